This is an optimization exercise on Yosys and OpenROAD, whose aim is a short achievable clock period and few clock cycles, not a production implementation. Where RTL was checked, it was by simulation tests only, not by an equivalence proof against the original. Runs are listed by start time; runs that overlapped did not see each other's results, and the first one shown may already differ from the original design. Some runs may be left out. An edit can pass the tests and still lose a function that they never use. No functional check of the RTL was part of runs 4, 5, 7 to 11, 14 to 16, 21, 22, 25 and 26. The clock cells of runs 12 to 26 come from the design's own scripts or RTL, not from TritonCTS. No driver is modelled on the clock port, so clock power and skew are understated where the tree is cut down; a real chip needs a root buffer or a tree. Power and IR drop assume default switching activity.

===== flow/config.mk =====
export PLATFORM = sky130hd
export DESIGN_NAME = lsp_prev_engine
export DESIGN_NICKNAME = lsp_prev_engine
export VERILOG_FILES = /design/flow/design.v
export SDC_FILE = /design/flow/constraint.sdc
export NUM_CORES = 4
export LEC_CHECK = 0
export CAP_MARGIN = 20
export CORE_MARGIN = 2
export CORE_UTILIZATION = 40
export SLEW_MARGIN = 20

===== flow/constraint.sdc =====
create_clock -name core_clock -period 13.0 [get_ports {clk}]
set_input_delay 2.6000 -clock core_clock [delete_from_list [all_inputs] [get_ports {clk}]]
set_output_delay 2.6000 -clock core_clock [all_outputs]
set_load 0.01 [all_outputs]

===== flow/design.v =====
module l_mac_sat (
  input  logic signed [31:0] i_acc,
  input  logic signed [15:0] i_a,
  input  logic signed [15:0] i_b,
  input  logic               i_sub,
  output logic signed [31:0] o_result
);
  localparam logic signed [31:0] MAX_32 = 32'sh7FFF_FFFF;
  localparam logic signed [31:0] MIN_32 = 32'sh8000_0000;
  localparam logic signed [15:0] MIN_16 = 16'sh8000;
  function automatic logic signed [31:0] L_mult(input logic signed [15:0] a,
                                                input logic signed [15:0] b);
    logic signed [31:0] prod;
    prod = 32'(a) * 32'(b);
    if (a == MIN_16 && b == MIN_16) begin
      L_mult = MAX_32;
    end else begin
      L_mult = {prod[30:0], 1'b0};
    end
  endfunction
  function automatic logic signed [31:0] L_add_sat(input logic signed [31:0] a,
                                                   input logic signed [31:0] b);
    logic signed [31:0] sum;
    sum = a + b;
    if (a[31] == b[31] && sum[31] != a[31]) begin
      L_add_sat = a[31] ? MIN_32 : MAX_32;
    end else begin
      L_add_sat = sum;
    end
  endfunction
  function automatic logic signed [31:0] L_sub_sat(input logic signed [31:0] a,
                                                   input logic signed [31:0] b);
    logic signed [31:0] diff;
    diff = a - b;
    if (a[31] != b[31] && diff[31] != a[31]) begin
      L_sub_sat = a[31] ? MIN_32 : MAX_32;
    end else begin
      L_sub_sat = diff;
    end
  endfunction
  logic signed [31:0] w_prod;
  always_comb begin
    w_prod   = L_mult(i_a, i_b);
    o_result = i_sub ? L_sub_sat(i_acc, w_prod) : L_add_sat(i_acc, w_prod);
  end
endmodule
module lsp_prev_engine
#(
  parameter int M      = 10,
  parameter int NP     = 4,
  parameter int SHIFT  = 3,
  parameter int ADDR_W = 11,
  parameter int DATA_W = 32
) (
  input  logic              clk,
  input  logic              reset,
  input  logic              start,
  input  logic              mode,
  input  logic [ADDR_W-1:0] x_base,
  input  logic [ADDR_W-1:0] g_base,
  input  logic [ADDR_W-1:0] fp_base,
  input  logic [ADDR_W-1:0] fg_base,
  input  logic [ADDR_W-1:0] out_base,
  input  logic [DATA_W-1:0] readIn,
  output logic [ADDR_W-1:0] readAddr,
  output logic [ADDR_W-1:0] writeAddr,
  output logic [DATA_W-1:0] writeOut,
  output logic              writeEn,
  output logic              busy,
  output logic              done
);
  localparam logic signed [31:0] MAX_32 = 32'sh7FFF_FFFF;
  localparam logic signed [31:0] MIN_32 = 32'sh8000_0000;
  localparam logic signed [15:0] MIN_16 = 16'sh8000;
  localparam logic [3:0] ST_IDLE  = 4'd0;
  localparam logic [3:0] ST_RD_X  = 4'd1;
  localparam logic [3:0] ST_RD_G  = 4'd2;
  localparam logic [3:0] ST_RD_FP = 4'd3;
  localparam logic [3:0] ST_RD_FG = 4'd4;
  localparam logic [3:0] ST_MAC   = 4'd5;
  localparam logic [3:0] ST_FIN   = 4'd6;
  localparam logic [3:0] ST_WR    = 4'd7;
  localparam logic [3:0] ST_DONE  = 4'd8;
  localparam logic MODE_EXTRACT = 1'b0;
  localparam logic MODE_COMPOSE = 1'b1;
  function automatic logic signed [31:0] L_mult(input logic signed [15:0] a,
                                                input logic signed [15:0] b);
    logic signed [31:0] prod;
    prod = 32'(a) * 32'(b);
    if (a == MIN_16 && b == MIN_16) begin
      L_mult = MAX_32;
    end else begin
      L_mult = {prod[30:0], 1'b0};
    end
  endfunction
  function automatic logic signed [31:0] L_shl_sat(input logic signed [31:0] x,
                                                   input integer n);
    logic signed [63:0] wide;
    wide = 64'(x) <<< n;
    if (wide > 64'(MAX_32)) begin
      L_shl_sat = MAX_32;
    end else if (wide < 64'(MIN_32)) begin
      L_shl_sat = MIN_32;
    end else begin
      L_shl_sat = wide[31:0];
    end
  endfunction
  localparam int JW = $clog2(M + 1);
  localparam int KW = $clog2(NP + 1);
  localparam logic [JW-1:0] J_LAST = JW'(M - 1);
  localparam logic [KW-1:0] K_LAST = KW'(NP - 1);
  logic [3:0]         r_state;
  logic [3:0]         w_next;
  logic               r_mode;
  logic [JW-1:0]      r_j;
  logic [KW-1:0]      r_k;
  logic [ADDR_W-1:0]  r_idx;
  logic signed [15:0] r_x;
  logic signed [15:0] r_g;
  logic signed [15:0] r_fp;
  logic signed [31:0] r_acc;
  logic signed [31:0] w_macAcc;
  logic signed [15:0] w_macA;
  logic signed [15:0] w_macB;
  logic               w_macSub;
  logic signed [31:0] w_macOut;
  logic signed [31:0] w_finAcc;
  always_ff @(posedge clk) begin
    if (reset) begin
      r_state <= ST_IDLE;
    end else begin
      r_state <= w_next;
    end
  end
  always_comb begin
    w_next = r_state;
    case (r_state)
      ST_IDLE:  w_next = start ? ST_RD_X : ST_IDLE;
      ST_RD_X:  w_next = ST_RD_G;
      ST_RD_G:  w_next = ST_RD_FP;
      ST_RD_FP: w_next = ST_RD_FG;
      ST_RD_FG: w_next = ST_MAC;
      ST_MAC:   w_next = (r_k == K_LAST) ? ST_FIN : ST_RD_FP;
      ST_FIN:   w_next = ST_WR;
      ST_WR:    w_next = (r_j == J_LAST) ? ST_DONE : ST_RD_X;
      ST_DONE:  w_next = ST_IDLE;
      default:  w_next = ST_IDLE;
    endcase
  end
  always_comb begin
    readAddr  = '0;
    writeAddr = '0;
    writeOut  = '0;
    writeEn   = 1'b0;
    busy      = (r_state != ST_IDLE);
    done      = (r_state == ST_DONE);
    case (r_state)
      ST_RD_X:  readAddr = x_base + ADDR_W'(r_j);
      ST_RD_G:  readAddr = g_base + ADDR_W'(r_j);
      ST_RD_FP: readAddr = fp_base + r_idx;
      ST_RD_FG: readAddr = fg_base + r_idx;
      ST_WR: begin
        writeEn   = 1'b1;
        writeAddr = out_base + ADDR_W'(r_j);
        writeOut  = {{(DATA_W-16){r_acc[31]}}, r_acc[31:16]};
      end
      default: ;
    endcase
  end
  always_comb begin
    w_macAcc = r_acc;
    w_macA   = r_fp;
    w_macB   = readIn[15:0];
    w_macSub = (r_mode == MODE_EXTRACT);
    if (r_state == ST_RD_FP) begin
      w_macAcc = '0;
      w_macA   = r_x;
      w_macSub = 1'b0;
    end
  end
  l_mac_sat u_mac (
    .i_acc    (w_macAcc),
    .i_a      (w_macA),
    .i_b      (w_macB),
    .i_sub    (w_macSub),
    .o_result (w_macOut)
  );
  always_comb begin
    w_finAcc = L_shl_sat(L_mult(r_acc[31:16], r_g), SHIFT);
  end
  always_ff @(posedge clk) begin
    if (reset) begin
      r_mode <= MODE_EXTRACT;
      r_j    <= '0;
      r_k    <= '0;
      r_idx  <= '0;
      r_x    <= '0;
      r_g    <= '0;
      r_fp   <= '0;
      r_acc  <= '0;
    end else begin
      case (r_state)
        ST_IDLE: begin
          if (start) begin
            r_mode <= mode;
            r_j    <= '0;
            r_k    <= '0;
            r_idx  <= '0;
          end
        end
        ST_RD_G: r_x <= readIn[15:0];
        ST_RD_FP: begin
          if (r_k == '0) begin
            r_g   <= readIn[15:0];
            r_acc <= (r_mode == MODE_COMPOSE) ? w_macOut : {r_x, 16'h0000};
          end
        end
        ST_RD_FG: r_fp <= readIn[15:0];
        ST_MAC: begin
          r_acc <= w_macOut;
          r_k   <= r_k + 1'b1;
          r_idx <= r_idx + 1'b1;
        end
        ST_FIN: begin
          if (r_mode == MODE_EXTRACT) begin
            r_acc <= w_finAcc;
          end
        end
        ST_WR: begin
          r_k <= '0;
          if (r_j != J_LAST) begin
            r_j <= r_j + 1'b1;
          end
        end
        default: ;
      endcase
    end
  end
endmodule

===== flow/run.sh =====
#!/bin/bash
# synth_recipe.tcl (not shown) runs the flow's synth.tcl, then flattens the netlist and writes it again
# the make line also repeats each setting of config.mk as NAME=value (left out here)
make -C /OpenROAD-flow-scripts/flow DESIGN_CONFIG=/design/flow/config.mk WORK_HOME=/design/flow/orfs CLKGATE_MAP_FILE= SYNTH_SCRIPT=/design/flow/synth_recipe.tcl finish

==> metrics.csv, run 1 <==
metric;value;unit
status;finished clean;
RePlAce Congestion;0.9138;
drt wl/cell;17.87;um
Synth Flop Type;dfxtp_1;
final count of pins violating max slew;0;
grt total ovfl;0;
Clk Tree Root Cell;clkbuf_16;
Slew Limit Headroom;0.3227;
PostCTS Resize Cnt;0;
hold buffers post-CTS;0;
initial antenna violation count;3;
initial core utilization;0.4039;
kind of critical path;input pin to flip-flop;
antenna viol nets, final;0;
share of flip-flops with an asynchronous set or reset;0;
CTS tree;built;
synthesized area per cell;8.115;um^2
most frequent cell on the critical path;fa_1;
Max stage delay on crit path;0.60;ns
final hold vios;0;
port buffer count;131;
count leader, synth;inv_1;
total number of yosys warnings;2;
Core Footprint;0.07445;mm^2
adder-cell area share of the yosys netlist;0.4476;
Final period util;0.9486;
VDD IR max;0.0001308;V
setup violators final;0;
Nets;4595;
post-synthesis xor/xnor area fraction;0.04049;
post-synthesis simple-gate area fraction;0.2039;
share of cells above drive strength 1;0.05020;
H-tree depth;3;
Synth cell types;88;
Worst Clk Skew;0.01205;ns
Max Fclk;81.09;MHz
Post-synth EDFFs;0;
largest net degree at the start of global routing;71;
largest family of logic cells by synthesized area;adder cells;
first-pass GRT wire length;137000;um
worst hold slack;0.4574;ns
post-placement cell count;4698;
largest area contributor in the netlist;fa_1;
vias in the first global route;24860;
cts bufs inserted;9;
minimum clock period;12.33;ns
Synth area leaders;fa_1 34%, ha_1 10%, inv_1 8.0%;
CP Max Fanout;16;
# fillers;7471;
Compound-Gate Fraction of Synth Area;0.1195;
Yosys top cell area share;0.3449;
DP Area;0.03253;mm^2
Via Count;24610;
RSZ-0062 raised after global routing;no;
area delta synth->final;9.318;%
height of the die;278.2;um
Fin Setup TNS;0;ns
Die Width;278.2;um
WP data arrival;12.59;ns
Pleak;0.01504;uW
# Post-CTS Setup Buffers;0;
CP Capture Type;flip-flop;
Worst Hold Class;flip-flop to flip-flop;
CTS max path bufs;2;
area of the mapped netlist;0.03007;mm^2
die area;0.07738;mm^2
CTS sink count;103;
synth cell count leaders;638 x inv_1, 546 x nand2_1, 518 x fa_1;
mux share of post-synthesis cell area;0.009280;
GRT Total Usage;0.2220;
crit path launch type;input pin;
WL final;84250;um
synthesized instance count;3705;
Std-Cell Rows;100;
post-route DRC violation count;0;
clk slew on worst S/H paths;0.08;ns
register area share after synthesis;0.06858;
Worst Tran Pin Value;1.016;ns
PwrDens;94.72;mW/mm^2
io pins;148;
Yosys reg bits;103;
Finished Layout Cells;4715;
DR iter-0 viols;1390;
max_cap viols;0;
Clk Latency, worst-skew pair;0.40;ns
Max stage delay cell, worst path;fa_1;
post-DR vias/cell;5.220;
fin area;0.03287;mm^2
DR pass1 iterations;5;
post-DP HPWL;68360;um
CP Data Required Time;13.26;ns
## kinds of logic (layout without fill, tap and decap cells)
logic type	Yosys count	count (layout)
compound gates	551	551
fa+ha+maj	765	765
mux	26	26
simple gates	1264	1264
xor+xnor	139	139
other cells	0	1
buf+inv	857	897
flops	103	103
## area by class of cell
class                      instances  area (um^2)  area share
multi-input combinational       2745        24730      0.7523
inverter                         638         2395     0.07286
timing repair buffer             243         2172     0.06609
sequential                       103         2062     0.06274
tap                              969         1212     0.03689
clock buffer                       9        225.2    0.006852
clock inverter                     7        72.57    0.002208
antenna                            1        2.502  0.00007614
## worst paths after layout
check             cells after the start  slack (ns)         to  startpoint
setup / recovery                     40        0.67  r_acc[12]   readIn[4]
hold / removal                        2        0.46   r_fp[11]    r_fp[11]
setup reg to reg                     45        1.25   r_acc[4]  r_state[3]
hold reg to reg                       2        0.46   r_fp[11]    r_fp[11]
## state kept, by name (all words and copies together) (netlist names)
signal and cells:
r_g 16, r_fp 16, r_state 4, r_idx 11
r_x 16, r_acc 32, r_k 3, r_j 4
r_mode 1
## critical path: cells and delay by family
family	cells	cell delay, ns
AOI/OAI and AO/OA	13	2.93
xor gates and xnor gates	1	0.21
buffers and inverters	10	1.78
adders and majority gates	9	4.22
and+or+nand+nor	7	0.82
## layout by cell type, fill, tap and decap left out, types with 45 or more instances in the layout
| master | synthesis | layout |
|---|---|---|
| inv_1 | 638 | 638 |
| nand2_1 | 546 | 546 |
| fa_1 | 518 | 518 |
| ha_1 | 246 | 246 |
| and2_1 | 231 | 231 |
| nor2_1 | 178 | 177 |
| a21oi_1 | 179 | 176 |
| clkdlybuf4s50_1 | 0 | 126 |
| buf_4 | 17 | 112 |
| dfxtp_1 | 103 | 103 |
| xnor2_1 | 101 | 101 |
| o21ai_0 | 80 | 80 |
| nor2b_1 | 53 | 53 |
| nand2b_1 | 46 | 46 |
| nand3_1 | 46 | 46 |
| a21o_1 | 45 | 45 |
## where the power goes
group | leakage, uW | internal [uW] | switching [uW]
Combinational | 0.0141 | 965 | 1450
Clock | 0.000149 | 137 | 154
Sequential | 0.000833 | 347 | 62.5
## per-layer routing
layer	part of all wire	up-vias	GRT usage
met5	0.00011	-	0
met2	0.47	589	0.3705
met1	0.46	12270	0.3166
li1	-	11670	-
met4	0.014	2	0.04089
met3	0.050	74	0.01906
## metrics by stage
step | worst slack [ns] | power, uW | utilization
after floorplan | 0.9150 | 2044 | -
after global placement | 0.03968 | 2767 | 0.4369
after detailed placement | 0.04350 | 2780 | 0.4369
after CTS | 0.4284 | 3081 | 0.4409
after global routing | 0.02785 | 3372 | 0.4415
final | 0.6679 | 3113 | 0.4415
Testbench counts, summed over its fixed seeds: cycles 31,104.
==> inputs of run 2 (changes only) <==
==> flow/design.v (replaced) <==
module lsp_booth_cs31 (
  input  logic [7:0]  one,
  input  logic [7:0]  two,
  input  logic [7:0]  neg,
  input  logic [15:0] b,
  output logic [30:0] s,
  output logic [30:0] c
);
  logic pp1;
  logic pp2;
  logic pp3;
  logic pp4;
  logic pp5;
  logic pp6;
  logic pp7;
  logic pp8;
  logic pp9;
  logic pp10;
  logic pp11;
  logic pp12;
  logic pp13;
  logic pp14;
  logic pp15;
  logic pp16;
  logic pp17;
  logic pp18;
  logic pp19;
  logic pp20;
  logic pp21;
  logic pp22;
  logic pp23;
  logic pp24;
  logic pp25;
  logic pp26;
  logic pp27;
  logic pp28;
  logic pp29;
  logic pp30;
  logic pp31;
  logic pp32;
  logic pp33;
  logic pp34;
  logic pp35;
  logic pp36;
  logic pp37;
  logic pp38;
  logic pp39;
  logic pp40;
  logic pp41;
  logic pp42;
  logic pp43;
  logic pp44;
  logic pp45;
  logic pp46;
  logic pp47;
  logic pp48;
  logic pp49;
  logic pp50;
  logic pp51;
  logic pp52;
  logic pp53;
  logic pp54;
  logic pp55;
  logic pp56;
  logic pp57;
  logic pp58;
  logic pp59;
  logic pp60;
  logic pp61;
  logic pp62;
  logic pp63;
  logic pp64;
  logic pp65;
  logic pp66;
  logic pp67;
  logic pp68;
  logic pp69;
  logic pp70;
  logic pp71;
  logic pp72;
  logic pp73;
  logic pp74;
  logic pp75;
  logic pp76;
  logic pp77;
  logic pp78;
  logic pp79;
  logic pp80;
  logic pp81;
  logic pp82;
  logic pp83;
  logic pp84;
  logic pp85;
  logic pp86;
  logic pp87;
  logic pp88;
  logic pp89;
  logic pp90;
  logic pp91;
  logic pp92;
  logic pp93;
  logic pp94;
  logic pp95;
  logic pp96;
  logic pp97;
  logic pp98;
  logic pp99;
  logic pp100;
  logic pp101;
  logic pp102;
  logic pp103;
  logic pp104;
  logic pp105;
  logic pp106;
  logic pp107;
  logic pp108;
  logic pp109;
  logic pp110;
  logic pp111;
  logic pp112;
  logic pp113;
  logic pp114;
  logic pp115;
  logic pp116;
  logic pp117;
  logic pp118;
  logic pp119;
  logic pp120;
  logic pp121;
  logic pp122;
  logic pp123;
  logic pp124;
  logic pp125;
  logic pp126;
  logic pp127;
  logic pp128;
  logic pp129;
  logic pp130;
  logic pp131;
  logic pp132;
  logic pp133;
  logic pp134;
  logic pp135;
  logic pp136;
  logic s137;
  logic co138;
  logic s139;
  logic co140;
  logic s141;
  logic co142;
  logic s143;
  logic co144;
  logic s145;
  logic co146;
  logic s147;
  logic co148;
  logic s149;
  logic co150;
  logic s151;
  logic co152;
  logic s153;
  logic co154;
  logic s155;
  logic co156;
  logic s157;
  logic co158;
  logic s159;
  logic co160;
  logic s161;
  logic co162;
  logic s163;
  logic co164;
  logic s165;
  logic co166;
  logic s167;
  logic co168;
  logic s169;
  logic co170;
  logic s171;
  logic co172;
  logic s173;
  logic co174;
  logic s175;
  logic co176;
  logic s177;
  logic co178;
  logic s179;
  logic co180;
  logic s181;
  logic co182;
  logic s183;
  logic co184;
  logic s185;
  logic co186;
  logic s187;
  logic co188;
  logic s189;
  logic co190;
  logic s191;
  logic co192;
  logic s193;
  logic co194;
  logic s195;
  logic co196;
  logic s197;
  logic co198;
  logic s199;
  logic co200;
  logic s201;
  logic co202;
  logic s203;
  logic co204;
  logic s205;
  logic co206;
  logic s207;
  logic co208;
  logic s209;
  logic co210;
  logic s211;
  logic co212;
  logic s213;
  logic co214;
  logic s215;
  logic co216;
  logic s217;
  logic co218;
  logic s219;
  logic co220;
  logic s221;
  logic co222;
  logic s223;
  logic co224;
  logic s225;
  logic co226;
  logic s227;
  logic co228;
  logic s229;
  logic co230;
  logic s231;
  logic co232;
  logic s233;
  logic co234;
  logic s235;
  logic co236;
  logic s237;
  logic co238;
  logic s239;
  logic co240;
  logic s241;
  logic co242;
  logic s243;
  logic co244;
  logic s245;
  logic co246;
  logic s247;
  logic co248;
  logic s249;
  logic co250;
  logic s251;
  logic co252;
  logic s253;
  logic co254;
  logic s255;
  logic co256;
  logic s257;
  logic co258;
  logic s259;
  logic co260;
  logic s261;
  logic co262;
  logic s263;
  logic co264;
  logic s265;
  logic co266;
  logic s267;
  logic co268;
  logic s269;
  logic co270;
  logic s271;
  logic co272;
  logic s273;
  logic co274;
  logic s275;
  logic co276;
  logic s277;
  logic co278;
  logic s279;
  logic co280;
  logic s281;
  logic co282;
  logic s283;
  logic co284;
  logic s285;
  logic co286;
  logic s287;
  logic co288;
  logic s289;
  logic co290;
  logic s291;
  logic co292;
  logic s293;
  logic co294;
  logic s295;
  logic co296;
  logic s297;
  logic co298;
  logic s299;
  logic co300;
  logic s301;
  logic co302;
  logic s303;
  logic co304;
  logic s305;
  logic co306;
  logic s307;
  logic co308;
  logic s309;
  logic co310;
  logic s311;
  logic co312;
  logic s313;
  logic co314;
  logic s315;
  logic co316;
  logic s317;
  logic co318;
  logic s319;
  logic co320;
  logic s321;
  logic co322;
  logic s323;
  logic co324;
  logic s325;
  logic co326;
  logic s327;
  logic co328;
  logic s329;
  logic co330;
  logic s331;
  logic co332;
  logic s333;
  logic co334;
  logic s335;
  logic co336;
  logic s337;
  logic co338;
  logic s339;
  logic co340;
  logic s341;
  logic co342;
  logic s343;
  logic co344;
  logic s345;
  logic co346;
  logic s347;
  logic co348;
  logic s349;
  logic co350;
  logic s351;
  logic co352;
  logic s353;
  logic co354;
  logic s355;
  logic co356;
  logic s357;
  logic co358;
  logic s359;
  logic co360;
  assign pp1 = (one[0] & b[0]) ^ neg[0];
  assign pp2 = ((one[0] & b[1]) | (two[0] & b[0])) ^ neg[0];
  assign pp3 = ((one[0] & b[2]) | (two[0] & b[1])) ^ neg[0];
  assign pp4 = ((one[0] & b[3]) | (two[0] & b[2])) ^ neg[0];
  assign pp5 = ((one[0] & b[4]) | (two[0] & b[3])) ^ neg[0];
  assign pp6 = ((one[0] & b[5]) | (two[0] & b[4])) ^ neg[0];
  assign pp7 = ((one[0] & b[6]) | (two[0] & b[5])) ^ neg[0];
  assign pp8 = ((one[0] & b[7]) | (two[0] & b[6])) ^ neg[0];
  assign pp9 = ((one[0] & b[8]) | (two[0] & b[7])) ^ neg[0];
  assign pp10 = ((one[0] & b[9]) | (two[0] & b[8])) ^ neg[0];
  assign pp11 = ((one[0] & b[10]) | (two[0] & b[9])) ^ neg[0];
  assign pp12 = ((one[0] & b[11]) | (two[0] & b[10])) ^ neg[0];
  assign pp13 = ((one[0] & b[12]) | (two[0] & b[11])) ^ neg[0];
  assign pp14 = ((one[0] & b[13]) | (two[0] & b[12])) ^ neg[0];
  assign pp15 = ((one[0] & b[14]) | (two[0] & b[13])) ^ neg[0];
  assign pp16 = ((one[0] & b[15]) | (two[0] & b[14])) ^ neg[0];
  assign pp17 = ~(((one[0] & b[15]) | (two[0] & b[15])) ^ neg[0]);
  assign pp18 = (one[1] & b[0]) ^ neg[1];
  assign pp19 = ((one[1] & b[1]) | (two[1] & b[0])) ^ neg[1];
  assign pp20 = ((one[1] & b[2]) | (two[1] & b[1])) ^ neg[1];
  assign pp21 = ((one[1] & b[3]) | (two[1] & b[2])) ^ neg[1];
  assign pp22 = ((one[1] & b[4]) | (two[1] & b[3])) ^ neg[1];
  assign pp23 = ((one[1] & b[5]) | (two[1] & b[4])) ^ neg[1];
  assign pp24 = ((one[1] & b[6]) | (two[1] & b[5])) ^ neg[1];
  assign pp25 = ((one[1] & b[7]) | (two[1] & b[6])) ^ neg[1];
  assign pp26 = ((one[1] & b[8]) | (two[1] & b[7])) ^ neg[1];
  assign pp27 = ((one[1] & b[9]) | (two[1] & b[8])) ^ neg[1];
  assign pp28 = ((one[1] & b[10]) | (two[1] & b[9])) ^ neg[1];
  assign pp29 = ((one[1] & b[11]) | (two[1] & b[10])) ^ neg[1];
  assign pp30 = ((one[1] & b[12]) | (two[1] & b[11])) ^ neg[1];
  assign pp31 = ((one[1] & b[13]) | (two[1] & b[12])) ^ neg[1];
  assign pp32 = ((one[1] & b[14]) | (two[1] & b[13])) ^ neg[1];
  assign pp33 = ((one[1] & b[15]) | (two[1] & b[14])) ^ neg[1];
  assign pp34 = ~(((one[1] & b[15]) | (two[1] & b[15])) ^ neg[1]);
  assign pp35 = (one[2] & b[0]) ^ neg[2];
  assign pp36 = ((one[2] & b[1]) | (two[2] & b[0])) ^ neg[2];
  assign pp37 = ((one[2] & b[2]) | (two[2] & b[1])) ^ neg[2];
  assign pp38 = ((one[2] & b[3]) | (two[2] & b[2])) ^ neg[2];
  assign pp39 = ((one[2] & b[4]) | (two[2] & b[3])) ^ neg[2];
  assign pp40 = ((one[2] & b[5]) | (two[2] & b[4])) ^ neg[2];
  assign pp41 = ((one[2] & b[6]) | (two[2] & b[5])) ^ neg[2];
  assign pp42 = ((one[2] & b[7]) | (two[2] & b[6])) ^ neg[2];
  assign pp43 = ((one[2] & b[8]) | (two[2] & b[7])) ^ neg[2];
  assign pp44 = ((one[2] & b[9]) | (two[2] & b[8])) ^ neg[2];
  assign pp45 = ((one[2] & b[10]) | (two[2] & b[9])) ^ neg[2];
  assign pp46 = ((one[2] & b[11]) | (two[2] & b[10])) ^ neg[2];
  assign pp47 = ((one[2] & b[12]) | (two[2] & b[11])) ^ neg[2];
  assign pp48 = ((one[2] & b[13]) | (two[2] & b[12])) ^ neg[2];
  assign pp49 = ((one[2] & b[14]) | (two[2] & b[13])) ^ neg[2];
  assign pp50 = ((one[2] & b[15]) | (two[2] & b[14])) ^ neg[2];
  assign pp51 = ~(((one[2] & b[15]) | (two[2] & b[15])) ^ neg[2]);
  assign pp52 = (one[3] & b[0]) ^ neg[3];
  assign pp53 = ((one[3] & b[1]) | (two[3] & b[0])) ^ neg[3];
  assign pp54 = ((one[3] & b[2]) | (two[3] & b[1])) ^ neg[3];
  assign pp55 = ((one[3] & b[3]) | (two[3] & b[2])) ^ neg[3];
  assign pp56 = ((one[3] & b[4]) | (two[3] & b[3])) ^ neg[3];
  assign pp57 = ((one[3] & b[5]) | (two[3] & b[4])) ^ neg[3];
  assign pp58 = ((one[3] & b[6]) | (two[3] & b[5])) ^ neg[3];
  assign pp59 = ((one[3] & b[7]) | (two[3] & b[6])) ^ neg[3];
  assign pp60 = ((one[3] & b[8]) | (two[3] & b[7])) ^ neg[3];
  assign pp61 = ((one[3] & b[9]) | (two[3] & b[8])) ^ neg[3];
  assign pp62 = ((one[3] & b[10]) | (two[3] & b[9])) ^ neg[3];
  assign pp63 = ((one[3] & b[11]) | (two[3] & b[10])) ^ neg[3];
  assign pp64 = ((one[3] & b[12]) | (two[3] & b[11])) ^ neg[3];
  assign pp65 = ((one[3] & b[13]) | (two[3] & b[12])) ^ neg[3];
  assign pp66 = ((one[3] & b[14]) | (two[3] & b[13])) ^ neg[3];
  assign pp67 = ((one[3] & b[15]) | (two[3] & b[14])) ^ neg[3];
  assign pp68 = ~(((one[3] & b[15]) | (two[3] & b[15])) ^ neg[3]);
  assign pp69 = (one[4] & b[0]) ^ neg[4];
  assign pp70 = ((one[4] & b[1]) | (two[4] & b[0])) ^ neg[4];
  assign pp71 = ((one[4] & b[2]) | (two[4] & b[1])) ^ neg[4];
  assign pp72 = ((one[4] & b[3]) | (two[4] & b[2])) ^ neg[4];
  assign pp73 = ((one[4] & b[4]) | (two[4] & b[3])) ^ neg[4];
  assign pp74 = ((one[4] & b[5]) | (two[4] & b[4])) ^ neg[4];
  assign pp75 = ((one[4] & b[6]) | (two[4] & b[5])) ^ neg[4];
  assign pp76 = ((one[4] & b[7]) | (two[4] & b[6])) ^ neg[4];
  assign pp77 = ((one[4] & b[8]) | (two[4] & b[7])) ^ neg[4];
  assign pp78 = ((one[4] & b[9]) | (two[4] & b[8])) ^ neg[4];
  assign pp79 = ((one[4] & b[10]) | (two[4] & b[9])) ^ neg[4];
  assign pp80 = ((one[4] & b[11]) | (two[4] & b[10])) ^ neg[4];
  assign pp81 = ((one[4] & b[12]) | (two[4] & b[11])) ^ neg[4];
  assign pp82 = ((one[4] & b[13]) | (two[4] & b[12])) ^ neg[4];
  assign pp83 = ((one[4] & b[14]) | (two[4] & b[13])) ^ neg[4];
  assign pp84 = ((one[4] & b[15]) | (two[4] & b[14])) ^ neg[4];
  assign pp85 = ~(((one[4] & b[15]) | (two[4] & b[15])) ^ neg[4]);
  assign pp86 = (one[5] & b[0]) ^ neg[5];
  assign pp87 = ((one[5] & b[1]) | (two[5] & b[0])) ^ neg[5];
  assign pp88 = ((one[5] & b[2]) | (two[5] & b[1])) ^ neg[5];
  assign pp89 = ((one[5] & b[3]) | (two[5] & b[2])) ^ neg[5];
  assign pp90 = ((one[5] & b[4]) | (two[5] & b[3])) ^ neg[5];
  assign pp91 = ((one[5] & b[5]) | (two[5] & b[4])) ^ neg[5];
  assign pp92 = ((one[5] & b[6]) | (two[5] & b[5])) ^ neg[5];
  assign pp93 = ((one[5] & b[7]) | (two[5] & b[6])) ^ neg[5];
  assign pp94 = ((one[5] & b[8]) | (two[5] & b[7])) ^ neg[5];
  assign pp95 = ((one[5] & b[9]) | (two[5] & b[8])) ^ neg[5];
  assign pp96 = ((one[5] & b[10]) | (two[5] & b[9])) ^ neg[5];
  assign pp97 = ((one[5] & b[11]) | (two[5] & b[10])) ^ neg[5];
  assign pp98 = ((one[5] & b[12]) | (two[5] & b[11])) ^ neg[5];
  assign pp99 = ((one[5] & b[13]) | (two[5] & b[12])) ^ neg[5];
  assign pp100 = ((one[5] & b[14]) | (two[5] & b[13])) ^ neg[5];
  assign pp101 = ((one[5] & b[15]) | (two[5] & b[14])) ^ neg[5];
  assign pp102 = ~(((one[5] & b[15]) | (two[5] & b[15])) ^ neg[5]);
  assign pp103 = (one[6] & b[0]) ^ neg[6];
  assign pp104 = ((one[6] & b[1]) | (two[6] & b[0])) ^ neg[6];
  assign pp105 = ((one[6] & b[2]) | (two[6] & b[1])) ^ neg[6];
  assign pp106 = ((one[6] & b[3]) | (two[6] & b[2])) ^ neg[6];
  assign pp107 = ((one[6] & b[4]) | (two[6] & b[3])) ^ neg[6];
  assign pp108 = ((one[6] & b[5]) | (two[6] & b[4])) ^ neg[6];
  assign pp109 = ((one[6] & b[6]) | (two[6] & b[5])) ^ neg[6];
  assign pp110 = ((one[6] & b[7]) | (two[6] & b[6])) ^ neg[6];
  assign pp111 = ((one[6] & b[8]) | (two[6] & b[7])) ^ neg[6];
  assign pp112 = ((one[6] & b[9]) | (two[6] & b[8])) ^ neg[6];
  assign pp113 = ((one[6] & b[10]) | (two[6] & b[9])) ^ neg[6];
  assign pp114 = ((one[6] & b[11]) | (two[6] & b[10])) ^ neg[6];
  assign pp115 = ((one[6] & b[12]) | (two[6] & b[11])) ^ neg[6];
  assign pp116 = ((one[6] & b[13]) | (two[6] & b[12])) ^ neg[6];
  assign pp117 = ((one[6] & b[14]) | (two[6] & b[13])) ^ neg[6];
  assign pp118 = ((one[6] & b[15]) | (two[6] & b[14])) ^ neg[6];
  assign pp119 = ~(((one[6] & b[15]) | (two[6] & b[15])) ^ neg[6]);
  assign pp120 = (one[7] & b[0]) ^ neg[7];
  assign pp121 = ((one[7] & b[1]) | (two[7] & b[0])) ^ neg[7];
  assign pp122 = ((one[7] & b[2]) | (two[7] & b[1])) ^ neg[7];
  assign pp123 = ((one[7] & b[3]) | (two[7] & b[2])) ^ neg[7];
  assign pp124 = ((one[7] & b[4]) | (two[7] & b[3])) ^ neg[7];
  assign pp125 = ((one[7] & b[5]) | (two[7] & b[4])) ^ neg[7];
  assign pp126 = ((one[7] & b[6]) | (two[7] & b[5])) ^ neg[7];
  assign pp127 = ((one[7] & b[7]) | (two[7] & b[6])) ^ neg[7];
  assign pp128 = ((one[7] & b[8]) | (two[7] & b[7])) ^ neg[7];
  assign pp129 = ((one[7] & b[9]) | (two[7] & b[8])) ^ neg[7];
  assign pp130 = ((one[7] & b[10]) | (two[7] & b[9])) ^ neg[7];
  assign pp131 = ((one[7] & b[11]) | (two[7] & b[10])) ^ neg[7];
  assign pp132 = ((one[7] & b[12]) | (two[7] & b[11])) ^ neg[7];
  assign pp133 = ((one[7] & b[13]) | (two[7] & b[12])) ^ neg[7];
  assign pp134 = ((one[7] & b[14]) | (two[7] & b[13])) ^ neg[7];
  assign pp135 = ((one[7] & b[15]) | (two[7] & b[14])) ^ neg[7];
  assign pp136 = ~(((one[7] & b[15]) | (two[7] & b[15])) ^ neg[7]);
  assign s137 = pp11 ^ pp26;
  assign co138 = pp11 & pp26;
  assign s139 = pp12 ^ pp27;
  assign co140 = pp12 & pp27;
  assign s141 = pp13 ^ pp28 ^ pp43;
  assign co142 = (pp13 & pp28) | (pp13 & pp43) | (pp28 & pp43);
  assign s143 = pp58 ^ pp73;
  assign co144 = pp58 & pp73;
  assign s145 = pp14 ^ pp29 ^ pp44;
  assign co146 = (pp14 & pp29) | (pp14 & pp44) | (pp29 & pp44);
  assign s147 = pp59 ^ pp74;
  assign co148 = pp59 & pp74;
  assign s149 = pp15 ^ pp30 ^ pp45;
  assign co150 = (pp15 & pp30) | (pp15 & pp45) | (pp30 & pp45);
  assign s151 = pp60 ^ pp75 ^ pp90;
  assign co152 = (pp60 & pp75) | (pp60 & pp90) | (pp75 & pp90);
  assign s153 = pp105 ^ pp120;
  assign co154 = pp105 & pp120;
  assign s155 = pp16 ^ pp31 ^ pp46;
  assign co156 = (pp16 & pp31) | (pp16 & pp46) | (pp31 & pp46);
  assign s157 = pp61 ^ pp76 ^ pp91;
  assign co158 = (pp61 & pp76) | (pp61 & pp91) | (pp76 & pp91);
  assign s159 = pp106 ^ pp121;
  assign co160 = pp106 & pp121;
  assign s161 = pp17 ^ pp32 ^ pp47;
  assign co162 = (pp17 & pp32) | (pp17 & pp47) | (pp32 & pp47);
  assign s163 = pp62 ^ pp77 ^ pp92;
  assign co164 = (pp62 & pp77) | (pp62 & pp92) | (pp77 & pp92);
  assign s165 = pp107 ^ pp122 ^ 1'b1;
  assign co166 = (pp107 & pp122) | (pp107 & 1'b1) | (pp122 & 1'b1);
  assign s167 = pp33 ^ pp48 ^ pp63;
  assign co168 = (pp33 & pp48) | (pp33 & pp63) | (pp48 & pp63);
  assign s169 = pp78 ^ pp93 ^ pp108;
  assign co170 = (pp78 & pp93) | (pp78 & pp108) | (pp93 & pp108);
  assign s171 = pp123 ^ 1'b1;
  assign co172 = pp123 & 1'b1;
  assign s173 = pp34 ^ pp49 ^ pp64;
  assign co174 = (pp34 & pp49) | (pp34 & pp64) | (pp49 & pp64);
  assign s175 = pp79 ^ pp94 ^ pp109;
  assign co176 = (pp79 & pp94) | (pp79 & pp109) | (pp94 & pp109);
  assign s177 = pp50 ^ pp65 ^ pp80;
  assign co178 = (pp50 & pp65) | (pp50 & pp80) | (pp65 & pp80);
  assign s179 = pp95 ^ pp110;
  assign co180 = pp95 & pp110;
  assign s181 = pp51 ^ pp66 ^ pp81;
  assign co182 = (pp51 & pp66) | (pp51 & pp81) | (pp66 & pp81);
  assign s183 = pp67 ^ pp82;
  assign co184 = pp67 & pp82;
  assign s185 = pp7 ^ pp22;
  assign co186 = pp7 & pp22;
  assign s187 = pp8 ^ pp23;
  assign co188 = pp8 & pp23;
  assign s189 = pp9 ^ pp24 ^ pp39;
  assign co190 = (pp9 & pp24) | (pp9 & pp39) | (pp24 & pp39);
  assign s191 = pp54 ^ pp69;
  assign co192 = pp54 & pp69;
  assign s193 = pp10 ^ pp25 ^ pp40;
  assign co194 = (pp10 & pp25) | (pp10 & pp40) | (pp25 & pp40);
  assign s195 = pp55 ^ pp70;
  assign co196 = pp55 & pp70;
  assign s197 = s137 ^ pp41 ^ pp56;
  assign co198 = (s137 & pp41) | (s137 & pp56) | (pp41 & pp56);
  assign s199 = pp71 ^ pp86 ^ neg[5];
  assign co200 = (pp71 & pp86) | (pp71 & neg[5]) | (pp86 & neg[5]);
  assign s201 = s139 ^ pp42 ^ pp57;
  assign co202 = (s139 & pp42) | (s139 & pp57) | (pp42 & pp57);
  assign s203 = pp72 ^ pp87 ^ co138;
  assign co204 = (pp72 & pp87) | (pp72 & co138) | (pp87 & co138);
  assign s205 = s141 ^ s143 ^ pp88;
  assign co206 = (s141 & s143) | (s141 & pp88) | (s143 & pp88);
  assign s207 = pp103 ^ neg[6] ^ co140;
  assign co208 = (pp103 & neg[6]) | (pp103 & co140) | (neg[6] & co140);
  assign s209 = s145 ^ s147 ^ pp89;
  assign co210 = (s145 & s147) | (s145 & pp89) | (s147 & pp89);
  assign s211 = pp104 ^ co142 ^ co144;
  assign co212 = (pp104 & co142) | (pp104 & co144) | (co142 & co144);
  assign s213 = s149 ^ s151 ^ s153;
  assign co214 = (s149 & s151) | (s149 & s153) | (s151 & s153);
  assign s215 = neg[7] ^ co146 ^ co148;
  assign co216 = (neg[7] & co146) | (neg[7] & co148) | (co146 & co148);
  assign s217 = s155 ^ s157 ^ s159;
  assign co218 = (s155 & s157) | (s155 & s159) | (s157 & s159);
  assign s219 = co150 ^ co152 ^ co154;
  assign co220 = (co150 & co152) | (co150 & co154) | (co152 & co154);
  assign s221 = s161 ^ s163 ^ s165;
  assign co222 = (s161 & s163) | (s161 & s165) | (s163 & s165);
  assign s223 = co156 ^ co158 ^ co160;
  assign co224 = (co156 & co158) | (co156 & co160) | (co158 & co160);
  assign s225 = s167 ^ s169 ^ s171;
  assign co226 = (s167 & s169) | (s167 & s171) | (s169 & s171);
  assign s227 = co162 ^ co164 ^ co166;
  assign co228 = (co162 & co164) | (co162 & co166) | (co164 & co166);
  assign s229 = s173 ^ s175 ^ pp124;
  assign co230 = (s173 & s175) | (s173 & pp124) | (s175 & pp124);
  assign s231 = co168 ^ co170 ^ co172;
  assign co232 = (co168 & co170) | (co168 & co172) | (co170 & co172);
  assign s233 = s177 ^ s179 ^ pp125;
  assign co234 = (s177 & s179) | (s177 & pp125) | (s179 & pp125);
  assign s235 = 1'b1 ^ co174 ^ co176;
  assign co236 = (1'b1 & co174) | (1'b1 & co176) | (co174 & co176);
  assign s237 = s181 ^ pp96 ^ pp111;
  assign co238 = (s181 & pp96) | (s181 & pp111) | (pp96 & pp111);
  assign s239 = pp126 ^ co178 ^ co180;
  assign co240 = (pp126 & co178) | (pp126 & co180) | (co178 & co180);
  assign s241 = s183 ^ pp97 ^ pp112;
  assign co242 = (s183 & pp97) | (s183 & pp112) | (pp97 & pp112);
  assign s243 = pp127 ^ 1'b1 ^ co182;
  assign co244 = (pp127 & 1'b1) | (pp127 & co182) | (1'b1 & co182);
  assign s245 = pp68 ^ pp83 ^ pp98;
  assign co246 = (pp68 & pp83) | (pp68 & pp98) | (pp83 & pp98);
  assign s247 = pp113 ^ pp128 ^ co184;
  assign co248 = (pp113 & pp128) | (pp113 & co184) | (pp128 & co184);
  assign s249 = pp84 ^ pp99 ^ pp114;
  assign co250 = (pp84 & pp99) | (pp84 & pp114) | (pp99 & pp114);
  assign s251 = pp129 ^ 1'b1;
  assign co252 = pp129 & 1'b1;
  assign s253 = pp85 ^ pp100 ^ pp115;
  assign co254 = (pp85 & pp100) | (pp85 & pp115) | (pp100 & pp115);
  assign s255 = pp101 ^ pp116;
  assign co256 = pp101 & pp116;
  assign s257 = pp5 ^ pp20;
  assign co258 = pp5 & pp20;
  assign s259 = pp6 ^ pp21;
  assign co260 = pp6 & pp21;
  assign s261 = s185 ^ pp37 ^ pp52;
  assign co262 = (s185 & pp37) | (s185 & pp52) | (pp37 & pp52);
  assign s263 = s187 ^ pp38 ^ pp53;
  assign co264 = (s187 & pp38) | (s187 & pp53) | (pp38 & pp53);
  assign s265 = s189 ^ s191 ^ neg[4];
  assign co266 = (s189 & s191) | (s189 & neg[4]) | (s191 & neg[4]);
  assign s267 = s193 ^ s195 ^ co190;
  assign co268 = (s193 & s195) | (s193 & co190) | (s195 & co190);
  assign s269 = s197 ^ s199 ^ co194;
  assign co270 = (s197 & s199) | (s197 & co194) | (s199 & co194);
  assign s271 = s201 ^ s203 ^ co198;
  assign co272 = (s201 & s203) | (s201 & co198) | (s203 & co198);
  assign s273 = s205 ^ s207 ^ co202;
  assign co274 = (s205 & s207) | (s205 & co202) | (s207 & co202);
  assign s275 = s209 ^ s211 ^ co206;
  assign co276 = (s209 & s211) | (s209 & co206) | (s211 & co206);
  assign s277 = s213 ^ s215 ^ co210;
  assign co278 = (s213 & s215) | (s213 & co210) | (s215 & co210);
  assign s279 = s217 ^ s219 ^ co214;
  assign co280 = (s217 & s219) | (s217 & co214) | (s219 & co214);
  assign s281 = s221 ^ s223 ^ co218;
  assign co282 = (s221 & s223) | (s221 & co218) | (s223 & co218);
  assign s283 = s225 ^ s227 ^ co222;
  assign co284 = (s225 & s227) | (s225 & co222) | (s227 & co222);
  assign s285 = s229 ^ s231 ^ co226;
  assign co286 = (s229 & s231) | (s229 & co226) | (s231 & co226);
  assign s287 = s233 ^ s235 ^ co230;
  assign co288 = (s233 & s235) | (s233 & co230) | (s235 & co230);
  assign s289 = s237 ^ s239 ^ co234;
  assign co290 = (s237 & s239) | (s237 & co234) | (s239 & co234);
  assign s291 = s241 ^ s243 ^ co238;
  assign co292 = (s241 & s243) | (s241 & co238) | (s243 & co238);
  assign s293 = s245 ^ s247 ^ co242;
  assign co294 = (s245 & s247) | (s245 & co242) | (s247 & co242);
  assign s295 = s249 ^ s251 ^ co246;
  assign co296 = (s249 & s251) | (s249 & co246) | (s251 & co246);
  assign s297 = s253 ^ pp130 ^ co250;
  assign co298 = (s253 & pp130) | (s253 & co250) | (pp130 & co250);
  assign s299 = s255 ^ pp131 ^ 1'b1;
  assign co300 = (s255 & pp131) | (s255 & 1'b1) | (pp131 & 1'b1);
  assign s301 = pp102 ^ pp117 ^ pp132;
  assign co302 = (pp102 & pp117) | (pp102 & pp132) | (pp117 & pp132);
  assign s303 = pp118 ^ pp133;
  assign co304 = pp118 & pp133;
  assign s305 = pp3 ^ pp18;
  assign co306 = pp3 & pp18;
  assign s307 = pp4 ^ pp19;
  assign co308 = pp4 & pp19;
  assign s309 = s257 ^ pp35 ^ neg[2];
  assign co310 = (s257 & pp35) | (s257 & neg[2]) | (pp35 & neg[2]);
  assign s311 = s259 ^ pp36 ^ co258;
  assign co312 = (s259 & pp36) | (s259 & co258) | (pp36 & co258);
  assign s313 = s261 ^ neg[3] ^ co260;
  assign co314 = (s261 & neg[3]) | (s261 & co260) | (neg[3] & co260);
  assign s315 = s263 ^ co186 ^ co262;
  assign co316 = (s263 & co186) | (s263 & co262) | (co186 & co262);
  assign s317 = s265 ^ co188 ^ co264;
  assign co318 = (s265 & co188) | (s265 & co264) | (co188 & co264);
  assign s319 = s267 ^ co192 ^ co266;
  assign co320 = (s267 & co192) | (s267 & co266) | (co192 & co266);
  assign s321 = s269 ^ co196 ^ co268;
  assign co322 = (s269 & co196) | (s269 & co268) | (co196 & co268);
  assign s323 = s271 ^ co200 ^ co270;
  assign co324 = (s271 & co200) | (s271 & co270) | (co200 & co270);
  assign s325 = s273 ^ co204 ^ co272;
  assign co326 = (s273 & co204) | (s273 & co272) | (co204 & co272);
  assign s327 = s275 ^ co208 ^ co274;
  assign co328 = (s275 & co208) | (s275 & co274) | (co208 & co274);
  assign s329 = s277 ^ co212 ^ co276;
  assign co330 = (s277 & co212) | (s277 & co276) | (co212 & co276);
  assign s331 = s279 ^ co216 ^ co278;
  assign co332 = (s279 & co216) | (s279 & co278) | (co216 & co278);
  assign s333 = s281 ^ co220 ^ co280;
  assign co334 = (s281 & co220) | (s281 & co280) | (co220 & co280);
  assign s335 = s283 ^ co224 ^ co282;
  assign co336 = (s283 & co224) | (s283 & co282) | (co224 & co282);
  assign s337 = s285 ^ co228 ^ co284;
  assign co338 = (s285 & co228) | (s285 & co284) | (co228 & co284);
  assign s339 = s287 ^ co232 ^ co286;
  assign co340 = (s287 & co232) | (s287 & co286) | (co232 & co286);
  assign s341 = s289 ^ co236 ^ co288;
  assign co342 = (s289 & co236) | (s289 & co288) | (co236 & co288);
  assign s343 = s291 ^ co240 ^ co290;
  assign co344 = (s291 & co240) | (s291 & co290) | (co240 & co290);
  assign s345 = s293 ^ co244 ^ co292;
  assign co346 = (s293 & co244) | (s293 & co292) | (co244 & co292);
  assign s347 = s295 ^ co248 ^ co294;
  assign co348 = (s295 & co248) | (s295 & co294) | (co248 & co294);
  assign s349 = s297 ^ co252 ^ co296;
  assign co350 = (s297 & co252) | (s297 & co296) | (co252 & co296);
  assign s351 = s299 ^ co254 ^ co298;
  assign co352 = (s299 & co254) | (s299 & co298) | (co254 & co298);
  assign s353 = s301 ^ co256 ^ co300;
  assign co354 = (s301 & co256) | (s301 & co300) | (co256 & co300);
  assign s355 = s303 ^ 1'b1 ^ co302;
  assign co356 = (s303 & 1'b1) | (s303 & co302) | (1'b1 & co302);
  assign s357 = pp119 ^ pp134 ^ co304;
  assign co358 = (pp119 & pp134) | (pp119 & co304) | (pp134 & co304);
  assign s359 = pp135 ^ 1'b1;
  assign co360 = pp135 & 1'b1;
  assign s[0] = pp1;
  assign c[0] = neg[0];
  assign s[1] = pp2;
  assign c[1] = 1'b0;
  assign s[2] = s305;
  assign c[2] = neg[1];
  assign s[3] = s307;
  assign c[3] = co306;
  assign s[4] = s309;
  assign c[4] = co308;
  assign s[5] = s311;
  assign c[5] = co310;
  assign s[6] = s313;
  assign c[6] = co312;
  assign s[7] = s315;
  assign c[7] = co314;
  assign s[8] = s317;
  assign c[8] = co316;
  assign s[9] = s319;
  assign c[9] = co318;
  assign s[10] = s321;
  assign c[10] = co320;
  assign s[11] = s323;
  assign c[11] = co322;
  assign s[12] = s325;
  assign c[12] = co324;
  assign s[13] = s327;
  assign c[13] = co326;
  assign s[14] = s329;
  assign c[14] = co328;
  assign s[15] = s331;
  assign c[15] = co330;
  assign s[16] = s333;
  assign c[16] = co332;
  assign s[17] = s335;
  assign c[17] = co334;
  assign s[18] = s337;
  assign c[18] = co336;
  assign s[19] = s339;
  assign c[19] = co338;
  assign s[20] = s341;
  assign c[20] = co340;
  assign s[21] = s343;
  assign c[21] = co342;
  assign s[22] = s345;
  assign c[22] = co344;
  assign s[23] = s347;
  assign c[23] = co346;
  assign s[24] = s349;
  assign c[24] = co348;
  assign s[25] = s351;
  assign c[25] = co350;
  assign s[26] = s353;
  assign c[26] = co352;
  assign s[27] = s355;
  assign c[27] = co354;
  assign s[28] = s357;
  assign c[28] = co356;
  assign s[29] = s359;
  assign c[29] = co358;
  assign s[30] = pp136;
  assign c[30] = co360;
endmodule
module lsp_booth_cs32 (
  input  logic [7:0]  one,
  input  logic [7:0]  two,
  input  logic [7:0]  neg,
  input  logic [15:0] b,
  output logic [31:0] s,
  output logic [31:0] c
);
  logic pp1;
  logic pp2;
  logic pp3;
  logic pp4;
  logic pp5;
  logic pp6;
  logic pp7;
  logic pp8;
  logic pp9;
  logic pp10;
  logic pp11;
  logic pp12;
  logic pp13;
  logic pp14;
  logic pp15;
  logic pp16;
  logic pp17;
  logic pp18;
  logic pp19;
  logic pp20;
  logic pp21;
  logic pp22;
  logic pp23;
  logic pp24;
  logic pp25;
  logic pp26;
  logic pp27;
  logic pp28;
  logic pp29;
  logic pp30;
  logic pp31;
  logic pp32;
  logic pp33;
  logic pp34;
  logic pp35;
  logic pp36;
  logic pp37;
  logic pp38;
  logic pp39;
  logic pp40;
  logic pp41;
  logic pp42;
  logic pp43;
  logic pp44;
  logic pp45;
  logic pp46;
  logic pp47;
  logic pp48;
  logic pp49;
  logic pp50;
  logic pp51;
  logic pp52;
  logic pp53;
  logic pp54;
  logic pp55;
  logic pp56;
  logic pp57;
  logic pp58;
  logic pp59;
  logic pp60;
  logic pp61;
  logic pp62;
  logic pp63;
  logic pp64;
  logic pp65;
  logic pp66;
  logic pp67;
  logic pp68;
  logic pp69;
  logic pp70;
  logic pp71;
  logic pp72;
  logic pp73;
  logic pp74;
  logic pp75;
  logic pp76;
  logic pp77;
  logic pp78;
  logic pp79;
  logic pp80;
  logic pp81;
  logic pp82;
  logic pp83;
  logic pp84;
  logic pp85;
  logic pp86;
  logic pp87;
  logic pp88;
  logic pp89;
  logic pp90;
  logic pp91;
  logic pp92;
  logic pp93;
  logic pp94;
  logic pp95;
  logic pp96;
  logic pp97;
  logic pp98;
  logic pp99;
  logic pp100;
  logic pp101;
  logic pp102;
  logic pp103;
  logic pp104;
  logic pp105;
  logic pp106;
  logic pp107;
  logic pp108;
  logic pp109;
  logic pp110;
  logic pp111;
  logic pp112;
  logic pp113;
  logic pp114;
  logic pp115;
  logic pp116;
  logic pp117;
  logic pp118;
  logic pp119;
  logic pp120;
  logic pp121;
  logic pp122;
  logic pp123;
  logic pp124;
  logic pp125;
  logic pp126;
  logic pp127;
  logic pp128;
  logic pp129;
  logic pp130;
  logic pp131;
  logic pp132;
  logic pp133;
  logic pp134;
  logic pp135;
  logic pp136;
  logic s137;
  logic co138;
  logic s139;
  logic co140;
  logic s141;
  logic co142;
  logic s143;
  logic co144;
  logic s145;
  logic co146;
  logic s147;
  logic co148;
  logic s149;
  logic co150;
  logic s151;
  logic co152;
  logic s153;
  logic co154;
  logic s155;
  logic co156;
  logic s157;
  logic co158;
  logic s159;
  logic co160;
  logic s161;
  logic co162;
  logic s163;
  logic co164;
  logic s165;
  logic co166;
  logic s167;
  logic co168;
  logic s169;
  logic co170;
  logic s171;
  logic co172;
  logic s173;
  logic co174;
  logic s175;
  logic co176;
  logic s177;
  logic co178;
  logic s179;
  logic co180;
  logic s181;
  logic co182;
  logic s183;
  logic co184;
  logic s185;
  logic co186;
  logic s187;
  logic co188;
  logic s189;
  logic co190;
  logic s191;
  logic co192;
  logic s193;
  logic co194;
  logic s195;
  logic co196;
  logic s197;
  logic co198;
  logic s199;
  logic co200;
  logic s201;
  logic co202;
  logic s203;
  logic co204;
  logic s205;
  logic co206;
  logic s207;
  logic co208;
  logic s209;
  logic co210;
  logic s211;
  logic co212;
  logic s213;
  logic co214;
  logic s215;
  logic co216;
  logic s217;
  logic co218;
  logic s219;
  logic co220;
  logic s221;
  logic co222;
  logic s223;
  logic co224;
  logic s225;
  logic co226;
  logic s227;
  logic co228;
  logic s229;
  logic co230;
  logic s231;
  logic co232;
  logic s233;
  logic co234;
  logic s235;
  logic co236;
  logic s237;
  logic co238;
  logic s239;
  logic co240;
  logic s241;
  logic co242;
  logic s243;
  logic co244;
  logic s245;
  logic co246;
  logic s247;
  logic co248;
  logic s249;
  logic co250;
  logic s251;
  logic co252;
  logic s253;
  logic co254;
  logic s255;
  logic co256;
  logic s257;
  logic co258;
  logic s259;
  logic co260;
  logic s261;
  logic co262;
  logic s263;
  logic co264;
  logic s265;
  logic co266;
  logic s267;
  logic co268;
  logic s269;
  logic co270;
  logic s271;
  logic co272;
  logic s273;
  logic co274;
  logic s275;
  logic co276;
  logic s277;
  logic co278;
  logic s279;
  logic co280;
  logic s281;
  logic co282;
  logic s283;
  logic co284;
  logic s285;
  logic co286;
  logic s287;
  logic co288;
  logic s289;
  logic co290;
  logic s291;
  logic co292;
  logic s293;
  logic co294;
  logic s295;
  logic co296;
  logic s297;
  logic co298;
  logic s299;
  logic co300;
  logic s301;
  logic co302;
  logic s303;
  logic co304;
  logic s305;
  logic co306;
  logic s307;
  logic co308;
  logic s309;
  logic co310;
  logic s311;
  logic co312;
  logic s313;
  logic co314;
  logic s315;
  logic co316;
  logic s317;
  logic co318;
  logic s319;
  logic co320;
  logic s321;
  logic co322;
  logic s323;
  logic co324;
  logic s325;
  logic co326;
  logic s327;
  logic co328;
  logic s329;
  logic co330;
  logic s331;
  logic co332;
  logic s333;
  logic co334;
  logic s335;
  logic co336;
  logic s337;
  logic co338;
  logic s339;
  logic co340;
  logic s341;
  logic co342;
  logic s343;
  logic co344;
  logic s345;
  logic co346;
  logic s347;
  logic co348;
  logic s349;
  logic co350;
  logic s351;
  logic co352;
  logic s353;
  logic co354;
  logic s355;
  logic co356;
  logic s357;
  logic co358;
  logic s359;
  logic co360;
  assign pp1 = (one[0] & b[0]) ^ neg[0];
  assign pp2 = ((one[0] & b[1]) | (two[0] & b[0])) ^ neg[0];
  assign pp3 = ((one[0] & b[2]) | (two[0] & b[1])) ^ neg[0];
  assign pp4 = ((one[0] & b[3]) | (two[0] & b[2])) ^ neg[0];
  assign pp5 = ((one[0] & b[4]) | (two[0] & b[3])) ^ neg[0];
  assign pp6 = ((one[0] & b[5]) | (two[0] & b[4])) ^ neg[0];
  assign pp7 = ((one[0] & b[6]) | (two[0] & b[5])) ^ neg[0];
  assign pp8 = ((one[0] & b[7]) | (two[0] & b[6])) ^ neg[0];
  assign pp9 = ((one[0] & b[8]) | (two[0] & b[7])) ^ neg[0];
  assign pp10 = ((one[0] & b[9]) | (two[0] & b[8])) ^ neg[0];
  assign pp11 = ((one[0] & b[10]) | (two[0] & b[9])) ^ neg[0];
  assign pp12 = ((one[0] & b[11]) | (two[0] & b[10])) ^ neg[0];
  assign pp13 = ((one[0] & b[12]) | (two[0] & b[11])) ^ neg[0];
  assign pp14 = ((one[0] & b[13]) | (two[0] & b[12])) ^ neg[0];
  assign pp15 = ((one[0] & b[14]) | (two[0] & b[13])) ^ neg[0];
  assign pp16 = ((one[0] & b[15]) | (two[0] & b[14])) ^ neg[0];
  assign pp17 = ~(((one[0] & b[15]) | (two[0] & b[15])) ^ neg[0]);
  assign pp18 = (one[1] & b[0]) ^ neg[1];
  assign pp19 = ((one[1] & b[1]) | (two[1] & b[0])) ^ neg[1];
  assign pp20 = ((one[1] & b[2]) | (two[1] & b[1])) ^ neg[1];
  assign pp21 = ((one[1] & b[3]) | (two[1] & b[2])) ^ neg[1];
  assign pp22 = ((one[1] & b[4]) | (two[1] & b[3])) ^ neg[1];
  assign pp23 = ((one[1] & b[5]) | (two[1] & b[4])) ^ neg[1];
  assign pp24 = ((one[1] & b[6]) | (two[1] & b[5])) ^ neg[1];
  assign pp25 = ((one[1] & b[7]) | (two[1] & b[6])) ^ neg[1];
  assign pp26 = ((one[1] & b[8]) | (two[1] & b[7])) ^ neg[1];
  assign pp27 = ((one[1] & b[9]) | (two[1] & b[8])) ^ neg[1];
  assign pp28 = ((one[1] & b[10]) | (two[1] & b[9])) ^ neg[1];
  assign pp29 = ((one[1] & b[11]) | (two[1] & b[10])) ^ neg[1];
  assign pp30 = ((one[1] & b[12]) | (two[1] & b[11])) ^ neg[1];
  assign pp31 = ((one[1] & b[13]) | (two[1] & b[12])) ^ neg[1];
  assign pp32 = ((one[1] & b[14]) | (two[1] & b[13])) ^ neg[1];
  assign pp33 = ((one[1] & b[15]) | (two[1] & b[14])) ^ neg[1];
  assign pp34 = ~(((one[1] & b[15]) | (two[1] & b[15])) ^ neg[1]);
  assign pp35 = (one[2] & b[0]) ^ neg[2];
  assign pp36 = ((one[2] & b[1]) | (two[2] & b[0])) ^ neg[2];
  assign pp37 = ((one[2] & b[2]) | (two[2] & b[1])) ^ neg[2];
  assign pp38 = ((one[2] & b[3]) | (two[2] & b[2])) ^ neg[2];
  assign pp39 = ((one[2] & b[4]) | (two[2] & b[3])) ^ neg[2];
  assign pp40 = ((one[2] & b[5]) | (two[2] & b[4])) ^ neg[2];
  assign pp41 = ((one[2] & b[6]) | (two[2] & b[5])) ^ neg[2];
  assign pp42 = ((one[2] & b[7]) | (two[2] & b[6])) ^ neg[2];
  assign pp43 = ((one[2] & b[8]) | (two[2] & b[7])) ^ neg[2];
  assign pp44 = ((one[2] & b[9]) | (two[2] & b[8])) ^ neg[2];
  assign pp45 = ((one[2] & b[10]) | (two[2] & b[9])) ^ neg[2];
  assign pp46 = ((one[2] & b[11]) | (two[2] & b[10])) ^ neg[2];
  assign pp47 = ((one[2] & b[12]) | (two[2] & b[11])) ^ neg[2];
  assign pp48 = ((one[2] & b[13]) | (two[2] & b[12])) ^ neg[2];
  assign pp49 = ((one[2] & b[14]) | (two[2] & b[13])) ^ neg[2];
  assign pp50 = ((one[2] & b[15]) | (two[2] & b[14])) ^ neg[2];
  assign pp51 = ~(((one[2] & b[15]) | (two[2] & b[15])) ^ neg[2]);
  assign pp52 = (one[3] & b[0]) ^ neg[3];
  assign pp53 = ((one[3] & b[1]) | (two[3] & b[0])) ^ neg[3];
  assign pp54 = ((one[3] & b[2]) | (two[3] & b[1])) ^ neg[3];
  assign pp55 = ((one[3] & b[3]) | (two[3] & b[2])) ^ neg[3];
  assign pp56 = ((one[3] & b[4]) | (two[3] & b[3])) ^ neg[3];
  assign pp57 = ((one[3] & b[5]) | (two[3] & b[4])) ^ neg[3];
  assign pp58 = ((one[3] & b[6]) | (two[3] & b[5])) ^ neg[3];
  assign pp59 = ((one[3] & b[7]) | (two[3] & b[6])) ^ neg[3];
  assign pp60 = ((one[3] & b[8]) | (two[3] & b[7])) ^ neg[3];
  assign pp61 = ((one[3] & b[9]) | (two[3] & b[8])) ^ neg[3];
  assign pp62 = ((one[3] & b[10]) | (two[3] & b[9])) ^ neg[3];
  assign pp63 = ((one[3] & b[11]) | (two[3] & b[10])) ^ neg[3];
  assign pp64 = ((one[3] & b[12]) | (two[3] & b[11])) ^ neg[3];
  assign pp65 = ((one[3] & b[13]) | (two[3] & b[12])) ^ neg[3];
  assign pp66 = ((one[3] & b[14]) | (two[3] & b[13])) ^ neg[3];
  assign pp67 = ((one[3] & b[15]) | (two[3] & b[14])) ^ neg[3];
  assign pp68 = ~(((one[3] & b[15]) | (two[3] & b[15])) ^ neg[3]);
  assign pp69 = (one[4] & b[0]) ^ neg[4];
  assign pp70 = ((one[4] & b[1]) | (two[4] & b[0])) ^ neg[4];
  assign pp71 = ((one[4] & b[2]) | (two[4] & b[1])) ^ neg[4];
  assign pp72 = ((one[4] & b[3]) | (two[4] & b[2])) ^ neg[4];
  assign pp73 = ((one[4] & b[4]) | (two[4] & b[3])) ^ neg[4];
  assign pp74 = ((one[4] & b[5]) | (two[4] & b[4])) ^ neg[4];
  assign pp75 = ((one[4] & b[6]) | (two[4] & b[5])) ^ neg[4];
  assign pp76 = ((one[4] & b[7]) | (two[4] & b[6])) ^ neg[4];
  assign pp77 = ((one[4] & b[8]) | (two[4] & b[7])) ^ neg[4];
  assign pp78 = ((one[4] & b[9]) | (two[4] & b[8])) ^ neg[4];
  assign pp79 = ((one[4] & b[10]) | (two[4] & b[9])) ^ neg[4];
  assign pp80 = ((one[4] & b[11]) | (two[4] & b[10])) ^ neg[4];
  assign pp81 = ((one[4] & b[12]) | (two[4] & b[11])) ^ neg[4];
  assign pp82 = ((one[4] & b[13]) | (two[4] & b[12])) ^ neg[4];
  assign pp83 = ((one[4] & b[14]) | (two[4] & b[13])) ^ neg[4];
  assign pp84 = ((one[4] & b[15]) | (two[4] & b[14])) ^ neg[4];
  assign pp85 = ~(((one[4] & b[15]) | (two[4] & b[15])) ^ neg[4]);
  assign pp86 = (one[5] & b[0]) ^ neg[5];
  assign pp87 = ((one[5] & b[1]) | (two[5] & b[0])) ^ neg[5];
  assign pp88 = ((one[5] & b[2]) | (two[5] & b[1])) ^ neg[5];
  assign pp89 = ((one[5] & b[3]) | (two[5] & b[2])) ^ neg[5];
  assign pp90 = ((one[5] & b[4]) | (two[5] & b[3])) ^ neg[5];
  assign pp91 = ((one[5] & b[5]) | (two[5] & b[4])) ^ neg[5];
  assign pp92 = ((one[5] & b[6]) | (two[5] & b[5])) ^ neg[5];
  assign pp93 = ((one[5] & b[7]) | (two[5] & b[6])) ^ neg[5];
  assign pp94 = ((one[5] & b[8]) | (two[5] & b[7])) ^ neg[5];
  assign pp95 = ((one[5] & b[9]) | (two[5] & b[8])) ^ neg[5];
  assign pp96 = ((one[5] & b[10]) | (two[5] & b[9])) ^ neg[5];
  assign pp97 = ((one[5] & b[11]) | (two[5] & b[10])) ^ neg[5];
  assign pp98 = ((one[5] & b[12]) | (two[5] & b[11])) ^ neg[5];
  assign pp99 = ((one[5] & b[13]) | (two[5] & b[12])) ^ neg[5];
  assign pp100 = ((one[5] & b[14]) | (two[5] & b[13])) ^ neg[5];
  assign pp101 = ((one[5] & b[15]) | (two[5] & b[14])) ^ neg[5];
  assign pp102 = ~(((one[5] & b[15]) | (two[5] & b[15])) ^ neg[5]);
  assign pp103 = (one[6] & b[0]) ^ neg[6];
  assign pp104 = ((one[6] & b[1]) | (two[6] & b[0])) ^ neg[6];
  assign pp105 = ((one[6] & b[2]) | (two[6] & b[1])) ^ neg[6];
  assign pp106 = ((one[6] & b[3]) | (two[6] & b[2])) ^ neg[6];
  assign pp107 = ((one[6] & b[4]) | (two[6] & b[3])) ^ neg[6];
  assign pp108 = ((one[6] & b[5]) | (two[6] & b[4])) ^ neg[6];
  assign pp109 = ((one[6] & b[6]) | (two[6] & b[5])) ^ neg[6];
  assign pp110 = ((one[6] & b[7]) | (two[6] & b[6])) ^ neg[6];
  assign pp111 = ((one[6] & b[8]) | (two[6] & b[7])) ^ neg[6];
  assign pp112 = ((one[6] & b[9]) | (two[6] & b[8])) ^ neg[6];
  assign pp113 = ((one[6] & b[10]) | (two[6] & b[9])) ^ neg[6];
  assign pp114 = ((one[6] & b[11]) | (two[6] & b[10])) ^ neg[6];
  assign pp115 = ((one[6] & b[12]) | (two[6] & b[11])) ^ neg[6];
  assign pp116 = ((one[6] & b[13]) | (two[6] & b[12])) ^ neg[6];
  assign pp117 = ((one[6] & b[14]) | (two[6] & b[13])) ^ neg[6];
  assign pp118 = ((one[6] & b[15]) | (two[6] & b[14])) ^ neg[6];
  assign pp119 = ~(((one[6] & b[15]) | (two[6] & b[15])) ^ neg[6]);
  assign pp120 = (one[7] & b[0]) ^ neg[7];
  assign pp121 = ((one[7] & b[1]) | (two[7] & b[0])) ^ neg[7];
  assign pp122 = ((one[7] & b[2]) | (two[7] & b[1])) ^ neg[7];
  assign pp123 = ((one[7] & b[3]) | (two[7] & b[2])) ^ neg[7];
  assign pp124 = ((one[7] & b[4]) | (two[7] & b[3])) ^ neg[7];
  assign pp125 = ((one[7] & b[5]) | (two[7] & b[4])) ^ neg[7];
  assign pp126 = ((one[7] & b[6]) | (two[7] & b[5])) ^ neg[7];
  assign pp127 = ((one[7] & b[7]) | (two[7] & b[6])) ^ neg[7];
  assign pp128 = ((one[7] & b[8]) | (two[7] & b[7])) ^ neg[7];
  assign pp129 = ((one[7] & b[9]) | (two[7] & b[8])) ^ neg[7];
  assign pp130 = ((one[7] & b[10]) | (two[7] & b[9])) ^ neg[7];
  assign pp131 = ((one[7] & b[11]) | (two[7] & b[10])) ^ neg[7];
  assign pp132 = ((one[7] & b[12]) | (two[7] & b[11])) ^ neg[7];
  assign pp133 = ((one[7] & b[13]) | (two[7] & b[12])) ^ neg[7];
  assign pp134 = ((one[7] & b[14]) | (two[7] & b[13])) ^ neg[7];
  assign pp135 = ((one[7] & b[15]) | (two[7] & b[14])) ^ neg[7];
  assign pp136 = ~(((one[7] & b[15]) | (two[7] & b[15])) ^ neg[7]);
  assign s137 = pp11 ^ pp26;
  assign co138 = pp11 & pp26;
  assign s139 = pp12 ^ pp27;
  assign co140 = pp12 & pp27;
  assign s141 = pp13 ^ pp28 ^ pp43;
  assign co142 = (pp13 & pp28) | (pp13 & pp43) | (pp28 & pp43);
  assign s143 = pp58 ^ pp73;
  assign co144 = pp58 & pp73;
  assign s145 = pp14 ^ pp29 ^ pp44;
  assign co146 = (pp14 & pp29) | (pp14 & pp44) | (pp29 & pp44);
  assign s147 = pp59 ^ pp74;
  assign co148 = pp59 & pp74;
  assign s149 = pp15 ^ pp30 ^ pp45;
  assign co150 = (pp15 & pp30) | (pp15 & pp45) | (pp30 & pp45);
  assign s151 = pp60 ^ pp75 ^ pp90;
  assign co152 = (pp60 & pp75) | (pp60 & pp90) | (pp75 & pp90);
  assign s153 = pp105 ^ pp120;
  assign co154 = pp105 & pp120;
  assign s155 = pp16 ^ pp31 ^ pp46;
  assign co156 = (pp16 & pp31) | (pp16 & pp46) | (pp31 & pp46);
  assign s157 = pp61 ^ pp76 ^ pp91;
  assign co158 = (pp61 & pp76) | (pp61 & pp91) | (pp76 & pp91);
  assign s159 = pp106 ^ pp121;
  assign co160 = pp106 & pp121;
  assign s161 = pp17 ^ pp32 ^ pp47;
  assign co162 = (pp17 & pp32) | (pp17 & pp47) | (pp32 & pp47);
  assign s163 = pp62 ^ pp77 ^ pp92;
  assign co164 = (pp62 & pp77) | (pp62 & pp92) | (pp77 & pp92);
  assign s165 = pp107 ^ pp122 ^ 1'b1;
  assign co166 = (pp107 & pp122) | (pp107 & 1'b1) | (pp122 & 1'b1);
  assign s167 = pp33 ^ pp48 ^ pp63;
  assign co168 = (pp33 & pp48) | (pp33 & pp63) | (pp48 & pp63);
  assign s169 = pp78 ^ pp93 ^ pp108;
  assign co170 = (pp78 & pp93) | (pp78 & pp108) | (pp93 & pp108);
  assign s171 = pp123 ^ 1'b1;
  assign co172 = pp123 & 1'b1;
  assign s173 = pp34 ^ pp49 ^ pp64;
  assign co174 = (pp34 & pp49) | (pp34 & pp64) | (pp49 & pp64);
  assign s175 = pp79 ^ pp94 ^ pp109;
  assign co176 = (pp79 & pp94) | (pp79 & pp109) | (pp94 & pp109);
  assign s177 = pp50 ^ pp65 ^ pp80;
  assign co178 = (pp50 & pp65) | (pp50 & pp80) | (pp65 & pp80);
  assign s179 = pp95 ^ pp110;
  assign co180 = pp95 & pp110;
  assign s181 = pp51 ^ pp66 ^ pp81;
  assign co182 = (pp51 & pp66) | (pp51 & pp81) | (pp66 & pp81);
  assign s183 = pp67 ^ pp82;
  assign co184 = pp67 & pp82;
  assign s185 = pp7 ^ pp22;
  assign co186 = pp7 & pp22;
  assign s187 = pp8 ^ pp23;
  assign co188 = pp8 & pp23;
  assign s189 = pp9 ^ pp24 ^ pp39;
  assign co190 = (pp9 & pp24) | (pp9 & pp39) | (pp24 & pp39);
  assign s191 = pp54 ^ pp69;
  assign co192 = pp54 & pp69;
  assign s193 = pp10 ^ pp25 ^ pp40;
  assign co194 = (pp10 & pp25) | (pp10 & pp40) | (pp25 & pp40);
  assign s195 = pp55 ^ pp70;
  assign co196 = pp55 & pp70;
  assign s197 = s137 ^ pp41 ^ pp56;
  assign co198 = (s137 & pp41) | (s137 & pp56) | (pp41 & pp56);
  assign s199 = pp71 ^ pp86 ^ neg[5];
  assign co200 = (pp71 & pp86) | (pp71 & neg[5]) | (pp86 & neg[5]);
  assign s201 = s139 ^ pp42 ^ pp57;
  assign co202 = (s139 & pp42) | (s139 & pp57) | (pp42 & pp57);
  assign s203 = pp72 ^ pp87 ^ co138;
  assign co204 = (pp72 & pp87) | (pp72 & co138) | (pp87 & co138);
  assign s205 = s141 ^ s143 ^ pp88;
  assign co206 = (s141 & s143) | (s141 & pp88) | (s143 & pp88);
  assign s207 = pp103 ^ neg[6] ^ co140;
  assign co208 = (pp103 & neg[6]) | (pp103 & co140) | (neg[6] & co140);
  assign s209 = s145 ^ s147 ^ pp89;
  assign co210 = (s145 & s147) | (s145 & pp89) | (s147 & pp89);
  assign s211 = pp104 ^ co142 ^ co144;
  assign co212 = (pp104 & co142) | (pp104 & co144) | (co142 & co144);
  assign s213 = s149 ^ s151 ^ s153;
  assign co214 = (s149 & s151) | (s149 & s153) | (s151 & s153);
  assign s215 = neg[7] ^ co146 ^ co148;
  assign co216 = (neg[7] & co146) | (neg[7] & co148) | (co146 & co148);
  assign s217 = s155 ^ s157 ^ s159;
  assign co218 = (s155 & s157) | (s155 & s159) | (s157 & s159);
  assign s219 = co150 ^ co152 ^ co154;
  assign co220 = (co150 & co152) | (co150 & co154) | (co152 & co154);
  assign s221 = s161 ^ s163 ^ s165;
  assign co222 = (s161 & s163) | (s161 & s165) | (s163 & s165);
  assign s223 = co156 ^ co158 ^ co160;
  assign co224 = (co156 & co158) | (co156 & co160) | (co158 & co160);
  assign s225 = s167 ^ s169 ^ s171;
  assign co226 = (s167 & s169) | (s167 & s171) | (s169 & s171);
  assign s227 = co162 ^ co164 ^ co166;
  assign co228 = (co162 & co164) | (co162 & co166) | (co164 & co166);
  assign s229 = s173 ^ s175 ^ pp124;
  assign co230 = (s173 & s175) | (s173 & pp124) | (s175 & pp124);
  assign s231 = co168 ^ co170 ^ co172;
  assign co232 = (co168 & co170) | (co168 & co172) | (co170 & co172);
  assign s233 = s177 ^ s179 ^ pp125;
  assign co234 = (s177 & s179) | (s177 & pp125) | (s179 & pp125);
  assign s235 = 1'b1 ^ co174 ^ co176;
  assign co236 = (1'b1 & co174) | (1'b1 & co176) | (co174 & co176);
  assign s237 = s181 ^ pp96 ^ pp111;
  assign co238 = (s181 & pp96) | (s181 & pp111) | (pp96 & pp111);
  assign s239 = pp126 ^ co178 ^ co180;
  assign co240 = (pp126 & co178) | (pp126 & co180) | (co178 & co180);
  assign s241 = s183 ^ pp97 ^ pp112;
  assign co242 = (s183 & pp97) | (s183 & pp112) | (pp97 & pp112);
  assign s243 = pp127 ^ 1'b1 ^ co182;
  assign co244 = (pp127 & 1'b1) | (pp127 & co182) | (1'b1 & co182);
  assign s245 = pp68 ^ pp83 ^ pp98;
  assign co246 = (pp68 & pp83) | (pp68 & pp98) | (pp83 & pp98);
  assign s247 = pp113 ^ pp128 ^ co184;
  assign co248 = (pp113 & pp128) | (pp113 & co184) | (pp128 & co184);
  assign s249 = pp84 ^ pp99 ^ pp114;
  assign co250 = (pp84 & pp99) | (pp84 & pp114) | (pp99 & pp114);
  assign s251 = pp129 ^ 1'b1;
  assign co252 = pp129 & 1'b1;
  assign s253 = pp85 ^ pp100 ^ pp115;
  assign co254 = (pp85 & pp100) | (pp85 & pp115) | (pp100 & pp115);
  assign s255 = pp101 ^ pp116;
  assign co256 = pp101 & pp116;
  assign s257 = pp5 ^ pp20;
  assign co258 = pp5 & pp20;
  assign s259 = pp6 ^ pp21;
  assign co260 = pp6 & pp21;
  assign s261 = s185 ^ pp37 ^ pp52;
  assign co262 = (s185 & pp37) | (s185 & pp52) | (pp37 & pp52);
  assign s263 = s187 ^ pp38 ^ pp53;
  assign co264 = (s187 & pp38) | (s187 & pp53) | (pp38 & pp53);
  assign s265 = s189 ^ s191 ^ neg[4];
  assign co266 = (s189 & s191) | (s189 & neg[4]) | (s191 & neg[4]);
  assign s267 = s193 ^ s195 ^ co190;
  assign co268 = (s193 & s195) | (s193 & co190) | (s195 & co190);
  assign s269 = s197 ^ s199 ^ co194;
  assign co270 = (s197 & s199) | (s197 & co194) | (s199 & co194);
  assign s271 = s201 ^ s203 ^ co198;
  assign co272 = (s201 & s203) | (s201 & co198) | (s203 & co198);
  assign s273 = s205 ^ s207 ^ co202;
  assign co274 = (s205 & s207) | (s205 & co202) | (s207 & co202);
  assign s275 = s209 ^ s211 ^ co206;
  assign co276 = (s209 & s211) | (s209 & co206) | (s211 & co206);
  assign s277 = s213 ^ s215 ^ co210;
  assign co278 = (s213 & s215) | (s213 & co210) | (s215 & co210);
  assign s279 = s217 ^ s219 ^ co214;
  assign co280 = (s217 & s219) | (s217 & co214) | (s219 & co214);
  assign s281 = s221 ^ s223 ^ co218;
  assign co282 = (s221 & s223) | (s221 & co218) | (s223 & co218);
  assign s283 = s225 ^ s227 ^ co222;
  assign co284 = (s225 & s227) | (s225 & co222) | (s227 & co222);
  assign s285 = s229 ^ s231 ^ co226;
  assign co286 = (s229 & s231) | (s229 & co226) | (s231 & co226);
  assign s287 = s233 ^ s235 ^ co230;
  assign co288 = (s233 & s235) | (s233 & co230) | (s235 & co230);
  assign s289 = s237 ^ s239 ^ co234;
  assign co290 = (s237 & s239) | (s237 & co234) | (s239 & co234);
  assign s291 = s241 ^ s243 ^ co238;
  assign co292 = (s241 & s243) | (s241 & co238) | (s243 & co238);
  assign s293 = s245 ^ s247 ^ co242;
  assign co294 = (s245 & s247) | (s245 & co242) | (s247 & co242);
  assign s295 = s249 ^ s251 ^ co246;
  assign co296 = (s249 & s251) | (s249 & co246) | (s251 & co246);
  assign s297 = s253 ^ pp130 ^ co250;
  assign co298 = (s253 & pp130) | (s253 & co250) | (pp130 & co250);
  assign s299 = s255 ^ pp131 ^ 1'b1;
  assign co300 = (s255 & pp131) | (s255 & 1'b1) | (pp131 & 1'b1);
  assign s301 = pp102 ^ pp117 ^ pp132;
  assign co302 = (pp102 & pp117) | (pp102 & pp132) | (pp117 & pp132);
  assign s303 = pp118 ^ pp133;
  assign co304 = pp118 & pp133;
  assign s305 = pp3 ^ pp18;
  assign co306 = pp3 & pp18;
  assign s307 = pp4 ^ pp19;
  assign co308 = pp4 & pp19;
  assign s309 = s257 ^ pp35 ^ neg[2];
  assign co310 = (s257 & pp35) | (s257 & neg[2]) | (pp35 & neg[2]);
  assign s311 = s259 ^ pp36 ^ co258;
  assign co312 = (s259 & pp36) | (s259 & co258) | (pp36 & co258);
  assign s313 = s261 ^ neg[3] ^ co260;
  assign co314 = (s261 & neg[3]) | (s261 & co260) | (neg[3] & co260);
  assign s315 = s263 ^ co186 ^ co262;
  assign co316 = (s263 & co186) | (s263 & co262) | (co186 & co262);
  assign s317 = s265 ^ co188 ^ co264;
  assign co318 = (s265 & co188) | (s265 & co264) | (co188 & co264);
  assign s319 = s267 ^ co192 ^ co266;
  assign co320 = (s267 & co192) | (s267 & co266) | (co192 & co266);
  assign s321 = s269 ^ co196 ^ co268;
  assign co322 = (s269 & co196) | (s269 & co268) | (co196 & co268);
  assign s323 = s271 ^ co200 ^ co270;
  assign co324 = (s271 & co200) | (s271 & co270) | (co200 & co270);
  assign s325 = s273 ^ co204 ^ co272;
  assign co326 = (s273 & co204) | (s273 & co272) | (co204 & co272);
  assign s327 = s275 ^ co208 ^ co274;
  assign co328 = (s275 & co208) | (s275 & co274) | (co208 & co274);
  assign s329 = s277 ^ co212 ^ co276;
  assign co330 = (s277 & co212) | (s277 & co276) | (co212 & co276);
  assign s331 = s279 ^ co216 ^ co278;
  assign co332 = (s279 & co216) | (s279 & co278) | (co216 & co278);
  assign s333 = s281 ^ co220 ^ co280;
  assign co334 = (s281 & co220) | (s281 & co280) | (co220 & co280);
  assign s335 = s283 ^ co224 ^ co282;
  assign co336 = (s283 & co224) | (s283 & co282) | (co224 & co282);
  assign s337 = s285 ^ co228 ^ co284;
  assign co338 = (s285 & co228) | (s285 & co284) | (co228 & co284);
  assign s339 = s287 ^ co232 ^ co286;
  assign co340 = (s287 & co232) | (s287 & co286) | (co232 & co286);
  assign s341 = s289 ^ co236 ^ co288;
  assign co342 = (s289 & co236) | (s289 & co288) | (co236 & co288);
  assign s343 = s291 ^ co240 ^ co290;
  assign co344 = (s291 & co240) | (s291 & co290) | (co240 & co290);
  assign s345 = s293 ^ co244 ^ co292;
  assign co346 = (s293 & co244) | (s293 & co292) | (co244 & co292);
  assign s347 = s295 ^ co248 ^ co294;
  assign co348 = (s295 & co248) | (s295 & co294) | (co248 & co294);
  assign s349 = s297 ^ co252 ^ co296;
  assign co350 = (s297 & co252) | (s297 & co296) | (co252 & co296);
  assign s351 = s299 ^ co254 ^ co298;
  assign co352 = (s299 & co254) | (s299 & co298) | (co254 & co298);
  assign s353 = s301 ^ co256 ^ co300;
  assign co354 = (s301 & co256) | (s301 & co300) | (co256 & co300);
  assign s355 = s303 ^ 1'b1 ^ co302;
  assign co356 = (s303 & 1'b1) | (s303 & co302) | (1'b1 & co302);
  assign s357 = pp119 ^ pp134 ^ co304;
  assign co358 = (pp119 & pp134) | (pp119 & co304) | (pp134 & co304);
  assign s359 = pp135 ^ 1'b1;
  assign co360 = pp135 & 1'b1;
  assign s[0] = pp1;
  assign c[0] = neg[0];
  assign s[1] = pp2;
  assign c[1] = 1'b0;
  assign s[2] = s305;
  assign c[2] = neg[1];
  assign s[3] = s307;
  assign c[3] = co306;
  assign s[4] = s309;
  assign c[4] = co308;
  assign s[5] = s311;
  assign c[5] = co310;
  assign s[6] = s313;
  assign c[6] = co312;
  assign s[7] = s315;
  assign c[7] = co314;
  assign s[8] = s317;
  assign c[8] = co316;
  assign s[9] = s319;
  assign c[9] = co318;
  assign s[10] = s321;
  assign c[10] = co320;
  assign s[11] = s323;
  assign c[11] = co322;
  assign s[12] = s325;
  assign c[12] = co324;
  assign s[13] = s327;
  assign c[13] = co326;
  assign s[14] = s329;
  assign c[14] = co328;
  assign s[15] = s331;
  assign c[15] = co330;
  assign s[16] = s333;
  assign c[16] = co332;
  assign s[17] = s335;
  assign c[17] = co334;
  assign s[18] = s337;
  assign c[18] = co336;
  assign s[19] = s339;
  assign c[19] = co338;
  assign s[20] = s341;
  assign c[20] = co340;
  assign s[21] = s343;
  assign c[21] = co342;
  assign s[22] = s345;
  assign c[22] = co344;
  assign s[23] = s347;
  assign c[23] = co346;
  assign s[24] = s349;
  assign c[24] = co348;
  assign s[25] = s351;
  assign c[25] = co350;
  assign s[26] = s353;
  assign c[26] = co352;
  assign s[27] = s355;
  assign c[27] = co354;
  assign s[28] = s357;
  assign c[28] = co356;
  assign s[29] = s359;
  assign c[29] = co358;
  assign s[30] = pp136;
  assign c[30] = co360;
  assign s[31] = 1'b1;
  assign c[31] = 1'b0;
endmodule
module lsp_prev_engine
#(
  parameter int M      = 10,
  parameter int NP     = 4,
  parameter int SHIFT  = 3,
  parameter int ADDR_W = 11,
  parameter int DATA_W = 32
) (
  input  logic              clk,
  input  logic              reset,
  input  logic              start,
  input  logic              mode,
  input  logic [ADDR_W-1:0] x_base,
  input  logic [ADDR_W-1:0] g_base,
  input  logic [ADDR_W-1:0] fp_base,
  input  logic [ADDR_W-1:0] fg_base,
  input  logic [ADDR_W-1:0] out_base,
  input  logic [DATA_W-1:0] readIn,
  output logic [ADDR_W-1:0] readAddr,
  output logic [ADDR_W-1:0] writeAddr,
  output logic [DATA_W-1:0] writeOut,
  output logic              writeEn,
  output logic              busy,
  output logic              done
);
  localparam logic signed [31:0] MAX_32 = 32'sh7FFF_FFFF;
  localparam logic signed [31:0] MIN_32 = 32'sh8000_0000;
  logic              r_busy, r_done, r_wen;
  logic              r_mode;           
  logic [ADDR_W-1:0] r_raddr, r_waddr, r_wptr;
  logic [ADDR_W-1:0] r_px, r_pg, r_pfp, r_pfg;
  logic [9:0]        r_rph;            
  logic [3:0]        r_rel;            
  logic              r_rlast;          
  logic [9:0]        r_ph1, r_ph2;     
  logic [3:0]        r_wcnt;
  logic              w_start;
  assign w_start = start & ~r_busy;
  logic c_isx, c_isg, c_isfp, c_isfg;    
  logic n_isx, n_isg, n_isfp, n_isfg;    
  always_comb begin
    c_isx  = r_rph[0];
    c_isg  = r_mode ? r_rph[1] : r_rph[9];
    c_isfp = r_mode ? (r_rph[2] | r_rph[4] | r_rph[6] | r_rph[8])
                    : (r_rph[1] | r_rph[3] | r_rph[5] | r_rph[7]);
    c_isfg = r_mode ? (r_rph[3] | r_rph[5] | r_rph[7] | r_rph[9])
                    : (r_rph[2] | r_rph[4] | r_rph[6] | r_rph[8]);
    n_isx  = r_rph[9] & ~r_rlast;
    n_isg  = r_mode ? r_rph[0] : r_rph[8];
    n_isfp = r_mode ? (r_rph[1] | r_rph[3] | r_rph[5] | r_rph[7])
                    : (r_rph[0] | r_rph[2] | r_rph[4] | r_rph[6]);
    n_isfg = r_mode ? (r_rph[2] | r_rph[4] | r_rph[6] | r_rph[8])
                    : (r_rph[1] | r_rph[3] | r_rph[5] | r_rph[7]);
  end
  always_ff @(posedge clk) begin
    if (!r_busy) begin
      r_mode  <= mode;
      r_px    <= x_base;
      r_pg    <= g_base;
      r_pfp   <= fp_base;
      r_pfg   <= fg_base;
      r_wptr  <= out_base;
      r_raddr <= x_base;
      r_rel   <= '0;
      r_rlast <= 1'b0;
      r_wcnt  <= '0;
    end else begin
      if (c_isx)  r_px  <= r_px + 1'b1;
      if (c_isg)  r_pg  <= r_pg + 1'b1;
      if (c_isfp) r_pfp <= r_pfp + 1'b1;
      if (c_isfg) r_pfg <= r_pfg + 1'b1;
      r_raddr <= ({ADDR_W{n_isx}}  & r_px)  | ({ADDR_W{n_isg}}  & r_pg) |
                 ({ADDR_W{n_isfp}} & r_pfp) | ({ADDR_W{n_isfg}} & r_pfg);
      if (r_rph[9]) begin
        r_rel   <= r_rel + 1'b1;
        r_rlast <= (r_rel == 4'(M - 2));
      end
      if (r_wen) begin
        r_wptr <= r_wptr + 1'b1;
        r_wcnt <= r_wcnt + 1'b1;
      end
    end
  end
  always_ff @(posedge clk) begin
    if (reset) begin
      r_busy <= 1'b0;
      r_rph  <= '0;
      r_ph1  <= '0;
      r_ph2  <= '0;
    end else begin
      r_busy <= w_start | (r_busy & ~r_done);
      r_rph  <= {r_rph[8:0], (r_rph[9] & ~r_rlast) | w_start};
      r_ph1  <= r_rph;
      r_ph2  <= r_ph1;
    end
  end
  logic signed [15:0] r_din;      
  logic [15:0]        r_a;        
  logic [7:0]         r_aone, r_atwo, r_aneg;   
  logic               r_amin, r_anz;
  logic [7:0]         r_gone, r_gtwo, r_gneg;   
  logic [31:0]        r_ms, r_mc;    
  logic               r_msign;       
  logic               r_mv, r_fv;    
  logic signed [31:0] r_acc;
  logic [31:0]        r_es, r_ec;    
  logic               r_e1v, r_e2v;
  logic w_sub;
  assign w_sub = ~r_mode;
  logic d_lda, d_ldg, d_mul, d_fin, d_init;
  always_comb begin
    d_lda  = r_mode ? (r_ph2[0] | r_ph2[2] | r_ph2[4] | r_ph2[6] | r_ph2[8])
                    : (r_ph2[0] | r_ph2[1] | r_ph2[3] | r_ph2[5] | r_ph2[7]);
    d_ldg  = r_mode ? r_ph2[1] : r_ph2[9];
    d_mul  = r_mode ? (r_ph2[1] | r_ph2[3] | r_ph2[5] | r_ph2[7] | r_ph2[9])
                    : (r_ph2[2] | r_ph2[4] | r_ph2[6] | r_ph2[8]);
    d_fin  = r_mode ? r_ph2[9] : r_ph2[8];
    d_init = r_mode ? r_ph2[1] : r_ph2[0];
  end
  function automatic logic [23:0] booth_enc(input logic [15:0] v, input logic flip);
    logic [16:0] e;
    logic [7:0] one, two, neg;
    e = {v, 1'b0};
    for (int i = 0; i < 8; i++) begin
      one[i] = e[2*i+1] ^ e[2*i];
      two[i] = (e[2*i+2] & ~e[2*i+1] & ~e[2*i]) | (~e[2*i+2] & e[2*i+1] & e[2*i]);
      neg[i] = e[2*i+2] ^ flip;
    end
    booth_enc = {one, two, neg};
  endfunction
  always_ff @(posedge clk) begin
    r_din <= readIn[15:0];
    if (d_lda) begin
      r_a <= r_din;
      {r_aone, r_atwo, r_aneg} <= booth_enc(r_din, w_sub);
      r_amin <= (r_din == 16'h8000);
      r_anz  <= (r_din != 16'h0000);
    end
    if (d_ldg) begin
      {r_gone, r_gtwo, r_gneg} <= booth_enc(r_din, 1'b0);
    end
  end
  logic [30:0] w_ts, w_tc;
  lsp_booth_cs31 u_mul (
    .one(r_aone), .two(r_atwo), .neg(r_aneg), .b(r_din), .s(w_ts), .c(w_tc)
  );
  logic w_special;
  assign w_special = r_amin & (r_din == 16'sh8000);
  always_ff @(posedge clk) begin
    if (w_special) begin
      r_ms <= w_sub ? 32'h8000_0001 : 32'h7FFF_FFFF;
      r_mc <= 32'h0;
    end else begin
      r_ms <= {w_ts, 1'b0};
      r_mc <= {w_tc, 1'b0};
    end
    r_msign <= r_anz & (r_din != 16'h0000) & (r_a[15] ^ r_din[15] ^ w_sub);
  end
  logic [31:0] w_x3, w_c3, w_sum;
  logic        w_ovf;
  logic [31:0] w_sat;
  always_comb begin
    w_x3  = r_acc ^ r_ms ^ r_mc;
    w_c3  = {((r_acc[30:0] & r_ms[30:0]) | (r_acc[30:0] & r_mc[30:0]) |
              (r_ms[30:0] & r_mc[30:0])), 1'b0};
    w_sum = w_x3 + w_c3;
    w_ovf = (r_acc[31] == r_msign) & (w_sum[31] != r_acc[31]);
    w_sat = w_ovf ? (r_acc[31] ? MIN_32 : MAX_32) : w_sum;
  end
  logic [31:0] w_p;
  logic [15:0] w_eres;
  always_comb begin
    w_p = r_es + r_ec;
    if (w_p[31:27] == 5'b00000 || w_p[31:27] == 5'b11111) begin
      w_eres = w_p[27:12];
    end else begin
      w_eres = w_p[31] ? 16'h8000 : 16'h7FFF;
    end
  end
  logic [31:0] w_et_s, w_et_c;
  lsp_booth_cs32 u_fin (
    .one(r_gone), .two(r_gtwo), .neg(r_gneg), .b(r_acc[31:16]), .s(w_et_s), .c(w_et_c)
  );
  logic [31:0] r_wout;
  logic        w_wen;
  assign w_wen = r_mode ? r_fv : r_e2v;
  always_ff @(posedge clk) begin
    if (d_init) begin
      r_acc <= r_mode ? 32'h0 : {r_din, 16'h0000};
    end else if (r_mv) begin
      r_acc <= w_sat;
    end
    r_es <= w_et_s;
    r_ec <= w_et_c;
    r_wout <= r_mode ? {{16{w_sat[31]}}, w_sat[31:16]} : {{16{w_eres[15]}}, w_eres};
    r_waddr <= r_wptr;
  end
  always_ff @(posedge clk) begin
    if (reset) begin
      r_mv   <= 1'b0;
      r_fv   <= 1'b0;
      r_e1v  <= 1'b0;
      r_e2v  <= 1'b0;
      r_wen  <= 1'b0;
      r_done <= 1'b0;
    end else begin
      r_mv   <= d_mul;
      r_fv   <= d_fin;
      r_e1v  <= r_fv & ~r_mode;
      r_e2v  <= r_e1v;
      r_wen  <= w_wen;
      r_done <= w_wen & (r_wcnt == 4'(M - 1));
    end
  end
  assign readAddr  = r_raddr;
  assign writeAddr = r_waddr;
  assign writeOut  = r_wout;
  assign writeEn   = r_wen;
  assign busy      = r_busy;
  assign done      = r_done;
endmodule
==> run 2 against run 1 <==
  * Cell count fell by 31%
  * Utilization rose by 1.1 points
  * Worst hold slack got worse by 0.056 ns
  * Register-to-register slack improved by 6.6 ns
  * Clock skew rose by 0.012 ns
  * Critical path type is now flip-flop to flip-flop
  * Critical endpoint is now r_acc[16]
  * Largest cell class unchanged
==> metrics.csv, run 2 <==
metric;value;unit;change
status;finished clean;;
Worst Clk Skew;0.02437;ns;+0.01232 ns
Final period util;0.3971;;-0.5515
DR pass1 iterations;6;;+1
Slew Limit Headroom;0.1746;;-0.1482
Synth area leaders;edfxtp_1 17%, dfxtp_1 17%, fa_1 16%;;
register area share after synthesis;0.3348;;+0.2662
synthesized area per cell;10.15;um^2;+25%
H-tree depth;2;;-1
die area;0.06398;mm^2;-17%
synth cell count leaders;252 x a22oi_1, 228 x xnor2_1, 206 x dfxtp_1;;
initial core utilization;0.4032;;-0.0007113
Worst Tran Pin Value;1.236;ns;+0.2205 ns
grt total ovfl;0;;unchanged
most common cell after layout, fill and taps aside;a22oi_1;;
minimum clock period;5.162;ns;-7.170 ns
hold buffers post-CTS;0;;unchanged
CP Max Fanout;23;;+7
share of flip-flops with an asynchronous set or reset;0;;unchanged
most frequent cells in the layout;252 x a22oi_1, 228 x xnor2_1, 205 x dfxtp_1;;
crit path launch type;flip-flop;;
setup violators final;0;;unchanged
Final WS setup;7.838;ns;+7.170 ns
Max Fclk;193.7;MHz;+140%
CTS max path bufs;3;;+1
FF-to-FF path depth;13;;-71%
CTS sink count;345;;+230%
WL final;69190;um;-18%
initial antenna violation count;1;;-2
Std-Cell Rows;91;;-9.0%
Worst R2R Setup Slack;7.84;ns;+6.59 ns
Nets;2841;;-38%
vias in the first global route;19030;;-23%
WHS Path Cells;0;;-2
Via Count;18470;;-25%
origin of the worst min-delay path;r_wptr[10];;
Max stage delay on crit path;0.86;ns;+0.26 ns
Clk Latency, worst-skew pair;0.56;ns;+0.16 ns
share of cells above drive strength 1;0.05002;;-0.0001799
DR iter-0 viols;1471;;+5.8%
total number of yosys warnings;1;;-1
Post-synth EDFFs;139;;+139
Yosys top cell area share;0.1684;;-0.1765
CP Buf/Inv Count;1;;-9
clk slew on worst S/H paths;0.06;ns;-0.02 ns
Critical Path, Cell by Cell;fa_1, ha_1, a211oi_1, o21ai_0, a221oi_1, o2111ai_1, a31oi_1, xnor2_1, nand2b_1, buf_4, a21oi_1, nor2b_1, o32ai_1;;
top flop regs;r_acc: 32 flops, r_ms: 32 flops, r_es: 31 flops;;
CP Data Required Time;13.38;ns;+0.12 ns
Die Width;252.9;um;-9.1%
cts bufs inserted;41;;+32
area of the mapped netlist;0.02479;mm^2;-18%
io pins;148;;unchanged
Max stage delay cell, worst path;edfxtp_1;;
PostCTS Resize Cnt;0;;unchanged
antenna viol nets, final;0;;unchanged
Fin Setup TNS;0;ns;unchanged
kind of critical path;flip-flop to flip-flop;;
height of the die;252.9;um;-9.1%
Hold EP;r_waddr[10];;
post-DR vias/cell;5.681;;+8.8%
drt wl/cell;21.28;um;+19%
largest area contributor in the netlist;edfxtp_1;;
final count of pins violating max slew;0;;unchanged
Yosys reg bits;345;;+230%
max_cap viols;0;;unchanged
CTS tree;built;;
post-DP HPWL;49040;um;-28%
final hold vios;0;;unchanged
first-pass GRT wire length;107400;um;-22%
Core Footprint;0.06148;mm^2;-17%
Clk Tree Root Cell;clkbuf_16;;
port buffer count;131;;unchanged
# Post-CTS Setup Buffers;0;;unchanged
Crit Reg-Reg Endpoint;r_acc[16];;
Synth cell types;72;;-18%
crit-path leading delay family;compound AO/OA/AOI/OAI gates;;
largest net degree at the start of global routing;81;;+14%
post-route DRC violation count;0;;unchanged
Synth Flop Type;dfxtp_1;;
Worst R2R Start;r_acc[24];;
pre-CTS setup slack;7.963;ns;+7.919 ns
Worst Hold Class;flip-flop to flip-flop;;
RePlAce Congestion;0.8936;;-2.2%
GRT Total Usage;0.2149;;-0.007154
WP data arrival;5.54;ns;-7.05 ns
CP Capture Type;flip-flop;;
area delta synth->final;12.13;%;
synthesized instance count;2441;;-34%
count leader, synth;a22oi_1;;
RSZ-0062 raised after global routing;no;;
-- run 2: how the worst max path moves through the flow --
stage | depth (start not counted) | startpoint | endpoint | slack, ns
final | 13 | r_acc[24] | r_acc[16] | 7.84
after floorplan | 9 | r_gneg[0] | r_es[13] | 9.41
after detailed placement | 13 | r_acc[26] | r_acc[16] | 7.96
after global routing | 13 | r_acc[24] | r_acc[16] | 7.52
after CTS | 13 | r_acc[26] | r_acc[16] | 7.93
after global placement | 13 | r_acc[26] | r_acc[16] | 8.02
-- run 2: area by class of cell --
type | count | area, um^2
Clock buffer | 58 | 1212
Timing Repair Buffer | 158 | 1562
Sequential cell | 345 | 8302
Multi-Input combinational cell | 1734 | 15040
Fill cell | 5738 | 33690
Inverter | 150 | 563.0
Antenna cell | 2 | 5.005
Clock inverter | 14 | 118.9
Tap cell | 790 | 988.4
-- run 2: logic make-up (layout without fill, tap and decap cells) --
logic type	after synthesis	after routing	synth area share
simple gates	412	412	0.07839
flops	345	345	0.3348
buf+inv	362	380	0.05830
compound gates	608	608	0.1670
xor+xnor	376	376	0.1329
mux	18	18	0.007824
fa+ha+maj	320	320	0.2209
other cells	0	2	0
-- run 2: metal layers --
layer,vias to the layer above,part of all wire,global-route usage
met5,-,0,0
met1,9042,0.43,0.2880
li1,8408,-,-
met2,839,0.45,0.3446
met3,180,0.075,0.03680
met4,0,0.039,0.08757
-- run 2: worst reg2reg max path, delay by kind of cell (launching register included) --
family          cells  cell delay [ns]
simple gates        2             0.74
xor+xnor            1             0.29
compound gates      7             1.73
buf+inv             1             0.42
flops               1             0.86
fa+ha+maj           2             0.96
-- run 2: stage by stage --
stage                 util  hold slack, ns  cells  cell area, um^2
finish              0.4521          0.4009   3251            27800
global route        0.4520          0.4026   3249            27790
CTS                 0.4511          0.3965   3247            27740
detailed placement  0.4294          0.3857   3175            26400
global placement    0.4292          0.3780   3174            26390
floorplan                -          0.3462   2441            24790
Testbench counts for the RTL of run 2, summed over its fixed seeds: cycles 20,262.
Power of run 2 is not shown: the default activity estimate is doubtful for this run.
==> inputs of run 3 (changes only) <==
--- a/flow/config.mk
+++ b/flow/config.mk
@@ -6,6 +6,8 @@
 export NUM_CORES = 4
 export LEC_CHECK = 0
+export ABC_CLOCK_PERIOD_IN_PS = 3000
 export CAP_MARGIN = 20
 export CORE_MARGIN = 2
 export CORE_UTILIZATION = 40
+export SETUP_SLACK_MARGIN = 5
 export SLEW_MARGIN = 20
==> run 3 against run 2 <==
  * Still clean
  * Clock skew did not move
  * Wire length did not move
  * Global-route usage did not move
  * Area after synthesis did not move
  * Highest routed layer unchanged
==> metrics.csv, run 3 <==
metric;value;unit;change
RSZ-0062 raised after global routing;no;;
CTS tree;built;;
CTS sink count;345;;unchanged
# fillers;5738;;unchanged
CP Max Fanout;23;;unchanged
register area share after synthesis;0.3348;;unchanged
post-DP HPWL;49040;um;unchanged
largest net degree at the start of global routing;81;;unchanged
initial core utilization;0.4032;;unchanged
share of flip-flops with an asynchronous set or reset;0;;unchanged
CP Capture Type;flip-flop;;
most common cell after layout, fill and taps aside;a22oi_1;;
count leader, synth;a22oi_1;;
Post-synth EDFFs;139;;unchanged
WL final;69190;um;unchanged
height of the die;252.9;um;unchanged
final hold vios;0;;unchanged
synthesized area per cell;10.15;um^2;unchanged
Max stage delay on crit path;0.86;ns;about the same
status;finished clean;;
setup violators final;0;;unchanged
first-pass GRT wire length;107400;um;unchanged
post-route DRC violation count;0;;unchanged
grt total ovfl;0;;unchanged
CP Buf/Inv Count;1;;unchanged
vias in the first global route;19030;;unchanged
Synth cell types;72;;unchanged
final count of pins violating max slew;0;;unchanged
H-tree depth;2;;unchanged
PostCTS Resize Cnt;0;;unchanged
clk slew on worst S/H paths;0.06;ns;about the same
initial antenna violation count;1;;unchanged
Slew Limit Headroom;0.1746;;unchanged
crit-path leading delay family;compound AO/OA/AOI/OAI gates;;
share of cells above drive strength 1;0.05002;;unchanged
Clk Latency, worst-skew pair;0.56;ns;about the same
io pins;148;;unchanged
DR iter-0 viols;1471;;unchanged
synth cell count leaders;252 x a22oi_1, 228 x xnor2_1, 206 x dfxtp_1;;
Std-Cell Rows;91;;unchanged
largest area contributor in the netlist;edfxtp_1;;
Core Footprint;0.06148;mm^2;unchanged
Worst R2R Setup Slack;7.84;ns;about the same
hold buffers post-CTS;0;;unchanged
most frequent cells in the layout;252 x a22oi_1, 228 x xnor2_1, 205 x dfxtp_1;;
port buffer count;131;;unchanged
DR pass1 iterations;6;;unchanged
area delta synth->final;12.13;%;unchanged
# Post-CTS Setup Buffers;0;;unchanged
kind of critical path;flip-flop to flip-flop;;
Synth area leaders;edfxtp_1 17%, dfxtp_1 17%, fa_1 16%;;
Via Count;18470;;unchanged
area of the mapped netlist;0.02479;mm^2;unchanged
Clk Tree Root Cell;clkbuf_16;;
antenna viol nets, final;0;;unchanged
Nets;2841;;unchanged
Critical Path, Cell by Cell;fa_1, ha_1, a211oi_1, o21ai_0, a221oi_1, o2111ai_1, a31oi_1, xnor2_1, nand2b_1, buf_4, a21oi_1, nor2b_1, o32ai_1;;
Die Width;252.9;um;unchanged
Worst Clk Skew;0.02437;ns;unchanged
RePlAce Congestion;0.8936;;unchanged
CTS max path bufs;3;;unchanged
synthesized instance count;2441;;unchanged
cts bufs inserted;41;;unchanged
Yosys reg bits;345;;unchanged
Max stage delay cell, worst path;edfxtp_1;;
max_cap viols;0;;unchanged
Synth Flop Type;dfxtp_1;;
crit path launch type;flip-flop;;
CP Data Required Time;13.38;ns;about the same
Final period util;0.3971;;unchanged
Worst Hold Class;flip-flop to flip-flop;;
Worst Tran Pin Value;1.236;ns;unchanged
Yosys top cell area share;0.1684;;unchanged
WP data arrival;5.54;ns;about the same
post-DR vias/cell;5.681;;unchanged
top flop regs;r_acc: 32 flops, r_ms: 32 flops, r_es: 31 flops;;
drt wl/cell;21.28;um;unchanged
die area;0.06398;mm^2;unchanged
minimum clock period;5.162;ns;unchanged
Max Fclk;193.7;MHz;unchanged
GRT Total Usage;0.2149;;unchanged
Fin Setup TNS;0;ns;unchanged
total number of yosys warnings;1;;unchanged
==> run 3: cell counts in the layout (fill, tap and decap cells not counted) <==
No cell type changed its count.
==> run 3: final cells by class <==
cell class	count	area, um^2	area share
multi-input cells	1734	15040	0.5413
flip-flops and latches	345	8302	0.2987
repair buffers	158	1562	0.05618
clock buffers	58	1212	0.04362
well taps	790	988.4	0.03556
inverters	150	563.0	0.02026
clock inverters	14	118.9	0.004276
diodes	2	5.005	0.0001801
==> run 3: final timing paths <==
| path | from | end | depth (start not counted) |
|---|---|---|---|
| max | r_acc[24] | r_acc[16] | 13 |
| min | r_wptr[10] | r_waddr[10] | 0 |
| max reg2reg | r_acc[24] | r_acc[16] | 13 |
| min reg2reg | r_wptr[10] | r_waddr[10] | 0 |
==> run 3: per-layer routing <==
metal  part of all wire  routed length (um)  vias up  global-route usage
met1               0.43               29870     9042              0.2880
met5                  0                   0        -                   0
li1                   -                   -     8408                   -
met4              0.039                2679        0             0.08757
met3              0.075                5200      180             0.03680
met2               0.45               31430      839              0.3446
==> run 3: logic make-up (layout without fill, tap and decap cells) <==
family          Yosys count  in the layout  synth area share
compound gates          608            608            0.1670
fa+ha+maj               320            320            0.2209
flops                   345            345            0.3348
mux                      18             18          0.007824
xor+xnor                376            376            0.1329
other cells               0              2                 0
simple gates            412            412           0.07839
buf+inv                 362            380           0.05830
==> run 3: stage by stage <==
| step | hold WS (ns) | std cells | util | worst slack [ns] | instance area (um^2) |
|---|---|---|---|---|---|
| after floorplan | 0.3462 | 2441 | - | 9.411 | 24790 |
| after global placement | 0.3780 | 3174 | 0.4292 | 8.023 | 26390 |
| after detailed placement | 0.3857 | 3175 | 0.4294 | 7.963 | 26400 |
| after CTS | 0.3965 | 3247 | 0.4511 | 7.932 | 27740 |
| after global routing | 0.4026 | 3249 | 0.4520 | 7.518 | 27790 |
| final | 0.4009 | 3251 | 0.4521 | 7.838 | 27800 |
==> run 3: worst reg2reg max path, cell delays in order (launching register included) <==
cell and delay [ns]:
edfxtp_1 0.86, fa_1 0.55, ha_1 0.41, a211oi_1 0.34, o21ai_0 0.20, a221oi_1 0.37, o2111ai_1 0.16, a31oi_1 0.29
xnor2_1 0.29, nand2b_1 0.59, buf_4 0.42, a21oi_1 0.15, nor2b_1 0.15, o32ai_1 0.22
Power of run 3 is not shown: the default activity estimate is doubtful for this run.
==> inputs of run 4 (changes only) <==
--- a/flow/design.v
+++ b/flow/design.v
@@ -1683,8 +1683,9 @@
   logic [7:0]         r_aone, r_atwo, r_aneg;   
   logic               r_amin, r_anz;
-  logic [7:0]         r_gone, r_gtwo, r_gneg;   
+  logic [7:0]         r_gneg;                   
+  logic [7:0]         r_gone_u, r_gtwo_u;       
   logic [31:0]        r_ms, r_mc;    
   logic               r_msign;       
-  logic               r_mv, r_fv;    
+  logic               r_fv;          
   logic signed [31:0] r_acc;
   logic [31:0]        r_es, r_ec;    
@@ -1692,9 +1693,6 @@
   logic w_sub;
   assign w_sub = ~r_mode;
-  logic d_lda, d_ldg, d_mul, d_fin, d_init;
+  logic d_mul, d_fin, d_init;
   always_comb begin
-    d_lda  = r_mode ? (r_ph2[0] | r_ph2[2] | r_ph2[4] | r_ph2[6] | r_ph2[8])
-                    : (r_ph2[0] | r_ph2[1] | r_ph2[3] | r_ph2[5] | r_ph2[7]);
-    d_ldg  = r_mode ? r_ph2[1] : r_ph2[9];
     d_mul  = r_mode ? (r_ph2[1] | r_ph2[3] | r_ph2[5] | r_ph2[7] | r_ph2[9])
                     : (r_ph2[2] | r_ph2[4] | r_ph2[6] | r_ph2[8]);
@@ -1715,13 +1713,9 @@
   always_ff @(posedge clk) begin
     r_din <= readIn[15:0];
-    if (d_lda) begin
-      r_a <= r_din;
-      {r_aone, r_atwo, r_aneg} <= booth_enc(r_din, w_sub);
-      r_amin <= (r_din == 16'h8000);
-      r_anz  <= (r_din != 16'h0000);
-    end
-    if (d_ldg) begin
-      {r_gone, r_gtwo, r_gneg} <= booth_enc(r_din, 1'b0);
-    end
+    r_a   <= r_din;
+    {r_aone, r_atwo, r_aneg} <= booth_enc(r_din, w_sub);
+    {r_gone_u, r_gtwo_u, r_gneg} <= booth_enc(r_din, 1'b0);
+    r_amin <= (r_din == 16'h8000);
+    r_anz  <= (r_din != 16'h0000);
   end
   logic [30:0] w_ts, w_tc;
@@ -1732,5 +1726,8 @@
   assign w_special = r_amin & (r_din == 16'sh8000);
   always_ff @(posedge clk) begin
-    if (w_special) begin
+    if (!d_mul) begin
+      r_ms <= 32'h0;
+      r_mc <= 32'h0;
+    end else if (w_special) begin
       r_ms <= w_sub ? 32'h8000_0001 : 32'h7FFF_FFFF;
       r_mc <= 32'h0;
@@ -1739,5 +1736,5 @@
       r_mc <= {w_tc, 1'b0};
     end
-    r_msign <= r_anz & (r_din != 16'h0000) & (r_a[15] ^ r_din[15] ^ w_sub);
+    r_msign <= d_mul & r_anz & (r_din != 16'h0000) & (r_a[15] ^ r_din[15] ^ w_sub);
   end
   logic [31:0] w_x3, w_c3, w_sum;
@@ -1764,5 +1761,5 @@
   logic [31:0] w_et_s, w_et_c;
   lsp_booth_cs32 u_fin (
-    .one(r_gone), .two(r_gtwo), .neg(r_gneg), .b(r_acc[31:16]), .s(w_et_s), .c(w_et_c)
+    .one(r_aone), .two(r_atwo), .neg(r_gneg), .b(r_acc[31:16]), .s(w_et_s), .c(w_et_c)
   );
   logic [31:0] r_wout;
@@ -1772,5 +1769,5 @@
     if (d_init) begin
       r_acc <= r_mode ? 32'h0 : {r_din, 16'h0000};
-    end else if (r_mv) begin
+    end else begin
       r_acc <= w_sat;
     end
@@ -1782,5 +1779,4 @@
   always_ff @(posedge clk) begin
     if (reset) begin
-      r_mv   <= 1'b0;
       r_fv   <= 1'b0;
       r_e1v  <= 1'b0;
@@ -1789,5 +1785,4 @@
       r_done <= 1'b0;
     end else begin
-      r_mv   <= d_mul;
       r_fv   <= d_fin;
       r_e1v  <= r_fv & ~r_mode;
==> flow/flow/run.sh (new file) <==
#!/bin/bash
set -euo pipefail
bash standard.sh SETUP_SLACK_MARGIN=9.5 finish > flow_make.log 2>&1
==> flow/standard.sh (new file) <==
#!/bin/bash
# synth_recipe.tcl (not shown) runs the flow's synth.tcl, then flattens the netlist and writes it again
# the make line also repeats each setting of config.mk as NAME=value (left out here)
make -C /OpenROAD-flow-scripts/flow DESIGN_CONFIG=/design/flow/config.mk WORK_HOME=/design/flow/orfs CLKGATE_MAP_FILE= SYNTH_SCRIPT=/design/flow/synth_recipe.tcl "${@:-finish}"
--- a/flow/config.mk
+++ b/flow/config.mk
@@ -10,4 +10,5 @@
 export CORE_MARGIN = 2
 export CORE_UTILIZATION = 40
-export SETUP_SLACK_MARGIN = 5
+export CTS_CLUSTER_DIAMETER = 200
+export CTS_CLUSTER_SIZE = 30
 export SLEW_MARGIN = 20
removed: flow/run.sh
==> run 4 against run 3 <==
  * Setup slack better by 1.4 ns
  * Critical path depth fell by 11
  * Die area down 3.1%
  * Synthesized cell count rose by 2.5%
  * Global-route usage increased by 1.5 points
  * Worst hold slack gained 0.015 ns
  * Via count rose by 2.2%
==> metrics.csv, run 4 <==
metric;value;unit;change
Max stage delay on crit path;0.37;ns;-0.49 ns
Fin Setup TNS;0;ns;unchanged
Max Fclk;265.9;MHz;+37%
DR iter-0 viols;1618;;+10%
setup violators final;0;;unchanged
post-DP HPWL;47940;um;-2.2%
Clk Tree Root Cell;clkbuf_16;;
count leader, synth;dfxtp_1;;
top flop regs;r_acc: 32 flops, r_ms: 32 flops, r_es: 31 flops;;
Synth Flop Type;dfxtp_1;;
crit path launch type;flip-flop;;
first-pass GRT wire length;112600;um;+4.9%
die area;0.06199;mm^2;-3.1%
CP Data Required Time;10.40;ns;-2.98 ns
io pins;148;;unchanged
largest net degree at the start of global routing;88;;+8.6%
fin area;0.02766;mm^2;-0.50%
WL final;73310;um;+6.0%
synthesized area per cell;9.595;um^2;-5.5%
Worst Hold Class;flip-flop to flip-flop;;
synth cell count leaders;271 x dfxtp_1, 250 x a22oi_1, 228 x xnor2_1;;
Slew Limit Headroom;0.1794;;+0.004769
synthesized instance count;2502;;+2.5%
max_cap viols;0;;unchanged
Yosys top cell area share;0.2260;;+0.05760
RePlAce Congestion;0.8707;;-2.6%
register area;0.007257;mm^2;-13%
initial antenna violation count;5;;+4
Via Count;18880;;+2.2%
most common cell after layout, fill and taps aside;a22oi_1;;
Worst Tran Pin Value;1.231;ns;-0.005462 ns
Post-synth EDFFs;56;;-60%
post-placement cell count;3213;;+1.2%
Synth cell types;79;;+9.7%
grt total ovfl;0;;unchanged
DR pass1 iterations;6;;unchanged
CTS tree;built;;
Finished Layout Cells;3286;;+1.1%
share of cells above drive strength 1;0.1470;;+0.09693
Clk Latency, worst-skew pair;0.55;ns;about the same
largest area contributor in the netlist;dfxtp_1;;
CTS max path bufs;3;;unchanged
minimum clock period;3.760;ns;-1.402 ns
crit-path leading delay family;flip-flops;;
hold buffers post-CTS;0;;unchanged
register area share after synthesis;0.2960;;-0.03873
vias in the first global route;19490;;+2.5%
antenna viol nets, final;0;;unchanged
post-DR vias/cell;5.744;;+1.1%
Die Width;249.0;um;-1.6%
post-route DRC violation count;0;;unchanged
share of flip-flops with an asynchronous set or reset;0;;unchanged
Nets;2918;;+2.7%
most frequent cells in the layout;250 x a22oi_1, 227 x xnor2_1, 201 x dfxtp_1;;
CTS sink count;327;;-5.2%
CP Buf/Inv Count;2;;+1
total number of yosys warnings;1;;unchanged
Critical Path, Cell by Cell;buf_12, buf_6;;
final count of pins violating max slew;0;;unchanged
GRT Total Usage;0.2294;;+0.01457
clk slew on worst S/H paths;0.11;ns;+0.05 ns
final hold vios;0;;unchanged
area delta synth->final;15.21;%;
area of the mapped netlist;0.02401;mm^2;-3.1%
DP Area;0.02559;mm^2;-3.1%
Final period util;0.2893;;-0.1078
cts bufs inserted;14;;-66%
CP Max Fanout;9;;-61%
Max stage delay cell, worst path;dfxtp_4;;
height of the die;249.0;um;-1.6%
Synth area leaders;dfxtp_1 23%, fa_1 16%, xnor2_1 8.3%;;
drt wl/cell;22.31;um;+4.8%
Util after Layout;0.4677;;+0.01567
Worst Clk Skew;0.03167;ns;+0.007302 ns
status;finished clean;;
# fillers;5474;;-4.6%
Yosys reg bits;327;;-5.2%
initial core utilization;0.4060;;+0.002842
area of the multi-input gates;0.01612;mm^2;+7.2%
Core Footprint;0.05913;mm^2;-3.8%
WP data arrival;1.16;ns;-4.38 ns
Std-Cell Rows;89;;-2.2%
CP Capture Type;primary output;;
port buffer count;131;;unchanged
H-tree depth;1;;-1
RSZ-0062 raised after global routing;yes;;
kind of critical path;flip-flop to primary output;;
==> run 4: changes by cell type in the layout (fill, tap and decap cells not counted), moves of 21 or more <==
cell | before | now
dfxtp_2 | 0 | 45
clkdlybuf4s50_1 | 131 | 74
clkbuf_16 | 43 | 16
nand2_1 | 115 | 145
a21oi_1 | 154 | 107
a21o_1 | 46 | 24
buf_6 | 0 | 65
buf_4 | 24 | 45
dfxtp_4 | 1 | 25
edfxtp_1 | 139 | 56
==> run 4: path summary, 6_finish.rpt <==
path	from	end	slack, ns	cells after the start
worst max-delay path	r_wout[30]	writeOut[24]	9.24	2
worst min-delay path	r_wptr[1]	r_waddr[1]	0.42	0
worst min register to register	r_wptr[1]	r_waddr[1]	0.42	0
worst max register to register	r_ms[1]	r_wout[8]	9.32	13
==> run 4: final cells by class <==
class | instances | share of cell area
multi-input combinational | 1793 | 0.5829
sequential | 327 | 0.2624
timing repair buffer | 217 | 0.08347
tap | 773 | 0.03497
inverter | 154 | 0.02090
clock buffer | 19 | 0.01411
clock inverter | 1 | 0.001086
antenna | 2 | 0.0001810
==> run 4: repair_timing <==
action | 4_1_cts | 5_1_grt
resized for setup | 429 | 135
setup endpoints to repair | 169 | 122
setup buffers | 33 | 12
gates cloned | 5 | 1
pin swaps | 40 | 37
==> run 4: logic make-up after synthesis <==
| family | share of synthesized area |
|---|---|
| AOI/OAI and AO/OA | 0.1710 |
| xor gates and xnor gates | 0.1371 |
| adders and majority gates | 0.2281 |
| buffers and inverters | 0.06504 |
| DFF | 0.2960 |
| muxes | 0.009903 |
| and+or+nand+nor | 0.09282 |
==> run 4: per-stage QoR <==
step | setup WS, ns | hold WS [ns]
floorplan | 9.508 | 0.3290
global placement | 8.078 | 0.3829
detailed placement | 8.015 | 0.3953
CTS | 9.219 | 0.4184
global route | 9.190 | 0.4346
finish | 9.240 | 0.4160
==> run 4: worst reg2reg max path, stage by stage (launching register included) <==
cell and delay, ns:
dfxtp_2 0.35, fa_1 0.47, ha_2 0.20, fa_2 0.39, a21oi_4 0.19, o22ai_4 0.13
o211ai_1 0.23, o211a_1 0.25, o41a_4 0.22, xor2_4 0.18, nor3b_4 0.29, nor2_4 0.11
buf_12 0.21, a221oi_4 0.36
==> run 4: routing by layer <==
metal	global-route usage	wire length [um]
met3	0.03699	5680
met5	0	27
met1	0.3066	31390
met2	0.3736	33630
met4	0.08623	2586
Power of run 4 is not shown: the default activity estimate is doubtful for this run.
==> inputs of run 5 (changes only) <==
--- a/flow/config.mk
+++ b/flow/config.mk
@@ -10,5 +10,3 @@
 export CORE_MARGIN = 2
 export CORE_UTILIZATION = 40
-export CTS_CLUSTER_DIAMETER = 200
-export CTS_CLUSTER_SIZE = 30
 export SLEW_MARGIN = 20
==> run 5 against run 4 <==
  * Count of clock-buffer cells in the layout rose by 41
  * Still clean
  * Final area rose by 3.6%
  * Critical endpoint is now writeOut[26]
  * Largest cell class unchanged
  * Wire length rose by 1.9%
  * Sequential share of layout area fell by 0.93 points
  * Area after synthesis did not move
  * Non-clock buffer count rose by 2
==> metrics.csv, run 5 <==
metric;value;unit;change
status;finished clean;;
antenna viol nets, final;0;;unchanged
io pins;148;;unchanged
Synth cell types;79;;unchanged
final hold vios;0;;unchanged
die area;0.06199;mm^2;unchanged
initial core utilization;0.4060;;unchanged
area of the mapped netlist;0.02401;mm^2;unchanged
CTS tree;built;;
post-DP HPWL;47940;um;unchanged
Core Footprint;0.05913;mm^2;unchanged
Clk Latency, worst-skew pair;0.58;ns;+0.03 ns
CP Buf/Inv Count;2;;unchanged
most frequent cells in the layout;250 x a22oi_1, 227 x xnor2_1, 202 x dfxtp_1;;
largest area contributor in the netlist;dfxtp_1;;
Clk Tree Root Cell;clkbuf_16;;
clk slew on worst S/H paths;0.06;ns;-0.05 ns
Yosys reg bits;327;;unchanged
register area share after synthesis;0.2960;;unchanged
Max Fclk;262.4;MHz;-1.3%
Die Width;249.0;um;unchanged
Nets;2947;;+0.99%
crit-path leading delay family;flip-flops;;
DR pass1 iterations;6;;unchanged
H-tree depth;2;;+1
Synth area leaders;dfxtp_1 23%, fa_1 16%, xnor2_1 8.3%;;
height of the die;249.0;um;unchanged
Max stage delay cell, worst path;dfxtp_4;;
FF-to-FF path depth;11;;-2
share of flip-flops with an asynchronous set or reset;0;;unchanged
CP Data Required Time;10.40;ns;about the same
first-pass GRT wire length;114200;um;+1.3%
WL final;74730;um;+1.9%
origin of the worst min-delay path;r_wptr[1];;
drt wl/cell;22.35;um;+0.17%
final count of pins violating max slew;0;;unchanged
WP depth;2;;unchanged
Worst Tran Pin Value;1.292;ns;+0.06104 ns
Final period util;0.2931;;+0.003889
Slew Limit Headroom;0.1387;;-0.04069
Std-Cell Rows;89;;unchanged
# fillers;5391;;-1.5%
WP data arrival;1.21;ns;+0.05 ns
top flop regs;r_acc: 32 flops, r_ms: 32 flops, r_es: 31 flops;;
share of cells above drive strength 1;0.1639;;+0.01692
RSZ-0062 raised after global routing;yes;;
CTS sink count;327;;unchanged
CP Capture Type;primary output;;
WHS Path Cells;0;;unchanged
Hold EP;r_waddr[1];;
minimum clock period;3.811;ns;+0.05056 ns
Yosys top cell area share;0.2260;;unchanged
count leader, synth;dfxtp_1;;
crit path launch type;flip-flop;;
Crit Reg-Reg Endpoint;r_wout[14];;
Worst R2R Setup Slack;9.22;ns;-0.10 ns
Worst R2R Start;r_acc[28];;
CTS max path bufs;3;;unchanged
Via Count;19250;;+2.0%
synthesized instance count;2502;;unchanged
largest net degree at the start of global routing;88;;unchanged
Post-synth EDFFs;56;;unchanged
vias in the first global route;19810;;+1.6%
initial antenna violation count;3;;-2
Max stage delay on crit path;0.38;ns;about the same
Fin Setup TNS;0;ns;unchanged
most common cell after layout, fill and taps aside;a22oi_1;;
Worst Clk Skew;0.02189;ns;-0.009781 ns
RePlAce Congestion;0.8707;;unchanged
Worst Hold Class;flip-flop to flip-flop;;
setup violators final;0;;unchanged
Synth Flop Type;dfxtp_1;;
port buffer count;131;;unchanged
kind of critical path;flip-flop to primary output;;
post-DR vias/cell;5.757;;+0.22%
area delta synth->final;19.32;%;
GRT Total Usage;0.2338;;+0.004427
post-route DRC violation count;0;;unchanged
CP Max Fanout;8;;-1
synthesized area per cell;9.595;um^2;unchanged
Critical Path, Cell by Cell;buf_8, buf_6;;
grt total ovfl;0;;unchanged
synth cell count leaders;271 x dfxtp_1, 250 x a22oi_1, 228 x xnor2_1;;
DR iter-0 viols;1802;;+11%
max_cap viols;0;;unchanged
total number of yosys warnings;1;;unchanged
cts bufs inserted;41;;+27
[run 5: cell types whose count changed in the layout (fill, tap and decap cells not counted), sizes merged]
| cell | change |
|---|---|
| clkbuf | +43 |
| bufinv | +1 |
| clkinv | +10 |
| clkinvlp | +2 |
| inv | +2 |
[run 5: repair_timing]
action | in CTS | in global routing
gates resized for setup | 413 | 155
pin swaps | 38 | 46
setup buffers | 31 | 16
hold buffers | 0 | 0
gates cloned | 4 | 2
hold endpoints to repair | 0 | 0
setup endpoints to repair | 167 | 121
[run 5: logic make-up after synthesis]
kind of cell | synth area share
DFF | 0.2960
adders and majority gates | 0.2281
muxes | 0.009903
AOI/OAI and AO/OA | 0.1710
xor gates and xnor gates | 0.1371
buffers and inverters | 0.06504
and+or+nand+nor | 0.09282
[run 5: layout make-up]
class,instances,area (um^2),area share
diodes,2,5.005,0.0001747
well taps,773,967.2,0.03376
clock inverters,16,138.9,0.004848
flip-flops and latches,327,7248,0.2530
clock buffers,60,1240,0.04329
inverters,154,578.1,0.02018
multi-input cells,1793,16140,0.5635
repair buffers,219,2326,0.08120
[run 5: how the worst max path moves through the flow]
stage,from,endpoint,slack (ns)
after detailed placement,r_acc[22],r_wout[0],8.02
after floorplan,r_aneg[5],r_ms[17],9.51
after CTS,r_wout[30],writeOut[26],9.17
after global placement,r_acc[22],r_wout[0],8.08
after global routing,r_wout[30],writeOut[24],9.15
final,r_wout[30],writeOut[26],9.19
[run 5: worst reg2reg max path, cell delays in order (launching register included)]
cell and delay (ns):
dfxtp_2 0.65, fa_1 0.51, ha_1 0.41, a2111o_1 0.41
o221ai_1 0.23, o41a_4 0.29, buf_12 0.13, mux2i_4 0.27
buf_12 0.15, o31a_1 0.27, buf_4 0.17, a22oi_2 0.11
[run 5: per-layer routing]
metal | track usage | vias to the layer above | wire length (um)
met5 | 0 | - | 26
met1 | 0.3067 | 9546 | 31260
met2 | 0.3789 | 920 | 34350
met3 | 0.04671 | 164 | 6388
met4 | 0.09229 | 4 | 2710
li1 | - | 8617 | -
[run 5: per-stage QoR]
step,instance area (um^2),hold WS (ns),cells,utilization,setup slack (ns)
final,28650,0.4006,3344,0.4844,9.189
after floorplan,24010,0.3290,2502,-,9.508
after global placement,25580,0.3829,3213,0.4327,8.078
after global routing,28640,0.4189,3342,0.4844,9.149
after CTS,27720,0.4087,3324,0.4688,9.166
after detailed placement,25590,0.3953,3213,0.4328,8.015
Power of run 5 is not shown: the default activity estimate is doubtful for this run.
==> inputs of run 6 (changes only) <==
==> flow/design.v: back to that of run 2 <==
==> run 6 against run 5 <==
  * Sequential share of layout area up 2.3 points
  * Worst hold slack better by 0.011 ns
  * Wire length down 3.9%
  * Count of clock-buffer cells in the layout down 2
  * First-iteration DRC count down 19%
  * Area after synthesis up 3.3%
  * Fmax up 0.61%
  * Register-to-register slack better by 0.15 ns
  * Setup slack better by 0.023 ns
  * Utilization up 0.79 points
  * Critical path depth unchanged
  * Global-route usage down 1.3 points
  * Critical path type unchanged
==> metrics.csv, run 6 <==
metric;value;unit;change
Post-synth EDFFs;139;;+150%
Worst R2R Setup Slack;9.37;ns;+0.15 ns
post-DP HPWL;47590;um;-0.75%
post-route DRC violation count;0;;unchanged
GRT Total Usage;0.2210;;-0.01282
RSZ-0062 raised after global routing;yes;;
critical path capture point;writeOut[26];;
Clk Latency, worst-skew pair;0.61;ns;+0.03 ns
post-synthesis xor/xnor area fraction;0.1329;;-0.004269
final hold vios;0;;unchanged
Fin Setup TNS;0;ns;unchanged
largest family of logic cells by synthesized area;adder cells;;
Die Width;252.9;um;+1.6%
final count of pins violating max slew;0;;unchanged
Crit Reg-Reg Endpoint;r_acc[16];;
top flop regs;r_acc: 32 flops, r_ms: 32 flops, r_es: 31 flops;;
total number of yosys warnings;1;;unchanged
CTS max path bufs;3;;unchanged
CTS tree;built;;
DR iter-0 viols;1460;;-19%
drt wl/cell;21.12;um;-5.5%
share of flip-flops with an asynchronous set or reset;0;;unchanged
Final WS setup;9.212;ns;+0.02324 ns
CP Max Fanout;8;;unchanged
CTS sink count;345;;+5.5%
synthesized instance count;2441;;-2.4%
setup violators final;0;;unchanged
hold buffers post-CTS;0;;unchanged
mux share of post-synthesis cell area;0.007824;;-0.002079
adder-cell area share of the yosys netlist;0.2209;;-0.007184
Via Count;19250;;+0.016%
port buffer count;131;;unchanged
Yosys reg bits;345;;+5.5%
height of the die;252.9;um;+1.6%
diodes inserted;0;;-2
Std-Cell Rows;91;;+2.2%
post-synthesis simple-gate area fraction;0.07839;;-0.01443
Worst Tran Pin Value;1.109;ns;-0.1829 ns
Synth Flop Type;dfxtp_1;;
kind of critical path;flip-flop to primary output;;
largest area contributor in the netlist;edfxtp_1;;
cts bufs inserted;42;;+2.4%
initial antenna violation count;0;;-3
H-tree depth;2;;unchanged
most frequent cells in the layout;248 x a22oi_1, 226 x xnor2_1, 195 x fa_1;;
DR pass1 iterations;7;;+1
area delta synth->final;22.13;%;
synthesized area per cell;10.15;um^2;+5.8%
Slew Limit Headroom;0.2606;;+0.1220
clk slew on worst S/H paths;0.06;ns;about the same
CP Data Required Time;10.40;ns;about the same
RePlAce Congestion;0.9055;;+4.0%
area of the mapped netlist;0.02479;mm^2;+3.3%
io pins;148;;unchanged
register area share after synthesis;0.3348;;+0.03873
Yosys top cell area share;0.1684;;-0.05760
pre-CTS setup slack;8.113;ns;+0.09803 ns
synth cell count leaders;252 x a22oi_1, 228 x xnor2_1, 206 x dfxtp_1;;
initial core utilization;0.4032;;-0.002842
antenna viol nets, final;0;;unchanged
Synth area leaders;edfxtp_1 17%, dfxtp_1 17%, fa_1 16%;;
Synth cell types;72;;-8.9%
share of cells above drive strength 1;0.1785;;+0.01467
Core Footprint;0.06148;mm^2;+4.0%
first-pass GRT wire length;110600;um;-3.1%
Max Fclk;264.0;MHz;+0.61%
grt total ovfl;0;;unchanged
post-DR vias/cell;5.663;;-1.6%
status;finished clean;;
Nets;2987;;+1.4%
largest net degree at the start of global routing;80;;-9.1%
die area;0.06398;mm^2;+3.2%
crit path launch type;flip-flop;;
WL final;71820;um;-3.9%
Compound-Gate Fraction of Synth Area;0.1670;;-0.004023
Final period util;0.2914;;-0.001788
max_cap viols;0;;unchanged
most common cell after layout, fill and taps aside;a22oi_1;;
vias in the first global route;19770;;-0.20%
CP Launch Point;r_wout[30];;
WP data arrival;1.19;ns;-0.02 ns
count leader, synth;a22oi_1;;
Worst R2R Start;r_acc[22];;
Worst Hold Class;flip-flop to flip-flop;;
minimum clock period;3.788;ns;-0.02324 ns
CP Capture Type;primary output;;
Clk Tree Root Cell;clkbuf_16;;
FF-to-FF path depth;13;;+2
Worst Clk Skew;0.05432;ns;+0.03243 ns
==> run 6: worst min path at each step <==
| stage | from | endpoint | slack (ns) | depth (start not counted) |
|---|---|---|---|---|
| 2_1_floorplan | r_gneg[0] | r_ec[0] | 0.35 | 0 |
| 3_3_place_gp | r_wptr[1] | r_waddr[1] | 0.38 | 0 |
| 3_5_place_dp | r_wptr[10] | r_waddr[10] | 0.39 | 0 |
| 4_1_cts | r_wptr[1] | r_waddr[1] | 0.41 | 0 |
| 5_1_grt | r_wptr[1] | r_waddr[1] | 0.43 | 0 |
| 6_report | r_wptr[1] | r_waddr[1] | 0.41 | 0 |
==> run 6: kinds of logic (layout without fill, tap and decap cells) <==
family          after synthesis  count (layout)
mux                          18              18
compound gates              608             608
flops                       345             345
fa+ha+maj                   320             320
buf+inv                     362             531
simple gates                412             412
xor+xnor                    376             376
==> run 6: per-layer routing <==
layer  global-route usage  up-vias  wire length [um]
met5             0.003861        -                 0
met1               0.2834     9599             30100
met3              0.04472      185              5237
li1                     -     8692                 -
met4               0.1062        0              3244
met2               0.3568      778             33240
==> run 6: what timing repair did <==
| action | 4_1_cts | 5_1_grt |
|---|---|---|
| cloned | 2 | 2 |
| resized for setup | 364 | 150 |
| endpoints found under the setup margin | 143 | 123 |
| pin swaps | 43 | 46 |
| setup buffers | 91 | 36 |
==> run 6: per-stage QoR <==
stage | instances | hold WS (ns) | utilization | area, um^2
final | 3400 | 0.4114 | 0.4924 | 30270
after global routing | 3400 | 0.4285 | 0.4924 | 30270
after global placement | 3191 | 0.3849 | 0.4313 | 26520
after CTS | 3362 | 0.4114 | 0.4743 | 29160
after floorplan | 2441 | 0.3462 | - | 24790
after detailed placement | 3191 | 0.3933 | 0.4313 | 26520
==> run 6: final cells by class <==
| class | count | area (um^2) |
|---|---|---|
| sequential | 345 | 8344 |
| timing repair buffer | 303 | 3039 |
| fill | 5494 | 31210 |
| inverter | 150 | 565.5 |
| clock buffer | 58 | 1212 |
| clock inverter | 20 | 277.8 |
| tap | 790 | 988.4 |
| multi-input combinational | 1734 | 15850 |
==> run 6: critical path: stages (launching register included) <==
cell and delay (ns):
dfxtp_4 0.37, buf_8 0.14, buf_6 0.11
Testbench counts for the RTL of run 6, summed over its fixed seeds: cycles 20,262.
Power of run 6 is not shown: the default activity estimate is doubtful for this run.
==> inputs of run 7 (changes only) <==
==> flow/design.v (replaced) <==
module lsp_booth_pp (
  input  logic [7:0]   one,
  input  logic [7:0]   two,
  input  logic [7:0]   neg,
  input  logic [15:0]  b,
  output logic [135:0] pp
);
  assign pp[0] = (one[0] & b[0]) ^ neg[0];
  assign pp[1] = ((one[0] & b[1]) | (two[0] & b[0])) ^ neg[0];
  assign pp[2] = ((one[0] & b[2]) | (two[0] & b[1])) ^ neg[0];
  assign pp[3] = ((one[0] & b[3]) | (two[0] & b[2])) ^ neg[0];
  assign pp[4] = ((one[0] & b[4]) | (two[0] & b[3])) ^ neg[0];
  assign pp[5] = ((one[0] & b[5]) | (two[0] & b[4])) ^ neg[0];
  assign pp[6] = ((one[0] & b[6]) | (two[0] & b[5])) ^ neg[0];
  assign pp[7] = ((one[0] & b[7]) | (two[0] & b[6])) ^ neg[0];
  assign pp[8] = ((one[0] & b[8]) | (two[0] & b[7])) ^ neg[0];
  assign pp[9] = ((one[0] & b[9]) | (two[0] & b[8])) ^ neg[0];
  assign pp[10] = ((one[0] & b[10]) | (two[0] & b[9])) ^ neg[0];
  assign pp[11] = ((one[0] & b[11]) | (two[0] & b[10])) ^ neg[0];
  assign pp[12] = ((one[0] & b[12]) | (two[0] & b[11])) ^ neg[0];
  assign pp[13] = ((one[0] & b[13]) | (two[0] & b[12])) ^ neg[0];
  assign pp[14] = ((one[0] & b[14]) | (two[0] & b[13])) ^ neg[0];
  assign pp[15] = ((one[0] & b[15]) | (two[0] & b[14])) ^ neg[0];
  assign pp[16] = ~(((one[0] | two[0]) & b[15]) ^ neg[0]);
  assign pp[17] = (one[1] & b[0]) ^ neg[1];
  assign pp[18] = ((one[1] & b[1]) | (two[1] & b[0])) ^ neg[1];
  assign pp[19] = ((one[1] & b[2]) | (two[1] & b[1])) ^ neg[1];
  assign pp[20] = ((one[1] & b[3]) | (two[1] & b[2])) ^ neg[1];
  assign pp[21] = ((one[1] & b[4]) | (two[1] & b[3])) ^ neg[1];
  assign pp[22] = ((one[1] & b[5]) | (two[1] & b[4])) ^ neg[1];
  assign pp[23] = ((one[1] & b[6]) | (two[1] & b[5])) ^ neg[1];
  assign pp[24] = ((one[1] & b[7]) | (two[1] & b[6])) ^ neg[1];
  assign pp[25] = ((one[1] & b[8]) | (two[1] & b[7])) ^ neg[1];
  assign pp[26] = ((one[1] & b[9]) | (two[1] & b[8])) ^ neg[1];
  assign pp[27] = ((one[1] & b[10]) | (two[1] & b[9])) ^ neg[1];
  assign pp[28] = ((one[1] & b[11]) | (two[1] & b[10])) ^ neg[1];
  assign pp[29] = ((one[1] & b[12]) | (two[1] & b[11])) ^ neg[1];
  assign pp[30] = ((one[1] & b[13]) | (two[1] & b[12])) ^ neg[1];
  assign pp[31] = ((one[1] & b[14]) | (two[1] & b[13])) ^ neg[1];
  assign pp[32] = ((one[1] & b[15]) | (two[1] & b[14])) ^ neg[1];
  assign pp[33] = ~(((one[1] | two[1]) & b[15]) ^ neg[1]);
  assign pp[34] = (one[2] & b[0]) ^ neg[2];
  assign pp[35] = ((one[2] & b[1]) | (two[2] & b[0])) ^ neg[2];
  assign pp[36] = ((one[2] & b[2]) | (two[2] & b[1])) ^ neg[2];
  assign pp[37] = ((one[2] & b[3]) | (two[2] & b[2])) ^ neg[2];
  assign pp[38] = ((one[2] & b[4]) | (two[2] & b[3])) ^ neg[2];
  assign pp[39] = ((one[2] & b[5]) | (two[2] & b[4])) ^ neg[2];
  assign pp[40] = ((one[2] & b[6]) | (two[2] & b[5])) ^ neg[2];
  assign pp[41] = ((one[2] & b[7]) | (two[2] & b[6])) ^ neg[2];
  assign pp[42] = ((one[2] & b[8]) | (two[2] & b[7])) ^ neg[2];
  assign pp[43] = ((one[2] & b[9]) | (two[2] & b[8])) ^ neg[2];
  assign pp[44] = ((one[2] & b[10]) | (two[2] & b[9])) ^ neg[2];
  assign pp[45] = ((one[2] & b[11]) | (two[2] & b[10])) ^ neg[2];
  assign pp[46] = ((one[2] & b[12]) | (two[2] & b[11])) ^ neg[2];
  assign pp[47] = ((one[2] & b[13]) | (two[2] & b[12])) ^ neg[2];
  assign pp[48] = ((one[2] & b[14]) | (two[2] & b[13])) ^ neg[2];
  assign pp[49] = ((one[2] & b[15]) | (two[2] & b[14])) ^ neg[2];
  assign pp[50] = ~(((one[2] | two[2]) & b[15]) ^ neg[2]);
  assign pp[51] = (one[3] & b[0]) ^ neg[3];
  assign pp[52] = ((one[3] & b[1]) | (two[3] & b[0])) ^ neg[3];
  assign pp[53] = ((one[3] & b[2]) | (two[3] & b[1])) ^ neg[3];
  assign pp[54] = ((one[3] & b[3]) | (two[3] & b[2])) ^ neg[3];
  assign pp[55] = ((one[3] & b[4]) | (two[3] & b[3])) ^ neg[3];
  assign pp[56] = ((one[3] & b[5]) | (two[3] & b[4])) ^ neg[3];
  assign pp[57] = ((one[3] & b[6]) | (two[3] & b[5])) ^ neg[3];
  assign pp[58] = ((one[3] & b[7]) | (two[3] & b[6])) ^ neg[3];
  assign pp[59] = ((one[3] & b[8]) | (two[3] & b[7])) ^ neg[3];
  assign pp[60] = ((one[3] & b[9]) | (two[3] & b[8])) ^ neg[3];
  assign pp[61] = ((one[3] & b[10]) | (two[3] & b[9])) ^ neg[3];
  assign pp[62] = ((one[3] & b[11]) | (two[3] & b[10])) ^ neg[3];
  assign pp[63] = ((one[3] & b[12]) | (two[3] & b[11])) ^ neg[3];
  assign pp[64] = ((one[3] & b[13]) | (two[3] & b[12])) ^ neg[3];
  assign pp[65] = ((one[3] & b[14]) | (two[3] & b[13])) ^ neg[3];
  assign pp[66] = ((one[3] & b[15]) | (two[3] & b[14])) ^ neg[3];
  assign pp[67] = ~(((one[3] | two[3]) & b[15]) ^ neg[3]);
  assign pp[68] = (one[4] & b[0]) ^ neg[4];
  assign pp[69] = ((one[4] & b[1]) | (two[4] & b[0])) ^ neg[4];
  assign pp[70] = ((one[4] & b[2]) | (two[4] & b[1])) ^ neg[4];
  assign pp[71] = ((one[4] & b[3]) | (two[4] & b[2])) ^ neg[4];
  assign pp[72] = ((one[4] & b[4]) | (two[4] & b[3])) ^ neg[4];
  assign pp[73] = ((one[4] & b[5]) | (two[4] & b[4])) ^ neg[4];
  assign pp[74] = ((one[4] & b[6]) | (two[4] & b[5])) ^ neg[4];
  assign pp[75] = ((one[4] & b[7]) | (two[4] & b[6])) ^ neg[4];
  assign pp[76] = ((one[4] & b[8]) | (two[4] & b[7])) ^ neg[4];
  assign pp[77] = ((one[4] & b[9]) | (two[4] & b[8])) ^ neg[4];
  assign pp[78] = ((one[4] & b[10]) | (two[4] & b[9])) ^ neg[4];
  assign pp[79] = ((one[4] & b[11]) | (two[4] & b[10])) ^ neg[4];
  assign pp[80] = ((one[4] & b[12]) | (two[4] & b[11])) ^ neg[4];
  assign pp[81] = ((one[4] & b[13]) | (two[4] & b[12])) ^ neg[4];
  assign pp[82] = ((one[4] & b[14]) | (two[4] & b[13])) ^ neg[4];
  assign pp[83] = ((one[4] & b[15]) | (two[4] & b[14])) ^ neg[4];
  assign pp[84] = ~(((one[4] | two[4]) & b[15]) ^ neg[4]);
  assign pp[85] = (one[5] & b[0]) ^ neg[5];
  assign pp[86] = ((one[5] & b[1]) | (two[5] & b[0])) ^ neg[5];
  assign pp[87] = ((one[5] & b[2]) | (two[5] & b[1])) ^ neg[5];
  assign pp[88] = ((one[5] & b[3]) | (two[5] & b[2])) ^ neg[5];
  assign pp[89] = ((one[5] & b[4]) | (two[5] & b[3])) ^ neg[5];
  assign pp[90] = ((one[5] & b[5]) | (two[5] & b[4])) ^ neg[5];
  assign pp[91] = ((one[5] & b[6]) | (two[5] & b[5])) ^ neg[5];
  assign pp[92] = ((one[5] & b[7]) | (two[5] & b[6])) ^ neg[5];
  assign pp[93] = ((one[5] & b[8]) | (two[5] & b[7])) ^ neg[5];
  assign pp[94] = ((one[5] & b[9]) | (two[5] & b[8])) ^ neg[5];
  assign pp[95] = ((one[5] & b[10]) | (two[5] & b[9])) ^ neg[5];
  assign pp[96] = ((one[5] & b[11]) | (two[5] & b[10])) ^ neg[5];
  assign pp[97] = ((one[5] & b[12]) | (two[5] & b[11])) ^ neg[5];
  assign pp[98] = ((one[5] & b[13]) | (two[5] & b[12])) ^ neg[5];
  assign pp[99] = ((one[5] & b[14]) | (two[5] & b[13])) ^ neg[5];
  assign pp[100] = ((one[5] & b[15]) | (two[5] & b[14])) ^ neg[5];
  assign pp[101] = ~(((one[5] | two[5]) & b[15]) ^ neg[5]);
  assign pp[102] = (one[6] & b[0]) ^ neg[6];
  assign pp[103] = ((one[6] & b[1]) | (two[6] & b[0])) ^ neg[6];
  assign pp[104] = ((one[6] & b[2]) | (two[6] & b[1])) ^ neg[6];
  assign pp[105] = ((one[6] & b[3]) | (two[6] & b[2])) ^ neg[6];
  assign pp[106] = ((one[6] & b[4]) | (two[6] & b[3])) ^ neg[6];
  assign pp[107] = ((one[6] & b[5]) | (two[6] & b[4])) ^ neg[6];
  assign pp[108] = ((one[6] & b[6]) | (two[6] & b[5])) ^ neg[6];
  assign pp[109] = ((one[6] & b[7]) | (two[6] & b[6])) ^ neg[6];
  assign pp[110] = ((one[6] & b[8]) | (two[6] & b[7])) ^ neg[6];
  assign pp[111] = ((one[6] & b[9]) | (two[6] & b[8])) ^ neg[6];
  assign pp[112] = ((one[6] & b[10]) | (two[6] & b[9])) ^ neg[6];
  assign pp[113] = ((one[6] & b[11]) | (two[6] & b[10])) ^ neg[6];
  assign pp[114] = ((one[6] & b[12]) | (two[6] & b[11])) ^ neg[6];
  assign pp[115] = ((one[6] & b[13]) | (two[6] & b[12])) ^ neg[6];
  assign pp[116] = ((one[6] & b[14]) | (two[6] & b[13])) ^ neg[6];
  assign pp[117] = ((one[6] & b[15]) | (two[6] & b[14])) ^ neg[6];
  assign pp[118] = ~(((one[6] | two[6]) & b[15]) ^ neg[6]);
  assign pp[119] = (one[7] & b[0]) ^ neg[7];
  assign pp[120] = ((one[7] & b[1]) | (two[7] & b[0])) ^ neg[7];
  assign pp[121] = ((one[7] & b[2]) | (two[7] & b[1])) ^ neg[7];
  assign pp[122] = ((one[7] & b[3]) | (two[7] & b[2])) ^ neg[7];
  assign pp[123] = ((one[7] & b[4]) | (two[7] & b[3])) ^ neg[7];
  assign pp[124] = ((one[7] & b[5]) | (two[7] & b[4])) ^ neg[7];
  assign pp[125] = ((one[7] & b[6]) | (two[7] & b[5])) ^ neg[7];
  assign pp[126] = ((one[7] & b[7]) | (two[7] & b[6])) ^ neg[7];
  assign pp[127] = ((one[7] & b[8]) | (two[7] & b[7])) ^ neg[7];
  assign pp[128] = ((one[7] & b[9]) | (two[7] & b[8])) ^ neg[7];
  assign pp[129] = ((one[7] & b[10]) | (two[7] & b[9])) ^ neg[7];
  assign pp[130] = ((one[7] & b[11]) | (two[7] & b[10])) ^ neg[7];
  assign pp[131] = ((one[7] & b[12]) | (two[7] & b[11])) ^ neg[7];
  assign pp[132] = ((one[7] & b[13]) | (two[7] & b[12])) ^ neg[7];
  assign pp[133] = ((one[7] & b[14]) | (two[7] & b[13])) ^ neg[7];
  assign pp[134] = ((one[7] & b[15]) | (two[7] & b[14])) ^ neg[7];
  assign pp[135] = ~(((one[7] | two[7]) & b[15]) ^ neg[7]);
endmodule
module lsp_dadda31 (
  input  logic [135:0] pp,
  input  logic [7:0]  neg,
  output logic [30:0] s,
  output logic [30:0] c
);
  logic s1;
  logic co2;
  logic s3;
  logic co4;
  logic s5;
  logic co6;
  logic s7;
  logic co8;
  logic s9;
  logic co10;
  logic s11;
  logic co12;
  logic s13;
  logic co14;
  logic s15;
  logic co16;
  logic s17;
  logic co18;
  logic s19;
  logic co20;
  logic s21;
  logic co22;
  logic s23;
  logic co24;
  logic s25;
  logic co26;
  logic s27;
  logic co28;
  logic s29;
  logic co30;
  logic s31;
  logic co32;
  logic s33;
  logic co34;
  logic s35;
  logic co36;
  logic s37;
  logic co38;
  logic s39;
  logic co40;
  logic s41;
  logic co42;
  logic s43;
  logic co44;
  logic s45;
  logic co46;
  logic s47;
  logic co48;
  logic s49;
  logic co50;
  logic s51;
  logic co52;
  logic s53;
  logic co54;
  logic s55;
  logic co56;
  logic s57;
  logic co58;
  logic s59;
  logic co60;
  logic s61;
  logic co62;
  logic s63;
  logic co64;
  logic s65;
  logic co66;
  logic s67;
  logic co68;
  logic s69;
  logic co70;
  logic s71;
  logic co72;
  logic s73;
  logic co74;
  logic s75;
  logic co76;
  logic s77;
  logic co78;
  logic s79;
  logic co80;
  logic s81;
  logic co82;
  logic s83;
  logic co84;
  logic s85;
  logic co86;
  logic s87;
  logic co88;
  logic s89;
  logic co90;
  logic s91;
  logic co92;
  logic s93;
  logic co94;
  logic s95;
  logic co96;
  logic s97;
  logic co98;
  logic s99;
  logic co100;
  logic s101;
  logic co102;
  logic s103;
  logic co104;
  logic s105;
  logic co106;
  logic s107;
  logic co108;
  logic s109;
  logic co110;
  logic s111;
  logic co112;
  logic s113;
  logic co114;
  logic s115;
  logic co116;
  logic s117;
  logic co118;
  logic s119;
  logic co120;
  logic s121;
  logic co122;
  logic s123;
  logic co124;
  logic s125;
  logic co126;
  logic s127;
  logic co128;
  logic s129;
  logic co130;
  logic s131;
  logic co132;
  logic s133;
  logic co134;
  logic s135;
  logic co136;
  logic s137;
  logic co138;
  logic s139;
  logic co140;
  logic s141;
  logic co142;
  logic s143;
  logic co144;
  logic s145;
  logic co146;
  logic s147;
  logic co148;
  logic s149;
  logic co150;
  logic s151;
  logic co152;
  logic s153;
  logic co154;
  logic s155;
  logic co156;
  logic s157;
  logic co158;
  logic s159;
  logic co160;
  logic s161;
  logic co162;
  logic s163;
  logic co164;
  logic s165;
  logic co166;
  logic s167;
  logic co168;
  logic s169;
  logic co170;
  logic s171;
  logic co172;
  logic s173;
  logic co174;
  logic s175;
  logic co176;
  logic s177;
  logic co178;
  logic s179;
  logic co180;
  logic s181;
  logic co182;
  logic s183;
  logic co184;
  logic s185;
  logic co186;
  logic s187;
  logic co188;
  logic s189;
  logic co190;
  logic s191;
  logic co192;
  logic s193;
  logic co194;
  logic s195;
  logic co196;
  logic s197;
  logic co198;
  logic s199;
  logic co200;
  logic s201;
  logic co202;
  logic s203;
  logic co204;
  logic s205;
  logic co206;
  logic s207;
  logic co208;
  logic s209;
  logic co210;
  logic s211;
  logic co212;
  logic s213;
  logic co214;
  logic s215;
  logic co216;
  logic s217;
  logic co218;
  logic s219;
  logic co220;
  logic s221;
  logic co222;
  logic s223;
  logic co224;
  assign s1 = pp[10] ^ pp[25];
  assign co2 = pp[10] & pp[25];
  assign s3 = pp[11] ^ pp[26];
  assign co4 = pp[11] & pp[26];
  assign s5 = pp[12] ^ pp[27] ^ pp[42];
  assign co6 = (pp[12] & pp[27]) | (pp[12] & pp[42]) | (pp[27] & pp[42]);
  assign s7 = pp[57] ^ pp[72];
  assign co8 = pp[57] & pp[72];
  assign s9 = pp[13] ^ pp[28] ^ pp[43];
  assign co10 = (pp[13] & pp[28]) | (pp[13] & pp[43]) | (pp[28] & pp[43]);
  assign s11 = pp[58] ^ pp[73];
  assign co12 = pp[58] & pp[73];
  assign s13 = pp[14] ^ pp[29] ^ pp[44];
  assign co14 = (pp[14] & pp[29]) | (pp[14] & pp[44]) | (pp[29] & pp[44]);
  assign s15 = pp[59] ^ pp[74] ^ pp[89];
  assign co16 = (pp[59] & pp[74]) | (pp[59] & pp[89]) | (pp[74] & pp[89]);
  assign s17 = pp[104] ^ pp[119];
  assign co18 = pp[104] & pp[119];
  assign s19 = pp[15] ^ pp[30] ^ pp[45];
  assign co20 = (pp[15] & pp[30]) | (pp[15] & pp[45]) | (pp[30] & pp[45]);
  assign s21 = pp[60] ^ pp[75] ^ pp[90];
  assign co22 = (pp[60] & pp[75]) | (pp[60] & pp[90]) | (pp[75] & pp[90]);
  assign s23 = pp[105] ^ pp[120];
  assign co24 = pp[105] & pp[120];
  assign s25 = pp[16] ^ pp[31] ^ pp[46];
  assign co26 = (pp[16] & pp[31]) | (pp[16] & pp[46]) | (pp[31] & pp[46]);
  assign s27 = pp[61] ^ pp[76] ^ pp[91];
  assign co28 = (pp[61] & pp[76]) | (pp[61] & pp[91]) | (pp[76] & pp[91]);
  assign s29 = pp[106] ^ pp[121] ^ 1'b1;
  assign co30 = (pp[106] & pp[121]) | (pp[106] & 1'b1) | (pp[121] & 1'b1);
  assign s31 = pp[32] ^ pp[47] ^ pp[62];
  assign co32 = (pp[32] & pp[47]) | (pp[32] & pp[62]) | (pp[47] & pp[62]);
  assign s33 = pp[77] ^ pp[92] ^ pp[107];
  assign co34 = (pp[77] & pp[92]) | (pp[77] & pp[107]) | (pp[92] & pp[107]);
  assign s35 = pp[122] ^ 1'b1;
  assign co36 = pp[122] & 1'b1;
  assign s37 = pp[33] ^ pp[48] ^ pp[63];
  assign co38 = (pp[33] & pp[48]) | (pp[33] & pp[63]) | (pp[48] & pp[63]);
  assign s39 = pp[78] ^ pp[93] ^ pp[108];
  assign co40 = (pp[78] & pp[93]) | (pp[78] & pp[108]) | (pp[93] & pp[108]);
  assign s41 = pp[49] ^ pp[64] ^ pp[79];
  assign co42 = (pp[49] & pp[64]) | (pp[49] & pp[79]) | (pp[64] & pp[79]);
  assign s43 = pp[94] ^ pp[109];
  assign co44 = pp[94] & pp[109];
  assign s45 = pp[50] ^ pp[65] ^ pp[80];
  assign co46 = (pp[50] & pp[65]) | (pp[50] & pp[80]) | (pp[65] & pp[80]);
  assign s47 = pp[66] ^ pp[81];
  assign co48 = pp[66] & pp[81];
  assign s49 = pp[6] ^ pp[21];
  assign co50 = pp[6] & pp[21];
  assign s51 = pp[7] ^ pp[22];
  assign co52 = pp[7] & pp[22];
  assign s53 = pp[8] ^ pp[23] ^ pp[38];
  assign co54 = (pp[8] & pp[23]) | (pp[8] & pp[38]) | (pp[23] & pp[38]);
  assign s55 = pp[53] ^ pp[68];
  assign co56 = pp[53] & pp[68];
  assign s57 = pp[9] ^ pp[24] ^ pp[39];
  assign co58 = (pp[9] & pp[24]) | (pp[9] & pp[39]) | (pp[24] & pp[39]);
  assign s59 = pp[54] ^ pp[69];
  assign co60 = pp[54] & pp[69];
  assign s61 = s1 ^ pp[40] ^ pp[55];
  assign co62 = (s1 & pp[40]) | (s1 & pp[55]) | (pp[40] & pp[55]);
  assign s63 = pp[70] ^ pp[85] ^ neg[5];
  assign co64 = (pp[70] & pp[85]) | (pp[70] & neg[5]) | (pp[85] & neg[5]);
  assign s65 = s3 ^ pp[41] ^ pp[56];
  assign co66 = (s3 & pp[41]) | (s3 & pp[56]) | (pp[41] & pp[56]);
  assign s67 = pp[71] ^ pp[86] ^ co2;
  assign co68 = (pp[71] & pp[86]) | (pp[71] & co2) | (pp[86] & co2);
  assign s69 = s5 ^ s7 ^ pp[87];
  assign co70 = (s5 & s7) | (s5 & pp[87]) | (s7 & pp[87]);
  assign s71 = pp[102] ^ neg[6] ^ co4;
  assign co72 = (pp[102] & neg[6]) | (pp[102] & co4) | (neg[6] & co4);
  assign s73 = s9 ^ s11 ^ pp[88];
  assign co74 = (s9 & s11) | (s9 & pp[88]) | (s11 & pp[88]);
  assign s75 = pp[103] ^ co6 ^ co8;
  assign co76 = (pp[103] & co6) | (pp[103] & co8) | (co6 & co8);
  assign s77 = s13 ^ s15 ^ s17;
  assign co78 = (s13 & s15) | (s13 & s17) | (s15 & s17);
  assign s79 = neg[7] ^ co10 ^ co12;
  assign co80 = (neg[7] & co10) | (neg[7] & co12) | (co10 & co12);
  assign s81 = s19 ^ s21 ^ s23;
  assign co82 = (s19 & s21) | (s19 & s23) | (s21 & s23);
  assign s83 = co14 ^ co16 ^ co18;
  assign co84 = (co14 & co16) | (co14 & co18) | (co16 & co18);
  assign s85 = s25 ^ s27 ^ s29;
  assign co86 = (s25 & s27) | (s25 & s29) | (s27 & s29);
  assign s87 = co20 ^ co22 ^ co24;
  assign co88 = (co20 & co22) | (co20 & co24) | (co22 & co24);
  assign s89 = s31 ^ s33 ^ s35;
  assign co90 = (s31 & s33) | (s31 & s35) | (s33 & s35);
  assign s91 = co26 ^ co28 ^ co30;
  assign co92 = (co26 & co28) | (co26 & co30) | (co28 & co30);
  assign s93 = s37 ^ s39 ^ pp[123];
  assign co94 = (s37 & s39) | (s37 & pp[123]) | (s39 & pp[123]);
  assign s95 = co32 ^ co34 ^ co36;
  assign co96 = (co32 & co34) | (co32 & co36) | (co34 & co36);
  assign s97 = s41 ^ s43 ^ pp[124];
  assign co98 = (s41 & s43) | (s41 & pp[124]) | (s43 & pp[124]);
  assign s99 = 1'b1 ^ co38 ^ co40;
  assign co100 = (1'b1 & co38) | (1'b1 & co40) | (co38 & co40);
  assign s101 = s45 ^ pp[95] ^ pp[110];
  assign co102 = (s45 & pp[95]) | (s45 & pp[110]) | (pp[95] & pp[110]);
  assign s103 = pp[125] ^ co42 ^ co44;
  assign co104 = (pp[125] & co42) | (pp[125] & co44) | (co42 & co44);
  assign s105 = s47 ^ pp[96] ^ pp[111];
  assign co106 = (s47 & pp[96]) | (s47 & pp[111]) | (pp[96] & pp[111]);
  assign s107 = pp[126] ^ 1'b1 ^ co46;
  assign co108 = (pp[126] & 1'b1) | (pp[126] & co46) | (1'b1 & co46);
  assign s109 = pp[67] ^ pp[82] ^ pp[97];
  assign co110 = (pp[67] & pp[82]) | (pp[67] & pp[97]) | (pp[82] & pp[97]);
  assign s111 = pp[112] ^ pp[127] ^ co48;
  assign co112 = (pp[112] & pp[127]) | (pp[112] & co48) | (pp[127] & co48);
  assign s113 = pp[83] ^ pp[98] ^ pp[113];
  assign co114 = (pp[83] & pp[98]) | (pp[83] & pp[113]) | (pp[98] & pp[113]);
  assign s115 = pp[128] ^ 1'b1;
  assign co116 = pp[128] & 1'b1;
  assign s117 = pp[84] ^ pp[99] ^ pp[114];
  assign co118 = (pp[84] & pp[99]) | (pp[84] & pp[114]) | (pp[99] & pp[114]);
  assign s119 = pp[100] ^ pp[115];
  assign co120 = pp[100] & pp[115];
  assign s121 = pp[4] ^ pp[19];
  assign co122 = pp[4] & pp[19];
  assign s123 = pp[5] ^ pp[20];
  assign co124 = pp[5] & pp[20];
  assign s125 = s49 ^ pp[36] ^ pp[51];
  assign co126 = (s49 & pp[36]) | (s49 & pp[51]) | (pp[36] & pp[51]);
  assign s127 = s51 ^ pp[37] ^ pp[52];
  assign co128 = (s51 & pp[37]) | (s51 & pp[52]) | (pp[37] & pp[52]);
  assign s129 = s53 ^ s55 ^ neg[4];
  assign co130 = (s53 & s55) | (s53 & neg[4]) | (s55 & neg[4]);
  assign s131 = s57 ^ s59 ^ co54;
  assign co132 = (s57 & s59) | (s57 & co54) | (s59 & co54);
  assign s133 = s61 ^ s63 ^ co58;
  assign co134 = (s61 & s63) | (s61 & co58) | (s63 & co58);
  assign s135 = s65 ^ s67 ^ co62;
  assign co136 = (s65 & s67) | (s65 & co62) | (s67 & co62);
  assign s137 = s69 ^ s71 ^ co66;
  assign co138 = (s69 & s71) | (s69 & co66) | (s71 & co66);
  assign s139 = s73 ^ s75 ^ co70;
  assign co140 = (s73 & s75) | (s73 & co70) | (s75 & co70);
  assign s141 = s77 ^ s79 ^ co74;
  assign co142 = (s77 & s79) | (s77 & co74) | (s79 & co74);
  assign s143 = s81 ^ s83 ^ co78;
  assign co144 = (s81 & s83) | (s81 & co78) | (s83 & co78);
  assign s145 = s85 ^ s87 ^ co82;
  assign co146 = (s85 & s87) | (s85 & co82) | (s87 & co82);
  assign s147 = s89 ^ s91 ^ co86;
  assign co148 = (s89 & s91) | (s89 & co86) | (s91 & co86);
  assign s149 = s93 ^ s95 ^ co90;
  assign co150 = (s93 & s95) | (s93 & co90) | (s95 & co90);
  assign s151 = s97 ^ s99 ^ co94;
  assign co152 = (s97 & s99) | (s97 & co94) | (s99 & co94);
  assign s153 = s101 ^ s103 ^ co98;
  assign co154 = (s101 & s103) | (s101 & co98) | (s103 & co98);
  assign s155 = s105 ^ s107 ^ co102;
  assign co156 = (s105 & s107) | (s105 & co102) | (s107 & co102);
  assign s157 = s109 ^ s111 ^ co106;
  assign co158 = (s109 & s111) | (s109 & co106) | (s111 & co106);
  assign s159 = s113 ^ s115 ^ co110;
  assign co160 = (s113 & s115) | (s113 & co110) | (s115 & co110);
  assign s161 = s117 ^ pp[129] ^ co114;
  assign co162 = (s117 & pp[129]) | (s117 & co114) | (pp[129] & co114);
  assign s163 = s119 ^ pp[130] ^ 1'b1;
  assign co164 = (s119 & pp[130]) | (s119 & 1'b1) | (pp[130] & 1'b1);
  assign s165 = pp[101] ^ pp[116] ^ pp[131];
  assign co166 = (pp[101] & pp[116]) | (pp[101] & pp[131]) | (pp[116] & pp[131]);
  assign s167 = pp[117] ^ pp[132];
  assign co168 = pp[117] & pp[132];
  assign s169 = pp[2] ^ pp[17];
  assign co170 = pp[2] & pp[17];
  assign s171 = pp[3] ^ pp[18];
  assign co172 = pp[3] & pp[18];
  assign s173 = s121 ^ pp[34] ^ neg[2];
  assign co174 = (s121 & pp[34]) | (s121 & neg[2]) | (pp[34] & neg[2]);
  assign s175 = s123 ^ pp[35] ^ co122;
  assign co176 = (s123 & pp[35]) | (s123 & co122) | (pp[35] & co122);
  assign s177 = s125 ^ neg[3] ^ co124;
  assign co178 = (s125 & neg[3]) | (s125 & co124) | (neg[3] & co124);
  assign s179 = s127 ^ co50 ^ co126;
  assign co180 = (s127 & co50) | (s127 & co126) | (co50 & co126);
  assign s181 = s129 ^ co52 ^ co128;
  assign co182 = (s129 & co52) | (s129 & co128) | (co52 & co128);
  assign s183 = s131 ^ co56 ^ co130;
  assign co184 = (s131 & co56) | (s131 & co130) | (co56 & co130);
  assign s185 = s133 ^ co60 ^ co132;
  assign co186 = (s133 & co60) | (s133 & co132) | (co60 & co132);
  assign s187 = s135 ^ co64 ^ co134;
  assign co188 = (s135 & co64) | (s135 & co134) | (co64 & co134);
  assign s189 = s137 ^ co68 ^ co136;
  assign co190 = (s137 & co68) | (s137 & co136) | (co68 & co136);
  assign s191 = s139 ^ co72 ^ co138;
  assign co192 = (s139 & co72) | (s139 & co138) | (co72 & co138);
  assign s193 = s141 ^ co76 ^ co140;
  assign co194 = (s141 & co76) | (s141 & co140) | (co76 & co140);
  assign s195 = s143 ^ co80 ^ co142;
  assign co196 = (s143 & co80) | (s143 & co142) | (co80 & co142);
  assign s197 = s145 ^ co84 ^ co144;
  assign co198 = (s145 & co84) | (s145 & co144) | (co84 & co144);
  assign s199 = s147 ^ co88 ^ co146;
  assign co200 = (s147 & co88) | (s147 & co146) | (co88 & co146);
  assign s201 = s149 ^ co92 ^ co148;
  assign co202 = (s149 & co92) | (s149 & co148) | (co92 & co148);
  assign s203 = s151 ^ co96 ^ co150;
  assign co204 = (s151 & co96) | (s151 & co150) | (co96 & co150);
  assign s205 = s153 ^ co100 ^ co152;
  assign co206 = (s153 & co100) | (s153 & co152) | (co100 & co152);
  assign s207 = s155 ^ co104 ^ co154;
  assign co208 = (s155 & co104) | (s155 & co154) | (co104 & co154);
  assign s209 = s157 ^ co108 ^ co156;
  assign co210 = (s157 & co108) | (s157 & co156) | (co108 & co156);
  assign s211 = s159 ^ co112 ^ co158;
  assign co212 = (s159 & co112) | (s159 & co158) | (co112 & co158);
  assign s213 = s161 ^ co116 ^ co160;
  assign co214 = (s161 & co116) | (s161 & co160) | (co116 & co160);
  assign s215 = s163 ^ co118 ^ co162;
  assign co216 = (s163 & co118) | (s163 & co162) | (co118 & co162);
  assign s217 = s165 ^ co120 ^ co164;
  assign co218 = (s165 & co120) | (s165 & co164) | (co120 & co164);
  assign s219 = s167 ^ 1'b1 ^ co166;
  assign co220 = (s167 & 1'b1) | (s167 & co166) | (1'b1 & co166);
  assign s221 = pp[118] ^ pp[133] ^ co168;
  assign co222 = (pp[118] & pp[133]) | (pp[118] & co168) | (pp[133] & co168);
  assign s223 = pp[134] ^ 1'b1;
  assign co224 = pp[134] & 1'b1;
  assign s[0] = pp[0];
  assign c[0] = neg[0];
  assign s[1] = pp[1];
  assign c[1] = 1'b0;
  assign s[2] = s169;
  assign c[2] = neg[1];
  assign s[3] = s171;
  assign c[3] = co170;
  assign s[4] = s173;
  assign c[4] = co172;
  assign s[5] = s175;
  assign c[5] = co174;
  assign s[6] = s177;
  assign c[6] = co176;
  assign s[7] = s179;
  assign c[7] = co178;
  assign s[8] = s181;
  assign c[8] = co180;
  assign s[9] = s183;
  assign c[9] = co182;
  assign s[10] = s185;
  assign c[10] = co184;
  assign s[11] = s187;
  assign c[11] = co186;
  assign s[12] = s189;
  assign c[12] = co188;
  assign s[13] = s191;
  assign c[13] = co190;
  assign s[14] = s193;
  assign c[14] = co192;
  assign s[15] = s195;
  assign c[15] = co194;
  assign s[16] = s197;
  assign c[16] = co196;
  assign s[17] = s199;
  assign c[17] = co198;
  assign s[18] = s201;
  assign c[18] = co200;
  assign s[19] = s203;
  assign c[19] = co202;
  assign s[20] = s205;
  assign c[20] = co204;
  assign s[21] = s207;
  assign c[21] = co206;
  assign s[22] = s209;
  assign c[22] = co208;
  assign s[23] = s211;
  assign c[23] = co210;
  assign s[24] = s213;
  assign c[24] = co212;
  assign s[25] = s215;
  assign c[25] = co214;
  assign s[26] = s217;
  assign c[26] = co216;
  assign s[27] = s219;
  assign c[27] = co218;
  assign s[28] = s221;
  assign c[28] = co220;
  assign s[29] = s223;
  assign c[29] = co222;
  assign s[30] = pp[135];
  assign c[30] = co224;
endmodule
module lsp_dadda32 (
  input  logic [135:0] pp,
  input  logic [7:0]  neg,
  output logic [31:0] s,
  output logic [31:0] c
);
  logic s1;
  logic co2;
  logic s3;
  logic co4;
  logic s5;
  logic co6;
  logic s7;
  logic co8;
  logic s9;
  logic co10;
  logic s11;
  logic co12;
  logic s13;
  logic co14;
  logic s15;
  logic co16;
  logic s17;
  logic co18;
  logic s19;
  logic co20;
  logic s21;
  logic co22;
  logic s23;
  logic co24;
  logic s25;
  logic co26;
  logic s27;
  logic co28;
  logic s29;
  logic co30;
  logic s31;
  logic co32;
  logic s33;
  logic co34;
  logic s35;
  logic co36;
  logic s37;
  logic co38;
  logic s39;
  logic co40;
  logic s41;
  logic co42;
  logic s43;
  logic co44;
  logic s45;
  logic co46;
  logic s47;
  logic co48;
  logic s49;
  logic co50;
  logic s51;
  logic co52;
  logic s53;
  logic co54;
  logic s55;
  logic co56;
  logic s57;
  logic co58;
  logic s59;
  logic co60;
  logic s61;
  logic co62;
  logic s63;
  logic co64;
  logic s65;
  logic co66;
  logic s67;
  logic co68;
  logic s69;
  logic co70;
  logic s71;
  logic co72;
  logic s73;
  logic co74;
  logic s75;
  logic co76;
  logic s77;
  logic co78;
  logic s79;
  logic co80;
  logic s81;
  logic co82;
  logic s83;
  logic co84;
  logic s85;
  logic co86;
  logic s87;
  logic co88;
  logic s89;
  logic co90;
  logic s91;
  logic co92;
  logic s93;
  logic co94;
  logic s95;
  logic co96;
  logic s97;
  logic co98;
  logic s99;
  logic co100;
  logic s101;
  logic co102;
  logic s103;
  logic co104;
  logic s105;
  logic co106;
  logic s107;
  logic co108;
  logic s109;
  logic co110;
  logic s111;
  logic co112;
  logic s113;
  logic co114;
  logic s115;
  logic co116;
  logic s117;
  logic co118;
  logic s119;
  logic co120;
  logic s121;
  logic co122;
  logic s123;
  logic co124;
  logic s125;
  logic co126;
  logic s127;
  logic co128;
  logic s129;
  logic co130;
  logic s131;
  logic co132;
  logic s133;
  logic co134;
  logic s135;
  logic co136;
  logic s137;
  logic co138;
  logic s139;
  logic co140;
  logic s141;
  logic co142;
  logic s143;
  logic co144;
  logic s145;
  logic co146;
  logic s147;
  logic co148;
  logic s149;
  logic co150;
  logic s151;
  logic co152;
  logic s153;
  logic co154;
  logic s155;
  logic co156;
  logic s157;
  logic co158;
  logic s159;
  logic co160;
  logic s161;
  logic co162;
  logic s163;
  logic co164;
  logic s165;
  logic co166;
  logic s167;
  logic co168;
  logic s169;
  logic co170;
  logic s171;
  logic co172;
  logic s173;
  logic co174;
  logic s175;
  logic co176;
  logic s177;
  logic co178;
  logic s179;
  logic co180;
  logic s181;
  logic co182;
  logic s183;
  logic co184;
  logic s185;
  logic co186;
  logic s187;
  logic co188;
  logic s189;
  logic co190;
  logic s191;
  logic co192;
  logic s193;
  logic co194;
  logic s195;
  logic co196;
  logic s197;
  logic co198;
  logic s199;
  logic co200;
  logic s201;
  logic co202;
  logic s203;
  logic co204;
  logic s205;
  logic co206;
  logic s207;
  logic co208;
  logic s209;
  logic co210;
  logic s211;
  logic co212;
  logic s213;
  logic co214;
  logic s215;
  logic co216;
  logic s217;
  logic co218;
  logic s219;
  logic co220;
  logic s221;
  logic co222;
  logic s223;
  logic co224;
  assign s1 = pp[10] ^ pp[25];
  assign co2 = pp[10] & pp[25];
  assign s3 = pp[11] ^ pp[26];
  assign co4 = pp[11] & pp[26];
  assign s5 = pp[12] ^ pp[27] ^ pp[42];
  assign co6 = (pp[12] & pp[27]) | (pp[12] & pp[42]) | (pp[27] & pp[42]);
  assign s7 = pp[57] ^ pp[72];
  assign co8 = pp[57] & pp[72];
  assign s9 = pp[13] ^ pp[28] ^ pp[43];
  assign co10 = (pp[13] & pp[28]) | (pp[13] & pp[43]) | (pp[28] & pp[43]);
  assign s11 = pp[58] ^ pp[73];
  assign co12 = pp[58] & pp[73];
  assign s13 = pp[14] ^ pp[29] ^ pp[44];
  assign co14 = (pp[14] & pp[29]) | (pp[14] & pp[44]) | (pp[29] & pp[44]);
  assign s15 = pp[59] ^ pp[74] ^ pp[89];
  assign co16 = (pp[59] & pp[74]) | (pp[59] & pp[89]) | (pp[74] & pp[89]);
  assign s17 = pp[104] ^ pp[119];
  assign co18 = pp[104] & pp[119];
  assign s19 = pp[15] ^ pp[30] ^ pp[45];
  assign co20 = (pp[15] & pp[30]) | (pp[15] & pp[45]) | (pp[30] & pp[45]);
  assign s21 = pp[60] ^ pp[75] ^ pp[90];
  assign co22 = (pp[60] & pp[75]) | (pp[60] & pp[90]) | (pp[75] & pp[90]);
  assign s23 = pp[105] ^ pp[120];
  assign co24 = pp[105] & pp[120];
  assign s25 = pp[16] ^ pp[31] ^ pp[46];
  assign co26 = (pp[16] & pp[31]) | (pp[16] & pp[46]) | (pp[31] & pp[46]);
  assign s27 = pp[61] ^ pp[76] ^ pp[91];
  assign co28 = (pp[61] & pp[76]) | (pp[61] & pp[91]) | (pp[76] & pp[91]);
  assign s29 = pp[106] ^ pp[121] ^ 1'b1;
  assign co30 = (pp[106] & pp[121]) | (pp[106] & 1'b1) | (pp[121] & 1'b1);
  assign s31 = pp[32] ^ pp[47] ^ pp[62];
  assign co32 = (pp[32] & pp[47]) | (pp[32] & pp[62]) | (pp[47] & pp[62]);
  assign s33 = pp[77] ^ pp[92] ^ pp[107];
  assign co34 = (pp[77] & pp[92]) | (pp[77] & pp[107]) | (pp[92] & pp[107]);
  assign s35 = pp[122] ^ 1'b1;
  assign co36 = pp[122] & 1'b1;
  assign s37 = pp[33] ^ pp[48] ^ pp[63];
  assign co38 = (pp[33] & pp[48]) | (pp[33] & pp[63]) | (pp[48] & pp[63]);
  assign s39 = pp[78] ^ pp[93] ^ pp[108];
  assign co40 = (pp[78] & pp[93]) | (pp[78] & pp[108]) | (pp[93] & pp[108]);
  assign s41 = pp[49] ^ pp[64] ^ pp[79];
  assign co42 = (pp[49] & pp[64]) | (pp[49] & pp[79]) | (pp[64] & pp[79]);
  assign s43 = pp[94] ^ pp[109];
  assign co44 = pp[94] & pp[109];
  assign s45 = pp[50] ^ pp[65] ^ pp[80];
  assign co46 = (pp[50] & pp[65]) | (pp[50] & pp[80]) | (pp[65] & pp[80]);
  assign s47 = pp[66] ^ pp[81];
  assign co48 = pp[66] & pp[81];
  assign s49 = pp[6] ^ pp[21];
  assign co50 = pp[6] & pp[21];
  assign s51 = pp[7] ^ pp[22];
  assign co52 = pp[7] & pp[22];
  assign s53 = pp[8] ^ pp[23] ^ pp[38];
  assign co54 = (pp[8] & pp[23]) | (pp[8] & pp[38]) | (pp[23] & pp[38]);
  assign s55 = pp[53] ^ pp[68];
  assign co56 = pp[53] & pp[68];
  assign s57 = pp[9] ^ pp[24] ^ pp[39];
  assign co58 = (pp[9] & pp[24]) | (pp[9] & pp[39]) | (pp[24] & pp[39]);
  assign s59 = pp[54] ^ pp[69];
  assign co60 = pp[54] & pp[69];
  assign s61 = s1 ^ pp[40] ^ pp[55];
  assign co62 = (s1 & pp[40]) | (s1 & pp[55]) | (pp[40] & pp[55]);
  assign s63 = pp[70] ^ pp[85] ^ neg[5];
  assign co64 = (pp[70] & pp[85]) | (pp[70] & neg[5]) | (pp[85] & neg[5]);
  assign s65 = s3 ^ pp[41] ^ pp[56];
  assign co66 = (s3 & pp[41]) | (s3 & pp[56]) | (pp[41] & pp[56]);
  assign s67 = pp[71] ^ pp[86] ^ co2;
  assign co68 = (pp[71] & pp[86]) | (pp[71] & co2) | (pp[86] & co2);
  assign s69 = s5 ^ s7 ^ pp[87];
  assign co70 = (s5 & s7) | (s5 & pp[87]) | (s7 & pp[87]);
  assign s71 = pp[102] ^ neg[6] ^ co4;
  assign co72 = (pp[102] & neg[6]) | (pp[102] & co4) | (neg[6] & co4);
  assign s73 = s9 ^ s11 ^ pp[88];
  assign co74 = (s9 & s11) | (s9 & pp[88]) | (s11 & pp[88]);
  assign s75 = pp[103] ^ co6 ^ co8;
  assign co76 = (pp[103] & co6) | (pp[103] & co8) | (co6 & co8);
  assign s77 = s13 ^ s15 ^ s17;
  assign co78 = (s13 & s15) | (s13 & s17) | (s15 & s17);
  assign s79 = neg[7] ^ co10 ^ co12;
  assign co80 = (neg[7] & co10) | (neg[7] & co12) | (co10 & co12);
  assign s81 = s19 ^ s21 ^ s23;
  assign co82 = (s19 & s21) | (s19 & s23) | (s21 & s23);
  assign s83 = co14 ^ co16 ^ co18;
  assign co84 = (co14 & co16) | (co14 & co18) | (co16 & co18);
  assign s85 = s25 ^ s27 ^ s29;
  assign co86 = (s25 & s27) | (s25 & s29) | (s27 & s29);
  assign s87 = co20 ^ co22 ^ co24;
  assign co88 = (co20 & co22) | (co20 & co24) | (co22 & co24);
  assign s89 = s31 ^ s33 ^ s35;
  assign co90 = (s31 & s33) | (s31 & s35) | (s33 & s35);
  assign s91 = co26 ^ co28 ^ co30;
  assign co92 = (co26 & co28) | (co26 & co30) | (co28 & co30);
  assign s93 = s37 ^ s39 ^ pp[123];
  assign co94 = (s37 & s39) | (s37 & pp[123]) | (s39 & pp[123]);
  assign s95 = co32 ^ co34 ^ co36;
  assign co96 = (co32 & co34) | (co32 & co36) | (co34 & co36);
  assign s97 = s41 ^ s43 ^ pp[124];
  assign co98 = (s41 & s43) | (s41 & pp[124]) | (s43 & pp[124]);
  assign s99 = 1'b1 ^ co38 ^ co40;
  assign co100 = (1'b1 & co38) | (1'b1 & co40) | (co38 & co40);
  assign s101 = s45 ^ pp[95] ^ pp[110];
  assign co102 = (s45 & pp[95]) | (s45 & pp[110]) | (pp[95] & pp[110]);
  assign s103 = pp[125] ^ co42 ^ co44;
  assign co104 = (pp[125] & co42) | (pp[125] & co44) | (co42 & co44);
  assign s105 = s47 ^ pp[96] ^ pp[111];
  assign co106 = (s47 & pp[96]) | (s47 & pp[111]) | (pp[96] & pp[111]);
  assign s107 = pp[126] ^ 1'b1 ^ co46;
  assign co108 = (pp[126] & 1'b1) | (pp[126] & co46) | (1'b1 & co46);
  assign s109 = pp[67] ^ pp[82] ^ pp[97];
  assign co110 = (pp[67] & pp[82]) | (pp[67] & pp[97]) | (pp[82] & pp[97]);
  assign s111 = pp[112] ^ pp[127] ^ co48;
  assign co112 = (pp[112] & pp[127]) | (pp[112] & co48) | (pp[127] & co48);
  assign s113 = pp[83] ^ pp[98] ^ pp[113];
  assign co114 = (pp[83] & pp[98]) | (pp[83] & pp[113]) | (pp[98] & pp[113]);
  assign s115 = pp[128] ^ 1'b1;
  assign co116 = pp[128] & 1'b1;
  assign s117 = pp[84] ^ pp[99] ^ pp[114];
  assign co118 = (pp[84] & pp[99]) | (pp[84] & pp[114]) | (pp[99] & pp[114]);
  assign s119 = pp[100] ^ pp[115];
  assign co120 = pp[100] & pp[115];
  assign s121 = pp[4] ^ pp[19];
  assign co122 = pp[4] & pp[19];
  assign s123 = pp[5] ^ pp[20];
  assign co124 = pp[5] & pp[20];
  assign s125 = s49 ^ pp[36] ^ pp[51];
  assign co126 = (s49 & pp[36]) | (s49 & pp[51]) | (pp[36] & pp[51]);
  assign s127 = s51 ^ pp[37] ^ pp[52];
  assign co128 = (s51 & pp[37]) | (s51 & pp[52]) | (pp[37] & pp[52]);
  assign s129 = s53 ^ s55 ^ neg[4];
  assign co130 = (s53 & s55) | (s53 & neg[4]) | (s55 & neg[4]);
  assign s131 = s57 ^ s59 ^ co54;
  assign co132 = (s57 & s59) | (s57 & co54) | (s59 & co54);
  assign s133 = s61 ^ s63 ^ co58;
  assign co134 = (s61 & s63) | (s61 & co58) | (s63 & co58);
  assign s135 = s65 ^ s67 ^ co62;
  assign co136 = (s65 & s67) | (s65 & co62) | (s67 & co62);
  assign s137 = s69 ^ s71 ^ co66;
  assign co138 = (s69 & s71) | (s69 & co66) | (s71 & co66);
  assign s139 = s73 ^ s75 ^ co70;
  assign co140 = (s73 & s75) | (s73 & co70) | (s75 & co70);
  assign s141 = s77 ^ s79 ^ co74;
  assign co142 = (s77 & s79) | (s77 & co74) | (s79 & co74);
  assign s143 = s81 ^ s83 ^ co78;
  assign co144 = (s81 & s83) | (s81 & co78) | (s83 & co78);
  assign s145 = s85 ^ s87 ^ co82;
  assign co146 = (s85 & s87) | (s85 & co82) | (s87 & co82);
  assign s147 = s89 ^ s91 ^ co86;
  assign co148 = (s89 & s91) | (s89 & co86) | (s91 & co86);
  assign s149 = s93 ^ s95 ^ co90;
  assign co150 = (s93 & s95) | (s93 & co90) | (s95 & co90);
  assign s151 = s97 ^ s99 ^ co94;
  assign co152 = (s97 & s99) | (s97 & co94) | (s99 & co94);
  assign s153 = s101 ^ s103 ^ co98;
  assign co154 = (s101 & s103) | (s101 & co98) | (s103 & co98);
  assign s155 = s105 ^ s107 ^ co102;
  assign co156 = (s105 & s107) | (s105 & co102) | (s107 & co102);
  assign s157 = s109 ^ s111 ^ co106;
  assign co158 = (s109 & s111) | (s109 & co106) | (s111 & co106);
  assign s159 = s113 ^ s115 ^ co110;
  assign co160 = (s113 & s115) | (s113 & co110) | (s115 & co110);
  assign s161 = s117 ^ pp[129] ^ co114;
  assign co162 = (s117 & pp[129]) | (s117 & co114) | (pp[129] & co114);
  assign s163 = s119 ^ pp[130] ^ 1'b1;
  assign co164 = (s119 & pp[130]) | (s119 & 1'b1) | (pp[130] & 1'b1);
  assign s165 = pp[101] ^ pp[116] ^ pp[131];
  assign co166 = (pp[101] & pp[116]) | (pp[101] & pp[131]) | (pp[116] & pp[131]);
  assign s167 = pp[117] ^ pp[132];
  assign co168 = pp[117] & pp[132];
  assign s169 = pp[2] ^ pp[17];
  assign co170 = pp[2] & pp[17];
  assign s171 = pp[3] ^ pp[18];
  assign co172 = pp[3] & pp[18];
  assign s173 = s121 ^ pp[34] ^ neg[2];
  assign co174 = (s121 & pp[34]) | (s121 & neg[2]) | (pp[34] & neg[2]);
  assign s175 = s123 ^ pp[35] ^ co122;
  assign co176 = (s123 & pp[35]) | (s123 & co122) | (pp[35] & co122);
  assign s177 = s125 ^ neg[3] ^ co124;
  assign co178 = (s125 & neg[3]) | (s125 & co124) | (neg[3] & co124);
  assign s179 = s127 ^ co50 ^ co126;
  assign co180 = (s127 & co50) | (s127 & co126) | (co50 & co126);
  assign s181 = s129 ^ co52 ^ co128;
  assign co182 = (s129 & co52) | (s129 & co128) | (co52 & co128);
  assign s183 = s131 ^ co56 ^ co130;
  assign co184 = (s131 & co56) | (s131 & co130) | (co56 & co130);
  assign s185 = s133 ^ co60 ^ co132;
  assign co186 = (s133 & co60) | (s133 & co132) | (co60 & co132);
  assign s187 = s135 ^ co64 ^ co134;
  assign co188 = (s135 & co64) | (s135 & co134) | (co64 & co134);
  assign s189 = s137 ^ co68 ^ co136;
  assign co190 = (s137 & co68) | (s137 & co136) | (co68 & co136);
  assign s191 = s139 ^ co72 ^ co138;
  assign co192 = (s139 & co72) | (s139 & co138) | (co72 & co138);
  assign s193 = s141 ^ co76 ^ co140;
  assign co194 = (s141 & co76) | (s141 & co140) | (co76 & co140);
  assign s195 = s143 ^ co80 ^ co142;
  assign co196 = (s143 & co80) | (s143 & co142) | (co80 & co142);
  assign s197 = s145 ^ co84 ^ co144;
  assign co198 = (s145 & co84) | (s145 & co144) | (co84 & co144);
  assign s199 = s147 ^ co88 ^ co146;
  assign co200 = (s147 & co88) | (s147 & co146) | (co88 & co146);
  assign s201 = s149 ^ co92 ^ co148;
  assign co202 = (s149 & co92) | (s149 & co148) | (co92 & co148);
  assign s203 = s151 ^ co96 ^ co150;
  assign co204 = (s151 & co96) | (s151 & co150) | (co96 & co150);
  assign s205 = s153 ^ co100 ^ co152;
  assign co206 = (s153 & co100) | (s153 & co152) | (co100 & co152);
  assign s207 = s155 ^ co104 ^ co154;
  assign co208 = (s155 & co104) | (s155 & co154) | (co104 & co154);
  assign s209 = s157 ^ co108 ^ co156;
  assign co210 = (s157 & co108) | (s157 & co156) | (co108 & co156);
  assign s211 = s159 ^ co112 ^ co158;
  assign co212 = (s159 & co112) | (s159 & co158) | (co112 & co158);
  assign s213 = s161 ^ co116 ^ co160;
  assign co214 = (s161 & co116) | (s161 & co160) | (co116 & co160);
  assign s215 = s163 ^ co118 ^ co162;
  assign co216 = (s163 & co118) | (s163 & co162) | (co118 & co162);
  assign s217 = s165 ^ co120 ^ co164;
  assign co218 = (s165 & co120) | (s165 & co164) | (co120 & co164);
  assign s219 = s167 ^ 1'b1 ^ co166;
  assign co220 = (s167 & 1'b1) | (s167 & co166) | (1'b1 & co166);
  assign s221 = pp[118] ^ pp[133] ^ co168;
  assign co222 = (pp[118] & pp[133]) | (pp[118] & co168) | (pp[133] & co168);
  assign s223 = pp[134] ^ 1'b1;
  assign co224 = pp[134] & 1'b1;
  assign s[0] = pp[0];
  assign c[0] = neg[0];
  assign s[1] = pp[1];
  assign c[1] = 1'b0;
  assign s[2] = s169;
  assign c[2] = neg[1];
  assign s[3] = s171;
  assign c[3] = co170;
  assign s[4] = s173;
  assign c[4] = co172;
  assign s[5] = s175;
  assign c[5] = co174;
  assign s[6] = s177;
  assign c[6] = co176;
  assign s[7] = s179;
  assign c[7] = co178;
  assign s[8] = s181;
  assign c[8] = co180;
  assign s[9] = s183;
  assign c[9] = co182;
  assign s[10] = s185;
  assign c[10] = co184;
  assign s[11] = s187;
  assign c[11] = co186;
  assign s[12] = s189;
  assign c[12] = co188;
  assign s[13] = s191;
  assign c[13] = co190;
  assign s[14] = s193;
  assign c[14] = co192;
  assign s[15] = s195;
  assign c[15] = co194;
  assign s[16] = s197;
  assign c[16] = co196;
  assign s[17] = s199;
  assign c[17] = co198;
  assign s[18] = s201;
  assign c[18] = co200;
  assign s[19] = s203;
  assign c[19] = co202;
  assign s[20] = s205;
  assign c[20] = co204;
  assign s[21] = s207;
  assign c[21] = co206;
  assign s[22] = s209;
  assign c[22] = co208;
  assign s[23] = s211;
  assign c[23] = co210;
  assign s[24] = s213;
  assign c[24] = co212;
  assign s[25] = s215;
  assign c[25] = co214;
  assign s[26] = s217;
  assign c[26] = co216;
  assign s[27] = s219;
  assign c[27] = co218;
  assign s[28] = s221;
  assign c[28] = co220;
  assign s[29] = s223;
  assign c[29] = co222;
  assign s[30] = pp[135];
  assign c[30] = co224;
  assign s[31] = 1'b1;
  assign c[31] = 1'b0;
endmodule
module lsp_prev_engine
#(
  parameter int M      = 10,
  parameter int NP     = 4,
  parameter int SHIFT  = 3,
  parameter int ADDR_W = 11,
  parameter int DATA_W = 32
) (
  input  logic              clk,
  input  logic              reset,
  input  logic              start,
  input  logic              mode,
  input  logic [ADDR_W-1:0] x_base,
  input  logic [ADDR_W-1:0] g_base,
  input  logic [ADDR_W-1:0] fp_base,
  input  logic [ADDR_W-1:0] fg_base,
  input  logic [ADDR_W-1:0] out_base,
  input  logic [DATA_W-1:0] readIn,
  output logic [ADDR_W-1:0] readAddr,
  output logic [ADDR_W-1:0] writeAddr,
  output logic [DATA_W-1:0] writeOut,
  output logic              writeEn,
  output logic              busy,
  output logic              done
);
  localparam logic signed [31:0] MAX_32 = 32'sh7FFF_FFFF;
  localparam logic signed [31:0] MIN_32 = 32'sh8000_0000;
  logic              r_busy, r_done, r_wen;
  logic              r_mode;           
  logic [ADDR_W-1:0] r_raddr, r_waddr, r_wptr;
  logic [ADDR_W-1:0] r_px, r_pg, r_pfp, r_pfg;
  logic [9:0]        r_rph;            
  logic [3:0]        r_rel;            
  logic              r_rlast;          
  logic [9:0]        r_ph1, r_ph2;     
  logic [3:0]        r_wcnt;
  logic              w_start;
  assign w_start = start & ~r_busy;
  logic c_isx, c_isg, c_isfp, c_isfg;    
  logic n_isx, n_isg, n_isfp, n_isfg;    
  always_comb begin
    c_isx  = r_rph[0];
    c_isg  = r_mode ? r_rph[1] : r_rph[9];
    c_isfp = r_mode ? (r_rph[2] | r_rph[4] | r_rph[6] | r_rph[8])
                    : (r_rph[1] | r_rph[3] | r_rph[5] | r_rph[7]);
    c_isfg = r_mode ? (r_rph[3] | r_rph[5] | r_rph[7] | r_rph[9])
                    : (r_rph[2] | r_rph[4] | r_rph[6] | r_rph[8]);
    n_isx  = r_rph[9] & ~r_rlast;
    n_isg  = r_mode ? r_rph[0] : r_rph[8];
    n_isfp = r_mode ? (r_rph[1] | r_rph[3] | r_rph[5] | r_rph[7])
                    : (r_rph[0] | r_rph[2] | r_rph[4] | r_rph[6]);
    n_isfg = r_mode ? (r_rph[2] | r_rph[4] | r_rph[6] | r_rph[8])
                    : (r_rph[1] | r_rph[3] | r_rph[5] | r_rph[7]);
  end
  always_ff @(posedge clk) begin
    if (!r_busy) begin
      r_mode  <= mode;
      r_px    <= x_base;
      r_pg    <= g_base;
      r_pfp   <= fp_base;
      r_pfg   <= fg_base;
      r_wptr  <= out_base;
      r_raddr <= x_base;
      r_rel   <= '0;
      r_rlast <= 1'b0;
      r_wcnt  <= '0;
    end else begin
      if (c_isx)  r_px  <= r_px + 1'b1;
      if (c_isg)  r_pg  <= r_pg + 1'b1;
      if (c_isfp) r_pfp <= r_pfp + 1'b1;
      if (c_isfg) r_pfg <= r_pfg + 1'b1;
      r_raddr <= ({ADDR_W{n_isx}}  & r_px)  | ({ADDR_W{n_isg}}  & r_pg) |
                 ({ADDR_W{n_isfp}} & r_pfp) | ({ADDR_W{n_isfg}} & r_pfg);
      if (r_rph[9]) begin
        r_rel   <= r_rel + 1'b1;
        r_rlast <= (r_rel == 4'(M - 2));
      end
      if (r_wen) begin
        r_wptr <= r_wptr + 1'b1;
        r_wcnt <= r_wcnt + 1'b1;
      end
    end
  end
  always_ff @(posedge clk) begin
    if (reset) begin
      r_busy <= 1'b0;
      r_rph  <= '0;
      r_ph1  <= '0;
      r_ph2  <= '0;
    end else begin
      r_busy <= w_start | (r_busy & ~r_done);
      r_rph  <= {r_rph[8:0], (r_rph[9] & ~r_rlast) | w_start};
      r_ph1  <= r_rph;
      r_ph2  <= r_ph1;
    end
  end
  logic signed [15:0] r_din;      
  logic [7:0]         r_one, r_two, r_neg;      
  logic [7:0]         r_negu;                   
  logic [7:0]         r_gone, r_gtwo, r_gneg;   
  logic [135:0]       r_pp;       
  logic [7:0]         r_ppneg;
  logic               r_wmin, r_wnz, r_wsg;     
  logic               r_wmin_d, r_wnz_d, r_wsg_d;
  logic [31:0]        r_ms, r_mc;    
  logic               r_msign;       
  logic               r_fv;          
  logic signed [31:0] r_acc;
  logic [15:0]        r_acct;        
  logic [31:0]        r_es, r_ec;    
  logic               r_e1v, r_e2v;
  logic w_sub;
  assign w_sub = ~r_mode;
  logic d_mul, d_fin, d_init;
  always_comb begin
    d_mul  = r_mode ? (r_ph2[1] | r_ph2[3] | r_ph2[5] | r_ph2[7] | r_ph2[9])
                    : (r_ph2[2] | r_ph2[4] | r_ph2[6] | r_ph2[8]);
    d_fin  = r_mode ? r_ph2[9] : r_ph2[8];
    d_init = r_mode ? r_ph2[1] : r_ph2[0];
  end
  function automatic logic [23:0] booth_enc(input logic [15:0] v, input logic flip);
    logic [16:0] e;
    logic [7:0] one, two, neg;
    e = {v, 1'b0};
    for (int i = 0; i < 8; i++) begin
      one[i] = e[2*i+1] ^ e[2*i];
      two[i] = (e[2*i+2] & ~e[2*i+1] & ~e[2*i]) | (~e[2*i+2] & e[2*i+1] & e[2*i]);
      neg[i] = e[2*i+2] ^ flip;
    end
    booth_enc = {one, two, neg};
  endfunction
  logic [135:0] w_pp;
  lsp_booth_pp u_pp (
    .one(r_one), .two(r_two), .neg(r_neg), .b(readIn[15:0]), .pp(w_pp)
  );
  always_ff @(posedge clk) begin
    r_din    <= readIn[15:0];
    {r_one, r_two, r_neg} <= booth_enc(readIn[15:0], w_sub);
    r_negu   <= {readIn[15], readIn[13], readIn[11], readIn[9],
                 readIn[7], readIn[5], readIn[3], readIn[1]};
    r_pp     <= w_pp;
    r_ppneg  <= r_neg;
    r_wmin   <= (readIn[15:0] == 16'h8000);
    r_wnz    <= (readIn[15:0] != 16'h0000);
    r_wsg    <= readIn[15];
    r_wmin_d <= r_wmin;
    r_wnz_d  <= r_wnz;
    r_wsg_d  <= r_wsg;
    r_gone   <= r_one;
    r_gtwo   <= r_two;
    r_gneg   <= r_negu;
  end
  logic [30:0] w_ts, w_tc;
  lsp_dadda31 u_mul (.pp(r_pp), .neg(r_ppneg), .s(w_ts), .c(w_tc));
  logic w_special;
  assign w_special = r_wmin & r_wmin_d;
  always_ff @(posedge clk) begin
    if (!d_mul) begin
      r_ms <= 32'h0;
      r_mc <= 32'h0;
    end else if (w_special) begin
      r_ms <= w_sub ? 32'h8000_0001 : 32'h7FFF_FFFF;
      r_mc <= 32'h0;
    end else begin
      r_ms <= {w_ts, 1'b0};
      r_mc <= {w_tc, 1'b0};
    end
    r_msign <= d_mul & r_wnz & r_wnz_d & (r_wsg ^ r_wsg_d ^ w_sub);
  end
  logic [31:0] w_x3, w_c3, w_sum;
  logic        w_ovf;
  logic [31:0] w_sat;
  always_comb begin
    w_x3  = r_acc ^ r_ms ^ r_mc;
    w_c3  = {((r_acc[30:0] & r_ms[30:0]) | (r_acc[30:0] & r_mc[30:0]) |
              (r_ms[30:0] & r_mc[30:0])), 1'b0};
    w_sum = w_x3 + w_c3;
    w_ovf = (r_acc[31] == r_msign) & (w_sum[31] != r_acc[31]);
    w_sat = w_ovf ? (r_acc[31] ? MIN_32 : MAX_32) : w_sum;
  end
  logic [31:0] w_p;
  logic [15:0] w_eres;
  always_comb begin
    w_p = r_es + r_ec;
    if (w_p[31:27] == 5'b00000 || w_p[31:27] == 5'b11111) begin
      w_eres = w_p[27:12];
    end else begin
      w_eres = w_p[31] ? 16'h8000 : 16'h7FFF;
    end
  end
  logic [135:0] w_epp;
  logic [31:0]  w_et_s, w_et_c;
  lsp_booth_pp u_epp (
    .one(r_gone), .two(r_gtwo), .neg(r_gneg), .b(r_acct), .pp(w_epp)
  );
  lsp_dadda32 u_fin (.pp(w_epp), .neg(r_gneg), .s(w_et_s), .c(w_et_c));
  logic [31:0] r_wout;
  logic        w_wen;
  assign w_wen = r_mode ? r_fv : r_e2v;
  always_ff @(posedge clk) begin
    if (d_init) begin
      r_acc <= r_mode ? 32'h0 : {r_din, 16'h0000};
    end else begin
      r_acc <= w_sat;
    end
    r_acct <= w_sat[31:16];
    r_es <= w_et_s;
    r_ec <= w_et_c;
    r_wout <= r_mode ? {{16{w_sat[31]}}, w_sat[31:16]} : {{16{w_eres[15]}}, w_eres};
    r_waddr <= r_wptr;
  end
  always_ff @(posedge clk) begin
    if (reset) begin
      r_fv   <= 1'b0;
      r_e1v  <= 1'b0;
      r_e2v  <= 1'b0;
      r_wen  <= 1'b0;
      r_done <= 1'b0;
    end else begin
      r_fv   <= d_fin;
      r_e1v  <= r_fv & ~r_mode;
      r_e2v  <= r_e1v;
      r_wen  <= w_wen;
      r_done <= w_wen & (r_wcnt == 4'(M - 1));
    end
  end
  assign readAddr  = r_raddr;
  assign writeAddr = r_waddr;
  assign writeOut  = r_wout;
  assign writeEn   = r_wen;
  assign busy      = r_busy;
  assign done      = r_done;
endmodule
==> run 7 against run 6 <==
  * Cell count is 7.8% higher
  * Die area up 11%
  * Clock skew decreased by 0.029 ns
  * Setup slack worse by 0.063 ns
  * Global-route usage fell by 1.2 points
  * Register-to-register slack worse by 0.04 ns
  * Synthesized cell count rose by 10%
  * Via count rose by 3.8%
  * Wire length is 5.1% higher
  * Non-clock buffer count down 98
  * Largest cell class unchanged
  * Highest routed layer is now met5
==> metrics.csv, run 7 <==
metric;value;unit;change
status;finished clean;;
setup violators final;0;;unchanged
largest area contributor in the netlist;dfxtp_1;;
Fin Setup TNS;0;ns;unchanged
mux share of post-synthesis cell area;0.005456;;-0.002368
Post-synth EDFFs;56;;-60%
Via Count;19990;;+3.8%
RePlAce Congestion;0.8794;;-2.9%
antenna viol nets, final;0;;unchanged
crit path launch type;flip-flop;;
Synth area leaders;dfxtp_1 33%, fa_1 14%, xnor2_1 8.7%;;
Yosys top cell area share;0.3259;;+0.1575
share of cells above drive strength 1;0.1444;;-0.03410
initial core utilization;0.4027;;-0.0004741
post-DP HPWL;49910;um;+4.9%
Max Fclk;259.7;MHz;-1.6%
most frequent cells in the layout;385 x dfxtp_1, 274 x xnor2_1, 253 x a22oi_1;;
vias in the first global route;20260;;+2.5%
first-pass GRT wire length;116500;um;+5.4%
Finished Layout Cells;3666;;+7.8%
Worst Hold Class;flip-flop to flip-flop;;
GRT Total Usage;0.2094;;-0.01159
post-placement cell count;3508;;+9.9%
Compound-Gate Fraction of Synth Area;0.1482;;-0.01881
CP Max Fanout;8;;unchanged
Slew Limit Headroom;0.1000;;-0.1606
Worst Clk Skew;0.02491;ns;-0.02941 ns
Worst Tran Pin Value;1.350;ns;+0.2409 ns
Synth Flop Type;dfxtp_1;;
synth cell count leaders;448 x dfxtp_1, 274 x xnor2_1, 262 x a22oi_1;;
DP Area;0.02921;mm^2;+10%
register area share after synthesis;0.3870;;+0.05222
top flop regs;r_pp: 136 flops, r_acc: 32 flops, r_ms: 32 flops;;
CP Capture Type;primary output;;
CTS sink count;504;;+46%
die area;0.07092;mm^2;+11%
Final period util;0.2962;;+0.004845
Std-Cell Rows;96;;+5.5%
area delta synth->final;17.89;%;
count leader, synth;dfxtp_1;;
drt wl/cell;20.58;um;-2.6%
Nets;3143;;+5.2%
minimum clock period;3.851;ns;+0.06299 ns
Core Footprint;0.06835;mm^2;+11%
post-synthesis simple-gate area fraction;0.08047;;+0.002078
post-route DRC violation count;0;;unchanged
port buffer count;131;;unchanged
total number of yosys warnings;1;;unchanged
kind of critical path;flip-flop to primary output;;
Clk Tree Root Cell;clkbuf_16;;
RSZ-0062 raised after global routing;yes;;
CTS max path bufs;3;;unchanged
final count of pins violating max slew;0;;unchanged
DR iter-0 viols;1394;;-4.5%
max_cap viols;0;;unchanged
synthesized area per cell;10.23;um^2;+0.79%
synthesized instance count;2689;;+10%
post-synthesis xor/xnor area fraction;0.1209;;-0.01192
Clk Latency, worst-skew pair;0.63;ns;+0.02 ns
DR pass1 iterations;7;;unchanged
Yosys reg bits;504;;+46%
largest family of logic cells by synthesized area;adder cells;;
share of flip-flops with an asynchronous set or reset;0;;unchanged
clk slew on worst S/H paths;0.06;ns;about the same
CP Data Required Time;10.40;ns;about the same
grt total ovfl;0;;unchanged
WL final;75460;um;+5.1%
Synth cell types;75;;+4.2%
post-DR vias/cell;5.453;;-3.7%
WP data arrival;1.25;ns;+0.06 ns
most common cell after layout, fill and taps aside;dfxtp_1;;
height of the die;266.3;um;+5.3%
cts bufs inserted;56;;+33%
area of the mapped netlist;0.02752;mm^2;+11%
final hold vios;0;;unchanged
pre-CTS setup slack;8.459;ns;+0.3457 ns
Top reg by flops;r_pp;;
Die Width;266.3;um;+5.3%
Largest register FFs;136;;
CTS tree;built;;
largest net degree at the start of global routing;89;;+11%
adder-cell area share of the yosys netlist;0.1979;;-0.02303
Final WS setup;9.149;ns;-0.06299 ns
fin area;0.03244;mm^2;+7.2%
H-tree depth;2;;unchanged
io pins;148;;unchanged
initial antenna violation count;2;;+2
## run 7: cell count changes after synthesis, moves of 22 or more
cell      change
a21o_1       -22
edfxtp_1     -83
and3_1       +25
xnor2_1      +46
nand2_1      +25
xor2_1       -42
a21oi_1      -25
dfxtp_1     +242
inv_1        +54
## run 7: cell type report
cell class                 count  area, um^2
fill                        6045       35900
multi-input combinational   1766       15780
sequential                   504       10740
timing repair buffer         205        2072
clock buffer                  71        1518
tap                          882        1104
inverter                     204       769.5
clock inverter                33       464.2
antenna                        1       2.502
## run 7: timing repair
item | CTS | global route
endpoints found under the setup margin | 235 | 150
gates cloned | 1 | 3
setup buffers | 26 | 23
gates resized for setup | 357 | 164
hold buffers | 0 | 0
pin swaps | 12 | 30
## run 7: per-stage QoR
stage | hold WS [ns] | utilization
floorplan | 0.3236 | -
global placement | 0.3473 | 0.4275
detailed placement | 0.3495 | 0.4274
CTS | 0.3531 | 0.4618
global route | 0.3635 | 0.4747
finish | 0.3506 | 0.4747
## run 7: worst paths after layout
kind	startpoint	end	slack (ns)	cells after the start
setup / recovery	r_wout[30]	writeOut[16]	9.15	2
hold / removal	r_negu[5]	r_gneg[5]	0.35	0
setup reg to reg	r_ms[24]	r_wout[1]	9.33	15
hold reg to reg	r_negu[5]	r_gneg[5]	0.35	0
## run 7: layer usage
metal	vias to the layer above	wire (um)	track usage	part of all wire
li1	9189	-	-	-
met1	9886	32660	0.2805	0.43
met2	774	35370	0.3421	0.47
met3	139	5330	0.03919	0.071
met4	4	2071	0.06650	0.027
met5	-	26	0	0.00034
## run 7: cell families after synthesis
family / count (synthesis)
muxes: 14
buffers and inverters: 419
AOI/OAI and AO/OA: 591
xor gates and xnor gates: 380
and+or+nand+nor: 465
adders and majority gates: 316
DFF: 504
## run 7: worst max-delay path, stage by stage, from the launching register on
cell     delay, ns
dfxtp_4       0.38
buf_8         0.14
buf_6         0.11
Power of run 7 is not shown: the default activity estimate is doubtful for this run.
==> inputs of run 8 (changes only) <==
--- a/flow/config.mk
+++ b/flow/config.mk
@@ -10,3 +10,5 @@
 export CORE_MARGIN = 2
 export CORE_UTILIZATION = 40
+export CTS_CLUSTER_DIAMETER = 150
+export CTS_CLUSTER_SIZE = 20
 export SLEW_MARGIN = 20
==> run 8 against run 7 <==
  * Largest cell class unchanged
  * Register-to-register slack about the same
  * Sequential share of layout area increased by 1.4 points
  * Wire length decreased by 0.76%
  * Via count decreased by 1.6%
  * Synthesized cell count unchanged
  * Final area decreased by 4.2%
  * Utilization decreased by 2.0 points
  * Fmax increased by 0.64%
  * Critical path type unchanged
  * First-iteration DRC count increased by 15%
  * Non-clock buffer count decreased by 7
  * Area after synthesis unchanged
==> metrics.csv, run 8 <==
metric;value;unit;change
clk slew on worst S/H paths;0.08;ns;+0.02 ns
Max Fclk;261.4;MHz;+0.64%
kind of critical path;flip-flop to primary output;;
largest area contributor in the netlist;dfxtp_1;;
WL met3;5105;um;-4.2%
CP Launch Point;r_wout[30];;
DR iter-0 viols;1600;;+15%
first-pass GRT wire length;115900;um;-0.59%
cts bufs inserted;29;;-48%
Largest register FFs;136;;unchanged
GRT Total Usage;0.2070;;-0.002459
post-DP HPWL;49910;um;unchanged
WP depth;2;;unchanged
Max stage delay cell, worst path;dfxtp_4;;
largest net degree at the start of global routing;89;;unchanged
Util after Layout;0.4548;;-0.01986
status;finished clean;;
WP data arrival;1.23;ns;-0.02 ns
max_cap viols;0;;unchanged
final hold vios;0;;unchanged
Via Count;19670;;-1.6%
DP Area;0.02921;mm^2;unchanged
initial core utilization;0.4027;;unchanged
register area share after synthesis;0.3870;;unchanged
Top reg by flops;r_pp;;
CTS tree;built;;
height of the die;266.3;um;unchanged
Synth Flop Type;dfxtp_1;;
vias in the first global route;20040;;-1.1%
Worst R2R Start;r_mc[1];;
Crit Reg-Reg Endpoint;r_acc[28];;
count leader, synth;dfxtp_1;;
grt total ovfl;0;;unchanged
Critical Path, Cell by Cell;buf_12, buf_6;;
Synth area leaders;dfxtp_1 33%, fa_1 14%, xnor2_1 8.7%;;
Post-synth EDFFs;56;;unchanged
Slew Limit Headroom;0.1411;;+0.04102
post-DR vias/cell;5.472;;+0.35%
hold buffers post-CTS;0;;unchanged
Max stage delay on crit path;0.37;ns;about the same
Yosys reg bits;504;;unchanged
WL final;74890;um;-0.76%
Worst Clk Skew;0.02476;ns;-0.0001431 ns
area delta synth->final;12.95;%;
synth cell count leaders;448 x dfxtp_1, 274 x xnor2_1, 262 x a22oi_1;;
Compound-Gate Fraction of Synth Area;0.1482;;unchanged
io pins;148;;unchanged
top flop regs;r_pp: 136 flops, r_acc: 32 flops, r_ms: 32 flops;;
Worst R2R Setup Slack;9.32;ns;about the same
Yosys top cell area share;0.3259;;unchanged
crit path launch type;flip-flop;;
Std-Cell Rows;96;;unchanged
top sig layer;met5;;
Worst Hold Class;flip-flop to flip-flop;;
Clk Latency, worst-skew pair;0.62;ns;about the same
port buffer count;131;;unchanged
post-synthesis simple-gate area fraction;0.08047;;unchanged
largest family of logic cells by synthesized area;adder cells;;
CTS sink count;504;;unchanged
drt wl/cell;20.84;um;+1.2%
CP Max Fanout;9;;+1
Met1 Routed Length;32780;um;+0.37%
share of cells above drive strength 1;0.1240;;-0.02046
DR pass1 iterations;6;;-1
crit-path leading delay family;flip-flops;;
post-synthesis xor/xnor area fraction;0.1209;;unchanged
most frequent cells in the layout;386 x dfxtp_1, 274 x xnor2_1, 259 x a22oi_1;;
Worst Tran Pin Value;1.288;ns;-0.06153 ns
minimum clock period;3.826;ns;-0.02456 ns
CP Capture Type;primary output;;
CP Buf/Inv Count;2;;unchanged
Final period util;0.2943;;-0.001889
RSZ-0062 raised after global routing;yes;;
antenna viol nets, final;0;;unchanged
critical path capture point;writeOut[25];;
met2 wire length;35150;um;-0.61%
Fin Setup TNS;0;ns;unchanged
setup violators final;0;;unchanged
Clk Tree Root Cell;clkbuf_16;;
synthesized instance count;2689;;unchanged
total number of yosys warnings;1;;unchanged
fin area;0.03109;mm^2;-4.2%
area of the mapped netlist;0.02752;mm^2;unchanged
Core Footprint;0.06835;mm^2;unchanged
RePlAce Congestion;0.8794;;unchanged
initial antenna violation count;2;;unchanged
Nets;3109;;-1.1%
most common cell after layout, fill and taps aside;dfxtp_1;;
FF-to-FF path depth;13;;-2
CTS max path bufs;3;;unchanged
CP Data Required Time;10.40;ns;about the same
final count of pins violating max slew;0;;unchanged
die area;0.07092;mm^2;unchanged
mux share of post-synthesis cell area;0.005456;;unchanged
share of flip-flops with an asynchronous set or reset;0;;unchanged
synthesized area per cell;10.23;um^2;unchanged
adder-cell area share of the yosys netlist;0.1979;;unchanged
post-route DRC violation count;0;;unchanged
Die Width;266.3;um;unchanged
H-tree depth;1;;-1
Synth cell types;75;;unchanged
## run 8: how the worst min path moves through the flow
stage	start	endpoint	slack (ns)	cells past startpoint
detailed placement	r_negu[5]	r_gneg[5]	0.35	0
finish	r_negu[5]	r_gneg[5]	0.36	0
CTS	r_negu[5]	r_gneg[5]	0.36	0
global placement	r_negu[5]	r_gneg[5]	0.35	0
global route	r_negu[5]	r_gneg[5]	0.37	0
floorplan	r_wnz	r_wnz_d	0.32	0
## run 8: layer usage
metal / up-vias / GRT usage
met5: - / 0
met4: 2 / 0.05861
met3: 111 / 0.03290
met2: 736 / 0.3413
met1: 9736 / 0.2810
li1: 9082 / -
## run 8: logic make-up (layout without fill, tap and decap cells)
logic type	Yosys count	after routing
AOI/OAI and AO/OA	591	591
xor gates and xnor gates	380	380
adders and majority gates	316	316
buffers and inverters	419	440
DFF	504	504
muxes	14	14
other	0	2
and+or+nand+nor	465	465
## run 8: timing repair
| action | in CTS | in global routing |
|---|---|---|
| gates resized for setup | 355 | 139 |
| setup buffers | 24 | 18 |
| pin swaps | 16 | 34 |
| hold endpoints to repair | 0 | 0 |
| setup endpoints to repair | 234 | 165 |
| gates cloned | 1 | 3 |
## run 8: final cells by class
type                    count  area [um^2]
fillers                  6204        37260
multi-input cells        1766        15740
flip-flops and latches    504        10740
repair buffers            198         1944
well taps                 882         1104
inverters                 204        769.5
clock buffers              35        758.2
clock inverters             3        27.53
diodes                      2        5.005
## run 8: stage by stage
step                hold slack [ns]  cells  setup WS, ns
global placement             0.3473   3508         8.478
finish                       0.3555   3594         9.174
floorplan                    0.3236   2689         9.501
detailed placement           0.3495   3508         8.459
CTS                          0.3558   3571         9.146
global route                 0.3664   3593         9.120
Power of run 8 is not shown: the default activity estimate is doubtful for this run.
==> inputs of run 9 (changes only) <==
==> flow/flow/run.sh (replaced) <==
#!/bin/bash
set -euo pipefail
bash standard.sh SETUP_SLACK_MARGIN=9.5 MATCH_CELL_FOOTPRINT=0 finish > flow_make.log 2>&1
--- a/flow/config.mk
+++ b/flow/config.mk
@@ -9,6 +9,4 @@
 export CAP_MARGIN = 20
 export CORE_MARGIN = 2
-export CORE_UTILIZATION = 40
-export CTS_CLUSTER_DIAMETER = 150
-export CTS_CLUSTER_SIZE = 20
+export CORE_UTILIZATION = 55
 export SLEW_MARGIN = 20
==> run 9 against run 8 <==
  * Non-clock buffer count up 1
  * Fmax up 1.1%
  * First-iteration DRC count down 3.6%
  * Critical path depth down 1
  * Critical endpoint is now writeOut[16]
  * Setup slack better by 0.040 ns
  * Synthesized cell count unchanged
  * Still clean
  * Sequential share of layout area down 0.96 points
  * Final area up 2.8%
==> metrics.csv, run 9 <==
metric;value;unit;change
status;finished clean;;
clk slew on worst S/H paths;0.05;ns;-0.03 ns
# fillers;3944;;-36%
most common cell after layout, fill and taps aside;dfxtp_1;;
RePlAce Congestion;0.8795;;about the same
io pins;148;;unchanged
initial core utilization;0.5599;;+0.1572
setup violators final;0;;unchanged
RSZ-0062 raised after global routing;yes;;
kind of critical path;flip-flop to primary output;;
grt peak-use layer;met2;;
drt wl/cell;21.79;um;+4.6%
die area;0.05185;mm^2;-27%
Synth area leaders;dfxtp_1 33%, fa_1 14%, xnor2_1 8.7%;;
largest net degree at the start of global routing;97;;+9.0%
vias in the first global route;20080;;+0.22%
top flop regs;r_pp: 136 flops, r_acc: 32 flops, r_ms: 32 flops;;
WP data arrival;1.19;ns;-0.04 ns
synthesized instance count;2689;;unchanged
WL final;74860;um;about the same
GRT Total Usage;0.2884;;+0.08137
most frequent cells in the layout;389 x dfxtp_1, 272 x xnor2_1, 250 x a22oi_1;;
Post-synth EDFFs;56;;unchanged
final count of pins violating max slew;0;;unchanged
CP Buf/Inv Count;1;;-1
antenna viol nets, final;0;;unchanged
Yosys reg bits;504;;unchanged
post-route DRC violation count;0;;unchanged
post-DP HPWL;50740;um;+1.7%
Finished Layout Cells;3436;;-4.4%
Die Width;227.7;um;-14%
WHS Path Cells;0;;unchanged
Worst Hold Class;flip-flop to flip-flop;;
Largest register FFs;136;;unchanged
Max stage delay cell, worst path;dfxtp_4;;
share of cells above drive strength 1;0.1375;;+0.01351
Yosys top cell area share;0.3259;;unchanged
final hold vios;0;;unchanged
Via Count;19800;;+0.66%
met1 Use GR;0.4030;;+0.1221
met2 usage;0.4572;;+0.1159
Std-Cell Rows;81;;-16%
Clk Latency, worst-skew pair;0.62;ns;about the same
port buffer count;131;;unchanged
first-pass GRT wire length;114300;um;-1.4%
area delta synth->final;16.16;%;
Crit Reg-Reg Endpoint;r_acc[28];;
grt total ovfl;0;;unchanged
Nets;3135;;+0.84%
share of flip-flops with an asynchronous set or reset;0;;unchanged
Slew Limit Headroom;0.06308;;-0.07798
Max Fclk;264.1;MHz;+1.1%
Hold EP;r_wnz_d;;
area of the mapped netlist;0.02752;mm^2;unchanged
CTS sink count;504;;unchanged
register area share after synthesis;0.3870;;unchanged
H-tree depth;2;;+1
cts bufs inserted;54;;+86%
Fin Setup TNS;0;ns;unchanged
CP Data Required Time;10.40;ns;about the same
Top reg by flops;r_pp;;
FF-to-FF path depth;13;;unchanged
Critical Path, Cell by Cell;dlymetal6s2s_1;;
height of the die;227.7;um;-14%
CP Max Fanout;17;;+8
post-DR vias/cell;5.761;;+5.3%
largest area contributor in the netlist;dfxtp_1;;
post-placement cell count;3290;;-6.2%
hold buffers post-CTS;0;;unchanged
synth cell count leaders;448 x dfxtp_1, 274 x xnor2_1, 262 x a22oi_1;;
Synth Flop Type;dfxtp_1;;
Final period util;0.2912;;-0.003086
Worst R2R Setup Slack;9.25;ns;-0.07 ns
total number of yosys warnings;1;;unchanged
Worst Clk Skew;0.03172;ns;+0.006962 ns
crit path launch type;flip-flop;;
max_cap viols;0;;unchanged
Core Footprint;0.04915;mm^2;-28%
count leader, synth;dfxtp_1;;
Worst Tran Pin Value;1.405;ns;+0.1170 ns
CTS max path bufs;3;;unchanged
Clk Tree Root Cell;clkbuf_16;;
origin of the worst min-delay path;r_wnz;;
DR iter-0 viols;1542;;-3.6%
met3 usage;0.05039;;+0.01749
DR pass1 iterations;6;;unchanged
CP Capture Type;primary output;;
Max stage delay on crit path;0.41;ns;+0.04 ns
Synth cell types;75;;unchanged
minimum clock period;3.786;ns;-0.04012 ns
Worst R2R Start;r_ms[1];;
synthesized area per cell;10.23;um^2;unchanged
CTS tree;built;;
initial antenna violation count;2;;unchanged
crit-path leading delay family;flip-flops;;
run 9: kinds of logic (layout without fill, tap and decap cells):
| group | count (synthesis) | count (layout) | share of synthesized area |
|---|---|---|---|
| compound gates | 591 | 591 | 0.1482 |
| flops | 504 | 504 | 0.3870 |
| simple gates | 465 | 465 | 0.08047 |
| buf+inv | 419 | 501 | 0.06015 |
| xor+xnor | 380 | 380 | 0.1209 |
| fa+ha+maj | 316 | 316 | 0.1979 |
| mux | 14 | 14 | 0.005456 |
| other cells | 0 | 1 | 0 |
run 9: routing by layer:
layer	part of all wire	routed length [um]	up-vias
met5	0.00036	27	-
met4	0.028	2066	4
met3	0.072	5372	127
met2	0.45	33850	731
met1	0.45	33550	9764
li1	-	-	9170
run 9: repair_timing:
item / in CTS / in global routing
pin swaps: 16 / 37
endpoints found under the setup margin: 237 / 139
cloned: 1 / 3
resized for setup: 259 / 137
setup buffers: 25 / 17
run 9: area by class of cell:
cell class	count	area [um^2]	share of cell area
tap	664	830.8	0.02599
multi-input combinational	1766	15800	0.4941
clock inverter	21	246.5	0.007710
antenna	1	2.502	0.00007828
clock buffer	77	1612	0.05041
sequential	504	10730	0.3357
timing repair buffer	199	1981	0.06196
inverter	204	769.5	0.02407
run 9: worst register-to-register path, cell delays in order (launching register included):
cell,delay [ns]
dfxtp_2,0.32
fa_1,0.51
ha_4,0.19
fa_2,0.36
a21o_1,0.19
nand4_1,0.14
a21o_1,0.25
a21boi_4,0.12
o211a_4,0.27
o2111ai_4,0.27
buf_12,0.14
a21boi_4,0.18
or4b_4,0.56
o211ai_1,0.19
run 9: worst max path at each step:
stage	startpoint	end	slack, ns	cells after the start
floorplan	readIn[0]	r_pp[1]	9.50	4
global placement	r_ms[1]	r_wout[2]	8.33	12
detailed placement	r_ms[1]	r_wout[2]	8.30	12
CTS	r_wout[30]	writeOut[29]	9.18	1
global route	r_ms[22]	r_acc[28]	9.15	12
finish	r_wout[30]	writeOut[16]	9.21	1
run 9: through the flow:
step	utilization	hold WS (ns)	worst slack [ns]	area, um^2
2_1_floorplan	-	0.3236	9.501	27530
3_3_place_gp	0.5889	0.3376	8.327	28950
3_5_place_dp	0.5888	0.3403	8.296	28940
4_1_cts	0.6370	0.3530	9.176	31310
5_1_grt	0.6503	0.3584	9.153	31970
6_report	0.6504	0.3527	9.214	31970
Power of run 9 is not shown: the default activity estimate is doubtful for this run.
==> inputs of run 10 (changes only) <==
--- a/flow/design.v
+++ b/flow/design.v
@@ -143,520 +143,655 @@
   assign pp[135] = ~(((one[7] | two[7]) & b[15]) ^ neg[7]);
 endmodule
-module lsp_dadda31 (
+module lsp_dadda_mac (
   input  logic [135:0] pp,
   input  logic [7:0]  neg,
-  output logic [30:0] s,
-  output logic [30:0] c
+  input  logic [31:0] acc,
+  output logic [32:0] s,
+  output logic [32:0] c
 );
-  logic s1;
-  logic co2;
-  logic s3;
-  logic co4;
-  logic s5;
-  logic co6;
-  logic s7;
-  logic co8;
-  logic s9;
-  logic co10;
-  logic s11;
-  logic co12;
-  logic s13;
-  logic co14;
-  logic s15;
-  logic co16;
-  logic s17;
-  logic co18;
-  logic s19;
-  logic co20;
-  logic s21;
-  logic co22;
-  logic s23;
-  logic co24;
-  logic s25;
-  logic co26;
-  logic s27;
-  logic co28;
-  logic s29;
-  logic co30;
-  logic s31;
-  logic co32;
-  logic s33;
-  logic co34;
-  logic s35;
-  logic co36;
-  logic s37;
-  logic co38;
-  logic s39;
-  logic co40;
-  logic s41;
-  logic co42;
-  logic s43;
-  logic co44;
-  logic s45;
-  logic co46;
-  logic s47;
-  logic co48;
-  logic s49;
-  logic co50;
-  logic s51;
-  logic co52;
-  logic s53;
-  logic co54;
-  logic s55;
-  logic co56;
-  logic s57;
-  logic co58;
-  logic s59;
-  logic co60;
-  logic s61;
-  logic co62;
-  logic s63;
-  logic co64;
-  logic s65;
-  logic co66;
-  logic s67;
-  logic co68;
-  logic s69;
-  logic co70;
-  logic s71;
-  logic co72;
-  logic s73;
-  logic co74;
-  logic s75;
-  logic co76;
-  logic s77;
-  logic co78;
-  logic s79;
-  logic co80;
-  logic s81;
-  logic co82;
-  logic s83;
-  logic co84;
-  logic s85;
-  logic co86;
-  logic s87;
-  logic co88;
-  logic s89;
-  logic co90;
-  logic s91;
-  logic co92;
-  logic s93;
-  logic co94;
-  logic s95;
-  logic co96;
-  logic s97;
-  logic co98;
-  logic s99;
-  logic co100;
-  logic s101;
-  logic co102;
-  logic s103;
-  logic co104;
-  logic s105;
-  logic co106;
-  logic s107;
-  logic co108;
-  logic s109;
-  logic co110;
-  logic s111;
-  logic co112;
-  logic s113;
-  logic co114;
-  logic s115;
-  logic co116;
-  logic s117;
-  logic co118;
-  logic s119;
-  logic co120;
-  logic s121;
-  logic co122;
-  logic s123;
-  logic co124;
-  logic s125;
-  logic co126;
-  logic s127;
-  logic co128;
-  logic s129;
-  logic co130;
-  logic s131;
-  logic co132;
-  logic s133;
-  logic co134;
-  logic s135;
-  logic co136;
-  logic s137;
-  logic co138;
-  logic s139;
-  logic co140;
-  logic s141;
-  logic co142;
-  logic s143;
-  logic co144;
-  logic s145;
-  logic co146;
-  logic s147;
-  logic co148;
-  logic s149;
-  logic co150;
-  logic s151;
-  logic co152;
-  logic s153;
-  logic co154;
-  logic s155;
-  logic co156;
-  logic s157;
-  logic co158;
-  logic s159;
-  logic co160;
-  logic s161;
-  logic co162;
-  logic s163;
-  logic co164;
-  logic s165;
-  logic co166;
-  logic s167;
-  logic co168;
-  logic s169;
-  logic co170;
-  logic s171;
-  logic co172;
-  logic s173;
-  logic co174;
-  logic s175;
-  logic co176;
-  logic s177;
-  logic co178;
-  logic s179;
-  logic co180;
-  logic s181;
-  logic co182;
-  logic s183;
-  logic co184;
-  logic s185;
-  logic co186;
-  logic s187;
-  logic co188;
-  logic s189;
-  logic co190;
-  logic s191;
-  logic co192;
-  logic s193;
-  logic co194;
-  logic s195;
-  logic co196;
-  logic s197;
-  logic co198;
-  logic s199;
-  logic co200;
-  logic s201;
-  logic co202;
-  logic s203;
-  logic co204;
-  logic s205;
-  logic co206;
-  logic s207;
-  logic co208;
-  logic s209;
-  logic co210;
-  logic s211;
-  logic co212;
-  logic s213;
-  logic co214;
-  logic s215;
-  logic co216;
-  logic s217;
-  logic co218;
-  logic s219;
-  logic co220;
-  logic s221;
-  logic co222;
-  logic s223;
-  logic co224;
-  assign s1 = pp[10] ^ pp[25];
-  assign co2 = pp[10] & pp[25];
-  assign s3 = pp[11] ^ pp[26];
-  assign co4 = pp[11] & pp[26];
-  assign s5 = pp[12] ^ pp[27] ^ pp[42];
-  assign co6 = (pp[12] & pp[27]) | (pp[12] & pp[42]) | (pp[27] & pp[42]);
-  assign s7 = pp[57] ^ pp[72];
-  assign co8 = pp[57] & pp[72];
-  assign s9 = pp[13] ^ pp[28] ^ pp[43];
-  assign co10 = (pp[13] & pp[28]) | (pp[13] & pp[43]) | (pp[28] & pp[43]);
-  assign s11 = pp[58] ^ pp[73];
-  assign co12 = pp[58] & pp[73];
-  assign s13 = pp[14] ^ pp[29] ^ pp[44];
-  assign co14 = (pp[14] & pp[29]) | (pp[14] & pp[44]) | (pp[29] & pp[44]);
-  assign s15 = pp[59] ^ pp[74] ^ pp[89];
-  assign co16 = (pp[59] & pp[74]) | (pp[59] & pp[89]) | (pp[74] & pp[89]);
-  assign s17 = pp[104] ^ pp[119];
-  assign co18 = pp[104] & pp[119];
-  assign s19 = pp[15] ^ pp[30] ^ pp[45];
-  assign co20 = (pp[15] & pp[30]) | (pp[15] & pp[45]) | (pp[30] & pp[45]);
-  assign s21 = pp[60] ^ pp[75] ^ pp[90];
-  assign co22 = (pp[60] & pp[75]) | (pp[60] & pp[90]) | (pp[75] & pp[90]);
-  assign s23 = pp[105] ^ pp[120];
-  assign co24 = pp[105] & pp[120];
-  assign s25 = pp[16] ^ pp[31] ^ pp[46];
-  assign co26 = (pp[16] & pp[31]) | (pp[16] & pp[46]) | (pp[31] & pp[46]);
-  assign s27 = pp[61] ^ pp[76] ^ pp[91];
-  assign co28 = (pp[61] & pp[76]) | (pp[61] & pp[91]) | (pp[76] & pp[91]);
-  assign s29 = pp[106] ^ pp[121] ^ 1'b1;
-  assign co30 = (pp[106] & pp[121]) | (pp[106] & 1'b1) | (pp[121] & 1'b1);
-  assign s31 = pp[32] ^ pp[47] ^ pp[62];
-  assign co32 = (pp[32] & pp[47]) | (pp[32] & pp[62]) | (pp[47] & pp[62]);
-  assign s33 = pp[77] ^ pp[92] ^ pp[107];
-  assign co34 = (pp[77] & pp[92]) | (pp[77] & pp[107]) | (pp[92] & pp[107]);
-  assign s35 = pp[122] ^ 1'b1;
-  assign co36 = pp[122] & 1'b1;
-  assign s37 = pp[33] ^ pp[48] ^ pp[63];
-  assign co38 = (pp[33] & pp[48]) | (pp[33] & pp[63]) | (pp[48] & pp[63]);
-  assign s39 = pp[78] ^ pp[93] ^ pp[108];
-  assign co40 = (pp[78] & pp[93]) | (pp[78] & pp[108]) | (pp[93] & pp[108]);
-  assign s41 = pp[49] ^ pp[64] ^ pp[79];
-  assign co42 = (pp[49] & pp[64]) | (pp[49] & pp[79]) | (pp[64] & pp[79]);
-  assign s43 = pp[94] ^ pp[109];
-  assign co44 = pp[94] & pp[109];
-  assign s45 = pp[50] ^ pp[65] ^ pp[80];
-  assign co46 = (pp[50] & pp[65]) | (pp[50] & pp[80]) | (pp[65] & pp[80]);
-  assign s47 = pp[66] ^ pp[81];
-  assign co48 = pp[66] & pp[81];
-  assign s49 = pp[6] ^ pp[21];
-  assign co50 = pp[6] & pp[21];
-  assign s51 = pp[7] ^ pp[22];
-  assign co52 = pp[7] & pp[22];
-  assign s53 = pp[8] ^ pp[23] ^ pp[38];
-  assign co54 = (pp[8] & pp[23]) | (pp[8] & pp[38]) | (pp[23] & pp[38]);
-  assign s55 = pp[53] ^ pp[68];
-  assign co56 = pp[53] & pp[68];
-  assign s57 = pp[9] ^ pp[24] ^ pp[39];
-  assign co58 = (pp[9] & pp[24]) | (pp[9] & pp[39]) | (pp[24] & pp[39]);
-  assign s59 = pp[54] ^ pp[69];
-  assign co60 = pp[54] & pp[69];
-  assign s61 = s1 ^ pp[40] ^ pp[55];
-  assign co62 = (s1 & pp[40]) | (s1 & pp[55]) | (pp[40] & pp[55]);
-  assign s63 = pp[70] ^ pp[85] ^ neg[5];
-  assign co64 = (pp[70] & pp[85]) | (pp[70] & neg[5]) | (pp[85] & neg[5]);
-  assign s65 = s3 ^ pp[41] ^ pp[56];
-  assign co66 = (s3 & pp[41]) | (s3 & pp[56]) | (pp[41] & pp[56]);
-  assign s67 = pp[71] ^ pp[86] ^ co2;
-  assign co68 = (pp[71] & pp[86]) | (pp[71] & co2) | (pp[86] & co2);
-  assign s69 = s5 ^ s7 ^ pp[87];
-  assign co70 = (s5 & s7) | (s5 & pp[87]) | (s7 & pp[87]);
-  assign s71 = pp[102] ^ neg[6] ^ co4;
-  assign co72 = (pp[102] & neg[6]) | (pp[102] & co4) | (neg[6] & co4);
-  assign s73 = s9 ^ s11 ^ pp[88];
-  assign co74 = (s9 & s11) | (s9 & pp[88]) | (s11 & pp[88]);
-  assign s75 = pp[103] ^ co6 ^ co8;
-  assign co76 = (pp[103] & co6) | (pp[103] & co8) | (co6 & co8);
-  assign s77 = s13 ^ s15 ^ s17;
-  assign co78 = (s13 & s15) | (s13 & s17) | (s15 & s17);
-  assign s79 = neg[7] ^ co10 ^ co12;
-  assign co80 = (neg[7] & co10) | (neg[7] & co12) | (co10 & co12);
-  assign s81 = s19 ^ s21 ^ s23;
-  assign co82 = (s19 & s21) | (s19 & s23) | (s21 & s23);
-  assign s83 = co14 ^ co16 ^ co18;
-  assign co84 = (co14 & co16) | (co14 & co18) | (co16 & co18);
-  assign s85 = s25 ^ s27 ^ s29;
-  assign co86 = (s25 & s27) | (s25 & s29) | (s27 & s29);
-  assign s87 = co20 ^ co22 ^ co24;
-  assign co88 = (co20 & co22) | (co20 & co24) | (co22 & co24);
-  assign s89 = s31 ^ s33 ^ s35;
-  assign co90 = (s31 & s33) | (s31 & s35) | (s33 & s35);
-  assign s91 = co26 ^ co28 ^ co30;
-  assign co92 = (co26 & co28) | (co26 & co30) | (co28 & co30);
-  assign s93 = s37 ^ s39 ^ pp[123];
-  assign co94 = (s37 & s39) | (s37 & pp[123]) | (s39 & pp[123]);
-  assign s95 = co32 ^ co34 ^ co36;
-  assign co96 = (co32 & co34) | (co32 & co36) | (co34 & co36);
-  assign s97 = s41 ^ s43 ^ pp[124];
-  assign co98 = (s41 & s43) | (s41 & pp[124]) | (s43 & pp[124]);
-  assign s99 = 1'b1 ^ co38 ^ co40;
-  assign co100 = (1'b1 & co38) | (1'b1 & co40) | (co38 & co40);
-  assign s101 = s45 ^ pp[95] ^ pp[110];
-  assign co102 = (s45 & pp[95]) | (s45 & pp[110]) | (pp[95] & pp[110]);
-  assign s103 = pp[125] ^ co42 ^ co44;
-  assign co104 = (pp[125] & co42) | (pp[125] & co44) | (co42 & co44);
-  assign s105 = s47 ^ pp[96] ^ pp[111];
-  assign co106 = (s47 & pp[96]) | (s47 & pp[111]) | (pp[96] & pp[111]);
-  assign s107 = pp[126] ^ 1'b1 ^ co46;
-  assign co108 = (pp[126] & 1'b1) | (pp[126] & co46) | (1'b1 & co46);
-  assign s109 = pp[67] ^ pp[82] ^ pp[97];
-  assign co110 = (pp[67] & pp[82]) | (pp[67] & pp[97]) | (pp[82] & pp[97]);
-  assign s111 = pp[112] ^ pp[127] ^ co48;
-  assign co112 = (pp[112] & pp[127]) | (pp[112] & co48) | (pp[127] & co48);
-  assign s113 = pp[83] ^ pp[98] ^ pp[113];
-  assign co114 = (pp[83] & pp[98]) | (pp[83] & pp[113]) | (pp[98] & pp[113]);
-  assign s115 = pp[128] ^ 1'b1;
-  assign co116 = pp[128] & 1'b1;
-  assign s117 = pp[84] ^ pp[99] ^ pp[114];
-  assign co118 = (pp[84] & pp[99]) | (pp[84] & pp[114]) | (pp[99] & pp[114]);
-  assign s119 = pp[100] ^ pp[115];
-  assign co120 = pp[100] & pp[115];
-  assign s121 = pp[4] ^ pp[19];
-  assign co122 = pp[4] & pp[19];
-  assign s123 = pp[5] ^ pp[20];
-  assign co124 = pp[5] & pp[20];
-  assign s125 = s49 ^ pp[36] ^ pp[51];
-  assign co126 = (s49 & pp[36]) | (s49 & pp[51]) | (pp[36] & pp[51]);
-  assign s127 = s51 ^ pp[37] ^ pp[52];
-  assign co128 = (s51 & pp[37]) | (s51 & pp[52]) | (pp[37] & pp[52]);
-  assign s129 = s53 ^ s55 ^ neg[4];
-  assign co130 = (s53 & s55) | (s53 & neg[4]) | (s55 & neg[4]);
-  assign s131 = s57 ^ s59 ^ co54;
-  assign co132 = (s57 & s59) | (s57 & co54) | (s59 & co54);
-  assign s133 = s61 ^ s63 ^ co58;
-  assign co134 = (s61 & s63) | (s61 & co58) | (s63 & co58);
-  assign s135 = s65 ^ s67 ^ co62;
-  assign co136 = (s65 & s67) | (s65 & co62) | (s67 & co62);
-  assign s137 = s69 ^ s71 ^ co66;
-  assign co138 = (s69 & s71) | (s69 & co66) | (s71 & co66);
-  assign s139 = s73 ^ s75 ^ co70;
-  assign co140 = (s73 & s75) | (s73 & co70) | (s75 & co70);
-  assign s141 = s77 ^ s79 ^ co74;
-  assign co142 = (s77 & s79) | (s77 & co74) | (s79 & co74);
-  assign s143 = s81 ^ s83 ^ co78;
-  assign co144 = (s81 & s83) | (s81 & co78) | (s83 & co78);
-  assign s145 = s85 ^ s87 ^ co82;
-  assign co146 = (s85 & s87) | (s85 & co82) | (s87 & co82);
-  assign s147 = s89 ^ s91 ^ co86;
-  assign co148 = (s89 & s91) | (s89 & co86) | (s91 & co86);
-  assign s149 = s93 ^ s95 ^ co90;
-  assign co150 = (s93 & s95) | (s93 & co90) | (s95 & co90);
-  assign s151 = s97 ^ s99 ^ co94;
-  assign co152 = (s97 & s99) | (s97 & co94) | (s99 & co94);
-  assign s153 = s101 ^ s103 ^ co98;
-  assign co154 = (s101 & s103) | (s101 & co98) | (s103 & co98);
-  assign s155 = s105 ^ s107 ^ co102;
-  assign co156 = (s105 & s107) | (s105 & co102) | (s107 & co102);
-  assign s157 = s109 ^ s111 ^ co106;
-  assign co158 = (s109 & s111) | (s109 & co106) | (s111 & co106);
-  assign s159 = s113 ^ s115 ^ co110;
-  assign co160 = (s113 & s115) | (s113 & co110) | (s115 & co110);
-  assign s161 = s117 ^ pp[129] ^ co114;
-  assign co162 = (s117 & pp[129]) | (s117 & co114) | (pp[129] & co114);
-  assign s163 = s119 ^ pp[130] ^ 1'b1;
-  assign co164 = (s119 & pp[130]) | (s119 & 1'b1) | (pp[130] & 1'b1);
-  assign s165 = pp[101] ^ pp[116] ^ pp[131];
-  assign co166 = (pp[101] & pp[116]) | (pp[101] & pp[131]) | (pp[116] & pp[131]);
-  assign s167 = pp[117] ^ pp[132];
-  assign co168 = pp[117] & pp[132];
-  assign s169 = pp[2] ^ pp[17];
-  assign co170 = pp[2] & pp[17];
-  assign s171 = pp[3] ^ pp[18];
-  assign co172 = pp[3] & pp[18];
-  assign s173 = s121 ^ pp[34] ^ neg[2];
-  assign co174 = (s121 & pp[34]) | (s121 & neg[2]) | (pp[34] & neg[2]);
-  assign s175 = s123 ^ pp[35] ^ co122;
-  assign co176 = (s123 & pp[35]) | (s123 & co122) | (pp[35] & co122);
-  assign s177 = s125 ^ neg[3] ^ co124;
-  assign co178 = (s125 & neg[3]) | (s125 & co124) | (neg[3] & co124);
-  assign s179 = s127 ^ co50 ^ co126;
-  assign co180 = (s127 & co50) | (s127 & co126) | (co50 & co126);
-  assign s181 = s129 ^ co52 ^ co128;
-  assign co182 = (s129 & co52) | (s129 & co128) | (co52 & co128);
-  assign s183 = s131 ^ co56 ^ co130;
-  assign co184 = (s131 & co56) | (s131 & co130) | (co56 & co130);
-  assign s185 = s133 ^ co60 ^ co132;
-  assign co186 = (s133 & co60) | (s133 & co132) | (co60 & co132);
-  assign s187 = s135 ^ co64 ^ co134;
-  assign co188 = (s135 & co64) | (s135 & co134) | (co64 & co134);
-  assign s189 = s137 ^ co68 ^ co136;
-  assign co190 = (s137 & co68) | (s137 & co136) | (co68 & co136);
-  assign s191 = s139 ^ co72 ^ co138;
-  assign co192 = (s139 & co72) | (s139 & co138) | (co72 & co138);
-  assign s193 = s141 ^ co76 ^ co140;
-  assign co194 = (s141 & co76) | (s141 & co140) | (co76 & co140);
-  assign s195 = s143 ^ co80 ^ co142;
-  assign co196 = (s143 & co80) | (s143 & co142) | (co80 & co142);
-  assign s197 = s145 ^ co84 ^ co144;
-  assign co198 = (s145 & co84) | (s145 & co144) | (co84 & co144);
-  assign s199 = s147 ^ co88 ^ co146;
-  assign co200 = (s147 & co88) | (s147 & co146) | (co88 & co146);
-  assign s201 = s149 ^ co92 ^ co148;
-  assign co202 = (s149 & co92) | (s149 & co148) | (co92 & co148);
-  assign s203 = s151 ^ co96 ^ co150;
-  assign co204 = (s151 & co96) | (s151 & co150) | (co96 & co150);
-  assign s205 = s153 ^ co100 ^ co152;
-  assign co206 = (s153 & co100) | (s153 & co152) | (co100 & co152);
-  assign s207 = s155 ^ co104 ^ co154;
-  assign co208 = (s155 & co104) | (s155 & co154) | (co104 & co154);
-  assign s209 = s157 ^ co108 ^ co156;
-  assign co210 = (s157 & co108) | (s157 & co156) | (co108 & co156);
-  assign s211 = s159 ^ co112 ^ co158;
-  assign co212 = (s159 & co112) | (s159 & co158) | (co112 & co158);
-  assign s213 = s161 ^ co116 ^ co160;
-  assign co214 = (s161 & co116) | (s161 & co160) | (co116 & co160);
-  assign s215 = s163 ^ co118 ^ co162;
-  assign co216 = (s163 & co118) | (s163 & co162) | (co118 & co162);
-  assign s217 = s165 ^ co120 ^ co164;
-  assign co218 = (s165 & co120) | (s165 & co164) | (co120 & co164);
-  assign s219 = s167 ^ 1'b1 ^ co166;
-  assign co220 = (s167 & 1'b1) | (s167 & co166) | (1'b1 & co166);
-  assign s221 = pp[118] ^ pp[133] ^ co168;
-  assign co222 = (pp[118] & pp[133]) | (pp[118] & co168) | (pp[133] & co168);
-  assign s223 = pp[134] ^ 1'b1;
-  assign co224 = pp[134] & 1'b1;
-  assign s[0] = pp[0];
-  assign c[0] = neg[0];
-  assign s[1] = pp[1];
-  assign c[1] = 1'b0;
-  assign s[2] = s169;
-  assign c[2] = neg[1];
-  assign s[3] = s171;
-  assign c[3] = co170;
-  assign s[4] = s173;
-  assign c[4] = co172;
-  assign s[5] = s175;
-  assign c[5] = co174;
-  assign s[6] = s177;
-  assign c[6] = co176;
-  assign s[7] = s179;
-  assign c[7] = co178;
-  assign s[8] = s181;
-  assign c[8] = co180;
-  assign s[9] = s183;
-  assign c[9] = co182;
-  assign s[10] = s185;
-  assign c[10] = co184;
-  assign s[11] = s187;
-  assign c[11] = co186;
-  assign s[12] = s189;
-  assign c[12] = co188;
-  assign s[13] = s191;
-  assign c[13] = co190;
-  assign s[14] = s193;
-  assign c[14] = co192;
-  assign s[15] = s195;
-  assign c[15] = co194;
-  assign s[16] = s197;
-  assign c[16] = co196;
-  assign s[17] = s199;
-  assign c[17] = co198;
-  assign s[18] = s201;
-  assign c[18] = co200;
-  assign s[19] = s203;
-  assign c[19] = co202;
-  assign s[20] = s205;
-  assign c[20] = co204;
-  assign s[21] = s207;
-  assign c[21] = co206;
-  assign s[22] = s209;
-  assign c[22] = co208;
-  assign s[23] = s211;
-  assign c[23] = co210;
-  assign s[24] = s213;
-  assign c[24] = co212;
-  assign s[25] = s215;
-  assign c[25] = co214;
-  assign s[26] = s217;
-  assign c[26] = co216;
-  assign s[27] = s219;
-  assign c[27] = co218;
-  assign s[28] = s221;
-  assign c[28] = co220;
-  assign s[29] = s223;
-  assign c[29] = co222;
-  assign s[30] = pp[135];
-  assign c[30] = co224;
+  logic accs1;
+  logic s2;
+  logic co3;
+  logic s4;
+  logic co5;
+  logic s6;
+  logic co7;
+  logic s8;
+  logic co9;
+  logic s10;
+  logic co11;
+  logic s12;
+  logic co13;
+  logic s14;
+  logic co15;
+  logic s16;
+  logic co17;
+  logic s18;
+  logic co19;
+  logic s20;
+  logic co21;
+  logic s22;
+  logic co23;
+  logic s24;
+  logic co25;
+  logic s26;
+  logic co27;
+  logic s28;
+  logic co29;
+  logic s30;
+  logic co31;
+  logic s32;
+  logic co33;
+  logic s34;
+  logic co35;
+  logic s36;
+  logic co37;
+  logic s38;
+  logic co39;
+  logic s40;
+  logic co41;
+  logic s42;
+  logic co43;
+  logic s44;
+  logic co45;
+  logic s46;
+  logic co47;
+  logic s48;
+  logic co49;
+  logic s50;
+  logic co51;
+  logic s52;
+  logic co53;
+  logic s54;
+  logic co55;
+  logic s56;
+  logic co57;
+  logic s58;
+  logic co59;
+  logic s60;
+  logic co61;
+  logic s62;
+  logic co63;
+  logic s64;
+  logic co65;
+  logic s66;
+  logic co67;
+  logic s68;
+  logic co69;
+  logic s70;
+  logic co71;
+  logic s72;
+  logic co73;
+  logic s74;
+  logic co75;
+  logic s76;
+  logic co77;
+  logic s78;
+  logic co79;
+  logic s80;
+  logic co81;
+  logic s82;
+  logic co83;
+  logic s84;
+  logic co85;
+  logic s86;
+  logic co87;
+  logic s88;
+  logic co89;
+  logic s90;
+  logic co91;
+  logic s92;
+  logic co93;
+  logic s94;
+  logic co95;
+  logic s96;
+  logic co97;
+  logic s98;
+  logic co99;
+  logic s100;
+  logic co101;
+  logic s102;
+  logic co103;
+  logic s104;
+  logic co105;
+  logic s106;
+  logic co107;
+  logic s108;
+  logic co109;
+  logic s110;
+  logic co111;
+  logic s112;
+  logic co113;
+  logic s114;
+  logic co115;
+  logic s116;
+  logic co117;
+  logic s118;
+  logic co119;
+  logic s120;
+  logic co121;
+  logic s122;
+  logic co123;
+  logic s124;
+  logic co125;
+  logic s126;
+  logic co127;
+  logic s128;
+  logic co129;
+  logic s130;
+  logic co131;
+  logic s132;
+  logic co133;
+  logic s134;
+  logic co135;
+  logic s136;
+  logic co137;
+  logic s138;
+  logic co139;
+  logic s140;
+  logic co141;
+  logic s142;
+  logic co143;
+  logic s144;
+  logic co145;
+  logic s146;
+  logic co147;
+  logic s148;
+  logic co149;
+  logic s150;
+  logic co151;
+  logic s152;
+  logic co153;
+  logic s154;
+  logic co155;
+  logic s156;
+  logic co157;
+  logic s158;
+  logic co159;
+  logic s160;
+  logic co161;
+  logic s162;
+  logic co163;
+  logic s164;
+  logic co165;
+  logic s166;
+  logic co167;
+  logic s168;
+  logic co169;
+  logic s170;
+  logic co171;
+  logic s172;
+  logic co173;
+  logic s174;
+  logic co175;
+  logic s176;
+  logic co177;
+  logic s178;
+  logic co179;
+  logic s180;
+  logic co181;
+  logic s182;
+  logic co183;
+  logic s184;
+  logic co185;
+  logic s186;
+  logic co187;
+  logic s188;
+  logic co189;
+  logic s190;
+  logic co191;
+  logic s192;
+  logic co193;
+  logic s194;
+  logic co195;
+  logic s196;
+  logic co197;
+  logic s198;
+  logic co199;
+  logic s200;
+  logic co201;
+  logic s202;
+  logic co203;
+  logic s204;
+  logic co205;
+  logic s206;
+  logic co207;
+  logic s208;
+  logic co209;
+  logic s210;
+  logic co211;
+  logic s212;
+  logic co213;
+  logic s214;
+  logic co215;
+  logic s216;
+  logic co217;
+  logic s218;
+  logic co219;
+  logic s220;
+  logic co221;
+  logic s222;
+  logic co223;
+  logic s224;
+  logic co225;
+  logic s226;
+  logic co227;
+  logic s228;
+  logic co229;
+  logic s230;
+  logic co231;
+  logic s232;
+  logic co233;
+  logic s234;
+  logic co235;
+  logic s236;
+  logic co237;
+  logic s238;
+  logic co239;
+  logic s240;
+  logic co241;
+  logic s242;
+  logic co243;
+  logic s244;
+  logic co245;
+  logic s246;
+  logic co247;
+  logic s248;
+  logic co249;
+  logic s250;
+  logic co251;
+  logic s252;
+  logic co253;
+  logic s254;
+  logic co255;
+  logic s256;
+  logic co257;
+  logic s258;
+  logic co259;
+  logic s260;
+  logic co261;
+  logic s262;
+  logic co263;
+  logic s264;
+  logic co265;
+  logic s266;
+  logic co267;
+  logic s268;
+  logic co269;
+  logic s270;
+  logic co271;
+  logic s272;
+  logic co273;
+  logic s274;
+  logic co275;
+  logic s276;
+  logic co277;
+  logic s278;
+  logic co279;
+  logic s280;
+  logic co281;
+  logic s282;
+  logic co283;
+  logic s284;
+  logic co285;
+  logic s286;
+  logic co287;
+  logic s288;
+  logic co289;
+  assign accs1 = ~acc[31];
+  assign s2 = pp[14] ^ pp[29];
+  assign co3 = pp[14] & pp[29];
+  assign s4 = pp[15] ^ pp[30];
+  assign co5 = pp[15] & pp[30];
+  assign s6 = pp[16] ^ pp[31] ^ pp[46];
+  assign co7 = (pp[16] & pp[31]) | (pp[16] & pp[46]) | (pp[31] & pp[46]);
+  assign s8 = pp[32] ^ pp[47];
+  assign co9 = pp[32] & pp[47];
+  assign s10 = pp[8] ^ pp[23];
+  assign co11 = pp[8] & pp[23];
+  assign s12 = pp[9] ^ pp[24];
+  assign co13 = pp[9] & pp[24];
+  assign s14 = pp[10] ^ pp[25] ^ pp[40];
+  assign co15 = (pp[10] & pp[25]) | (pp[10] & pp[40]) | (pp[25] & pp[40]);
+  assign s16 = pp[55] ^ pp[70];
+  assign co17 = pp[55] & pp[70];
+  assign s18 = pp[11] ^ pp[26] ^ pp[41];
+  assign co19 = (pp[11] & pp[26]) | (pp[11] & pp[41]) | (pp[26] & pp[41]);
+  assign s20 = pp[56] ^ pp[71];
+  assign co21 = pp[56] & pp[71];
+  assign s22 = pp[12] ^ pp[27] ^ pp[42];
+  assign co23 = (pp[12] & pp[27]) | (pp[12] & pp[42]) | (pp[27] & pp[42]);
+  assign s24 = pp[57] ^ pp[72] ^ pp[87];
+  assign co25 = (pp[57] & pp[72]) | (pp[57] & pp[87]) | (pp[72] & pp[87]);
+  assign s26 = pp[102] ^ neg[6];
+  assign co27 = pp[102] & neg[6];
+  assign s28 = pp[13] ^ pp[28] ^ pp[43];
+  assign co29 = (pp[13] & pp[28]) | (pp[13] & pp[43]) | (pp[28] & pp[43]);
+  assign s30 = pp[58] ^ pp[73] ^ pp[88];
+  assign co31 = (pp[58] & pp[73]) | (pp[58] & pp[88]) | (pp[73] & pp[88]);
+  assign s32 = pp[103] ^ acc[14];
+  assign co33 = pp[103] & acc[14];
+  assign s34 = s2 ^ pp[44] ^ pp[59];
+  assign co35 = (s2 & pp[44]) | (s2 & pp[59]) | (pp[44] & pp[59]);
+  assign s36 = pp[74] ^ pp[89] ^ pp[104];
+  assign co37 = (pp[74] & pp[89]) | (pp[74] & pp[104]) | (pp[89] & pp[104]);
+  assign s38 = pp[119] ^ neg[7] ^ acc[15];
+  assign co39 = (pp[119] & neg[7]) | (pp[119] & acc[15]) | (neg[7] & acc[15]);
+  assign s40 = s4 ^ pp[45] ^ pp[60];
+  assign co41 = (s4 & pp[45]) | (s4 & pp[60]) | (pp[45] & pp[60]);
+  assign s42 = pp[75] ^ pp[90] ^ pp[105];
+  assign co43 = (pp[75] & pp[90]) | (pp[75] & pp[105]) | (pp[90] & pp[105]);
+  assign s44 = pp[120] ^ acc[16] ^ co3;
+  assign co45 = (pp[120] & acc[16]) | (pp[120] & co3) | (acc[16] & co3);
+  assign s46 = s6 ^ pp[61] ^ pp[76];
+  assign co47 = (s6 & pp[61]) | (s6 & pp[76]) | (pp[61] & pp[76]);
+  assign s48 = pp[91] ^ pp[106] ^ pp[121];
+  assign co49 = (pp[91] & pp[106]) | (pp[91] & pp[121]) | (pp[106] & pp[121]);
+  assign s50 = acc[17] ^ 1'b1 ^ co5;
+  assign co51 = (acc[17] & 1'b1) | (acc[17] & co5) | (1'b1 & co5);
+  assign s52 = s8 ^ pp[62] ^ pp[77];
+  assign co53 = (s8 & pp[62]) | (s8 & pp[77]) | (pp[62] & pp[77]);
+  assign s54 = pp[92] ^ pp[107] ^ pp[122];
+  assign co55 = (pp[92] & pp[107]) | (pp[92] & pp[122]) | (pp[107] & pp[122]);
+  assign s56 = acc[18] ^ 1'b1 ^ co7;
+  assign co57 = (acc[18] & 1'b1) | (acc[18] & co7) | (1'b1 & co7);
+  assign s58 = pp[33] ^ pp[48] ^ pp[63];
+  assign co59 = (pp[33] & pp[48]) | (pp[33] & pp[63]) | (pp[48] & pp[63]);
+  assign s60 = pp[78] ^ pp[93] ^ pp[108];
+  assign co61 = (pp[78] & pp[93]) | (pp[78] & pp[108]) | (pp[93] & pp[108]);
+  assign s62 = pp[123] ^ acc[19] ^ co9;
+  assign co63 = (pp[123] & acc[19]) | (pp[123] & co9) | (acc[19] & co9);
+  assign s64 = pp[49] ^ pp[64] ^ pp[79];
+  assign co65 = (pp[49] & pp[64]) | (pp[49] & pp[79]) | (pp[64] & pp[79]);
+  assign s66 = pp[94] ^ pp[109] ^ pp[124];
+  assign co67 = (pp[94] & pp[109]) | (pp[94] & pp[124]) | (pp[109] & pp[124]);
+  assign s68 = acc[20] ^ 1'b1;
+  assign co69 = acc[20] & 1'b1;
+  assign s70 = pp[50] ^ pp[65] ^ pp[80];
+  assign co71 = (pp[50] & pp[65]) | (pp[50] & pp[80]) | (pp[65] & pp[80]);
+  assign s72 = pp[95] ^ pp[110] ^ pp[125];
+  assign co73 = (pp[95] & pp[110]) | (pp[95] & pp[125]) | (pp[110] & pp[125]);
+  assign s74 = pp[66] ^ pp[81] ^ pp[96];
+  assign co75 = (pp[66] & pp[81]) | (pp[66] & pp[96]) | (pp[81] & pp[96]);
+  assign s76 = pp[111] ^ pp[126];
+  assign co77 = pp[111] & pp[126];
+  assign s78 = pp[67] ^ pp[82] ^ pp[97];
+  assign co79 = (pp[67] & pp[82]) | (pp[67] & pp[97]) | (pp[82] & pp[97]);
+  assign s80 = pp[83] ^ pp[98];
+  assign co81 = pp[83] & pp[98];
+  assign s82 = pp[4] ^ pp[19];
+  assign co83 = pp[4] & pp[19];
+  assign s84 = pp[5] ^ pp[20];
+  assign co85 = pp[5] & pp[20];
+  assign s86 = pp[6] ^ pp[21] ^ pp[36];
+  assign co87 = (pp[6] & pp[21]) | (pp[6] & pp[36]) | (pp[21] & pp[36]);
+  assign s88 = pp[51] ^ neg[3];
+  assign co89 = pp[51] & neg[3];
+  assign s90 = pp[7] ^ pp[22] ^ pp[37];
+  assign co91 = (pp[7] & pp[22]) | (pp[7] & pp[37]) | (pp[22] & pp[37]);
+  assign s92 = pp[52] ^ acc[8];
+  assign co93 = pp[52] & acc[8];
+  assign s94 = s10 ^ pp[38] ^ pp[53];
+  assign co95 = (s10 & pp[38]) | (s10 & pp[53]) | (pp[38] & pp[53]);
+  assign s96 = pp[68] ^ neg[4] ^ acc[9];
+  assign co97 = (pp[68] & neg[4]) | (pp[68] & acc[9]) | (neg[4] & acc[9]);
+  assign s98 = s12 ^ pp[39] ^ pp[54];
+  assign co99 = (s12 & pp[39]) | (s12 & pp[54]) | (pp[39] & pp[54]);
+  assign s100 = pp[69] ^ acc[10] ^ co11;
+  assign co101 = (pp[69] & acc[10]) | (pp[69] & co11) | (acc[10] & co11);
+  assign s102 = s14 ^ s16 ^ pp[85];
+  assign co103 = (s14 & s16) | (s14 & pp[85]) | (s16 & pp[85]);
+  assign s104 = neg[5] ^ acc[11] ^ co13;
+  assign co105 = (neg[5] & acc[11]) | (neg[5] & co13) | (acc[11] & co13);
+  assign s106 = s18 ^ s20 ^ pp[86];
+  assign co107 = (s18 & s20) | (s18 & pp[86]) | (s20 & pp[86]);
+  assign s108 = acc[12] ^ co15 ^ co17;
+  assign co109 = (acc[12] & co15) | (acc[12] & co17) | (co15 & co17);
+  assign s110 = s22 ^ s24 ^ s26;
+  assign co111 = (s22 & s24) | (s22 & s26) | (s24 & s26);
+  assign s112 = acc[13] ^ co19 ^ co21;
+  assign co113 = (acc[13] & co19) | (acc[13] & co21) | (co19 & co21);
+  assign s114 = s28 ^ s30 ^ s32;
+  assign co115 = (s28 & s30) | (s28 & s32) | (s30 & s32);
+  assign s116 = co23 ^ co25 ^ co27;
+  assign co117 = (co23 & co25) | (co23 & co27) | (co25 & co27);
+  assign s118 = s34 ^ s36 ^ s38;
+  assign co119 = (s34 & s36) | (s34 & s38) | (s36 & s38);
+  assign s120 = co29 ^ co31 ^ co33;
+  assign co121 = (co29 & co31) | (co29 & co33) | (co31 & co33);
+  assign s122 = s40 ^ s42 ^ s44;
+  assign co123 = (s40 & s42) | (s40 & s44) | (s42 & s44);
+  assign s124 = co35 ^ co37 ^ co39;
+  assign co125 = (co35 & co37) | (co35 & co39) | (co37 & co39);
+  assign s126 = s46 ^ s48 ^ s50;
+  assign co127 = (s46 & s48) | (s46 & s50) | (s48 & s50);
+  assign s128 = co41 ^ co43 ^ co45;
+  assign co129 = (co41 & co43) | (co41 & co45) | (co43 & co45);
+  assign s130 = s52 ^ s54 ^ s56;
+  assign co131 = (s52 & s54) | (s52 & s56) | (s54 & s56);
+  assign s132 = co47 ^ co49 ^ co51;
+  assign co133 = (co47 & co49) | (co47 & co51) | (co49 & co51);
+  assign s134 = s58 ^ s60 ^ s62;
+  assign co135 = (s58 & s60) | (s58 & s62) | (s60 & s62);
+  assign s136 = co53 ^ co55 ^ co57;
+  assign co137 = (co53 & co55) | (co53 & co57) | (co55 & co57);
+  assign s138 = s64 ^ s66 ^ s68;
+  assign co139 = (s64 & s66) | (s64 & s68) | (s66 & s68);
+  assign s140 = co59 ^ co61 ^ co63;
+  assign co141 = (co59 & co61) | (co59 & co63) | (co61 & co63);
+  assign s142 = s70 ^ s72 ^ acc[21];
+  assign co143 = (s70 & s72) | (s70 & acc[21]) | (s72 & acc[21]);
+  assign s144 = co65 ^ co67 ^ co69;
+  assign co145 = (co65 & co67) | (co65 & co69) | (co67 & co69);
+  assign s146 = s74 ^ s76 ^ acc[22];
+  assign co147 = (s74 & s76) | (s74 & acc[22]) | (s76 & acc[22]);
+  assign s148 = 1'b1 ^ co71 ^ co73;
+  assign co149 = (1'b1 & co71) | (1'b1 & co73) | (co71 & co73);
+  assign s150 = s78 ^ pp[112] ^ pp[127];
+  assign co151 = (s78 & pp[112]) | (s78 & pp[127]) | (pp[112] & pp[127]);
+  assign s152 = acc[23] ^ co75 ^ co77;
+  assign co153 = (acc[23] & co75) | (acc[23] & co77) | (co75 & co77);
+  assign s154 = s80 ^ pp[113] ^ pp[128];
+  assign co155 = (s80 & pp[113]) | (s80 & pp[128]) | (pp[113] & pp[128]);
+  assign s156 = acc[24] ^ 1'b1 ^ co79;
+  assign co157 = (acc[24] & 1'b1) | (acc[24] & co79) | (1'b1 & co79);
+  assign s158 = pp[84] ^ pp[99] ^ pp[114];
+  assign co159 = (pp[84] & pp[99]) | (pp[84] & pp[114]) | (pp[99] & pp[114]);
+  assign s160 = pp[129] ^ acc[25] ^ co81;
+  assign co161 = (pp[129] & acc[25]) | (pp[129] & co81) | (acc[25] & co81);
+  assign s162 = pp[100] ^ pp[115] ^ pp[130];
+  assign co163 = (pp[100] & pp[115]) | (pp[100] & pp[130]) | (pp[115] & pp[130]);
+  assign s164 = acc[26] ^ 1'b1;
+  assign co165 = acc[26] & 1'b1;
+  assign s166 = pp[101] ^ pp[116] ^ pp[131];
+  assign co167 = (pp[101] & pp[116]) | (pp[101] & pp[131]) | (pp[116] & pp[131]);
+  assign s168 = pp[117] ^ pp[132];
+  assign co169 = pp[117] & pp[132];
+  assign s170 = pp[2] ^ pp[17];
+  assign co171 = pp[2] & pp[17];
+  assign s172 = pp[3] ^ pp[18];
+  assign co173 = pp[3] & pp[18];
+  assign s174 = s82 ^ pp[34] ^ neg[2];
+  assign co175 = (s82 & pp[34]) | (s82 & neg[2]) | (pp[34] & neg[2]);
+  assign s176 = s84 ^ pp[35] ^ acc[6];
+  assign co177 = (s84 & pp[35]) | (s84 & acc[6]) | (pp[35] & acc[6]);
+  assign s178 = s86 ^ s88 ^ acc[7];
+  assign co179 = (s86 & s88) | (s86 & acc[7]) | (s88 & acc[7]);
+  assign s180 = s90 ^ s92 ^ co87;
+  assign co181 = (s90 & s92) | (s90 & co87) | (s92 & co87);
+  assign s182 = s94 ^ s96 ^ co91;
+  assign co183 = (s94 & s96) | (s94 & co91) | (s96 & co91);
+  assign s184 = s98 ^ s100 ^ co95;
+  assign co185 = (s98 & s100) | (s98 & co95) | (s100 & co95);
+  assign s186 = s102 ^ s104 ^ co99;
+  assign co187 = (s102 & s104) | (s102 & co99) | (s104 & co99);
+  assign s188 = s106 ^ s108 ^ co103;
+  assign co189 = (s106 & s108) | (s106 & co103) | (s108 & co103);
+  assign s190 = s110 ^ s112 ^ co107;
+  assign co191 = (s110 & s112) | (s110 & co107) | (s112 & co107);
+  assign s192 = s114 ^ s116 ^ co111;
+  assign co193 = (s114 & s116) | (s114 & co111) | (s116 & co111);
+  assign s194 = s118 ^ s120 ^ co115;
+  assign co195 = (s118 & s120) | (s118 & co115) | (s120 & co115);
+  assign s196 = s122 ^ s124 ^ co119;
+  assign co197 = (s122 & s124) | (s122 & co119) | (s124 & co119);
+  assign s198 = s126 ^ s128 ^ co123;
+  assign co199 = (s126 & s128) | (s126 & co123) | (s128 & co123);
+  assign s200 = s130 ^ s132 ^ co127;
+  assign co201 = (s130 & s132) | (s130 & co127) | (s132 & co127);
+  assign s202 = s134 ^ s136 ^ co131;
+  assign co203 = (s134 & s136) | (s134 & co131) | (s136 & co131);
+  assign s204 = s138 ^ s140 ^ co135;
+  assign co205 = (s138 & s140) | (s138 & co135) | (s140 & co135);
+  assign s206 = s142 ^ s144 ^ co139;
+  assign co207 = (s142 & s144) | (s142 & co139) | (s144 & co139);
+  assign s208 = s146 ^ s148 ^ co143;
+  assign co209 = (s146 & s148) | (s146 & co143) | (s148 & co143);
+  assign s210 = s150 ^ s152 ^ co147;
+  assign co211 = (s150 & s152) | (s150 & co147) | (s152 & co147);
+  assign s212 = s154 ^ s156 ^ co151;
+  assign co213 = (s154 & s156) | (s154 & co151) | (s156 & co151);
+  assign s214 = s158 ^ s160 ^ co155;
+  assign co215 = (s158 & s160) | (s158 & co155) | (s160 & co155);
+  assign s216 = s162 ^ s164 ^ co159;
+  assign co217 = (s162 & s164) | (s162 & co159) | (s164 & co159);
+  assign s218 = s166 ^ acc[27] ^ co163;
+  assign co219 = (s166 & acc[27]) | (s166 & co163) | (acc[27] & co163);
+  assign s220 = s168 ^ acc[28] ^ 1'b1;
+  assign co221 = (s168 & acc[28]) | (s168 & 1'b1) | (acc[28] & 1'b1);
+  assign s222 = pp[118] ^ pp[133] ^ acc[29];
+  assign co223 = (pp[118] & pp[133]) | (pp[118] & acc[29]) | (pp[133] & acc[29]);
+  assign s224 = pp[134] ^ acc[30];
+  assign co225 = pp[134] & acc[30];
+  assign s226 = pp[135] ^ accs1;
+  assign co227 = pp[135] & accs1;
+  assign s228 = pp[0] ^ neg[0];
+  assign co229 = pp[0] & neg[0];
+  assign s230 = pp[1] ^ acc[2];
+  assign co231 = pp[1] & acc[2];
+  assign s232 = s170 ^ neg[1] ^ acc[3];
+  assign co233 = (s170 & neg[1]) | (s170 & acc[3]) | (neg[1] & acc[3]);
+  assign s234 = s172 ^ acc[4] ^ co171;
+  assign co235 = (s172 & acc[4]) | (s172 & co171) | (acc[4] & co171);
+  assign s236 = s174 ^ acc[5] ^ co173;
+  assign co237 = (s174 & acc[5]) | (s174 & co173) | (acc[5] & co173);
+  assign s238 = s176 ^ co83 ^ co175;
+  assign co239 = (s176 & co83) | (s176 & co175) | (co83 & co175);
+  assign s240 = s178 ^ co85 ^ co177;
+  assign co241 = (s178 & co85) | (s178 & co177) | (co85 & co177);
+  assign s242 = s180 ^ co89 ^ co179;
+  assign co243 = (s180 & co89) | (s180 & co179) | (co89 & co179);
+  assign s244 = s182 ^ co93 ^ co181;
+  assign co245 = (s182 & co93) | (s182 & co181) | (co93 & co181);
+  assign s246 = s184 ^ co97 ^ co183;
+  assign co247 = (s184 & co97) | (s184 & co183) | (co97 & co183);
+  assign s248 = s186 ^ co101 ^ co185;
+  assign co249 = (s186 & co101) | (s186 & co185) | (co101 & co185);
+  assign s250 = s188 ^ co105 ^ co187;
+  assign co251 = (s188 & co105) | (s188 & co187) | (co105 & co187);
+  assign s252 = s190 ^ co109 ^ co189;
+  assign co253 = (s190 & co109) | (s190 & co189) | (co109 & co189);
+  assign s254 = s192 ^ co113 ^ co191;
+  assign co255 = (s192 & co113) | (s192 & co191) | (co113 & co191);
+  assign s256 = s194 ^ co117 ^ co193;
+  assign co257 = (s194 & co117) | (s194 & co193) | (co117 & co193);
+  assign s258 = s196 ^ co121 ^ co195;
+  assign co259 = (s196 & co121) | (s196 & co195) | (co121 & co195);
+  assign s260 = s198 ^ co125 ^ co197;
+  assign co261 = (s198 & co125) | (s198 & co197) | (co125 & co197);
+  assign s262 = s200 ^ co129 ^ co199;
+  assign co263 = (s200 & co129) | (s200 & co199) | (co129 & co199);
+  assign s264 = s202 ^ co133 ^ co201;
+  assign co265 = (s202 & co133) | (s202 & co201) | (co133 & co201);
+  assign s266 = s204 ^ co137 ^ co203;
+  assign co267 = (s204 & co137) | (s204 & co203) | (co137 & co203);
+  assign s268 = s206 ^ co141 ^ co205;
+  assign co269 = (s206 & co141) | (s206 & co205) | (co141 & co205);
+  assign s270 = s208 ^ co145 ^ co207;
+  assign co271 = (s208 & co145) | (s208 & co207) | (co145 & co207);
+  assign s272 = s210 ^ co149 ^ co209;
+  assign co273 = (s210 & co149) | (s210 & co209) | (co149 & co209);
+  assign s274 = s212 ^ co153 ^ co211;
+  assign co275 = (s212 & co153) | (s212 & co211) | (co153 & co211);
+  assign s276 = s214 ^ co157 ^ co213;
+  assign co277 = (s214 & co157) | (s214 & co213) | (co157 & co213);
+  assign s278 = s216 ^ co161 ^ co215;
+  assign co279 = (s216 & co161) | (s216 & co215) | (co161 & co215);
+  assign s280 = s218 ^ co165 ^ co217;
+  assign co281 = (s218 & co165) | (s218 & co217) | (co165 & co217);
+  assign s282 = s220 ^ co167 ^ co219;
+  assign co283 = (s220 & co167) | (s220 & co219) | (co167 & co219);
+  assign s284 = s222 ^ co169 ^ co221;
+  assign co285 = (s222 & co169) | (s222 & co221) | (co169 & co221);
+  assign s286 = s224 ^ 1'b1 ^ co223;
+  assign co287 = (s224 & 1'b1) | (s224 & co223) | (1'b1 & co223);
+  assign s288 = s226 ^ 1'b1 ^ co225;
+  assign co289 = (s226 & 1'b1) | (s226 & co225) | (1'b1 & co225);
+  assign s[0] = acc[0];
+  assign c[0] = 1'b0;
+  assign s[1] = s228;
+  assign c[1] = acc[1];
+  assign s[2] = s230;
+  assign c[2] = co229;
+  assign s[3] = s232;
+  assign c[3] = co231;
+  assign s[4] = s234;
+  assign c[4] = co233;
+  assign s[5] = s236;
+  assign c[5] = co235;
+  assign s[6] = s238;
+  assign c[6] = co237;
+  assign s[7] = s240;
+  assign c[7] = co239;
+  assign s[8] = s242;
+  assign c[8] = co241;
+  assign s[9] = s244;
+  assign c[9] = co243;
+  assign s[10] = s246;
+  assign c[10] = co245;
+  assign s[11] = s248;
+  assign c[11] = co247;
+  assign s[12] = s250;
+  assign c[12] = co249;
+  assign s[13] = s252;
+  assign c[13] = co251;
+  assign s[14] = s254;
+  assign c[14] = co253;
+  assign s[15] = s256;
+  assign c[15] = co255;
+  assign s[16] = s258;
+  assign c[16] = co257;
+  assign s[17] = s260;
+  assign c[17] = co259;
+  assign s[18] = s262;
+  assign c[18] = co261;
+  assign s[19] = s264;
+  assign c[19] = co263;
+  assign s[20] = s266;
+  assign c[20] = co265;
+  assign s[21] = s268;
+  assign c[21] = co267;
+  assign s[22] = s270;
+  assign c[22] = co269;
+  assign s[23] = s272;
+  assign c[23] = co271;
+  assign s[24] = s274;
+  assign c[24] = co273;
+  assign s[25] = s276;
+  assign c[25] = co275;
+  assign s[26] = s278;
+  assign c[26] = co277;
+  assign s[27] = s280;
+  assign c[27] = co279;
+  assign s[28] = s282;
+  assign c[28] = co281;
+  assign s[29] = s284;
+  assign c[29] = co283;
+  assign s[30] = s286;
+  assign c[30] = co285;
+  assign s[31] = s288;
+  assign c[31] = co287;
+  assign s[32] = co227;
+  assign c[32] = co289;
 endmodule
 module lsp_dadda32 (
@@ -1281,8 +1416,7 @@
   logic [135:0]       r_pp;       
   logic [7:0]         r_ppneg;
-  logic               r_wmin, r_wnz, r_wsg;     
-  logic               r_wmin_d, r_wnz_d, r_wsg_d;
-  logic [31:0]        r_ms, r_mc;    
-  logic               r_msign;       
+  logic signed [15:0] r_x;        
+  logic               r_wmin, r_wmin_d;         
+  logic [32:0]        r_ts, r_tc;    
   logic               r_fv;          
   logic signed [31:0] r_acc;
@@ -1292,10 +1426,8 @@
   logic w_sub;
   assign w_sub = ~r_mode;
-  logic d_mul, d_fin, d_init;
+  logic d_fin, d_init;
   always_comb begin
-    d_mul  = r_mode ? (r_ph2[1] | r_ph2[3] | r_ph2[5] | r_ph2[7] | r_ph2[9])
-                    : (r_ph2[2] | r_ph2[4] | r_ph2[6] | r_ph2[8]);
     d_fin  = r_mode ? r_ph2[9] : r_ph2[8];
-    d_init = r_mode ? r_ph2[1] : r_ph2[0];
+    d_init = r_mode ? r_ph2[0] : r_ph2[1];
   end
   function automatic logic [23:0] booth_enc(input logic [15:0] v, input logic flip);
@@ -1321,41 +1453,29 @@
     r_pp     <= w_pp;
     r_ppneg  <= r_neg;
+    r_x      <= r_din;
     r_wmin   <= (readIn[15:0] == 16'h8000);
-    r_wnz    <= (readIn[15:0] != 16'h0000);
-    r_wsg    <= readIn[15];
     r_wmin_d <= r_wmin;
-    r_wnz_d  <= r_wnz;
-    r_wsg_d  <= r_wsg;
     r_gone   <= r_one;
     r_gtwo   <= r_two;
     r_gneg   <= r_negu;
   end
-  logic [30:0] w_ts, w_tc;
-  lsp_dadda31 u_mul (.pp(r_pp), .neg(r_ppneg), .s(w_ts), .c(w_tc));
+  logic [32:0] w_ts, w_tc;
+  lsp_dadda_mac u_mul (.pp(r_pp), .neg(r_ppneg), .acc(r_acc), .s(w_ts), .c(w_tc));
   logic w_special;
   assign w_special = r_wmin & r_wmin_d;
   always_ff @(posedge clk) begin
-    if (!d_mul) begin
-      r_ms <= 32'h0;
-      r_mc <= 32'h0;
-    end else if (w_special) begin
-      r_ms <= w_sub ? 32'h8000_0001 : 32'h7FFF_FFFF;
-      r_mc <= 32'h0;
+    if (w_special) begin
+      r_ts <= {r_acc[31], r_acc};
+      r_tc <= w_sub ? 33'h1_8000_0001 : 33'h0_7FFF_FFFF;
     end else begin
-      r_ms <= {w_ts, 1'b0};
-      r_mc <= {w_tc, 1'b0};
+      r_ts <= w_ts;
+      r_tc <= w_tc;
     end
-    r_msign <= d_mul & r_wnz & r_wnz_d & (r_wsg ^ r_wsg_d ^ w_sub);
   end
-  logic [31:0] w_x3, w_c3, w_sum;
-  logic        w_ovf;
+  logic [32:0] w_t;
   logic [31:0] w_sat;
   always_comb begin
-    w_x3  = r_acc ^ r_ms ^ r_mc;
-    w_c3  = {((r_acc[30:0] & r_ms[30:0]) | (r_acc[30:0] & r_mc[30:0]) |
-              (r_ms[30:0] & r_mc[30:0])), 1'b0};
-    w_sum = w_x3 + w_c3;
-    w_ovf = (r_acc[31] == r_msign) & (w_sum[31] != r_acc[31]);
-    w_sat = w_ovf ? (r_acc[31] ? MIN_32 : MAX_32) : w_sum;
+    w_t   = r_ts + r_tc;
+    w_sat = (w_t[32] != w_t[31]) ? (w_t[32] ? MIN_32 : MAX_32) : w_t[31:0];
   end
   logic [31:0] w_p;
@@ -1380,5 +1500,5 @@
   always_ff @(posedge clk) begin
     if (d_init) begin
-      r_acc <= r_mode ? 32'h0 : {r_din, 16'h0000};
+      r_acc <= r_mode ? 32'h0 : {r_x, 16'h0000};
     end else begin
       r_acc <= w_sat;
==> flow/flow/run.sh (replaced) <==
#!/bin/bash
set -euo pipefail
bash standard.sh SETUP_SLACK_MARGIN=9.5 finish > flow_make.log 2>&1
--- a/flow/config.mk
+++ b/flow/config.mk
@@ -9,4 +9,4 @@
 export CAP_MARGIN = 20
 export CORE_MARGIN = 2
-export CORE_UTILIZATION = 55
+export CORE_UTILIZATION = 40
 export SLEW_MARGIN = 20
==> run 10 against run 9 <==
  * Still clean
  * Clock skew grew 0.0025 ns
  * Final area fell by 0.38%
  * Via count down 1.3%
  * Wire length shrank 2.7%
  * Synthesized cell count rose by 0.37%
  * Critical endpoint is now writeOut[31]
==> metrics.csv, run 10 <==
metric;value;unit;change
status;finished clean;;
CTS sink count;512;;+1.6%
WP data arrival;1.27;ns;+0.08 ns
share of flip-flops with an asynchronous set or reset;0;;unchanged
Max Fclk;258.6;MHz;-2.1%
count leader, synth;dfxtp_1;;
Worst Tran Pin Value;1.208;ns;-0.1976 ns
adder-cell area share of the yosys netlist;0.1973;;-0.0005963
post-route DRC violation count;0;;unchanged
met2 usage;0.3273;;-0.1300
GRT Total Usage;0.2029;;-0.08546
Final period util;0.2975;;+0.006234
largest area contributor in the netlist;dfxtp_1;;
top flop regs;r_pp: 136 flops, r_tc: 33 flops, r_ts: 33 flops;;
met3 usage;0.03400;;-0.01640
Std-Cell Rows;96;;+19%
antenna viol nets, final;0;;unchanged
Critical Path, Cell by Cell;buf_8, buf_6;;
Nets;3129;;-0.19%
Synth Flop Type;dfxtp_1;;
Yosys reg bits;512;;+1.6%
final hold vios;0;;unchanged
post-DR vias/cell;5.293;;-8.1%
share of cells above drive strength 1;0.1159;;-0.02164
Top reg by flops;r_pp;;
CTS tree;built;;
minimum clock period;3.867;ns;+0.08104 ns
area of the mapped netlist;0.02783;mm^2;+1.1%
cts bufs inserted;54;;unchanged
Largest register FFs;136;;unchanged
Worst Clk Skew;0.03426;ns;+0.002535 ns
initial core utilization;0.4051;;-0.1548
most frequent cells in the layout;401 x dfxtp_1, 274 x xnor2_1, 264 x inv_1;;
total number of yosys warnings;1;;unchanged
hold buffers post-CTS;0;;unchanged
synth cell count leaders;456 x dfxtp_1, 274 x xnor2_1, 264 x inv_1;;
# fillers;6380;;+62%
crit-path leading delay family;flip-flops;;
Worst R2R Setup Slack;9.60;ns;+0.35 ns
kind of critical path;flip-flop to primary output;;
most common cell after layout, fill and taps aside;dfxtp_1;;
Clk Latency, worst-skew pair;0.64;ns;+0.02 ns
vias in the first global route;20440;;+1.8%
Crit Reg-Reg Endpoint;r_wout[0];;
DR pass1 iterations;6;;unchanged
grt peak-use layer;met2;;
Synth area leaders;dfxtp_1 33%, fa_1 14%, xnor2_1 8.6%;;
drt wl/cell;19.73;um;-9.5%
Synth cell types;81;;+8.0%
setup violators final;0;;unchanged
port buffer count;131;;unchanged
critical path capture point;writeOut[31];;
largest family of logic cells by synthesized area;adder cells;;
register area share after synthesis;0.3884;;+0.001422
CP Max Fanout;8;;-9
io pins;148;;unchanged
CTS max path bufs;3;;unchanged
RePlAce Congestion;0.8717;;-0.89%
H-tree depth;2;;unchanged
CP Capture Type;primary output;;
max_cap viols;0;;unchanged
Util after Layout;0.4635;;-0.1868
WL final;72850;um;-2.7%
Slew Limit Headroom;0.1937;;+0.1307
Core Footprint;0.06871;mm^2;+40%
height of the die;267.8;um;+18%
CP Launch Point;r_wout[30];;
post-synthesis xor/xnor area fraction;0.1218;;+0.0008491
WP depth;2;;+1
Worst R2R Start;r_ec[13];;
Via Count;19550;;-1.3%
CP Data Required Time;10.40;ns;about the same
DR iter-0 viols;1497;;-2.9%
met1 Use GR;0.2767;;-0.1263
Compound-Gate Fraction of Synth Area;0.1519;;+0.003736
CP Buf/Inv Count;2;;+1
post-DP HPWL;49800;um;-1.9%
Yosys top cell area share;0.3280;;+0.002106
synthesized instance count;2699;;+0.37%
Post-synth EDFFs;56;;unchanged
Fin Setup TNS;0;ns;unchanged
RSZ-0062 raised after global routing;yes;;
die area;0.07171;mm^2;+38%
worst hold slack;0.3216;ns;-0.03116 ns
final count of pins violating max slew;0;;unchanged
clk slew on worst S/H paths;0.07;ns;+0.02 ns
Die Width;267.8;um;+18%
largest net degree at the start of global routing;80;;-18%
crit path launch type;flip-flop;;
grt total ovfl;0;;unchanged
post-synthesis simple-gate area fraction;0.06141;;-0.01906
mux share of post-synthesis cell area;0.01146;;+0.006008
first-pass GRT wire length;114300;um;about the same
FF-to-FF path depth;9;;-4
diodes inserted;0;;-1
initial antenna violation count;1;;-1
Max stage delay cell, worst path;dfxtp_4;;
area delta synth->final;14.43;%;
synthesized area per cell;10.31;um^2;+0.76%
Clk Tree Root Cell;clkbuf_16;;
Worst Hold Class;flip-flop to flip-flop;;
Max stage delay on crit path;0.38;ns;-0.03 ns
==> run 10: metrics by stage <==
step	area, um^2	setup WS [ns]	std cells
after global placement	29640	8.409	3577
after global routing	31850	9.082	3693
after detailed placement	29620	8.529	3577
final	31850	9.133	3693
after CTS	31570	9.092	3690
after floorplan	27840	9.546	2699
==> run 10: cells by family after synthesis <==
logic type | after synthesis
AO/OA/AOI/OAI | 620
XOR/XNOR | 387
adder cells (fa/ha/maj) | 321
buffers and inverters | 477
flip-flops | 512
multiplexers | 29
AND/OR/NAND/NOR | 353
==> run 10: layout make-up <==
cell class | count | area (um^2) | area share
clock inverters | 27 | 360.3 | 0.01131
clock buffers | 72 | 1489 | 0.04675
inverters | 267 | 1002 | 0.03147
multi-input cells | 1710 | 15310 | 0.4809
well taps | 931 | 1165 | 0.03658
repair buffers | 174 | 1630 | 0.05119
flip-flops and latches | 512 | 10890 | 0.3418
==> run 10: worst min path at each step <==
stage | start | end | cells after the start
finish | r_negu[4] | r_x[9] | 0
global route | r_din[12] | r_x[12] | 0
CTS | r_negu[4] | r_x[9] | 0
detailed placement | r_din[6] | r_x[6] | 0
global placement | r_din[10] | r_x[10] | 0
floorplan | r_din[15] | r_gneg[7] | 0
==> run 10: metal layers <==
metal	vias to the layer above	part of all wire
li1	9076	-
met1	9666	0.45
met2	663	0.46
met3	140	0.065
met4	2	0.027
met5	-	0.00016
==> run 10: timing repair <==
action                                  in CTS  in global routing
setup buffers                               14                  3
cloned                                       0                  0
pin swaps                                    3                  3
endpoints found under the setup margin     196                157
gates resized for setup                    304                 75
Power of run 10 is not shown: the default activity estimate is doubtful for this run.
==> inputs of run 11 (changes only) <==
--- a/flow/design.v
+++ b/flow/design.v
@@ -1495,5 +1495,6 @@
   );
   lsp_dadda32 u_fin (.pp(w_epp), .neg(r_gneg), .s(w_et_s), .c(w_et_c));
-  logic [31:0] r_wout;
+  logic [15:0] r_wout;
+  logic        r_wsx;
   logic        w_wen;
   assign w_wen = r_mode ? r_fv : r_e2v;
@@ -1507,5 +1508,6 @@
     r_es <= w_et_s;
     r_ec <= w_et_c;
-    r_wout <= r_mode ? {{16{w_sat[31]}}, w_sat[31:16]} : {{16{w_eres[15]}}, w_eres};
+    r_wout   <= r_mode ? w_sat[31:16] : w_eres;
+    r_wsx    <= r_mode ? w_t[32] : w_p[31];
     r_waddr <= r_wptr;
   end
@@ -1527,5 +1529,5 @@
   assign readAddr  = r_raddr;
   assign writeAddr = r_waddr;
-  assign writeOut  = r_wout;
+  assign writeOut  = {{8{r_wsx}}, {8{r_wout[15]}}, r_wout};
   assign writeEn   = r_wen;
   assign busy      = r_busy;
==> run 11 against run 10 <==
  * Sequential share of layout area fell by 0.20 points
  * Fmax increased by 1.8%
  * Final area increased by 0.82%
  * Still clean on timing, DRC and antenna
  * Largest cell class unchanged
  * Critical path depth unchanged
==> metrics.csv, run 11 <==
metric;value;unit;change
Via Count;19920;;+1.9%
largest net degree at the start of global routing;87;;+8.8%
CTS max path bufs;3;;unchanged
Crit Reg-Reg Endpoint;r_wout[7];;
Fin Setup TNS;0;ns;unchanged
Synth area leaders;dfxtp_1 33%, fa_1 14%, xnor2_1 8.6%;;
CP Capture Type;primary output;;
Worst Tran Pin Value;1.152;ns;-0.05555 ns
Largest register FFs;136;;unchanged
crit-path leading delay family;flip-flops;;
initial antenna violation count;2;;+1
post-DR vias/cell;5.352;;+1.1%
Yosys top cell area share;0.3282;;about the same
kind of critical path;flip-flop to primary output;;
GRT Total Usage;0.2081;;+0.005226
Top reg by flops;r_pp;;
final count of pins violating max slew;0;;unchanged
H-tree depth;2;;unchanged
initial core utilization;0.4050;;about the same
share of cells above drive strength 1;0.1183;;+0.002464
antenna viol nets, final;0;;unchanged
Yosys reg bits;513;;+0.20%
FF-to-FF path depth;12;;+3
most common cell after layout, fill and taps aside;dfxtp_1;;
Synth Flop Type;dfxtp_1;;
io pins;148;;unchanged
Die Width;268.0;um;about the same
CP Max Fanout;6;;-2
Max stage delay cell, worst path;dfxtp_4;;
Clk Latency, worst-skew pair;0.63;ns;about the same
Max Fclk;263.3;MHz;+1.8%
cts bufs inserted;56;;+3.7%
synthesized area per cell;10.23;um^2;-0.76%
RePlAce Congestion;0.8787;;+0.80%
Core Footprint;0.06883;mm^2;+0.17%
WP data arrival;1.20;ns;-0.07 ns
DR iter-0 viols;1604;;+7.1%
Slew Limit Headroom;0.2308;;+0.03709
max_cap viols;0;;unchanged
Worst Hold Class;flip-flop to flip-flop;;
CTS tree;built;;
WHS Path Cells;0;;unchanged
CP Buf/Inv Count;2;;unchanged
Worst Clk Skew;0.03958;ns;+0.005321 ns
most frequent cells in the layout;404 x dfxtp_1, 274 x xnor2_1, 259 x inv_1;;
WL final;75010;um;+3.0%
DR pass1 iterations;5;;-1
post-DP HPWL;50960;um;+2.3%
final hold vios;0;;unchanged
crit path launch type;flip-flop;;
register area share after synthesis;0.3885;;about the same
Post-synth EDFFs;56;;unchanged
Hold EP;r_x[7];;
Std-Cell Rows;96;;unchanged
vias in the first global route;20440;;-0.020%
synthesized instance count;2724;;+0.93%
setup violators final;0;;unchanged
count leader, synth;dfxtp_1;;
Util after Layout;0.4665;;+0.002972
status;finished clean;;
clk slew on worst S/H paths;0.06;ns;about the same
RSZ-0062 raised after global routing;yes;;
drt wl/cell;20.15;um;+2.2%
height of the die;268.0;um;about the same
Max stage delay on crit path;0.36;ns;-0.02 ns
share of flip-flops with an asynchronous set or reset;0;;unchanged
total number of yosys warnings;1;;unchanged
minimum clock period;3.798;ns;-0.06938 ns
most frequent cell on the critical path;buf_6;;
largest area contributor in the netlist;dfxtp_1;;
port buffer count;131;;unchanged
Nets;3152;;+0.74%
CTS sink count;513;;+0.20%
# fillers;6332;;-0.75%
area delta synth->final;15.18;%;
CP Data Required Time;10.40;ns;about the same
WP depth;2;;unchanged
Clk Tree Root Cell;clkbuf_16;;
die area;0.07182;mm^2;+0.15%
synth cell count leaders;457 x dfxtp_1, 274 x xnor2_1, 259 x inv_1;;
Synth cell types;73;;-9.9%
Final period util;0.2921;;-0.005337
Worst R2R Setup Slack;9.57;ns;-0.03 ns
origin of the worst min-delay path;r_negu[3];;
first-pass GRT wire length;116700;um;+2.1%
area of the mapped netlist;0.02788;mm^2;+0.16%
grt total ovfl;0;;unchanged
Critical Path, Cell by Cell;buf_6, buf_6;;
top flop regs;r_pp: 136 flops, r_tc: 33 flops, r_ts: 33 flops;;
Worst R2R Start;r_ts[11];;
post-route DRC violation count;0;;unchanged
run 11: cells by family (layout without fill, tap and decap cells):
| logic type | count (synthesis) | after routing | share of synthesized area |
|---|---|---|---|
| AO/OA/AOI/OAI | 639 | 639 | 0.1553 |
| XOR/XNOR | 378 | 378 | 0.1190 |
| adder cells (fa/ha/maj) | 323 | 323 | 0.1977 |
| buffers and inverters | 475 | 540 | 0.06643 |
| flip-flops | 513 | 513 | 0.3885 |
| multiplexers | 27 | 27 | 0.01068 |
| other | 0 | 2 | 0 |
| AND/OR/NAND/NOR | 369 | 369 | 0.06239 |
run 11: worst max path at each step:
stage	start	slack [ns]	end
after floorplan	readIn[15]	9.55	r_pp[101]
after global placement	readIn[5]	8.46	r_pp[23]
after detailed placement	readIn[14]	8.47	r_wmin
after CTS	r_wout[15]	9.15	writeOut[18]
after global routing	r_wout[15]	9.16	writeOut[18]
final	r_wout[15]	9.20	writeOut[21]
run 11: area by class of cell:
class | count | area [um^2] | area share
Timing Repair Buffer | 174 | 1555 | 0.04844
Antenna cell | 2 | 5.005 | 0.0001559
Inverter | 261 | 979.7 | 0.03051
Clock inverter | 30 | 455.4 | 0.01418
Clock buffer | 75 | 1625 | 0.05062
Tap cell | 931 | 1165 | 0.03628
Multi-Input combinational cell | 1736 | 15410 | 0.4800
Sequential cell | 513 | 10910 | 0.3398
run 11: what timing repair did:
item | in CTS | in global routing
pin swaps | 2 | 6
setup endpoints to repair | 253 | 124
resized for setup | 324 | 62
setup buffers | 10 | 5
hold buffers | 0 | 0
run 11: per-stage QoR:
stage	setup WS (ns)	hold WS, ns	instances	cell area (um^2)
final	9.202	0.3246	3722	32110
after global routing	9.156	0.3298	3720	32100
after CTS	9.154	0.3269	3714	31840
after detailed placement	8.475	0.3121	3599	29680
after global placement	8.458	0.3107	3599	29690
after floorplan	9.546	0.3096	2724	27890
run 11: layer usage:
layer / part of all wire / global-route usage / vias up
li1: - / - / 9188
met3: 0.081 / 0.04307 / 130
met5: 0 / 0 / -
met4: 0.023 / 0.06462 / 0
met1: 0.44 / 0.2807 / 9813
met2: 0.45 / 0.3357 / 788
Power of run 11 is not shown: the default activity estimate is doubtful for this run.
## Run 12: large edit since run 11, in outline
flow/design.v: 1535 -> 1951 lines; modules unchanged: 2
  lsp_booth_sel: new, 144 lines, not shown
  lsp_dadda_mac: edited, 652 -> 924 lines, shown in part
  lsp_prev_engine: edited, 220 -> 220 lines
==> module lsp_dadda_mac as of run 12, first 123 of 924 lines <==
module lsp_dadda_mac (
  input  logic [135:0] sel,
  input  logic [7:0]  neg,
  input  logic [31:0] acc,
  output logic [32:0] s,
  output logic [32:0] c
);
  logic pp1;
  logic pp2;
  logic pp3;
  logic pp4;
  logic pp5;
  logic pp6;
  logic pp7;
  logic pp8;
  logic pp9;
  logic pp10;
  logic pp11;
  logic pp12;
  logic pp13;
  logic pp14;
  logic pp15;
  logic pp16;
  logic pp17;
  logic pp18;
  logic pp19;
  logic pp20;
  logic pp21;
  logic pp22;
  logic pp23;
  logic pp24;
  logic pp25;
  logic pp26;
  logic pp27;
  logic pp28;
  logic pp29;
  logic pp30;
  logic pp31;
  logic pp32;
  logic pp33;
  logic pp34;
  logic pp35;
  logic pp36;
  logic pp37;
  logic pp38;
  logic pp39;
  logic pp40;
  logic pp41;
  logic pp42;
  logic pp43;
  logic pp44;
  logic pp45;
  logic pp46;
  logic pp47;
  logic pp48;
  logic pp49;
  logic pp50;
  logic pp51;
  logic pp52;
  logic pp53;
  logic pp54;
  logic pp55;
  logic pp56;
  logic pp57;
  logic pp58;
  logic pp59;
  logic pp60;
  logic pp61;
  logic pp62;
  logic pp63;
  logic pp64;
  logic pp65;
  logic pp66;
  logic pp67;
  logic pp68;
  logic pp69;
  logic pp70;
  logic pp71;
  logic pp72;
  logic pp73;
  logic pp74;
  logic pp75;
  logic pp76;
  logic pp77;
  logic pp78;
  logic pp79;
  logic pp80;
  logic pp81;
  logic pp82;
  logic pp83;
  logic pp84;
  logic pp85;
  logic pp86;
  logic pp87;
  logic pp88;
  logic pp89;
  logic pp90;
  logic pp91;
  logic pp92;
  logic pp93;
  logic pp94;
  logic pp95;
  logic pp96;
  logic pp97;
  logic pp98;
  logic pp99;
  logic pp100;
  logic pp101;
  logic pp102;
  logic pp103;
  logic pp104;
  logic pp105;
  logic pp106;
  logic pp107;
  logic pp108;
  logic pp109;
  logic pp110;
  logic pp111;
  logic pp112;
  logic pp113;
  logic pp114;
  logic pp115;
  logic pp116;
==> module lsp_prev_engine, changes in run 12 <==
@@ -128,5 +128,5 @@
   endfunction
   logic [135:0] w_pp;
-  lsp_booth_pp u_pp (
+  lsp_booth_sel u_pp (
     .one(r_one), .two(r_two), .neg(r_neg), .b(readIn[15:0]), .pp(w_pp)
   );
@@ -146,5 +146,5 @@
   end
   logic [32:0] w_ts, w_tc;
-  lsp_dadda_mac u_mul (.pp(r_pp), .neg(r_ppneg), .acc(r_acc), .s(w_ts), .c(w_tc));
+  lsp_dadda_mac u_mul (.sel(r_pp), .neg(r_ppneg), .acc(r_acc), .s(w_ts), .c(w_tc));
   logic w_special;
   assign w_special = r_wmin & r_wmin_d;
==> flow/flow/run.sh (replaced) <==
#!/bin/bash
# The standard layout (standard.sh), with:
#  - repair_timing aiming for a large setup margin (the SDC and its clock
#    period are unchanged) and resizing not limited to the same footprint;
set -euo pipefail
bash standard.sh SETUP_SLACK_MARGIN=9.6 MATCH_CELL_FOOTPRINT=0 \
  PRE_CTS_TCL="$PWD/flow/cts_tree.tcl" finish > flow_make.log 2>&1
==> flow/flow/cts_tree.tcl (new file) <==
# PRE_CTS hook: replaces clock_tree_synthesis with a two-level clock tree.
# The clock port drives up to four root clkbuf_16 (its fanout limit), each
# at the centre of the leaf buffers it drives: one leaf clkbuf_16 per
# cluster of nearby registers
# (k-means on the placed register positions); each leaf drives its cluster.
# Every register gets the same two buffers on its clock path.

proc my_two_level_tree { args } {
  set per_leaf 24
  if { [info exists ::env(TREE_SINKS_PER_LEAF)] } {
    set per_leaf $::env(TREE_SINKS_PER_LEAF)
  }
  set db [ord::get_db]
  set block [ord::get_db_block]
  set clknet [$block findNet clk]
  set master [$db findMaster sky130_fd_sc_hd__clkbuf_16]

  # registers' clock pins and their positions
  set sinks {}
  foreach it [$clknet getITerms] {
    set inst [$it getInst]
    set bb [$inst getBBox]
    set x [expr {([$bb xMin] + [$bb xMax]) / 2.0}]
    set y [expr {([$bb yMin] + [$bb yMax]) / 2.0}]
    lappend sinks [list $it $x $y]
  }
  set n [llength $sinks]
  set k [expr {max(1, int(ceil(double($n) / $per_leaf)))}]
  puts "tree: $n sinks, $k leaf buffers"

  # k-means, seeded by sorting on x then y in strips
  set sorted [lsort -real -index 1 $sinks]
  set cx {}; set cy {}
  for {set c 0} {$c < $k} {incr c} {
    set s [lindex $sorted [expr {int(($c + 0.5) * $n / $k)}]]
    lappend cx [lindex $s 1]; lappend cy [lindex $s 2]
  }
  set assign [lrepeat $n 0]
  for {set iter 0} {$iter < 40} {incr iter} {
    # balanced assignment: each cluster takes at most cap sinks
    set cap [expr {int(ceil(double($n) / $k)) + 2}]
    set cnt [lrepeat $k 0]
    set pairs {}
    for {set i 0} {$i < $n} {incr i} {
      set s [lindex $sinks $i]
      set x [lindex $s 1]; set y [lindex $s 2]
      set d {}
      for {set c 0} {$c < $k} {incr c} {
        lappend d [list $c [expr {abs($x - [lindex $cx $c]) + abs($y - [lindex $cy $c])}]]
      }
      set d [lsort -real -index 1 $d]
      # regret: how much worse the second choice is
      set reg [expr {[llength $d] > 1 ? [lindex $d 1 1] - [lindex $d 0 1] : 0}]
      lappend pairs [list $i $reg $d]
    }
    set pairs [lsort -real -decreasing -index 1 $pairs]
    foreach p $pairs {
      set i [lindex $p 0]
      foreach cd [lindex $p 2] {
        set c [lindex $cd 0]
        if {[lindex $cnt $c] < $cap} {
          lset assign $i $c
          lset cnt $c [expr {[lindex $cnt $c] + 1}]
          break
        }
      }
    }
    set sx [lrepeat $k 0.0]; set sy [lrepeat $k 0.0]
    for {set i 0} {$i < $n} {incr i} {
      set c [lindex $assign $i]
      set s [lindex $sinks $i]
      lset sx $c [expr {[lindex $sx $c] + [lindex $s 1]}]
      lset sy $c [expr {[lindex $sy $c] + [lindex $s 2]}]
    }
    for {set c 0} {$c < $k} {incr c} {
      if {[lindex $cnt $c] > 0} {
        lset cx $c [expr {[lindex $sx $c] / [lindex $cnt $c]}]
        lset cy $c [expr {[lindex $sy $c] / [lindex $cnt $c]}]
      }
    }
  }

  set nr [expr {min(4, $k)}]
  set lsorted {}
  for {set c 0} {$c < $k} {incr c} {
    lappend lsorted [list $c [lindex $cx $c] [lindex $cy $c]]
  }
  set lsorted [lsort -real -index 1 $lsorted]
  set rx {}; set ry {}
  for {set r 0} {$r < $nr} {incr r} {
    set s [lindex $lsorted [expr {int(($r + 0.5) * $k / $nr)}]]
    lappend rx [lindex $s 1]; lappend ry [lindex $s 2]
  }
  set lgrp [lrepeat $k 0]
  for {set iter 0} {$iter < 40} {incr iter} {
    set rcap [expr {int(ceil(double($k) / $nr)) + 1}]
    set rcnt [lrepeat $nr 0]
    set pairs {}
    for {set c 0} {$c < $k} {incr c} {
      set d {}
      for {set r 0} {$r < $nr} {incr r} {
        lappend d [list $r [expr {abs([lindex $cx $c] - [lindex $rx $r]) + abs([lindex $cy $c] - [lindex $ry $r])}]]
      }
      set d [lsort -real -index 1 $d]
      set reg [expr {[llength $d] > 1 ? [lindex $d 1 1] - [lindex $d 0 1] : 0}]
      lappend pairs [list $c $reg $d]
    }
    set pairs [lsort -real -decreasing -index 1 $pairs]
    foreach p $pairs {
      set c [lindex $p 0]
      foreach rd [lindex $p 2] {
        set r [lindex $rd 0]
        if {[lindex $rcnt $r] < $rcap} {
          lset lgrp $c $r
          lset rcnt $r [expr {[lindex $rcnt $r] + 1}]
          break
        }
      }
    }
    set sx [lrepeat $nr 0.0]; set sy [lrepeat $nr 0.0]
    for {set c 0} {$c < $k} {incr c} {
      set r [lindex $lgrp $c]
      lset sx $r [expr {[lindex $sx $r] + [lindex $cx $c]}]
      lset sy $r [expr {[lindex $sy $r] + [lindex $cy $c]}]
    }
    for {set r 0} {$r < $nr} {incr r} {
      if {[lindex $rcnt $r] > 0} {
        lset rx $r [expr {[lindex $sx $r] / [lindex $rcnt $r]}]
        lset ry $r [expr {[lindex $sy $r] / [lindex $rcnt $r]}]
      }
    }
  }
  set rootnets {}
  for {set r 0} {$r < $nr} {incr r} {
    set root [odb::dbInst_create $block $master clkbuf_root_$r]
    $root setLocation [expr {int([lindex $rx $r])}] [expr {int([lindex $ry $r])}]
    $root setPlacementStatus PLACED
    set rootnet [odb::dbNet_create $block clknet_root_$r]
    $rootnet setSigType CLOCK
    [$root findITerm A] connect $clknet
    [$root findITerm X] connect $rootnet
    lappend rootnets $rootnet
  }

  set leafnets {}
  for {set c 0} {$c < $k} {incr c} {
    set b [odb::dbInst_create $block $master clkbuf_leaf_$c]
    $b setLocation [expr {int([lindex $cx $c])}] [expr {int([lindex $cy $c])}]
    $b setPlacementStatus PLACED
    set net [odb::dbNet_create $block clknet_leaf_$c]
    $net setSigType CLOCK
    [$b findITerm A] connect [lindex $rootnets [lindex $lgrp $c]]
    [$b findITerm X] connect $net
    lappend leafnets $net
  }
  puts "tree: leaves per root $rcnt"
  for {set i 0} {$i < $n} {incr i} {
    set it [lindex [lindex $sinks $i] 0]
    $it disconnect
    $it connect [lindex $leafnets [lindex $assign $i]]
  }
  puts "tree: cluster sizes $cnt"
}

rename clock_tree_synthesis my_orig_clock_tree_synthesis
proc clock_tree_synthesis { args } {
  my_two_level_tree
}
--- a/flow/config.mk
+++ b/flow/config.mk
@@ -9,4 +9,4 @@
 export CAP_MARGIN = 20
 export CORE_MARGIN = 2
-export CORE_UTILIZATION = 40
+export CORE_UTILIZATION = 55
 export SLEW_MARGIN = 20
==> run 12 against run 11 <==
  * Critical path depth shrank 1
  * Via count rose by 1.9%
  * Area after synthesis grew 2.1%
  * First-iteration DRC count shrank 1.5%
  * Synthesized cell count rose by 2.2%
  * Final area hardly changed
  * Wire length rose by 1.2%
  * Cell count decreased by 6.2%
  * Global-route usage increased by 7.1 points
  * Flip-flop and latch count stayed put
  * Worst hold slack better by 0.0035 ns
  * Critical path type unchanged
  * Critical endpoint is now busy
  * Largest cell class unchanged
==> metrics.csv, run 12 <==
metric;value;unit;change
fin area;0.03213;mm^2;about the same
Worst Tran Pin Value;1.090;ns;-0.06250 ns
Synth area leaders;dfxtp_1 32%, fa_1 14%, xor2_1 6.0%;;
total number of yosys warnings;1;;unchanged
Die Width;231.5;um;-14%
Top reg by flops;r_pp;;
Std-Cell Rows;83;;-14%
post-route DRC violation count;0;;unchanged
die area;0.05357;mm^2;-25%
GRT Total Usage;0.2796;;+0.07147
Final period util;0.2693;;-0.02281
area delta synth->final;12.90;%;
final hold vios;0;;unchanged
Max Fclk;285.6;MHz;+8.5%
origin of the worst min-delay path;r_negu[4];;
final count of pins violating max slew;0;;unchanged
Critical Path, Cell by Cell;buf_6;;
DR iter-0 viols;1580;;-1.5%
Post-synth EDFFs;56;;unchanged
initial antenna violation count;3;;+1
io pins;148;;unchanged
Nets;3219;;+2.1%
share of flip-flops with an asynchronous set or reset;0;;unchanged
area of the mapped netlist;0.02846;mm^2;+2.1%
height of the die;231.5;um;-14%
count leader, synth;dfxtp_1;;
first-pass GRT wire length;118200;um;+1.3%
Clk Latency, worst-skew pair;0.37;ns;-0.26 ns
synthesized instance count;2783;;+2.2%
post-DP HPWL;51230;um;+0.53%
CP Max Fanout;7;;+1
most common cell after layout, fill and taps aside;dfxtp_1;;
top flop regs;r_pp: 136 flops, r_tc: 33 flops, r_ts: 33 flops;;
Worst Hold Class;flip-flop to flip-flop;;
WL final;75880;um;+1.2%
hold buffers post-CTS;0;;unchanged
most frequent cells in the layout;383 x dfxtp_1, 231 x inv_1, 191 x xor2_1;;
synth cell count leaders;457 x dfxtp_1, 232 x inv_1, 194 x fa_1, 194 x xor2_1, 187 x clkbuf_1;;
antenna viol nets, final;0;;unchanged
Max stage delay cell, worst path;dfxtp_4;;
Slew Limit Headroom;0.2726;;+0.04173
RePlAce Congestion;0.9480;;+7.9%
Synth Flop Type;dfxtp_1;;
CP Buf/Inv Count;1;;-1
largest net degree at the start of global routing;89;;+2.3%
Yosys reg bits;513;;unchanged
share of cells above drive strength 1;0.1473;;+0.02901
port buffer count;131;;unchanged
Worst R2R Start;r_ppneg[1];;
WP data arrival;0.90;ns;-0.30 ns
DR pass1 iterations;6;;+1
worst hold slack;0.3282;ns;+0.003521 ns
drt wl/cell;21.74;um;+7.9%
Largest register FFs;136;;unchanged
Core Footprint;0.05120;mm^2;-26%
Via Count;20290;;+1.9%
post-DR vias/cell;5.814;;+8.6%
CP Launch Point;r_busy;;
diodes inserted;0;;-2
Worst Clk Skew;0.04410;ns;+0.004522 ns
CP Capture Type;primary output;;
register area;0.01098;mm^2;+0.58%
max_cap viols;0;;unchanged
setup violators final;0;;unchanged
vias in the first global route;20580;;+0.70%
DP Area;0.02984;mm^2;+0.54%
CP Data Required Time;10.40;ns;about the same
minimum clock period;3.501;ns;-0.2965 ns
area of the multi-input gates;0.01641;mm^2;+6.5%
# fillers;4222;;-33%
Max stage delay on crit path;0.42;ns;+0.06 ns
Yosys top cell area share;0.3215;;-0.006681
status;finished clean;;
clk slew on worst S/H paths;0.09;ns;+0.03 ns
kind of critical path;flip-flop to primary output;;
Fin Setup TNS;0;ns;unchanged
initial core utilization;0.5558;;+0.1508
RSZ-0062 raised after global routing;yes;;
largest area contributor in the netlist;dfxtp_1;;
register area share after synthesis;0.3806;;-0.007909
crit path launch type;flip-flop;;
crit-path leading delay family;flip-flops;;
grt total ovfl;0;;unchanged
synthesized area per cell;10.22;um^2;about the same
Synth cell types;85;;+16%
## run 12: cell count changes in the layout (fill, tap and decap cells not counted), sizes merged, moves of 10 or more
cell and change:
o21ai -31, a22o +117, and2 +10, inv -31
a21oi +28, clkdlybuf4s50 -48, nand2 +27, dlymetal6s2s +43
xnor2 -90, buf +50, clkbuf -29, clkinv -11
a22oi -114, xor2 +91
## run 12: final timing paths
path	endpoint	slack [ns]	cells after the start
worst max-delay path	busy	9.50	1
worst min-delay path	r_x[9]	0.33	0
worst max register to register	r_ts[15]	9.61	9
worst min register to register	r_x[9]	0.33	0
## run 12: area by class of cell
cell class / count / share of cell area
repair buffers: 234 / 0.07349
flip-flops and latches: 513 / 0.3416
well taps: 680 / 0.02648
inverters: 235 / 0.02746
plain buffers: 26 / 0.02025
multi-input cells: 1802 / 0.5107
## run 12: cells by family after synthesis
family | after synthesis | share of synthesized area
flip-flops | 513 | 0.3806
XOR/XNOR | 379 | 0.1167
adder cells (fa/ha/maj) | 321 | 0.1919
multiplexers | 32 | 0.01236
AO/OA/AOI/OAI | 651 | 0.1616
buffers and inverters | 468 | 0.06578
AND/OR/NAND/NOR | 419 | 0.07110
## run 12: per-layer routing
metal	part of all wire	vias up	global-route usage
met5	0	-	0
met4	0.036	0	0.08750
met3	0.056	157	0.03260
met2	0.48	644	0.4789
met1	0.43	10110	0.3700
li1	-	9384	-
## run 12: what timing repair did
item                       CTS  global route
setup buffers               39            30
pin swaps                   25            50
resized for setup          295           254
setup endpoints to repair  418           127
cloned                       8             0
## run 12: stage by stage
step	setup WS (ns)	util	std cells
global placement	8.590	0.5828	3387
CTS	9.457	0.6191	3460
finish	9.499	0.6275	3490
floorplan	9.511	-	2783
detailed placement	8.559	0.5828	3387
global route	9.458	0.6275	3490
Testbench counts for the RTL of run 12, summed over its fixed seeds: cycles 20,262.
Power of run 12 is not shown: the default activity estimate is doubtful for this run.
==> inputs of run 13 (changes only) <==
--- a/flow/config.mk
+++ b/flow/config.mk
@@ -6,5 +6,5 @@
 export NUM_CORES = 4
 export LEC_CHECK = 0
-export ABC_CLOCK_PERIOD_IN_PS = 3000
+export ABC_CLOCK_PERIOD_IN_PS = 1500
 export CAP_MARGIN = 20
 export CORE_MARGIN = 2
==> run 13 against run 12 <==
  * Flip-flop and latch count unchanged
  * Wire length stayed put
  * First-iteration DRC count unchanged
  * Critical path depth unchanged
==> metrics.csv, run 13 <==
metric;value;unit;change
most common cell after layout, fill and taps aside;dfxtp_1;;
GRT Total Usage;0.2796;;unchanged
RePlAce Congestion;0.9480;;unchanged
Synth cell types;85;;unchanged
CP Buf/Inv Count;1;;unchanged
Crit Reg-Reg Endpoint;r_ts[15];;
Hold EP;r_x[9];;
Worst Hold Class;flip-flop to flip-flop;;
largest family of logic cells by synthesized area;adder cells;;
synth cell count leaders;457 x dfxtp_1, 232 x inv_1, 194 x fa_1, 194 x xor2_1, 187 x clkbuf_1;;
clk slew on worst S/H paths;0.09;ns;about the same
CP Data Required Time;10.40;ns;about the same
Largest register FFs;136;;unchanged
Critical Path, Cell by Cell;buf_6;;
area delta synth->final;12.90;%;unchanged
register area share after synthesis;0.3806;;unchanged
DP Area;0.02984;mm^2;unchanged
Synth Flop Type;dfxtp_1;;
Top reg by flops;r_pp;;
Final WS setup;9.499;ns;unchanged
initial core utilization;0.5558;;unchanged
origin of the worst min-delay path;r_negu[4];;
area of the mapped netlist;0.02846;mm^2;unchanged
setup violators final;0;;unchanged
WL final;75880;um;unchanged
Worst R2R Setup Slack;9.61;ns;about the same
crit-path leading delay family;flip-flops;;
minimum clock period;3.501;ns;unchanged
adder-cell area share of the yosys netlist;0.1919;;unchanged
WP data arrival;0.90;ns;about the same
Final period util;0.2693;;unchanged
final hold vios;0;;unchanged
most frequent cells in the layout;383 x dfxtp_1, 231 x inv_1, 191 x xor2_1;;
Compound-Gate Fraction of Synth Area;0.1616;;unchanged
CP Max Fanout;7;;unchanged
max_cap viols;0;;unchanged
diodes inserted;0;;unchanged
kind of critical path;flip-flop to primary output;;
drt wl/cell;21.74;um;unchanged
Clk Latency, worst-skew pair;0.37;ns;about the same
Max stage delay on crit path;0.42;ns;about the same
Post-synth EDFFs;56;;unchanged
Die Width;231.5;um;unchanged
mux share of post-synthesis cell area;0.01236;;unchanged
Via Count;20290;;unchanged
Nets;3219;;unchanged
DR iter-0 viols;1580;;unchanged
vias in the first global route;20580;;unchanged
post-synthesis simple-gate area fraction;0.07110;;unchanged
status;finished clean;;
share of cells above drive strength 1;0.1473;;unchanged
Slew Limit Headroom;0.2726;;unchanged
RSZ-0062 raised after global routing;yes;;
DR pass1 iterations;6;;unchanged
Max stage delay cell, worst path;dfxtp_4;;
Yosys top cell area share;0.3215;;unchanged
Max Fclk;285.6;MHz;unchanged
post-synthesis xor/xnor area fraction;0.1167;;unchanged
share of flip-flops with an asynchronous set or reset;0;;unchanged
Worst Clk Skew;0.04410;ns;unchanged
post-route DRC violation count;0;;unchanged
pre-CTS setup slack;8.559;ns;unchanged
first-pass GRT wire length;118200;um;unchanged
die area;0.05357;mm^2;unchanged
largest area contributor in the netlist;dfxtp_1;;
hold buffers post-CTS;0;;unchanged
fin area;0.03213;mm^2;unchanged
antenna viol nets, final;0;;unchanged
port buffer count;131;;unchanged
Worst R2R Start;r_ppneg[1];;
FF-to-FF path depth;9;;unchanged
WHS Path Cells;0;;unchanged
largest net degree at the start of global routing;89;;unchanged
total number of yosys warnings;1;;unchanged
CP Capture Type;primary output;;
Synth area leaders;dfxtp_1 32%, fa_1 14%, xor2_1 6.0%;;
count leader, synth;dfxtp_1;;
post-DR vias/cell;5.814;;unchanged
crit path launch type;flip-flop;;
Core Footprint;0.05120;mm^2;unchanged
io pins;148;;unchanged
Std-Cell Rows;83;;unchanged
initial antenna violation count;3;;unchanged
Yosys reg bits;513;;unchanged
top flop regs;r_pp: 136 flops, r_tc: 33 flops, r_ts: 33 flops;;
height of the die;231.5;um;unchanged
post-DP HPWL;51230;um;unchanged
Fin Setup TNS;0;ns;unchanged
grt total ovfl;0;;unchanged
final count of pins violating max slew;0;;unchanged
synthesized instance count;2783;;unchanged
Worst Tran Pin Value;1.090;ns;unchanged
synthesized area per cell;10.22;um^2;unchanged
-- run 13: cell counts after synthesis --
No cell type changed its count.
-- run 13: final cells by class --
type	count	area [um^2]
Tap cell	680	850.8
Buffer	26	650.6
Timing Repair Buffer	234	2361
Inverter	235	882.1
Sequential cell	513	10980
Fill cell	4222	19070
Multi-Input combinational cell	1802	16410
-- run 13: per-stage QoR --
step	util	instances	hold slack, ns
3_3_place_gp	0.5828	3387	0.3098
6_report	0.6275	3490	0.3282
4_1_cts	0.6191	3460	0.3120
5_1_grt	0.6275	3490	0.3371
2_1_floorplan	-	2783	0.3096
3_5_place_dp	0.5828	3387	0.3121
-- run 13: routing by layer --
layer / track usage / routed length [um] / up-vias
li1: - / - / 9384
met1: 0.3700 / 32300 / 10110
met5: 0 / 0 / -
met4: 0.08750 / 2723 / 0
met2: 0.4789 / 36620 / 644
met3: 0.03260 / 4230 / 157
-- run 13: cell families after synthesis --
kind of cell	count (synthesis)
mux	32
xor+xnor	379
buf+inv	468
flops	513
simple gates	419
fa+ha+maj	321
compound gates	651
-- run 13: worst max-delay path by stage --
stage | from | end | slack (ns) | depth (start not counted)
floorplan | r_ppneg[2] | r_ts[19] | 9.51 | 9
global placement | r_ts[6] | r_wout[3] | 8.59 | 11
detailed placement | r_ts[6] | r_wout[3] | 8.56 | 11
CTS | x_base[2] | r_px[2] | 9.46 | 3
global route | r_wout[15] | writeOut[16] | 9.46 | 1
finish | r_busy | busy | 9.50 | 1
-- run 13: what timing repair did --
action                                  4_1_cts  5_1_grt
resized for setup                           295      254
gates cloned                                  8        0
setup buffers                                39       30
pin swaps                                    25       50
endpoints found under the setup margin      418      127
Power of run 13 is not shown: the default activity estimate is doubtful for this run.
--- run 14: outline of the changes from run 13 ---
flow/design.v: 1951 -> 1547 lines; modules unchanged: 2
  lsp_dadda_mac: edited, 924 -> 652 lines, shown in part
  lsp_prev_engine: edited, 220 -> 232 lines
  removed: lsp_booth_sel
==> module lsp_dadda_mac as of run 14, first 127 of 652 lines <==
module lsp_dadda_mac (
  input  logic [135:0] pp,
  input  logic [7:0]  neg,
  input  logic [31:0] acc,
  output logic [32:0] s,
  output logic [32:0] c
);
  logic accs1;
  logic s2;
  logic co3;
  logic s4;
  logic co5;
  logic s6;
  logic co7;
  logic s8;
  logic co9;
  logic s10;
  logic co11;
  logic s12;
  logic co13;
  logic s14;
  logic co15;
  logic s16;
  logic co17;
  logic s18;
  logic co19;
  logic s20;
  logic co21;
  logic s22;
  logic co23;
  logic s24;
  logic co25;
  logic s26;
  logic co27;
  logic s28;
  logic co29;
  logic s30;
  logic co31;
  logic s32;
  logic co33;
  logic s34;
  logic co35;
  logic s36;
  logic co37;
  logic s38;
  logic co39;
  logic s40;
  logic co41;
  logic s42;
  logic co43;
  logic s44;
  logic co45;
  logic s46;
  logic co47;
  logic s48;
  logic co49;
  logic s50;
  logic co51;
  logic s52;
  logic co53;
  logic s54;
  logic co55;
  logic s56;
  logic co57;
  logic s58;
  logic co59;
  logic s60;
  logic co61;
  logic s62;
  logic co63;
  logic s64;
  logic co65;
  logic s66;
  logic co67;
  logic s68;
  logic co69;
  logic s70;
  logic co71;
  logic s72;
  logic co73;
  logic s74;
  logic co75;
  logic s76;
  logic co77;
  logic s78;
  logic co79;
  logic s80;
  logic co81;
  logic s82;
  logic co83;
  logic s84;
  logic co85;
  logic s86;
  logic co87;
  logic s88;
  logic co89;
  logic s90;
  logic co91;
  logic s92;
  logic co93;
  logic s94;
  logic co95;
  logic s96;
  logic co97;
  logic s98;
  logic co99;
  logic s100;
  logic co101;
  logic s102;
  logic co103;
  logic s104;
  logic co105;
  logic s106;
  logic co107;
  logic s108;
  logic co109;
  logic s110;
  logic co111;
  logic s112;
  logic co113;
  logic s114;
  logic co115;
  logic s116;
  logic co117;
  logic s118;
  logic co119;
  logic s120;
==> module lsp_prev_engine, changes in run 14 <==
@@ -26,5 +26,6 @@
   localparam logic signed [31:0] MAX_32 = 32'sh7FFF_FFFF;
   localparam logic signed [31:0] MIN_32 = 32'sh8000_0000;
-  logic              r_busy, r_done, r_wen;
+  logic              r_busy, r_done, r_wen;   
+  logic              r_idle;           
   logic              r_mode;           
   logic [ADDR_W-1:0] r_raddr, r_waddr, r_wptr;
@@ -36,5 +37,6 @@
   logic [3:0]        r_wcnt;
   logic              w_start;
-  assign w_start = start & ~r_busy;
+  logic              w_wen;            
+  assign w_start = start & r_idle;
   logic c_isx, c_isg, c_isfp, c_isfg;    
   logic n_isx, n_isg, n_isfp, n_isfg;    
@@ -54,5 +56,5 @@
   end
   always_ff @(posedge clk) begin
-    if (!r_busy) begin
+    if (r_idle) begin
       r_mode  <= mode;
       r_px    <= x_base;
@@ -76,5 +78,5 @@
         r_rlast <= (r_rel == 4'(M - 2));
       end
-      if (r_wen) begin
+      if (w_wen) begin
         r_wptr <= r_wptr + 1'b1;
         r_wcnt <= r_wcnt + 1'b1;
@@ -85,9 +87,11 @@
     if (reset) begin
       r_busy <= 1'b0;
+      r_idle <= 1'b1;
       r_rph  <= '0;
       r_ph1  <= '0;
       r_ph2  <= '0;
     end else begin
-      r_busy <= w_start | (r_busy & ~r_done);
+      r_busy <= w_start | (~r_idle & ~r_done);
+      r_idle <= (r_idle & ~start) | (~r_idle & r_done);
       r_rph  <= {r_rph[8:0], (r_rph[9] & ~r_rlast) | w_start};
       r_ph1  <= r_rph;
@@ -103,4 +107,7 @@
   logic signed [15:0] r_x;        
   logic               r_wmin, r_wmin_d;         
+  logic               r_sg1, r_nz1;             
+  logic               r_gsg, r_gnz;             
+  logic               r_psign;                  
   logic [32:0]        r_ts, r_tc;    
   logic               r_fv;          
@@ -128,5 +135,5 @@
   endfunction
   logic [135:0] w_pp;
-  lsp_booth_sel u_pp (
+  lsp_booth_pp u_pp (
     .one(r_one), .two(r_two), .neg(r_neg), .b(readIn[15:0]), .pp(w_pp)
   );
@@ -144,7 +151,11 @@
     r_gtwo   <= r_two;
     r_gneg   <= r_negu;
+    r_sg1    <= readIn[15];
+    r_nz1    <= (readIn[15:0] != 16'h0000);
+    r_gsg    <= r_sg1;
+    r_gnz    <= r_nz1;
   end
   logic [32:0] w_ts, w_tc;
-  lsp_dadda_mac u_mul (.sel(r_pp), .neg(r_ppneg), .acc(r_acc), .s(w_ts), .c(w_tc));
+  lsp_dadda_mac u_mul (.pp(r_pp), .neg(r_ppneg), .acc(r_acc), .s(w_ts), .c(w_tc));
   logic w_special;
   assign w_special = r_wmin & r_wmin_d;
@@ -181,6 +192,5 @@
   lsp_dadda32 u_fin (.pp(w_epp), .neg(r_gneg), .s(w_et_s), .c(w_et_c));
   logic [15:0] r_wout;
-  logic        r_wsx;
-  logic        w_wen;
+  logic        r_wsx, r_wsy;
   assign w_wen = r_mode ? r_fv : r_e2v;
   always_ff @(posedge clk) begin
@@ -195,4 +205,6 @@
     r_wout   <= r_mode ? w_sat[31:16] : w_eres;
     r_wsx    <= r_mode ? w_t[32] : w_p[31];
+    r_wsy    <= r_mode ? w_t[32] : r_psign;
+    r_psign  <= r_gnz & (r_acct != 16'h0000) & (r_gsg ^ r_acct[15]);
     r_waddr <= r_wptr;
   end
@@ -214,5 +226,5 @@
   assign readAddr  = r_raddr;
   assign writeAddr = r_waddr;
-  assign writeOut  = {{8{r_wsx}}, {8{r_wout[15]}}, r_wout};
+  assign writeOut  = {{6{r_wsy}}, {5{r_wsx}}, {5{r_wout[15]}}, r_wout};
   assign writeEn   = r_wen;
   assign busy      = r_busy;
--- a/flow/config.mk
+++ b/flow/config.mk
@@ -6,5 +6,5 @@
 export NUM_CORES = 4
 export LEC_CHECK = 0
-export ABC_CLOCK_PERIOD_IN_PS = 1500
+export ABC_CLOCK_PERIOD_IN_PS = 3000
 export CAP_MARGIN = 20
 export CORE_MARGIN = 2
==> run 14 against run 13 <==
  * Synthesized cell count grew 2.8%
  * Register-to-register slack better by 0.09 ns
  * Clock skew rose by 0.0012 ns
  * Wire length increased by 8.7%
  * Flip-flop and latch count grew 5
  * Worst hold slack gained 0.0015 ns
  * Global-route usage is 2.4 points higher
  * Setup slack better by 0.0041 ns
  * Sequential share of layout area barely moved
  * Final area is 0.95% higher
  * Largest cell class unchanged
  * Highest routed layer is now met5
==> metrics.csv, run 14 <==
metric;value;unit;change
Worst Hold Class;flip-flop to flip-flop;;
io pins;148;;unchanged
initial antenna violation count;4;;+1
area delta synth->final;12.64;%;
area of the mapped netlist;0.02879;mm^2;+1.2%
Worst Clk Skew;0.04529;ns;+0.001186 ns
GRT Total Usage;0.3033;;+0.02374
post-route DRC violation count;0;;unchanged
RePlAce Congestion;0.9137;;-3.6%
Max stage delay cell, worst path;dfxtp_4;;
adder-cell area share of the yosys netlist;0.1903;;-0.001556
WP data arrival;0.90;ns;about the same
share of cells above drive strength 1;0.1367;;-0.01060
CP Max Fanout;6;;-1
Max stage delay on crit path;0.40;ns;-0.02 ns
Yosys top cell area share;0.3212;;about the same
Die Width;232.8;um;+0.58%
share of flip-flops with an asynchronous set or reset;0;;unchanged
synth cell count leaders;462 x dfxtp_1, 281 x xnor2_1, 259 x inv_1;;
post-DR vias/cell;5.944;;+2.2%
met2 wire length;36010;um;-1.7%
Std-Cell Rows;83;;unchanged
DR iter-0 viols;1835;;+16%
DR pass1 iterations;6;;unchanged
height of the die;232.8;um;+0.58%
largest family of logic cells by synthesized area;adder cells;;
mux share of post-synthesis cell area;0.01147;;-0.0008837
post-synthesis simple-gate area fraction;0.07431;;+0.003207
antenna viol nets, final;0;;unchanged
Max Fclk;286.0;MHz;+0.12%
crit-path leading delay family;flip-flops;;
Compound-Gate Fraction of Synth Area;0.1596;;-0.002070
Core Footprint;0.05151;mm^2;+0.61%
RSZ-0062 raised after global routing;yes;;
drt wl/cell;23.24;um;+6.9%
CP Capture Type;primary output;;
initial core utilization;0.5590;;+0.003197
# fillers;4219;;-0.071%
Fin Setup TNS;0;ns;unchanged
clk slew on worst S/H paths;0.09;ns;about the same
grt total ovfl;0;;unchanged
vias in the first global route;21360;;+3.8%
max_cap viols;0;;unchanged
pre-CTS setup slack;8.397;ns;-0.1627 ns
Top reg by flops;r_pp;;
Synth area leaders;dfxtp_1 32%, fa_1 14%, xnor2_1 8.5%;;
first-pass GRT wire length;127000;um;+7.5%
Yosys reg bits;518;;+0.97%
minimum clock period;3.497;ns;-0.004120 ns
Final period util;0.2690;;-0.0003169
kind of critical path;flip-flop to primary output;;
Synth cell types;89;;+4.7%
CP Data Required Time;10.40;ns;about the same
top sig layer;met5;;
top flop regs;r_pp: 136 flops, r_tc: 33 flops, r_ts: 33 flops;;
count leader, synth;dfxtp_1;;
post-DP HPWL;55290;um;+7.9%
Synth Flop Type;dfxtp_1;;
most common cell after layout, fill and taps aside;dfxtp_1;;
Via Count;21090;;+3.9%
Post-synth EDFFs;56;;unchanged
synthesized area per cell;10.06;um^2;-1.6%
Slew Limit Headroom;0.1726;;-0.09993
Final WS setup;9.503;ns;+0.004120 ns
final hold vios;0;;unchanged
Largest register FFs;136;;unchanged
Met1 Routed Length;36560;um;+13%
largest net degree at the start of global routing;107;;+20%
register area share after synthesis;0.3796;;-0.0009891
largest area contributor in the netlist;dfxtp_1;;
crit path launch type;flip-flop;;
CP Buf/Inv Count;1;;unchanged
final count of pins violating max slew;0;;unchanged
total number of yosys warnings;1;;unchanged
WL met3;7490;um;+77%
synthesized instance count;2861;;+2.8%
most frequent cells in the layout;406 x dfxtp_1, 280 x xnor2_1, 259 x inv_1;;
Critical Path, Cell by Cell;buf_2;;
hold buffers post-CTS;0;;unchanged
post-synthesis xor/xnor area fraction;0.1173;;+0.0006737
WL final;82450;um;+8.7%
Worst Tran Pin Value;1.239;ns;+0.1497 ns
setup violators final;0;;unchanged
status;finished clean;;
Nets;3279;;+1.9%
port buffer count;131;;unchanged
Clk Latency, worst-skew pair;0.36;ns;about the same
die area;0.05420;mm^2;+1.2%
run 14: cell types whose count changed after synthesis, sizes merged, moves of 28 or more:
| cell | change |
|---|---|
| a22oi | +118 |
| nand2 | +43 |
| a21oi | -54 |
| o21ai | +68 |
| a22o | -127 |
| inv | +28 |
| xnor2 | +98 |
| xor2 | -93 |
run 14: worst paths after layout:
check / slack (ns) / startpoint / cells after the start / to
max reg2reg: 9.70 / r_gtwo[2] / 9 / r_es[20]
min: 0.33 / r_negu[0] / 0 / r_x[1]
min reg2reg: 0.33 / r_negu[0] / 0 / r_x[1]
max: 9.50 / r_wout[15] / 1 / writeOut[18]
run 14: metrics by stage:
stage	cell area, um^2	hold slack (ns)	instances	util
3_3_place_gp	30250	0.3099	3475	0.5873
4_1_cts	32430	0.3120	3537	0.6295
2_1_floorplan	28820	0.3096	2861	-
5_1_grt	32430	0.3358	3548	0.6296
3_5_place_dp	30240	0.3121	3475	0.5872
6_report	32430	0.3297	3548	0.6296
run 14: what timing repair did:
| item | CTS | global route |
|---|---|---|
| setup endpoints to repair | 383 | 128 |
| pin swaps | 19 | 4 |
| hold endpoints to repair | 0 | 0 |
| gates resized for setup | 406 | 197 |
| setup buffers | 24 | 10 |
| cloned | 12 | 0 |
run 14: cell type report:
class                           instances  area (um^2)  area share
Tap cell                              680        850.8     0.02623
Buffer                                 26        650.6     0.02006
Multi-Input combinational cell       1851        16480      0.5082
Sequential cell                       518        11070      0.3413
Antenna cell                            1        2.502  0.00007716
Timing Repair Buffer                  211         2395     0.07384
Inverter                              261        982.2     0.03028
run 14: worst register-to-register path: cells and delay by family, from the launching register on:
family / cells / cell delay [ns]
adders and majority gates: 4 / 2.16
buffers and inverters: 3 / 0.17
DFF: 1 / 0.50
xor gates and xnor gates: 1 / 0.20
AOI/OAI and AO/OA: 1 / 0.15
run 14: cell families after synthesis:
kind of cell / count (synthesis)
AOI/OAI and AO/OA: 670
DFF: 518
buffers and inverters: 492
and+or+nand+nor: 447
xor gates and xnor gates: 384
adders and majority gates: 320
muxes: 30
run 14: routing by layer:
layer	vias up	track usage
met2	948	0.4641
met4	4	0.07922
met3	149	0.05037
met1	10360	0.4453
li1	9624	-
met5	-	0
Power of run 14 is not shown: the default activity estimate is doubtful for this run.
==> inputs of run 15 (changes only) <==
--- a/flow/design.v
+++ b/flow/design.v
@@ -1475,17 +1475,39 @@
   logic w_special;
   assign w_special = r_wmin & r_wmin_d;
-  always_ff @(posedge clk) begin
+  logic [32:0] w_ss, w_sc;
+  always_comb begin
     if (w_special) begin
-      r_ts <= {r_acc[31], r_acc};
-      r_tc <= w_sub ? 33'h1_8000_0001 : 33'h0_7FFF_FFFF;
+      w_ss = {r_acc[31], r_acc};
+      w_sc = w_sub ? 33'h1_8000_0001 : 33'h0_7FFF_FFFF;
     end else begin
-      r_ts <= w_ts;
-      r_tc <= w_tc;
+      w_ss = w_ts;
+      w_sc = w_tc;
     end
   end
+  always_ff @(posedge clk) begin
+    r_ts <= w_ss ^ w_sc;
+    r_tc <= w_ss & w_sc;
+  end
   logic [32:0] w_t;
   logic [31:0] w_sat;
+  logic [6:0][32:0] w_kg;
+  logic [6:0][32:0] w_kp;
+  logic [32:0] w_cy;           
   always_comb begin
-    w_t   = r_ts + r_tc;
+    w_kg[0] = r_tc;
+    w_kp[0] = r_ts;
+    for (int l = 1; l <= 6; l++) begin
+      for (int i = 0; i < 33; i++) begin
+        if (i >= (1 << (l - 1))) begin
+          w_kg[l][i] = w_kg[l-1][i] | (w_kp[l-1][i] & w_kg[l-1][i - (1 << (l - 1))]);
+          w_kp[l][i] = w_kp[l-1][i] & w_kp[l-1][i - (1 << (l - 1))];
+        end else begin
+          w_kg[l][i] = w_kg[l-1][i];
+          w_kp[l][i] = w_kp[l-1][i];
+        end
+      end
+    end
+    w_cy  = {w_kg[6][31:0], 1'b0};
+    w_t   = r_ts ^ w_cy;
     w_sat = (w_t[32] != w_t[31]) ? (w_t[32] ? MIN_32 : MAX_32) : w_t[31:0];
   end
==> run 15 against run 14 <==
  * Still clean on timing, DRC and antenna
  * Die area down 0.28%
  * First-iteration DRC count up 0.82%
  * Via count down 0.18%
  * Register-to-register slack worse by 0.28 ns
  * Global-route usage up 0.069 points
  * Utilization up 0.80 points
  * Critical endpoint is now r_ts[17]
  * Largest cell class unchanged
==> metrics.csv, run 15 <==
metric;value;unit;change
fin area;0.03285;mm^2;+1.3%
area delta synth->final;14.40;%;
post-route DRC violation count;0;;unchanged
max_cap viols;0;;unchanged
WHS Path Cells;0;;unchanged
Top reg by flops;r_pp;;
Slew Limit Headroom;0.1336;;-0.03902
status;finished clean;;
RSZ-0062 raised after global routing;yes;;
Via Count;21050;;-0.18%
mux share of post-synthesis cell area;0.01072;;-0.0007514
crit path launch type;flip-flop;;
FF-to-FF path depth;12;;+3
Synth cell types;81;;-9.0%
Post-synth EDFFs;56;;unchanged
pre-CTS setup slack;8.427;ns;+0.03024 ns
total number of yosys warnings;1;;unchanged
initial core utilization;0.5574;;-0.001603
initial antenna violation count;1;;-3
Worst Tran Pin Value;1.298;ns;+0.05845 ns
final count of pins violating max slew;0;;unchanged
synth cell count leaders;461 x dfxtp_1, 336 x inv_1, 285 x xnor2_1;;
Std-Cell Rows;83;;unchanged
first-pass GRT wire length;126600;um;-0.35%
count leader, synth;dfxtp_1;;
share of cells above drive strength 1;0.1500;;+0.01329
minimum clock period;3.575;ns;+0.07808 ns
Nets;3305;;+0.79%
synthesized area per cell;10.05;um^2;-0.15%
CP Data Required Time;13.23;ns;+2.83 ns
Max Fclk;279.7;MHz;-2.2%
setup violators final;0;;unchanged
Fin Setup TNS;0;ns;unchanged
Compound-Gate Fraction of Synth Area;0.1588;;-0.0007613
largest net degree at the start of global routing;76;;-29%
post-DR vias/cell;5.890;;-0.91%
die area;0.05405;mm^2;-0.28%
GRT Total Usage;0.3040;;+0.0006873
Synth Flop Type;dfxtp_1;;
drt wl/cell;23.03;um;-0.90%
RePlAce Congestion;0.9698;;+6.1%
grt total ovfl;0;;unchanged
io pins;148;;unchanged
share of flip-flops with an asynchronous set or reset;0;;unchanged
DR iter-0 viols;1850;;+0.82%
area of the mapped netlist;0.02871;mm^2;-0.29%
Synth area leaders;dfxtp_1 32%, fa_1 14%, xnor2_1 8.7%;;
clk slew on worst S/H paths;0.10;ns;about the same
WL final;82300;um;-0.18%
Final WS setup;9.425;ns;-0.07808 ns
final hold vios;0;;unchanged
CP Capture Type;flip-flop;;
Worst Clk Skew;0.06932;ns;+0.02404 ns
Worst R2R Setup Slack;9.42;ns;-0.28 ns
DP Area;0.03026;mm^2;about the same
adder-cell area share of the yosys netlist;0.1903;;about the same
Clk Latency, worst-skew pair;0.39;ns;+0.03 ns
Core Footprint;0.05151;mm^2;unchanged
synthesized instance count;2857;;-0.14%
Yosys reg bits;517;;-0.19%
largest area contributor in the netlist;dfxtp_1;;
Die Width;232.5;um;-0.14%
Largest register FFs;136;;unchanged
post-DP HPWL;54250;um;-1.9%
Yosys top cell area share;0.3214;;about the same
top flop regs;r_pp: 136 flops, r_ts: 33 flops;;
Final period util;0.2750;;+0.006006
post-synthesis simple-gate area fraction;0.06637;;-0.007935
Worst Hold Class;flip-flop to flip-flop;;
WP data arrival;3.81;ns;+2.91 ns
most common cell after layout, fill and taps aside;dfxtp_1;;
DR pass1 iterations;6;;unchanged
most frequent cells in the layout;403 x dfxtp_1, 329 x inv_1, 284 x xnor2_1;;
port buffer count;131;;unchanged
vias in the first global route;21680;;+1.5%
kind of critical path;flip-flop to flip-flop;;
height of the die;232.5;um;-0.14%
antenna viol nets, final;0;;unchanged
CP Max Fanout;1;;-5
register area share after synthesis;0.3800;;+0.0003946
largest family of logic cells by synthesized area;adder cells;;
post-synthesis xor/xnor area fraction;0.1174;;about the same
[run 15: cell types whose count changed after synthesis, sizes merged, moves of 9 or more]
cell,change
nand3,+11
nand4,-11
a21oi,-9
a22oi,+11
o21ai,-17
o31ai,+16
inv,+76
o211ai,-10
nand2,-24
[run 15: kinds of logic (layout without fill, tap and decap cells)]
logic type	Yosys count	in the layout
buf+inv	555	591
other cells	0	1
fa+ha+maj	319	319
flops	517	517
xor+xnor	384	384
compound gates	647	647
simple gates	407	407
mux	28	28
[run 15: critical path: stages, from the launching register on]
cell and delay, ns:
dfxtp_2 0.34, fa_1 0.52, inv_1 0.05, fa_1 0.49
inv_2 0.04, fa_1 0.50, inv_2 0.04, fa_1 0.49
inv_2 0.04, fa_2 0.55, nand2_1 0.06, o21ai_2 0.09
ha_1 0.24
[run 15: final cells by class]
class	count	area, um^2
timing repair buffer	228	2708
sequential	517	11040
tap	680	850.8
buffer	26	650.6
multi-input combinational	1785	16330
inverter	337	1265
antenna	1	2.502
fill	4316	18660
[run 15: metal layers]
metal,vias to the layer above,part of all wire,global-route usage
li1,9553,-,-
met1,10500,0.42,0.4115
met2,815,0.46,0.4930
met3,181,0.073,0.04338
met4,0,0.045,0.1184
met5,-,0,0
[run 15: path summary, 6_finish.rpt]
path                                from        to
worst max-delay path            r_pp[46]  r_ts[17]
worst min-delay path            r_din[2]    r_x[2]
worst max register to register  r_pp[46]  r_ts[17]
worst min register to register  r_din[2]    r_x[2]
[run 15: stage by stage]
stage,utilization,instances,hold slack [ns]
after floorplan,-,2857,0.3096
after global placement,0.5871,3488,0.3107
after detailed placement,0.5874,3488,0.3121
after CTS,0.6354,3561,0.3121
after global routing,0.6376,3573,0.3139
final,0.6377,3574,0.3058
[run 15: timing repair]
| item | in CTS | in global routing |
|---|---|---|
| pin swaps | 37 | 18 |
| hold endpoints to repair | 0 | 0 |
| endpoints found under the setup margin | 370 | 115 |
| setup buffers | 31 | 11 |
| hold buffers | 0 | 0 |
| gates cloned | 16 | 0 |
| gates resized for setup | 438 | 227 |
Power of run 15 is not shown: the default activity estimate is doubtful for this run.
==> inputs of run 16 (changes only) <==
--- a/flow/design.v
+++ b/flow/design.v
@@ -1475,39 +1475,17 @@
   logic w_special;
   assign w_special = r_wmin & r_wmin_d;
-  logic [32:0] w_ss, w_sc;
-  always_comb begin
+  always_ff @(posedge clk) begin
     if (w_special) begin
-      w_ss = {r_acc[31], r_acc};
-      w_sc = w_sub ? 33'h1_8000_0001 : 33'h0_7FFF_FFFF;
+      r_ts <= {r_acc[31], r_acc};
+      r_tc <= w_sub ? 33'h1_8000_0001 : 33'h0_7FFF_FFFF;
     end else begin
-      w_ss = w_ts;
-      w_sc = w_tc;
+      r_ts <= w_ts;
+      r_tc <= w_tc;
     end
   end
-  always_ff @(posedge clk) begin
-    r_ts <= w_ss ^ w_sc;
-    r_tc <= w_ss & w_sc;
-  end
   logic [32:0] w_t;
   logic [31:0] w_sat;
-  logic [6:0][32:0] w_kg;
-  logic [6:0][32:0] w_kp;
-  logic [32:0] w_cy;           
   always_comb begin
-    w_kg[0] = r_tc;
-    w_kp[0] = r_ts;
-    for (int l = 1; l <= 6; l++) begin
-      for (int i = 0; i < 33; i++) begin
-        if (i >= (1 << (l - 1))) begin
-          w_kg[l][i] = w_kg[l-1][i] | (w_kp[l-1][i] & w_kg[l-1][i - (1 << (l - 1))]);
-          w_kp[l][i] = w_kp[l-1][i] & w_kp[l-1][i - (1 << (l - 1))];
-        end else begin
-          w_kg[l][i] = w_kg[l-1][i];
-          w_kp[l][i] = w_kp[l-1][i];
-        end
-      end
-    end
-    w_cy  = {w_kg[6][31:0], 1'b0};
-    w_t   = r_ts ^ w_cy;
+    w_t   = r_ts + r_tc;
     w_sat = (w_t[32] != w_t[31]) ? (w_t[32] ? MIN_32 : MAX_32) : w_t[31:0];
   end
--- a/flow/flow/run.sh
+++ b/flow/flow/run.sh
@@ -5,3 +5,3 @@
 set -euo pipefail
 bash standard.sh SETUP_SLACK_MARGIN=9.6 MATCH_CELL_FOOTPRINT=0 \
-  PRE_CTS_TCL="$PWD/flow/cts_tree.tcl" finish > flow_make.log 2>&1
+  PRE_CTS_TCL="$PWD/flow/cts_tree.tcl" TREE_SINKS_PER_LEAF=16 finish > flow_make.log 2>&1
==> run 16 against run 15 <==
  * Cell count increased by 0.17%
  * Final area increased by 0.21%
  * Die area increased by 0.28%
==> metrics.csv, run 16 <==
metric;value;unit;change
status;finished clean;;
synthesized instance count;2861;;+0.14%
die area;0.05420;mm^2;+0.28%
CP Capture Type;primary output;;
hold buffers post-CTS;0;;unchanged
Synth Flop Type;dfxtp_1;;
most common cell after layout, fill and taps aside;dfxtp_1;;
first-pass GRT wire length;127600;um;+0.84%
grt total ovfl;0;;unchanged
Final period util;0.2694;;-0.005617
Slew Limit Headroom;0.1811;;+0.04750
total number of yosys warnings;1;;unchanged
Max Fclk;285.5;MHz;+2.1%
DP Area;0.03024;mm^2;about the same
initial core utilization;0.5590;;+0.001603
DR pass1 iterations;6;;unchanged
WHS Path Cells;0;;unchanged
crit path launch type;flip-flop;;
Via Count;21290;;+1.1%
post-route DRC violation count;0;;unchanged
Worst Clk Skew;0.06294;ns;-0.006381 ns
register area share after synthesis;0.3796;;-0.0003946
largest net degree at the start of global routing;107;;+41%
Worst Tran Pin Value;1.227;ns;-0.07116 ns
share of flip-flops with an asynchronous set or reset;0;;unchanged
CP Max Fanout;6;;+5
drt wl/cell;23.27;um;+1.1%
GRT Total Usage;0.3046;;+0.0006144
clk slew on worst S/H paths;0.07;ns;-0.03 ns
synth cell count leaders;462 x dfxtp_1, 281 x xnor2_1, 259 x inv_1;;
DR iter-0 viols;1955;;+5.7%
Critical Path, Cell by Cell;buf_2;;
Std-Cell Rows;83;;unchanged
Worst R2R Start;r_acct[1];;
RSZ-0062 raised after global routing;yes;;
most frequent cells in the layout;407 x dfxtp_1, 280 x xnor2_1, 259 x inv_1;;
Max stage delay cell, worst path;dfxtp_4;;
post-DP HPWL;55290;um;+1.9%
share of cells above drive strength 1;0.1483;;-0.001690
WP data arrival;0.90;ns;-2.91 ns
area delta synth->final;14.30;%;about the same
Core Footprint;0.05151;mm^2;unchanged
Yosys top cell area share;0.3212;;about the same
setup violators final;0;;unchanged
post-DR vias/cell;5.946;;+0.95%
count leader, synth;dfxtp_1;;
max_cap viols;0;;unchanged
minimum clock period;3.502;ns;-0.07302 ns
Nets;3311;;+0.18%
kind of critical path;flip-flop to primary output;;
Die Width;232.8;um;+0.14%
WP depth;1;;-11
Max stage delay on crit path;0.40;ns;-0.15 ns
FF-to-FF path depth;8;;-4
vias in the first global route;21410;;-1.3%
port buffer count;131;;unchanged
Top reg by flops;r_pp;;
fin area;0.03291;mm^2;+0.21%
Largest register FFs;136;;unchanged
largest area contributor in the netlist;dfxtp_1;;
Fin Setup TNS;0;ns;unchanged
crit-path leading delay family;flip-flops;;
worst hold slack;0.3239;ns;+0.01806 ns
CP Buf/Inv Count;1;;-3
origin of the worst min-delay path;r_negu[3];;
Synth cell types;89;;+9.9%
height of the die;232.8;um;+0.14%
top flop regs;r_pp: 136 flops, r_tc: 33 flops, r_ts: 33 flops;;
Yosys reg bits;518;;+0.19%
Post-synth EDFFs;56;;unchanged
initial antenna violation count;4;;+3
synthesized area per cell;10.06;um^2;+0.15%
io pins;148;;unchanged
WL final;83320;um;+1.2%
final count of pins violating max slew;0;;unchanged
Clk Latency, worst-skew pair;0.39;ns;about the same
Util after Layout;0.6390;;+0.001312
RePlAce Congestion;0.9137;;-5.8%
Worst Hold Class;flip-flop to flip-flop;;
final hold vios;0;;unchanged
Synth area leaders;dfxtp_1 32%, fa_1 14%, xnor2_1 8.5%;;
CP Data Required Time;10.40;ns;-2.83 ns
antenna viol nets, final;0;;unchanged
CP Launch Point;r_wout[15];;
area of the mapped netlist;0.02879;mm^2;+0.29%
[run 16: timing repair]
item | CTS | global route
cloned | 14 | 1
setup endpoints to repair | 383 | 132
setup buffers | 26 | 26
pin swaps | 26 | 8
resized for setup | 413 | 191
[run 16: kinds of logic (layout without fill, tap and decap cells)]
group,Yosys count,count (layout),share of synthesized area
DFF,518,518,0.3796
muxes,30,30,0.01147
buffers and inverters,492,529,0.06740
and+or+nand+nor,447,448,0.07431
adders and majority gates,320,320,0.1903
AOI/OAI and AO/OA,670,670,0.1596
other,0,1,0
xor gates and xnor gates,384,384,0.1173
[run 16: per-layer routing]
metal  vias up  routed length [um]  GRT usage
met2       961               36240     0.4674
met3       159                7559    0.05576
met1     10470               37240     0.4472
met5         -                  26          0
met4         4                2253    0.06847
li1       9690                   -          -
[run 16: cell type report]
cell class / instances / area (um^2)
antenna: 1 / 2.502
buffer: 37 / 925.9
fill: 4199 / 18600
inverter: 261 / 984.7
multi-input combinational: 1852 / 16520
sequential: 518 / 11070
tap: 680 / 850.8
timing repair buffer: 231 / 2557
[run 16: final timing paths]
path / end / slack [ns]
worst max-delay path: writeOut[18] / 9.50
worst min-delay path: r_x[7] / 0.32
worst max register to register: r_es[14] / 9.68
worst min register to register: r_x[7] / 0.32
[run 16: through the flow]
step	worst slack, ns	std cells
2_1_floorplan	9.585	2861
3_3_place_gp	8.417	3475
3_5_place_dp	8.397	3475
4_1_cts	9.480	3552
5_1_grt	9.470	3580
6_report	9.498	3580
Power of run 16 is not shown: the default activity estimate is doubtful for this run.
==> inputs of run 17 (changes only) <==
--- a/flow/design.v
+++ b/flow/design.v
@@ -1422,7 +1422,4 @@
   logic signed [15:0] r_x;        
   logic               r_wmin, r_wmin_d;         
-  logic               r_sg1, r_nz1;             
-  logic               r_gsg, r_gnz;             
-  logic               r_psign;                  
   logic [32:0]        r_ts, r_tc;    
   logic               r_fv;          
@@ -1466,8 +1463,4 @@
     r_gtwo   <= r_two;
     r_gneg   <= r_negu;
-    r_sg1    <= readIn[15];
-    r_nz1    <= (readIn[15:0] != 16'h0000);
-    r_gsg    <= r_sg1;
-    r_gnz    <= r_nz1;
   end
   logic [32:0] w_ts, w_tc;
@@ -1507,5 +1500,10 @@
   lsp_dadda32 u_fin (.pp(w_epp), .neg(r_gneg), .s(w_et_s), .c(w_et_c));
   logic [15:0] r_wout;
-  logic        r_wsx, r_wsy;
+  logic        w_wsign;
+  assign w_wsign = r_mode ? w_t[32] : w_p[31];
+  logic [15:0] w_wsx;
+  for (genvar i = 0; i < 16; i++) begin : g_sx
+    lsp_sign_reg u_sx (.clk(clk), .d(w_wsign), .q(w_wsx[i]));
+  end
   assign w_wen = r_mode ? r_fv : r_e2v;
   always_ff @(posedge clk) begin
@@ -1519,7 +1517,4 @@
     r_ec <= w_et_c;
     r_wout   <= r_mode ? w_sat[31:16] : w_eres;
-    r_wsx    <= r_mode ? w_t[32] : w_p[31];
-    r_wsy    <= r_mode ? w_t[32] : r_psign;
-    r_psign  <= r_gnz & (r_acct != 16'h0000) & (r_gsg ^ r_acct[15]);
     r_waddr <= r_wptr;
   end
@@ -1541,7 +1536,14 @@
   assign readAddr  = r_raddr;
   assign writeAddr = r_waddr;
-  assign writeOut  = {{6{r_wsy}}, {5{r_wsx}}, {5{r_wout[15]}}, r_wout};
+  assign writeOut  = {w_wsx, r_wout};
   assign writeEn   = r_wen;
   assign busy      = r_busy;
   assign done      = r_done;
 endmodule
+module lsp_sign_reg (
+  input  logic clk,
+  input  logic d,
+  output logic q
+);
+  always_ff @(posedge clk) q <= d;
+endmodule
--- a/flow/flow/run.sh
+++ b/flow/flow/run.sh
@@ -5,3 +5,3 @@
 set -euo pipefail
 bash standard.sh SETUP_SLACK_MARGIN=9.6 MATCH_CELL_FOOTPRINT=0 \
-  PRE_CTS_TCL="$PWD/flow/cts_tree.tcl" TREE_SINKS_PER_LEAF=16 finish > flow_make.log 2>&1
+  PRE_CTS_TCL="$PWD/flow/cts_tree.tcl" finish > flow_make.log 2>&1
--- a/flow/config.mk
+++ b/flow/config.mk
@@ -11,2 +11,3 @@
 export CORE_UTILIZATION = 55
 export SLEW_MARGIN = 20
+export SYNTH_HIERARCHICAL = 1
==> run 17 against run 16 <==
  * Via count shrank 0.89%
  * Flip-flop and latch count up 14
  * Sequential share of layout area grew 0.66 points
  * Cell count is 2.5% higher
  * Highest routed layer unchanged
  * Critical path depth is the same
  * Critical endpoint is now readAddr[8]
  * Still clean
  * Fmax increased by 2.3%
  * Final area up 0.34%
  * Setup slack improved by 0.077 ns
  * Area after synthesis is 7.8% higher
  * Die area rose by 7.6%
  * First-iteration DRC count is 15% lower
==> metrics.csv, run 17 <==
metric;value;unit;change
post-DP HPWL;54420;um;-1.6%
post-route DRC violation count;0;;unchanged
Finished Layout Cells;3668;;+2.5%
CP Buf/Inv Count;1;;unchanged
post-DR vias/cell;5.752;;-3.3%
Clk Latency, worst-skew pair;0.38;ns;about the same
Synth area leaders;dfxtp_1 31%, fa_1 13%, xnor2_1 8.6%;;
Std-Cell Rows;87;;+4.8%
Worst R2R Setup Slack;9.68;ns;about the same
largest net degree at the start of global routing;113;;+5.6%
Worst Hold Class;flip-flop to flip-flop;;
RSZ-0062 raised after global routing;yes;;
Fin Setup TNS;0;ns;unchanged
most frequent cells in the layout;414 x dfxtp_1, 324 x inv_1, 305 x xnor2_1;;
Post-synth EDFFs;56;;unchanged
crit path launch type;flip-flop;;
die area;0.05834;mm^2;+7.6%
setup violators final;0;;unchanged
Slew Limit Headroom;0.1549;;-0.02617
minimum clock period;3.425;ns;-0.07707 ns
Critical Path, Cell by Cell;buf_6;;
count leader, synth;dfxtp_1;;
first-pass GRT wire length;128600;um;+0.79%
CP Launch Point;r_raddr[8];;
register area share after synthesis;0.3612;;-0.01836
WP depth;1;;unchanged
WP data arrival;0.83;ns;-0.07 ns
Worst R2R Start;r_acct[10];;
crit-path leading delay family;flip-flops;;
share of cells above drive strength 1;0.1350;;-0.01332
DR pass1 iterations;5;;-1
max_cap viols;0;;unchanged
drt wl/cell;22.65;um;-2.7%
Crit Reg-Reg Endpoint;r_es[19];;
Via Count;21100;;-0.89%
area of the multi-input gates;0.01629;mm^2;-1.4%
total number of yosys warnings;8;;+7
Nets;3327;;+0.48%
Top reg by flops;r_pp;;
synthesized area per cell;10.32;um^2;+2.5%
post-placement cell count;3594;;+3.4%
Core Footprint;0.05606;mm^2;+8.8%
Die Width;241.5;um;+3.8%
status;finished clean;;
top flop regs;r_pp: 136 flops, r_tc: 33 flops, r_ts: 33 flops;;
# fillers;4871;;+16%
DR iter-0 viols;1652;;-15%
vias in the first global route;21710;;+1.4%
CP Data Required Time;10.40;ns;about the same
share of flip-flops with an asynchronous set or reset;0;;unchanged
Synth Flop Type;dfxtp_1;;
clk slew on worst S/H paths;0.10;ns;+0.03 ns
Yosys top cell area share;0.3071;;-0.01415
synth cell count leaders;476 x dfxtp_1, 324 x inv_1, 305 x xnor2_1;;
height of the die;241.5;um;+3.8%
Max Fclk;292.0;MHz;+2.3%
initial antenna violation count;3;;-1
port buffer count;131;;unchanged
WL final;83090;um;-0.28%
FF-to-FF path depth;8;;unchanged
grt total ovfl;0;;unchanged
area delta synth->final;6.418;%;
Final period util;0.2635;;-0.005928
Max stage delay on crit path;0.33;ns;-0.07 ns
final hold vios;0;;unchanged
Worst Clk Skew;0.07222;ns;+0.009276 ns
kind of critical path;flip-flop to primary output;;
critical path capture point;readAddr[8];;
Yosys reg bits;532;;+2.7%
final count of pins violating max slew;0;;unchanged
synthesized instance count;3008;;+5.1%
io pins;148;;unchanged
most common cell after layout, fill and taps aside;dfxtp_1;;
Synth cell types;87;;-2.2%
largest area contributor in the netlist;dfxtp_1;;
initial core utilization;0.5536;;-0.005426
CP Max Fanout;1;;-5
Largest register FFs;136;;unchanged
antenna viol nets, final;0;;unchanged
RePlAce Congestion;0.8914;;-2.4%
Worst Tran Pin Value;1.266;ns;+0.03920 ns
Max stage delay cell, worst path;dfxtp_2;;
GRT Total Usage;0.2798;;-0.02483
area of the mapped netlist;0.03103;mm^2;+7.8%
CP Capture Type;primary output;;
register area;0.01133;mm^2;+2.3%
hold buffers post-CTS;0;;unchanged
[run 17: cell count changes after synthesis, sizes merged, moves of 11 or more]
cell	before	now
nor2	100	81
o211ai	19	8
xor2	101	74
inv	261	324
nand2	165	153
a21oi	104	86
dfxtp	462	476
buf	51	285
mux2	24	38
xnor2	283	305
clkbuf	180	54
[run 17: how the worst min path moves through the flow]
stage,start,to,cells past startpoint
floorplan,r_din[15],r_gneg[7],0
global placement,r_negu[0],r_x[1],0
detailed placement,r_din[10],r_x[10],0
CTS,r_din[10],r_x[10],0
global route,r_din[8],r_x[8],0
finish,r_din[10],r_x[10],0
[run 17: area by class of cell]
cell class	instances	share of cell area
inverters	326	0.03720
multi-input cells	1812	0.4931
repair buffers	214	0.07748
plain buffers	27	0.02046
flip-flops and latches	532	0.3430
diodes	1	0.00007577
well taps	756	0.02864
[run 17: layer usage]
metal / up-vias / track usage / part of all wire
met4: 4 / 0.06485 / 0.023
met2: 783 / 0.4542 / 0.45
met3: 124 / 0.04218 / 0.073
li1: 9649 / - / -
met1: 10540 / 0.3950 / 0.45
met5: - / 0 / 0.00034
[run 17: stage by stage]
step	hold slack [ns]	worst slack, ns	area [um^2]	util
global placement	0.3096	8.555	31070	0.5543
finish	0.3288	9.575	33030	0.5891
floorplan	0.3096	9.661	31040	-
detailed placement	0.3121	8.496	31070	0.5543
CTS	0.3121	9.495	33040	0.5894
global route	0.3401	9.534	33030	0.5891
[run 17: logic make-up (layout without fill, tap and decap cells)]
logic type / Yosys count / after routing / share of synthesized area
buffers and inverters: 665 / 567 / 0.1205
AOI/OAI and AO/OA: 651 / 651 / 0.1529
DFF: 532 / 532 / 0.3612
and+or+nand+nor: 412 / 412 / 0.06394
xor gates and xnor gates: 379 / 379 / 0.1070
adders and majority gates: 324 / 324 / 0.1790
muxes: 42 / 42 / 0.01508
other: 3 / 5 / 0.0003628
[run 17: what timing repair did]
action / CTS / global route
hold endpoints to repair: 0 / 0
gates cloned: 19 / 0
gates resized for setup: 318 / 231
setup endpoints to repair: 385 / 113
setup buffers: 26 / 1
pin swaps: 12 / 3
[run 17: modules after synthesis, one instance, submodules excluded]
module	copies in the design	cells inside
lsp_prev_engine	1	1628
lsp_dadda_mac	1	371
lsp_booth_pp	2	343
lsp_dadda32	1	307
lsp_sign_reg	16	1
Testbench counts for the RTL of run 17, summed over its fixed seeds: cycles 20,262.
Power of run 17 is not shown: the default activity estimate is doubtful for this run.
==> inputs of run 18 (changes only) <==
--- a/flow/config.mk
+++ b/flow/config.mk
@@ -9,5 +9,5 @@
 export CAP_MARGIN = 20
 export CORE_MARGIN = 2
-export CORE_UTILIZATION = 55
+export CORE_UTILIZATION = 65
 export SLEW_MARGIN = 20
 export SYNTH_HIERARCHICAL = 1
==> run 18 against run 17 <==
  * Fmax up 0.25%
  * Still clean
  * Synthesized cell count unchanged
  * Highest routed layer is now met4
  * Global-route usage is 3.9 points higher
  * Critical path depth stayed put
  * Worst hold slack got worse by 0.014 ns
  * Die area is 15% lower
  * Sequential share of layout area about the same
  * Utilization is 11 points higher
  * Via count is 1.4% higher
  * First-iteration DRC count increased by 31%
  * Cell count is 3.8% lower
==> metrics.csv, run 18 <==
metric;value;unit;change
die area;0.04951;mm^2;-15%
minimum clock period;3.417;ns;-0.008470 ns
Top reg by flops;r_pp;;
RSZ-0062 raised after global routing;yes;;
Post-synth EDFFs;56;;unchanged
synthesized area per cell;10.32;um^2;unchanged
Via Count;21400;;+1.4%
register area share after synthesis;0.3612;;unchanged
grt total ovfl;0;;unchanged
status;finished clean;;
GRT Total Usage;0.3191;;+0.03933
kind of critical path;flip-flop to primary output;;
met1 Use GR;0.4394;;+0.04434
io pins;148;;unchanged
final hold vios;0;;unchanged
DR iter-0 viols;2171;;+31%
grt peak-use layer;met2;;
Core Footprint;0.04745;mm^2;-15%
RePlAce Congestion;0.8939;;+0.28%
Max stage delay cell, worst path;dfxtp_2;;
port buffer count;131;;unchanged
Worst Hold Class;flip-flop to flip-flop;;
largest area contributor in the netlist;dfxtp_1;;
antenna viol nets, final;0;;unchanged
post-DR vias/cell;6.061;;+5.4%
first-pass GRT wire length;124400;um;-3.3%
CP Buf/Inv Count;1;;unchanged
met2 usage;0.5117;;+0.05750
crit path launch type;flip-flop;;
Fin Setup TNS;0;ns;unchanged
initial core utilization;0.6541;;+0.1005
# fillers;3648;;-25%
hold buffers post-CTS;0;;unchanged
largest net degree at the start of global routing;104;;-8.0%
DR pass1 iterations;6;;+1
Die Width;222.5;um;-7.9%
CP Data Required Time;10.40;ns;about the same
clk slew on worst S/H paths;0.10;ns;about the same
initial antenna violation count;1;;-2
WP data arrival;0.82;ns;about the same
Synth area leaders;dfxtp_1 31%, fa_1 13%, xnor2_1 8.6%;;
total number of yosys warnings;8;;unchanged
area of the mapped netlist;0.03103;mm^2;unchanged
top flop regs;r_pp: 136 flops, r_tc: 33 flops, r_ts: 33 flops;;
post-placement cell count;3446;;-4.1%
met3 usage;0.05898;;+0.01680
WL final;79770;um;-4.0%
Nets;3331;;+0.12%
Worst R2R Setup Slack;9.67;ns;about the same
share of cells above drive strength 1;0.1472;;+0.01216
Yosys reg bits;532;;unchanged
Final period util;0.2628;;-0.0006515
synth cell count leaders;476 x dfxtp_1, 324 x inv_1, 305 x xnor2_1;;
diodes inserted;0;;-1
count leader, synth;dfxtp_1;;
Critical Path, Cell by Cell;buf_6;;
Largest register FFs;136;;unchanged
Clk Latency, worst-skew pair;0.38;ns;about the same
Max stage delay on crit path;0.35;ns;+0.02 ns
drt wl/cell;22.60;um;-0.24%
post-route DRC violation count;0;;unchanged
Synth Flop Type;dfxtp_1;;
Yosys top cell area share;0.3071;;unchanged
post-DP HPWL;52670;um;-3.2%
area delta synth->final;6.463;%;about the same
Std-Cell Rows;80;;-8.0%
Finished Layout Cells;3530;;-3.8%
Slew Limit Headroom;0.2133;;+0.05840
CP Capture Type;primary output;;
most frequent cells in the layout;410 x dfxtp_1, 324 x inv_1, 305 x xnor2_1;;
Worst Clk Skew;0.04981;ns;-0.02241 ns
crit-path leading delay family;flip-flops;;
share of flip-flops with an asynchronous set or reset;0;;unchanged
final count of pins violating max slew;0;;unchanged
height of the die;222.5;um;-7.9%
synthesized instance count;3008;;unchanged
Synth cell types;87;;unchanged
setup violators final;0;;unchanged
most common cell after layout, fill and taps aside;dfxtp_1;;
vias in the first global route;22010;;+1.4%
DP Area;0.03084;mm^2;-0.75%
max_cap viols;0;;unchanged
Worst Tran Pin Value;1.178;ns;-0.08748 ns
fin area;0.03304;mm^2;about the same
CP Max Fanout;2;;+1
Max Fclk;292.7;MHz;+0.25%
[run 18: metrics by stage]
stage / setup WS (ns) / util / hold slack [ns]
floorplan: 9.661 / - / 0.3096
global placement: 8.486 / 0.6501 / 0.3103
detailed placement: 8.517 / 0.6500 / 0.3121
CTS: 9.469 / 0.6956 / 0.3121
global route: 9.561 / 0.6964 / 0.3340
finish: 9.583 / 0.6964 / 0.3149
[run 18: area by class of cell]
type / count / area [um^2] / area share
Multi-Input combinational cell: 1812 / 16460 / 0.4982
Sequential cell: 532 / 11330 / 0.3429
Timing Repair Buffer: 218 / 2576 / 0.07797
Inverter: 326 / 1229 / 0.03719
Tap cell: 615 / 769.5 / 0.02329
Buffer: 27 / 675.6 / 0.02045
[run 18: layer usage]
layer,share of wire,up-vias
li1,-,9658
met1,0.43,10550
met2,0.45,982
met3,0.084,209
met4,0.038,0
met5,0,-
[run 18: path summary, 6_finish.rpt]
check | from | to | depth (start not counted)
max | r_done | done | 1
min | r_negu[6] | r_x[13] | 0
max reg2reg | r_gone[6] | r_es[18] | 8
min reg2reg | r_negu[6] | r_x[13] | 0
[run 18: cell families (layout without fill, tap and decap cells)]
kind of cell / after synthesis / after routing / share of synthesized area
fa+ha+maj: 324 / 324 / 0.1790
xor+xnor: 379 / 379 / 0.1070
compound gates: 651 / 651 / 0.1529
simple gates: 412 / 412 / 0.06394
buf+inv: 665 / 571 / 0.1205
mux: 42 / 42 / 0.01508
flops: 532 / 532 / 0.3612
other cells: 3 / 4 / 0.0003628
[run 18: modules after synthesis (local to each module, per instance)]
module	flip-flops and latches	area (um^2)
lsp_sign_reg	1	20.02
lsp_dadda_mac	0	3732
lsp_dadda32	0	2993
lsp_prev_engine	516	18210
lsp_booth_pp	0	2889
[run 18: repair_timing]
item / in CTS / in global routing
endpoints found under the hold margin: 0 / 0
setup buffers: 34 / 10
pin swaps: 15 / 8
resized for setup: 355 / 206
gates cloned: 13 / 0
setup endpoints to repair: 376 / 107
Power of run 18 is not shown: the default activity estimate is doubtful for this run.
==> inputs of run 19 (changes only) <==
==> flow/flow/run.sh (replaced) <==
#!/bin/bash
# The standard layout (standard.sh), with:
#  - repair_timing aiming for a large setup margin (the SDC and its clock
#    period are unchanged) and resizing not limited to the same footprint;
set -euo pipefail
bash standard.sh SETUP_SLACK_MARGIN=10.2 MATCH_CELL_FOOTPRINT=0 \
  PRE_CTS_TCL="$PWD/flow/cts_tree.tcl" finish > flow_make.log 2>&1
--- a/flow/config.mk
+++ b/flow/config.mk
@@ -9,5 +9,5 @@
 export CAP_MARGIN = 20
 export CORE_MARGIN = 2
-export CORE_UTILIZATION = 65
+export CORE_UTILIZATION = 55
 export SLEW_MARGIN = 20
 export SYNTH_HIERARCHICAL = 1
==> run 19 against run 18 <==
  * Highest routed layer unchanged
  * Sequential share of layout area down 4.2 points
  * Setup slack worse by 0.0083 ns
  * Fmax down 0.24%
  * Critical path type unchanged
  * Still clean
  * Area after synthesis unchanged
==> metrics.csv, run 19 <==
metric;value;unit;change
synth cell count leaders;476 x dfxtp_1, 324 x inv_1, 305 x xnor2_1;;
Final period util;0.2635;;+0.0006385
count leader, synth;dfxtp_1;;
CP Buf/Inv Count;1;;unchanged
Nets;3502;;+5.1%
drt wl/cell;22.84;um;+1.1%
Fin Setup TNS;0;ns;unchanged
CP Data Required Time;10.40;ns;about the same
Top reg by flops;r_pp;;
minimum clock period;3.425;ns;+0.008300 ns
Core Footprint;0.05606;mm^2;+18%
post-DP HPWL;54010;um;+2.5%
area of the mapped netlist;0.03103;mm^2;unchanged
height of the die;241.5;um;+8.6%
WL final;87790;um;+10%
Post-synth EDFFs;56;;unchanged
kind of critical path;flip-flop to primary output;;
share of cells above drive strength 1;0.3577;;+0.2106
Synth Flop Type;dfxtp_1;;
Largest register FFs;136;;unchanged
CP Max Fanout;2;;unchanged
RSZ-0062 raised after global routing;yes;;
Clk Latency, worst-skew pair;0.39;ns;about the same
register area share after synthesis;0.3612;;unchanged
grt total ovfl;0;;unchanged
Max stage delay cell, worst path;dfxtp_4;;
clk slew on worst S/H paths;0.09;ns;about the same
vias in the first global route;22540;;+2.4%
DR iter-0 viols;1478;;-32%
area delta synth->final;22.26;%;
most common cell after layout, fill and taps aside;dfxtp_1;;
status;finished clean;;
synthesized area per cell;10.32;um^2;unchanged
Max stage delay on crit path;0.36;ns;about the same
final count of pins violating max slew;0;;unchanged
Max Fclk;292.0;MHz;-0.24%
max_cap viols;0;;unchanged
initial antenna violation count;4;;+3
hold buffers post-CTS;0;;unchanged
crit path launch type;flip-flop;;
most frequent cells in the layout;367 x dfxtp_1, 300 x inv_1, 289 x xnor2_1;;
Worst Clk Skew;0.09101;ns;+0.04120 ns
Worst Tran Pin Value;0.9594;ns;-0.2190 ns
largest area contributor in the netlist;dfxtp_1;;
grt peak-use layer;met2;;
die area;0.05834;mm^2;+18%
total number of yosys warnings;8;;unchanged
fin area;0.03794;mm^2;+15%
Yosys top cell area share;0.3071;;unchanged
Yosys reg bits;532;;unchanged
DP Area;0.03236;mm^2;+4.9%
met1 Use GR;0.3989;;-0.04050
Via Count;21760;;+1.7%
Critical Path, Cell by Cell;buf_6;;
DR pass1 iterations;5;;-1
Std-Cell Rows;87;;+8.8%
Util after Layout;0.6768;;-0.01958
met3 usage;0.03230;;-0.02668
io pins;148;;unchanged
met2 usage;0.5066;;-0.005101
Die Width;241.5;um;+8.6%
Synth area leaders;dfxtp_1 31%, fa_1 13%, xnor2_1 8.6%;;
Worst Hold Class;flip-flop to flip-flop;;
post-route DRC violation count;0;;unchanged
GRT Total Usage;0.2937;;-0.02541
post-DR vias/cell;5.663;;-6.6%
largest net degree at the start of global routing;70;;-33%
worst hold slack;0.3299;ns;+0.01500 ns
antenna viol nets, final;0;;unchanged
Synth cell types;87;;unchanged
first-pass GRT wire length;134500;um;+8.2%
port buffer count;131;;unchanged
WP data arrival;0.82;ns;about the same
RePlAce Congestion;0.8595;;-3.8%
crit-path leading delay family;flip-flops;;
# fillers;4250;;+17%
final hold vios;0;;unchanged
share of flip-flops with an asynchronous set or reset;0;;unchanged
top flop regs;r_pp: 136 flops, r_tc: 33 flops, r_ts: 33 flops;;
initial core utilization;0.5536;;-0.1005
synthesized instance count;3008;;unchanged
CP Capture Type;primary output;;
Slew Limit Headroom;0.3589;;+0.1455
setup violators final;0;;unchanged
-- run 19: layout make-up --
| cell class | instances | area [um^2] | area share |
|---|---|---|---|
| Sequential cell | 532 | 11430 | 0.3013 |
| Timing Repair Buffer | 388 | 4797 | 0.1264 |
| Buffer | 27 | 675.6 | 0.01781 |
| Tap cell | 756 | 945.9 | 0.02493 |
| Inverter | 326 | 1232 | 0.03248 |
| Multi-Input combinational cell | 1813 | 18860 | 0.4970 |
| Antenna cell | 1 | 2.502 | 0.00006596 |
-- run 19: repair_timing --
item / 4_1_cts / 5_1_grt
hold endpoints to repair: 0 / 0
setup buffers: 137 / 37
resized for setup: 984 / 160
setup endpoints to repair: 492 / 348
pin swaps: 200 / 117
cloned: 38 / 2
-- run 19: modules after synthesis (local to each module, per instance) --
| module | area (um^2) | cells |
|---|---|---|
| lsp_dadda_mac | 3732 | 371 |
| lsp_sign_reg | 20.02 | 1 |
| lsp_prev_engine | 18210 | 1628 |
| lsp_booth_pp | 2889 | 343 |
| lsp_dadda32 | 2993 | 307 |
-- run 19: worst paths after layout --
kind,slack (ns),cells after the start,to,start
worst max-delay path,9.58,1,done,r_done
worst min-delay path,0.33,0,r_x[13],r_negu[6]
worst max register to register,9.71,8,r_ts[17],r_pp[16]
worst min register to register,0.33,0,r_x[13],r_negu[6]
-- run 19: through the flow --
stage               setup slack (ns)  cells
floorplan                      9.755   3009
global placement               8.971   3601
detailed placement             8.941   3601
CTS                            9.603   3803
global route                   9.545   3843
finish                         9.575   3843
-- run 19: kinds of logic after synthesis --
group / synth area share
AOI/OAI and AO/OA: 0.1529
xor gates and xnor gates: 0.1070
adders and majority gates: 0.1790
buffers and inverters: 0.1205
DFF: 0.3612
muxes: 0.01508
other: 0.0003628
and+or+nand+nor: 0.06394
-- run 19: per-layer routing --
layer,up-vias,wire length [um],part of all wire
li1,10020,-,-
met3,144,4923,0.056
met2,680,42440,0.48
met1,10920,38020,0.43
met4,0,2408,0.027
met5,-,0,0
Power of run 19 is not shown: the default activity estimate is doubtful for this run.
==> inputs of run 20 (changes only) <==
==> flow/flow/run.sh (replaced) <==
#!/bin/bash
# The standard layout (standard.sh), with:
#  - repair_timing aiming for a large setup margin (the SDC and its clock
#    period are unchanged) and resizing not limited to the same footprint;
#  - flow/cts_tree.tcl in place of TritonCTS: a balanced two-level clock
#    tree of inverter pairs (the clock port drives 4 root clkinv_16, each
#    drives leaf clkinv_8, each leaf drives a cluster of registers).
# make's full output goes to flow_make.log; ORFS's per-step logs stay in orfs/logs.
set -euo pipefail
bash standard.sh SETUP_SLACK_MARGIN=9.6 MATCH_CELL_FOOTPRINT=0 \
  PRE_CTS_TCL="$PWD/flow/cts_tree.tcl" \
  TREE_ROOT_CELL=sky130_fd_sc_hd__clkinv_16 TREE_LEAF_CELL=sky130_fd_sc_hd__clkinv_8 \
  finish > flow_make.log 2>&1
--- a/flow/flow/cts_tree.tcl
+++ b/flow/flow/cts_tree.tcl
@@ -1,8 +1,2 @@
-# PRE_CTS hook: replaces clock_tree_synthesis with a two-level clock tree.
-# The clock port drives up to four root clkbuf_16 (its fanout limit), each
-# at the centre of the leaf buffers it drives: one leaf clkbuf_16 per
-# cluster of nearby registers
-# (k-means on the placed register positions); each leaf drives its cluster.
-# Every register gets the same two buffers on its clock path.
 
 proc my_two_level_tree { args } {
@@ -14,5 +8,13 @@
   set block [ord::get_db_block]
   set clknet [$block findNet clk]
-  set master [$db findMaster sky130_fd_sc_hd__clkbuf_16]
+  set root_cell sky130_fd_sc_hd__clkbuf_16
+  set leaf_cell sky130_fd_sc_hd__clkbuf_16
+  if { [info exists ::env(TREE_ROOT_CELL)] } { set root_cell $::env(TREE_ROOT_CELL) }
+  if { [info exists ::env(TREE_LEAF_CELL)] } { set leaf_cell $::env(TREE_LEAF_CELL) }
+  set rmaster [$db findMaster $root_cell]
+  set lmaster [$db findMaster $leaf_cell]
+  # output pin: X for buffers, Y for inverters
+  set rout [expr {[string match *clkinv* $root_cell] ? "Y" : "X"}]
+  set lout [expr {[string match *clkinv* $leaf_cell] ? "Y" : "X"}]
 
   # registers' clock pins and their positions
@@ -133,5 +135,5 @@
   set rootnets {}
   for {set r 0} {$r < $nr} {incr r} {
-    set root [odb::dbInst_create $block $master clkbuf_root_$r]
+    set root [odb::dbInst_create $block $rmaster clkbuf_root_$r]
     $root setLocation [expr {int([lindex $rx $r])}] [expr {int([lindex $ry $r])}]
     $root setPlacementStatus PLACED
@@ -139,5 +141,5 @@
     $rootnet setSigType CLOCK
     [$root findITerm A] connect $clknet
-    [$root findITerm X] connect $rootnet
+    [$root findITerm $rout] connect $rootnet
     lappend rootnets $rootnet
   }
@@ -145,5 +147,5 @@
   set leafnets {}
   for {set c 0} {$c < $k} {incr c} {
-    set b [odb::dbInst_create $block $master clkbuf_leaf_$c]
+    set b [odb::dbInst_create $block $lmaster clkbuf_leaf_$c]
     $b setLocation [expr {int([lindex $cx $c])}] [expr {int([lindex $cy $c])}]
     $b setPlacementStatus PLACED
@@ -151,5 +153,5 @@
     $net setSigType CLOCK
     [$b findITerm A] connect [lindex $rootnets [lindex $lgrp $c]]
-    [$b findITerm X] connect $net
+    [$b findITerm $lout] connect $net
     lappend leafnets $net
   }
==> run 20 against run 19 <==
  * Still clean on timing, DRC and antenna
  * Sequential share of layout area grew 4.1 points
  * Area after synthesis stayed put
  * Flip-flop and latch count is the same
  * Synthesized cell count unchanged
  * Setup slack improved by 0.058 ns
  * Critical endpoint unchanged
  * Highest routed layer is now met5
==> metrics.csv, run 20 <==
metric;value;unit;change
height of the die;241.5;um;unchanged
Post-synth EDFFs;56;;unchanged
RePlAce Congestion;0.8914;;+3.7%
Die Width;241.5;um;unchanged
first-pass GRT wire length;128800;um;-4.3%
initial core utilization;0.5536;;unchanged
Top reg by flops;r_pp;;
post-DP HPWL;54420;um;+0.75%
origin of the worst min-delay path;r_negu[1];;
minimum clock period;3.366;ns;-0.05849 ns
total number of yosys warnings;8;;unchanged
synthesized area per cell;10.32;um^2;unchanged
largest net degree at the start of global routing;113;;+61%
die area;0.05834;mm^2;unchanged
synthesized instance count;3008;;unchanged
DP Area;0.03107;mm^2;-4.0%
Max Fclk;297.1;MHz;+1.7%
post-synthesis simple-gate area fraction;0.06394;;unchanged
Worst R2R Setup Slack;9.68;ns;-0.03 ns
top flop regs;r_pp: 136 flops, r_tc: 33 flops, r_ts: 33 flops;;
Synth cell types;87;;unchanged
Yosys top cell area share;0.3071;;unchanged
port buffer count;131;;unchanged
GRT Total Usage;0.2801;;-0.01366
Max stage delay cell, worst path;dfxtp_1;;
crit path launch type;flip-flop;;
Worst R2R Start;r_gone[1];;
# fillers;4843;;+14%
WP data arrival;0.77;ns;-0.05 ns
Util after Layout;0.5888;;-0.08803
DR iter-0 viols;1639;;+11%
setup violators final;0;;unchanged
CP Buf/Inv Count;1;;unchanged
RSZ-0062 raised after global routing;yes;;
Worst Hold Class;flip-flop to flip-flop;;
CP Max Fanout;2;;unchanged
largest area contributor in the netlist;dfxtp_1;;
Via Count;21060;;-3.2%
grt total ovfl;0;;unchanged
clk slew on worst S/H paths;0.09;ns;about the same
vias in the first global route;21690;;-3.7%
mux share of post-synthesis cell area;0.01508;;unchanged
kind of critical path;flip-flop to primary output;;
adder-cell area share of the yosys netlist;0.1790;;unchanged
Worst Clk Skew;0.08405;ns;-0.006964 ns
worst hold slack;0.3319;ns;+0.002007 ns
WHS Path Cells;0;;unchanged
io pins;148;;unchanged
most common cell after layout, fill and taps aside;dfxtp_1;;
WP depth;1;;unchanged
post-route DRC violation count;0;;unchanged
final hold vios;0;;unchanged
crit-path leading delay family;flip-flops;;
Crit Reg-Reg Endpoint;r_es[18];;
status;finished clean;;
Nets;3328;;-5.0%
DR pass1 iterations;6;;+1
Core Footprint;0.05606;mm^2;unchanged
area delta synth->final;6.354;%;
fin area;0.03301;mm^2;-13%
met2 usage;0.4555;;-0.05105
synth cell count leaders;476 x dfxtp_1, 324 x inv_1, 305 x xnor2_1;;
final count of pins violating max slew;0;;unchanged
Max stage delay on crit path;0.35;ns;about the same
share of cells above drive strength 1;0.1044;;-0.2533
CP Capture Type;primary output;;
Critical Path, Cell by Cell;dlymetal6s2s_1;;
Hold EP;r_x[3];;
most frequent cells in the layout;449 x dfxtp_1, 324 x inv_1, 305 x xnor2_1;;
max_cap viols;0;;unchanged
Synth area leaders;dfxtp_1 31%, fa_1 13%, xnor2_1 8.6%;;
antenna viol nets, final;0;;unchanged
grt peak-use layer;met2;;
largest family of logic cells by synthesized area;adder cells;;
Largest register FFs;136;;unchanged
count leader, synth;dfxtp_1;;
CP Data Required Time;10.40;ns;about the same
register area;0.01129;mm^2;-1.2%
Slew Limit Headroom;0.1455;;-0.2134
Final period util;0.2590;;-0.004499
post-DR vias/cell;5.739;;+1.3%
share of flip-flops with an asynchronous set or reset;0;;unchanged
Synth Flop Type;dfxtp_1;;
Worst Tran Pin Value;1.280;ns;+0.3206 ns
Std-Cell Rows;87;;unchanged
drt wl/cell;22.59;um;-1.1%
register area share after synthesis;0.3612;;unchanged
met3 usage;0.04229;;+0.009989
hold buffers post-CTS;0;;unchanged
initial antenna violation count;3;;-1
Compound-Gate Fraction of Synth Area;0.1529;;unchanged
Yosys reg bits;532;;unchanged
area of the multi-input gates;0.01629;mm^2;-14%
Clk Latency, worst-skew pair;0.25;ns;-0.14 ns
post-synthesis xor/xnor area fraction;0.1070;;unchanged
WL final;82900;um;-5.6%
area of the mapped netlist;0.03103;mm^2;unchanged
Fin Setup TNS;0;ns;unchanged
met1 Use GR;0.3940;;-0.004836
FF-to-FF path depth;8;;unchanged
[run 20: cell counts after synthesis]
Identical to the previous run, type by type.
[run 20: what timing repair did]
item                       in CTS  in global routing
setup endpoints to repair     385                 60
gates cloned                   19                  0
resized for setup             318                 41
setup buffers                  26                  2
pin swaps                      12                  3
[run 20: worst max-delay path by stage]
stage                     startpoint         end  slack (ns)
after CTS                  x_base[2]     r_px[2]        9.49
after detailed placement   readIn[2]    r_pp[53]        8.50
after global placement     readIn[2]     r_pp[2]        8.55
after global routing        r_es[12]  r_wout[13]        9.59
final                         r_done        done        9.63
after floorplan             r_pp[16]    r_ts[17]        9.66
[run 20: Yosys stat by module (local to each module, per instance)]
module,cell area [um^2],times used,flip-flops and latches
lsp_prev_engine,18210,1,516
lsp_dadda_mac,3732,1,0
lsp_dadda32,2993,1,0
lsp_booth_pp,2889,2,0
lsp_sign_reg,20.02,16,1
[run 20: metal layers]
metal / part of all wire / routed length, um / vias up
li1: - / - / 9670
met1: 0.45 / 37100 / 10430
met2: 0.45 / 37610 / 806
met3: 0.072 / 5991 / 156
met4: 0.026 / 2174 / 4
met5: 0.00033 / 27 / -
[run 20: metrics by stage]
stage	instances	setup WS (ns)
floorplan	3009	9.661
global route	3669	9.587
finish	3670	9.634
global placement	3594	8.555
detailed placement	3594	8.496
CTS	3666	9.495
[run 20: final cells by class]
type,count,share of cell area
antenna,2,0.0001516
tap,756,0.02866
timing repair buffer,215,0.08344
inverter,353,0.05220
multi-input combinational,1812,0.4935
sequential,532,0.3421
[run 20: logic make-up after synthesis]
logic type	after synthesis
buffers and inverters	665
AO/OA/AOI/OAI	651
flip-flops	532
AND/OR/NAND/NOR	412
XOR/XNOR	379
adder cells (fa/ha/maj)	324
multiplexers	42
other	3
Power of run 20 is not shown: the default activity estimate is doubtful for this run.
==> inputs of run 21 (changes only) <==
--- a/flow/design.v
+++ b/flow/design.v
@@ -143,4 +143,147 @@
   assign pp[135] = ~(((one[7] | two[7]) & b[15]) ^ neg[7]);
 endmodule
+module lsp_booth_pp2 (
+  input  logic [7:0]   one_a, two_a, neg_a,
+  input  logic [7:0]   one_b, two_b, neg_b,
+  input  logic [15:0]  b_a, b_b,
+  output logic [135:0] pp
+);
+  assign pp[0] = (one_a[0] & b_a[0]) ^ neg_a[0];
+  assign pp[1] = ((one_a[0] & b_a[1]) | (two_a[0] & b_a[0])) ^ neg_a[0];
+  assign pp[2] = ((one_a[0] & b_a[2]) | (two_a[0] & b_a[1])) ^ neg_a[0];
+  assign pp[3] = ((one_a[0] & b_a[3]) | (two_a[0] & b_a[2])) ^ neg_a[0];
+  assign pp[4] = ((one_a[0] & b_a[4]) | (two_a[0] & b_a[3])) ^ neg_a[0];
+  assign pp[5] = ((one_a[0] & b_a[5]) | (two_a[0] & b_a[4])) ^ neg_a[0];
+  assign pp[6] = ((one_a[0] & b_a[6]) | (two_a[0] & b_a[5])) ^ neg_a[0];
+  assign pp[7] = ((one_a[0] & b_a[7]) | (two_a[0] & b_a[6])) ^ neg_a[0];
+  assign pp[8] = ((one_a[0] & b_a[8]) | (two_a[0] & b_a[7])) ^ neg_a[0];
+  assign pp[9] = ((one_b[0] & b_a[9]) | (two_b[0] & b_a[8])) ^ neg_b[0];
+  assign pp[10] = ((one_b[0] & b_a[10]) | (two_b[0] & b_a[9])) ^ neg_b[0];
+  assign pp[11] = ((one_b[0] & b_a[11]) | (two_b[0] & b_a[10])) ^ neg_b[0];
+  assign pp[12] = ((one_b[0] & b_a[12]) | (two_b[0] & b_a[11])) ^ neg_b[0];
+  assign pp[13] = ((one_b[0] & b_a[13]) | (two_b[0] & b_a[12])) ^ neg_b[0];
+  assign pp[14] = ((one_b[0] & b_a[14]) | (two_b[0] & b_a[13])) ^ neg_b[0];
+  assign pp[15] = ((one_b[0] & b_a[15]) | (two_b[0] & b_a[14])) ^ neg_b[0];
+  assign pp[16] = ~(((one_b[0] | two_b[0]) & b_a[15]) ^ neg_b[0]);
+  assign pp[17] = (one_a[1] & b_a[0]) ^ neg_a[1];
+  assign pp[18] = ((one_a[1] & b_a[1]) | (two_a[1] & b_a[0])) ^ neg_a[1];
+  assign pp[19] = ((one_a[1] & b_a[2]) | (two_a[1] & b_a[1])) ^ neg_a[1];
+  assign pp[20] = ((one_a[1] & b_a[3]) | (two_a[1] & b_a[2])) ^ neg_a[1];
+  assign pp[21] = ((one_a[1] & b_a[4]) | (two_a[1] & b_a[3])) ^ neg_a[1];
+  assign pp[22] = ((one_a[1] & b_a[5]) | (two_a[1] & b_a[4])) ^ neg_a[1];
+  assign pp[23] = ((one_a[1] & b_a[6]) | (two_a[1] & b_a[5])) ^ neg_a[1];
+  assign pp[24] = ((one_a[1] & b_a[7]) | (two_a[1] & b_a[6])) ^ neg_a[1];
+  assign pp[25] = ((one_a[1] & b_a[8]) | (two_a[1] & b_a[7])) ^ neg_a[1];
+  assign pp[26] = ((one_b[1] & b_a[9]) | (two_b[1] & b_a[8])) ^ neg_b[1];
+  assign pp[27] = ((one_b[1] & b_a[10]) | (two_b[1] & b_a[9])) ^ neg_b[1];
+  assign pp[28] = ((one_b[1] & b_a[11]) | (two_b[1] & b_a[10])) ^ neg_b[1];
+  assign pp[29] = ((one_b[1] & b_a[12]) | (two_b[1] & b_a[11])) ^ neg_b[1];
+  assign pp[30] = ((one_b[1] & b_a[13]) | (two_b[1] & b_a[12])) ^ neg_b[1];
+  assign pp[31] = ((one_b[1] & b_a[14]) | (two_b[1] & b_a[13])) ^ neg_b[1];
+  assign pp[32] = ((one_b[1] & b_a[15]) | (two_b[1] & b_a[14])) ^ neg_b[1];
+  assign pp[33] = ~(((one_b[1] | two_b[1]) & b_a[15]) ^ neg_b[1]);
+  assign pp[34] = (one_a[2] & b_a[0]) ^ neg_a[2];
+  assign pp[35] = ((one_a[2] & b_a[1]) | (two_a[2] & b_a[0])) ^ neg_a[2];
+  assign pp[36] = ((one_a[2] & b_a[2]) | (two_a[2] & b_a[1])) ^ neg_a[2];
+  assign pp[37] = ((one_a[2] & b_a[3]) | (two_a[2] & b_a[2])) ^ neg_a[2];
+  assign pp[38] = ((one_a[2] & b_a[4]) | (two_a[2] & b_a[3])) ^ neg_a[2];
+  assign pp[39] = ((one_a[2] & b_a[5]) | (two_a[2] & b_a[4])) ^ neg_a[2];
+  assign pp[40] = ((one_a[2] & b_a[6]) | (two_a[2] & b_a[5])) ^ neg_a[2];
+  assign pp[41] = ((one_a[2] & b_a[7]) | (two_a[2] & b_a[6])) ^ neg_a[2];
+  assign pp[42] = ((one_a[2] & b_a[8]) | (two_a[2] & b_a[7])) ^ neg_a[2];
+  assign pp[43] = ((one_b[2] & b_a[9]) | (two_b[2] & b_a[8])) ^ neg_b[2];
+  assign pp[44] = ((one_b[2] & b_a[10]) | (two_b[2] & b_a[9])) ^ neg_b[2];
+  assign pp[45] = ((one_b[2] & b_a[11]) | (two_b[2] & b_a[10])) ^ neg_b[2];
+  assign pp[46] = ((one_b[2] & b_a[12]) | (two_b[2] & b_a[11])) ^ neg_b[2];
+  assign pp[47] = ((one_b[2] & b_a[13]) | (two_b[2] & b_a[12])) ^ neg_b[2];
+  assign pp[48] = ((one_b[2] & b_a[14]) | (two_b[2] & b_a[13])) ^ neg_b[2];
+  assign pp[49] = ((one_b[2] & b_a[15]) | (two_b[2] & b_a[14])) ^ neg_b[2];
+  assign pp[50] = ~(((one_b[2] | two_b[2]) & b_a[15]) ^ neg_b[2]);
+  assign pp[51] = (one_a[3] & b_a[0]) ^ neg_a[3];
+  assign pp[52] = ((one_a[3] & b_a[1]) | (two_a[3] & b_a[0])) ^ neg_a[3];
+  assign pp[53] = ((one_a[3] & b_a[2]) | (two_a[3] & b_a[1])) ^ neg_a[3];
+  assign pp[54] = ((one_a[3] & b_a[3]) | (two_a[3] & b_a[2])) ^ neg_a[3];
+  assign pp[55] = ((one_a[3] & b_a[4]) | (two_a[3] & b_a[3])) ^ neg_a[3];
+  assign pp[56] = ((one_a[3] & b_a[5]) | (two_a[3] & b_a[4])) ^ neg_a[3];
+  assign pp[57] = ((one_a[3] & b_a[6]) | (two_a[3] & b_a[5])) ^ neg_a[3];
+  assign pp[58] = ((one_a[3] & b_a[7]) | (two_a[3] & b_a[6])) ^ neg_a[3];
+  assign pp[59] = ((one_a[3] & b_a[8]) | (two_a[3] & b_a[7])) ^ neg_a[3];
+  assign pp[60] = ((one_b[3] & b_a[9]) | (two_b[3] & b_a[8])) ^ neg_b[3];
+  assign pp[61] = ((one_b[3] & b_a[10]) | (two_b[3] & b_a[9])) ^ neg_b[3];
+  assign pp[62] = ((one_b[3] & b_a[11]) | (two_b[3] & b_a[10])) ^ neg_b[3];
+  assign pp[63] = ((one_b[3] & b_a[12]) | (two_b[3] & b_a[11])) ^ neg_b[3];
+  assign pp[64] = ((one_b[3] & b_a[13]) | (two_b[3] & b_a[12])) ^ neg_b[3];
+  assign pp[65] = ((one_b[3] & b_a[14]) | (two_b[3] & b_a[13])) ^ neg_b[3];
+  assign pp[66] = ((one_b[3] & b_a[15]) | (two_b[3] & b_a[14])) ^ neg_b[3];
+  assign pp[67] = ~(((one_b[3] | two_b[3]) & b_a[15]) ^ neg_b[3]);
+  assign pp[68] = (one_a[4] & b_b[0]) ^ neg_a[4];
+  assign pp[69] = ((one_a[4] & b_b[1]) | (two_a[4] & b_b[0])) ^ neg_a[4];
+  assign pp[70] = ((one_a[4] & b_b[2]) | (two_a[4] & b_b[1])) ^ neg_a[4];
+  assign pp[71] = ((one_a[4] & b_b[3]) | (two_a[4] & b_b[2])) ^ neg_a[4];
+  assign pp[72] = ((one_a[4] & b_b[4]) | (two_a[4] & b_b[3])) ^ neg_a[4];
+  assign pp[73] = ((one_a[4] & b_b[5]) | (two_a[4] & b_b[4])) ^ neg_a[4];
+  assign pp[74] = ((one_a[4] & b_b[6]) | (two_a[4] & b_b[5])) ^ neg_a[4];
+  assign pp[75] = ((one_a[4] & b_b[7]) | (two_a[4] & b_b[6])) ^ neg_a[4];
+  assign pp[76] = ((one_a[4] & b_b[8]) | (two_a[4] & b_b[7])) ^ neg_a[4];
+  assign pp[77] = ((one_b[4] & b_b[9]) | (two_b[4] & b_b[8])) ^ neg_b[4];
+  assign pp[78] = ((one_b[4] & b_b[10]) | (two_b[4] & b_b[9])) ^ neg_b[4];
+  assign pp[79] = ((one_b[4] & b_b[11]) | (two_b[4] & b_b[10])) ^ neg_b[4];
+  assign pp[80] = ((one_b[4] & b_b[12]) | (two_b[4] & b_b[11])) ^ neg_b[4];
+  assign pp[81] = ((one_b[4] & b_b[13]) | (two_b[4] & b_b[12])) ^ neg_b[4];
+  assign pp[82] = ((one_b[4] & b_b[14]) | (two_b[4] & b_b[13])) ^ neg_b[4];
+  assign pp[83] = ((one_b[4] & b_b[15]) | (two_b[4] & b_b[14])) ^ neg_b[4];
+  assign pp[84] = ~(((one_b[4] | two_b[4]) & b_b[15]) ^ neg_b[4]);
+  assign pp[85] = (one_a[5] & b_b[0]) ^ neg_a[5];
+  assign pp[86] = ((one_a[5] & b_b[1]) | (two_a[5] & b_b[0])) ^ neg_a[5];
+  assign pp[87] = ((one_a[5] & b_b[2]) | (two_a[5] & b_b[1])) ^ neg_a[5];
+  assign pp[88] = ((one_a[5] & b_b[3]) | (two_a[5] & b_b[2])) ^ neg_a[5];
+  assign pp[89] = ((one_a[5] & b_b[4]) | (two_a[5] & b_b[3])) ^ neg_a[5];
+  assign pp[90] = ((one_a[5] & b_b[5]) | (two_a[5] & b_b[4])) ^ neg_a[5];
+  assign pp[91] = ((one_a[5] & b_b[6]) | (two_a[5] & b_b[5])) ^ neg_a[5];
+  assign pp[92] = ((one_a[5] & b_b[7]) | (two_a[5] & b_b[6])) ^ neg_a[5];
+  assign pp[93] = ((one_a[5] & b_b[8]) | (two_a[5] & b_b[7])) ^ neg_a[5];
+  assign pp[94] = ((one_b[5] & b_b[9]) | (two_b[5] & b_b[8])) ^ neg_b[5];
+  assign pp[95] = ((one_b[5] & b_b[10]) | (two_b[5] & b_b[9])) ^ neg_b[5];
+  assign pp[96] = ((one_b[5] & b_b[11]) | (two_b[5] & b_b[10])) ^ neg_b[5];
+  assign pp[97] = ((one_b[5] & b_b[12]) | (two_b[5] & b_b[11])) ^ neg_b[5];
+  assign pp[98] = ((one_b[5] & b_b[13]) | (two_b[5] & b_b[12])) ^ neg_b[5];
+  assign pp[99] = ((one_b[5] & b_b[14]) | (two_b[5] & b_b[13])) ^ neg_b[5];
+  assign pp[100] = ((one_b[5] & b_b[15]) | (two_b[5] & b_b[14])) ^ neg_b[5];
+  assign pp[101] = ~(((one_b[5] | two_b[5]) & b_b[15]) ^ neg_b[5]);
+  assign pp[102] = (one_a[6] & b_b[0]) ^ neg_a[6];
+  assign pp[103] = ((one_a[6] & b_b[1]) | (two_a[6] & b_b[0])) ^ neg_a[6];
+  assign pp[104] = ((one_a[6] & b_b[2]) | (two_a[6] & b_b[1])) ^ neg_a[6];
+  assign pp[105] = ((one_a[6] & b_b[3]) | (two_a[6] & b_b[2])) ^ neg_a[6];
+  assign pp[106] = ((one_a[6] & b_b[4]) | (two_a[6] & b_b[3])) ^ neg_a[6];
+  assign pp[107] = ((one_a[6] & b_b[5]) | (two_a[6] & b_b[4])) ^ neg_a[6];
+  assign pp[108] = ((one_a[6] & b_b[6]) | (two_a[6] & b_b[5])) ^ neg_a[6];
+  assign pp[109] = ((one_a[6] & b_b[7]) | (two_a[6] & b_b[6])) ^ neg_a[6];
+  assign pp[110] = ((one_a[6] & b_b[8]) | (two_a[6] & b_b[7])) ^ neg_a[6];
+  assign pp[111] = ((one_b[6] & b_b[9]) | (two_b[6] & b_b[8])) ^ neg_b[6];
+  assign pp[112] = ((one_b[6] & b_b[10]) | (two_b[6] & b_b[9])) ^ neg_b[6];
+  assign pp[113] = ((one_b[6] & b_b[11]) | (two_b[6] & b_b[10])) ^ neg_b[6];
+  assign pp[114] = ((one_b[6] & b_b[12]) | (two_b[6] & b_b[11])) ^ neg_b[6];
+  assign pp[115] = ((one_b[6] & b_b[13]) | (two_b[6] & b_b[12])) ^ neg_b[6];
+  assign pp[116] = ((one_b[6] & b_b[14]) | (two_b[6] & b_b[13])) ^ neg_b[6];
+  assign pp[117] = ((one_b[6] & b_b[15]) | (two_b[6] & b_b[14])) ^ neg_b[6];
+  assign pp[118] = ~(((one_b[6] | two_b[6]) & b_b[15]) ^ neg_b[6]);
+  assign pp[119] = (one_a[7] & b_b[0]) ^ neg_a[7];
+  assign pp[120] = ((one_a[7] & b_b[1]) | (two_a[7] & b_b[0])) ^ neg_a[7];
+  assign pp[121] = ((one_a[7] & b_b[2]) | (two_a[7] & b_b[1])) ^ neg_a[7];
+  assign pp[122] = ((one_a[7] & b_b[3]) | (two_a[7] & b_b[2])) ^ neg_a[7];
+  assign pp[123] = ((one_a[7] & b_b[4]) | (two_a[7] & b_b[3])) ^ neg_a[7];
+  assign pp[124] = ((one_a[7] & b_b[5]) | (two_a[7] & b_b[4])) ^ neg_a[7];
+  assign pp[125] = ((one_a[7] & b_b[6]) | (two_a[7] & b_b[5])) ^ neg_a[7];
+  assign pp[126] = ((one_a[7] & b_b[7]) | (two_a[7] & b_b[6])) ^ neg_a[7];
+  assign pp[127] = ((one_a[7] & b_b[8]) | (two_a[7] & b_b[7])) ^ neg_a[7];
+  assign pp[128] = ((one_b[7] & b_b[9]) | (two_b[7] & b_b[8])) ^ neg_b[7];
+  assign pp[129] = ((one_b[7] & b_b[10]) | (two_b[7] & b_b[9])) ^ neg_b[7];
+  assign pp[130] = ((one_b[7] & b_b[11]) | (two_b[7] & b_b[10])) ^ neg_b[7];
+  assign pp[131] = ((one_b[7] & b_b[12]) | (two_b[7] & b_b[11])) ^ neg_b[7];
+  assign pp[132] = ((one_b[7] & b_b[13]) | (two_b[7] & b_b[12])) ^ neg_b[7];
+  assign pp[133] = ((one_b[7] & b_b[14]) | (two_b[7] & b_b[13])) ^ neg_b[7];
+  assign pp[134] = ((one_b[7] & b_b[15]) | (two_b[7] & b_b[14])) ^ neg_b[7];
+  assign pp[135] = ~(((one_b[7] | two_b[7]) & b_b[15]) ^ neg_b[7]);
+endmodule
 module lsp_dadda_mac (
   input  logic [135:0] pp,
@@ -1343,4 +1486,5 @@
   logic              r_busy, r_done, r_wen;   
   logic              r_idle;           
+  logic              r_fin;            
   logic              r_mode;           
   logic [ADDR_W-1:0] r_raddr, r_waddr, r_wptr;
@@ -1383,8 +1527,8 @@
       r_wcnt  <= '0;
     end else begin
-      if (c_isx)  r_px  <= r_px + 1'b1;
-      if (c_isg)  r_pg  <= r_pg + 1'b1;
-      if (c_isfp) r_pfp <= r_pfp + 1'b1;
-      if (c_isfg) r_pfg <= r_pfg + 1'b1;
+      r_px  <= r_px  + ADDR_W'(c_isx);
+      r_pg  <= r_pg  + ADDR_W'(c_isg);
+      r_pfp <= r_pfp + ADDR_W'(c_isfp);
+      r_pfg <= r_pfg + ADDR_W'(c_isfg);
       r_raddr <= ({ADDR_W{n_isx}}  & r_px)  | ({ADDR_W{n_isg}}  & r_pg) |
                  ({ADDR_W{n_isfp}} & r_pfp) | ({ADDR_W{n_isfg}} & r_pfg);
@@ -1407,6 +1551,6 @@
       r_ph2  <= '0;
     end else begin
-      r_busy <= w_start | (~r_idle & ~r_done);
-      r_idle <= (r_idle & ~start) | (~r_idle & r_done);
+      r_busy <= w_start | (~r_idle & ~r_fin);
+      r_idle <= (r_idle & ~start) | (~r_idle & r_fin);
       r_rph  <= {r_rph[8:0], (r_rph[9] & ~r_rlast) | w_start};
       r_ph1  <= r_rph;
@@ -1417,5 +1561,6 @@
   logic [7:0]         r_one, r_two, r_neg;      
   logic [7:0]         r_negu;                   
-  logic [7:0]         r_gone, r_gtwo, r_gneg;   
+  logic [7:0]         w_gone_a, w_gtwo_a, w_gneg_a, w_gone_b, w_gtwo_b, w_gneg_b;
+  logic [15:0]        w_acct_a, w_acct_b;
   logic [135:0]       r_pp;       
   logic [7:0]         r_ppneg;
@@ -1425,5 +1570,4 @@
   logic               r_fv;          
   logic signed [31:0] r_acc;
-  logic [15:0]        r_acct;        
   logic [31:0]        r_es, r_ec;    
   logic               r_e1v, r_e2v;
@@ -1460,7 +1604,4 @@
     r_wmin   <= (readIn[15:0] == 16'h8000);
     r_wmin_d <= r_wmin;
-    r_gone   <= r_one;
-    r_gtwo   <= r_two;
-    r_gneg   <= r_negu;
   end
   logic [32:0] w_ts, w_tc;
@@ -1495,8 +1636,16 @@
   logic [135:0] w_epp;
   logic [31:0]  w_et_s, w_et_c;
-  lsp_booth_pp u_epp (
-    .one(r_gone), .two(r_gtwo), .neg(r_gneg), .b(r_acct), .pp(w_epp)
+  lsp_dreg #(.W(24)) u_gd_a (.clk(clk), .d({r_one, r_two, r_negu}),
+                             .q({w_gone_a, w_gtwo_a, w_gneg_a}));
+  lsp_dreg #(.W(24)) u_gd_b (.clk(clk), .d({r_one, r_two, r_negu}),
+                             .q({w_gone_b, w_gtwo_b, w_gneg_b}));
+  lsp_dreg #(.W(16)) u_t_a (.clk(clk), .d(w_sat[31:16]), .q(w_acct_a));
+  lsp_dreg #(.W(16)) u_t_b (.clk(clk), .d(w_sat[31:16]), .q(w_acct_b));
+  lsp_booth_pp2 u_epp (
+    .one_a(w_gone_a), .two_a(w_gtwo_a), .neg_a(w_gneg_a),
+    .one_b(w_gone_b), .two_b(w_gtwo_b), .neg_b(w_gneg_b),
+    .b_a(w_acct_a), .b_b(w_acct_b), .pp(w_epp)
   );
-  lsp_dadda32 u_fin (.pp(w_epp), .neg(r_gneg), .s(w_et_s), .c(w_et_c));
+  lsp_dadda32 u_fin (.pp(w_epp), .neg(w_gneg_a), .s(w_et_s), .c(w_et_c));
   logic [15:0] r_wout;
   logic        w_wsign;
@@ -1513,5 +1662,4 @@
       r_acc <= w_sat;
     end
-    r_acct <= w_sat[31:16];
     r_es <= w_et_s;
     r_ec <= w_et_c;
@@ -1526,4 +1674,5 @@
       r_wen  <= 1'b0;
       r_done <= 1'b0;
+      r_fin  <= 1'b0;
     end else begin
       r_fv   <= d_fin;
@@ -1532,4 +1681,5 @@
       r_wen  <= w_wen;
       r_done <= w_wen & (r_wcnt == 4'(M - 1));
+      r_fin  <= w_wen & r_wcnt[3] & r_wcnt[0];
     end
   end
@@ -1547,3 +1697,12 @@
 );
   always_ff @(posedge clk) q <= d;
+endmodule
+module lsp_dreg #(
+  parameter int W = 1
+) (
+  input  logic         clk,
+  input  logic [W-1:0] d,
+  output logic [W-1:0] q
+);
+  always_ff @(posedge clk) q <= d;
 endmodule
==> run 21 against run 20 <==
  * Die area grew 2.4%
  * Sequential share of layout area is 0.92 points higher
  * Synthesized cell count grew 0.96%
  * Area after synthesis rose by 2.4%
  * Still clean
  * Global-route usage is 2.1 points lower
  * Flip-flop and latch count rose by 50
  * Setup slack worse by 0.035 ns
==> metrics.csv, run 21 <==
metric;value;unit;change
CP Launch Point;r_ts[6];;
CP Capture Type;flip-flop;;
WP depth;11;;+10
Die Width;244.4;um;+1.2%
Core Footprint;0.05737;mm^2;+2.3%
Largest register FFs;136;;unchanged
FF-to-FF path depth;11;;+3
RSZ-0062 raised after global routing;yes;;
Yosys reg bits;582;;+9.4%
height of the die;244.4;um;+1.2%
WL final;77890;um;-6.1%
Worst R2R Setup Slack;9.60;ns;-0.08 ns
total number of yosys warnings;10;;+2
adder-cell area share of the yosys netlist;0.1766;;-0.002370
synthesized instance count;3037;;+0.96%
die area;0.05973;mm^2;+2.4%
Worst Clk Skew;0.07897;ns;-0.005075 ns
Worst Hold Class;flip-flop to flip-flop;;
Synth area leaders;dfxtp_1 36%, fa_1 13%, xnor2_1 8.5%;;
io pins;148;;unchanged
GRT Total Usage;0.2587;;-0.02137
Max stage delay on crit path;0.45;ns;+0.10 ns
Worst Tran Pin Value;1.201;ns;-0.07864 ns
initial antenna violation count;1;;-2
crit path launch type;flip-flop;;
largest area contributor in the netlist;dfxtp_1;;
largest family of logic cells by synthesized area;adder cells;;
synth cell count leaders;570 x dfxtp_1, 328 x inv_1, 310 x xnor2_1;;
synthesized area per cell;10.47;um^2;+1.4%
DR iter-0 viols;1437;;-12%
share of flip-flops with an asynchronous set or reset;0;;unchanged
Max Fclk;294.0;MHz;-1.0%
DP Area;0.03174;mm^2;+2.1%
Final WS setup;9.598;ns;-0.03523 ns
CP Data Required Time;13.07;ns;+2.67 ns
DR pass1 iterations;5;;-1
Final period util;0.2617;;+0.002710
Max stage delay cell, worst path;a2111oi_1;;
WP data arrival;3.47;ns;+2.70 ns
port buffer count;131;;unchanged
minimum clock period;3.402;ns;+0.03523 ns
post-placement cell count;3621;;+0.75%
initial core utilization;0.5540;;about the same
CP Buf/Inv Count;1;;unchanged
Fin Setup TNS;0;ns;unchanged
register area share after synthesis;0.3704;;+0.009118
status;finished clean;;
Worst R2R Start;r_ts[6];;
clk slew on worst S/H paths;0.09;ns;about the same
post-DR vias/cell;5.592;;-2.6%
fin area;0.03356;mm^2;+1.7%
Synth Flop Type;dfxtp_1;;
pre-CTS setup slack;8.474;ns;-0.02135 ns
Slew Limit Headroom;0.1980;;+0.05250
area of the mapped netlist;0.03178;mm^2;+2.4%
Nets;3351;;+0.69%
drt wl/cell;21.07;um;-6.7%
Std-Cell Rows;88;;+1.1%
Clk Latency, worst-skew pair;0.26;ns;about the same
RePlAce Congestion;0.8853;;-0.68%
Top reg by flops;r_pp;;
Crit Reg-Reg Endpoint;r_wout[13];;
# fillers;4924;;+1.7%
share of cells above drive strength 1;0.1242;;+0.01979
hold buffers post-CTS;0;;unchanged
top flop regs;r_pp: 136 flops, r_tc: 33 flops, r_ts: 33 flops;;
post-route DRC violation count;0;;unchanged
critical path capture point;r_wout[13];;
CP Max Fanout;5;;+3
area delta synth->final;5.598;%;
crit-path leading delay family;compound AO/OA/AOI/OAI gates;;
setup violators final;0;;unchanged
post-DP HPWL;53690;um;-1.3%
Synth cell types;93;;+6.9%
Post-synth EDFFs;12;;-79%
mux share of post-synthesis cell area;0.01775;;+0.002676
largest net degree at the start of global routing;107;;-5.3%
first-pass GRT wire length;122100;um;-5.1%
post-synthesis xor/xnor area fraction;0.1042;;-0.002798
Finished Layout Cells;3697;;+0.74%
kind of critical path;flip-flop to flip-flop;;
final count of pins violating max slew;0;;unchanged
antenna viol nets, final;0;;unchanged
final hold vios;0;;unchanged
count leader, synth;dfxtp_1;;
most common cell after layout, fill and taps aside;dfxtp_1;;
post-synthesis simple-gate area fraction;0.06141;;-0.002531
most frequent cells in the layout;557 x dfxtp_1, 327 x inv_1, 310 x xnor2_1;;
Critical Path, Cell by Cell;ha_1, a2111oi_1, o21ai_1, a311oi_2, buf_4, a21oi_1, o21a_1, nor2_2, o211ai_1, xnor2_1, a222oi_1;;
vias in the first global route;21170;;-2.4%
max_cap viols;0;;unchanged
Compound-Gate Fraction of Synth Area;0.1512;;-0.001716
Via Count;20670;;-1.8%
grt total ovfl;0;;unchanged
Yosys top cell area share;0.3590;;+0.05197
-- run 21: changes by cell type in the layout (fill, tap and decap cells not counted), moves of 16 or more --
cell / change
a22oi_2: +48
dfxtp_4: -18
edfxtp_1: -44
a22oi_1: -47
nand2_1: -29
clkbuf_2: +16
clkdlybuf4s50_1: +28
dlymetal6s2s_1: -40
dfxtp_1: +108
a21oi_1: -19
-- run 21: cell type report --
type	instances	area (um^2)	area share
multi-input combinational	1790	16660	0.4965
sequential	582	11790	0.3512
timing repair buffer	202	2391	0.07124
inverter	357	1762	0.05249
tap	765	957.2	0.02852
antenna	1	2.502	0.00007456
-- run 21: through the flow --
step / hold slack (ns) / util
final: 0.3331 / 0.5851
after CTS: 0.3121 / 0.5823
after floorplan: 0.3096 / -
after detailed placement: 0.3121 / 0.5533
after global placement: 0.3106 / 0.5530
after global routing: 0.3436 / 0.5850
-- run 21: per-layer routing --
metal / global-route usage / wire (um) / up-vias
met4: 0.06205 / 2112 / 0
met1: 0.3555 / 34830 / 10340
li1: - / - / 9682
met5: 0 / 0 / -
met3: 0.02041 / 3445 / 135
met2: 0.4439 / 37500 / 519
-- run 21: how the worst min path moves through the flow --
stage                     cells after the start  endpoint      start  slack (ns)
after global placement                        0    r_x[4]   r_din[4]        0.31
after global routing                          0    r_x[6]   r_din[6]        0.34
final                                         0    r_x[2]   r_din[2]        0.33
after floorplan                               0   r_x[10]  r_din[10]        0.31
after detailed placement                      0    r_x[2]   r_din[2]        0.31
after CTS                                     0    r_x[2]   r_din[2]        0.31
-- run 21: what timing repair did --
item / CTS / global route
setup buffers: 20 / 9
cloned: 17 / 0
endpoints found under the setup margin: 378 / 88
gates resized for setup: 244 / 51
pin swaps: 9 / 10
-- run 21: modules after synthesis, one instance, submodules excluded, excerpt --
| module | times used | flops+latches | area, um^2 | cells |
|---|---|---|---|---|
| lsp_booth_pp | 1 | 0 | 2889 | 343 |
| lsp_prev_engine | 1 | 486 | 17150 | 1570 |
| lsp_dadda_mac | 1 | 0 | 3732 | 371 |
| lsp_sign_reg | 16 | 1 | 20.02 | 1 |
| lsp_dadda32 | 1 | 0 | 2993 | 307 |
| lsp_booth_pp2 | 1 | 0 | 3098 | 350 |
-- run 21: cells by family (layout without fill, tap and decap cells) --
group	count (synthesis)	count (layout)
buffers and inverters	666	559
AOI/OAI and AO/OA	634	634
DFF	582	582
and+or+nand+nor	394	394
xor gates and xnor gates	378	378
adders and majority gates	329	329
muxes	51	51
other	3	5
-- run 21: worst reg2reg max path: cells and delay by family, from the launching register on --
| kind | cells | cell delay, ns |
|---|---|---|
| AND/OR/NAND/NOR | 1 | 0.15 |
| flip-flops | 1 | 0.32 |
| AO/OA/AOI/OAI | 7 | 1.99 |
| buffers and inverters | 1 | 0.19 |
| adder cells (fa/ha/maj) | 1 | 0.36 |
| XOR/XNOR | 1 | 0.25 |
Power of run 21 is not shown: the default activity estimate is doubtful for this run.
==> inputs of run 22 (changes only) <==
--- a/flow/flow/run.sh
+++ b/flow/flow/run.sh
@@ -8,5 +8,5 @@
 # make's full output goes to flow_make.log; ORFS's per-step logs stay in orfs/logs.
 set -euo pipefail
-bash standard.sh SETUP_SLACK_MARGIN=9.6 MATCH_CELL_FOOTPRINT=0 \
+bash standard.sh SETUP_SLACK_MARGIN=10.0 MATCH_CELL_FOOTPRINT=0 \
   PRE_CTS_TCL="$PWD/flow/cts_tree.tcl" \
   TREE_ROOT_CELL=sky130_fd_sc_hd__clkinv_16 TREE_LEAF_CELL=sky130_fd_sc_hd__clkinv_8 \
==> run 22 against run 21 <==
  * Fmax up 2.4%
  * Sequential share of layout area is 3.2 points lower
  * Die area is the same
  * Setup slack improved by 0.080 ns
  * Clock skew down 0.031 ns
  * Cell count rose by 4.5%
  * Register-to-register slack improved by 0.08 ns
  * Flip-flop and latch count unchanged
  * Largest cell class unchanged
==> metrics.csv, run 22 <==
metric;value;unit;change
status;finished clean;;
Nets;3518;;+5.0%
Max stage delay on crit path;0.55;ns;+0.10 ns
grt total ovfl;0;;unchanged
diodes inserted;0;;-1
Core Footprint;0.05737;mm^2;unchanged
Worst Hold Class;flip-flop to flip-flop;;
Slew Limit Headroom;0.1262;;-0.07180
post-DP HPWL;53680;um;about the same
top flop regs;r_pp: 136 flops, r_tc: 33 flops, r_ts: 33 flops;;
CP Launch Point;r_pp[46];;
minimum clock period;3.322;ns;-0.07980 ns
CP Capture Type;flip-flop;;
Synth cell types;93;;unchanged
crit path launch type;flip-flop;;
Synth Flop Type;dfxtp_1;;
WL final;86460;um;+11%
Fin Setup TNS;0;ns;unchanged
area delta synth->final;17.81;%;
Critical Path, Cell by Cell;inv_2, fa_1, inv_1, fa_2, fa_2, fa_1, fa_2, mux2_4;;
Worst R2R Start;r_pp[46];;
WP data arrival;3.46;ns;about the same
Clk Latency, worst-skew pair;0.26;ns;about the same
FF-to-FF path depth;8;;-3
Yosys reg bits;582;;unchanged
area of the multi-input gates;0.01841;mm^2;+10%
count leader, synth;dfxtp_1;;
max_cap viols;0;;unchanged
kind of critical path;flip-flop to flip-flop;;
most frequent cells in the layout;470 x dfxtp_1, 307 x inv_1, 302 x xnor2_1;;
post-route DRC violation count;0;;unchanged
critical path capture point;r_ts[17];;
Final period util;0.2555;;-0.006138
share of flip-flops with an asynchronous set or reset;0;;unchanged
Die Width;244.4;um;unchanged
first-pass GRT wire length;129500;um;+6.0%
CP Buf/Inv Count;2;;+1
register area;0.01197;mm^2;+1.6%
initial antenna violation count;0;;-1
final count of pins violating max slew;0;;unchanged
Worst Clk Skew;0.04832;ns;-0.03065 ns
height of the die;244.4;um;unchanged
Worst R2R Setup Slack;9.68;ns;+0.08 ns
RSZ-0062 raised after global routing;yes;;
CP Data Required Time;13.14;ns;+0.07 ns
most frequent cell on the critical path;fa_2;;
vias in the first global route;21960;;+3.7%
clk slew on worst S/H paths;0.10;ns;about the same
setup violators final;0;;unchanged
RePlAce Congestion;0.9048;;+2.2%
Post-synth EDFFs;12;;unchanged
hold buffers post-CTS;0;;unchanged
share of cells above drive strength 1;0.3202;;+0.1960
total number of yosys warnings;10;;unchanged
Synth area leaders;dfxtp_1 36%, fa_1 13%, xnor2_1 8.5%;;
DR pass1 iterations;5;;unchanged
final hold vios;0;;unchanged
area of the mapped netlist;0.03178;mm^2;unchanged
crit-path leading delay family;adder cells;;
synthesized instance count;3037;;unchanged
most common cell after layout, fill and taps aside;dfxtp_1;;
DR iter-0 viols;1400;;-2.6%
Crit Reg-Reg Endpoint;r_ts[17];;
initial core utilization;0.5540;;unchanged
WP depth;8;;-3
port buffer count;131;;unchanged
Worst Tran Pin Value;1.311;ns;+0.1093 ns
# fillers;4492;;-8.8%
drt wl/cell;22.38;um;+6.2%
Std-Cell Rows;88;;unchanged
post-DR vias/cell;5.608;;+0.28%
synthesized area per cell;10.47;um^2;unchanged
GRT Total Usage;0.2794;;+0.02071
synth cell count leaders;570 x dfxtp_1, 328 x inv_1, 310 x xnor2_1;;
Yosys top cell area share;0.3590;;unchanged
Via Count;21660;;+4.8%
Top reg by flops;r_pp;;
io pins;148;;unchanged
CP Max Fanout;1;;-4
register area share after synthesis;0.3704;;unchanged
largest net degree at the start of global routing;106;;-0.93%
Largest register FFs;136;;unchanged
Max Fclk;301.0;MHz;+2.4%
largest area contributor in the netlist;dfxtp_1;;
antenna viol nets, final;0;;unchanged
Max stage delay cell, worst path;fa_1;;
die area;0.05973;mm^2;unchanged
## run 22: cell types whose count changed in the layout (fill, tap and decap cells not counted), moves of 39 or more
cell / delta
a22oi_1: -103
o21ai_1: +39
buf_4: +68
a22oi_2: +103
o21ai_0: -75
dlymetal6s2s_1: -65
buf_6: +94
dfxtp_1: -87
dfxtp_2: +57
buf_12: +43
## run 22: kinds of logic after synthesis
| kind of cell | share of synthesized area |
|---|---|
| fa+ha+maj | 0.1766 |
| mux | 0.01775 |
| buf+inv | 0.1182 |
| other cells | 0.0003543 |
| compound gates | 0.1512 |
| simple gates | 0.06141 |
| xor+xnor | 0.1042 |
| flops | 0.3704 |
## run 22: final cells by class
cell class,count,area share
multi-input combinational,1793,0.4916
sequential,582,0.3197
timing repair buffer,366,0.1158
inverter,357,0.04725
tap,765,0.02556
## run 22: worst min-delay path by stage
stage / startpoint / end / slack [ns] / depth (start not counted)
floorplan: r_din[10] / r_x[10] / 0.31 / 0
global placement: r_din[8] / r_x[8] / 0.31 / 0
detailed placement: r_din[14] / r_x[14] / 0.31 / 0
CTS: r_din[14] / r_x[14] / 0.31 / 0
global route: r_din[8] / r_x[8] / 0.34 / 0
finish: r_din[14] / r_x[14] / 0.33 / 0
## run 22: per-layer routing
metal	vias to the layer above	wire length [um]	global-route usage	share of wire
met5	-	0	0	0
met4	0	2906	0.08286	0.034
met3	159	3943	0.02458	0.046
met2	564	42040	0.4820	0.49
met1	10920	37570	0.3740	0.43
li1	10020	-	-	-
## run 22: metrics by stage
| step | worst slack [ns] | std cells | hold WS, ns | util | cell area, um^2 |
|---|---|---|---|---|---|
| finish | 9.678 | 3863 | 0.3319 | 0.6527 | 37440 |
| global route | 9.638 | 3863 | 0.3384 | 0.6527 | 37440 |
| CTS | 9.591 | 3784 | 0.3121 | 0.6219 | 35670 |
| detailed placement | 8.805 | 3630 | 0.3121 | 0.5645 | 32380 |
| global placement | 8.834 | 3630 | 0.3120 | 0.5643 | 32370 |
| floorplan | 9.755 | 3038 | 0.3096 | - | 32600 |
## run 22: worst register-to-register path, cell delays in order, from the launching register on
cell and delay [ns]:
dfxtp_2 0.34, inv_2 0.04, fa_1 0.55, inv_1 0.06, fa_2 0.54, fa_2 0.45, fa_1 0.54, fa_2 0.44
mux2_4 0.26
## run 22: repair_timing
action                                  in CTS  in global routing
endpoints found under the setup margin     438                288
gates cloned                                39                  4
gates resized for setup                    855                257
pin swaps                                  132                142
setup buffers                               86                 75
## run 22: per-module statistics from Yosys, one instance, submodules excluded, a selection
| module | copies in the design | flops+latches | cell area [um^2] |
|---|---|---|---|
| lsp_dadda32 | 1 | 0 | 2993 |
| lsp_sign_reg | 16 | 1 | 20.02 |
| lsp_booth_pp | 1 | 0 | 2889 |
| lsp_dadda_mac | 1 | 0 | 3732 |
| lsp_prev_engine | 1 | 486 | 17150 |
| lsp_booth_pp2 | 1 | 0 | 3098 |
Power of run 22 is not shown: the default activity estimate is doubtful for this run.
==> inputs of run 23 (changes only) <==
==> flow/design.v: back to that of run 17 <==
==> run 23 against run 22 <==
  * First-iteration DRC count up 15%
  * Clock skew up 0.019 ns
  * Setup slack better by 0.011 ns
  * Via count up 1.2%
  * Area after synthesis down 2.4%
  * Critical path type unchanged
  * Synthesized cell count down 0.95%
  * Final area down 2.2%
  * Still clean on timing, DRC and antenna
  * Fmax up 0.35%
  * Critical path depth unchanged
  * Die area down 2.3%
  * Global-route usage up 1.4 points
==> metrics.csv, run 23 <==
metric;value;unit;change
status;finished clean;;
area delta synth->final;18.04;%;
post-route DRC violation count;0;;unchanged
Max Fclk;302.1;MHz;+0.35%
WHS Path Cells;0;;unchanged
Die Width;241.5;um;-1.2%
fin area;0.03663;mm^2;-2.2%
port buffer count;131;;unchanged
crit-path leading delay family;adder cells;;
RePlAce Congestion;0.8695;;-3.9%
Clk Latency, worst-skew pair;0.25;ns;about the same
most frequent cell on the critical path;fa_2;;
area of the mapped netlist;0.03103;mm^2;-2.4%
post-DR vias/cell;5.697;;+1.6%
max_cap viols;0;;unchanged
top flop regs;r_pp: 136 flops, r_tc: 33 flops, r_ts: 33 flops;;
minimum clock period;3.310;ns;-0.01144 ns
synthesized instance count;3008;;-0.95%
Worst Hold Class;flip-flop to flip-flop;;
Worst R2R Setup Slack;9.69;ns;about the same
Synth Flop Type;dfxtp_1;;
RSZ-0062 raised after global routing;yes;;
total number of yosys warnings;8;;-2
synthesized area per cell;10.32;um^2;-1.4%
Post-synth EDFFs;56;;+44
Fin Setup TNS;0;ns;unchanged
Final period util;0.2546;;-0.0008800
origin of the worst min-delay path;r_negu[2];;
Synth cell types;87;;-6.5%
CP Buf/Inv Count;2;;unchanged
largest area contributor in the netlist;dfxtp_1;;
Core Footprint;0.05606;mm^2;-2.3%
diodes inserted;0;;unchanged
Max stage delay cell, worst path;fa_2;;
CP Data Required Time;13.12;ns;-0.02 ns
final hold vios;0;;unchanged
clk slew on worst S/H paths;0.11;ns;about the same
Largest register FFs;136;;unchanged
share of cells above drive strength 1;0.3175;;-0.002715
Yosys top cell area share;0.3071;;-0.05197
Top reg by flops;r_pp;;
final count of pins violating max slew;0;;unchanged
CP Capture Type;flip-flop;;
first-pass GRT wire length;133900;um;+3.4%
DR iter-0 viols;1606;;+15%
synth cell count leaders;476 x dfxtp_1, 324 x inv_1, 305 x xnor2_1;;
Worst Tran Pin Value;1.002;ns;-0.3084 ns
Crit Reg-Reg Endpoint;r_ts[17];;
post-DP HPWL;54450;um;+1.4%
grt total ovfl;0;;unchanged
WP data arrival;3.43;ns;-0.03 ns
FF-to-FF path depth;8;;unchanged
Worst Clk Skew;0.06700;ns;+0.01868 ns
antenna viol nets, final;0;;unchanged
initial core utilization;0.5536;;about the same
Std-Cell Rows;87;;-1.1%
die area;0.05834;mm^2;-2.3%
DP Area;0.03181;mm^2;-1.8%
CP Max Fanout;1;;unchanged
WL final;88640;um;+2.5%
# fillers;4504;;+0.27%
register area share after synthesis;0.3612;;-0.009118
Hold EP;r_x[5];;
Via Count;21930;;+1.2%
io pins;148;;unchanged
share of flip-flops with an asynchronous set or reset;0;;unchanged
Critical Path, Cell by Cell;inv_2, fa_1, inv_1, fa_2, fa_2, fa_2, fa_2, mux2_2;;
initial antenna violation count;2;;+2
DR pass1 iterations;5;;unchanged
Worst R2R Start;r_pp[16];;
most frequent cells in the layout;392 x dfxtp_1, 308 x inv_1, 300 x xnor2_1;;
kind of critical path;flip-flop to flip-flop;;
Slew Limit Headroom;0.3304;;+0.2042
vias in the first global route;22340;;+1.7%
count leader, synth;dfxtp_1;;
Max stage delay on crit path;0.56;ns;about the same
setup violators final;0;;unchanged
Yosys reg bits;532;;-8.6%
largest net degree at the start of global routing;113;;+6.6%
GRT Total Usage;0.2934;;+0.01404
drt wl/cell;23.03;um;+2.9%
crit path launch type;flip-flop;;
Synth area leaders;dfxtp_1 31%, fa_1 13%, xnor2_1 8.6%;;
height of the die;241.5;um;-1.2%
Nets;3509;;-0.26%
most common cell after layout, fill and taps aside;dfxtp_1;;
## run 23: Yosys stat by module (local to each module, per instance)
| module | flip-flops and latches | area (um^2) | copies in the design |
|---|---|---|---|
| lsp_sign_reg | 1 | 20.02 | 16 |
| lsp_dadda32 | 0 | 2993 | 1 |
| lsp_prev_engine | 516 | 18210 | 1 |
| lsp_booth_pp | 0 | 2889 | 2 |
| lsp_dadda_mac | 0 | 3732 | 1 |
## run 23: final cells by class
class                   count  area, um^2  area share
multi-input cells        1814       18020      0.4919
flip-flops and latches    532       11390      0.3109
repair buffers            394        4551      0.1242
inverters                 353        1727     0.04713
well taps                 756       945.9     0.02582
## run 23: metrics by stage
stage | std cells | setup WS, ns | hold slack (ns) | utilization
2_1_floorplan | 3009 | 9.755 | 0.3096 | -
3_3_place_gp | 3598 | 9.015 | 0.3101 | 0.5673
3_5_place_dp | 3598 | 8.990 | 0.3121 | 0.5674
4_1_cts | 3781 | 9.608 | 0.3121 | 0.6268
5_1_grt | 3849 | 9.645 | 0.3388 | 0.6535
6_report | 3849 | 9.690 | 0.3299 | 0.6535
## run 23: cells by family (layout without fill, tap and decap cells)
group	count (synthesis)	after routing	synth area share
multiplexers	42	42	0.01508
other	3	4	0.0003628
AO/OA/AOI/OAI	651	651	0.1529
flip-flops	532	532	0.3612
XOR/XNOR	379	379	0.1070
buffers and inverters	665	747	0.1205
AND/OR/NAND/NOR	412	414	0.06394
adder cells (fa/ha/maj)	324	324	0.1790
## run 23: metal layers
| layer | track usage | vias to the layer above | routed length (um) |
|---|---|---|---|
| met4 | 0.09536 | 0 | 3400 |
| met5 | 0 | - | 0 |
| met3 | 0.02597 | 168 | 4819 |
| met1 | 0.4041 | 11070 | 38220 |
| li1 | - | 10020 | - |
| met2 | 0.4894 | 667 | 42200 |
## run 23: worst max path at each step
stage,start,endpoint,slack [ns],cells past startpoint
floorplan,r_pp[16],r_ts[17],9.75,9
global placement,readIn[14],r_wmin,9.02,5
detailed placement,readIn[14],r_wmin,8.99,5
CTS,readIn[1],r_wmin,9.61,4
global route,r_pp[16],r_ts[17],9.65,8
finish,r_pp[16],r_ts[17],9.69,8
## run 23: what timing repair did
| item | in CTS | in global routing |
|---|---|---|
| gates resized for setup | 862 | 229 |
| cloned | 38 | 3 |
| hold buffers | 0 | 0 |
| endpoints found under the setup margin | 439 | 290 |
| pin swaps | 122 | 151 |
| setup buffers | 118 | 65 |
## run 23: worst register-to-register path: cells and delay by family (launching register included)
family / cells / cell delay (ns)
flip-flops: 1 / 0.34
multiplexers: 1 / 0.27
buffers and inverters: 2 / 0.10
adder cells (fa/ha/maj): 5 / 2.48
Testbench counts for the RTL of run 23, summed over its fixed seeds: cycles 20,262.
Power of run 23 is not shown: the default activity estimate is doubtful for this run.
==> inputs of run 24 (changes only) <==
--- a/flow/flow/run.sh
+++ b/flow/flow/run.sh
@@ -1,5 +1,5 @@
 #!/bin/bash
 # The standard layout (standard.sh), with:
-#  - repair_timing aiming for a large setup margin (the SDC and its clock
+#  - repair_timing aiming for a large setup margin (10 ns) (the SDC and its clock
 #    period are unchanged) and resizing not limited to the same footprint;
 #  - flow/cts_tree.tcl in place of TritonCTS: a balanced two-level clock
==> run 24 against run 23 <==
  * Still clean on timing, DRC and antenna
  * Via count is the same
  * Die area is the same
  * Fmax unchanged
  * Sequential share of layout area unchanged
==> metrics.csv, run 24 <==
metric;value;unit;change
Top reg by flops;r_pp;;
final hold vios;0;;unchanged
vias in the first global route;22340;;unchanged
synthesized instance count;3008;;unchanged
synthesized area per cell;10.32;um^2;unchanged
kind of critical path;flip-flop to flip-flop;;
Synth area leaders;dfxtp_1 31%, fa_1 13%, xnor2_1 8.6%;;
Worst Hold Class;flip-flop to flip-flop;;
Max stage delay cell, worst path;fa_2;;
largest net degree at the start of global routing;113;;unchanged
Die Width;241.5;um;unchanged
crit-path leading delay family;adder cells;;
io pins;148;;unchanged
post-DR vias/cell;5.697;;unchanged
initial antenna violation count;2;;unchanged
Yosys reg bits;532;;unchanged
share of cells above drive strength 1;0.3175;;unchanged
register area share after synthesis;0.3612;;unchanged
Core Footprint;0.05606;mm^2;unchanged
WL final;88640;um;unchanged
CP Buf/Inv Count;2;;unchanged
largest area contributor in the netlist;dfxtp_1;;
Critical Path, Cell by Cell;inv_2, fa_1, inv_1, fa_2, fa_2, fa_2, fa_2, mux2_2;;
top flop regs;r_pp: 136 flops, r_tc: 33 flops, r_ts: 33 flops;;
area delta synth->final;18.04;%;unchanged
area of the mapped netlist;0.03103;mm^2;unchanged
count leader, synth;dfxtp_1;;
Yosys top cell area share;0.3071;;unchanged
final count of pins violating max slew;0;;unchanged
# fillers;4504;;unchanged
height of the die;241.5;um;unchanged
CP Data Required Time;13.12;ns;about the same
initial core utilization;0.5536;;unchanged
most frequent cells in the layout;392 x dfxtp_1, 308 x inv_1, 300 x xnor2_1;;
minimum clock period;3.310;ns;unchanged
first-pass GRT wire length;133900;um;unchanged
post-DP HPWL;54450;um;unchanged
diodes inserted;0;;unchanged
DR pass1 iterations;5;;unchanged
post-route DRC violation count;0;;unchanged
drt wl/cell;23.03;um;unchanged
Synth Flop Type;dfxtp_1;;
Fin Setup TNS;0;ns;unchanged
status;finished clean;;
most common cell after layout, fill and taps aside;dfxtp_1;;
WP data arrival;3.43;ns;about the same
worst hold slack;0.3299;ns;unchanged
antenna viol nets, final;0;;unchanged
Worst Tran Pin Value;1.002;ns;unchanged
DR iter-0 viols;1606;;unchanged
clk slew on worst S/H paths;0.11;ns;about the same
Synth cell types;87;;unchanged
most frequent cell on the critical path;fa_2;;
die area;0.05834;mm^2;unchanged
Worst R2R Setup Slack;9.69;ns;about the same
CP Capture Type;flip-flop;;
grt total ovfl;0;;unchanged
GRT Total Usage;0.2934;;unchanged
port buffer count;131;;unchanged
RSZ-0062 raised after global routing;yes;;
RePlAce Congestion;0.8695;;unchanged
Largest register FFs;136;;unchanged
Clk Latency, worst-skew pair;0.25;ns;about the same
Std-Cell Rows;87;;unchanged
Nets;3509;;unchanged
share of flip-flops with an asynchronous set or reset;0;;unchanged
Via Count;21930;;unchanged
Max Fclk;302.1;MHz;unchanged
max_cap viols;0;;unchanged
setup violators final;0;;unchanged
synth cell count leaders;476 x dfxtp_1, 324 x inv_1, 305 x xnor2_1;;
Max stage delay on crit path;0.56;ns;about the same
crit path launch type;flip-flop;;
CP Max Fanout;1;;unchanged
Worst Clk Skew;0.06700;ns;unchanged
Slew Limit Headroom;0.3304;;unchanged
Post-synth EDFFs;56;;unchanged
total number of yosys warnings;8;;unchanged
Final period util;0.2546;;unchanged
## run 24: cell counts after synthesis
No cell type changed its count.
## run 24: what timing repair did
item / CTS / global route
pin swaps: 122 / 151
hold buffers: 0 / 0
resized for setup: 862 / 229
endpoints found under the setup margin: 439 / 290
setup buffers: 118 / 65
gates cloned: 38 / 3
## run 24: worst reg2reg max path, cell delays in order (launching register included)
cell and delay [ns]:
dfxtp_2 0.34, inv_2 0.04, fa_1 0.52, inv_1 0.06
fa_2 0.53, fa_2 0.44, fa_2 0.56, fa_2 0.43
mux2_2 0.27
## run 24: Yosys stat by module (local to each module, per instance)
module / copies in the design / flip-flops and latches / area, um^2 / cells
lsp_dadda_mac: 1 / 0 / 3732 / 371
lsp_sign_reg: 16 / 1 / 20.02 / 1
lsp_booth_pp: 2 / 0 / 2889 / 343
lsp_dadda32: 1 / 0 / 2993 / 307
lsp_prev_engine: 1 / 516 / 18210 / 1628
## run 24: area by class of cell
class	count	area, um^2	share of cell area
multi-input cells	1814	18020	0.4919
repair buffers	394	4551	0.1242
inverters	353	1727	0.04713
well taps	756	945.9	0.02582
flip-flops and latches	532	11390	0.3109
## run 24: routing by layer
layer	global-route usage	part of all wire	vias up
li1	-	-	10020
met1	0.4041	0.43	11070
met2	0.4894	0.48	667
met3	0.02597	0.054	168
met4	0.09536	0.038	0
met5	0	0	-
## run 24: cells by family (layout without fill, tap and decap cells)
family | Yosys count | in the layout | share of synthesized area
DFF | 532 | 532 | 0.3612
muxes | 42 | 42 | 0.01508
other | 3 | 4 | 0.0003628
xor gates and xnor gates | 379 | 379 | 0.1070
buffers and inverters | 665 | 747 | 0.1205
adders and majority gates | 324 | 324 | 0.1790
and+or+nand+nor | 412 | 414 | 0.06394
AOI/OAI and AO/OA | 651 | 651 | 0.1529
## run 24: worst paths after layout
| check | startpoint | to | cells after the start |
|---|---|---|---|
| worst min-delay path | r_negu[2] | r_x[5] | 0 |
| worst min register to register | r_negu[2] | r_x[5] | 0 |
| worst max-delay path | r_pp[16] | r_ts[17] | 8 |
| worst max register to register | r_pp[16] | r_ts[17] | 8 |
## run 24: per-stage QoR
| step | utilization | cells | instance area (um^2) | setup slack [ns] |
|---|---|---|---|---|
| after floorplan | - | 3009 | 32020 | 9.755 |
| after global placement | 0.5673 | 3598 | 31800 | 9.015 |
| after detailed placement | 0.5674 | 3598 | 31810 | 8.990 |
| after CTS | 0.6268 | 3781 | 35140 | 9.608 |
| after global routing | 0.6535 | 3849 | 36630 | 9.645 |
| final | 0.6535 | 3849 | 36630 | 9.690 |
Power of run 24 is not shown: the default activity estimate is doubtful for this run.
--- run 25: outline of the changes from run 24 ---
flow/design.v: 1549 -> 1781 lines; modules unchanged: 3
  lsp_booth_pp2: new, 143 lines, not shown
  lsp_dadda_mac: edited, 652 -> 728 lines, shown in part
  lsp_prev_engine: edited, 227 -> 231 lines
  lsp_dreg: new, 9 lines
==> module lsp_dadda_mac as of run 25, first 125 of 728 lines <==
module lsp_dadda_mac (
  input  logic [135:0] pp,
  input  logic [7:0]  neg,
  input  logic [31:0] acc,
  input  logic        sa,
  input  logic        ss,
  output logic [32:0] s,
  output logic [32:0] c
);
  logic accs1;
  logic ksa2;
  logic s3;
  logic co4;
  logic s5;
  logic co6;
  logic s7;
  logic co8;
  logic s9;
  logic co10;
  logic s11;
  logic co12;
  logic s13;
  logic co14;
  logic s15;
  logic co16;
  logic s17;
  logic co18;
  logic s19;
  logic co20;
  logic s21;
  logic co22;
  logic s23;
  logic co24;
  logic s25;
  logic co26;
  logic s27;
  logic co28;
  logic s29;
  logic co30;
  logic s31;
  logic co32;
  logic s33;
  logic co34;
  logic s35;
  logic co36;
  logic s37;
  logic co38;
  logic s39;
  logic co40;
  logic s41;
  logic co42;
  logic s43;
  logic co44;
  logic s45;
  logic co46;
  logic s47;
  logic co48;
  logic s49;
  logic co50;
  logic s51;
  logic co52;
  logic s53;
  logic co54;
  logic s55;
  logic co56;
  logic s57;
  logic co58;
  logic s59;
  logic co60;
  logic s61;
  logic co62;
  logic s63;
  logic co64;
  logic s65;
  logic co66;
  logic s67;
  logic co68;
  logic s69;
  logic co70;
  logic s71;
  logic co72;
  logic s73;
  logic co74;
  logic s75;
  logic co76;
  logic s77;
  logic co78;
  logic s79;
  logic co80;
  logic s81;
  logic co82;
  logic s83;
  logic co84;
  logic s85;
  logic co86;
  logic s87;
  logic co88;
  logic s89;
  logic co90;
  logic s91;
  logic co92;
  logic s93;
  logic co94;
  logic s95;
  logic co96;
  logic s97;
  logic co98;
  logic s99;
  logic co100;
  logic s101;
  logic co102;
  logic s103;
  logic co104;
  logic s105;
  logic co106;
  logic s107;
  logic co108;
  logic s109;
  logic co110;
  logic s111;
  logic co112;
  logic s113;
  logic co114;
  logic s115;
  logic co116;
==> module lsp_prev_engine, changes in run 25 <==
@@ -28,4 +28,5 @@
   logic              r_busy, r_done, r_wen;   
   logic              r_idle;           
+  logic              r_fin;            
   logic              r_mode;           
   logic [ADDR_W-1:0] r_raddr, r_waddr, r_wptr;
@@ -68,8 +69,8 @@
       r_wcnt  <= '0;
     end else begin
-      if (c_isx)  r_px  <= r_px + 1'b1;
-      if (c_isg)  r_pg  <= r_pg + 1'b1;
-      if (c_isfp) r_pfp <= r_pfp + 1'b1;
-      if (c_isfg) r_pfg <= r_pfg + 1'b1;
+      r_px  <= r_px  + ADDR_W'(c_isx);
+      r_pg  <= r_pg  + ADDR_W'(c_isg);
+      r_pfp <= r_pfp + ADDR_W'(c_isfp);
+      r_pfg <= r_pfg + ADDR_W'(c_isfg);
       r_raddr <= ({ADDR_W{n_isx}}  & r_px)  | ({ADDR_W{n_isg}}  & r_pg) |
                  ({ADDR_W{n_isfp}} & r_pfp) | ({ADDR_W{n_isfg}} & r_pfg);
@@ -92,6 +93,6 @@
       r_ph2  <= '0;
     end else begin
-      r_busy <= w_start | (~r_idle & ~r_done);
-      r_idle <= (r_idle & ~start) | (~r_idle & r_done);
+      r_busy <= w_start | (~r_idle & ~r_fin);
+      r_idle <= (r_idle & ~start) | (~r_idle & r_fin);
       r_rph  <= {r_rph[8:0], (r_rph[9] & ~r_rlast) | w_start};
       r_ph1  <= r_rph;
@@ -102,5 +103,6 @@
   logic [7:0]         r_one, r_two, r_neg;      
   logic [7:0]         r_negu;                   
-  logic [7:0]         r_gone, r_gtwo, r_gneg;   
+  logic [7:0]         w_gone_a, w_gtwo_a, w_gneg_a, w_gone_b, w_gtwo_b, w_gneg_b;
+  logic [15:0]        w_acct_a, w_acct_b;
   logic [135:0]       r_pp;       
   logic [7:0]         r_ppneg;
@@ -110,5 +112,4 @@
   logic               r_fv;          
   logic signed [31:0] r_acc;
-  logic [15:0]        r_acct;        
   logic [31:0]        r_es, r_ec;    
   logic               r_e1v, r_e2v;
@@ -145,20 +146,14 @@
     r_wmin   <= (readIn[15:0] == 16'h8000);
     r_wmin_d <= r_wmin;
-    r_gone   <= r_one;
-    r_gtwo   <= r_two;
-    r_gneg   <= r_negu;
   end
   logic [32:0] w_ts, w_tc;
-  lsp_dadda_mac u_mul (.pp(r_pp), .neg(r_ppneg), .acc(r_acc), .s(w_ts), .c(w_tc));
   logic w_special;
   assign w_special = r_wmin & r_wmin_d;
-  always_ff @(posedge clk) begin
-    if (w_special) begin
-      r_ts <= {r_acc[31], r_acc};
-      r_tc <= w_sub ? 33'h1_8000_0001 : 33'h0_7FFF_FFFF;
-    end else begin
-      r_ts <= w_ts;
-      r_tc <= w_tc;
-    end
+  lsp_dadda_mac u_mul (.pp(r_pp), .neg(r_ppneg), .acc(r_acc),
+                       .sa(w_special & ~w_sub), .ss(w_special & w_sub),
+                       .s(w_ts), .c(w_tc));
+  always_ff @(posedge clk) begin
+    r_ts <= w_ts;
+    r_tc <= w_tc;
   end
   logic [32:0] w_t;
@@ -180,8 +175,16 @@
   logic [135:0] w_epp;
   logic [31:0]  w_et_s, w_et_c;
-  lsp_booth_pp u_epp (
-    .one(r_gone), .two(r_gtwo), .neg(r_gneg), .b(r_acct), .pp(w_epp)
+  lsp_dreg #(.W(24)) u_gd_a (.clk(clk), .d({r_one, r_two, r_negu}),
+                             .q({w_gone_a, w_gtwo_a, w_gneg_a}));
+  lsp_dreg #(.W(24)) u_gd_b (.clk(clk), .d({r_one, r_two, r_negu}),
+                             .q({w_gone_b, w_gtwo_b, w_gneg_b}));
+  lsp_dreg #(.W(16)) u_t_a (.clk(clk), .d(w_sat[31:16]), .q(w_acct_a));
+  lsp_dreg #(.W(16)) u_t_b (.clk(clk), .d(w_sat[31:16]), .q(w_acct_b));
+  lsp_booth_pp2 u_epp (
+    .one_a(w_gone_a), .two_a(w_gtwo_a), .neg_a(w_gneg_a),
+    .one_b(w_gone_b), .two_b(w_gtwo_b), .neg_b(w_gneg_b),
+    .b_a(w_acct_a), .b_b(w_acct_b), .pp(w_epp)
   );
-  lsp_dadda32 u_fin (.pp(w_epp), .neg(r_gneg), .s(w_et_s), .c(w_et_c));
+  lsp_dadda32 u_fin (.pp(w_epp), .neg(w_gneg_a), .s(w_et_s), .c(w_et_c));
   logic [15:0] r_wout;
   logic        w_wsign;
@@ -198,5 +201,4 @@
       r_acc <= w_sat;
     end
-    r_acct <= w_sat[31:16];
     r_es <= w_et_s;
     r_ec <= w_et_c;
@@ -211,4 +213,5 @@
       r_wen  <= 1'b0;
       r_done <= 1'b0;
+      r_fin  <= 1'b0;
     end else begin
       r_fv   <= d_fin;
@@ -217,4 +220,5 @@
       r_wen  <= w_wen;
       r_done <= w_wen & (r_wcnt == 4'(M - 1));
+      r_fin  <= w_wen & r_wcnt[3] & r_wcnt[0];
     end
   end
==> module lsp_dreg as of run 25 <==
module lsp_dreg #(
  parameter int W = 1
) (
  input  logic         clk,
  input  logic [W-1:0] d,
  output logic [W-1:0] q
);
  always_ff @(posedge clk) q <= d;
endmodule
--- a/flow/flow/run.sh
+++ b/flow/flow/run.sh
@@ -1,5 +1,5 @@
 #!/bin/bash
 # The standard layout (standard.sh), with:
-#  - repair_timing aiming for a large setup margin (10 ns) (the SDC and its clock
+#  - repair_timing aiming for a large setup margin (the SDC and its clock
 #    period are unchanged) and resizing not limited to the same footprint;
 #  - flow/cts_tree.tcl in place of TritonCTS: a balanced two-level clock
==> run 25 against run 24 <==
  * Still clean on timing, DRC and antenna
  * First-iteration DRC count is 17% lower
  * Utilization is 0.52 points lower
  * Sequential share of layout area is 2.2 points higher
  * Area after synthesis is 0.19% lower
  * Synthesized cell count is 3.0% lower
  * Wire length is 8.1% lower
  * Clock skew is 0.020 ns higher
  * Worst hold slack worse by 0.055 ns
  * Register-to-register slack worse by 0.08 ns
  * Largest cell class unchanged
==> metrics.csv, run 25 <==
metric;value;unit;change
status;finished clean;;
height of the die;241.3;um;about the same
CP Max Fanout;5;;+4
largest net degree at the start of global routing;116;;+2.7%
synthesized area per cell;10.62;um^2;+2.9%
Std-Cell Rows;86;;-1.1%
post-route DRC violation count;0;;unchanged
worst hold slack;0.2754;ns;-0.05450 ns
clk slew on worst S/H paths;0.10;ns;about the same
CP Capture Type;flip-flop;;
largest area contributor in the netlist;dfxtp_1;;
most common cell after layout, fill and taps aside;dfxtp_1;;
fin area;0.03592;mm^2;-1.9%
max_cap viols;0;;unchanged
Worst Tran Pin Value;1.186;ns;+0.1835 ns
area of the mapped netlist;0.03098;mm^2;-0.19%
grt peak-use layer;met2;;
DR pass1 iterations;5;;unchanged
Slew Limit Headroom;0.2084;;-0.1220
DP Area;0.03166;mm^2;-0.47%
top flop regs;r_pp: 136 flops, r_tc: 33 flops, r_ts: 33 flops;;
area delta synth->final;15.97;%;
Yosys reg bits;582;;+9.4%
RePlAce Congestion;0.8750;;+0.63%
Final period util;0.2608;;+0.006178
# fillers;4438;;-1.5%
synth cell count leaders;570 x dfxtp_1, 349 x inv_1, 315 x xnor2_1;;
RSZ-0062 raised after global routing;yes;;
vias in the first global route;20370;;-8.8%
io pins;148;;unchanged
grt total ovfl;0;;unchanged
WL final;81470;um;-8.1%
hold buffers post-CTS;0;;unchanged
Fin Setup TNS;0;ns;unchanged
first-pass GRT wire length;122900;um;-8.2%
Largest register FFs;136;;unchanged
register area;0.01194;mm^2;+4.8%
Top reg by flops;r_pp;;
initial core utilization;0.5590;;+0.005398
initial antenna violation count;2;;unchanged
synthesized instance count;2918;;-3.0%
Worst R2R Setup Slack;9.61;ns;-0.08 ns
Via Count;20120;;-8.3%
Post-synth EDFFs;12;;-79%
setup violators final;0;;unchanged
Nets;3377;;-3.8%
minimum clock period;3.391;ns;+0.08031 ns
register area share after synthesis;0.3800;;+0.01877
port buffer count;131;;unchanged
count leader, synth;dfxtp_1;;
Die Width;241.3;um;about the same
crit path launch type;flip-flop;;
area of the multi-input gates;0.01736;mm^2;-3.7%
GRT Total Usage;0.2771;;-0.01635
DR iter-0 viols;1331;;-17%
met3 usage;0.02211;;-0.003865
antenna viol nets, final;0;;unchanged
met2 usage;0.4694;;-0.02000
Synth Flop Type;dfxtp_1;;
Max Fclk;294.9;MHz;-2.4%
Worst Clk Skew;0.08711;ns;+0.02011 ns
FF-to-FF path depth;14;;+6
post-DP HPWL;51040;um;-6.3%
share of cells above drive strength 1;0.2967;;-0.02079
WHS Path Cells;0;;unchanged
WP data arrival;3.49;ns;+0.06 ns
final count of pins violating max slew;0;;unchanged
Core Footprint;0.05542;mm^2;-1.1%
Synth cell types;77;;-11%
final hold vios;0;;unchanged
total number of yosys warnings;10;;+2
Worst Hold Class;flip-flop to flip-flop;;
post-DR vias/cell;5.453;;-4.3%
Synth area leaders;dfxtp_1 37%, fa_1 14%, xnor2_1 8.9%;;
Clk Latency, worst-skew pair;0.27;ns;+0.02 ns
drt wl/cell;22.08;um;-4.1%
share of flip-flops with an asynchronous set or reset;0;;unchanged
CP Data Required Time;13.09;ns;-0.03 ns
Yosys top cell area share;0.3684;;+0.06132
most frequent cells in the layout;481 x dfxtp_1, 327 x inv_1, 301 x xnor2_1;;
die area;0.05824;mm^2;-0.18%
met1 Use GR;0.3887;;-0.01540
kind of critical path;flip-flop to flip-flop;;
[run 25: metrics by stage]
step,std cells,setup slack [ns],utilization
final,3689,9.609,0.6482
after detailed placement,3506,8.871,0.5713
after global placement,3506,8.851,0.5712
after global routing,3688,9.528,0.6482
after floorplan,2919,9.593,-
after CTS,3657,9.591,0.6318
[run 25: worst paths after layout]
path | from | endpoint
setup reg to reg | r_ts[0] | r_acc[22]
hold reg to reg | r_din[10] | r_x[10]
hold / removal | r_din[10] | r_x[10]
setup / recovery | r_ts[0] | r_acc[22]
[run 25: layer usage]
layer | up-vias | wire length, um | part of all wire
met4 | 0 | 2101 | 0.026
met5 | - | 0 | 0
li1 | 9389 | - | -
met3 | 113 | 3706 | 0.045
met1 | 10120 | 36580 | 0.45
met2 | 495 | 39080 | 0.48
[run 25: cell families (layout without fill, tap and decap cells)]
| logic type | count (synthesis) | in the layout | share of synthesized area |
|---|---|---|---|
| flip-flops | 582 | 582 | 0.3800 |
| buffers and inverters | 679 | 697 | 0.1225 |
| adder cells (fa/ha/maj) | 345 | 345 | 0.1922 |
| other | 2 | 5 | 0.0002424 |
| multiplexers | 17 | 17 | 0.006059 |
| AO/OA/AOI/OAI | 555 | 556 | 0.1358 |
| XOR/XNOR | 386 | 386 | 0.1091 |
| AND/OR/NAND/NOR | 352 | 353 | 0.05401 |
[run 25: final cells by class]
class | count | share of cell area
tap | 748 | 0.02605
multi-input combinational | 1660 | 0.4832
antenna | 2 | 0.0001393
inverter | 378 | 0.05148
sequential | 582 | 0.3324
timing repair buffer | 319 | 0.1068
[run 25: critical path: stages, from the launching register on]
cell       delay [ns]
dfxtp_2          0.35
ha_4             0.13
inv_2            0.03
fa_2             0.33
nand2b_4         0.16
a21oi_4          0.16
o221a_4          0.20
nor4b_4          0.32
o2111ai_2        0.24
o21ai_2          0.21
xnor2_2          0.10
or2_4            0.33
clkbuf_16        0.18
a21o_4           0.24
a22o_1           0.22
[run 25: timing repair]
action                                  CTS  global route
resized for setup                       867           182
cloned                                   46             2
pin swaps                               167           104
endpoints found under the hold margin     0             0
endpoints found under the setup margin  449           295
setup buffers                            76            28
[run 25: Yosys stat by module, one instance, submodules excluded, excerpt]
module,cell area [um^2],cells
lsp_dadda32,2993,307
lsp_booth_pp2,3098,350
lsp_prev_engine,15880,1407
lsp_sign_reg,20.02,1
lsp_dadda_mac,4190,415
lsp_booth_pp,2889,343
Power of run 25 is not shown: the default activity estimate is doubtful for this run.
==> inputs of run 26 (changes only) <==
--- a/flow/design.v
+++ b/flow/design.v
@@ -143,147 +143,4 @@
   assign pp[135] = ~(((one[7] | two[7]) & b[15]) ^ neg[7]);
 endmodule
-module lsp_booth_pp2 (
-  input  logic [7:0]   one_a, two_a, neg_a,
-  input  logic [7:0]   one_b, two_b, neg_b,
-  input  logic [15:0]  b_a, b_b,
-  output logic [135:0] pp
-);
-  assign pp[0] = (one_a[0] & b_a[0]) ^ neg_a[0];
-  assign pp[1] = ((one_a[0] & b_a[1]) | (two_a[0] & b_a[0])) ^ neg_a[0];
-  assign pp[2] = ((one_a[0] & b_a[2]) | (two_a[0] & b_a[1])) ^ neg_a[0];
-  assign pp[3] = ((one_a[0] & b_a[3]) | (two_a[0] & b_a[2])) ^ neg_a[0];
-  assign pp[4] = ((one_a[0] & b_a[4]) | (two_a[0] & b_a[3])) ^ neg_a[0];
-  assign pp[5] = ((one_a[0] & b_a[5]) | (two_a[0] & b_a[4])) ^ neg_a[0];
-  assign pp[6] = ((one_a[0] & b_a[6]) | (two_a[0] & b_a[5])) ^ neg_a[0];
-  assign pp[7] = ((one_a[0] & b_a[7]) | (two_a[0] & b_a[6])) ^ neg_a[0];
-  assign pp[8] = ((one_a[0] & b_a[8]) | (two_a[0] & b_a[7])) ^ neg_a[0];
-  assign pp[9] = ((one_b[0] & b_a[9]) | (two_b[0] & b_a[8])) ^ neg_b[0];
-  assign pp[10] = ((one_b[0] & b_a[10]) | (two_b[0] & b_a[9])) ^ neg_b[0];
-  assign pp[11] = ((one_b[0] & b_a[11]) | (two_b[0] & b_a[10])) ^ neg_b[0];
-  assign pp[12] = ((one_b[0] & b_a[12]) | (two_b[0] & b_a[11])) ^ neg_b[0];
-  assign pp[13] = ((one_b[0] & b_a[13]) | (two_b[0] & b_a[12])) ^ neg_b[0];
-  assign pp[14] = ((one_b[0] & b_a[14]) | (two_b[0] & b_a[13])) ^ neg_b[0];
-  assign pp[15] = ((one_b[0] & b_a[15]) | (two_b[0] & b_a[14])) ^ neg_b[0];
-  assign pp[16] = ~(((one_b[0] | two_b[0]) & b_a[15]) ^ neg_b[0]);
-  assign pp[17] = (one_a[1] & b_a[0]) ^ neg_a[1];
-  assign pp[18] = ((one_a[1] & b_a[1]) | (two_a[1] & b_a[0])) ^ neg_a[1];
-  assign pp[19] = ((one_a[1] & b_a[2]) | (two_a[1] & b_a[1])) ^ neg_a[1];
-  assign pp[20] = ((one_a[1] & b_a[3]) | (two_a[1] & b_a[2])) ^ neg_a[1];
-  assign pp[21] = ((one_a[1] & b_a[4]) | (two_a[1] & b_a[3])) ^ neg_a[1];
-  assign pp[22] = ((one_a[1] & b_a[5]) | (two_a[1] & b_a[4])) ^ neg_a[1];
-  assign pp[23] = ((one_a[1] & b_a[6]) | (two_a[1] & b_a[5])) ^ neg_a[1];
-  assign pp[24] = ((one_a[1] & b_a[7]) | (two_a[1] & b_a[6])) ^ neg_a[1];
-  assign pp[25] = ((one_a[1] & b_a[8]) | (two_a[1] & b_a[7])) ^ neg_a[1];
-  assign pp[26] = ((one_b[1] & b_a[9]) | (two_b[1] & b_a[8])) ^ neg_b[1];
-  assign pp[27] = ((one_b[1] & b_a[10]) | (two_b[1] & b_a[9])) ^ neg_b[1];
-  assign pp[28] = ((one_b[1] & b_a[11]) | (two_b[1] & b_a[10])) ^ neg_b[1];
-  assign pp[29] = ((one_b[1] & b_a[12]) | (two_b[1] & b_a[11])) ^ neg_b[1];
-  assign pp[30] = ((one_b[1] & b_a[13]) | (two_b[1] & b_a[12])) ^ neg_b[1];
-  assign pp[31] = ((one_b[1] & b_a[14]) | (two_b[1] & b_a[13])) ^ neg_b[1];
-  assign pp[32] = ((one_b[1] & b_a[15]) | (two_b[1] & b_a[14])) ^ neg_b[1];
-  assign pp[33] = ~(((one_b[1] | two_b[1]) & b_a[15]) ^ neg_b[1]);
-  assign pp[34] = (one_a[2] & b_a[0]) ^ neg_a[2];
-  assign pp[35] = ((one_a[2] & b_a[1]) | (two_a[2] & b_a[0])) ^ neg_a[2];
-  assign pp[36] = ((one_a[2] & b_a[2]) | (two_a[2] & b_a[1])) ^ neg_a[2];
-  assign pp[37] = ((one_a[2] & b_a[3]) | (two_a[2] & b_a[2])) ^ neg_a[2];
-  assign pp[38] = ((one_a[2] & b_a[4]) | (two_a[2] & b_a[3])) ^ neg_a[2];
-  assign pp[39] = ((one_a[2] & b_a[5]) | (two_a[2] & b_a[4])) ^ neg_a[2];
-  assign pp[40] = ((one_a[2] & b_a[6]) | (two_a[2] & b_a[5])) ^ neg_a[2];
-  assign pp[41] = ((one_a[2] & b_a[7]) | (two_a[2] & b_a[6])) ^ neg_a[2];
-  assign pp[42] = ((one_a[2] & b_a[8]) | (two_a[2] & b_a[7])) ^ neg_a[2];
-  assign pp[43] = ((one_b[2] & b_a[9]) | (two_b[2] & b_a[8])) ^ neg_b[2];
-  assign pp[44] = ((one_b[2] & b_a[10]) | (two_b[2] & b_a[9])) ^ neg_b[2];
-  assign pp[45] = ((one_b[2] & b_a[11]) | (two_b[2] & b_a[10])) ^ neg_b[2];
-  assign pp[46] = ((one_b[2] & b_a[12]) | (two_b[2] & b_a[11])) ^ neg_b[2];
-  assign pp[47] = ((one_b[2] & b_a[13]) | (two_b[2] & b_a[12])) ^ neg_b[2];
-  assign pp[48] = ((one_b[2] & b_a[14]) | (two_b[2] & b_a[13])) ^ neg_b[2];
-  assign pp[49] = ((one_b[2] & b_a[15]) | (two_b[2] & b_a[14])) ^ neg_b[2];
-  assign pp[50] = ~(((one_b[2] | two_b[2]) & b_a[15]) ^ neg_b[2]);
-  assign pp[51] = (one_a[3] & b_a[0]) ^ neg_a[3];
-  assign pp[52] = ((one_a[3] & b_a[1]) | (two_a[3] & b_a[0])) ^ neg_a[3];
-  assign pp[53] = ((one_a[3] & b_a[2]) | (two_a[3] & b_a[1])) ^ neg_a[3];
-  assign pp[54] = ((one_a[3] & b_a[3]) | (two_a[3] & b_a[2])) ^ neg_a[3];
-  assign pp[55] = ((one_a[3] & b_a[4]) | (two_a[3] & b_a[3])) ^ neg_a[3];
-  assign pp[56] = ((one_a[3] & b_a[5]) | (two_a[3] & b_a[4])) ^ neg_a[3];
-  assign pp[57] = ((one_a[3] & b_a[6]) | (two_a[3] & b_a[5])) ^ neg_a[3];
-  assign pp[58] = ((one_a[3] & b_a[7]) | (two_a[3] & b_a[6])) ^ neg_a[3];
-  assign pp[59] = ((one_a[3] & b_a[8]) | (two_a[3] & b_a[7])) ^ neg_a[3];
-  assign pp[60] = ((one_b[3] & b_a[9]) | (two_b[3] & b_a[8])) ^ neg_b[3];
-  assign pp[61] = ((one_b[3] & b_a[10]) | (two_b[3] & b_a[9])) ^ neg_b[3];
-  assign pp[62] = ((one_b[3] & b_a[11]) | (two_b[3] & b_a[10])) ^ neg_b[3];
-  assign pp[63] = ((one_b[3] & b_a[12]) | (two_b[3] & b_a[11])) ^ neg_b[3];
-  assign pp[64] = ((one_b[3] & b_a[13]) | (two_b[3] & b_a[12])) ^ neg_b[3];
-  assign pp[65] = ((one_b[3] & b_a[14]) | (two_b[3] & b_a[13])) ^ neg_b[3];
-  assign pp[66] = ((one_b[3] & b_a[15]) | (two_b[3] & b_a[14])) ^ neg_b[3];
-  assign pp[67] = ~(((one_b[3] | two_b[3]) & b_a[15]) ^ neg_b[3]);
-  assign pp[68] = (one_a[4] & b_b[0]) ^ neg_a[4];
-  assign pp[69] = ((one_a[4] & b_b[1]) | (two_a[4] & b_b[0])) ^ neg_a[4];
-  assign pp[70] = ((one_a[4] & b_b[2]) | (two_a[4] & b_b[1])) ^ neg_a[4];
-  assign pp[71] = ((one_a[4] & b_b[3]) | (two_a[4] & b_b[2])) ^ neg_a[4];
-  assign pp[72] = ((one_a[4] & b_b[4]) | (two_a[4] & b_b[3])) ^ neg_a[4];
-  assign pp[73] = ((one_a[4] & b_b[5]) | (two_a[4] & b_b[4])) ^ neg_a[4];
-  assign pp[74] = ((one_a[4] & b_b[6]) | (two_a[4] & b_b[5])) ^ neg_a[4];
-  assign pp[75] = ((one_a[4] & b_b[7]) | (two_a[4] & b_b[6])) ^ neg_a[4];
-  assign pp[76] = ((one_a[4] & b_b[8]) | (two_a[4] & b_b[7])) ^ neg_a[4];
-  assign pp[77] = ((one_b[4] & b_b[9]) | (two_b[4] & b_b[8])) ^ neg_b[4];
-  assign pp[78] = ((one_b[4] & b_b[10]) | (two_b[4] & b_b[9])) ^ neg_b[4];
-  assign pp[79] = ((one_b[4] & b_b[11]) | (two_b[4] & b_b[10])) ^ neg_b[4];
-  assign pp[80] = ((one_b[4] & b_b[12]) | (two_b[4] & b_b[11])) ^ neg_b[4];
-  assign pp[81] = ((one_b[4] & b_b[13]) | (two_b[4] & b_b[12])) ^ neg_b[4];
-  assign pp[82] = ((one_b[4] & b_b[14]) | (two_b[4] & b_b[13])) ^ neg_b[4];
-  assign pp[83] = ((one_b[4] & b_b[15]) | (two_b[4] & b_b[14])) ^ neg_b[4];
-  assign pp[84] = ~(((one_b[4] | two_b[4]) & b_b[15]) ^ neg_b[4]);
-  assign pp[85] = (one_a[5] & b_b[0]) ^ neg_a[5];
-  assign pp[86] = ((one_a[5] & b_b[1]) | (two_a[5] & b_b[0])) ^ neg_a[5];
-  assign pp[87] = ((one_a[5] & b_b[2]) | (two_a[5] & b_b[1])) ^ neg_a[5];
-  assign pp[88] = ((one_a[5] & b_b[3]) | (two_a[5] & b_b[2])) ^ neg_a[5];
-  assign pp[89] = ((one_a[5] & b_b[4]) | (two_a[5] & b_b[3])) ^ neg_a[5];
-  assign pp[90] = ((one_a[5] & b_b[5]) | (two_a[5] & b_b[4])) ^ neg_a[5];
-  assign pp[91] = ((one_a[5] & b_b[6]) | (two_a[5] & b_b[5])) ^ neg_a[5];
-  assign pp[92] = ((one_a[5] & b_b[7]) | (two_a[5] & b_b[6])) ^ neg_a[5];
-  assign pp[93] = ((one_a[5] & b_b[8]) | (two_a[5] & b_b[7])) ^ neg_a[5];
-  assign pp[94] = ((one_b[5] & b_b[9]) | (two_b[5] & b_b[8])) ^ neg_b[5];
-  assign pp[95] = ((one_b[5] & b_b[10]) | (two_b[5] & b_b[9])) ^ neg_b[5];
-  assign pp[96] = ((one_b[5] & b_b[11]) | (two_b[5] & b_b[10])) ^ neg_b[5];
-  assign pp[97] = ((one_b[5] & b_b[12]) | (two_b[5] & b_b[11])) ^ neg_b[5];
-  assign pp[98] = ((one_b[5] & b_b[13]) | (two_b[5] & b_b[12])) ^ neg_b[5];
-  assign pp[99] = ((one_b[5] & b_b[14]) | (two_b[5] & b_b[13])) ^ neg_b[5];
-  assign pp[100] = ((one_b[5] & b_b[15]) | (two_b[5] & b_b[14])) ^ neg_b[5];
-  assign pp[101] = ~(((one_b[5] | two_b[5]) & b_b[15]) ^ neg_b[5]);
-  assign pp[102] = (one_a[6] & b_b[0]) ^ neg_a[6];
-  assign pp[103] = ((one_a[6] & b_b[1]) | (two_a[6] & b_b[0])) ^ neg_a[6];
-  assign pp[104] = ((one_a[6] & b_b[2]) | (two_a[6] & b_b[1])) ^ neg_a[6];
-  assign pp[105] = ((one_a[6] & b_b[3]) | (two_a[6] & b_b[2])) ^ neg_a[6];
-  assign pp[106] = ((one_a[6] & b_b[4]) | (two_a[6] & b_b[3])) ^ neg_a[6];
-  assign pp[107] = ((one_a[6] & b_b[5]) | (two_a[6] & b_b[4])) ^ neg_a[6];
-  assign pp[108] = ((one_a[6] & b_b[6]) | (two_a[6] & b_b[5])) ^ neg_a[6];
-  assign pp[109] = ((one_a[6] & b_b[7]) | (two_a[6] & b_b[6])) ^ neg_a[6];
-  assign pp[110] = ((one_a[6] & b_b[8]) | (two_a[6] & b_b[7])) ^ neg_a[6];
-  assign pp[111] = ((one_b[6] & b_b[9]) | (two_b[6] & b_b[8])) ^ neg_b[6];
-  assign pp[112] = ((one_b[6] & b_b[10]) | (two_b[6] & b_b[9])) ^ neg_b[6];
-  assign pp[113] = ((one_b[6] & b_b[11]) | (two_b[6] & b_b[10])) ^ neg_b[6];
-  assign pp[114] = ((one_b[6] & b_b[12]) | (two_b[6] & b_b[11])) ^ neg_b[6];
-  assign pp[115] = ((one_b[6] & b_b[13]) | (two_b[6] & b_b[12])) ^ neg_b[6];
-  assign pp[116] = ((one_b[6] & b_b[14]) | (two_b[6] & b_b[13])) ^ neg_b[6];
-  assign pp[117] = ((one_b[6] & b_b[15]) | (two_b[6] & b_b[14])) ^ neg_b[6];
-  assign pp[118] = ~(((one_b[6] | two_b[6]) & b_b[15]) ^ neg_b[6]);
-  assign pp[119] = (one_a[7] & b_b[0]) ^ neg_a[7];
-  assign pp[120] = ((one_a[7] & b_b[1]) | (two_a[7] & b_b[0])) ^ neg_a[7];
-  assign pp[121] = ((one_a[7] & b_b[2]) | (two_a[7] & b_b[1])) ^ neg_a[7];
-  assign pp[122] = ((one_a[7] & b_b[3]) | (two_a[7] & b_b[2])) ^ neg_a[7];
-  assign pp[123] = ((one_a[7] & b_b[4]) | (two_a[7] & b_b[3])) ^ neg_a[7];
-  assign pp[124] = ((one_a[7] & b_b[5]) | (two_a[7] & b_b[4])) ^ neg_a[7];
-  assign pp[125] = ((one_a[7] & b_b[6]) | (two_a[7] & b_b[5])) ^ neg_a[7];
-  assign pp[126] = ((one_a[7] & b_b[7]) | (two_a[7] & b_b[6])) ^ neg_a[7];
-  assign pp[127] = ((one_a[7] & b_b[8]) | (two_a[7] & b_b[7])) ^ neg_a[7];
-  assign pp[128] = ((one_b[7] & b_b[9]) | (two_b[7] & b_b[8])) ^ neg_b[7];
-  assign pp[129] = ((one_b[7] & b_b[10]) | (two_b[7] & b_b[9])) ^ neg_b[7];
-  assign pp[130] = ((one_b[7] & b_b[11]) | (two_b[7] & b_b[10])) ^ neg_b[7];
-  assign pp[131] = ((one_b[7] & b_b[12]) | (two_b[7] & b_b[11])) ^ neg_b[7];
-  assign pp[132] = ((one_b[7] & b_b[13]) | (two_b[7] & b_b[12])) ^ neg_b[7];
-  assign pp[133] = ((one_b[7] & b_b[14]) | (two_b[7] & b_b[13])) ^ neg_b[7];
-  assign pp[134] = ((one_b[7] & b_b[15]) | (two_b[7] & b_b[14])) ^ neg_b[7];
-  assign pp[135] = ~(((one_b[7] | two_b[7]) & b_b[15]) ^ neg_b[7]);
-endmodule
 module lsp_dadda_mac (
   input  logic [135:0] pp,
@@ -1562,5 +1419,4 @@
   logic              r_busy, r_done, r_wen;   
   logic              r_idle;           
-  logic              r_fin;            
   logic              r_mode;           
   logic [ADDR_W-1:0] r_raddr, r_waddr, r_wptr;
@@ -1603,8 +1459,8 @@
       r_wcnt  <= '0;
     end else begin
-      r_px  <= r_px  + ADDR_W'(c_isx);
-      r_pg  <= r_pg  + ADDR_W'(c_isg);
-      r_pfp <= r_pfp + ADDR_W'(c_isfp);
-      r_pfg <= r_pfg + ADDR_W'(c_isfg);
+      if (c_isx)  r_px  <= r_px + 1'b1;
+      if (c_isg)  r_pg  <= r_pg + 1'b1;
+      if (c_isfp) r_pfp <= r_pfp + 1'b1;
+      if (c_isfg) r_pfg <= r_pfg + 1'b1;
       r_raddr <= ({ADDR_W{n_isx}}  & r_px)  | ({ADDR_W{n_isg}}  & r_pg) |
                  ({ADDR_W{n_isfp}} & r_pfp) | ({ADDR_W{n_isfg}} & r_pfg);
@@ -1627,6 +1483,6 @@
       r_ph2  <= '0;
     end else begin
-      r_busy <= w_start | (~r_idle & ~r_fin);
-      r_idle <= (r_idle & ~start) | (~r_idle & r_fin);
+      r_busy <= w_start | (~r_idle & ~r_done);
+      r_idle <= (r_idle & ~start) | (~r_idle & r_done);
       r_rph  <= {r_rph[8:0], (r_rph[9] & ~r_rlast) | w_start};
       r_ph1  <= r_rph;
@@ -1637,6 +1493,5 @@
   logic [7:0]         r_one, r_two, r_neg;      
   logic [7:0]         r_negu;                   
-  logic [7:0]         w_gone_a, w_gtwo_a, w_gneg_a, w_gone_b, w_gtwo_b, w_gneg_b;
-  logic [15:0]        w_acct_a, w_acct_b;
+  logic [7:0]         r_gone, r_gtwo, r_gneg;   
   logic [135:0]       r_pp;       
   logic [7:0]         r_ppneg;
@@ -1646,4 +1501,5 @@
   logic               r_fv;          
   logic signed [31:0] r_acc;
+  logic [15:0]        r_acct;        
   logic [31:0]        r_es, r_ec;    
   logic               r_e1v, r_e2v;
@@ -1680,4 +1536,7 @@
     r_wmin   <= (readIn[15:0] == 16'h8000);
     r_wmin_d <= r_wmin;
+    r_gone   <= r_one;
+    r_gtwo   <= r_two;
+    r_gneg   <= r_negu;
   end
   logic [32:0] w_ts, w_tc;
@@ -1709,16 +1568,8 @@
   logic [135:0] w_epp;
   logic [31:0]  w_et_s, w_et_c;
-  lsp_dreg #(.W(24)) u_gd_a (.clk(clk), .d({r_one, r_two, r_negu}),
-                             .q({w_gone_a, w_gtwo_a, w_gneg_a}));
-  lsp_dreg #(.W(24)) u_gd_b (.clk(clk), .d({r_one, r_two, r_negu}),
-                             .q({w_gone_b, w_gtwo_b, w_gneg_b}));
-  lsp_dreg #(.W(16)) u_t_a (.clk(clk), .d(w_sat[31:16]), .q(w_acct_a));
-  lsp_dreg #(.W(16)) u_t_b (.clk(clk), .d(w_sat[31:16]), .q(w_acct_b));
-  lsp_booth_pp2 u_epp (
-    .one_a(w_gone_a), .two_a(w_gtwo_a), .neg_a(w_gneg_a),
-    .one_b(w_gone_b), .two_b(w_gtwo_b), .neg_b(w_gneg_b),
-    .b_a(w_acct_a), .b_b(w_acct_b), .pp(w_epp)
+  lsp_booth_pp u_epp (
+    .one(r_gone), .two(r_gtwo), .neg(r_gneg), .b(r_acct), .pp(w_epp)
   );
-  lsp_dadda32 u_fin (.pp(w_epp), .neg(w_gneg_a), .s(w_et_s), .c(w_et_c));
+  lsp_dadda32 u_fin (.pp(w_epp), .neg(r_gneg), .s(w_et_s), .c(w_et_c));
   logic [15:0] r_wout;
   logic        w_wsign;
@@ -1735,4 +1586,5 @@
       r_acc <= w_sat;
     end
+    r_acct <= w_sat[31:16];
     r_es <= w_et_s;
     r_ec <= w_et_c;
@@ -1747,5 +1599,4 @@
       r_wen  <= 1'b0;
       r_done <= 1'b0;
-      r_fin  <= 1'b0;
     end else begin
       r_fv   <= d_fin;
@@ -1754,5 +1605,4 @@
       r_wen  <= w_wen;
       r_done <= w_wen & (r_wcnt == 4'(M - 1));
-      r_fin  <= w_wen & r_wcnt[3] & r_wcnt[0];
     end
   end
@@ -1770,12 +1620,3 @@
 );
   always_ff @(posedge clk) q <= d;
-endmodule
-module lsp_dreg #(
-  parameter int W = 1
-) (
-  input  logic         clk,
-  input  logic [W-1:0] d,
-  output logic [W-1:0] q
-);
-  always_ff @(posedge clk) q <= d;
 endmodule
--- a/flow/flow/run.sh
+++ b/flow/flow/run.sh
@@ -1,5 +1,5 @@
 #!/bin/bash
 # The standard layout (standard.sh), with:
-#  - repair_timing aiming for a large setup margin (the SDC and its clock
+#  - repair_timing aiming for a large setup margin (10 ns) (the SDC and its clock
 #    period are unchanged) and resizing not limited to the same footprint;
 #  - flow/cts_tree.tcl in place of TritonCTS: a balanced two-level clock
==> run 26 against run 25 <==
  * Area after synthesis fell by 1.4%
  * Die area decreased by 1.4%
  * Cell count increased by 3.1%
  * Fmax grew 0.92%
  * Via count is 5.8% higher
  * Critical path depth rose by 3
  * Worst hold slack improved by 0.053 ns
  * Global-route usage up 1.9 points
  * Register-to-register slack improved by 0.03 ns
  * Clock skew down 0.0081 ns
  * Wire length is 7.7% higher
==> metrics.csv, run 26 <==
metric;value;unit;change
final hold vios;0;;unchanged
initial antenna violation count;4;;+2
most common cell after layout, fill and taps aside;dfxtp_1;;
status;finished clean;;
initial core utilization;0.5554;;-0.003543
CP Capture Type;flip-flop;;
Worst Hold Class;flip-flop to flip-flop;;
top flop regs;r_pp: 136 flops, r_tc: 33 flops, r_ts: 33 flops;;
share of cells above drive strength 1;0.3039;;+0.007235
RSZ-0062 raised after global routing;yes;;
total number of yosys warnings;8;;-2
setup violators final;0;;unchanged
first-pass GRT wire length;128900;um;+4.8%
height of the die;239.6;um;-0.69%
Final period util;0.2584;;-0.002378
register area share after synthesis;0.3671;;-0.01294
minimum clock period;3.360;ns;-0.03091 ns
Nets;3484;;+3.2%
CP Max Fanout;6;;+1
Core Footprint;0.05499;mm^2;-0.78%
max_cap viols;0;;unchanged
area of the mapped netlist;0.03054;mm^2;-1.4%
grt total ovfl;0;;unchanged
Max stage delay on crit path;0.36;ns;about the same
hold buffers post-CTS;0;;unchanged
synth cell count leaders;476 x dfxtp_1, 344 x inv_1, 314 x xnor2_1;;
area of the multi-input gates;0.01756;mm^2;+1.2%
drt wl/cell;23.08;um;+4.5%
met1 Use GR;0.3664;;-0.02237
Max Fclk;297.6;MHz;+0.92%
Clk Latency, worst-skew pair;0.25;ns;-0.02 ns
Via Count;21280;;+5.8%
DR pass1 iterations;6;;+1
Worst Clk Skew;0.07905;ns;-0.008063 ns
Post-synth EDFFs;56;;+44
post-route DRC violation count;0;;unchanged
Fin Setup TNS;0;ns;unchanged
Largest register FFs;136;;unchanged
share of flip-flops with an asynchronous set or reset;0;;unchanged
antenna viol nets, final;0;;unchanged
die area;0.05743;mm^2;-1.4%
Yosys reg bits;532;;-8.6%
post-DP HPWL;52830;um;+3.5%
DR iter-0 viols;1525;;+15%
crit path launch type;flip-flop;;
worst hold slack;0.3282;ns;+0.05282 ns
port buffer count;131;;unchanged
Slew Limit Headroom;0.2894;;+0.08098
largest area contributor in the netlist;dfxtp_1;;
met2 usage;0.5299;;+0.06047
Critical Path, Cell by Cell;ha_4, inv_2, fa_2, nand2b_4, a21oi_4, o21ai_4, o41ai_4, buf_4, a41oi_4, o31ai_4, xnor2_2, buf_12, nor2_4, buf_6, o21ai_4, buf_6, o21ba_1;;
Top reg by flops;r_pp;;
Die Width;239.6;um;-0.69%
pre-CTS setup slack;8.804;ns;-0.06661 ns
Final WS setup;9.640;ns;+0.03091 ns
io pins;148;;unchanged
kind of critical path;flip-flop to flip-flop;;
area delta synth->final;19.01;%;
Synth cell types;76;;-1.3%
Max stage delay cell, worst path;fa_2;;
clk slew on worst S/H paths;0.10;ns;about the same
most frequent cells in the layout;405 x dfxtp_1, 325 x inv_1, 310 x xnor2_1;;
Yosys top cell area share;0.3120;;-0.05636
synthesized instance count;2930;;+0.41%
Synth Flop Type;dfxtp_1;;
WL final;87740;um;+7.7%
Worst Tran Pin Value;1.064;ns;-0.1220 ns
post-placement cell count;3535;;+0.83%
count leader, synth;dfxtp_1;;
met3 usage;0.03342;;+0.01132
post-DR vias/cell;5.596;;+2.6%
# fillers;4271;;-3.8%
synthesized area per cell;10.42;um^2;-1.8%
WP data arrival;3.45;ns;-0.04 ns
largest net degree at the start of global routing;72;;-38%
CP Data Required Time;13.09;ns;about the same
Std-Cell Rows;86;;unchanged
GRT Total Usage;0.2962;;+0.01907
register area;0.01137;mm^2;-4.7%
Finished Layout Cells;3802;;+3.1%
Synth area leaders;dfxtp_1 31%, fa_1 14%, xnor2_1 9.0%;;
vias in the first global route;21310;;+4.6%
grt peak-use layer;met2;;
RePlAce Congestion;0.8819;;+0.79%
final count of pins violating max slew;0;;unchanged
==> run 26: cell count changes after synthesis, sizes merged, moves of 6 or more <==
cell     before  now
nor2         67   95
nand3        38   32
nand2b       20   14
a2bb2oi       7    1
o21ai       109  122
nor3          7   18
o21ba         1   13
a21oi        69   99
edfxtp       12   56
mux2         14    8
dfxtp       570  476
==> run 26: path summary, 6_finish.rpt <==
path	endpoint	depth (start not counted)	from	slack, ns
worst min register to register	r_x[11]	0	r_negu[5]	0.33
worst max-delay path	r_wout[2]	17	r_tc[0]	9.64
worst min-delay path	r_x[11]	0	r_negu[5]	0.33
worst max register to register	r_wout[2]	17	r_tc[0]	9.64
==> run 26: per-layer routing <==
layer / part of all wire / wire (um)
met4: 0.047 / 4128
met2: 0.50 / 43900
met3: 0.051 / 4478
met1: 0.40 / 35230
met5: 0 / 0
==> run 26: repair_timing <==
| item | in CTS | in global routing |
|---|---|---|
| endpoints found under the setup margin | 452 | 291 |
| setup buffers | 98 | 96 |
| resized for setup | 872 | 157 |
| cloned | 40 | 2 |
| pin swaps | 136 | 136 |
==> run 26: metrics by stage <==
step                  util  instance area, um^2
floorplan                -                31650
global placement    0.5729                31500
detailed placement  0.5729                31500
CTS                 0.6357                34950
global route        0.6609                36340
finish              0.6610                36340
==> run 26: per-module statistics from Yosys (local to each module, per instance) <==
module,cells,flops+latches
lsp_booth_pp,343,0
lsp_dadda_mac,415,0
lsp_dadda32,307,0
lsp_prev_engine,1506,516
lsp_sign_reg,1,1
==> run 26: kinds of logic after synthesis <==
logic type,share of synthesized area
muxes,0.004916
DFF,0.3671
and+or+nand+nor,0.06096
buffers and inverters,0.1218
xor gates and xnor gates,0.1104
other,0.0002459
AOI/OAI and AO/OA,0.1395
adders and majority gates,0.1951
==> run 26: area by class of cell <==
| cell class | count | share of cell area |
|---|---|---|
| antenna | 4 | 0.0002754 |
| tap | 748 | 0.02575 |
| multi-input combinational | 1735 | 0.4831 |
| timing repair buffer | 411 | 0.1286 |
| sequential | 532 | 0.3130 |
| inverter | 372 | 0.04933 |
==> run 26: critical path, delay by kind of cell, from the launching register on <==
kind / cells / cell delay [ns]
compound gates: 7 / 1.15
buf+inv: 5 / 0.71
fa+ha+maj: 2 / 0.51
flops: 1 / 0.35
simple gates: 2 / 0.34
xor+xnor: 1 / 0.13
Power of run 26 is not shown: the default activity estimate is doubtful for this run.

-- static timing again, ports no longer ideal --
The results above use ideal ports. As a check the final layouts listed here were re-extracted and re-timed, cells and wires unchanged. Step 1 sets driving cells, clkbuf_16 on the clock port and buf_2 on the other inputs (assumed; they add their load-dependent delay and slew). Step 2, shift: input delay + t, output delay - t, t = (earliest + latest rising clock arrival at the registers) / 2. This alone moves slack from input paths to output paths. a / b / c = no drivers / after step 1 / after step 2; a / b = the first two.
run	shift t [ns]	setup WS [ns]	worst register clock-pin slew, ns	worst data-port slew with drivers (ns)	pins driven straight from the clock port
run 1	0.448	0.668 / 0.695 / 0.247	0.08 / 0.08	0.10	1
run 2	0.606	7.838 / 7.838 / 7.838	0.06 / 0.06	0.06	1
run 3	0.606	7.838 / 7.838 / 7.838	0.06 / 0.06	0.06	1
run 4	0.591	9.240 / 9.180 / 9.075	0.12 / 0.12	0.08	1
run 5	0.629	9.189 / 9.130 / 9.067	0.06 / 0.06	0.08	1
run 6	0.644	9.212 / 9.155 / 9.059	0.07 / 0.07	0.05	1
run 7	0.678	9.149 / 9.085 / 8.960	0.07 / 0.07	0.07	1
run 8	0.669	9.174 / 9.110 / 8.996	0.10 / 0.10	0.07	1
run 9	0.661	9.214 / 9.157 / 8.937	0.07 / 0.07	0.08	1
run 10	0.687	9.133 / 9.074 / 9.008	0.07 / 0.07	0.08	1
run 11	0.670	9.202 / 9.146 / 8.876	0.06 / 0.06	0.08	1
run 12	0.466	9.499 / 9.381 / 9.476	0.10 / 0.10	0.07	4
run 13	0.466	9.499 / 9.381 / 9.476	0.10 / 0.10	0.07	4
run 14	0.471	9.503 / 9.374 / 9.414	0.10 / 0.10	0.09	4
run 15	0.483	9.425 / 9.358 / 9.388	0.11 / 0.11	0.11	4
run 16	0.484	9.498 / 9.371 / 9.431	0.08 / 0.08	0.08	4
run 17	0.481	9.575 / 9.442 / 9.448	0.10 / 0.10	0.08	4
run 18	0.470	9.583 / 9.467 / 9.443	0.11 / 0.11	0.08	4
run 19	0.484	9.575 / 9.440 / 9.562	0.10 / 0.10	0.23	4
run 20	0.467	9.634 / 9.375 / 9.440	0.10 / 0.10	0.08	4
run 21	0.471	9.598 / 9.378 / 9.428	0.10 / 0.11	0.07	4
run 22	0.477	9.678 / 9.470 / 9.517	0.10 / 0.10	0.14	4
run 23	0.480	9.690 / 9.431 / 9.578	0.11 / 0.11	0.12	4
run 24	0.480	9.690 / 9.431 / 9.578	0.11 / 0.11	0.12	4
run 25	0.483	9.609 / 9.436 / 9.579	0.10 / 0.11	0.08	4
run 26	0.474	9.640 / 9.407 / 9.541	0.10 / 0.10	0.32	4
After both steps every run listed still meets setup and hold. For run 1, which loses most, drivers alone change the setup slack by +0.027 ns; drivers and shift together by -0.421 ns.
